What follows belongs to an exercise in optimizing a design on an open flow for small area, a short achievable clock period and few clock cycles per item; a production flow would make more cautious choices. RTL that was checked went through simulation tests only; none was proved equivalent to the original. Runs are listed by start time; runs that overlapped did not see each other's results, and the first one shown may already differ from the original design. The series may have gaps, and a smaller design here may also do less where the tests do not look. For runs 2, 3, 6, 7, 15 to 17, 20, 24, 28 and 32 to 34, only the layout was checked, not whether the RTL still works.

[config.mk]
export PLATFORM = sky130hd
export DESIGN_NAME = kyber_noise_acc
export DESIGN_NICKNAME = kyber_noise_acc
export VERILOG_FILES = /design/flow/design.v
export SDC_FILE = /design/flow/constraint.sdc
export NUM_CORES = 4
export LEC_CHECK = 0
export CAP_MARGIN = 20
export CORE_MARGIN = 2
export CORE_UTILIZATION = 40
export SLEW_MARGIN = 20
[constraint.sdc]
create_clock -name core_clock -period 6.0 [get_ports {clk}]
set_input_delay 1.2000 -clock core_clock [delete_from_list [all_inputs] [get_ports {clk}]]
set_output_delay 1.2000 -clock core_clock [all_outputs]
set_load 0.01 [all_outputs]
[design.v]
`timescale 1ns/1ps
package kyber_params_pkg;
	localparam int KYBER_Q = 3329;  
	localparam int COEFF_W = 12;  
	localparam int LANES = 4;  
	localparam int NOISE_W = 25;
	localparam int ETA_SEL_BIT = NOISE_W - 1;
	typedef logic [COEFF_W-1:0] coeff_t;
	typedef logic [LANES*COEFF_W-1:0] poly_word_t;
	typedef logic [NOISE_W-1:0] noise_word_t;
endpackage
`timescale 1ns/1ps
package noise_acc_ctrl_pkg;
	localparam int WORDS_PER_POLY = 64;  
	localparam int WORD_IDX_W = $clog2(WORDS_PER_POLY);
	localparam int RING_LEN = 4;
	localparam int RING_LEN_W = $clog2(RING_LEN);
	localparam int RINGS = WORDS_PER_POLY / RING_LEN;
	localparam int RING_IDX_W = $clog2(RINGS);
	localparam int NOISE_SAMPLE_W = 3;
	localparam int NOISE_ENC_W = 4 * NOISE_SAMPLE_W;  
	typedef logic [WORD_IDX_W-1:0] word_idx_t;
	typedef logic [RING_IDX_W-1:0] ring_idx_t;
	typedef logic [NOISE_ENC_W-1:0] noise_enc_t;
endpackage
`timescale 1ns/1ps
module noise_acc_fsm
(
	input  logic clk,
	input  logic rst,
	input  logic start_i,
	input  logic noise_empty_i,
	input  logic poly_empty_i,
	input  logic last_i,       
	input  logic slot_next_i,  
	output logic noise_req_o,
	output logic poly_req_o,
	output logic step_o
);
	logic noise_act_q;  
	logic poly_act_q;   
	logic noise_ok_q;   
	logic poly_ok_q;    
	logic noise_act_d;
	logic poly_act_d;
	assign noise_req_o = !noise_empty_i && (start_i || noise_ok_q);
	assign poly_req_o  = !poly_empty_i && poly_ok_q;
	assign step_o      = noise_req_o || poly_req_o;
	assign noise_act_d = (start_i || noise_act_q) && !(noise_req_o && last_i);
	assign poly_act_d  = (noise_req_o && last_i) || (poly_act_q && !(poly_req_o && last_i));
	always_ff @(posedge clk) begin
		if (rst) begin
			noise_act_q <= 1'b0;
			poly_act_q  <= 1'b0;
			noise_ok_q  <= 1'b0;
			poly_ok_q   <= 1'b0;
		end else begin
			noise_act_q <= noise_act_d;
			poly_act_q  <= poly_act_d;
			noise_ok_q  <= noise_act_d && slot_next_i;
			poly_ok_q   <= poly_act_d && slot_next_i;
		end
	end
endmodule
`timescale 1ns/1ps
module word_counter
(
	input  logic                          clk,
	input  logic                          clr_i,   
	input  logic                          step_i,  
	output noise_acc_ctrl_pkg::word_idx_t idx_o,   
	output logic                          last_o,
	output logic                          slot_next_o  
);
	noise_acc_ctrl_pkg::word_idx_t idx_q;
	logic [noise_acc_ctrl_pkg::RING_LEN_W-1:0] mis_q;
	logic [noise_acc_ctrl_pkg::RING_LEN_W-1:0] mis_base;
	logic [noise_acc_ctrl_pkg::RING_LEN_W-1:0] mis_next;
	assign idx_o    = clr_i ? '0 : idx_q;
	assign last_o   = &idx_o;
	assign mis_base = clr_i ? '0 : mis_q;
	assign mis_next = mis_base + noise_acc_ctrl_pkg::RING_LEN_W'(!step_i);
	assign slot_next_o = mis_next == '0;
	always_ff @(posedge clk) begin
		idx_q <= idx_o + noise_acc_ctrl_pkg::WORD_IDX_W'(step_i);
		mis_q <= mis_next;
	end
endmodule
`timescale 1ns/1ps
module cbd_sampler
(
	input  kyber_params_pkg::noise_word_t word_i,
	output noise_acc_ctrl_pkg::noise_enc_t samples_o
);
	for (genvar n = 0; n < kyber_params_pkg::LANES; n++) begin : g_lane
		logic [1:0] pos_sum;
		logic [1:0] neg_sum;
		assign pos_sum = word_i[kyber_params_pkg::ETA_SEL_BIT]
			? 2'(word_i[6*n]) + 2'(word_i[6*n+1]) + 2'(word_i[6*n+2])
			: 2'(word_i[4*n]) + 2'(word_i[4*n+1]);
		assign neg_sum = word_i[kyber_params_pkg::ETA_SEL_BIT]
			? 2'(word_i[6*n+3]) + 2'(word_i[6*n+4]) + 2'(word_i[6*n+5])
			: 2'(word_i[4*n+2]) + 2'(word_i[4*n+3]);
		assign samples_o[n*noise_acc_ctrl_pkg::NOISE_SAMPLE_W +: noise_acc_ctrl_pkg::NOISE_SAMPLE_W] = {1'b0, pos_sum} - {1'b0, neg_sum};
	end
endmodule
`timescale 1ns/1ps
module poly_ram
(
	input  logic                           clk,
	input  logic                           wr_en_i,
	input  noise_acc_ctrl_pkg::ring_idx_t  wr_ring_i,
	input  noise_acc_ctrl_pkg::noise_enc_t wr_data_i,
	input  noise_acc_ctrl_pkg::ring_idx_t  rd_ring_i,
	output noise_acc_ctrl_pkg::noise_enc_t rd_data_o
);
	localparam int RINGS = noise_acc_ctrl_pkg::RINGS;
	localparam int LEN   = noise_acc_ctrl_pkg::RING_LEN;
	noise_acc_ctrl_pkg::noise_enc_t ring [RINGS][LEN];
	for (genvar j = 0; j < RINGS; j++) begin : g_ring
		always_ff @(posedge clk) begin
			ring[j][0] <= (wr_en_i && wr_ring_i == noise_acc_ctrl_pkg::RING_IDX_W'(j)) ? wr_data_i : ring[j][LEN-1];
			for (int i = 1; i < LEN; i++)
				ring[j][i] <= ring[j][i-1];
		end
	end
	assign rd_data_o = ring[rd_ring_i][LEN-1];
endmodule
`timescale 1ns/1ps
module mod_q_adder
(
	input  kyber_params_pkg::poly_word_t   a_i,
	input  noise_acc_ctrl_pkg::noise_enc_t b_i,
	output kyber_params_pkg::poly_word_t   sum_o
);
	localparam int Q = kyber_params_pkg::KYBER_Q;
	function automatic kyber_params_pkg::coeff_t add_mod_q(input kyber_params_pkg::coeff_t a, input logic [2:0] b);
		logic [13:0] raw;
		raw = {2'b00, a} + {{11{b[2]}}, b};  
		if (raw[13])
			raw = raw + 14'(Q);
		else if (raw >= 14'(Q))
			raw = raw - 14'(Q);
		add_mod_q = raw[kyber_params_pkg::COEFF_W-1:0];
	endfunction
	for (genvar n = 0; n < kyber_params_pkg::LANES; n++) begin : g_lane
		assign sum_o[n*kyber_params_pkg::COEFF_W +: kyber_params_pkg::COEFF_W] = add_mod_q(
			a_i[n*kyber_params_pkg::COEFF_W +: kyber_params_pkg::COEFF_W],
			b_i[n*noise_acc_ctrl_pkg::NOISE_SAMPLE_W +: noise_acc_ctrl_pkg::NOISE_SAMPLE_W]);
	end
endmodule
`timescale 1ns/1ps
module kyber_noise_acc
(
	input  logic        clk,
	input  logic        rst,
	input  logic        start_i,
	input  logic        noise_empty_i,
	output logic        noise_req_o,
	input  kyber_params_pkg::noise_word_t noise_i,
	input  logic        poly_empty_i,
	output logic        poly_req_o,
	input  kyber_params_pkg::poly_word_t  poly_i,
	output kyber_params_pkg::poly_word_t  sum_o,
	output logic        sum_valid_o,
	output logic        done_o
);
	logic       step;
	logic       last;
	logic       slot_next;
	noise_acc_ctrl_pkg::word_idx_t  idx;
	logic       noise_req_q;  
	logic       poly_req_q;   
	noise_acc_ctrl_pkg::word_idx_t  idx_q;  
	noise_acc_ctrl_pkg::noise_enc_t samples;
	noise_acc_ctrl_pkg::noise_enc_t stored;
	kyber_params_pkg::poly_word_t   sum_next;
	noise_acc_fsm u_fsm (
		.clk           (clk),
		.rst           (rst),
		.start_i       (start_i),
		.noise_empty_i (noise_empty_i),
		.poly_empty_i  (poly_empty_i),
		.last_i        (last),
		.slot_next_i   (slot_next),
		.noise_req_o   (noise_req_o),
		.poly_req_o    (poly_req_o),
		.step_o        (step)
	);
	word_counter u_counter (
		.clk         (clk),
		.clr_i       (start_i),
		.step_i      (step),
		.idx_o       (idx),
		.last_o      (last),
		.slot_next_o (slot_next)
	);
	always_ff @(posedge clk) begin
		if (rst) begin
			noise_req_q <= 1'b0;
			poly_req_q  <= 1'b0;
		end else begin
			noise_req_q <= noise_req_o;
			poly_req_q  <= poly_req_o;
		end
		idx_q <= idx;
	end
	cbd_sampler u_sampler (
		.word_i    (noise_i),
		.samples_o (samples)
	);
	poly_ram u_ram (
		.clk       (clk),
		.wr_en_i   (noise_req_q),
		.wr_ring_i (idx_q[noise_acc_ctrl_pkg::WORD_IDX_W-1 -: noise_acc_ctrl_pkg::RING_IDX_W]),
		.wr_data_i (samples),
		.rd_ring_i (idx_q[noise_acc_ctrl_pkg::WORD_IDX_W-1 -: noise_acc_ctrl_pkg::RING_IDX_W]),
		.rd_data_o (stored)
	);
	mod_q_adder u_adder (
		.a_i   (poly_i),
		.b_i   (stored),
		.sum_o (sum_next)
	);
	always_ff @(posedge clk) begin
		sum_o <= sum_next;
		if (rst) begin
			sum_valid_o <= 1'b0;
			done_o      <= 1'b0;
		end else begin
			sum_valid_o <= poly_req_q;
			done_o      <= !start_i && (done_o || (poly_req_q && &idx_q));
		end
	end
endmodule
[run.sh]
#!/bin/bash
# synth_recipe.tcl (not shown) runs the flow's synth.tcl, then flattens the netlist and writes it again
# the make line also repeats each setting of config.mk as NAME=value (left out here)
make -C /OpenROAD-flow-scripts/flow DESIGN_CONFIG=/design/flow/config.mk WORK_HOME=/design/flow/orfs CLKGATE_MAP_FILE= SYNTH_SCRIPT=/design/flow/synth_recipe.tcl finish
==> flow_metrics.env, run 1 <==
export IMPL_postSynthAreaPerCell_um2=11.8
export IMPL_post_dp_cell_area_mm2=0.0285
export IMPL_status="finished clean"
export IMPL_crit_reg2reg_launch="idx_q[3]"
export IMPL_core_mm2=0.0646
export IMPL_gp_congestion=0.841
export IMPL_required_ns=6.43
export IMPL_vias=16400
export IMPL_reg2reg_depth=16
export IMPL_dr_pass1_iters=6
export IMPL_finalWirelength_um=60600
export IMPL_grt_pass1_vias=16300
export IMPL_vias_per_cell=4.97
export IMPL_fillers=5728
export IMPL_multi_input_area_mm2=0.00884
export IMPL_period_needed_ns=5.78
export IMPL_yosysSeqAreaShare=0.641
export IMPL_endpoint="sum_o[37]"
export IMPL_nets=2556
export IMPL_max_freq_mhz=173
export IMPL_num_rows=93
export IMPL_async_flop_share=0
export IMPL_clock_sinks=838
export IMPL_rr_endpoint="sum_o[37]"
export IMPL_seqCellArea_mm2=0.0168
export IMPL_use_met3=0.0342
export IMPL_ant_nets=0
export IMPL_grt_max_degree=45
export IMPL_cts_buffer_depth=3
export IMPL_tightest_slew_ns=1.14
export IMPL_synthesis_nets=2397
export IMPL_ys_flop_type="dfxtp_1"
export IMPL_synth_edf_count=0
export IMPL_slew_headroom=0.241
export IMPL_crit_path_end_kind="register"
export IMPL_criticalPathCategory="register to register"
export IMPL_dp_hpwl_um=41400
export IMPL_antenna_found_initial=1
export IMPL_area_growth_synth_to_final_pct=19.6
export IMPL_drive_gt1_frac=0.122
export IMPL_syn_cell_area_mm2=0.0262
export IMPL_die_area_mm2=0.0675
export IMPL_fp_dieH_um=260
export IMPL_finalInstanceArea_mm2=0.0313
export IMPL_grtUsageMet2=0.283
export IMPL_startpoint="idx_q[3]"
export IMPL_drc_errors=0
export IMPL_cts_tree="built"
export IMPL_post_cts_buffers=0
export IMPL_drv_slew=0
export IMPL_startpoint_type="register"
export IMPL_synth_cell_types=93
export IMPL_grt_setup_unrepaired="no"
export IMPL_antenna_cells=0
export IMPL_ys_warn_count=6
export IMPL_dieWidth_um=260
export IMPL_drt_wirelength_per_cell_um=18.4
export IMPL_clk_latency_ns=0.61
export IMPL_final_setup_skew_ns=0.0253
export IMPL_clockRootBuffer="clkbuf_16"
export IMPL_port_buffer_count=129
export IMPL_crit_arrival_ns=6.22
export IMPL_ios=130
export IMPL_gr_total_overflow=0
export IMPL_grt_most_used_layer="met2"
export IMPL_min_period_over_period=0.964
export IMPL_setup_tns_ns=0
export IMPL_crit_path_max_fanout=44
export IMPL_setup_viol=0
export IMPL_hold_class="register to register"
export IMPL_cts_inserted_buffers=81
export IMPL_drtIter0Drc=1130
export IMPL_cap_violations=0
export IMPL_rrSetupSlack_ns=0.22
export IMPL_grtUsageMet1=0.247
export IMPL_start_util=0.405
export IMPL_hold_viol=0
export IMPL_track_usage=0.179
export IMPL_grt_pass1_wl_um=93600
export IMPL_clk_pin_slew_worst_paths_ns=0.06
export IMPL_cts_htree_levels=3
export IMPL_min_from="u_ram.ring[21][8]"
export IMPL_synth_cells=2220
export IMPL_synth_seq_cells=838
cell usage after synthesis (all sizes together) (9+ instances only):
cell	n	share of area
fa	16	0.012
a31oi	19	0.0056
nor3	29	0.0057
and3	27	0.0065
clkbuf	69	0.0099
dfxtp	838	0.64
nor2b	24	0.0057
and2	13	0.0032
nor2	80	0.011
o21a	9	0.0026
mux2i	29	0.011
nand3	46	0.0088
nand4	10	0.0024
buf	24	0.0050
xnor2	65	0.022
a211oi	20	0.0063
nand2b	12	0.0029
inv	46	0.0066
xor2	25	0.0087
a32oi	13	0.0044
nor4	11	0.0026
a221oi	12	0.0049
a22oi	15	0.0043
mux2	91	0.039
a22o	11	0.0037
a21o	20	0.0058
o21ai	180	0.035
a21oi	65	0.013
nand2	191	0.027
ha	83	0.040
cells in the final DEF, fill, tap and decap left out, drive strengths merged, types with 19 or more instances in the layout:
cell	n
o21ai	180
dfxtp	838
xor2	25
mux2	91
buf	40
nor2	80
nor2b	24
and3	27
mux2i	29
nand2	191
a21o	20
clkbuf	117
clkdlybuf4s50	129
nor3	29
ha	83
inv	52
a31oi	19
nand3	46
a211oi	20
a21oi	65
xnor2	65
sequential cells by signal (all words and copies together) (netlist names):
signal	count
u_counter.idx_q	6
u_fsm.noise_act_q	1
u_fsm.noise_ok_q	1
poly_req_q	1
noise_req_q	1
idx_q	6
u_ram.ring	768
sum_o	48
done_o	1
u_fsm.poly_ok_q	1
u_fsm.poly_act_q	1
u_counter.mis_q	2
sum_valid_o	1
how the worst min path moves through the flow:
stage / end / cells past startpoint / slack, ns
finish: u_ram.ring[22][8] / 0 / 0.31
floorplan: u_ram.ring[10][0] / 0 / 0.31
detailed placement: u_ram.ring[46][1] / 0 / 0.31
CTS: u_ram.ring[58][1] / 0 / 0.30
global route: u_ram.ring[25][8] / 0 / 0.32
global placement: u_ram.ring[33][8] / 0 / 0.31
final cells by class:
cell class	instances	area share
clock buffer	117	0.0760
clock inverter	30	0.0129
inverter	46	0.00552
multi-input combinational	1243	0.283
sequential	838	0.536
tap	855	0.0342
timing repair buffer	169	0.0525
worst max-delay path, cell delays in order (launching register included):
cell	delay (ns)
dfxtp_2	0.66
buf_12	0.33
nor3b_1	0.10
a32o_1	0.22
a22o_1	0.19
nor3_2	0.51
inv_1	0.36
ha_1	0.53
o21ai_1	0.12
a21oi_1	0.28
o21ai_0	0.20
a21oi_1	0.25
nor2_1	0.08
xnor2_1	0.43
a31o_2	0.39
mux2_2	0.36
o21ai_0	0.55
per-layer routing:
| layer | share of wire | vias to the layer above |
|---|---|---|
| li1 | - | 8073 |
| met5 | 0 | - |
| met4 | 0.022 | 0 |
| met2 | 0.45 | 415 |
| met1 | 0.48 | 7802 |
| met3 | 0.050 | 107 |
kinds of logic after synthesis:
logic type,after synthesis,share of synthesized area
AO/OA/AOI/OAI,453,0.116
XOR/XNOR,90,0.0304
adder cells (fa/ha/maj),99,0.0519
buffers and inverters,139,0.0215
flip-flops,838,0.641
multiplexers,122,0.0520
AND/OR/NAND/NOR,479,0.0876
what timing repair did:
action / CTS / global route
endpoints found under the setup margin: 0 / 1
hold buffers: 0 / 0
resized for setup: 0 / 1
metrics by stage:
step                       util  hold WS, ns  cells  setup WS [ns]
after floorplan               -        0.310   2220           1.12
after global placement    0.441        0.309   3149          0.545
after detailed placement  0.441        0.312   3150          0.357
after CTS                 0.484        0.305   3297          0.324
after global routing      0.485        0.316   3298         0.0145
final                     0.485        0.306   3298          0.217
Testbench counts, summed over its fixed seeds: cycles 16,640, transforms 128.
Power of run 1 is not shown: the default activity estimate is doubtful for this run.
==> inputs of run 2 (changes only) <==
--- a/design.v
+++ b/design.v
@@ -16,11 +16,9 @@
 	localparam int RING_LEN = 4;
 	localparam int RING_LEN_W = $clog2(RING_LEN);
 	localparam int RINGS = WORDS_PER_POLY / RING_LEN;
-	localparam int RING_IDX_W = $clog2(RINGS);
 	localparam int NOISE_SAMPLE_W = 3;
 	localparam int NOISE_ENC_W = 4 * NOISE_SAMPLE_W;  
 	typedef logic [WORD_IDX_W-1:0] word_idx_t;
-	typedef logic [RING_IDX_W-1:0] ring_idx_t;
 	typedef logic [NOISE_ENC_W-1:0] noise_enc_t;
 endpackage
 `timescale 1ns/1ps
@@ -68,11 +66,11 @@
 	input  logic                          clk,
 	input  logic                          clr_i,   
 	input  logic                          step_i,  
-	output noise_acc_ctrl_pkg::word_idx_t idx_o,   
 	output logic                          last_o,
 	output logic                          slot_next_o  
 );
 	noise_acc_ctrl_pkg::word_idx_t idx_q;
+	noise_acc_ctrl_pkg::word_idx_t idx_o;  
 	logic [noise_acc_ctrl_pkg::RING_LEN_W-1:0] mis_q;
 	logic [noise_acc_ctrl_pkg::RING_LEN_W-1:0] mis_base;
 	logic [noise_acc_ctrl_pkg::RING_LEN_W-1:0] mis_next;
@@ -108,23 +106,27 @@
 module poly_ram
 (
 	input  logic                           clk,
-	input  logic                           wr_en_i,
-	input  noise_acc_ctrl_pkg::ring_idx_t  wr_ring_i,
+	input  logic                           shift_i,
 	input  noise_acc_ctrl_pkg::noise_enc_t wr_data_i,
-	input  noise_acc_ctrl_pkg::ring_idx_t  rd_ring_i,
 	output noise_acc_ctrl_pkg::noise_enc_t rd_data_o
 );
 	localparam int RINGS = noise_acc_ctrl_pkg::RINGS;
 	localparam int LEN   = noise_acc_ctrl_pkg::RING_LEN;
 	noise_acc_ctrl_pkg::noise_enc_t ring [RINGS][LEN];
 	for (genvar j = 0; j < RINGS; j++) begin : g_ring
+		noise_acc_ctrl_pkg::noise_enc_t feed;
+		if (j == 0) begin : g_head
+			assign feed = wr_data_i;
+		end else begin : g_link
+			assign feed = ring[j-1][LEN-1];
+		end
 		always_ff @(posedge clk) begin
-			ring[j][0] <= (wr_en_i && wr_ring_i == noise_acc_ctrl_pkg::RING_IDX_W'(j)) ? wr_data_i : ring[j][LEN-1];
+			ring[j][0] <= shift_i ? feed : ring[j][LEN-1];
 			for (int i = 1; i < LEN; i++)
 				ring[j][i] <= ring[j][i-1];
 		end
 	end
-	assign rd_data_o = ring[rd_ring_i][LEN-1];
+	assign rd_data_o = ring[RINGS-1][LEN-1];
 endmodule
 `timescale 1ns/1ps
 module mod_q_adder
@@ -168,10 +170,9 @@
 	logic       step;
 	logic       last;
 	logic       slot_next;
-	noise_acc_ctrl_pkg::word_idx_t  idx;
 	logic       noise_req_q;  
 	logic       poly_req_q;   
-	noise_acc_ctrl_pkg::word_idx_t  idx_q;  
+	logic       last_q;       
 	noise_acc_ctrl_pkg::noise_enc_t samples;
 	noise_acc_ctrl_pkg::noise_enc_t stored;
 	kyber_params_pkg::poly_word_t   sum_next;
@@ -191,7 +192,6 @@
 		.clk         (clk),
 		.clr_i       (start_i),
 		.step_i      (step),
-		.idx_o       (idx),
 		.last_o      (last),
 		.slot_next_o (slot_next)
 	);
@@ -203,7 +203,7 @@
 			noise_req_q <= noise_req_o;
 			poly_req_q  <= poly_req_o;
 		end
-		idx_q <= idx;
+		last_q <= poly_req_o && last;
 	end
 	cbd_sampler u_sampler (
 		.word_i    (noise_i),
@@ -211,10 +211,8 @@
 	);
 	poly_ram u_ram (
 		.clk       (clk),
-		.wr_en_i   (noise_req_q),
-		.wr_ring_i (idx_q[noise_acc_ctrl_pkg::WORD_IDX_W-1 -: noise_acc_ctrl_pkg::RING_IDX_W]),
+		.shift_i   (noise_req_q || poly_req_q),
 		.wr_data_i (samples),
-		.rd_ring_i (idx_q[noise_acc_ctrl_pkg::WORD_IDX_W-1 -: noise_acc_ctrl_pkg::RING_IDX_W]),
 		.rd_data_o (stored)
 	);
 	mod_q_adder u_adder (
@@ -229,7 +227,7 @@
 			done_o      <= 1'b0;
 		end else begin
 			sum_valid_o <= poly_req_q;
-			done_o      <= !start_i && (done_o || (poly_req_q && &idx_q));
-		end
-	end
-endmodule
+			done_o      <= !start_i && (done_o || (poly_req_q && last_q));
+		end
+	end
+endmodule
--- a/config.mk
+++ b/config.mk
@@ -5,7 +5,9 @@
 export SDC_FILE = /design/flow/constraint.sdc
 export NUM_CORES = 4
 export LEC_CHECK = 0
+export ABC_AREA = 1
 export CAP_MARGIN = 20
 export CORE_MARGIN = 2
 export CORE_UTILIZATION = 40
+export SETUP_SLACK_MARGIN = 3.0
 export SLEW_MARGIN = 20
==> run 2 against run 1 <==
Via count grew 4.3%. Non-clock buffer count grew 60. Design area grew 6.5%. Count of clock-buffer cells in the layout grew 4. Sequential share of layout area shrank 3.6 points. Setup slack gained 2.8 ns. Routed wire length shrank 19%. Final cell count grew 16%. Synthesized cell count grew 19%. Area after synthesis shrank 1.1%. Largest cell class unchanged.
==> flow_metrics.env, run 2 <==
export IMPL_ys_warn_count=6
export IMPL_dieWidth_um=258
export IMPL_synth_top_area_share=0.645
export IMPL_max_freq_mhz=339
export IMPL_setup_tns_ns=0
export IMPL_synth_cell_types=37
export IMPL_die_area_mm2=0.0667
export IMPL_grt_pass1_vias=16900
export IMPL_drt_wirelength_per_cell_um=12.9
export IMPL_fp_dieH_um=258
export IMPL_cts_inserted_buffers=80
export IMPL_final_cell_mix="dfxtp_1, nand2_1, inv_1"
export IMPL_grt_pass1_wl_um=81200
export IMPL_endpoint="sum_o[42]"
export IMPL_hold_viol=0
export IMPL_cts_htree_levels=3
export IMPL_gp_congestion=0.841
export IMPL_startpoint_type="primary input"
export IMPL_crit_path_max_fanout=5
export IMPL_yosys_top_cells_count="dfxtp_1, nand2_1, inv_1, nor2_1, nand3_1"
export IMPL_final_common_cell="dfxtp_1"
export IMPL_largest_reg_flops=768
export IMPL_async_flop_share=0
export IMPL_grt_setup_unrepaired="yes"
export IMPL_criticalPathCategory="primary input to register"
export IMPL_reg_largest_list="u_ram.ring (768), sum_o (48), u_counter.idx_q (6)"
export IMPL_reg2reg_depth=15
export IMPL_cts_tree="built"
export IMPL_ant_nets=0
export IMPL_synth_seq_cells=833
export IMPL_whs_ns=0.311
export IMPL_antenna_cells=0
export IMPL_clock_sinks=833
export IMPL_drv_slew=0
export IMPL_synth_most_common_cell="dfxtp_1"
export IMPL_status="finished clean"
export IMPL_synth_edf_count=0
export IMPL_hold_class="register to register"
export IMPL_cts_buffer_depth=3
export IMPL_vias=17100
export IMPL_yosysSeqAreaShare=0.645
export IMPL_dp_cells=3562
export IMPL_cap_violations=0
export IMPL_slew_headroom=0.408
export IMPL_final_setup_skew_ns=0.0242
export IMPL_port_buffer_count=129
export IMPL_startpoint="poly_i[46]"
export IMPL_dp_hpwl_um=31300
export IMPL_min_period_over_period=0.492
export IMPL_clockRootBuffer="clkbuf_16"
export IMPL_rr_endpoint="sum_o[7]"
export IMPL_finalWirelength_um=49100
export IMPL_tightest_slew_ns=0.888
export IMPL_gr_total_overflow=0
export IMPL_synth_cells=2634
export IMPL_final_instance_count_excl_fill=3813
export IMPL_rrSetupSlack_ns=3.33
export IMPL_crit_reg2reg_launch="u_ram.ring[63][2]"
export IMPL_synthesis_nets=2811
export IMPL_setup_viol=0
export IMPL_syn_cell_area_mm2=0.0259
export IMPL_required_ns=6.50
export IMPL_drtIter0Drc=864
export IMPL_yosys_area_top_type="dfxtp_1"
export IMPL_crit_path_end_kind="register"
export IMPL_utilization=0.519
export IMPL_vias_per_cell=4.48
export IMPL_ios=130
export IMPL_core_mm2=0.0642
export IMPL_max_flop_register="u_ram.ring"
export IMPL_crit_arrival_ns=3.45
export IMPL_postSynthAreaPerCell_um2=9.82
export IMPL_clk_latency_ns=0.60
export IMPL_dr_pass1_iters=5
export IMPL_num_rows=93
export IMPL_period_needed_ns=2.95
export IMPL_synth_area_top_cells="dfxtp_1, nand2_1, inv_1"
export IMPL_drive_gt1_frac=0.197
export IMPL_clk_pin_slew_worst_paths_ns=0.06
export IMPL_grt_max_degree=277
export IMPL_track_usage=0.144
export IMPL_nets=3071
export IMPL_area_growth_synth_to_final_pct=28.8
export IMPL_start_util=0.403
export IMPL_ys_flop_type="dfxtp_1"
export IMPL_drc_errors=0
export IMPL_antenna_found_initial=0
## run 2: timing repair
action | in CTS | in global routing
hold buffers | 0 | 0
hold endpoints to repair | 0 | 0
setup endpoints to repair | 50 | 51
gates cloned | 6 | 1
pin swaps | 34 | 83
setup buffers | 39 | 58
gates resized for setup | 155 | 234
## run 2: area by class of cell
| type | count | area (µm²) |
|---|---|---|
| clock buffers | 121 | 2400 |
| clock inverters | 25 | 368 |
| fillers | 5724 | 30900 |
| inverters | 292 | 1120 |
| multi-input cells | 1458 | 9570 |
| flip-flops and latches | 833 | 16700 |
| well taps | 855 | 1070 |
| repair buffers | 229 | 2120 |
## run 2: critical path: stages
cell             delay [ns]
clkdlybuf4s50_1        0.43
ha_1                   0.35
inv_1                  0.13
o21bai_1               0.10
a21oi_1                0.19
nand3_2                0.16
xor2_4                 0.22
nor2_4                 0.19
buf_4                  0.15
nand2_2                0.09
nand3_1                0.08
nand2_1                0.05
nand2_1                0.05
nand2_1                0.05
## run 2: worst min-delay path by stage
stage	startpoint	endpoint	slack (ns)	cells past startpoint
2_1_floorplan	u_ram.ring[9][0]	u_ram.ring[10][0]	0.31	0
3_3_place_gp	u_ram.ring[0][2]	u_ram.ring[1][2]	0.31	0
3_5_place_dp	u_ram.ring[49][5]	u_ram.ring[50][5]	0.31	0
4_1_cts	u_ram.ring[46][1]	u_ram.ring[47][1]	0.31	0
5_1_grt	u_ram.ring[62][5]	u_ram.ring[63][5]	0.32	0
6_report	u_ram.ring[60][2]	u_ram.ring[61][2]	0.31	0
## run 2: per-stage QoR
stage	setup slack [ns]	instance area, µm²
floorplan	2.76	26100
global placement	1.63	28200
detailed placement	1.55	28200
CTS	2.96	31900
global route	2.94	33300
finish	3.05	33300
## run 2: cells by family after synthesis
family | share of synthesized area
muxes | 0.0101
and+or+nand+nor | 0.175
adders and majority gates | 0.0525
xor gates and xnor gates | 0.0163
buffers and inverters | 0.0526
AOI/OAI and AO/OA | 0.0491
DFF | 0.645
## run 2: layer usage
metal  wire (µm)  part of all wire  global-route usage  vias to the layer above
met5           0                 0                   0                        -
li1            -                 -                   -                     8861
met3        1860             0.038              0.0271                       72
met2       22800              0.47               0.238                      253
met1       23300              0.48               0.191                     7908
met4        1020             0.021              0.0487                        0
Power of run 2 is not shown: the default activity estimate is doubtful for this run.
==> inputs of run 3 (changes only) <==
--- a/config.mk
+++ b/config.mk
@@ -5,7 +5,7 @@
 export SDC_FILE = /design/flow/constraint.sdc
 export NUM_CORES = 4
 export LEC_CHECK = 0
-export ABC_AREA = 1
+export ABC_CLOCK_PERIOD_IN_PS = 2500
 export CAP_MARGIN = 20
 export CORE_MARGIN = 2
 export CORE_UTILIZATION = 40
==> run 3 against run 2 <==
Still clean on timing, DRC and antenna. Routed wire length down 8.1%. Register-to-register slack worse by 0.76 ns. Final cell count down 12%. Die area down 4.5%.
==> flow_metrics.env, run 3 <==
export IMPL_fillers=5243
export IMPL_gr_total_overflow=0
export IMPL_setup_tns_ns=0
export IMPL_port_buffer_count=129
export IMPL_postSynthAreaPerCell_um2=11.1
export IMPL_crit_arrival_ns=4.25
export IMPL_status="finished clean"
export IMPL_crit_path_max_fanout=6
export IMPL_cts_htree_levels=3
export IMPL_antenna_cells=0
export IMPL_crit_path_end_kind="register"
export IMPL_largest_reg_flops=768
export IMPL_drive_gt1_frac=0.208
export IMPL_synth_edf_count=0
export IMPL_async_flop_share=0
export IMPL_final_common_cell="dfxtp_1"
export IMPL_period_needed_ns=3.70
export IMPL_cts_buffer_depth=3
export IMPL_max_freq_mhz=270
export IMPL_synth_most_common_cell="dfxtp_1"
export IMPL_clk_latency_ns=0.62
export IMPL_tightest_slew_ns=0.981
export IMPL_reg_largest_list="u_ram.ring (768), sum_o (48), u_counter.idx_q (6)"
export IMPL_clockRootBuffer="clkbuf_16"
export IMPL_die_area_mm2=0.0637
export IMPL_gp_congestion=0.863
export IMPL_final_setup_skew_ns=0.0291
export IMPL_drtIter0Drc=594
export IMPL_slew_headroom=0.346
export IMPL_yosysSeqAreaShare=0.675
export IMPL_cap_violations=0
export IMPL_hold_class="register to register"
export IMPL_ant_nets=0
export IMPL_ios=130
export IMPL_synth_cells=2222
export IMPL_yosys_area_top_type="dfxtp_1"
export IMPL_dieWidth_um=252
export IMPL_min_period_over_period=0.617
export IMPL_drv_slew=0
export IMPL_antenna_found_initial=0
export IMPL_synth_area_top_cells="dfxtp_1, nand2_1, ha_1"
export IMPL_start_util=0.402
export IMPL_drc_errors=0
export IMPL_startpoint_type="primary input"
export IMPL_track_usage=0.142
export IMPL_dr_pass1_iters=5
export IMPL_vias_per_cell=4.69
export IMPL_startpoint="poly_i[24]"
export IMPL_cts_hold_fix_buffers=0
export IMPL_fp_dieH_um=252
export IMPL_vias=15700
export IMPL_grt_setup_unrepaired="yes"
export IMPL_hold_viol=0
export IMPL_core_mm2=0.0614
export IMPL_grt_pass1_vias=16200
export IMPL_setup_ws_ns=2.30
export IMPL_finalWirelength_um=45100
export IMPL_reg2reg_depth=12
export IMPL_crit_reg2reg_launch="u_ram.ring[63][8]"
export IMPL_place_ws_ns=1.05
export IMPL_final_instance_count_excl_fill=3339
export IMPL_nets=2663
export IMPL_setup_viol=0
export IMPL_yosys_top_cells_count="dfxtp_1, nand2_1, ha_1, nor2_1, clkbuf_1"
export IMPL_clock_sinks=833
export IMPL_max_flop_register="u_ram.ring"
export IMPL_drt_wirelength_per_cell_um=13.5
export IMPL_required_ns=6.55
export IMPL_syn_cell_area_mm2=0.0247
export IMPL_grt_max_degree=184
export IMPL_cts_tree="built"
export IMPL_cts_inserted_buffers=82
export IMPL_grt_pass1_wl_um=76100
export IMPL_final_cell_mix="dfxtp_1, nand2_1, clkdlybuf4s50_1"
export IMPL_area_growth_synth_to_final_pct=30.9
export IMPL_dp_cells=3081
export IMPL_rr_endpoint="sum_o[25]"
export IMPL_dp_hpwl_um=26300
export IMPL_endpoint="sum_o[25]"
export IMPL_rrSetupSlack_ns=2.57
export IMPL_synth_seq_cells=833
export IMPL_synthesis_nets=2399
export IMPL_criticalPathCategory="primary input to register"
export IMPL_synth_cell_types=81
export IMPL_ys_flop_type="dfxtp_1"
export IMPL_synth_top_area_share=0.675
export IMPL_num_rows=91
export IMPL_clk_pin_slew_worst_paths_ns=0.07
export IMPL_ys_warn_count=6
-- run 3: cell count changes in the layout (fill, tap and decap cells not counted), sizes merged, moves of 22 or more --
cell / delta
a211oi: +24
a21oi: -76
buf: +22
inv: -245
nand3: -159
nand4: -28
nor2: -116
o21ai: -69
xnor2: +34
-- run 3: area by class of cell --
type	instances	area [µm²]	share of cell area
Sequential cell	833	16700	0.516
Multi-Input combinational cell	1286	9400	0.291
Clock buffer	116	2380	0.0736
Timing Repair Buffer	242	2280	0.0707
Tap cell	790	988	0.0306
Clock inverter	31	435	0.0135
Inverter	41	154	0.00476
-- run 3: logic make-up (layout without fill, tap and decap cells) --
kind of cell	after synthesis	in the layout	synth area share
XOR/XNOR	68	68	0.0241
multiplexers	29	29	0.0124
buffers and inverters	104	430	0.0161
AND/OR/NAND/NOR	839	839	0.143
adder cells (fa/ha/maj)	99	99	0.0550
flip-flops	833	833	0.675
AO/OA/AOI/OAI	250	251	0.0742
-- run 3: worst min-delay path by stage --
stage,start,end,slack (ns),depth (start not counted)
global route,u_ram.ring[62][4],u_ram.ring[63][4],0.31,0
detailed placement,u_ram.ring[12][4],u_ram.ring[13][4],0.31,0
finish,u_ram.ring[62][4],u_ram.ring[63][4],0.30,0
floorplan,u_ram.ring[9][0],u_ram.ring[10][0],0.31,0
global placement,u_ram.ring[62][2],u_ram.ring[63][2],0.31,0
CTS,u_ram.ring[54][4],u_ram.ring[55][4],0.30,0
-- run 3: routing by layer --
layer | part of all wire | vias up | GRT usage
met5 | 0 | - | 0
met4 | 0.029 | 0 | 0.0585
met3 | 0.034 | 112 | 0.0297
met2 | 0.48 | 245 | 0.244
met1 | 0.46 | 7410 | 0.172
li1 | - | 7903 | -
-- run 3: worst max-delay path: stages --
cell      delay (ns)
buf_6           0.09
ha_4            0.16
fa_2            0.40
xor2_4          0.22
nor4bb_4        0.32
o221ai_2        0.16
or4_4           0.54
a211oi_4        0.22
buf_4           0.17
nor4_4          0.04
nor2_2          0.14
buf_6           0.16
mux2_4          0.30
a21oi_2         0.13
-- run 3: stage by stage --
stage               area (µm²)  utilization  hold WS [ns]
floorplan                25100            -         0.310
detailed placement       27200        0.444         0.312
finish                   32300        0.527         0.304
CTS                      31600        0.515         0.303
global placement         27200        0.444         0.310
global route             32300        0.527         0.308
-- run 3: repair_timing --
action,in CTS,in global routing
gates cloned,1,0
setup buffers,76,34
setup endpoints to repair,50,49
endpoints found under the hold margin,0,0
resized for setup,283,75
pin swaps,87,59
Power of run 3 is not shown: the default activity estimate is doubtful for this run.
==> inputs of run 4 (changes only) <==
--- a/design.v
+++ b/design.v
@@ -37,26 +37,26 @@
 );
 	logic noise_act_q;  
 	logic poly_act_q;   
-	logic noise_ok_q;   
-	logic poly_ok_q;    
+	logic noise_wait_q;  
+	logic poly_wait_q;   
 	logic noise_act_d;
 	logic poly_act_d;
-	assign noise_req_o = !noise_empty_i && (start_i || noise_ok_q);
-	assign poly_req_o  = !poly_empty_i && poly_ok_q;
+	assign noise_req_o = !(noise_empty_i || noise_wait_q);
+	assign poly_req_o  = !(poly_empty_i || poly_wait_q);
 	assign step_o      = noise_req_o || poly_req_o;
-	assign noise_act_d = (start_i || noise_act_q) && !(noise_req_o && last_i);
+	assign noise_act_d = start_i || (noise_act_q && !(noise_req_o && last_i));
 	assign poly_act_d  = (noise_req_o && last_i) || (poly_act_q && !(poly_req_o && last_i));
 	always_ff @(posedge clk) begin
 		if (rst) begin
 			noise_act_q <= 1'b0;
 			poly_act_q  <= 1'b0;
-			noise_ok_q  <= 1'b0;
-			poly_ok_q   <= 1'b0;
+			noise_wait_q <= 1'b1;
+			poly_wait_q  <= 1'b1;
 		end else begin
 			noise_act_q <= noise_act_d;
 			poly_act_q  <= poly_act_d;
-			noise_ok_q  <= noise_act_d && slot_next_i;
-			poly_ok_q   <= poly_act_d && slot_next_i;
+			noise_wait_q <= !(noise_act_d && slot_next_i);
+			poly_wait_q  <= !(poly_act_d && slot_next_i);
 		end
 	end
 endmodule
@@ -69,18 +69,14 @@
 	output logic                          last_o,
 	output logic                          slot_next_o  
 );
-	noise_acc_ctrl_pkg::word_idx_t idx_q;
-	noise_acc_ctrl_pkg::word_idx_t idx_o;  
+	noise_acc_ctrl_pkg::word_idx_t idx_q;  
 	logic [noise_acc_ctrl_pkg::RING_LEN_W-1:0] mis_q;
-	logic [noise_acc_ctrl_pkg::RING_LEN_W-1:0] mis_base;
 	logic [noise_acc_ctrl_pkg::RING_LEN_W-1:0] mis_next;
-	assign idx_o    = clr_i ? '0 : idx_q;
-	assign last_o   = &idx_o;
-	assign mis_base = clr_i ? '0 : mis_q;
-	assign mis_next = mis_base + noise_acc_ctrl_pkg::RING_LEN_W'(!step_i);
+	assign last_o   = &idx_q;
+	assign mis_next = clr_i ? '0 : mis_q + noise_acc_ctrl_pkg::RING_LEN_W'(!step_i);
 	assign slot_next_o = mis_next == '0;
 	always_ff @(posedge clk) begin
-		idx_q <= idx_o + noise_acc_ctrl_pkg::WORD_IDX_W'(step_i);
+		idx_q <= clr_i ? '0 : idx_q + noise_acc_ctrl_pkg::WORD_IDX_W'(step_i);
 		mis_q <= mis_next;
 	end
 endmodule
@@ -135,15 +131,24 @@
 	input  noise_acc_ctrl_pkg::noise_enc_t b_i,
 	output kyber_params_pkg::poly_word_t   sum_o
 );
-	localparam int Q = kyber_params_pkg::KYBER_Q;
 	function automatic kyber_params_pkg::coeff_t add_mod_q(input kyber_params_pkg::coeff_t a, input logic [2:0] b);
-		logic [13:0] raw;
-		raw = {2'b00, a} + {{11{b[2]}}, b};  
-		if (raw[13])
-			raw = raw + 14'(Q);
-		else if (raw >= 14'(Q))
-			raw = raw - 14'(Q);
-		add_mod_q = raw[kyber_params_pkg::COEFF_W-1:0];
+		logic [12:0] raw;
+		logic        wrap_lo;
+		logic        wrap_hi;
+		raw     = {1'b0, a} + {1'b0, {9{b[2]}}, b};  
+		wrap_lo = b[2] && !raw[12];
+		wrap_hi = !b[2] && raw[11:2] == 10'h340 && raw[1:0] != 2'b00;  
+		if (wrap_lo) begin
+			case (raw[1:0])  
+				2'b01:   add_mod_q = 12'd3326;
+				2'b10:   add_mod_q = 12'd3327;
+				default: add_mod_q = 12'd3328;
+			endcase
+		end else if (wrap_hi) begin
+			add_mod_q = {10'd0, raw[1:0] - 2'd1};
+		end else begin
+			add_mod_q = raw[11:0];
+		end
 	endfunction
 	for (genvar n = 0; n < kyber_params_pkg::LANES; n++) begin : g_lane
 		assign sum_o[n*kyber_params_pkg::COEFF_W +: kyber_params_pkg::COEFF_W] = add_mod_q(
--- a/config.mk
+++ b/config.mk
@@ -5,9 +5,9 @@
 export SDC_FILE = /design/flow/constraint.sdc
 export NUM_CORES = 4
 export LEC_CHECK = 0
-export ABC_CLOCK_PERIOD_IN_PS = 2500
+export ABC_AREA = 1
 export CAP_MARGIN = 20
 export CORE_MARGIN = 2
 export CORE_UTILIZATION = 40
-export SETUP_SLACK_MARGIN = 3.0
+export SETUP_SLACK_MARGIN = 3.25
 export SLEW_MARGIN = 20
==> run 4 against run 3 <==
Non-clock buffer count shrank 82. Core utilization shrank 2.4 points. Count of clock-buffer cells in the layout shrank 3. Fmax grew 36%. Register-to-register slack gained 0.97 ns. Flip-flop and latch count is the same. Routed wire length shrank 18%. Setup slack gained 0.98 ns. Clock skew is essentially flat. Largest cell class unchanged. Highest routed layer unchanged.
==> flow_metrics.env, run 4 <==
export IMPL_crit_arrival_ns=1.52
export IMPL_synth_cell_types=29
export IMPL_criticalPathCategory="primary input to primary output"
export IMPL_antenna_cells=0
export IMPL_grt_pass1_wl_um=62600
export IMPL_synth_most_common_cell="dfxtp_1"
export IMPL_final_instance_count_excl_fill=3194
export IMPL_postSynthAreaPerCell_um2=10.8
export IMPL_area_growth_synth_to_final_pct=24.3
export IMPL_yosys_top_cells_count="dfxtp_1, nand2_1, inv_1, nor2_1, a21oi_1"
export IMPL_cts_htree_levels=3
export IMPL_crit_path_end_kind="primary output"
export IMPL_setup_viol=0
export IMPL_synth_seq_cells=833
export IMPL_crit_reg2reg_launch="u_ram.ring[63][9]"
export IMPL_seqCellArea_mm2=0.0167
export IMPL_grt_pass1_vias=13500
export IMPL_hold_viol=0
export IMPL_rr_endpoint="sum_o[37]"
export IMPL_final_common_cell="dfxtp_1"
export IMPL_cts_tree="built"
export IMPL_drive_gt1_frac=0.133
export IMPL_drc_errors=0
export IMPL_startpoint_type="primary input"
export IMPL_start_util=0.405
export IMPL_antenna_found_initial=0
export IMPL_synth_top_area_share=0.712
export IMPL_utilization=0.503
export IMPL_port_buffer_count=129
export IMPL_crit_path_max_fanout=2
export IMPL_multi_input_area_mm2=0.00630
export IMPL_grt_setup_unrepaired="yes"
export IMPL_vias=13600
export IMPL_required_ns=4.80
export IMPL_status="finished clean"
export IMPL_track_usage=0.123
export IMPL_drv_slew=0
export IMPL_rrSetupSlack_ns=3.54
export IMPL_vias_per_cell=4.27
export IMPL_dieWidth_um=246
export IMPL_grt_max_degree=250
export IMPL_min_period_over_period=0.454
export IMPL_synthesis_nets=2338
export IMPL_gr_total_overflow=0
export IMPL_fp_dieH_um=246
export IMPL_die_area_mm2=0.0605
export IMPL_finalWirelength_um=36900
export IMPL_core_mm2=0.0578
export IMPL_startpoint="poly_empty_i"
export IMPL_cap_violations=0
export IMPL_final_setup_skew_ns=0.0291
export IMPL_reg2reg_depth=14
export IMPL_synth_cells=2173
export IMPL_gp_congestion=0.766
export IMPL_async_flop_share=0
export IMPL_final_cell_mix="dfxtp_1, nand2_1, inv_1"
export IMPL_ys_flop_type="dfxtp_1"
export IMPL_reg_largest_list="u_ram.ring (768), sum_o (48), u_counter.idx_q (6)"
export IMPL_period_needed_ns=2.72
export IMPL_nets=2531
export IMPL_cts_hold_fix_buffers=0
export IMPL_synth_area_top_cells="dfxtp_1, nand2_1, inv_1"
export IMPL_largest_reg_flops=768
export IMPL_tightest_slew_ns=1.06
export IMPL_setup_tns_ns=0
export IMPL_dp_hpwl_um=23100
export IMPL_cts_buffer_depth=3
export IMPL_clk_latency_ns=0.61
export IMPL_dr_pass1_iters=5
export IMPL_fillers=5203
export IMPL_clk_pin_slew_worst_paths_ns=0.06
export IMPL_num_rows=88
export IMPL_dp_cells=3021
export IMPL_synth_edf_count=0
export IMPL_syn_cell_area_mm2=0.0234
export IMPL_endpoint="poly_req_o"
export IMPL_yosys_area_top_type="dfxtp_1"
export IMPL_max_freq_mhz=367
export IMPL_ys_warn_count=6
export IMPL_ant_nets=0
export IMPL_slew_headroom=0.293
export IMPL_clock_sinks=833
export IMPL_yosysSeqAreaShare=0.712
export IMPL_drt_wirelength_per_cell_um=11.6
export IMPL_clockRootBuffer="clkbuf_16"
export IMPL_min_from="u_ram.ring[16][1]"
export IMPL_cts_inserted_buffers=79
export IMPL_max_flop_register="u_ram.ring"
export IMPL_hold_class="register to register"
export IMPL_ios=130
export IMPL_drtIter0Drc=589
## run 4: per-stage QoR
stage	hold slack [ns]	instance area, µm²	setup WS, ns
floorplan	0.310	23500	2.95
global placement	0.310	25600	2.23
detailed placement	0.312	25600	2.23
CTS	0.314	28400	3.14
global route	0.312	29100	3.20
finish	0.315	29100	3.28
## run 4: cells by family after synthesis
group,synth area share
XOR/XNOR,0.00524
buffers and inverters,0.0490
AO/OA/AOI/OAI,0.0509
multiplexers,0.00919
flip-flops,0.712
AND/OR/NAND/NOR,0.122
adder cells (fa/ha/maj),0.0516
## run 4: how the worst min path moves through the flow
stage | depth (start not counted) | to
finish | 0 | u_ram.ring[17][1]
global route | 0 | u_ram.ring[57][7]
CTS | 0 | u_ram.ring[54][3]
detailed placement | 0 | u_ram.ring[10][0]
global placement | 0 | u_ram.ring[63][7]
floorplan | 0 | u_ram.ring[10][0]
## run 4: layout make-up
cell class                 count  share of cell area
multi-input combinational   1043               0.217
timing repair buffer         160              0.0528
inverter                     249              0.0321
sequential                   833               0.573
clock buffer                 113              0.0779
clock inverter                31              0.0141
tap                          765              0.0329
## run 4: metal layers
layer	GRT usage	share of wire
met5	0	0
met4	0.0472	0.025
met3	0.0289	0.041
met2	0.200	0.46
met1	0.159	0.48
## run 4: critical path: stages
cell    delay (ns)
buf_6         0.10
nor2_4        0.09
buf_2         0.13
## run 4: what timing repair did
item                                    CTS  global route
pin swaps                                19            49
gates cloned                              0             1
setup buffers                            13            15
resized for setup                        44           132
endpoints found under the setup margin   59            55
Testbench counts for the RTL of run 4, summed over its fixed seeds: cycles 16,768, transforms 128.
Power of run 4 is not shown: the default activity estimate is doubtful for this run.
==> inputs of run 5 (changes only) <==
--- a/config.mk
+++ b/config.mk
@@ -9,5 +9,6 @@
 export CAP_MARGIN = 20
 export CORE_MARGIN = 2
 export CORE_UTILIZATION = 40
+export CTS_BUF_LIST = sky130_fd_sc_hd__clkbuf_8
 export SETUP_SLACK_MARGIN = 3.25
 export SLEW_MARGIN = 20
==> run 5 against run 4 <==
Fmax down 0.20%. Synthesized cell count did not move. Still clean. Area after synthesis unchanged. Largest cell class unchanged. Critical path type unchanged.
==> flow_metrics.env, run 5 <==
export IMPL_synth_top_area_share=0.712
export IMPL_synth_most_common_cell="dfxtp_1"
export IMPL_clk_latency_ns=0.75
export IMPL_rrSetupSlack_ns=3.47
export IMPL_fp_dieH_um=246
export IMPL_ant_nets=0
export IMPL_crit_path_max_fanout=2
export IMPL_cts_hold_fix_buffers=0
export IMPL_startpoint_type="primary input"
export IMPL_hold_path_endpoint="u_ram.ring[62][10]"
export IMPL_criticalPathCategory="primary input to primary output"
export IMPL_synthesis_nets=2338
export IMPL_synth_seq_cells=833
export IMPL_dp_hpwl_um=23100
export IMPL_crit_reg2reg_launch="u_ram.ring[63][2]"
export IMPL_yosys_mux_area_fraction=0.00919
export IMPL_required_ns=4.80
export IMPL_dieWidth_um=246
export IMPL_grt_pass1_vias=14000
export IMPL_period_needed_ns=2.73
export IMPL_reg2reg_depth=12
export IMPL_clock_sinks=833
export IMPL_postSynthAreaPerCell_um2=10.8
export IMPL_hold_viol=0
export IMPL_start_util=0.405
export IMPL_fillers=5378
export IMPL_yosysSeqAreaShare=0.712
export IMPL_synth_adder_area_share=0.0516
export IMPL_grt_max_degree=250
export IMPL_yosys_top_cells_count="dfxtp_1, nand2_1, inv_1, nor2_1, a21oi_1"
export IMPL_synth_area_top_cells="dfxtp_1, nand2_1, inv_1"
export IMPL_drtIter0Drc=572
export IMPL_synth_comb_area_leader="simple AND/OR/NAND/NOR gates"
export IMPL_rr_endpoint="sum_o[8]"
export IMPL_synth_xor_area_frac=0.00524
export IMPL_setup_viol=0
export IMPL_vias=13800
export IMPL_grt_pass1_wl_um=63100
export IMPL_synth_edf_count=0
export IMPL_final_common_cell="dfxtp_1"
export IMPL_final_cell_mix="dfxtp_1, nand2_1, inv_1"
export IMPL_worstHoldPathCells=0
export IMPL_tightest_slew_ns=1.20
export IMPL_max_flop_register="u_ram.ring"
export IMPL_cts_htree_levels=4
export IMPL_setup_tns_ns=0
export IMPL_drv_slew=0
export IMPL_clk_pin_slew_worst_paths_ns=0.06
export IMPL_min_from="u_ram.ring[61][10]"
export IMPL_crit_path_end_kind="primary output"
export IMPL_nets=2577
export IMPL_drc_errors=0
export IMPL_largest_reg_flops=768
export IMPL_antenna_found_initial=0
export IMPL_synth_simple_gate_area_share=0.122
export IMPL_ios=130
export IMPL_ys_warn_count=6
export IMPL_gr_total_overflow=0
export IMPL_final_setup_skew_ns=0.0335
export IMPL_max_freq_mhz=366
export IMPL_drive_gt1_frac=0.127
export IMPL_port_buffer_count=129
export IMPL_ys_flop_type="dfxtp_1"
export IMPL_track_usage=0.126
export IMPL_min_period_over_period=0.455
export IMPL_die_area_mm2=0.0605
export IMPL_cap_violations=0
export IMPL_cts_inserted_buffers=130
export IMPL_cts_tree="built"
export IMPL_num_rows=88
export IMPL_gp_congestion=0.766
export IMPL_crit_arrival_ns=1.53
export IMPL_synth_compound_area_share=0.0509
export IMPL_antenna_cells=0
export IMPL_syn_cell_area_mm2=0.0234
export IMPL_clockRootBuffer="clkbuf_8"
export IMPL_synth_cells=2173
export IMPL_hold_class="register to register"
export IMPL_grt_setup_unrepaired="yes"
export IMPL_core_mm2=0.0578
export IMPL_synth_cell_types=29
export IMPL_reg_largest_list="u_ram.ring (768), sum_o (48), u_counter.idx_q (6)"
export IMPL_finalWirelength_um=36600
export IMPL_vias_per_cell=4.24
export IMPL_async_flop_share=0
export IMPL_drt_wirelength_per_cell_um=11.2
export IMPL_area_growth_synth_to_final_pct=21.4
export IMPL_cts_buffer_depth=3
export IMPL_status="finished clean"
export IMPL_slew_headroom=0.200
export IMPL_yosys_area_top_type="dfxtp_1"
export IMPL_dr_pass1_iters=4
[run 5: cell type report]
type / instances / area [µm²] / share of cell area
Timing Repair Buffer: 155 / 1420 / 0.0499
Clock buffer: 156 / 2150 / 0.0756
Sequential cell: 833 / 16700 / 0.587
Inverter: 249 / 935 / 0.0329
Tap cell: 765 / 957 / 0.0337
Clock inverter: 63 / 407 / 0.0143
Multi-Input combinational cell: 1043 / 5870 / 0.207
[run 5: kinds of logic (layout without fill, tap and decap cells)]
| family | after synthesis | after routing |
|---|---|---|
| flip-flops | 833 | 833 |
| multiplexers | 20 | 20 |
| AO/OA/AOI/OAI | 235 | 235 |
| adder cells (fa/ha/maj) | 87 | 87 |
| buffers and inverters | 298 | 623 |
| XOR/XNOR | 14 | 14 |
| AND/OR/NAND/NOR | 686 | 687 |
[run 5: metal layers]
layer,track usage,vias up,wire length (µm)
li1,-,7297,-
met1,0.156,6264,17500
met2,0.199,206,16800
met3,0.0384,70,1560
met4,0.0640,0,843
met5,0,-,0
[run 5: how the worst max path moves through the flow]
stage / from / to / slack [ns]
after detailed placement: poly_i[24] / sum_o[32] / 2.23
after CTS: noise_empty_i / noise_req_o / 3.09
after floorplan: poly_i[24] / sum_o[32] / 2.95
final: poly_empty_i / poly_req_o / 3.27
after global routing: poly_i[36] / sum_o[36] / 3.23
after global placement: poly_i[36] / sum_o[44] / 2.23
[run 5: what timing repair did]
item / CTS / global route
gates cloned: 0 / 1
pin swaps: 9 / 19
setup buffers: 6 / 17
setup endpoints to repair: 88 / 55
resized for setup: 68 / 51
[run 5: critical path, cell delays in order]
cell and delay, ns:
buf_2 0.10, nor2_2 0.09, buf_2 0.14
[run 5: stage by stage]
stage	instance area, µm²	util	hold WS, ns	worst slack [ns]	instances
6_report	28400	0.492	0.298	3.27	3264
5_1_grt	28400	0.492	0.307	3.23	3264
4_1_cts	28100	0.486	0.297	3.09	3246
3_5_place_dp	25600	0.442	0.312	2.23	3021
3_3_place_gp	25600	0.442	0.310	2.23	3021
2_1_floorplan	23500	-	0.310	2.95	2173
Power of run 5 is not shown: the default activity estimate is doubtful for this run.
==> inputs of run 6 (changes only) <==
--- a/design.v
+++ b/design.v
@@ -132,14 +132,30 @@
 	output kyber_params_pkg::poly_word_t   sum_o
 );
 	function automatic kyber_params_pkg::coeff_t add_mod_q(input kyber_params_pkg::coeff_t a, input logic [2:0] b);
-		logic [12:0] raw;
+		logic [2:0]  lo;
+		logic        inc;
+		logic        dec;
+		logic [10:0] ones;   
+		logic [10:0] zeros;  
+		logic [11:0] raw;
 		logic        wrap_lo;
 		logic        wrap_hi;
-		raw     = {1'b0, a} + {1'b0, {9{b[2]}}, b};  
-		wrap_lo = b[2] && !raw[12];
+		lo  = {1'b0, a[1:0]} + {1'b0, b[1:0]};
+		inc = !b[2] && lo[2];
+		dec = b[2] && !lo[2];
+		ones[0]  = 1'b1;
+		zeros[0] = 1'b1;
+		for (int i = 1; i < 11; i++) begin
+			ones[i]  = ones[i-1] && a[i+1];
+			zeros[i] = zeros[i-1] && !a[i+1];
+		end
+		raw[1:0] = lo[1:0];
+		for (int i = 2; i < 12; i++)
+			raw[i] = a[i] ^ ((inc && ones[i-2]) || (dec && zeros[i-2]));
+		wrap_lo = dec && zeros[10];                                      
 		wrap_hi = !b[2] && raw[11:2] == 10'h340 && raw[1:0] != 2'b00;  
 		if (wrap_lo) begin
-			case (raw[1:0])  
+			case (raw[1:0])
 				2'b01:   add_mod_q = 12'd3326;
 				2'b10:   add_mod_q = 12'd3327;
 				default: add_mod_q = 12'd3328;
@@ -147,7 +163,7 @@
 		end else if (wrap_hi) begin
 			add_mod_q = {10'd0, raw[1:0] - 2'd1};
 		end else begin
-			add_mod_q = raw[11:0];
+			add_mod_q = raw;
 		end
 	endfunction
 	for (genvar n = 0; n < kyber_params_pkg::LANES; n++) begin : g_lane
--- a/config.mk
+++ b/config.mk
@@ -10,5 +10,7 @@
 export CORE_MARGIN = 2
 export CORE_UTILIZATION = 40
 export CTS_BUF_LIST = sky130_fd_sc_hd__clkbuf_8
+export CTS_CLUSTER_DIAMETER = 50
+export CTS_CLUSTER_SIZE = 16
 export SETUP_SLACK_MARGIN = 3.25
 export SLEW_MARGIN = 20
==> run 6 against run 5 <==
Sequential share of layout area grew 4.9 points. Global-route usage shrank 0.87 points. Critical path type is now primary input to register. Register-to-register slack gained 0.02 ns.
==> flow_metrics.env, run 6 <==
export IMPL_gr_total_overflow=0
export IMPL_critPathTopFamily="simple AND/OR/NAND/NOR gates"
export IMPL_yosysSeqAreaShare=0.751
export IMPL_area_growth_synth_to_final_pct=18.2
export IMPL_grt_pass1_wl_um=56600
export IMPL_async_flop_share=0
export IMPL_synth_cells=1927
export IMPL_drc_errors=0
export IMPL_vias_per_cell=4.28
export IMPL_clk_latency_ns=0.63
export IMPL_max_flop_register="u_ram.ring"
export IMPL_cts_tree="built"
export IMPL_synth_edf_count=0
export IMPL_clock_sinks=833
export IMPL_cpPeakStageDelay_ns=0.58
export IMPL_final_common_cell="dfxtp_1"
export IMPL_grt_pass1_vias=12400
export IMPL_final_setup_skew_ns=0.0221
export IMPL_crit_arrival_ns=3.33
export IMPL_drt_wirelength_per_cell_um=11.5
export IMPL_cap_violations=0
export IMPL_fp_dieH_um=240
export IMPL_die_area_mm2=0.0574
export IMPL_ys_flop_type="dfxtp_1"
export IMPL_status="finished clean"
export IMPL_setup_tns_ns=0
export IMPL_finalWirelength_um=33100
export IMPL_dr_pass1_iters=4
export IMPL_reg_largest_list="u_ram.ring (768), sum_o (48), u_counter.idx_q (6)"
export IMPL_whs_ns=0.311
export IMPL_yosys_area_top_type="dfxtp_1"
export IMPL_path_cells="buf_8, ha_4, fa_2, inv_2, ha_4, or2_4, nor2_2, nand2_1, nor2_1, nand2_1, nor2_2, nand3_2, nor2_4, nand2_2, nor3b_2"
export IMPL_synth_cell_types=30
export IMPL_slew_headroom=0.388
export IMPL_grt_setup_unrepaired="yes"
export IMPL_required_ns=6.51
export IMPL_drtIter0Drc=527
export IMPL_clk_pin_slew_worst_paths_ns=0.09
export IMPL_core_mm2=0.0550
export IMPL_postSynthAreaPerCell_um2=11.5
export IMPL_syn_cell_area_mm2=0.0222
export IMPL_startpoint_type="primary input"
export IMPL_ios=130
export IMPL_cts_buffer_depth=3
export IMPL_synth_seq_cells=833
export IMPL_clockRootBuffer="clkbuf_8"
export IMPL_period_needed_ns=2.82
export IMPL_drive_gt1_frac=0.127
export IMPL_crit_path_end_kind="register"
export IMPL_antenna_cells=0
export IMPL_final_cell_mix="dfxtp_1, nand2_1, inv_1"
export IMPL_antenna_found_initial=0
export IMPL_hold_viol=0
export IMPL_yosys_top_cells_count="dfxtp_1, nand2_1, inv_1, nor2_1, o21ai_0"
export IMPL_multi_input_area_mm2=0.00514
export IMPL_criticalPathCategory="primary input to register"
export IMPL_seqCellArea_mm2=0.0167
export IMPL_setup_viol=0
export IMPL_dieWidth_um=240
export IMPL_cts_htree_levels=3
export IMPL_num_rows=86
export IMPL_track_usage=0.117
export IMPL_fillers=4946
export IMPL_final_instance_count_excl_fill=2884
export IMPL_port_buffer_count=129
export IMPL_drv_slew=0
export IMPL_dp_hpwl_um=20700
export IMPL_tightest_slew_ns=0.918
export IMPL_vias=12300
export IMPL_synthesis_nets=2056
export IMPL_ant_nets=0
export IMPL_cts_hold_fix_buffers=0
export IMPL_dp_cells=2762
export IMPL_hold_class="register to register"
export IMPL_nets=2241
export IMPL_synth_most_common_cell="dfxtp_1"
export IMPL_ys_warn_count=6
export IMPL_min_period_over_period=0.470
export IMPL_largest_reg_flops=768
export IMPL_cts_inserted_buffers=69
export IMPL_max_freq_mhz=354
export IMPL_path_buf_inv=2
export IMPL_gp_congestion=0.756
export IMPL_crit_path_max_fanout=4
export IMPL_slowest_stage="fa_2"
export IMPL_grt_max_degree=221
export IMPL_start_util=0.404
export IMPL_synth_top_area_share=0.751
export IMPL_synth_area_top_cells="dfxtp_1, nand2_1, inv_1"
## run 6: cell count changes after synthesis, sizes merged, moves of 5 or more
cell,change
a21oi,-25
buf,-10
clkbuf,+5
ha,-36
inv,-68
nand2,-117
nand3,-7
nand3b,+6
nor2,-10
nor3,+8
o21ai,+10
## run 6: path summary, 6_finish.rpt
kind	slack [ns]	end	cells after the start	start
min	0.31	u_ram.ring[61][9]	0	u_ram.ring[60][9]
min reg2reg	0.31	u_ram.ring[61][9]	0	u_ram.ring[60][9]
max	3.18	sum_o[33]	15	poly_i[24]
max reg2reg	3.49	sum_o[33]	14	u_ram.ring[63][6]
## run 6: worst register-to-register path, stage by stage (launching register included)
cell     delay [ns]
dfxtp_1        0.35
ha_4           0.17
fa_2           0.58
inv_2          0.06
ha_4           0.14
or2_4          0.22
nor2_2         0.07
nand2_1        0.06
nor2_1         0.08
nand2_1        0.06
nor2_2         0.10
nand3_2        0.09
nor2_4         0.16
nand2_2        0.10
nor3b_2        0.16
## run 6: final cells by class
cell class / count / share of cell area
Tap cell: 748 / 0.0357
Inverter: 181 / 0.0260
Clock buffer: 73 / 0.0383
Clock inverter: 22 / 0.00868
Timing Repair Buffer: 158 / 0.0598
Multi-Input combinational cell: 869 / 0.196
Sequential cell: 833 / 0.636
## run 6: repair_timing
item	4_1_cts	5_1_grt
endpoints found under the setup margin	69	58
setup buffers	18	9
gates resized for setup	67	94
pin swaps	33	64
## run 6: logic make-up after synthesis
logic type,synth area share
flip-flops,0.751
AND/OR/NAND/NOR,0.111
buffers and inverters,0.0384
AO/OA/AOI/OAI,0.0499
adder cells (fa/ha/maj),0.0342
multiplexers,0.0117
XOR/XNOR,0.00316
## run 6: routing by layer
| metal | vias to the layer above | share of wire | track usage | routed length [µm] |
|---|---|---|---|---|
| met3 | 64 | 0.046 | 0.0318 | 1510 |
| met2 | 195 | 0.45 | 0.186 | 14800 |
| met1 | 5678 | 0.49 | 0.153 | 16100 |
| met5 | - | 0 | 0 | 0 |
| met4 | 0 | 0.022 | 0.0436 | 722 |
| li1 | 6397 | - | - | - |
## run 6: metrics by stage
step | util | setup WS [ns] | cell area [µm²]
5_1_grt | 0.477 | 3.11 | 26200
2_1_floorplan | - | 2.77 | 22400
6_report | 0.477 | 3.18 | 26200
4_1_cts | 0.470 | 3.14 | 25900
3_3_place_gp | 0.445 | 2.02 | 24500
3_5_place_dp | 0.445 | 2.04 | 24500
Power of run 6 is not shown: the default activity estimate is doubtful for this run.
==> inputs of run 7 (changes only) <==
--- a/config.mk
+++ b/config.mk
@@ -9,8 +9,8 @@
 export CAP_MARGIN = 20
 export CORE_MARGIN = 2
 export CORE_UTILIZATION = 40
-export CTS_BUF_LIST = sky130_fd_sc_hd__clkbuf_8
+export CTS_BUF_LIST = sky130_fd_sc_hd__clkbuf_16
 export CTS_CLUSTER_DIAMETER = 50
-export CTS_CLUSTER_SIZE = 16
+export CTS_CLUSTER_SIZE = 20
 export SETUP_SLACK_MARGIN = 3.25
 export SLEW_MARGIN = 20
==> run 7 against run 6 <==
Flip-flop and latch count unchanged. Setup slack worse by 0.068 ns. Via count down 0.50%. Hold slack better by 0.0028 ns. Routed wire length up 0.36%.
==> flow_metrics.env, run 7 <==
export IMPL_antenna_found_initial=0
export IMPL_cpPeakStageDelay_ns=0.53
export IMPL_crit_arrival_ns=3.43
export IMPL_hold_path_endpoint="u_ram.ring[6][10]"
export IMPL_hold_class="register to register"
export IMPL_gr_total_overflow=0
export IMPL_drc_errors=0
export IMPL_setup_viol=0
export IMPL_rrSetupSlack_ns=3.43
export IMPL_period_needed_ns=2.89
export IMPL_criticalPathCategory="primary input to register"
export IMPL_startpoint_type="primary input"
export IMPL_synth_most_common_cell="dfxtp_1"
export IMPL_cts_hold_fix_buffers=0
export IMPL_dieWidth_um=240
export IMPL_crit_path_max_fanout=2
export IMPL_post_dp_cell_area_mm2=0.0245
export IMPL_track_usage=0.118
export IMPL_drive_gt1_frac=0.131
export IMPL_slew_headroom=0.421
export IMPL_cts_htree_levels=2
export IMPL_dp_hpwl_um=20700
export IMPL_reg_largest_list="u_ram.ring (768), sum_o (48), u_counter.idx_q (6)"
export IMPL_path_cells="buf_8, ha_4, fa_1, inv_2, buf_4, buf_4, buf_4, buf_4, buf_4, buf_4, buf_4, buf_4, buf_4, buf_4, nand2_2, nand3_2, nand2_1"
export IMPL_yosysSeqAreaShare=0.751
export IMPL_synthesis_nets=2056
export IMPL_drtIter0Drc=559
export IMPL_yosys_top_cells_count="dfxtp_1, nand2_1, inv_1, nor2_1, o21ai_0"
export IMPL_grt_setup_unrepaired="yes"
export IMPL_async_flop_share=0
export IMPL_antenna_cells=0
export IMPL_grt_pass1_vias=12300
export IMPL_finalInstanceArea_mm2=0.0269
export IMPL_drt_wirelength_per_cell_um=11.5
export IMPL_tightest_slew_ns=0.868
export IMPL_min_period_over_period=0.482
export IMPL_dr_pass1_iters=4
export IMPL_worstHoldPathCells=0
export IMPL_synth_seq_cells=833
export IMPL_cts_buffer_depth=3
export IMPL_num_rows=86
export IMPL_synth_top_area_share=0.751
export IMPL_ys_flop_type="dfxtp_1"
export IMPL_start_util=0.404
export IMPL_fp_dieH_um=240
export IMPL_vias=12300
export IMPL_slowest_stage="fa_1"
export IMPL_min_from="u_ram.ring[5][10]"
export IMPL_cts_tree="built"
export IMPL_grt_max_degree=221
export IMPL_finalWirelength_um=33200
export IMPL_multi_input_area_mm2=0.00518
export IMPL_cts_inserted_buffers=58
export IMPL_ys_warn_count=6
export IMPL_synth_cells=1927
export IMPL_synth_cell_types=30
export IMPL_required_ns=6.54
export IMPL_final_common_cell="dfxtp_1"
export IMPL_grt_pass1_wl_um=57000
export IMPL_crit_reg2reg_launch="u_ram.ring[63][6]"
export IMPL_gp_congestion=0.756
export IMPL_final_cell_mix="dfxtp_1, nand2_1, inv_1"
export IMPL_clk_latency_ns=0.60
export IMPL_max_freq_mhz=346
export IMPL_hold_viol=0
export IMPL_clk_pin_slew_worst_paths_ns=0.08
export IMPL_ant_nets=0
export IMPL_final_setup_skew_ns=0.0132
export IMPL_largest_reg_flops=768
export IMPL_crit_path_end_kind="register"
export IMPL_postSynthAreaPerCell_um2=11.5
export IMPL_port_buffer_count=129
export IMPL_fillers=4843
export IMPL_cp_common_cell="buf_4"
export IMPL_rr_endpoint="sum_o[25]"
export IMPL_ios=130
export IMPL_seqCellArea_mm2=0.0167
export IMPL_clock_sinks=833
export IMPL_nets=2235
export IMPL_drv_slew=0
export IMPL_synth_area_top_cells="dfxtp_1, nand2_1, inv_1"
export IMPL_cap_violations=0
export IMPL_area_growth_synth_to_final_pct=21.4
export IMPL_max_flop_register="u_ram.ring"
export IMPL_reg2reg_depth=16
export IMPL_core_mm2=0.0550
export IMPL_die_area_mm2=0.0574
export IMPL_setup_tns_ns=0
export IMPL_clockRootBuffer="clkbuf_16"
export IMPL_vias_per_cell=4.26
export IMPL_yosys_area_top_type="dfxtp_1"
export IMPL_synth_edf_count=0
export IMPL_syn_cell_area_mm2=0.0222
export IMPL_status="finished clean"
-- run 7: cell types whose count changed in the layout (fill, tap and decap cells not counted), moves of 3 or more --
cell,previous run,this run
clkbuf_16,0,61
clkinvlp_4,5,2
nand3_2,18,21
buf_4,27,31
clkbuf_8,73,0
dlygate4sd2_1,21,6
inv_12,0,4
dlymetal6s2s_1,24,8
nand3_1,51,48
clkdlybuf4s50_1,75,105
-- run 7: worst max-delay path by stage --
| stage | slack (ns) | endpoint | cells after the start | start |
|---|---|---|---|---|
| after floorplan | 2.77 | sum_o[33] | 14 | poly_i[24] |
| after global placement | 2.02 | sum_o[33] | 15 | poly_i[24] |
| after detailed placement | 2.04 | sum_o[33] | 15 | poly_i[24] |
| after CTS | 3.09 | noise_req_o | 3 | noise_empty_i |
| after global routing | 3.04 | sum_o[25] | 16 | poly_i[24] |
| final | 3.11 | sum_o[25] | 17 | poly_i[24] |
-- run 7: layer usage --
metal,up-vias,global-route usage,share of wire
li1,6409,-,-
met1,5636,0.154,0.48
met2,162,0.191,0.45
met3,65,0.0287,0.044
met4,0,0.0415,0.025
met5,-,0,0
-- run 7: final cells by class --
class / count / area share
clock buffers: 61 / 0.0566
clock inverters: 28 / 0.0132
flip-flops and latches: 833 / 0.619
well taps: 748 / 0.0347
inverters: 181 / 0.0254
repair buffers: 163 / 0.0588
multi-input cells: 869 / 0.192
-- run 7: critical path, delay by kind of cell --
kind          cells  cell delay, ns
buf+inv          12            1.38
fa+ha+maj         2            0.68
simple gates      3            0.17
-- run 7: what timing repair did --
item / in CTS / in global routing
gates resized for setup: 60 / 88
pin swaps: 38 / 62
setup endpoints to repair: 55 / 43
setup buffers: 27 / 5
-- run 7: kinds of logic after synthesis --
logic type                 after synthesis  share of synthesized area
DFF                                    833                      0.751
AOI/OAI and AO/OA                      221                     0.0499
xor gates and xnor gates                 8                    0.00316
adders and majority gates               51                     0.0342
buffers and inverters                  225                     0.0384
muxes                                   24                     0.0117
and+or+nand+nor                        565                      0.111
-- run 7: per-stage QoR --
step                      instances  hold WS (ns)   util  setup WS (ns)
after global placement         2762         0.310  0.445           2.02
after detailed placement       2762         0.312  0.445           2.04
after CTS                      2878         0.321  0.484           3.09
final                          2883         0.314  0.490           3.11
after floorplan                1927         0.310      -           2.77
after global routing           2883         0.322  0.490           3.04
Power of run 7 is not shown: the default activity estimate is doubtful for this run.
==> inputs of run 8 (changes only) <==
--- a/design.v
+++ b/design.v
@@ -132,39 +132,35 @@
 	output kyber_params_pkg::poly_word_t   sum_o
 );
 	function automatic kyber_params_pkg::coeff_t add_mod_q(input kyber_params_pkg::coeff_t a, input logic [2:0] b);
-		logic [2:0]  lo;
+		logic [1:0]  lo;
+		logic        c2;
 		logic        inc;
 		logic        dec;
-		logic [10:0] ones;   
-		logic [10:0] zeros;  
+		logic [9:0]  ones;   
+		logic [9:0]  zeros;  
 		logic [11:0] raw;
 		logic        wrap_lo;
 		logic        wrap_hi;
-		lo  = {1'b0, a[1:0]} + {1'b0, b[1:0]};
-		inc = !b[2] && lo[2];
-		dec = b[2] && !lo[2];
-		ones[0]  = 1'b1;
-		zeros[0] = 1'b1;
-		for (int i = 1; i < 11; i++) begin
-			ones[i]  = ones[i-1] && a[i+1];
-			zeros[i] = zeros[i-1] && !a[i+1];
-		end
-		raw[1:0] = lo[1:0];
+		lo[0] = a[0] ^ b[0];
+		lo[1] = a[1] ^ b[1] ^ (a[0] & b[0]);
+		c2    = (a[1] & b[1]) | ((a[1] ^ b[1]) & a[0] & b[0]);
+		inc   = !b[2] && c2;
+		dec   = b[2] && !c2;
+		for (int k = 0; k < 10; k++) begin
+			ones[k]  = &(a[11:2] | ~((10'd1 << k) - 10'd1));
+			zeros[k] = ~|(a[11:2] & ((10'd1 << k) - 10'd1));
+		end
+		raw[1:0] = lo;
 		for (int i = 2; i < 12; i++)
 			raw[i] = a[i] ^ ((inc && ones[i-2]) || (dec && zeros[i-2]));
-		wrap_lo = dec && zeros[10];                                      
-		wrap_hi = !b[2] && raw[11:2] == 10'h340 && raw[1:0] != 2'b00;  
-		if (wrap_lo) begin
-			case (raw[1:0])
-				2'b01:   add_mod_q = 12'd3326;
-				2'b10:   add_mod_q = 12'd3327;
-				default: add_mod_q = 12'd3328;
-			endcase
-		end else if (wrap_hi) begin
-			add_mod_q = {10'd0, raw[1:0] - 2'd1};
-		end else begin
+		wrap_lo = dec && a[11:2] == 10'h000;                                                  
+		wrap_hi = !b[2] && lo != 2'b00 && (a[11:2] == 10'h340 || (a[11:2] == 10'h33F && c2));  
+		if (wrap_lo)
+			add_mod_q = {3'b110, lo == 2'b11, {6{lo != 2'b11}}, lo + 2'd1};  
+		else if (wrap_hi)
+			add_mod_q = {10'd0, lo - 2'd1};
+		else
 			add_mod_q = raw;
-		end
 	endfunction
 	for (genvar n = 0; n < kyber_params_pkg::LANES; n++) begin : g_lane
 		assign sum_o[n*kyber_params_pkg::COEFF_W +: kyber_params_pkg::COEFF_W] = add_mod_q(
==> flow/run.sh (new file) <==
#!/bin/bash
# Standard layout, with plain buffers (instead of the default delay-cell
# buffers) on the ports.
set -e
export BUFFER_PORTS_ARGS="-buffer_cell sky130_fd_sc_hd__buf_1"
bash standard.sh > standard.log 2>&1
==> standard.sh (new file) <==
#!/bin/bash
# synth_recipe.tcl (not shown) runs the flow's synth.tcl, then flattens the netlist and writes it again
# the make line also repeats each setting of config.mk as NAME=value (left out here)
make -C /OpenROAD-flow-scripts/flow DESIGN_CONFIG=/design/flow/config.mk WORK_HOME=/design/flow/orfs CLKGATE_MAP_FILE= SYNTH_SCRIPT=/design/flow/synth_recipe.tcl "${@:-finish}"
--- a/config.mk
+++ b/config.mk
@@ -9,8 +9,8 @@
 export CAP_MARGIN = 20
 export CORE_MARGIN = 2
 export CORE_UTILIZATION = 40
-export CTS_BUF_LIST = sky130_fd_sc_hd__clkbuf_16
+export CTS_BUF_LIST = sky130_fd_sc_hd__clkbuf_8
 export CTS_CLUSTER_DIAMETER = 50
-export CTS_CLUSTER_SIZE = 20
+export CTS_CLUSTER_SIZE = 16
 export SETUP_SLACK_MARGIN = 3.25
 export SLEW_MARGIN = 20
removed: run.sh
==> run 8 against run 7 <==
Final cell count grew 1.7%. Setup slack gained 0.12 ns. Critical path depth shrank 14. Clock skew grew 0.016 ns. Global-route usage shrank 0.41 points. Still clean. Via count grew 0.58%. Routed wire length shrank 3.4%. Design area shrank 7.3%.
==> flow_metrics.env, run 8 <==
export IMPL_grt_pass1_vias=11900
export IMPL_yosys_area_top_type="dfxtp_1"
export IMPL_reg_largest_list="u_ram.ring (768), sum_o (48), u_counter.idx_q (6)"
export IMPL_fillers=5187
export IMPL_dieWidth_um=241
export IMPL_cts_htree_levels=3
export IMPL_clk_latency_ns=0.63
export IMPL_dp_hpwl_um=20800
export IMPL_gr_total_overflow=0
export IMPL_drc_errors=0
export IMPL_synth_cell_types=29
export IMPL_period_needed_ns=2.76
export IMPL_grt_pass1_wl_um=54900
export IMPL_num_rows=86
export IMPL_synth_edf_count=0
export IMPL_antenna_cells=0
export IMPL_drive_gt1_frac=0.0696
export IMPL_start_util=0.406
export IMPL_clk_pin_slew_worst_paths_ns=0.08
export IMPL_hold_class="register to register"
export IMPL_ys_flop_type="dfxtp_1"
export IMPL_antenna_found_initial=0
export IMPL_slew_headroom=0.455
export IMPL_cts_inserted_buffers=68
export IMPL_crit_path_end_kind="primary output"
export IMPL_largest_reg_flops=768
export IMPL_cts_buffer_depth=3
export IMPL_grt_most_used_layer="met2"
export IMPL_required_ns=4.80
export IMPL_crit_arrival_ns=1.56
export IMPL_gp_congestion=0.796
export IMPL_synth_seq_cells=833
export IMPL_postSynthAreaPerCell_um2=11.2
export IMPL_port_buffer_count=129
export IMPL_syn_cell_area_mm2=0.0224
export IMPL_final_common_cell="dfxtp_1"
export IMPL_ios=130
export IMPL_fp_dieH_um=241
export IMPL_grtUsageMet1=0.155
export IMPL_max_flop_register="u_ram.ring"
export IMPL_grtUsageMet2=0.172
export IMPL_yosysSeqAreaShare=0.745
export IMPL_core_mm2=0.0552
export IMPL_cap_violations=0
export IMPL_rrSetupSlack_ns=3.70
export IMPL_dr_pass1_iters=7
export IMPL_cts_tree="built"
export IMPL_cts_hold_fix_buffers=0
export IMPL_crit_path_max_fanout=2
export IMPL_yosys_top_cells_count="dfxtp_1, nand2_1, inv_1, nor2_1, o21ai_0"
export IMPL_use_met3=0.0329
export IMPL_track_usage=0.114
export IMPL_rr_endpoint="sum_o[38]"
export IMPL_async_flop_share=0
export IMPL_reg2reg_depth=12
export IMPL_synth_cells=2002
export IMPL_synth_top_area_share=0.745
export IMPL_hold_viol=0
export IMPL_drv_slew=0
export IMPL_setup_viol=0
export IMPL_clockRootBuffer="clkbuf_8"
export IMPL_clock_sinks=833
export IMPL_die_area_mm2=0.0579
export IMPL_nets=2293
export IMPL_crit_reg2reg_launch="u_ram.ring[63][10]"
export IMPL_synthesis_nets=2135
export IMPL_worstHoldPathCells=0
export IMPL_criticalPathCategory="primary input to primary output"
export IMPL_grt_max_degree=91
export IMPL_setup_tns_ns=0
export IMPL_final_cell_mix="dfxtp_1, nand2_1, inv_1"
export IMPL_startpoint_type="primary input"
export IMPL_final_setup_skew_ns=0.0294
export IMPL_grt_setup_unrepaired="no"
export IMPL_max_freq_mhz=362
export IMPL_finalWirelength_um=32100
export IMPL_ys_warn_count=6
export IMPL_area_growth_synth_to_final_pct=11.6
export IMPL_min_from="u_ram.ring[61][3]"
export IMPL_drtIter0Drc=560
export IMPL_ant_nets=0
export IMPL_hold_path_endpoint="u_ram.ring[62][3]"
export IMPL_synth_most_common_cell="dfxtp_1"
export IMPL_min_period_over_period=0.461
export IMPL_tightest_slew_ns=0.818
export IMPL_drt_wirelength_per_cell_um=10.9
export IMPL_vias=12300
export IMPL_synth_area_top_cells="dfxtp_1, nand2_1, inv_1"
export IMPL_status="finished clean"
export IMPL_vias_per_cell=4.21
## run 8: changes by cell type after synthesis, sizes merged, moves of 10 or more
cell	previous run	this run
inv	181	196
nor2	150	164
xor2	6	17
buf	6	35
nand3b	10	0
nand2	296	327
mux2	16	5
nand3	70	96
clkbuf	38	16
## run 8: what timing repair did
action                     CTS  global route
hold endpoints to repair     0             0
setup buffers                1             2
setup endpoints to repair    2            34
pin swaps                    1             2
resized for setup            4            12
## run 8: layout make-up
class                      count  area [µm²]  share of cell area
clock inverter                20         201             0.00806
multi-input combinational    922        4830               0.193
clock buffer                  74        1020              0.0408
sequential                   833       16700               0.667
inverter                     196         736              0.0294
tap                          748         936              0.0375
timing repair buffer         139         591              0.0236
## run 8: per-stage QoR
step                worst slack [ns]  hold slack [ns]  instance area, µm²  utilization  instances
floorplan                       3.25            0.310               22400            -       2002
global placement                2.66            0.310               23700        0.429       2834
detailed placement              2.58            0.312               23700        0.429       2834
CTS                             3.24            0.311               24900        0.451       2929
global route                    3.23            0.311               25000        0.453       2932
finish                          3.24            0.311               25000        0.453       2932
## run 8: worst max-delay path: stages
cell and delay [ns]:
buf_1 0.08, nor2_2 0.13, buf_2 0.16
## run 8: how the worst max path moves through the flow
stage | startpoint | end | cells past startpoint
after floorplan | poly_i[13] | sum_o[18] | 13
after global placement | poly_i[13] | sum_o[19] | 14
after detailed placement | poly_i[13] | sum_o[17] | 14
after CTS | noise_empty_i | noise_req_o | 3
after global routing | poly_empty_i | poly_req_o | 3
final | poly_empty_i | poly_req_o | 3
## run 8: cells by family (layout without fill, tap and decap cells)
family	count (synthesis)	count (layout)	synth area share
adder cells (fa/ha/maj)	55	55	0.0348
AND/OR/NAND/NOR	615	615	0.114
buffers and inverters	247	429	0.0432
XOR/XNOR	23	23	0.00900
flip-flops	833	833	0.745
multiplexers	10	10	0.00475
AO/OA/AOI/OAI	219	219	0.0493
## run 8: layer usage
layer | up-vias | wire [µm] | part of all wire
li1 | 6537 | - | -
met1 | 5561 | 16300 | 0.51
met2 | 181 | 13400 | 0.42
met3 | 64 | 1610 | 0.050
met4 | 0 | 799 | 0.025
met5 | - | 0 | 0
Testbench counts for the RTL of run 8, summed over its fixed seeds: cycles 16,768, transforms 128.
Power of run 8 is not shown: the default activity estimate is doubtful for this run.
==> inputs of run 9 (changes only) <==
==> run.sh (new file) <==
#!/bin/bash
# synth_recipe.tcl (not shown) runs the flow's synth.tcl, then flattens the netlist and writes it again
# the make line also repeats each setting of config.mk as NAME=value (left out here)
make -C /OpenROAD-flow-scripts/flow DESIGN_CONFIG=/design/flow/config.mk WORK_HOME=/design/flow/orfs CLKGATE_MAP_FILE= SYNTH_SCRIPT=/design/flow/synth_recipe.tcl finish
removed: flow/run.sh
removed: standard.sh
==> run 9 against run 8 <==
Still clean. Final cell count is 0.61% higher. Fmax increased by 0.71%. Global-route usage rose by 0.52 points. Die area is the same. Sequential share of layout area is 3.0 points lower. Via count rose by 0.72%. Synthesized cell count unchanged. Clock skew down 0.014 ns. Critical path depth unchanged. Critical path type unchanged. Largest cell class unchanged. Highest routed layer unchanged.
==> flow_metrics.env, run 9 <==
export IMPL_status="finished clean"
export IMPL_startpoint="poly_empty_i"
export IMPL_fp_dieH_um=241
export IMPL_synth_cells=2002
export IMPL_async_flop_share=0
export IMPL_criticalPathCategory="primary input to primary output"
export IMPL_yosys_area_top_type="dfxtp_1"
export IMPL_rr_endpoint="u_ram.ring[8][10]"
export IMPL_synth_top_area_share=0.745
export IMPL_final_setup_skew_ns=0.0159
export IMPL_ant_nets=0
export IMPL_crit_path_end_kind="primary output"
export IMPL_vias=12400
export IMPL_vias_per_cell=4.21
export IMPL_max_flop_register="u_ram.ring"
export IMPL_start_util=0.406
export IMPL_yosysSeqAreaShare=0.745
export IMPL_min_period_over_period=0.457
export IMPL_synth_cell_types=29
export IMPL_cts_inserted_buffers=70
export IMPL_hold_viol=0
export IMPL_seqCellArea_mm2=0.0167
export IMPL_final_cell_mix="dfxtp_1, nand2_1, inv_1"
export IMPL_ys_flop_type="dfxtp_1"
export IMPL_gr_total_overflow=0
export IMPL_cts_htree_levels=3
export IMPL_slowest_stage="buf_2"
export IMPL_rrSetupSlack_ns=3.66
export IMPL_synth_edf_count=0
export IMPL_drtIter0Drc=604
export IMPL_dp_hpwl_um=21600
export IMPL_grt_pass1_wl_um=57200
export IMPL_num_rows=86
export IMPL_multi_input_area_mm2=0.00499
export IMPL_fillers=5115
export IMPL_cap_violations=0
export IMPL_nets=2303
export IMPL_drt_wirelength_per_cell_um=11.4
export IMPL_required_ns=4.80
export IMPL_drive_gt1_frac=0.0867
export IMPL_die_area_mm2=0.0579
export IMPL_synthesis_nets=2135
export IMPL_period_needed_ns=2.74
export IMPL_yosys_top_cells_count="dfxtp_1, nand2_1, inv_1, nor2_1, o21ai_0"
export IMPL_clk_pin_slew_worst_paths_ns=0.08
export IMPL_antenna_cells=0
export IMPL_synth_most_common_cell="dfxtp_1"
export IMPL_cts_hold_fix_buffers=0
export IMPL_largest_reg_flops=768
export IMPL_gp_congestion=0.784
export IMPL_area_growth_synth_to_final_pct=16.9
export IMPL_startpoint_type="primary input"
export IMPL_finalWirelength_um=33500
export IMPL_crit_reg2reg_launch="poly_req_q"
export IMPL_cp_depth=3
export IMPL_endpoint="poly_req_o"
export IMPL_grt_max_degree=156
export IMPL_slew_headroom=0.317
export IMPL_cts_tree="built"
export IMPL_ios=130
export IMPL_drv_slew=0
export IMPL_synth_area_top_cells="dfxtp_1, nand2_1, inv_1"
export IMPL_critPathTopFamily="buffers and inverters"
export IMPL_grt_setup_unrepaired="no"
export IMPL_setup_tns_ns=0
export IMPL_clockRootBuffer="clkbuf_8"
export IMPL_reg_largest_list="u_ram.ring (768), sum_o (48), u_counter.idx_q (6)"
export IMPL_syn_cell_area_mm2=0.0224
export IMPL_clk_latency_ns=0.62
export IMPL_max_freq_mhz=364
export IMPL_synth_seq_cells=833
export IMPL_track_usage=0.119
export IMPL_dr_pass1_iters=5
export IMPL_path_cells="buf_6, nor2_4, buf_2"
export IMPL_setup_viol=0
export IMPL_antenna_found_initial=0
export IMPL_hold_class="register to register"
export IMPL_tightest_slew_ns=1.02
export IMPL_crit_path_max_fanout=2
export IMPL_crit_arrival_ns=1.54
export IMPL_path_buf_inv=2
export IMPL_reg2reg_depth=4
export IMPL_drc_errors=0
export IMPL_ys_warn_count=6
export IMPL_clock_sinks=833
export IMPL_postSynthAreaPerCell_um2=11.2
export IMPL_utilization=0.474
export IMPL_port_buffer_count=129
export IMPL_cts_buffer_depth=3
export IMPL_final_common_cell="dfxtp_1"
export IMPL_core_mm2=0.0552
export IMPL_dieWidth_um=241
export IMPL_cpPeakStageDelay_ns=0.13
export IMPL_grt_pass1_vias=12200
-- run 9: worst min path at each step --
| stage | from | endpoint | slack (ns) | cells past startpoint |
|---|---|---|---|---|
| 2_1_floorplan | u_ram.ring[9][0] | u_ram.ring[10][0] | 0.31 | 0 |
| 3_3_place_gp | u_ram.ring[0][1] | u_ram.ring[1][1] | 0.31 | 0 |
| 3_5_place_dp | u_ram.ring[58][1] | u_ram.ring[59][1] | 0.31 | 0 |
| 4_1_cts | u_ram.ring[50][11] | u_ram.ring[51][11] | 0.32 | 0 |
| 5_1_grt | u_ram.ring[61][7] | u_ram.ring[62][7] | 0.33 | 0 |
| 6_report | u_ram.ring[56][0] | u_ram.ring[57][0] | 0.32 | 0 |
-- run 9: metrics by stage --
stage / instance area [µm²] / std cells / setup WS [ns] / hold slack [ns]
final: 26200 / 2950 / 3.26 / 0.321
after global routing: 26200 / 2950 / 3.25 / 0.326
after CTS: 25900 / 2944 / 3.09 / 0.316
after detailed placement: 24500 / 2833 / 2.27 / 0.312
after global placement: 24500 / 2833 / 2.31 / 0.311
after floorplan: 22400 / 2002 / 3.25 / 0.310
-- run 9: worst register-to-register path: stages, from the launching register on --
cell and delay [ns]:
dfxtp_1 0.35, nor2_4 0.78, buf_4 0.77, nor2_1 0.21, a21oi_1 0.16
-- run 9: timing repair --
| item | 4_1_cts | 5_1_grt |
|---|---|---|
| gates cloned | 0 | 3 |
| hold endpoints to repair | 0 | 0 |
| setup endpoints to repair | 72 | 64 |
| gates resized for setup | 52 | 68 |
| setup buffers | 7 | 3 |
| pin swaps | 2 | 6 |
-- run 9: final cells by class --
cell class	count	area share
tap	748	0.0358
inverter	196	0.0281
clock inverter	25	0.0116
clock buffer	79	0.0416
multi-input combinational	925	0.191
sequential	833	0.637
timing repair buffer	144	0.0548
-- run 9: per-layer routing --
layer / GRT usage / wire [µm] / part of all wire
met1: 0.158 / 16500 / 0.49
met2: 0.185 / 14500 / 0.43
met4: 0.0474 / 924 / 0.028
met5: 0 / 0 / 0
met3: 0.0318 / 1590 / 0.047
-- run 9: kinds of logic (layout without fill, tap and decap cells) --
group,Yosys count,count (layout),synth area share
AO/OA/AOI/OAI,219,219,0.0493
XOR/XNOR,23,23,0.00900
adder cells (fa/ha/maj),55,55,0.0348
buffers and inverters,247,444,0.0432
flip-flops,833,833,0.745
multiplexers,10,10,0.00475
AND/OR/NAND/NOR,615,618,0.114
Power of run 9 is not shown: the default activity estimate is doubtful for this run.
==> inputs of run 10 (changes only) <==
--- a/design.v
+++ b/design.v
@@ -30,32 +30,39 @@
 	input  logic noise_empty_i,
 	input  logic poly_empty_i,
 	input  logic last_i,       
+	input  logic slot_i,       
 	input  logic slot_next_i,  
+	output logic idle_o,       
 	output logic noise_req_o,
 	output logic poly_req_o,
+	output logic noise_take_o,  
+	output logic poly_take_o,   
 	output logic step_o
 );
-	logic noise_act_q;  
-	logic poly_act_q;   
+	logic noise_act_q;   
+	logic poly_act_q;    
 	logic noise_wait_q;  
 	logic poly_wait_q;   
 	logic noise_act_d;
 	logic poly_act_d;
+	assign idle_o = !noise_act_q && !poly_act_q;
 	assign noise_req_o = !(noise_empty_i || noise_wait_q);
 	assign poly_req_o  = !(poly_empty_i || poly_wait_q);
-	assign step_o      = noise_req_o || poly_req_o;
-	assign noise_act_d = start_i || (noise_act_q && !(noise_req_o && last_i));
-	assign poly_act_d  = (noise_req_o && last_i) || (poly_act_q && !(poly_req_o && last_i));
+	assign noise_take_o = !noise_empty_i && (idle_o || (noise_act_q && slot_i));
+	assign poly_take_o  = !poly_empty_i && poly_act_q && slot_i;
+	assign step_o       = noise_take_o || poly_take_o;
+	assign noise_act_d = start_i || (noise_act_q && !(noise_take_o && last_i));
+	assign poly_act_d  = (noise_take_o && last_i) || (poly_act_q && !(poly_take_o && last_i));
 	always_ff @(posedge clk) begin
 		if (rst) begin
-			noise_act_q <= 1'b0;
-			poly_act_q  <= 1'b0;
-			noise_wait_q <= 1'b1;
+			noise_act_q  <= 1'b0;
+			poly_act_q   <= 1'b0;
+			noise_wait_q <= 1'b0;
 			poly_wait_q  <= 1'b1;
 		end else begin
-			noise_act_q <= noise_act_d;
-			poly_act_q  <= poly_act_d;
-			noise_wait_q <= !(noise_act_d && slot_next_i);
+			noise_act_q  <= noise_act_d;
+			poly_act_q   <= poly_act_d;
+			noise_wait_q <= !((noise_act_d && slot_next_i) || (!noise_act_d && !poly_act_d));
 			poly_wait_q  <= !(poly_act_d && slot_next_i);
 		end
 	end
@@ -67,16 +74,20 @@
 	input  logic                          clr_i,   
 	input  logic                          step_i,  
 	output logic                          last_o,
+	output logic                          slot_o,      
 	output logic                          slot_next_o  
 );
 	noise_acc_ctrl_pkg::word_idx_t idx_q;  
 	logic [noise_acc_ctrl_pkg::RING_LEN_W-1:0] mis_q;
 	logic [noise_acc_ctrl_pkg::RING_LEN_W-1:0] mis_next;
-	assign last_o   = &idx_q;
+	noise_acc_ctrl_pkg::word_idx_t idx;    
+	assign idx      = clr_i ? '0 : idx_q;
+	assign last_o   = &idx;
 	assign mis_next = clr_i ? '0 : mis_q + noise_acc_ctrl_pkg::RING_LEN_W'(!step_i);
+	assign slot_o      = mis_q == '0;
 	assign slot_next_o = mis_next == '0;
 	always_ff @(posedge clk) begin
-		idx_q <= clr_i ? '0 : idx_q + noise_acc_ctrl_pkg::WORD_IDX_W'(step_i);
+		idx_q <= idx + noise_acc_ctrl_pkg::WORD_IDX_W'(step_i);
 		mis_q <= mis_next;
 	end
 endmodule
@@ -186,7 +197,11 @@
 );
 	logic       step;
 	logic       last;
+	logic       slot;
+	logic       idle;
 	logic       slot_next;
+	logic       noise_take;
+	logic       poly_take;
 	logic       noise_req_q;  
 	logic       poly_req_q;   
 	logic       last_q;       
@@ -200,16 +215,21 @@
 		.noise_empty_i (noise_empty_i),
 		.poly_empty_i  (poly_empty_i),
 		.last_i        (last),
+		.slot_i        (slot),
 		.slot_next_i   (slot_next),
+		.idle_o        (idle),
 		.noise_req_o   (noise_req_o),
 		.poly_req_o    (poly_req_o),
+		.noise_take_o  (noise_take),
+		.poly_take_o   (poly_take),
 		.step_o        (step)
 	);
 	word_counter u_counter (
 		.clk         (clk),
-		.clr_i       (start_i),
+		.clr_i       (idle),
 		.step_i      (step),
 		.last_o      (last),
+		.slot_o      (slot),
 		.slot_next_o (slot_next)
 	);
 	always_ff @(posedge clk) begin
@@ -217,10 +237,10 @@
 			noise_req_q <= 1'b0;
 			poly_req_q  <= 1'b0;
 		end else begin
-			noise_req_q <= noise_req_o;
-			poly_req_q  <= poly_req_o;
-		end
-		last_q <= poly_req_o && last;
+			noise_req_q <= noise_take;
+			poly_req_q  <= poly_take;
+		end
+		last_q <= poly_take && last;
 	end
 	cbd_sampler u_sampler (
 		.word_i    (noise_i),
==> flow/run.sh (new file) <==
#!/bin/bash
# Standard layout, with plain buffers (instead of the default delay-cell
# buffers) on the ports.
set -e
export BUFFER_PORTS_ARGS="-buffer_cell sky130_fd_sc_hd__buf_1"
bash standard.sh > standard.log 2>&1
==> standard.sh (new file) <==
#!/bin/bash
# synth_recipe.tcl (not shown) runs the flow's synth.tcl, then flattens the netlist and writes it again
# the make line also repeats each setting of config.mk as NAME=value (left out here)
make -C /OpenROAD-flow-scripts/flow DESIGN_CONFIG=/design/flow/config.mk WORK_HOME=/design/flow/orfs CLKGATE_MAP_FILE= SYNTH_SCRIPT=/design/flow/synth_recipe.tcl "${@:-finish}"
--- a/config.mk
+++ b/config.mk
@@ -12,5 +12,5 @@
 export CTS_BUF_LIST = sky130_fd_sc_hd__clkbuf_8
 export CTS_CLUSTER_DIAMETER = 50
 export CTS_CLUSTER_SIZE = 16
-export SETUP_SLACK_MARGIN = 3.25
+export SETUP_SLACK_MARGIN = 3.3
 export SLEW_MARGIN = 20
removed: run.sh
==> run 10 against run 9 <==
Area after synthesis hardly changed. Clock skew is 0.0054 ns higher. Still clean. Critical endpoint is now noise_req_o. Sequential share of layout area is 3.0 points higher. Non-clock buffer count is 9 lower. Critical path type unchanged. Setup slack better by 0.037 ns.
==> flow_metrics.env, run 10 <==
export IMPL_grtUsageMet2=0.177
export IMPL_rrSetupSlack_ns=3.95
export IMPL_synth_top_area_share=0.745
export IMPL_reg_largest_list="u_ram.ring (768), sum_o (48), u_counter.idx_q (6)"
export IMPL_drtIter0Drc=523
export IMPL_cts_tree="built"
export IMPL_max_flop_register="u_ram.ring"
export IMPL_ys_flop_type="dfxtp_1"
export IMPL_syn_cell_area_mm2=0.0224
export IMPL_crit_arrival_ns=1.51
export IMPL_clock_sinks=833
export IMPL_async_flop_share=0
export IMPL_cts_hold_fix_buffers=0
export IMPL_drt_wirelength_per_cell_um=11.0
export IMPL_synth_seq_cells=833
export IMPL_setup_tns_ns=0
export IMPL_dp_hpwl_um=20500
export IMPL_die_area_mm2=0.0578
export IMPL_setup_viol=0
export IMPL_start_util=0.405
export IMPL_hold_path_endpoint="u_ram.ring[59][4]"
export IMPL_synth_cells=1968
export IMPL_fp_dieH_um=241
export IMPL_final_cell_mix="dfxtp_1, nand2_1, inv_1"
export IMPL_ant_nets=0
export IMPL_post_dp_cell_area_mm2=0.0237
export IMPL_crit_path_max_fanout=2
export IMPL_finalWirelength_um=31900
export IMPL_grt_pass1_vias=11900
export IMPL_dr_pass1_iters=7
export IMPL_clk_latency_ns=0.62
export IMPL_status="finished clean"
export IMPL_track_usage=0.115
export IMPL_min_period_over_period=0.451
export IMPL_vias_per_cell=4.20
export IMPL_crit_reg2reg_launch="poly_req_q"
export IMPL_hold_class="register to register"
export IMPL_drive_gt1_frac=0.0781
export IMPL_drc_errors=0
export IMPL_clockRootBuffer="clkbuf_8"
export IMPL_cts_inserted_buffers=69
export IMPL_setup_ws_ns=3.29
export IMPL_synth_cell_types=37
export IMPL_yosys_area_top_type="dfxtp_1"
export IMPL_port_buffer_count=129
export IMPL_max_freq_mhz=369
export IMPL_utilization=0.453
export IMPL_clk_pin_slew_worst_paths_ns=0.09
export IMPL_cap_violations=0
export IMPL_hold_viol=0
export IMPL_cts_htree_levels=3
export IMPL_synth_edf_count=0
export IMPL_use_met3=0.0310
export IMPL_nets=2262
export IMPL_slew_headroom=0.394
export IMPL_synthesis_nets=2101
export IMPL_rr_endpoint="u_ram.ring[28][9]"
export IMPL_grtUsageMet1=0.153
export IMPL_startpoint_type="primary input"
export IMPL_gr_total_overflow=0
export IMPL_drv_slew=0
export IMPL_grt_max_degree=220
export IMPL_cts_buffer_depth=3
export IMPL_num_rows=86
export IMPL_required_ns=4.80
export IMPL_final_setup_skew_ns=0.0213
export IMPL_yosysSeqAreaShare=0.745
export IMPL_postSynthAreaPerCell_um2=11.4
export IMPL_tightest_slew_ns=0.910
export IMPL_synth_area_top_cells="dfxtp_1, nand2_1, inv_1"
export IMPL_worstHoldPathCells=0
export IMPL_crit_path_end_kind="primary output"
export IMPL_gp_congestion=0.795
export IMPL_period_needed_ns=2.71
export IMPL_ys_warn_count=6
export IMPL_reg2reg_depth=5
export IMPL_antenna_found_initial=1
export IMPL_grt_setup_unrepaired="yes"
export IMPL_min_from="u_ram.ring[58][4]"
export IMPL_largest_reg_flops=768
export IMPL_vias=12200
export IMPL_ios=130
export IMPL_synth_most_common_cell="dfxtp_1"
export IMPL_place_ws_ns=2.89
export IMPL_core_mm2=0.0552
export IMPL_yosys_top_cells_count="dfxtp_1, nand2_1, inv_1, nor2_1, o21ai_0"
export IMPL_grt_most_used_layer="met2"
export IMPL_area_growth_synth_to_final_pct=11.7
export IMPL_finalInstanceArea_mm2=0.0250
export IMPL_final_common_cell="dfxtp_1"
export IMPL_criticalPathCategory="primary input to primary output"
export IMPL_dieWidth_um=241
export IMPL_grt_pass1_wl_um=55400
-- run 10: changes by cell type in the layout (fill, tap and decap cells not counted), moves of 9 or more --
cell	change
buf_1	+125
clkdlybuf4s50_1	-78
nand3_1	-31
dlygate4sd2_1	-26
dlymetal6s2s_1	-20
o21ai_1	+14
nor2_1	-11
nand2_1	-9
nand2_2	-9
-- run 10: worst max-delay path by stage --
stage          depth (start not counted)                to           from  slack [ns]
2_1_floorplan                          9  u_ram.ring[0][4]     noise_i[8]        3.26
3_3_place_gp                          10  u_ram.ring[0][7]    noise_i[14]        2.92
3_5_place_dp                          10  u_ram.ring[0][7]    noise_i[14]        2.89
4_1_cts                                3       noise_req_o  noise_empty_i        3.30
5_1_grt                                3       noise_req_o  noise_empty_i        3.28
6_report                               3       noise_req_o  noise_empty_i        3.29
-- run 10: metal layers --
metal  wire, µm  up-vias
met3       1420       73
li1           -     6426
met4        876        0
met1      15900     5503
met2      13600      184
met5          0        -
-- run 10: critical path, stage by stage --
cell    delay [ns]
buf_8         0.10
nor2_4        0.10
buf_6         0.11
-- run 10: logic make-up after synthesis --
| logic type | after synthesis | share of synthesized area |
|---|---|---|
| flops | 833 | 0.745 |
| xor+xnor | 27 | 0.0106 |
| fa+ha+maj | 55 | 0.0348 |
| simple gates | 554 | 0.106 |
| compound gates | 241 | 0.0554 |
| mux | 11 | 0.00520 |
| buf+inv | 247 | 0.0428 |
-- run 10: layout make-up --
cell class                      count  area (µm²)
Antenna cell                        1        2.50
Clock buffer                       73        1000
Clock inverter                     19         196
Fill cell                        5143       30200
Inverter                          202         773
Multi-Input combinational cell    888        4840
Sequential cell                   833       16700
Tap cell                          748         936
Timing Repair Buffer              135         569
-- run 10: what timing repair did --
| item | CTS | global route |
|---|---|---|
| pin swaps | 2 | 1 |
| setup buffers | 0 | 1 |
| gates resized for setup | 4 | 8 |
| setup endpoints to repair | 2 | 2 |
-- run 10: per-stage QoR --
| stage | cells | hold slack (ns) |
|---|---|---|
| floorplan | 1968 | 0.310 |
| global placement | 2805 | 0.310 |
| detailed placement | 2805 | 0.312 |
| CTS | 2897 | 0.318 |
| global route | 2899 | 0.319 |
| finish | 2899 | 0.314 |
Testbench counts for the RTL of run 10, summed over its fixed seeds: cycles 16,640, transforms 128.
Power of run 10 is not shown: the default activity estimate is doubtful for this run.
==> inputs of run 11 (changes only) <==
--- a/config.mk
+++ b/config.mk
@@ -10,7 +10,7 @@
 export CORE_MARGIN = 2
 export CORE_UTILIZATION = 40
 export CTS_BUF_LIST = sky130_fd_sc_hd__clkbuf_8
-export CTS_CLUSTER_DIAMETER = 50
-export CTS_CLUSTER_SIZE = 16
+export CTS_CLUSTER_DIAMETER = 60
+export CTS_CLUSTER_SIZE = 20
 export SETUP_SLACK_MARGIN = 3.3
 export SLEW_MARGIN = 20
==> run 11 against run 10 <==
Design area shrank 1.0%. Still clean. Global-route usage shrank 0.19 points. Synthesized cell count is the same. Clock skew grew 0.0069 ns. Count of clock-buffer cells in the layout shrank 18. Hold slack gained 0.00056 ns. Non-clock buffer count is the same. Routed wire length shrank 1.0%. Register-to-register slack is essentially flat. Final cell count shrank 0.76%.
==> flow_metrics.env, run 11 <==
export IMPL_tightest_slew_ns=0.899
export IMPL_synth_area_top_cells="dfxtp_1, nand2_1, inv_1"
export IMPL_dr_wl_met2_um=13500
export IMPL_ys_flop_type="dfxtp_1"
export IMPL_cts_hold_fix_buffers=0
export IMPL_drive_gt1_frac=0.0691
export IMPL_drv_slew=0
export IMPL_synth_cells=1968
export IMPL_worstHoldPathCells=0
export IMPL_period_needed_ns=2.71
export IMPL_clk_latency_ns=0.66
export IMPL_cts_tree="built"
export IMPL_finalWirelength_um=31600
export IMPL_ant_nets=0
export IMPL_port_buffer_count=129
export IMPL_cts_inserted_buffers=53
export IMPL_wl_met3_um=1470
export IMPL_num_rows=86
export IMPL_final_cell_mix="dfxtp_1, nand2_1, inv_1"
export IMPL_required_ns=4.80
export IMPL_grt_pass1_vias=11800
export IMPL_drt_wirelength_per_cell_um=11.0
export IMPL_dr_pass1_iters=4
export IMPL_grt_pass1_wl_um=54800
export IMPL_criticalPathCategory="primary input to primary output"
export IMPL_yosys_top_cells_count="dfxtp_1, nand2_1, inv_1, nor2_1, o21ai_0"
export IMPL_max_flop_register="u_ram.ring"
export IMPL_rrSetupSlack_ns=3.95
export IMPL_start_util=0.405
export IMPL_fp_dieH_um=241
export IMPL_synth_edf_count=0
export IMPL_grt_setup_unrepaired="yes"
export IMPL_async_flop_share=0
export IMPL_antenna_found_initial=1
export IMPL_synth_most_common_cell="dfxtp_1"
export IMPL_clockRootBuffer="clkbuf_8"
export IMPL_vias_per_cell=4.20
export IMPL_synthesis_nets=2101
export IMPL_die_area_mm2=0.0578
export IMPL_largest_reg_flops=768
export IMPL_synth_cell_types=37
export IMPL_ios=130
export IMPL_gr_total_overflow=0
export IMPL_area_growth_synth_to_final_pct=10.5
export IMPL_crit_reg2reg_launch="poly_req_q"
export IMPL_maxUsedRoutingLayer="met4"
export IMPL_drt_met1_wl_um=15800
export IMPL_status="finished clean"
export IMPL_fillers=5179
export IMPL_nets=2246
export IMPL_yosys_area_top_type="dfxtp_1"
export IMPL_synth_seq_cells=833
export IMPL_drtIter0Drc=553
export IMPL_track_usage=0.113
export IMPL_cts_buffer_depth=3
export IMPL_gp_congestion=0.795
export IMPL_core_mm2=0.0552
export IMPL_multi_input_area_mm2=0.00484
export IMPL_setup_tns_ns=0
export IMPL_reg2reg_depth=5
export IMPL_crit_arrival_ns=1.51
export IMPL_grt_max_degree=220
export IMPL_slew_headroom=0.401
export IMPL_dieWidth_um=241
export IMPL_drc_errors=0
export IMPL_final_setup_skew_ns=0.0281
export IMPL_max_freq_mhz=369
export IMPL_setup_viol=0
export IMPL_hold_class="register to register"
export IMPL_endpoint="noise_req_o"
export IMPL_min_period_over_period=0.451
export IMPL_vias=12100
export IMPL_ys_warn_count=6
export IMPL_dp_hpwl_um=20500
export IMPL_clock_sinks=833
export IMPL_startpoint="noise_empty_i"
export IMPL_postSynthAreaPerCell_um2=11.4
export IMPL_synth_top_area_share=0.745
export IMPL_rr_endpoint="u_ram.ring[28][6]"
export IMPL_reg_largest_list="u_ram.ring (768), sum_o (48), u_counter.idx_q (6)"
export IMPL_hold_viol=0
export IMPL_yosysSeqAreaShare=0.745
export IMPL_syn_cell_area_mm2=0.0224
export IMPL_seqCellArea_mm2=0.0167
export IMPL_crit_path_end_kind="primary output"
export IMPL_crit_path_max_fanout=2
export IMPL_cap_violations=0
export IMPL_clk_pin_slew_worst_paths_ns=0.10
export IMPL_final_common_cell="dfxtp_1"
export IMPL_cts_htree_levels=2
export IMPL_startpoint_type="primary input"
## run 11: per-stage QoR
stage | setup WS [ns] | std cells | util | hold WS, ns | instance area (µm²)
final | 3.29 | 2877 | 0.448 | 0.315 | 24700
after global routing | 3.28 | 2877 | 0.448 | 0.317 | 24700
after CTS | 3.30 | 2875 | 0.447 | 0.312 | 24700
after detailed placement | 2.89 | 2805 | 0.430 | 0.312 | 23700
after global placement | 2.92 | 2805 | 0.430 | 0.310 | 23700
after floorplan | 3.26 | 1968 | - | 0.310 | 22500
## run 11: kinds of logic (layout without fill, tap and decap cells)
group / after synthesis / in the layout / share of synthesized area
simple gates: 554 / 554 / 0.106
compound gates: 241 / 241 / 0.0554
mux: 11 / 11 / 0.00520
xor+xnor: 27 / 27 / 0.0106
flops: 833 / 833 / 0.745
other cells: 0 / 1 / 0
fa+ha+maj: 55 / 55 / 0.0348
buf+inv: 247 / 407 / 0.0428
## run 11: layout make-up
class                   instances  share of cell area
flip-flops and latches        833               0.674
multi-input cells             888               0.195
well taps                     748              0.0378
inverters                     202              0.0313
clock buffers                  55              0.0306
repair buffers                135              0.0230
clock inverters                15             0.00754
diodes                          1            0.000101
## run 11: metal layers
metal,vias up,global-route usage
met2,170,0.175
met4,0,0.0391
met5,-,0
met1,5477,0.153
met3,66,0.0276
li1,6378,-
## run 11: repair_timing
action / 4_1_cts / 5_1_grt
pin swaps: 2 / 1
setup buffers: 0 / 1
resized for setup: 4 / 8
endpoints found under the setup margin: 2 / 2
## run 11: worst min-delay path by stage
stage | start | to | slack [ns]
2_1_floorplan | u_ram.ring[9][0] | u_ram.ring[10][0] | 0.31
3_3_place_gp | u_ram.ring[62][1] | u_ram.ring[63][1] | 0.31
3_5_place_dp | u_ram.ring[12][7] | u_ram.ring[13][7] | 0.31
4_1_cts | u_ram.ring[60][7] | u_ram.ring[61][7] | 0.31
5_1_grt | u_ram.ring[60][7] | u_ram.ring[61][7] | 0.32
6_report | u_ram.ring[60][7] | u_ram.ring[61][7] | 0.31
## run 11: worst max-delay path: stages
cell and delay [ns]:
buf_8 0.10, nor2_4 0.10, buf_6 0.11
Power of run 11 is not shown: the default activity estimate is doubtful for this run.
==> inputs of run 12 (changes only) <==
--- a/config.mk
+++ b/config.mk
@@ -8,7 +8,7 @@
 export ABC_AREA = 1
 export CAP_MARGIN = 20
 export CORE_MARGIN = 2
-export CORE_UTILIZATION = 40
+export CORE_UTILIZATION = 60
 export CTS_BUF_LIST = sky130_fd_sc_hd__clkbuf_8
 export CTS_CLUSTER_DIAMETER = 60
 export CTS_CLUSTER_SIZE = 20
==> run 12 against run 11 <==
Final cell count is 10% lower. Sequential share of layout area is 1.3 points higher. Routed wire length is 4.3% lower. Largest cell class unchanged. Via count is 0.87% lower. Non-clock buffer count is 2 lower. Critical path type unchanged. Fmax is 0.35% higher. Register-to-register slack worse by 0.27 ns. Global-route usage is 4.9 points higher.
==> flow_metrics.env, run 12 <==
export IMPL_gr_total_overflow=0
export IMPL_synth_most_common_cell="dfxtp_1"
export IMPL_crit_path_max_fanout=2
export IMPL_tightest_slew_ns=0.906
export IMPL_clk_pin_slew_worst_paths_ns=0.11
export IMPL_hold_viol=0
export IMPL_synth_cell_types=37
export IMPL_final_cell_mix="dfxtp_1, nand2_1, inv_1"
export IMPL_required_ns=4.80
export IMPL_grt_pass1_wl_um=52200
export IMPL_setup_viol=0
export IMPL_grt_max_degree=202
export IMPL_drive_gt1_frac=0.0674
export IMPL_grt_pass1_vias=11700
export IMPL_gp_congestion=0.823
export IMPL_vias=12000
export IMPL_synth_cells=1968
export IMPL_largest_reg_flops=768
export IMPL_yosys_area_top_type="dfxtp_1"
export IMPL_clockRootBuffer="clkbuf_8"
export IMPL_ys_warn_count=6
export IMPL_max_freq_mhz=371
export IMPL_dr_pass1_iters=4
export IMPL_fp_dieH_um=197
export IMPL_slew_headroom=0.394
export IMPL_criticalPathCategory="primary input to primary output"
export IMPL_clock_sinks=833
export IMPL_utilization=0.662
export IMPL_drt_wirelength_per_cell_um=11.7
export IMPL_cts_inserted_buffers=51
export IMPL_async_flop_share=0
export IMPL_synth_seq_cells=833
export IMPL_drtIter0Drc=462
export IMPL_final_setup_skew_ns=0.0283
export IMPL_yosys_top_cells_count="dfxtp_1, nand2_1, inv_1, nor2_1, o21ai_0"
export IMPL_dieWidth_um=197
export IMPL_cts_tree="built"
export IMPL_core_mm2=0.0367
export IMPL_ant_nets=0
export IMPL_finalWirelength_um=30200
export IMPL_cts_htree_levels=2
export IMPL_status="finished clean"
export IMPL_finalInstanceArea_mm2=0.0243
export IMPL_area_growth_synth_to_final_pct=8.53
export IMPL_min_period_over_period=0.450
export IMPL_whs_ns=0.317
export IMPL_ios=130
export IMPL_drc_errors=0
export IMPL_nets=2242
export IMPL_period_needed_ns=2.70
export IMPL_setup_tns_ns=0
export IMPL_max_flop_register="u_ram.ring"
export IMPL_cts_buffer_depth=3
export IMPL_drv_slew=0
export IMPL_startpoint_type="primary input"
export IMPL_synthesis_nets=2101
export IMPL_reg_largest_list="u_ram.ring (768), sum_o (48), u_counter.idx_q (6)"
export IMPL_port_buffer_count=129
export IMPL_ys_flop_type="dfxtp_1"
export IMPL_vias_per_cell=4.63
export IMPL_num_rows=70
export IMPL_antenna_cells=0
export IMPL_cts_hold_fix_buffers=0
export IMPL_track_usage=0.161
export IMPL_post_dp_cell_area_mm2=0.0234
export IMPL_synth_edf_count=0
export IMPL_crit_path_end_kind="primary output"
export IMPL_clk_latency_ns=0.66
export IMPL_synth_top_area_share=0.745
export IMPL_crit_arrival_ns=1.50
export IMPL_grt_setup_unrepaired="yes"
export IMPL_syn_cell_area_mm2=0.0224
export IMPL_yosysSeqAreaShare=0.745
export IMPL_dp_hpwl_um=19800
export IMPL_synth_area_top_cells="dfxtp_1, nand2_1, inv_1"
export IMPL_start_util=0.610
export IMPL_hold_class="register to register"
export IMPL_postSynthAreaPerCell_um2=11.4
export IMPL_final_common_cell="dfxtp_1"
export IMPL_antenna_found_initial=0
export IMPL_die_area_mm2=0.0389
export IMPL_cap_violations=0
-- run 12: cell counts after synthesis --
No cell type changed its count.
-- run 12: final timing paths --
path / from / end / slack [ns] / depth (start not counted)
worst max-delay path: poly_empty_i / poly_req_o / 3.30 / 3
worst min-delay path: u_ram.ring[0][11] / u_ram.ring[1][11] / 0.32 / 0
worst max register to register: poly_req_q / u_ram.ring[60][9] / 3.68 / 3
worst min register to register: u_ram.ring[0][11] / u_ram.ring[1][11] / 0.32 / 0
-- run 12: cells by family after synthesis --
group	after synthesis	synth area share
fa+ha+maj	55	0.0348
flops	833	0.745
compound gates	241	0.0554
simple gates	554	0.106
xor+xnor	27	0.0106
mux	11	0.00520
buf+inv	247	0.0428
-- run 12: area by class of cell --
| type | count | area, µm² |
|---|---|---|
| Sequential cell | 833 | 16700 |
| Fill cell | 2903 | 12400 |
| Multi-Input combinational cell | 888 | 4830 |
| Inverter | 202 | 773 |
| Clock buffer | 52 | 716 |
| Tap cell | 468 | 586 |
| Timing Repair Buffer | 133 | 562 |
| Clock inverter | 13 | 140 |
-- run 12: per-layer routing --
metal | vias up | share of wire | GRT usage
li1 | 6374 | - | -
met4 | 0 | 0.024 | 0.0602
met3 | 53 | 0.036 | 0.0297
met1 | 5404 | 0.50 | 0.218
met5 | - | 0 | 0
met2 | 155 | 0.44 | 0.261
-- run 12: per-stage QoR --
stage | setup slack [ns] | std cells
4_1_cts | 3.30 | 2588
5_1_grt | 3.29 | 2589
3_3_place_gp | 2.83 | 2523
6_report | 3.30 | 2589
3_5_place_dp | 2.77 | 2523
2_1_floorplan | 3.26 | 1968
-- run 12: repair_timing --
item	in CTS	in global routing
pin swaps	2	1
endpoints found under the setup margin	2	3
setup buffers	0	1
endpoints found under the hold margin	0	0
gates cloned	0	0
gates resized for setup	6	4
-- run 12: critical path, stage by stage --
cell and delay, ns:
buf_8 0.10, nor2_2 0.08, buf_2 0.12
Power of run 12 is not shown: the default activity estimate is doubtful for this run.
==> inputs of run 13 (changes only) <==
--- a/config.mk
+++ b/config.mk
@@ -8,9 +8,9 @@
 export ABC_AREA = 1
 export CAP_MARGIN = 20
 export CORE_MARGIN = 2
-export CORE_UTILIZATION = 60
+export CORE_UTILIZATION = 40
 export CTS_BUF_LIST = sky130_fd_sc_hd__clkbuf_8
 export CTS_CLUSTER_DIAMETER = 60
 export CTS_CLUSTER_SIZE = 20
-export SETUP_SLACK_MARGIN = 3.3
+export SETUP_SLACK_MARGIN = 3.4
 export SLEW_MARGIN = 20
==> run 13 against run 12 <==
Final cell count increased by 11%. Synthesized cell count unchanged. Flip-flop and latch count unchanged. Fmax increased by 0.28%. Die area increased by 49%. Area after synthesis unchanged. Still clean. Hold slack improved by 0.0049 ns. Register-to-register slack improved by 0.29 ns. Non-clock buffer count unchanged. Sequential share of layout area decreased by 1.2 points. Via count increased by 1.2%.
==> flow_metrics.env, run 13 <==
export IMPL_nets=2244
export IMPL_final_setup_skew_ns=0.0154
export IMPL_synth_edf_count=0
export IMPL_vias=12100
export IMPL_crit_path_end_kind="primary output"
export IMPL_fillers=5221
export IMPL_antenna_found_initial=1
export IMPL_max_freq_mhz=372
export IMPL_final_common_cell="dfxtp_1"
export IMPL_cts_buffer_depth=3
export IMPL_dp_hpwl_um=20300
export IMPL_clockRootBuffer="clkbuf_8"
export IMPL_drt_wirelength_per_cell_um=11.0
export IMPL_grt_max_degree=250
export IMPL_reg_largest_list="u_ram.ring (768), sum_o (48), u_counter.idx_q (6)"
export IMPL_rr_endpoint="sum_o[31]"
export IMPL_hold_path_endpoint="u_ram.ring[13][9]"
export IMPL_path_buf_inv=2
export IMPL_min_from="u_ram.ring[12][9]"
export IMPL_reg2reg_depth=11
export IMPL_ys_warn_count=6
export IMPL_seqCellArea_mm2=0.0167
export IMPL_drc_errors=0
export IMPL_start_util=0.405
export IMPL_cpPeakStageDelay_ns=0.13
export IMPL_synthesis_nets=2101
export IMPL_ios=130
export IMPL_dieWidth_um=241
export IMPL_fp_dieH_um=241
export IMPL_synth_top_area_share=0.745
export IMPL_cts_hold_fix_buffers=0
export IMPL_criticalPathCategory="primary input to primary output"
export IMPL_synth_seq_cells=833
export IMPL_rrSetupSlack_ns=3.97
export IMPL_cts_inserted_buffers=53
export IMPL_yosysSeqAreaShare=0.745
export IMPL_required_ns=4.80
export IMPL_yosys_top_cells_count="dfxtp_1, nand2_1, inv_1, nor2_1, o21ai_0"
export IMPL_grt_pass1_wl_um=53900
export IMPL_core_mm2=0.0552
export IMPL_ant_nets=0
export IMPL_drive_gt1_frac=0.0706
export IMPL_worstHoldPathCells=0
export IMPL_final_instance_count_excl_fill=2874
export IMPL_clk_latency_ns=0.66
export IMPL_syn_cell_area_mm2=0.0224
export IMPL_ys_flop_type="dfxtp_1"
export IMPL_max_flop_register="u_ram.ring"
export IMPL_hold_class="register to register"
export IMPL_synth_cell_types=37
export IMPL_whs_ns=0.322
export IMPL_slew_headroom=0.296
export IMPL_num_rows=86
export IMPL_yosys_area_top_type="dfxtp_1"
export IMPL_vias_per_cell=4.22
export IMPL_multi_input_area_mm2=0.00485
export IMPL_gr_total_overflow=0
export IMPL_dp_cells=2802
export IMPL_slowest_stage="buf_2"
export IMPL_drv_slew=0
export IMPL_gp_congestion=0.794
export IMPL_clk_pin_slew_worst_paths_ns=0.11
export IMPL_largest_reg_flops=768
export IMPL_port_buffer_count=129
export IMPL_setup_viol=0
export IMPL_dr_pass1_iters=4
export IMPL_final_cell_mix="dfxtp_1, nand2_1, inv_1"
export IMPL_tightest_slew_ns=1.06
export IMPL_crit_path_max_fanout=2
export IMPL_track_usage=0.112
export IMPL_die_area_mm2=0.0578
export IMPL_finalWirelength_um=31600
export IMPL_postSynthAreaPerCell_um2=11.4
export IMPL_grt_setup_unrepaired="yes"
export IMPL_path_cells="buf_6, nor2_4, buf_2"
export IMPL_synth_most_common_cell="dfxtp_1"
export IMPL_cts_htree_levels=2
export IMPL_min_period_over_period=0.449
export IMPL_crit_arrival_ns=1.49
export IMPL_period_needed_ns=2.69
export IMPL_cts_tree="built"
export IMPL_status="finished clean"
export IMPL_setup_tns_ns=0
export IMPL_area_growth_synth_to_final_pct=10.4
export IMPL_synth_area_top_cells="dfxtp_1, nand2_1, inv_1"
export IMPL_synth_cells=1968
export IMPL_cap_violations=0
export IMPL_hold_viol=0
export IMPL_startpoint_type="primary input"
export IMPL_critPathTopFamily="buffers and inverters"
export IMPL_drtIter0Drc=573
export IMPL_grt_pass1_vias=11700
export IMPL_crit_reg2reg_launch="u_ram.ring[63][7]"
export IMPL_async_flop_share=0
export IMPL_clock_sinks=833
==> run 13: cell counts after synthesis <==
No cell type changed its count.
==> run 13: stage by stage <==
step	instance area [µm²]	util	setup slack (ns)
after detailed placement	23800	0.430	2.65
final	24700	0.448	3.31
after CTS	24700	0.447	3.31
after floorplan	22500	-	3.26
after global routing	24700	0.448	3.29
after global placement	23800	0.430	2.74
==> run 13: how the worst max path moves through the flow <==
stage	from	to	slack, ns	cells past startpoint
after CTS	poly_empty_i	poly_req_o	3.31	3
after detailed placement	noise_i[24]	u_ram.ring[0][10]	2.65	8
after global placement	noise_i[24]	u_ram.ring[0][10]	2.74	8
after floorplan	noise_i[8]	u_ram.ring[0][4]	3.26	9
after global routing	poly_empty_i	poly_req_o	3.29	3
final	poly_empty_i	poly_req_o	3.31	3
==> run 13: per-layer routing <==
metal | share of wire | routed length (µm) | GRT usage | up-vias
met5 | 0 | 0 | 0 | -
met4 | 0.029 | 932 | 0.0489 | 0
met3 | 0.045 | 1420 | 0.0235 | 58
met2 | 0.42 | 13400 | 0.174 | 164
met1 | 0.50 | 15900 | 0.150 | 5518
li1 | - | - | - | 6394
==> run 13: cell type report <==
class                      count  share of cell area
tap                          748              0.0379
inverter                     202              0.0313
antenna                        1            0.000101
sequential                   833               0.675
clock inverter                15             0.00674
timing repair buffer         133              0.0226
clock buffer                  54              0.0301
multi-input combinational    888               0.196
==> run 13: kinds of logic (layout without fill, tap and decap cells) <==
kind of cell / count (synthesis) / after routing / share of synthesized area
flops: 833 / 833 / 0.745
simple gates: 554 / 554 / 0.106
buf+inv: 247 / 404 / 0.0428
compound gates: 241 / 241 / 0.0554
fa+ha+maj: 55 / 55 / 0.0348
xor+xnor: 27 / 27 / 0.0106
mux: 11 / 11 / 0.00520
other cells: 0 / 1 / 0
==> run 13: what timing repair did <==
item | in CTS | in global routing
setup endpoints to repair | 3 | 2
pin swaps | 2 | 0
setup buffers | 2 | 0
resized for setup | 7 | 2
Power of run 13 is not shown: the default activity estimate is doubtful for this run.
==> inputs of run 14 (changes only) <==
--- a/config.mk
+++ b/config.mk
@@ -8,7 +8,7 @@
 export ABC_AREA = 1
 export CAP_MARGIN = 20
 export CORE_MARGIN = 2
-export CORE_UTILIZATION = 40
+export CORE_UTILIZATION = 60
 export CTS_BUF_LIST = sky130_fd_sc_hd__clkbuf_8
 export CTS_CLUSTER_DIAMETER = 60
 export CTS_CLUSTER_SIZE = 20
==> run 14 against run 13 <==
Still clean on timing, DRC and antenna. Critical path depth stayed put. Fmax is 0.83% higher. Die area is 33% lower. Non-clock buffer count is 1 higher. Flip-flop and latch count stayed put. First-iteration DRC count is 26% lower. Sequential share of layout area is 1.0 points higher. Core utilization is 22 points higher. Register-to-register slack worse by 0.15 ns. Global-route usage is 4.9 points higher. Clock skew is 0.0022 ns higher. Synthesized cell count stayed put. Critical path type unchanged. Largest cell class unchanged.
==> flow_metrics.env, run 14 <==
export IMPL_largest_reg_flops=768
export IMPL_vias_per_cell=4.62
export IMPL_ys_flop_type="dfxtp_1"
export IMPL_criticalPathCategory="primary input to primary output"
export IMPL_track_usage=0.161
export IMPL_drv_slew=0
export IMPL_num_rows=70
export IMPL_synth_top_area_share=0.745
export IMPL_vias=12000
export IMPL_setup_tns_ns=0
export IMPL_dr_pass1_iters=4
export IMPL_synth_cells=1968
export IMPL_status="finished clean"
export IMPL_hold_path_endpoint="u_ram.ring[59][7]"
export IMPL_reg2reg_depth=5
export IMPL_synth_most_common_cell="dfxtp_1"
export IMPL_fillers=2892
export IMPL_synth_adder_area_share=0.0348
export IMPL_max_freq_mhz=375
export IMPL_dp_hpwl_um=19500
export IMPL_synth_compound_area_share=0.0554
export IMPL_synth_seq_cells=833
export IMPL_yosys_area_top_type="dfxtp_1"
export IMPL_start_util=0.610
export IMPL_finalInstanceArea_mm2=0.0243
export IMPL_whs_ns=0.325
export IMPL_syn_cell_area_mm2=0.0224
export IMPL_min_from="u_ram.ring[58][7]"
export IMPL_final_common_cell="dfxtp_1"
export IMPL_min_period_over_period=0.445
export IMPL_rr_endpoint="u_ram.ring[8][10]"
export IMPL_worstHoldPathCells=0
export IMPL_drtIter0Drc=424
export IMPL_grt_pass1_vias=11600
export IMPL_drt_wirelength_per_cell_um=11.6
export IMPL_startpoint_type="primary input"
export IMPL_core_mm2=0.0367
export IMPL_ant_nets=0
export IMPL_ios=130
export IMPL_tightest_slew_ns=0.820
export IMPL_cts_htree_levels=2
export IMPL_cts_buffer_depth=3
export IMPL_synth_simple_gate_area_share=0.106
export IMPL_synth_area_top_cells="dfxtp_1, nand2_1, inv_1"
export IMPL_slew_headroom=0.453
export IMPL_port_buffer_count=129
export IMPL_grt_setup_unrepaired="yes"
export IMPL_cts_hold_fix_buffers=0
export IMPL_crit_reg2reg_launch="poly_req_q"
export IMPL_gr_total_overflow=0
export IMPL_hold_class="register to register"
export IMPL_post_dp_cell_area_mm2=0.0234
export IMPL_rrSetupSlack_ns=3.82
export IMPL_final_setup_skew_ns=0.0176
export IMPL_clk_latency_ns=0.65
export IMPL_synthesis_nets=2101
export IMPL_synth_cell_types=37
export IMPL_synth_comb_area_leader="simple AND/OR/NAND/NOR gates"
export IMPL_setup_viol=0
export IMPL_die_area_mm2=0.0389
export IMPL_setup_ws_ns=3.33
export IMPL_drive_gt1_frac=0.0683
export IMPL_drc_errors=0
export IMPL_synth_edf_count=0
export IMPL_antenna_found_initial=0
export IMPL_reg_largest_list="u_ram.ring (768), sum_o (48), u_counter.idx_q (6)"
export IMPL_clk_pin_slew_worst_paths_ns=0.11
export IMPL_yosysSeqAreaShare=0.745
export IMPL_postSynthAreaPerCell_um2=11.4
export IMPL_async_flop_share=0
export IMPL_period_needed_ns=2.67
export IMPL_grt_pass1_wl_um=52100
export IMPL_cts_inserted_buffers=50
export IMPL_cts_tree="built"
export IMPL_fp_dieH_um=197
export IMPL_clockRootBuffer="clkbuf_8"
export IMPL_crit_path_max_fanout=2
export IMPL_grt_max_degree=195
export IMPL_place_ws_ns=2.69
export IMPL_finalWirelength_um=30100
export IMPL_yosys_top_cells_count="dfxtp_1, nand2_1, inv_1, nor2_1, o21ai_0"
export IMPL_crit_arrival_ns=1.47
export IMPL_gp_congestion=0.808
export IMPL_required_ns=4.80
export IMPL_area_growth_synth_to_final_pct=8.78
export IMPL_antenna_cells=0
export IMPL_nets=2242
export IMPL_hold_viol=0
export IMPL_yosys_mux_area_fraction=0.00520
export IMPL_cap_violations=0
export IMPL_dieWidth_um=197
export IMPL_crit_path_end_kind="primary output"
export IMPL_clock_sinks=833
export IMPL_synth_xor_area_frac=0.0106
export IMPL_ys_warn_count=6
export IMPL_final_cell_mix="dfxtp_1, nand2_1, inv_1"
export IMPL_max_flop_register="u_ram.ring"
[run 14: cell counts after synthesis]
Identical to the previous run, type by type.
[run 14: through the flow]
stage	utilization	instances
final	0.663	2590
after global routing	0.663	2590
after CTS	0.662	2590
after detailed placement	0.638	2523
after global placement	0.638	2523
after floorplan	-	1968
[run 14: area by class of cell]
class                           instances  area, µm²  share of cell area
Multi-Input combinational cell        888       4860               0.200
Clock inverter                         14        178             0.00730
Tap cell                              468        586              0.0241
Inverter                              202        773              0.0318
Timing Repair Buffer                  134        569              0.0234
Clock buffer                           51        702              0.0288
Sequential cell                       833      16700               0.685
[run 14: worst max-delay path by stage]
stage	slack, ns	depth (start not counted)	startpoint	to
after detailed placement	2.69	8	noise_i[24]	u_ram.ring[0][10]
after global placement	2.76	8	noise_i[24]	u_ram.ring[0][10]
after CTS	3.31	3	noise_empty_i	noise_req_o
final	3.33	3	poly_empty_i	poly_req_o
after floorplan	3.26	9	noise_i[8]	u_ram.ring[0][4]
after global routing	3.31	3	poly_empty_i	poly_req_o
[run 14: worst max-delay path: stages]
cell and delay [ns]:
buf_6 0.10, nor2_4 0.07, buf_6 0.10
[run 14: kinds of logic (layout without fill, tap and decap cells)]
| family | after synthesis | count (layout) |
|---|---|---|
| muxes | 11 | 11 |
| AOI/OAI and AO/OA | 241 | 241 |
| adders and majority gates | 55 | 55 |
| buffers and inverters | 247 | 401 |
| xor gates and xnor gates | 27 | 27 |
| DFF | 833 | 833 |
| and+or+nand+nor | 554 | 554 |
[run 14: timing repair]
action / CTS / global route
pin swaps: 2 / 0
setup endpoints to repair: 2 / 14
cloned: 0 / 0
resized for setup: 6 / 9
setup buffers: 2 / 0
[run 14: routing by layer]
| layer | up-vias | GRT usage | part of all wire |
|---|---|---|---|
| li1 | 6363 | - | - |
| met1 | 5396 | 0.212 | 0.50 |
| met2 | 149 | 0.267 | 0.45 |
| met3 | 47 | 0.0365 | 0.039 |
| met4 | 0 | 0.0459 | 0.019 |
| met5 | - | 0 | 0 |
Power of run 14 is not shown: the default activity estimate is doubtful for this run.
==> inputs of run 15 (changes only) <==
--- a/design.v
+++ b/design.v
@@ -98,15 +98,12 @@
 	output noise_acc_ctrl_pkg::noise_enc_t samples_o
 );
 	for (genvar n = 0; n < kyber_params_pkg::LANES; n++) begin : g_lane
-		logic [1:0] pos_sum;
-		logic [1:0] neg_sum;
-		assign pos_sum = word_i[kyber_params_pkg::ETA_SEL_BIT]
-			? 2'(word_i[6*n]) + 2'(word_i[6*n+1]) + 2'(word_i[6*n+2])
-			: 2'(word_i[4*n]) + 2'(word_i[4*n+1]);
-		assign neg_sum = word_i[kyber_params_pkg::ETA_SEL_BIT]
-			? 2'(word_i[6*n+3]) + 2'(word_i[6*n+4]) + 2'(word_i[6*n+5])
-			: 2'(word_i[4*n+2]) + 2'(word_i[4*n+3]);
-		assign samples_o[n*noise_acc_ctrl_pkg::NOISE_SAMPLE_W +: noise_acc_ctrl_pkg::NOISE_SAMPLE_W] = {1'b0, pos_sum} - {1'b0, neg_sum};
+		logic [5:0] bits;
+		assign bits = word_i[kyber_params_pkg::ETA_SEL_BIT]
+			? {~word_i[6*n+3 +: 3], word_i[6*n +: 3]}
+			: {1'b0, 1'b1, ~word_i[4*n+2 +: 2], word_i[4*n +: 2]};
+		assign samples_o[n*noise_acc_ctrl_pkg::NOISE_SAMPLE_W +: noise_acc_ctrl_pkg::NOISE_SAMPLE_W] =
+			3'(bits[0]) + 3'(bits[1]) + 3'(bits[2]) + 3'(bits[3]) + 3'(bits[4]) + 3'(bits[5]);
 	end
 endmodule
 `timescale 1ns/1ps
@@ -143,8 +140,7 @@
 	output kyber_params_pkg::poly_word_t   sum_o
 );
 	function automatic kyber_params_pkg::coeff_t add_mod_q(input kyber_params_pkg::coeff_t a, input logic [2:0] b);
-		logic [1:0]  lo;
-		logic        c2;
+		logic [2:0]  lo;
 		logic        inc;
 		logic        dec;
 		logic [9:0]  ones;   
@@ -152,24 +148,22 @@
 		logic [11:0] raw;
 		logic        wrap_lo;
 		logic        wrap_hi;
-		lo[0] = a[0] ^ b[0];
-		lo[1] = a[1] ^ b[1] ^ (a[0] & b[0]);
-		c2    = (a[1] & b[1]) | ((a[1] ^ b[1]) & a[0] & b[0]);
-		inc   = !b[2] && c2;
-		dec   = b[2] && !c2;
+		lo  = {1'b0, a[1:0]} + {1'b0, b[1:0]} + 3'd1;
+		inc = lo[2] && b[2];
+		dec = !lo[2] && !b[2];
 		for (int k = 0; k < 10; k++) begin
 			ones[k]  = &(a[11:2] | ~((10'd1 << k) - 10'd1));
 			zeros[k] = ~|(a[11:2] & ((10'd1 << k) - 10'd1));
 		end
-		raw[1:0] = lo;
+		raw[1:0] = lo[1:0];
 		for (int i = 2; i < 12; i++)
 			raw[i] = a[i] ^ ((inc && ones[i-2]) || (dec && zeros[i-2]));
-		wrap_lo = dec && a[11:2] == 10'h000;                                                  
-		wrap_hi = !b[2] && lo != 2'b00 && (a[11:2] == 10'h340 || (a[11:2] == 10'h33F && c2));  
+		wrap_lo = dec && a[11:2] == 10'h000;                                                       
+		wrap_hi = lo[1:0] != 2'b00 && ((a[11:2] == 10'h340 && !dec) || (a[11:2] == 10'h33F && inc));  
 		if (wrap_lo)
-			add_mod_q = {3'b110, lo == 2'b11, {6{lo != 2'b11}}, lo + 2'd1};  
+			add_mod_q = {3'b110, lo[1:0] == 2'b11, {6{lo[1:0] != 2'b11}}, lo[1:0] + 2'd1};  
 		else if (wrap_hi)
-			add_mod_q = {10'd0, lo - 2'd1};
+			add_mod_q = {10'd0, lo[1:0] - 2'd1};
 		else
 			add_mod_q = raw;
 	endfunction
--- a/config.mk
+++ b/config.mk
@@ -5,7 +5,7 @@
 export SDC_FILE = /design/flow/constraint.sdc
 export NUM_CORES = 4
 export LEC_CHECK = 0
-export ABC_AREA = 1
+export ABC_AREA = 0
 export CAP_MARGIN = 20
 export CORE_MARGIN = 2
 export CORE_UTILIZATION = 60
==> run 15 against run 14 <==
Still clean. Routed wire length fell by 6.9%. Final cell count shrank 18%. Synthesized cell count decreased by 26%. Critical path type is now primary input to register.
==> flow_metrics.env, run 15 <==
export IMPL_grt_pass1_wl_um=47400
export IMPL_num_rows=69
export IMPL_crit_path_max_fanout=3
export IMPL_min_period_over_period=0.482
export IMPL_largest_reg_flops=768
export IMPL_tightest_slew_ns=0.787
export IMPL_period_needed_ns=2.89
export IMPL_required_ns=6.52
export IMPL_grt_pass1_vias=10100
export IMPL_hold_viol=0
export IMPL_status="finished clean"
export IMPL_yosys_top_cells_count="dfxtp_1, mux2_2, nand2_1, inv_1, ha_1"
export IMPL_final_common_cell="dfxtp_1"
export IMPL_antenna_cells=0
export IMPL_cts_hold_fix_buffers=0
export IMPL_vias=10100
export IMPL_cts_inserted_buffers=50
export IMPL_synth_cell_types=53
export IMPL_synth_seq_cells=833
export IMPL_synth_edf_count=0
export IMPL_dieWidth_um=195
export IMPL_ios=130
export IMPL_rrSetupSlack_ns=3.39
export IMPL_clk_pin_slew_worst_paths_ns=0.11
export IMPL_startpoint_type="primary input"
export IMPL_cts_htree_levels=2
export IMPL_setup_viol=0
export IMPL_gr_total_overflow=0
export IMPL_syn_cell_area_mm2=0.0219
export IMPL_hold_class="register to register"
export IMPL_clock_sinks=833
export IMPL_ys_flop_type="dfxtp_1"
export IMPL_track_usage=0.151
export IMPL_crit_arrival_ns=3.42
export IMPL_synth_area_top_cells="dfxtp_1, mux2_2, ha_1"
export IMPL_port_buffer_count=129
export IMPL_max_freq_mhz=346
export IMPL_clockRootBuffer="clkbuf_8"
export IMPL_nets=1766
export IMPL_yosysSeqAreaShare=0.763
export IMPL_setup_tns_ns=0
export IMPL_clk_latency_ns=0.64
export IMPL_start_util=0.611
export IMPL_final_cell_mix="dfxtp_1, mux2_2, buf_1"
export IMPL_synth_cells=1463
export IMPL_final_setup_skew_ns=0.0185
export IMPL_area_growth_synth_to_final_pct=12.7
export IMPL_slew_headroom=0.475
export IMPL_vias_per_cell=4.78
export IMPL_grt_max_degree=109
export IMPL_drtIter0Drc=389
export IMPL_synth_most_common_cell="dfxtp_1"
export IMPL_cts_buffer_depth=3
export IMPL_yosys_area_top_type="dfxtp_1"
export IMPL_reg_largest_list="u_ram.ring (768), sum_o (48), u_counter.idx_q (6)"
export IMPL_drc_errors=0
export IMPL_postSynthAreaPerCell_um2=14.9
export IMPL_criticalPathCategory="primary input to register"
export IMPL_dr_pass1_iters=4
export IMPL_antenna_found_initial=0
export IMPL_die_area_mm2=0.0380
export IMPL_drive_gt1_frac=0.245
export IMPL_ant_nets=0
export IMPL_dp_hpwl_um=17100
export IMPL_drv_slew=0
export IMPL_seqCellArea_mm2=0.0167
export IMPL_fillers=2574
export IMPL_drt_wirelength_per_cell_um=13.3
export IMPL_synth_top_area_share=0.763
export IMPL_cap_violations=0
export IMPL_ys_warn_count=6
export IMPL_synthesis_nets=1588
export IMPL_grt_setup_unrepaired="yes"
export IMPL_fp_dieH_um=195
export IMPL_max_flop_register="u_ram.ring"
export IMPL_finalWirelength_um=28000
export IMPL_async_flop_share=0
export IMPL_multi_input_area_mm2=0.00546
export IMPL_crit_path_end_kind="register"
export IMPL_cts_tree="built"
export IMPL_gp_congestion=0.807
export IMPL_core_mm2=0.0357
[run 15: area by class of cell]
type,count,share of cell area
sequential,833,0.677
multi-input combinational,548,0.222
timing repair buffer,163,0.0362
clock buffer,51,0.0285
tap,461,0.0234
inverter,45,0.00869
clock inverter,11,0.00401
[run 15: layer usage]
metal / up-vias / wire length (µm) / GRT usage
met3: 60 / 1140 / 0.0361
met2: 156 / 12600 / 0.247
met4: 0 / 727 / 0.0577
met1: 4726 / 13500 / 0.195
met5: - / 0 / 0
li1: 5160 / - / -
[run 15: cell families (layout without fill, tap and decap cells)]
family / Yosys count / count (layout) / synth area share
AOI/OAI and AO/OA: 67 / 67 / 0.0195
xor gates and xnor gates: 46 / 46 / 0.0184
adders and majority gates: 47 / 47 / 0.0324
buffers and inverters: 82 / 270 / 0.0147
DFF: 833 / 833 / 0.763
muxes: 211 / 211 / 0.108
and+or+nand+nor: 177 / 177 / 0.0439
[run 15: path summary, 6_finish.rpt]
kind	from	endpoint	depth (start not counted)
worst max-delay path	poly_i[12]	sum_o[13]	11
worst min-delay path	u_ram.ring[56][10]	u_ram.ring[57][10]	0
worst max register to register	u_ram.ring[63][3]	sum_o[13]	10
worst min register to register	u_ram.ring[56][10]	u_ram.ring[57][10]	0
[run 15: worst max-delay path, cell delays in order]
cell	delay [ns]
buf_8	0.11
inv_12	0.04
ha_4	0.11
inv_2	0.03
fa_2	0.34
inv_2	0.07
ha_4	0.12
or4b_4	0.46
or3_4	0.35
or2_4	0.29
mux2_4	0.30
[run 15: metrics by stage]
stage               std cells  instance area [µm²]  worst slack [ns]   util  hold WS [ns]
floorplan                1463                22400              2.44      -         0.310
global placement         2018                23300              1.85  0.651         0.310
detailed placement       2018                23300              1.79  0.651         0.312
CTS                      2106                24400              3.13  0.684         0.326
global route             2112                24600              3.12  0.689         0.319
finish                   2112                24600              3.11  0.689         0.322
[run 15: repair_timing]
action                                  CTS  global route
setup buffers                            25             5
cloned                                    1             0
endpoints found under the hold margin     0             0
pin swaps                                28            24
resized for setup                        55            27
endpoints found under the setup margin   60            51
Power of run 15 is not shown: the default activity estimate is doubtful for this run.
==> inputs of run 16 (changes only) <==
--- a/config.mk
+++ b/config.mk
@@ -5,7 +5,7 @@
 export SDC_FILE = /design/flow/constraint.sdc
 export NUM_CORES = 4
 export LEC_CHECK = 0
-export ABC_AREA = 0
+export ABC_AREA = 1
 export CAP_MARGIN = 20
 export CORE_MARGIN = 2
 export CORE_UTILIZATION = 60
==> run 16 against run 15 <==
Clock skew rose by 0.0035 ns. Hold slack improved by 0.0026 ns. Flip-flop and latch count did not move. First-iteration DRC count rose by 6.7%. Area after synthesis rose by 1.1%. Via count rose by 15%. Design area fell by 1.0%. Synthesized cell count rose by 31%. Sequential share of layout area rose by 0.69 points. Register-to-register slack improved by 0.33 ns. Die area rose by 1.1%. Final cell count rose by 20%. Critical endpoint is now noise_req_o.
==> flow_metrics.env, run 16 <==
export IMPL_status="finished clean"
export IMPL_postSynthAreaPerCell_um2=11.6
export IMPL_synth_cell_types=38
export IMPL_yosys_top_cells_count="dfxtp_1, nand2_1, inv_1, nor2_1, o21ai_0"
export IMPL_vias=11700
export IMPL_cap_violations=0
export IMPL_syn_cell_area_mm2=0.0221
export IMPL_slew_headroom=0.549
export IMPL_drive_gt1_frac=0.0921
export IMPL_vias_per_cell=4.61
export IMPL_min_period_over_period=0.447
export IMPL_cpPeakStageDelay_ns=0.11
export IMPL_gp_congestion=0.839
export IMPL_grt_pass1_vias=11300
export IMPL_drv_slew=0
export IMPL_critPathTopFamily="buffers and inverters"
export IMPL_hold_class="register to register"
export IMPL_crit_path_end_kind="primary output"
export IMPL_async_flop_share=0
export IMPL_fillers=2904
export IMPL_cts_buffer_depth=3
export IMPL_dp_hpwl_um=19000
export IMPL_ant_nets=0
export IMPL_clockRootBuffer="clkbuf_8"
export IMPL_die_area_mm2=0.0384
export IMPL_antenna_cells=0
export IMPL_yosysSeqAreaShare=0.755
export IMPL_cp_common_cell="buf_6"
export IMPL_largest_reg_flops=768
export IMPL_cts_htree_levels=2
export IMPL_clk_latency_ns=0.66
export IMPL_max_flop_register="u_ram.ring"
export IMPL_drc_errors=0
export IMPL_ios=130
export IMPL_final_common_cell="dfxtp_1"
export IMPL_yosys_area_top_type="dfxtp_1"
export IMPL_setup_ws_ns=3.32
export IMPL_gr_total_overflow=0
export IMPL_required_ns=4.80
export IMPL_crit_path_max_fanout=2
export IMPL_synth_top_area_share=0.755
export IMPL_post_dp_cell_area_mm2=0.0233
export IMPL_final_cell_mix="dfxtp_1, nand2_1, inv_1"
export IMPL_path_buf_inv=2
export IMPL_place_ws_ns=1.99
export IMPL_tightest_slew_ns=0.676
export IMPL_startpoint_type="primary input"
export IMPL_reg_largest_list="u_ram.ring (768), sum_o (48), u_counter.idx_q (6)"
export IMPL_final_setup_skew_ns=0.0220
export IMPL_nets=2178
export IMPL_start_util=0.606
export IMPL_slowest_stage="buf_6"
export IMPL_dr_pass1_iters=4
export IMPL_area_growth_synth_to_final_pct=10.3
export IMPL_min_from="u_ram.ring[0][10]"
export IMPL_synth_edf_count=0
export IMPL_setup_viol=0
export IMPL_num_rows=70
export IMPL_criticalPathCategory="primary input to primary output"
export IMPL_synth_seq_cells=833
export IMPL_dieWidth_um=196
export IMPL_grt_max_degree=177
export IMPL_antenna_found_initial=0
export IMPL_grt_setup_unrepaired="yes"
export IMPL_port_buffer_count=129
export IMPL_ys_flop_type="dfxtp_1"
export IMPL_track_usage=0.160
export IMPL_drtIter0Drc=415
export IMPL_startpoint="noise_empty_i"
export IMPL_ys_warn_count=6
export IMPL_drt_wirelength_per_cell_um=11.9
export IMPL_clock_sinks=833
export IMPL_clk_pin_slew_worst_paths_ns=0.11
export IMPL_synthesis_nets=2035
export IMPL_crit_reg2reg_launch="u_ram.ring[63][9]"
export IMPL_synth_area_top_cells="dfxtp_1, nand2_1, inv_1"
export IMPL_hold_viol=0
export IMPL_cts_tree="built"
export IMPL_crit_arrival_ns=1.48
export IMPL_synth_cells=1910
export IMPL_cts_inserted_buffers=51
export IMPL_grt_pass1_wl_um=51500
export IMPL_finalInstanceArea_mm2=0.0244
export IMPL_period_needed_ns=2.68
export IMPL_setup_tns_ns=0
export IMPL_path_cells="buf_6, nor2_4, buf_6"
export IMPL_max_freq_mhz=373
export IMPL_whs_ns=0.324
export IMPL_synth_most_common_cell="dfxtp_1"
export IMPL_finalWirelength_um=30000
export IMPL_fp_dieH_um=196
export IMPL_core_mm2=0.0364
## run 16: cell count changes after synthesis, sizes merged, moves of 16 or more
cell,delta
o21ai,+124
inv,+152
nor2,+133
nand3,+33
xnor2,-17
a21oi,+100
nand2,+201
mux2,-193
mux2i,-16
## run 16: per-stage QoR
stage / utilization / cells
after floorplan: - / 1910
after global placement: 0.639 / 2461
after detailed placement: 0.639 / 2461
after CTS: 0.664 / 2527
after global routing: 0.669 / 2532
final: 0.669 / 2532
## run 16: kinds of logic (layout without fill, tap and decap cells)
family | after synthesis | count (layout) | share of synthesized area
adder cells (fa/ha/maj) | 47 | 47 | 0.0320
XOR/XNOR | 32 | 32 | 0.0130
AO/OA/AOI/OAI | 256 | 256 | 0.0584
buffers and inverters | 245 | 399 | 0.0430
AND/OR/NAND/NOR | 495 | 495 | 0.0978
multiplexers | 2 | 2 | 0.00102
flip-flops | 833 | 833 | 0.755
## run 16: timing repair
item,4_1_cts,5_1_grt
setup endpoints to repair,14,14
gates resized for setup,15,17
pin swaps,2,2
setup buffers,2,2
gates cloned,0,2
hold buffers,0,0
## run 16: worst paths after layout
kind | endpoint | slack [ns] | cells past startpoint
worst max-delay path | noise_req_o | 3.32 | 3
worst min register to register | u_ram.ring[1][10] | 0.32 | 0
worst min-delay path | u_ram.ring[1][10] | 0.32 | 0
worst max register to register | sum_o[39] | 3.72 | 12
## run 16: area by class of cell
cell class	instances	area, µm²	area share
Timing Repair Buffer	138	682	0.0280
Multi-Input combinational cell	832	4780	0.196
Inverter	197	797	0.0327
Clock buffer	51	702	0.0288
Sequential cell	833	16700	0.684
Clock inverter	13	154	0.00631
Tap cell	468	586	0.0240
## run 16: metal layers
metal | part of all wire | up-vias | global-route usage
li1 | - | 6188 | -
met1 | 0.50 | 5302 | 0.219
met2 | 0.44 | 128 | 0.255
met3 | 0.039 | 49 | 0.0383
met4 | 0.019 | 0 | 0.0469
met5 | 0 | - | 0
Power of run 16 is not shown: the default activity estimate is doubtful for this run.
==> inputs of run 17 (changes only) <==
--- a/design.v
+++ b/design.v
@@ -148,7 +148,9 @@
 		logic [11:0] raw;
 		logic        wrap_lo;
 		logic        wrap_hi;
-		lo  = {1'b0, a[1:0]} + {1'b0, b[1:0]} + 3'd1;
+		lo[0] = !(a[0] ^ b[0]);
+		lo[1] = a[1] ^ b[1] ^ (a[0] | b[0]);
+		lo[2] = (a[1] & b[1]) | ((a[1] | b[1]) & (a[0] | b[0]));
 		inc = lo[2] && b[2];
 		dec = !lo[2] && !b[2];
 		for (int k = 0; k < 10; k++) begin
--- a/config.mk
+++ b/config.mk
@@ -5,7 +5,7 @@
 export SDC_FILE = /design/flow/constraint.sdc
 export NUM_CORES = 4
 export LEC_CHECK = 0
-export ABC_AREA = 1
+export ABC_AREA = 0
 export CAP_MARGIN = 20
 export CORE_MARGIN = 2
 export CORE_UTILIZATION = 60
==> run 17 against run 16 <==
Still clean on timing, DRC and antenna. Register-to-register slack got worse by 0.16 ns. Via count fell by 12%. Clock skew fell by 0.011 ns. Area after synthesis fell by 0.55%. Fmax fell by 1.4%. Core utilization rose by 1.3 points. Non-clock buffer count rose by 25. Design area rose by 1.6%. Flip-flop and latch count did not move. Routed wire length fell by 6.3%. Hold slack improved by 0.0022 ns. Critical endpoint is now sum_o[25].
==> flow_metrics.env, run 17 <==
export IMPL_dp_hpwl_um=17100
export IMPL_vias_per_cell=4.80
export IMPL_use_met3=0.0359
export IMPL_gp_congestion=0.817
export IMPL_cts_tree="built"
export IMPL_setup_tns_ns=0
export IMPL_grt_max_degree=57
export IMPL_crit_path_max_fanout=2
export IMPL_ys_flop_type="dfxtp_1"
export IMPL_synth_area_top_cells="dfxtp_1, mux2_2, ha_1"
export IMPL_final_cell_mix="dfxtp_1, mux2_2, buf_1"
export IMPL_grt_setup_unrepaired="yes"
export IMPL_postSynthAreaPerCell_um2=14.8
export IMPL_track_usage=0.147
export IMPL_required_ns=6.52
export IMPL_synthesis_nets=1610
export IMPL_nets=1786
export IMPL_grtUsageMet1=0.201
export IMPL_setup_ws_ns=3.28
export IMPL_synth_xor_area_frac=0.0167
export IMPL_drv_slew=0
export IMPL_port_buffer_count=129
export IMPL_cts_buffer_depth=3
export IMPL_die_area_mm2=0.0382
export IMPL_grt_pass1_vias=9951
export IMPL_antenna_cells=0
export IMPL_slowest_stage="fa_2"
export IMPL_dieWidth_um=195
export IMPL_period_needed_ns=2.72
export IMPL_crit_path_end_kind="register"
export IMPL_max_flop_register="u_ram.ring"
export IMPL_startpoint="poly_i[24]"
export IMPL_criticalPathCategory="primary input to register"
export IMPL_fp_dieH_um=195
export IMPL_hold_class="register to register"
export IMPL_synth_compound_area_share=0.0186
export IMPL_finalWirelength_um=28100
export IMPL_antenna_found_initial=0
export IMPL_slew_headroom=0.506
export IMPL_final_common_cell="dfxtp_1"
export IMPL_clk_latency_ns=0.63
export IMPL_tightest_slew_ns=0.741
export IMPL_min_from="u_ram.ring[13][7]"
export IMPL_clockRootBuffer="clkbuf_8"
export IMPL_cpPeakStageDelay_ns=0.53
export IMPL_path_cells="buf_8, inv_12, ha_4, inv_2, fa_2, inv_2, ha_4, nand3b_1, nor3_4, a21oi_2, mux2i_1, mux2_4"
export IMPL_drive_gt1_frac=0.247
export IMPL_yosys_area_top_type="dfxtp_1"
export IMPL_num_rows=70
export IMPL_grt_pass1_wl_um=46900
export IMPL_critPathTopFamily="adder cells"
export IMPL_startpoint_type="primary input"
export IMPL_drtIter0Drc=261
export IMPL_grtUsageMet2=0.232
export IMPL_largest_reg_flops=768
export IMPL_vias=10300
export IMPL_cap_violations=0
export IMPL_area_growth_synth_to_final_pct=12.7
export IMPL_place_ws_ns=1.77
export IMPL_drt_wirelength_per_cell_um=13.2
export IMPL_synth_simple_gate_area_share=0.0484
export IMPL_cts_htree_levels=2
export IMPL_status="finished clean"
export IMPL_dr_pass1_iters=4
export IMPL_synth_edf_count=0
export IMPL_whs_ns=0.327
export IMPL_final_setup_skew_ns=0.0110
export IMPL_yosys_top_cells_count="dfxtp_1, mux2_2, nand2_1, inv_1"
export IMPL_ios=130
export IMPL_yosys_mux_area_fraction=0.110
export IMPL_max_freq_mhz=367
export IMPL_syn_cell_area_mm2=0.0220
export IMPL_gr_total_overflow=0
export IMPL_setup_viol=0
export IMPL_synth_top_area_share=0.759
export IMPL_crit_reg2reg_launch="u_ram.ring[63][6]"
export IMPL_ant_nets=0
export IMPL_reg_largest_list="u_ram.ring (768), sum_o (48), u_counter.idx_q (6)"
export IMPL_rrSetupSlack_ns=3.56
export IMPL_synth_most_common_cell="dfxtp_1"
export IMPL_synth_seq_cells=833
export IMPL_async_flop_share=0
export IMPL_start_util=0.605
export IMPL_hold_viol=0
export IMPL_utilization=0.682
export IMPL_cts_inserted_buffers=49
export IMPL_synth_adder_area_share=0.0322
export IMPL_yosysSeqAreaShare=0.759
export IMPL_drc_errors=0
export IMPL_synth_comb_area_leader="multiplexers"
export IMPL_ys_warn_count=6
export IMPL_synth_cells=1485
export IMPL_clk_pin_slew_worst_paths_ns=0.11
export IMPL_core_mm2=0.0363
export IMPL_crit_arrival_ns=3.24
export IMPL_clock_sinks=833
export IMPL_grt_most_used_layer="met2"
export IMPL_synth_cell_types=62
export IMPL_path_buf_inv=4
export IMPL_min_period_over_period=0.454
==> run 17: cell types whose count changed after synthesis, moves of 98 or more <==
| cell | before | now |
|---|---|---|
| a21oi_1 | 107 | 9 |
| mux2_2 | 2 | 198 |
| nor2_1 | 145 | 30 |
| inv_1 | 195 | 46 |
| nand2_1 | 241 | 68 |
| o21ai_0 | 144 | 15 |
==> run 17: layer usage <==
metal  vias up  part of all wire  wire (µm)
li1       5228                 -          -
met1      4828              0.49      13700
met2       164              0.45      12600
met3        54             0.043       1220
met4         0             0.022        611
met5         -                 0          0
==> run 17: path summary, 6_finish.rpt <==
path / endpoint / cells after the start
hold / removal: u_ram.ring[14][7] / 0
setup reg to reg: sum_o[25] / 11
setup / recovery: sum_o[25] / 12
hold reg to reg: u_ram.ring[14][7] / 0
==> run 17: final cells by class <==
| class | count | area, µm² |
|---|---|---|
| fillers | 2629 | 11600 |
| multi-input cells | 568 | 5530 |
| inverters | 46 | 223 |
| clock buffers | 53 | 729 |
| clock inverters | 8 | 113 |
| well taps | 468 | 586 |
| repair buffers | 163 | 918 |
| flip-flops and latches | 833 | 16700 |
==> run 17: timing repair <==
item	4_1_cts	5_1_grt
cloned	2	2
gates resized for setup	54	44
setup buffers	17	11
endpoints found under the setup margin	60	51
hold buffers	0	0
pin swaps	23	32
==> run 17: metrics by stage <==
| step | cells | instance area, µm² |
|---|---|---|
| floorplan | 1485 | 22400 |
| global placement | 2045 | 23300 |
| detailed placement | 2045 | 23300 |
| CTS | 2125 | 24400 |
| global route | 2139 | 24800 |
| finish | 2139 | 24800 |
==> run 17: worst register-to-register path: cells and delay by family (launching register included) <==
family | cells | cell delay, ns
AOI/OAI and AO/OA | 1 | 0.11
adders and majority gates | 3 | 0.80
buffers and inverters | 3 | 0.17
DFF | 1 | 0.32
muxes | 2 | 0.40
and+or+nand+nor | 2 | 0.52
==> run 17: cells by family (layout without fill, tap and decap cells) <==
group	after synthesis	count (layout)
XOR/XNOR	42	42
AO/OA/AOI/OAI	61	62
flip-flops	833	833
buffers and inverters	86	270
multiplexers	216	216
AND/OR/NAND/NOR	200	201
adder cells (fa/ha/maj)	47	47
Power of run 17 is not shown: the default activity estimate is doubtful for this run.
==> inputs of run 18 (changes only) <==
==> design.v: back to that of run 10 <==
--- a/config.mk
+++ b/config.mk
@@ -5,10 +5,10 @@
 export SDC_FILE = /design/flow/constraint.sdc
 export NUM_CORES = 4
 export LEC_CHECK = 0
-export ABC_AREA = 0
+export ABC_AREA = 1
 export CAP_MARGIN = 20
 export CORE_MARGIN = 2
-export CORE_UTILIZATION = 60
+export CORE_UTILIZATION = 75
 export CTS_BUF_LIST = sky130_fd_sc_hd__clkbuf_8
 export CTS_CLUSTER_DIAMETER = 60
 export CTS_CLUSTER_SIZE = 20
==> run 18 against run 17 <==
First-iteration DRC count grew to 2.6 times the previous value. Global-route usage grew 5.7 points. Via count grew 21%. Sequential share of layout area grew 1.7 points. Hold slack lost 0.0038 ns. Setup slack gained 0.044 ns. Flip-flop and latch count is the same. Non-clock buffer count shrank 29. Register-to-register slack gained 0.07 ns. Core utilization grew 14 points. Critical path depth shrank 9.
==> flow_metrics.env, run 18 <==
export IMPL_status="finished clean"
export IMPL_start_util=0.759
export IMPL_track_usage=0.204
export IMPL_min_period_over_period=0.446
export IMPL_synth_cell_types=37
export IMPL_synth_edf_count=0
export IMPL_crit_path_end_kind="primary output"
export IMPL_setup_tns_ns=0
export IMPL_drt_wirelength_per_cell_um=12.5
export IMPL_drtIter0Drc=683
export IMPL_final_cell_mix="dfxtp_1, nand2_1, inv_1"
export IMPL_synth_most_common_cell="dfxtp_1"
export IMPL_hold_class="register to register"
export IMPL_gr_total_overflow=0
export IMPL_cts_inserted_buffers=49
export IMPL_tightest_slew_ns=0.952
export IMPL_startpoint_type="primary input"
export IMPL_cts_htree_levels=2
export IMPL_dr_pass1_iters=6
export IMPL_die_area_mm2=0.0312
export IMPL_drc_errors=0
export IMPL_yosys_area_top_type="dfxtp_1"
export IMPL_syn_cell_area_mm2=0.0224
export IMPL_grt_setup_unrepaired="yes"
export IMPL_drive_gt1_frac=0.0671
export IMPL_ios=130
export IMPL_dp_hpwl_um=20400
export IMPL_slew_headroom=0.365
export IMPL_grt_pass1_vias=12200
export IMPL_vias=12400
export IMPL_final_common_cell="dfxtp_1"
export IMPL_ys_flop_type="dfxtp_1"
export IMPL_crit_arrival_ns=1.48
export IMPL_synth_seq_cells=833
export IMPL_final_setup_skew_ns=0.0154
export IMPL_drv_slew=0
export IMPL_cap_violations=0
export IMPL_grt_max_degree=233
export IMPL_yosys_top_cells_count="dfxtp_1, nand2_1, inv_1, nor2_1, o21ai_0"
export IMPL_finalInstanceArea_mm2=0.0241
export IMPL_post_dp_cell_area_mm2=0.0233
export IMPL_synth_top_area_share=0.745
export IMPL_crit_path_max_fanout=2
export IMPL_synthesis_nets=2101
export IMPL_gp_congestion=0.865
export IMPL_postSynthAreaPerCell_um2=11.4
export IMPL_max_freq_mhz=373
export IMPL_fp_dieH_um=177
export IMPL_reg_largest_list="u_ram.ring (768), sum_o (48), u_counter.idx_q (6)"
export IMPL_synth_area_top_cells="dfxtp_1, nand2_1, inv_1"
export IMPL_hold_viol=0
export IMPL_grt_pass1_wl_um=53600
export IMPL_clock_sinks=833
export IMPL_period_needed_ns=2.68
export IMPL_criticalPathCategory="primary input to primary output"
export IMPL_finalWirelength_um=31400
export IMPL_antenna_cells=0
export IMPL_setup_viol=0
export IMPL_port_buffer_count=129
export IMPL_required_ns=4.80
export IMPL_cts_tree="built"
export IMPL_ys_warn_count=6
export IMPL_max_flop_register="u_ram.ring"
export IMPL_largest_reg_flops=768
export IMPL_num_rows=63
export IMPL_area_growth_synth_to_final_pct=7.92
export IMPL_yosysSeqAreaShare=0.745
export IMPL_synth_cells=1968
export IMPL_cts_buffer_depth=3
export IMPL_clk_latency_ns=0.61
export IMPL_antenna_found_initial=0
export IMPL_vias_per_cell=4.96
export IMPL_dieWidth_um=177
export IMPL_async_flop_share=0
export IMPL_clk_pin_slew_worst_paths_ns=0.11
export IMPL_clockRootBuffer="clkbuf_8"
export IMPL_ant_nets=0
export IMPL_core_mm2=0.0295
export IMPL_nets=2241
-- run 18: repair_timing --
action                     in CTS  in global routing
hold endpoints to repair        0                  0
resized for setup               7                  8
setup endpoints to repair       3                  3
setup buffers                   2                  1
hold buffers                    0                  0
pin swaps                       2                  0
-- run 18: cells by family (layout without fill, tap and decap cells) --
logic type / after synthesis / count (layout) / synth area share
flip-flops: 833 / 833 / 0.745
XOR/XNOR: 27 / 27 / 0.0106
AO/OA/AOI/OAI: 241 / 241 / 0.0554
adder cells (fa/ha/maj): 55 / 55 / 0.0348
AND/OR/NAND/NOR: 554 / 554 / 0.106
buffers and inverters: 247 / 394 / 0.0428
multiplexers: 11 / 11 / 0.00520
-- run 18: layout make-up --
type	instances	area, µm²
clock buffers	50	688
clock inverters	8	82.6
fillers	1773	5330
inverters	202	773
multi-input cells	888	4860
flip-flops and latches	833	16700
well taps	390	488
repair buffers	134	583
-- run 18: metal layers --
layer,up-vias,wire length (µm),global-route usage
li1,6371,-,-
met1,5791,14400,0.265
met2,203,15200,0.358
met3,65,1110,0.0307
met4,0,620,0.0582
met5,-,0,0
-- run 18: worst paths after layout --
check	startpoint	to	slack, ns	cells after the start
setup reg to reg	poly_req_q	u_ram.ring[60][6]	3.63	3
setup / recovery	poly_empty_i	poly_req_o	3.32	3
hold / removal	u_ram.ring[2][5]	u_ram.ring[3][5]	0.32	0
hold reg to reg	u_ram.ring[2][5]	u_ram.ring[3][5]	0.32	0
-- run 18: metrics by stage --
step	utilization	cells	hold WS (ns)	setup slack, ns
finish	0.819	2505	0.323	3.32
global route	0.819	2505	0.321	3.31
CTS	0.818	2504	0.323	3.31
detailed placement	0.791	2444	0.312	2.73
global placement	0.791	2444	0.310	2.82
floorplan	-	1968	0.310	3.26
-- run 18: critical path: stages --
cell and delay, ns:
buf_8 0.10, nor2_4 0.07, buf_6 0.10
Testbench counts for the RTL of run 18, summed over its fixed seeds: cycles 16,640, transforms 128.
Power of run 18 is not shown: the default activity estimate is doubtful for this run.
==> inputs of run 19 (changes only) <==
==> flow/run.sh (replaced) <==
#!/bin/bash
# Standard layout, with plain buffers (instead of the default delay-cell
# buffers) on the ports, and a clock tree without dummy balancing loads.
set -e
export BUFFER_PORTS_ARGS="-buffer_cell sky130_fd_sc_hd__buf_1"
export CTS_ARGS="-sink_clustering_enable -repair_clock_nets -sink_clustering_size 20 -sink_clustering_max_diameter 60 -buf_list sky130_fd_sc_hd__clkbuf_8 -dont_use_dummy_load"
bash standard.sh > standard.log 2>&1
--- a/config.mk
+++ b/config.mk
@@ -8,7 +8,7 @@
 export ABC_AREA = 1
 export CAP_MARGIN = 20
 export CORE_MARGIN = 2
-export CORE_UTILIZATION = 75
+export CORE_UTILIZATION = 60
 export CTS_BUF_LIST = sky130_fd_sc_hd__clkbuf_8
 export CTS_CLUSTER_DIAMETER = 60
 export CTS_CLUSTER_SIZE = 20
==> run 19 against run 18 <==
Flip-flop and latch count is the same. Still clean on timing, DRC and antenna. Non-clock buffer count stayed put. Critical endpoint is now noise_req_o. Design area barely moved. Global-route usage down 4.4 points. Clock skew increased by 0.040 ns. Final cell count is 2.8% higher. Core utilization is 16 points lower.
==> flow_metrics.env, run 19 <==
export IMPL_synthesis_nets=2101
export IMPL_grt_max_degree=195
export IMPL_crit_arrival_ns=1.48
export IMPL_cts_tree="built"
export IMPL_yosysSeqAreaShare=0.745
export IMPL_crit_path_end_kind="primary output"
export IMPL_cpPeakStageDelay_ns=0.12
export IMPL_dp_hpwl_um=19500
export IMPL_max_freq_mhz=373
export IMPL_drt_wirelength_per_cell_um=11.6
export IMPL_critPathTopFamily="buffers and inverters"
export IMPL_gp_congestion=0.808
export IMPL_synth_seq_cells=833
export IMPL_grt_setup_unrepaired="yes"
export IMPL_cap_violations=0
export IMPL_rr_endpoint="u_ram.ring[8][10]"
export IMPL_required_ns=4.80
export IMPL_drv_slew=0
export IMPL_clk_latency_ns=0.63
export IMPL_post_dp_cell_area_mm2=0.0234
export IMPL_hold_class="register to register"
export IMPL_rrSetupSlack_ns=3.83
export IMPL_num_rows=70
export IMPL_slowest_stage="buf_2"
export IMPL_reg2reg_depth=5
export IMPL_area_growth_synth_to_final_pct=7.92
export IMPL_async_flop_share=0
export IMPL_largest_reg_flops=768
export IMPL_final_common_cell="dfxtp_1"
export IMPL_grt_pass1_vias=11600
export IMPL_tightest_slew_ns=0.815
export IMPL_min_period_over_period=0.446
export IMPL_cts_hold_fix_buffers=0
export IMPL_vias_per_cell=4.64
export IMPL_port_buffer_count=129
export IMPL_slew_headroom=0.457
export IMPL_core_mm2=0.0367
export IMPL_cp_depth=3
export IMPL_vias=11900
export IMPL_finalInstanceArea_mm2=0.0241
export IMPL_ys_warn_count=6
export IMPL_reg_largest_list="u_ram.ring (768), sum_o (48), u_counter.idx_q (6)"
export IMPL_fillers=2918
export IMPL_max_flop_register="u_ram.ring"
export IMPL_antenna_cells=0
export IMPL_crit_reg2reg_launch="poly_req_q"
export IMPL_track_usage=0.160
export IMPL_criticalPathCategory="primary input to primary output"
export IMPL_dieWidth_um=197
export IMPL_synth_area_top_cells="dfxtp_1, nand2_1, inv_1"
export IMPL_path_buf_inv=2
export IMPL_antenna_found_initial=0
export IMPL_fp_dieH_um=197
export IMPL_cts_inserted_buffers=50
export IMPL_clock_sinks=833
export IMPL_endpoint="noise_req_o"
export IMPL_yosys_area_top_type="dfxtp_1"
export IMPL_die_area_mm2=0.0389
export IMPL_period_needed_ns=2.68
export IMPL_drive_gt1_frac=0.0631
export IMPL_clk_pin_slew_worst_paths_ns=0.11
export IMPL_start_util=0.610
export IMPL_clockRootBuffer="clkbuf_8"
export IMPL_synth_top_area_share=0.745
export IMPL_yosys_top_cells_count="dfxtp_1, nand2_1, inv_1, nor2_1, o21ai_0"
export IMPL_path_cells="buf_6, nor2_4, buf_2"
export IMPL_final_setup_skew_ns=0.0553
export IMPL_cts_htree_levels=2
export IMPL_ios=130
export IMPL_drtIter0Drc=420
export IMPL_final_cell_mix="dfxtp_1, nand2_1, inv_1"
export IMPL_synth_edf_count=0
export IMPL_finalWirelength_um=30000
export IMPL_setup_tns_ns=0
export IMPL_ys_flop_type="dfxtp_1"
export IMPL_hold_viol=0
export IMPL_setup_viol=0
export IMPL_postSynthAreaPerCell_um2=11.4
export IMPL_synth_most_common_cell="dfxtp_1"
export IMPL_cts_buffer_depth=3
export IMPL_drc_errors=0
export IMPL_status="finished clean"
export IMPL_syn_cell_area_mm2=0.0224
export IMPL_utilization=0.658
export IMPL_startpoint="noise_empty_i"
export IMPL_synth_cell_types=37
export IMPL_grt_pass1_wl_um=52000
export IMPL_nets=2242
export IMPL_gr_total_overflow=0
export IMPL_startpoint_type="primary input"
export IMPL_synth_cells=1968
export IMPL_dr_pass1_iters=4
export IMPL_ant_nets=0
export IMPL_crit_path_max_fanout=2
run 19: cell count changes in the layout (fill, tap and decap cells not counted), sizes merged:
cell,change
buf,+1
clkbuf,-1
clkinv,-2
clkinvlp,-2
inv,-4
run 19: cell families (layout without fill, tap and decap cells):
| family | count (synthesis) | count (layout) | share of synthesized area |
|---|---|---|---|
| AO/OA/AOI/OAI | 241 | 241 | 0.0554 |
| XOR/XNOR | 27 | 27 | 0.0106 |
| adder cells (fa/ha/maj) | 55 | 55 | 0.0348 |
| buffers and inverters | 247 | 386 | 0.0428 |
| flip-flops | 833 | 833 | 0.745 |
| multiplexers | 11 | 11 | 0.00520 |
| AND/OR/NAND/NOR | 554 | 554 | 0.106 |
run 19: how the worst min path moves through the flow:
stage	cells past startpoint	end	start
5_1_grt	0	u_ram.ring[59][7]	u_ram.ring[58][7]
6_report	0	u_ram.ring[59][7]	u_ram.ring[58][7]
2_1_floorplan	0	u_ram.ring[10][0]	u_ram.ring[9][0]
3_5_place_dp	0	u_ram.ring[11][8]	u_ram.ring[10][8]
3_3_place_gp	0	u_ram.ring[53][8]	u_ram.ring[52][8]
4_1_cts	0	u_ram.ring[59][7]	u_ram.ring[58][7]
run 19: area by class of cell:
| class | count | area [µm²] | area share |
|---|---|---|---|
| multi-input combinational | 888 | 4860 | 0.201 |
| clock buffer | 50 | 688 | 0.0285 |
| timing repair buffer | 134 | 567 | 0.0235 |
| sequential | 833 | 16700 | 0.691 |
| tap | 468 | 586 | 0.0242 |
| inverter | 202 | 773 | 0.0320 |
run 19: metal layers:
layer,part of all wire,global-route usage,up-vias
met5,0,0,-
met4,0.022,0.0479,0
met3,0.038,0.0353,59
met2,0.44,0.266,148
met1,0.50,0.212,5386
li1,-,-,6350
run 19: metrics by stage:
step / setup slack [ns] / hold slack [ns] / instances
6_report: 3.32 / 0.273 / 2575
5_1_grt: 3.29 / 0.266 / 2575
4_1_cts: 3.31 / 0.277 / 2575
3_5_place_dp: 2.69 / 0.312 / 2523
3_3_place_gp: 2.76 / 0.310 / 2523
2_1_floorplan: 3.26 / 0.310 / 1968
run 19: repair_timing:
| item | CTS | global route |
|---|---|---|
| pin swaps | 2 | 0 |
| setup buffers | 2 | 0 |
| resized for setup | 7 | 7 |
| gates cloned | 0 | 0 |
| setup endpoints to repair | 3 | 5 |
Power of run 19 is not shown: the default activity estimate is doubtful for this run.
==> inputs of run 20 (changes only) <==
==> design.v: back to that of run 15 <==
==> run 20 against run 19 <==
Synthesized cell count is 2.9% lower. Design area is 0.32% higher. Core utilization is 0.69 points higher. Flip-flop and latch count stayed put. Die area is 1.2% lower. Clock skew is 0.0017 ns lower. Setup slack worse by 0.050 ns. First-iteration DRC count is 17% higher. Critical path depth is 6 higher. Final cell count is 2.1% lower. Sequential share of layout area is 0.22 points lower. Fmax is 1.9% lower. Largest cell class unchanged.
==> flow_metrics.env, run 20 <==
export IMPL_hold_viol=0
export IMPL_vias=11700
export IMPL_cap_violations=0
export IMPL_largest_reg_flops=768
export IMPL_synth_cell_types=38
export IMPL_async_flop_share=0
export IMPL_final_common_cell="dfxtp_1"
export IMPL_criticalPathCategory="primary input to register"
export IMPL_slew_headroom=0.521
export IMPL_synth_area_top_cells="dfxtp_1, nand2_1, inv_1"
export IMPL_port_buffer_count=129
export IMPL_synth_most_common_cell="dfxtp_1"
export IMPL_area_growth_synth_to_final_pct=9.63
export IMPL_gp_congestion=0.839
export IMPL_cts_htree_levels=2
export IMPL_yosys_top_cells_count="dfxtp_1, nand2_1, inv_1, nor2_1, o21ai_0"
export IMPL_dieWidth_um=196
export IMPL_period_needed_ns=2.73
export IMPL_final_cell_mix="dfxtp_1, nand2_1, inv_1"
export IMPL_ant_nets=0
export IMPL_syn_cell_area_mm2=0.0221
export IMPL_min_period_over_period=0.455
export IMPL_clockRootBuffer="clkbuf_8"
export IMPL_ys_flop_type="dfxtp_1"
export IMPL_max_flop_register="u_ram.ring"
export IMPL_grt_pass1_vias=11300
export IMPL_final_setup_skew_ns=0.0536
export IMPL_start_util=0.606
export IMPL_grt_max_degree=177
export IMPL_synth_top_area_share=0.755
export IMPL_yosys_area_top_type="dfxtp_1"
export IMPL_nets=2179
export IMPL_antenna_found_initial=0
export IMPL_status="finished clean"
export IMPL_vias_per_cell=4.63
export IMPL_cts_tree="built"
export IMPL_crit_path_max_fanout=6
export IMPL_crit_arrival_ns=3.30
export IMPL_clk_latency_ns=0.64
export IMPL_setup_viol=0
export IMPL_startpoint_type="primary input"
export IMPL_required_ns=6.57
export IMPL_synth_seq_cells=833
export IMPL_reg_largest_list="u_ram.ring (768), sum_o (48), u_counter.idx_q (6)"
export IMPL_drv_slew=0
export IMPL_dr_pass1_iters=4
export IMPL_num_rows=70
export IMPL_finalWirelength_um=30000
export IMPL_fp_dieH_um=196
export IMPL_fillers=2920
export IMPL_drc_errors=0
export IMPL_clock_sinks=833
export IMPL_max_freq_mhz=367
export IMPL_cts_inserted_buffers=51
export IMPL_hold_class="register to register"
export IMPL_drt_wirelength_per_cell_um=11.9
export IMPL_synthesis_nets=2035
export IMPL_seqCellArea_mm2=0.0167
export IMPL_antenna_cells=0
export IMPL_grt_setup_unrepaired="yes"
export IMPL_synth_edf_count=0
export IMPL_setup_tns_ns=0
export IMPL_multi_input_area_mm2=0.00479
export IMPL_gr_total_overflow=0
export IMPL_yosysSeqAreaShare=0.755
export IMPL_die_area_mm2=0.0384
export IMPL_ios=130
export IMPL_core_mm2=0.0364
export IMPL_clk_pin_slew_worst_paths_ns=0.11
export IMPL_drive_gt1_frac=0.0892
export IMPL_dp_hpwl_um=19000
export IMPL_track_usage=0.160
export IMPL_crit_path_end_kind="register"
export IMPL_cts_buffer_depth=3
export IMPL_tightest_slew_ns=0.718
export IMPL_grt_pass1_wl_um=51400
export IMPL_postSynthAreaPerCell_um2=11.6
export IMPL_ys_warn_count=6
export IMPL_drtIter0Drc=493
export IMPL_synth_cells=1910
-- run 20: cells by family after synthesis --
family	after synthesis	synth area share
and+or+nand+nor	495	0.0978
buffers and inverters	245	0.0430
xor gates and xnor gates	32	0.0130
AOI/OAI and AO/OA	256	0.0584
adders and majority gates	47	0.0320
muxes	2	0.00102
DFF	833	0.755
-- run 20: cell type report --
class                   count  share of cell area
flip-flops and latches    833               0.688
multi-input cells         832               0.198
inverters                 197              0.0327
clock buffers              51              0.0290
repair buffers            139              0.0280
well taps                 468              0.0242
-- run 20: final timing paths --
check	startpoint	end	depth (start not counted)	slack [ns]
min reg2reg	u_ram.ring[0][10]	u_ram.ring[1][10]	0	0.27
max reg2reg	u_ram.ring[63][9]	sum_o[39]	12	3.71
max	noise_i[24]	u_ram.ring[0][7]	9	3.27
min	u_ram.ring[0][10]	u_ram.ring[1][10]	0	0.27
-- run 20: critical path, cell delays in order --
cell,delay [ns]
buf_16,0.12
buf_8,0.13
o21ai_4,0.13
ha_4,0.22
fa_1,0.51
fa_2,0.40
inv_2,0.06
fa_1,0.40
o21ai_1,0.13
-- run 20: per-stage QoR --
| stage | utilization | area [µm²] | std cells | hold slack (ns) | setup slack, ns |
|---|---|---|---|---|---|
| after floorplan | - | 22400 | 1910 | 0.310 | 2.80 |
| after global placement | 0.639 | 23300 | 2461 | 0.309 | 2.04 |
| after detailed placement | 0.639 | 23300 | 2461 | 0.312 | 1.99 |
| after CTS | 0.660 | 24000 | 2514 | 0.285 | 3.31 |
| after global routing | 0.665 | 24200 | 2520 | 0.273 | 3.25 |
| final | 0.665 | 24200 | 2520 | 0.274 | 3.27 |
-- run 20: routing by layer --
layer,GRT usage,share of wire,up-vias
li1,-,-,6169
met4,0.0471,0.021,0
met2,0.253,0.44,129
met5,0,0,-
met3,0.0376,0.039,54
met1,0.220,0.50,5317
-- run 20: what timing repair did --
item | 4_1_cts | 5_1_grt
hold buffers | 0 | 0
pin swaps | 2 | 17
endpoints found under the setup margin | 15 | 13
gates resized for setup | 16 | 26
cloned | 0 | 1
setup buffers | 2 | 4
Power of run 20 is not shown: the default activity estimate is doubtful for this run.
==> inputs of run 21 (changes only) <==
--- a/design.v
+++ b/design.v
@@ -32,7 +32,6 @@
 	input  logic last_i,       
 	input  logic slot_i,       
 	input  logic slot_next_i,  
-	output logic idle_o,       
 	output logic noise_req_o,
 	output logic poly_req_o,
 	output logic noise_take_o,  
@@ -45,10 +44,9 @@
 	logic poly_wait_q;   
 	logic noise_act_d;
 	logic poly_act_d;
-	assign idle_o = !noise_act_q && !poly_act_q;
 	assign noise_req_o = !(noise_empty_i || noise_wait_q);
 	assign poly_req_o  = !(poly_empty_i || poly_wait_q);
-	assign noise_take_o = !noise_empty_i && (idle_o || (noise_act_q && slot_i));
+	assign noise_take_o = !noise_empty_i && noise_act_q && slot_i;
 	assign poly_take_o  = !poly_empty_i && poly_act_q && slot_i;
 	assign step_o       = noise_take_o || poly_take_o;
 	assign noise_act_d = start_i || (noise_act_q && !(noise_take_o && last_i));
@@ -57,12 +55,12 @@
 		if (rst) begin
 			noise_act_q  <= 1'b0;
 			poly_act_q   <= 1'b0;
-			noise_wait_q <= 1'b0;
+			noise_wait_q <= 1'b1;
 			poly_wait_q  <= 1'b1;
 		end else begin
 			noise_act_q  <= noise_act_d;
 			poly_act_q   <= poly_act_d;
-			noise_wait_q <= !((noise_act_d && slot_next_i) || (!noise_act_d && !poly_act_d));
+			noise_wait_q <= !(noise_act_d && slot_next_i);
 			poly_wait_q  <= !(poly_act_d && slot_next_i);
 		end
 	end
@@ -80,14 +78,12 @@
 	noise_acc_ctrl_pkg::word_idx_t idx_q;  
 	logic [noise_acc_ctrl_pkg::RING_LEN_W-1:0] mis_q;
 	logic [noise_acc_ctrl_pkg::RING_LEN_W-1:0] mis_next;
-	noise_acc_ctrl_pkg::word_idx_t idx;    
-	assign idx      = clr_i ? '0 : idx_q;
-	assign last_o   = &idx;
+	assign last_o   = &idx_q;
 	assign mis_next = clr_i ? '0 : mis_q + noise_acc_ctrl_pkg::RING_LEN_W'(!step_i);
 	assign slot_o      = mis_q == '0;
 	assign slot_next_o = mis_next == '0;
 	always_ff @(posedge clk) begin
-		idx_q <= idx + noise_acc_ctrl_pkg::WORD_IDX_W'(step_i);
+		idx_q <= clr_i ? '0 : idx_q + noise_acc_ctrl_pkg::WORD_IDX_W'(step_i);
 		mis_q <= mis_next;
 	end
 endmodule
@@ -98,12 +94,15 @@
 	output noise_acc_ctrl_pkg::noise_enc_t samples_o
 );
 	for (genvar n = 0; n < kyber_params_pkg::LANES; n++) begin : g_lane
-		logic [5:0] bits;
-		assign bits = word_i[kyber_params_pkg::ETA_SEL_BIT]
-			? {~word_i[6*n+3 +: 3], word_i[6*n +: 3]}
-			: {1'b0, 1'b1, ~word_i[4*n+2 +: 2], word_i[4*n +: 2]};
-		assign samples_o[n*noise_acc_ctrl_pkg::NOISE_SAMPLE_W +: noise_acc_ctrl_pkg::NOISE_SAMPLE_W] =
-			3'(bits[0]) + 3'(bits[1]) + 3'(bits[2]) + 3'(bits[3]) + 3'(bits[4]) + 3'(bits[5]);
+		logic [1:0] pos_sum;
+		logic [1:0] neg_sum;
+		assign pos_sum = word_i[kyber_params_pkg::ETA_SEL_BIT]
+			? 2'(word_i[6*n]) + 2'(word_i[6*n+1]) + 2'(word_i[6*n+2])
+			: 2'(word_i[4*n]) + 2'(word_i[4*n+1]);
+		assign neg_sum = word_i[kyber_params_pkg::ETA_SEL_BIT]
+			? 2'(word_i[6*n+3]) + 2'(word_i[6*n+4]) + 2'(word_i[6*n+5])
+			: 2'(word_i[4*n+2]) + 2'(word_i[4*n+3]);
+		assign samples_o[n*noise_acc_ctrl_pkg::NOISE_SAMPLE_W +: noise_acc_ctrl_pkg::NOISE_SAMPLE_W] = {1'b0, pos_sum} - {1'b0, neg_sum};
 	end
 endmodule
 `timescale 1ns/1ps
@@ -140,7 +139,8 @@
 	output kyber_params_pkg::poly_word_t   sum_o
 );
 	function automatic kyber_params_pkg::coeff_t add_mod_q(input kyber_params_pkg::coeff_t a, input logic [2:0] b);
-		logic [2:0]  lo;
+		logic [1:0]  lo;
+		logic        c2;
 		logic        inc;
 		logic        dec;
 		logic [9:0]  ones;   
@@ -148,22 +148,24 @@
 		logic [11:0] raw;
 		logic        wrap_lo;
 		logic        wrap_hi;
-		lo  = {1'b0, a[1:0]} + {1'b0, b[1:0]} + 3'd1;
-		inc = lo[2] && b[2];
-		dec = !lo[2] && !b[2];
+		lo[0] = a[0] ^ b[0];
+		lo[1] = a[1] ^ b[1] ^ (a[0] & b[0]);
+		c2    = (a[1] & b[1]) | ((a[1] ^ b[1]) & a[0] & b[0]);
+		inc   = !b[2] && c2;
+		dec   = b[2] && !c2;
 		for (int k = 0; k < 10; k++) begin
 			ones[k]  = &(a[11:2] | ~((10'd1 << k) - 10'd1));
 			zeros[k] = ~|(a[11:2] & ((10'd1 << k) - 10'd1));
 		end
-		raw[1:0] = lo[1:0];
+		raw[1:0] = lo;
 		for (int i = 2; i < 12; i++)
 			raw[i] = a[i] ^ ((inc && ones[i-2]) || (dec && zeros[i-2]));
-		wrap_lo = dec && a[11:2] == 10'h000;                                                       
-		wrap_hi = lo[1:0] != 2'b00 && ((a[11:2] == 10'h340 && !dec) || (a[11:2] == 10'h33F && inc));  
+		wrap_lo = dec && a[11:2] == 10'h000;                                                  
+		wrap_hi = !b[2] && lo != 2'b00 && (a[11:2] == 10'h340 || (a[11:2] == 10'h33F && c2));  
 		if (wrap_lo)
-			add_mod_q = {3'b110, lo[1:0] == 2'b11, {6{lo[1:0] != 2'b11}}, lo[1:0] + 2'd1};  
+			add_mod_q = {3'b110, lo == 2'b11, {6{lo != 2'b11}}, lo + 2'd1};  
 		else if (wrap_hi)
-			add_mod_q = {10'd0, lo[1:0] - 2'd1};
+			add_mod_q = {10'd0, lo - 2'd1};
 		else
 			add_mod_q = raw;
 	endfunction
@@ -192,7 +194,6 @@
 	logic       step;
 	logic       last;
 	logic       slot;
-	logic       idle;
 	logic       slot_next;
 	logic       noise_take;
 	logic       poly_take;
@@ -211,7 +212,6 @@
 		.last_i        (last),
 		.slot_i        (slot),
 		.slot_next_i   (slot_next),
-		.idle_o        (idle),
 		.noise_req_o   (noise_req_o),
 		.poly_req_o    (poly_req_o),
 		.noise_take_o  (noise_take),
@@ -220,7 +220,7 @@
 	);
 	word_counter u_counter (
 		.clk         (clk),
-		.clr_i       (idle),
+		.clr_i       (start_i),
 		.step_i      (step),
 		.last_o      (last),
 		.slot_o      (slot),
==> run 21 against run 20 <==
Count of clock-buffer cells in the layout fell by 1. Setup slack improved by 0.026 ns. Sequential share of layout area rose by 0.58 points. Global-route usage rose by 0.14 points. Core utilization fell by 0.88 points. Critical path type is now primary input to primary output. Critical endpoint is now poly_req_o.
==> flow_metrics.env, run 21 <==
export IMPL_period_needed_ns=2.70
export IMPL_drt_wirelength_per_cell_um=12.0
export IMPL_crit_path_max_fanout=2
export IMPL_die_area_mm2=0.0387
export IMPL_synth_top_area_share=0.748
export IMPL_ys_flop_type="dfxtp_1"
export IMPL_hold_class="register to register"
export IMPL_rrSetupSlack_ns=3.94
export IMPL_reg2reg_depth=11
export IMPL_final_common_cell="dfxtp_1"
export IMPL_cts_inserted_buffers=50
export IMPL_antenna_found_initial=0
export IMPL_grt_pass1_wl_um=52600
export IMPL_cts_buffer_depth=3
export IMPL_reg_largest_list="u_ram.ring (768), sum_o (48), u_counter.idx_q (6)"
export IMPL_track_usage=0.161
export IMPL_core_mm2=0.0366
export IMPL_rr_endpoint="sum_o[19]"
export IMPL_synthesis_nets=2074
export IMPL_vias_per_cell=4.69
export IMPL_clockRootBuffer="clkbuf_8"
export IMPL_final_setup_skew_ns=0.0393
export IMPL_clk_latency_ns=0.61
export IMPL_yosys_area_top_type="dfxtp_1"
export IMPL_finalWirelength_um=30500
export IMPL_setup_viol=0
export IMPL_hold_path_endpoint="u_ram.ring[2][7]"
export IMPL_final_cell_mix="dfxtp_1, nand2_1, inv_1"
export IMPL_dieWidth_um=197
export IMPL_startpoint_type="primary input"
export IMPL_cap_violations=0
export IMPL_crit_path_end_kind="primary output"
export IMPL_fp_dieH_um=197
export IMPL_grt_max_degree=219
export IMPL_yosysSeqAreaShare=0.748
export IMPL_drc_errors=0
export IMPL_vias=11900
export IMPL_postSynthAreaPerCell_um2=11.5
export IMPL_crit_arrival_ns=1.50
export IMPL_finalInstanceArea_mm2=0.0240
export IMPL_grt_pass1_vias=11700
export IMPL_min_period_over_period=0.450
export IMPL_dr_pass1_iters=4
export IMPL_min_from="u_ram.ring[1][7]"
export IMPL_largest_reg_flops=768
export IMPL_ys_warn_count=6
export IMPL_cts_htree_levels=2
export IMPL_start_util=0.609
export IMPL_drv_slew=0
export IMPL_post_dp_cell_area_mm2=0.0233
export IMPL_synth_seq_cells=833
export IMPL_clock_sinks=833
export IMPL_synth_cell_types=36
export IMPL_hold_viol=0
export IMPL_port_buffer_count=129
export IMPL_yosys_top_cells_count="dfxtp_1, nand2_1, inv_1, o21ai_0, nor2_1"
export IMPL_nets=2214
export IMPL_ant_nets=0
export IMPL_ios=130
export IMPL_synth_cells=1941
export IMPL_worstHoldPathCells=0
export IMPL_gp_congestion=0.818
export IMPL_required_ns=4.80
export IMPL_async_flop_share=0
export IMPL_clk_pin_slew_worst_paths_ns=0.11
export IMPL_max_freq_mhz=370
export IMPL_cts_tree="built"
export IMPL_crit_reg2reg_launch="u_ram.ring[63][4]"
export IMPL_gr_total_overflow=0
export IMPL_tightest_slew_ns=0.919
export IMPL_drtIter0Drc=460
export IMPL_num_rows=70
export IMPL_status="finished clean"
export IMPL_criticalPathCategory="primary input to primary output"
export IMPL_grt_setup_unrepaired="yes"
export IMPL_setup_tns_ns=0
export IMPL_synth_area_top_cells="dfxtp_1, nand2_1, inv_1"
export IMPL_max_flop_register="u_ram.ring"
export IMPL_slew_headroom=0.387
export IMPL_drive_gt1_frac=0.0601
export IMPL_synth_edf_count=0
export IMPL_synth_most_common_cell="dfxtp_1"
export IMPL_syn_cell_area_mm2=0.0223
export IMPL_area_growth_synth_to_final_pct=7.77
export IMPL_dp_hpwl_um=19600
export IMPL_antenna_cells=0
[run 21: logic make-up (layout without fill, tap and decap cells)]
logic type | count (synthesis) | after routing | synth area share
XOR/XNOR | 28 | 28 | 0.0117
AND/OR/NAND/NOR | 532 | 532 | 0.103
flip-flops | 833 | 833 | 0.748
multiplexers | 11 | 11 | 0.00522
AO/OA/AOI/OAI | 247 | 247 | 0.0559
adder cells (fa/ha/maj) | 55 | 55 | 0.0349
buffers and inverters | 235 | 373 | 0.0413
[run 21: how the worst max path moves through the flow]
stage | cells after the start | endpoint | startpoint
floorplan | 9 | u_ram.ring[0][4] | noise_i[8]
detailed placement | 8 | u_ram.ring[0][10] | noise_i[24]
CTS | 3 | poly_req_o | poly_empty_i
finish | 3 | poly_req_o | poly_empty_i
global placement | 8 | u_ram.ring[0][10] | noise_i[24]
global route | 3 | poly_req_o | poly_empty_i
[run 21: layout make-up]
cell class                      count  area [µm²]
Inverter                          189         724
Tap cell                          468         586
Fill cell                        2945       12600
Sequential cell                   833       16700
Multi-Input combinational cell    873        4790
Clock buffer                       50         688
Timing Repair Buffer              134         559
[run 21: through the flow]
stage | std cells | hold WS [ns] | utilization | setup slack [ns]
4_1_cts | 2547 | 0.294 | 0.655 | 3.29
5_1_grt | 2547 | 0.291 | 0.656 | 3.27
3_5_place_dp | 2495 | 0.312 | 0.636 | 2.67
3_3_place_gp | 2495 | 0.309 | 0.636 | 2.77
6_report | 2547 | 0.292 | 0.656 | 3.30
2_1_floorplan | 1941 | 0.310 | - | 3.26
[run 21: critical path: stages]
cell	delay, ns
buf_6	0.09
nor2_2	0.08
buf_2	0.13
[run 21: routing by layer]
layer	part of all wire	up-vias	track usage
met1	0.50	5457	0.220
met2	0.45	146	0.264
met3	0.035	47	0.0310
met5	0	-	0
li1	-	6285	-
met4	0.018	0	0.0454
[run 21: timing repair]
item / in CTS / in global routing
pin swaps: 2 / 2
setup endpoints to repair: 5 / 2
resized for setup: 3 / 8
setup buffers: 2 / 0
hold buffers: 0 / 0
Testbench counts for the RTL of run 21, summed over its fixed seeds: cycles 16,768, transforms 128.
Power of run 21 is not shown: the default activity estimate is doubtful for this run.
==> inputs of run 22 (changes only) <==
==> design.v: back to that of run 10 <==
--- a/config.mk
+++ b/config.mk
@@ -12,5 +12,5 @@
 export CTS_BUF_LIST = sky130_fd_sc_hd__clkbuf_8
 export CTS_CLUSTER_DIAMETER = 60
 export CTS_CLUSTER_SIZE = 20
-export SETUP_SLACK_MARGIN = 3.4
+export SETUP_SLACK_MARGIN = 3.3
 export SLEW_MARGIN = 20
==> run 22 against run 21 <==
Register-to-register slack worse by 0.27 ns. Still clean on timing, DRC and antenna. Critical path depth did not move. Clock skew up 0.025 ns.
==> flow_metrics.env, run 22 <==
export IMPL_synth_edf_count=0
export IMPL_core_mm2=0.0367
export IMPL_async_flop_share=0
export IMPL_drtIter0Drc=462
export IMPL_startpoint_type="primary input"
export IMPL_ys_warn_count=6
export IMPL_cts_buffer_depth=3
export IMPL_largest_reg_flops=768
export IMPL_hold_viol=0
export IMPL_synth_cells=1968
export IMPL_start_util=0.610
export IMPL_synth_seq_cells=833
export IMPL_final_setup_skew_ns=0.0647
export IMPL_final_cell_mix="dfxtp_1, nand2_1, inv_1"
export IMPL_antenna_found_initial=0
export IMPL_gp_congestion=0.823
export IMPL_crit_arrival_ns=1.50
export IMPL_slew_headroom=0.394
export IMPL_grt_max_degree=202
export IMPL_grt_pass1_wl_um=52000
export IMPL_yosys_area_top_type="dfxtp_1"
export IMPL_cpPeakStageDelay_ns=0.12
export IMPL_finalWirelength_um=30200
export IMPL_antenna_cells=0
export IMPL_clockRootBuffer="clkbuf_8"
export IMPL_rrSetupSlack_ns=3.67
export IMPL_reg_largest_list="u_ram.ring (768), sum_o (48), u_counter.idx_q (6)"
export IMPL_fillers=2921
export IMPL_yosys_top_cells_count="dfxtp_1, nand2_1, inv_1, nor2_1, o21ai_0"
export IMPL_port_buffer_count=129
export IMPL_min_period_over_period=0.450
export IMPL_synth_most_common_cell="dfxtp_1"
export IMPL_dieWidth_um=197
export IMPL_cp_depth=3
export IMPL_clock_sinks=833
export IMPL_criticalPathCategory="primary input to primary output"
export IMPL_postSynthAreaPerCell_um2=11.4
export IMPL_cts_htree_levels=2
export IMPL_critPathTopFamily="buffers and inverters"
export IMPL_area_growth_synth_to_final_pct=7.85
export IMPL_path_buf_inv=2
export IMPL_drive_gt1_frac=0.0617
export IMPL_synth_cell_types=37
export IMPL_slowest_stage="buf_2"
export IMPL_setup_viol=0
export IMPL_synthesis_nets=2101
export IMPL_cts_inserted_buffers=51
export IMPL_grt_pass1_vias=11700
export IMPL_fp_dieH_um=197
export IMPL_vias_per_cell=4.64
export IMPL_crit_path_end_kind="primary output"
export IMPL_clk_latency_ns=0.66
export IMPL_crit_path_max_fanout=2
export IMPL_cts_hold_fix_buffers=0
export IMPL_setup_tns_ns=0
export IMPL_track_usage=0.161
export IMPL_max_freq_mhz=371
export IMPL_period_needed_ns=2.70
export IMPL_worstHoldPathCells=0
export IMPL_ys_flop_type="dfxtp_1"
export IMPL_drc_errors=0
export IMPL_drt_wirelength_per_cell_um=11.7
export IMPL_max_flop_register="u_ram.ring"
export IMPL_vias=12000
export IMPL_whs_ns=0.277
export IMPL_required_ns=4.80
export IMPL_hold_class="register to register"
export IMPL_synth_top_area_share=0.745
export IMPL_ant_nets=0
export IMPL_clk_pin_slew_worst_paths_ns=0.11
export IMPL_yosysSeqAreaShare=0.745
export IMPL_syn_cell_area_mm2=0.0224
export IMPL_final_common_cell="dfxtp_1"
export IMPL_num_rows=70
export IMPL_cap_violations=0
export IMPL_die_area_mm2=0.0389
export IMPL_synth_area_top_cells="dfxtp_1, nand2_1, inv_1"
export IMPL_cts_tree="built"
export IMPL_drv_slew=0
export IMPL_status="finished clean"
export IMPL_reg2reg_depth=3
export IMPL_path_cells="buf_8, nor2_2, buf_2"
export IMPL_gr_total_overflow=0
export IMPL_dr_pass1_iters=4
export IMPL_ios=130
export IMPL_nets=2242
export IMPL_grt_setup_unrepaired="yes"
export IMPL_dp_hpwl_um=19800
export IMPL_tightest_slew_ns=0.906
## run 22: changes by cell type after synthesis, moves of 3 or more
cell	before	now
nand4_4	0	3
o21ai_0	138	117
nand4_1	18	10
o21ai_2	1	6
buf_2	31	24
nand3b_1	4	0
nand3_1	50	60
o21ai_1	4	12
nand2_1	276	305
buf_1	0	7
inv_1	187	194
nand2_2	12	6
inv_2	1	7
## run 22: path summary, 6_finish.rpt
kind / to / from
setup / recovery: poly_req_o / poly_empty_i
hold / removal: u_ram.ring[1][11] / u_ram.ring[0][11]
setup reg to reg: u_ram.ring[60][9] / poly_req_q
hold reg to reg: u_ram.ring[1][11] / u_ram.ring[0][11]
## run 22: logic make-up (layout without fill, tap and decap cells)
group	Yosys count	in the layout	synth area share
multiplexers	11	11	0.00520
buffers and inverters	247	386	0.0428
adder cells (fa/ha/maj)	55	55	0.0348
XOR/XNOR	27	27	0.0106
AO/OA/AOI/OAI	241	241	0.0554
AND/OR/NAND/NOR	554	554	0.106
flip-flops	833	833	0.745
## run 22: repair_timing
action | CTS | global route
pin swaps | 2 | 1
resized for setup | 6 | 4
setup buffers | 0 | 1
endpoints found under the setup margin | 2 | 3
## run 22: cell type report
class | count | area, µm² | share of cell area
inverter | 202 | 773 | 0.0320
multi-input combinational | 888 | 4830 | 0.200
clock buffer | 51 | 702 | 0.0291
tap | 468 | 586 | 0.0243
timing repair buffer | 133 | 562 | 0.0233
sequential | 833 | 16700 | 0.691
## run 22: per-layer routing
layer  track usage  up-vias  share of wire
met5             0        -              0
met4        0.0610        0          0.024
met3        0.0295       53          0.037
met2         0.260      155           0.44
met1         0.217     5391           0.50
li1              -     6360              -
## run 22: worst register-to-register path: cells and delay by family (launching register included)
| kind | cells | cell delay, ns |
|---|---|---|
| buf+inv | 1 | 0.61 |
| simple gates | 1 | 0.70 |
| mux | 1 | 0.56 |
| flops | 1 | 0.35 |
## run 22: through the flow
| stage | instance area (µm²) | cells | utilization | worst slack (ns) |
|---|---|---|---|---|
| final | 24100 | 2575 | 0.658 | 3.30 |
| after global placement | 23400 | 2523 | 0.638 | 2.83 |
| after detailed placement | 23400 | 2523 | 0.638 | 2.77 |
| after global routing | 24100 | 2575 | 0.658 | 3.29 |
| after floorplan | 22500 | 1968 | - | 3.26 |
| after CTS | 24100 | 2574 | 0.657 | 3.30 |
Testbench counts for the RTL of run 22, summed over its fixed seeds: cycles 16,640, transforms 128.
Power of run 22 is not shown: the default activity estimate is doubtful for this run.
==> inputs of run 23 (changes only) <==
--- a/config.mk
+++ b/config.mk
@@ -8,9 +8,9 @@
 export ABC_AREA = 1
 export CAP_MARGIN = 20
 export CORE_MARGIN = 2
-export CORE_UTILIZATION = 60
+export CORE_UTILIZATION = 70
 export CTS_BUF_LIST = sky130_fd_sc_hd__clkbuf_8
 export CTS_CLUSTER_DIAMETER = 60
 export CTS_CLUSTER_SIZE = 20
-export SETUP_SLACK_MARGIN = 3.3
+export SETUP_SLACK_MARGIN = 3.4
 export SLEW_MARGIN = 20
==> run 23 against run 22 <==
Non-clock buffer count grew 1. Critical path depth is the same. Core utilization rose by 10 points. Synthesized cell count did not move. Via count up 1.7%. Count of clock-buffer cells in the layout is 3 lower. Critical path type unchanged. Highest routed layer unchanged.
==> flow_metrics.env, run 23 <==
export IMPL_grt_setup_unrepaired="yes"
export IMPL_dieWidth_um=183
export IMPL_drv_slew=0
export IMPL_tightest_slew_ns=1.03
export IMPL_synth_cells=1968
export IMPL_drt_met1_wl_um=14800
export IMPL_nets=2240
export IMPL_yosysSeqAreaShare=0.745
export IMPL_synth_edf_count=0
export IMPL_max_flop_register="u_ram.ring"
export IMPL_yosys_top_cells_count="dfxtp_1, nand2_1, inv_1, nor2_1, o21ai_0"
export IMPL_die_area_mm2=0.0334
export IMPL_antenna_cells=0
export IMPL_max_freq_mhz=371
export IMPL_crit_path_max_fanout=2
export IMPL_ys_flop_type="dfxtp_1"
export IMPL_postSynthAreaPerCell_um2=11.4
export IMPL_clk_pin_slew_worst_paths_ns=0.11
export IMPL_dp_hpwl_um=19800
export IMPL_yosys_area_top_type="dfxtp_1"
export IMPL_gp_congestion=0.834
export IMPL_final_common_cell="dfxtp_1"
export IMPL_async_flop_share=0
export IMPL_finalWirelength_um=31000
export IMPL_clock_sinks=833
export IMPL_vias_per_cell=4.85
export IMPL_grt_pass1_vias=11800
export IMPL_hold_viol=0
export IMPL_cap_violations=0
export IMPL_final_setup_skew_ns=0.0483
export IMPL_reg2reg_depth=5
export IMPL_period_needed_ns=2.69
export IMPL_utilization=0.761
export IMPL_slew_headroom=0.316
export IMPL_synthesis_nets=2101
export IMPL_cts_inserted_buffers=48
export IMPL_criticalPathCategory="primary input to primary output"
export IMPL_port_buffer_count=129
export IMPL_synth_top_area_share=0.745
export IMPL_synth_most_common_cell="dfxtp_1"
export IMPL_area_growth_synth_to_final_pct=7.38
export IMPL_drc_errors=0
export IMPL_hold_class="register to register"
export IMPL_dr_wl_met2_um=14600
export IMPL_required_ns=4.80
export IMPL_cts_buffer_depth=3
export IMPL_synth_area_top_cells="dfxtp_1, nand2_1, inv_1"
export IMPL_crit_arrival_ns=1.49
export IMPL_setup_tns_ns=0
export IMPL_startpoint_type="primary input"
export IMPL_place_ws_ns=2.67
export IMPL_synth_cell_types=37
export IMPL_finalInstanceArea_mm2=0.0240
export IMPL_start_util=0.709
export IMPL_largest_reg_flops=768
export IMPL_antenna_found_initial=0
export IMPL_clk_latency_ns=0.61
export IMPL_num_rows=65
export IMPL_cts_tree="built"
export IMPL_synth_seq_cells=833
export IMPL_clockRootBuffer="clkbuf_8"
export IMPL_rrSetupSlack_ns=3.80
export IMPL_fp_dieH_um=183
export IMPL_wl_met3_um=988
export IMPL_crit_reg2reg_launch="poly_req_q"
export IMPL_drt_wirelength_per_cell_um=12.4
export IMPL_maxUsedRoutingLayer="met4"
export IMPL_rr_endpoint="u_ram.ring[4][1]"
export IMPL_ios=130
export IMPL_min_from="u_ram.ring[17][2]"
export IMPL_crit_path_end_kind="primary output"
export IMPL_setup_viol=0
export IMPL_drtIter0Drc=566
export IMPL_min_period_over_period=0.449
export IMPL_dr_pass1_iters=6
export IMPL_core_mm2=0.0316
export IMPL_vias=12200
export IMPL_worstHoldPathCells=0
export IMPL_gr_total_overflow=0
export IMPL_grt_max_degree=240
export IMPL_hold_path_endpoint="u_ram.ring[18][2]"
export IMPL_reg_largest_list="u_ram.ring (768), sum_o (48), u_counter.idx_q (6)"
export IMPL_grt_pass1_wl_um=53400
export IMPL_status="finished clean"
export IMPL_ant_nets=0
export IMPL_syn_cell_area_mm2=0.0224
export IMPL_drive_gt1_frac=0.0632
export IMPL_ys_warn_count=6
export IMPL_track_usage=0.189
export IMPL_post_dp_cell_area_mm2=0.0233
export IMPL_final_cell_mix="dfxtp_1, nand2_1, inv_1"
export IMPL_cts_htree_levels=2
export IMPL_setup_ws_ns=3.31
run 23: cell counts after synthesis:
Identical to the previous run, type by type.
run 23: cells by family (layout without fill, tap and decap cells):
logic type / count (synthesis) / count (layout) / share of synthesized area
flops: 833 / 833 / 0.745
simple gates: 554 / 554 / 0.106
buf+inv: 247 / 384 / 0.0428
compound gates: 241 / 241 / 0.0554
fa+ha+maj: 55 / 55 / 0.0348
xor+xnor: 27 / 27 / 0.0106
mux: 11 / 11 / 0.00520
run 23: area by class of cell:
type / instances / area, µm²
Sequential cell: 833 / 16700
Fill cell: 2137 / 7530
Inverter: 202 / 773
Tap cell: 402 / 503
Clock buffer: 48 / 661
Multi-Input combinational cell: 888 / 4850
Timing Repair Buffer: 134 / 562
run 23: metal layers:
metal  track usage  vias up
met3        0.0274       54
met4        0.0509        0
met5             0        -
met1         0.257     5612
met2         0.322      162
li1              -     6339
run 23: how the worst max path moves through the flow:
stage | endpoint | cells after the start | startpoint
final | poly_req_o | 3 | poly_empty_i
after global routing | poly_req_o | 3 | poly_empty_i
after CTS | noise_req_o | 3 | noise_empty_i
after detailed placement | u_ram.ring[0][10] | 8 | noise_i[24]
after global placement | u_ram.ring[0][10] | 8 | noise_i[24]
after floorplan | u_ram.ring[0][4] | 9 | noise_i[8]
run 23: what timing repair did:
action / 4_1_cts / 5_1_grt
resized for setup: 7 / 6
pin swaps: 2 / 0
gates cloned: 0 / 0
endpoints found under the setup margin: 5 / 4
hold buffers: 0 / 0
setup buffers: 2 / 0
run 23: critical path, stage by stage:
cell and delay, ns:
buf_6 0.10, nor2_4 0.08, buf_6 0.11
run 23: metrics by stage:
stage | hold WS (ns) | std cells
after CTS | 0.310 | 2507
after detailed placement | 0.312 | 2457
after global placement | 0.309 | 2457
final | 0.313 | 2507
after global routing | 0.314 | 2507
after floorplan | 0.310 | 1968
Power of run 23 is not shown: the default activity estimate is doubtful for this run.
==> inputs of run 24 (changes only) <==
--- a/design.v
+++ b/design.v
@@ -98,15 +98,12 @@
 	output noise_acc_ctrl_pkg::noise_enc_t samples_o
 );
 	for (genvar n = 0; n < kyber_params_pkg::LANES; n++) begin : g_lane
-		logic [1:0] pos_sum;
-		logic [1:0] neg_sum;
-		assign pos_sum = word_i[kyber_params_pkg::ETA_SEL_BIT]
-			? 2'(word_i[6*n]) + 2'(word_i[6*n+1]) + 2'(word_i[6*n+2])
-			: 2'(word_i[4*n]) + 2'(word_i[4*n+1]);
-		assign neg_sum = word_i[kyber_params_pkg::ETA_SEL_BIT]
-			? 2'(word_i[6*n+3]) + 2'(word_i[6*n+4]) + 2'(word_i[6*n+5])
-			: 2'(word_i[4*n+2]) + 2'(word_i[4*n+3]);
-		assign samples_o[n*noise_acc_ctrl_pkg::NOISE_SAMPLE_W +: noise_acc_ctrl_pkg::NOISE_SAMPLE_W] = {1'b0, pos_sum} - {1'b0, neg_sum};
+		logic [5:0] bits;
+		assign bits = word_i[kyber_params_pkg::ETA_SEL_BIT]
+			? {~word_i[6*n+3 +: 3], word_i[6*n +: 3]}
+			: {1'b0, 1'b1, ~word_i[4*n+2 +: 2], word_i[4*n +: 2]};
+		assign samples_o[n*noise_acc_ctrl_pkg::NOISE_SAMPLE_W +: noise_acc_ctrl_pkg::NOISE_SAMPLE_W] =
+			3'(bits[0]) + 3'(bits[1]) + 3'(bits[2]) + 3'(bits[3]) + 3'(bits[4]) + 3'(bits[5]) - 3'd3;
 	end
 endmodule
 `timescale 1ns/1ps
--- a/config.mk
+++ b/config.mk
@@ -8,7 +8,7 @@
 export ABC_AREA = 1
 export CAP_MARGIN = 20
 export CORE_MARGIN = 2
-export CORE_UTILIZATION = 70
+export CORE_UTILIZATION = 60
 export CTS_BUF_LIST = sky130_fd_sc_hd__clkbuf_8
 export CTS_CLUSTER_DIAMETER = 60
 export CTS_CLUSTER_SIZE = 20
==> run 24 against run 23 <==
Global-route usage fell by 2.6 points. Non-clock buffer count grew 2. Design area is 1.4% higher. Count of clock-buffer cells in the layout grew 3. Area after synthesis barely moved. Clock skew up 0.041 ns. Critical path type is now primary input to register. Register-to-register slack lost 0.13 ns. Flip-flop and latch count is the same. Fmax shrank 7.6%.
==> flow_metrics.env, run 24 <==
export IMPL_max_freq_mhz=343
export IMPL_yosys_area_top_type="dfxtp_1"
export IMPL_largest_reg_flops=768
export IMPL_synth_cell_types=38
export IMPL_synth_edf_count=0
export IMPL_clk_latency_ns=0.66
export IMPL_rrSetupSlack_ns=3.67
export IMPL_max_flop_register="u_ram.ring"
export IMPL_synth_most_common_cell="dfxtp_1"
export IMPL_min_from="u_ram.ring[54][2]"
export IMPL_num_rows=70
export IMPL_status="finished clean"
export IMPL_synth_seq_cells=833
export IMPL_cp_depth=11
export IMPL_fillers=2844
export IMPL_track_usage=0.163
export IMPL_grt_setup_unrepaired="yes"
export IMPL_gr_total_overflow=0
export IMPL_grt_max_degree=197
export IMPL_port_buffer_count=129
export IMPL_synth_cells=1974
export IMPL_reg2reg_depth=5
export IMPL_criticalPathCategory="primary input to register"
export IMPL_final_cell_mix="dfxtp_1, nand2_1, o21ai_0"
export IMPL_vias=12100
export IMPL_min_period_over_period=0.486
export IMPL_cts_tree="built"
export IMPL_cpPeakStageDelay_ns=0.51
export IMPL_period_needed_ns=2.92
export IMPL_cap_violations=0
export IMPL_crit_arrival_ns=3.38
export IMPL_reg_largest_list="u_ram.ring (768), sum_o (48), u_counter.idx_q (6)"
export IMPL_clock_sinks=833
export IMPL_start_util=0.611
export IMPL_finalWirelength_um=30200
export IMPL_required_ns=6.46
export IMPL_cts_htree_levels=2
export IMPL_final_setup_skew_ns=0.0896
export IMPL_grt_pass1_wl_um=53300
export IMPL_cts_hold_fix_buffers=0
export IMPL_cts_inserted_buffers=51
export IMPL_async_flop_share=0
export IMPL_postSynthAreaPerCell_um2=11.3
export IMPL_area_growth_synth_to_final_pct=8.94
export IMPL_yosysSeqAreaShare=0.746
export IMPL_antenna_cells=0
export IMPL_die_area_mm2=0.0388
export IMPL_dr_pass1_iters=5
export IMPL_syn_cell_area_mm2=0.0224
export IMPL_hold_class="register to register"
export IMPL_crit_path_end_kind="register"
export IMPL_path_buf_inv=4
export IMPL_setup_viol=0
export IMPL_synthesis_nets=2103
export IMPL_drc_errors=0
export IMPL_rr_endpoint="u_ram.ring[44][4]"
export IMPL_drv_slew=0
export IMPL_slew_headroom=0.439
export IMPL_slowest_stage="fa_2"
export IMPL_gp_congestion=0.842
export IMPL_hold_viol=0
export IMPL_synth_area_top_cells="dfxtp_1, nand2_1, o21ai_0"
export IMPL_drive_gt1_frac=0.0728
export IMPL_path_cells="buf_16, mux2_4, ha_4, inv_2, ha_4, fa_1, inv_1, ha_1, inv_1, fa_2, o21ai_1"
export IMPL_yosys_top_cells_count="dfxtp_1, nand2_1, o21ai_0, inv_1, nand3_1"
export IMPL_dieWidth_um=197
export IMPL_ys_warn_count=6
export IMPL_crit_reg2reg_launch="poly_req_q"
export IMPL_vias_per_cell=4.67
export IMPL_drtIter0Drc=490
export IMPL_hold_path_endpoint="u_ram.ring[55][2]"
export IMPL_fp_dieH_um=197
export IMPL_setup_tns_ns=0
export IMPL_ys_flop_type="dfxtp_1"
export IMPL_worstHoldPathCells=0
export IMPL_tightest_slew_ns=0.841
export IMPL_nets=2246
export IMPL_startpoint_type="primary input"
export IMPL_cts_buffer_depth=3
export IMPL_final_common_cell="dfxtp_1"
export IMPL_critPathTopFamily="adder cells"
export IMPL_clk_pin_slew_worst_paths_ns=0.11
export IMPL_antenna_found_initial=0
export IMPL_ant_nets=0
export IMPL_core_mm2=0.0366
export IMPL_grt_pass1_vias=11900
export IMPL_drt_wirelength_per_cell_um=11.7
export IMPL_dp_hpwl_um=18100
export IMPL_crit_path_max_fanout=7
export IMPL_clockRootBuffer="clkbuf_8"
export IMPL_ios=130
export IMPL_synth_top_area_share=0.746
## run 24: changes by cell type after synthesis, sizes merged, moves of 7 or more
cell and change:
xnor2 +7, nor2 -92, inv +11, nand2 +72, buf -9, clkbuf +10
a21oi -91, o21ai +100
## run 24: logic make-up (layout without fill, tap and decap cells)
kind of cell    count (synthesis)  after routing  synth area share
compound gates                250            250            0.0573
xor+xnor                       35             35            0.0137
fa+ha+maj                      51             51            0.0312
buf+inv                       260            401            0.0449
flops                         833            833             0.746
mux                             4              4           0.00196
simple gates                  541            541             0.105
## run 24: per-layer routing
| layer | vias up | GRT usage | share of wire |
|---|---|---|---|
| li1 | 6376 | - | - |
| met3 | 60 | 0.0362 | 0.042 |
| met4 | 0 | 0.0568 | 0.024 |
| met5 | - | 0 | 0 |
| met2 | 180 | 0.256 | 0.43 |
| met1 | 5446 | 0.223 | 0.50 |
## run 24: worst max path at each step
| stage | startpoint | to | slack [ns] |
|---|---|---|---|
| 3_3_place_gp | noise_i[24] | u_ram.ring[0][4] | 1.67 |
| 5_1_grt | noise_i[24] | u_ram.ring[0][5] | 3.06 |
| 6_report | noise_i[24] | u_ram.ring[0][4] | 3.08 |
| 2_1_floorplan | noise_i[24] | u_ram.ring[0][4] | 2.50 |
| 3_5_place_dp | noise_i[24] | u_ram.ring[0][4] | 1.56 |
| 4_1_cts | noise_i[24] | u_ram.ring[0][4] | 3.15 |
## run 24: layout make-up
type / instances / area (µm²) / share of cell area
Sequential cell: 833 / 16700 / 0.685
Multi-Input combinational cell: 881 / 4930 / 0.202
Inverter: 214 / 812 / 0.0333
Clock buffer: 51 / 702 / 0.0288
Timing Repair Buffer: 136 / 653 / 0.0268
Tap cell: 468 / 586 / 0.0240
## run 24: repair_timing
| item | 4_1_cts | 5_1_grt |
|---|---|---|
| setup buffers | 3 | 0 |
| gates cloned | 2 | 0 |
| resized for setup | 26 | 10 |
| endpoints found under the setup margin | 58 | 49 |
| pin swaps | 6 | 1 |
| hold endpoints to repair | 0 | 0 |
## run 24: through the flow
stage               cell area, µm²  instances   util  hold slack (ns)  setup WS (ns)
floorplan                    22600       1974      -            0.310           2.50
global placement             23500       2527  0.641            0.310           1.67
detailed placement           23500       2527  0.641            0.312           1.56
CTS                          24300       2583  0.664            0.240           3.15
global route                 24400       2583  0.665            0.245           3.06
finish                       24400       2583  0.665            0.246           3.08
Power of run 24 is not shown: the default activity estimate is doubtful for this run.
==> inputs of run 25 (changes only) <==
--- a/design.v
+++ b/design.v
@@ -98,12 +98,15 @@
 	output noise_acc_ctrl_pkg::noise_enc_t samples_o
 );
 	for (genvar n = 0; n < kyber_params_pkg::LANES; n++) begin : g_lane
-		logic [5:0] bits;
-		assign bits = word_i[kyber_params_pkg::ETA_SEL_BIT]
-			? {~word_i[6*n+3 +: 3], word_i[6*n +: 3]}
-			: {1'b0, 1'b1, ~word_i[4*n+2 +: 2], word_i[4*n +: 2]};
-		assign samples_o[n*noise_acc_ctrl_pkg::NOISE_SAMPLE_W +: noise_acc_ctrl_pkg::NOISE_SAMPLE_W] =
-			3'(bits[0]) + 3'(bits[1]) + 3'(bits[2]) + 3'(bits[3]) + 3'(bits[4]) + 3'(bits[5]) - 3'd3;
+		logic [1:0] pos_sum;
+		logic [1:0] neg_sum;
+		assign pos_sum = word_i[kyber_params_pkg::ETA_SEL_BIT]
+			? 2'(word_i[6*n]) + 2'(word_i[6*n+1]) + 2'(word_i[6*n+2])
+			: 2'(word_i[4*n]) + 2'(word_i[4*n+1]);
+		assign neg_sum = word_i[kyber_params_pkg::ETA_SEL_BIT]
+			? 2'(word_i[6*n+3]) + 2'(word_i[6*n+4]) + 2'(word_i[6*n+5])
+			: 2'(word_i[4*n+2]) + 2'(word_i[4*n+3]);
+		assign samples_o[n*noise_acc_ctrl_pkg::NOISE_SAMPLE_W +: noise_acc_ctrl_pkg::NOISE_SAMPLE_W] = {1'b0, pos_sum} - {1'b0, neg_sum};
 	end
 endmodule
 `timescale 1ns/1ps
==> flow/run.sh (replaced) <==
#!/bin/bash
# Standard layout, with three changes:
# - synthesis maps logic with an area-oriented ABC script (flow/synth.tcl),
# - plain buffers (instead of the default delay-cell buffers) on the ports,
# - a clock tree without dummy balancing loads.
set -e
export FLOW_WORK=$PWD
export FLOW_ABC_SCRIPT=$PWD/flow/abc_area_map.script
export BUFFER_PORTS_ARGS="-buffer_cell sky130_fd_sc_hd__buf_1"
export CTS_ARGS="-sink_clustering_enable -repair_clock_nets -sink_clustering_size 20 -sink_clustering_max_diameter 60 -buf_list sky130_fd_sc_hd__clkbuf_8 -dont_use_dummy_load"
sed "s#SYNTH_SCRIPT=[^ ]*#SYNTH_SCRIPT=$PWD/flow/synth.tcl#" standard.sh > flow_standard.sh
bash flow_standard.sh > standard.log 2>&1
==> flow/abc_area_map.script (new file) <==
strash
dch
amap
topo
stime -c
==> flow/synth.tcl (new file) <==
# The standard flow's synthesis (synth_recipe.tcl in the work folder), with the ABC
# mapping script replaced by the area-oriented one in this folder.
proc abc {args} {
  set i [lsearch -exact $args -script]
  if {$i >= 0} { lset args [expr {$i + 1}] $::env(FLOW_ABC_SCRIPT) }
  yosys abc {*}$args
}
source $::env(FLOW_WORK)/synth_recipe.tcl
==> run 25 against run 24 <==
Critical endpoint is now poly_req_o. Critical path type is now primary input to primary output. Non-clock buffer count shrank 2. Die area is 4.0% lower. Final cell count down 9.3%. Fmax up 7.9%. Global-route usage is 0.16 points higher.
==> flow_metrics.env, run 25 <==
export IMPL_ios=130
export IMPL_num_rows=69
export IMPL_startpoint="poly_empty_i"
export IMPL_worstHoldPathCells=0
export IMPL_crit_path_end_kind="primary output"
export IMPL_fp_dieH_um=193
export IMPL_clockRootBuffer="clkbuf_8"
export IMPL_max_flop_register="u_ram.ring"
export IMPL_clk_latency_ns=0.63
export IMPL_final_common_cell="dfxtp_1"
export IMPL_drt_wirelength_per_cell_um=12.8
export IMPL_final_cell_mix="dfxtp_1, clkinv_1, o22ai_1"
export IMPL_min_period_over_period=0.450
export IMPL_clock_sinks=833
export IMPL_async_flop_share=0
export IMPL_area_growth_synth_to_final_pct=10.9
export IMPL_required_ns=4.80
export IMPL_ant_nets=0
export IMPL_synth_cells=1698
export IMPL_setup_tns_ns=0
export IMPL_multi_input_area_mm2=0.00422
export IMPL_dieWidth_um=193
export IMPL_dp_hpwl_um=18000
export IMPL_yosys_top_cells_count="dfxtp_1, clkinv_1, o22ai_1, nor2_1, a21oi_1"
export IMPL_antenna_cells=0
export IMPL_cts_tree="built"
export IMPL_crit_path_max_fanout=2
export IMPL_criticalPathCategory="primary input to primary output"
export IMPL_gp_congestion=0.850
export IMPL_finalWirelength_um=30100
export IMPL_rr_endpoint="u_ram.ring[20][5]"
export IMPL_tightest_slew_ns=0.987
export IMPL_dr_pass1_iters=4
export IMPL_start_util=0.606
export IMPL_postSynthAreaPerCell_um2=12.6
export IMPL_final_setup_skew_ns=0.0401
export IMPL_grt_pass1_wl_um=50700
export IMPL_finalInstanceArea_mm2=0.0238
export IMPL_vias=11500
export IMPL_hold_path_endpoint="u_ram.ring[30][3]"
export IMPL_post_dp_cell_area_mm2=0.0229
export IMPL_slew_headroom=0.342
export IMPL_cts_inserted_buffers=50
export IMPL_port_buffer_count=129
export IMPL_grt_setup_unrepaired="yes"
export IMPL_grt_pass1_vias=10900
export IMPL_cts_htree_levels=2
export IMPL_grt_max_degree=198
export IMPL_drc_errors=0
export IMPL_rrSetupSlack_ns=3.72
export IMPL_syn_cell_area_mm2=0.0214
export IMPL_drtIter0Drc=356
export IMPL_track_usage=0.164
export IMPL_synth_area_top_cells="dfxtp_1, o22ai_1, clkinv_1"
export IMPL_reg2reg_depth=5
export IMPL_min_from="u_ram.ring[29][3]"
export IMPL_period_needed_ns=2.70
export IMPL_reg_largest_list="u_ram.ring (768), sum_o (48), u_counter.idx_q (6)"
export IMPL_setup_viol=0
export IMPL_largest_reg_flops=768
export IMPL_drive_gt1_frac=0.0760
export IMPL_crit_arrival_ns=1.50
export IMPL_synth_top_area_share=0.778
export IMPL_cap_violations=0
export IMPL_max_freq_mhz=370
export IMPL_synth_seq_cells=833
export IMPL_ys_warn_count=6
export IMPL_vias_per_cell=4.90
export IMPL_antenna_found_initial=0
export IMPL_nets=2017
export IMPL_startpoint_type="primary input"
export IMPL_gr_total_overflow=0
export IMPL_synthesis_nets=1831
export IMPL_status="finished clean"
export IMPL_crit_reg2reg_launch="noise_req_q"
export IMPL_synth_most_common_cell="dfxtp_1"
export IMPL_ys_flop_type="dfxtp_1"
export IMPL_seqCellArea_mm2=0.0167
export IMPL_dp_cells=2290
export IMPL_die_area_mm2=0.0373
export IMPL_cts_buffer_depth=3
export IMPL_final_instance_count_excl_fill=2343
export IMPL_hold_viol=0
export IMPL_synth_edf_count=0
export IMPL_clk_pin_slew_worst_paths_ns=0.10
export IMPL_hold_class="register to register"
export IMPL_fillers=2695
export IMPL_yosysSeqAreaShare=0.778
export IMPL_drv_slew=0
export IMPL_core_mm2=0.0354
export IMPL_yosys_area_top_type="dfxtp_1"
export IMPL_synth_cell_types=31
[run 25: what timing repair did]
item                       CTS  global route
pin swaps                    3             4
setup endpoints to repair   66            75
gates resized for setup     14            34
hold buffers                 0             0
setup buffers                2             1
[run 25: worst max-delay path by stage]
stage                                   to  slack [ns]  cells past startpoint
final                           poly_req_o        3.30                      3
after global routing           noise_req_o        3.27                      3
after CTS                      noise_req_o        3.31                      3
after detailed placement         sum_o[19]        2.41                     11
after global placement           sum_o[19]        2.47                     11
after floorplan           u_ram.ring[0][0]       -0.88                      3
[run 25: cell type report]
type	instances	area share
well taps	461	0.0243
repair buffers	134	0.0247
flip-flops and latches	833	0.702
clock buffers	50	0.0289
inverters	265	0.0430
multi-input cells	600	0.178
[run 25: worst max-delay path, stage by stage]
cell and delay (ns):
buf_8 0.10, nor2_4 0.10, buf_6 0.10
[run 25: cell families after synthesis]
| group | synth area share |
|---|---|
| AOI/OAI and AO/OA | 0.0957 |
| and+or+nand+nor | 0.0437 |
| DFF | 0.778 |
| buffers and inverters | 0.0464 |
| adders and majority gates | 0.0363 |
[run 25: routing by layer]
metal | GRT usage | wire [µm] | part of all wire
met3 | 0.0311 | 1600 | 0.053
met5 | 0 | 0 | 0
met1 | 0.238 | 15600 | 0.52
met4 | 0.0653 | 756 | 0.025
met2 | 0.245 | 12200 | 0.40
[run 25: stage by stage]
stage               setup slack, ns   util  hold WS [ns]
floorplan                    -0.884      -         0.310
global placement               2.47  0.647         0.310
detailed placement             2.41  0.647         0.312
CTS                            3.31  0.668         0.294
global route                   3.27  0.672         0.298
finish                         3.30  0.672         0.299
Testbench counts for the RTL of run 25, summed over its fixed seeds: cycles 16,640, transforms 128.
Power of run 25 is not shown: the default activity estimate is doubtful for this run.
==> inputs of run 26 (changes only) <==
==> flow/abc_area_map.script (replaced) <==
strash
dch -f
amap
topo
stime -c
==> run 26 against run 25 <==
Final cell count down 7.3%. Clock skew down 0.0027 ns. Core utilization up 0.92 points. Flip-flop and latch count unchanged. Critical path depth up 6. Area after synthesis down 0.92%. Global-route usage about the same. Synthesized cell count down 10%. Via count down 3.6%. Critical endpoint is now sum_o[25]. Count of clock-buffer cells in the layout unchanged.
==> flow_metrics.env, run 26 <==
export IMPL_reg2reg_depth=9
export IMPL_drt_wirelength_per_cell_um=13.6
export IMPL_antenna_found_initial=0
export IMPL_clk_pin_slew_worst_paths_ns=0.10
export IMPL_grt_setup_unrepaired="yes"
export IMPL_synth_most_common_cell="dfxtp_1"
export IMPL_area_growth_synth_to_final_pct=11.3
export IMPL_yosys_mux_area_fraction=0
export IMPL_period_needed_ns=2.73
export IMPL_criticalPathCategory="primary input to register"
export IMPL_hold_class="register to register"
export IMPL_reg_largest_list="u_ram.ring (768), sum_o (48), u_counter.idx_q (6)"
export IMPL_worstHoldPathCells=0
export IMPL_nets=1852
export IMPL_largest_reg_flops=768
export IMPL_ios=130
export IMPL_cap_violations=0
export IMPL_synth_edf_count=0
export IMPL_max_freq_mhz=367
export IMPL_num_rows=68
export IMPL_fillers=2572
export IMPL_antenna_cells=0
export IMPL_port_buffer_count=129
export IMPL_grt_max_degree=188
export IMPL_grt_pass1_wl_um=50500
export IMPL_synth_compound_area_share=0.116
export IMPL_crit_arrival_ns=3.17
export IMPL_ys_warn_count=6
export IMPL_synth_cells=1529
export IMPL_final_setup_skew_ns=0.0374
export IMPL_crit_path_max_fanout=4
export IMPL_place_ws_ns=2.45
export IMPL_clock_sinks=833
export IMPL_slew_headroom=0.305
export IMPL_core_mm2=0.0347
export IMPL_required_ns=6.44
export IMPL_max_flop_register="u_ram.ring"
export IMPL_cts_inserted_buffers=50
export IMPL_final_cell_mix="dfxtp_1, o22a_1, buf_1"
export IMPL_drive_gt1_frac=0.0891
export IMPL_drv_slew=0
export IMPL_startpoint_type="primary input"
export IMPL_cts_buffer_depth=3
export IMPL_final_common_cell="dfxtp_1"
export IMPL_synth_cell_types=31
export IMPL_status="finished clean"
export IMPL_synth_xor_area_frac=0
export IMPL_synth_adder_area_share=0.0366
export IMPL_hold_viol=0
export IMPL_drc_errors=0
export IMPL_fp_dieH_um=192
export IMPL_ys_flop_type="dfxtp_1"
export IMPL_start_util=0.612
export IMPL_yosysSeqAreaShare=0.785
export IMPL_yosys_area_top_type="dfxtp_1"
export IMPL_dieWidth_um=192
export IMPL_yosys_top_cells_count="dfxtp_1, o22a_1, nor2_1, clkinv_1, a21oi_1"
export IMPL_gr_total_overflow=0
export IMPL_synth_top_area_share=0.785
export IMPL_synth_area_top_cells="dfxtp_1, o22a_1, ha_1"
export IMPL_async_flop_share=0
export IMPL_min_period_over_period=0.454
export IMPL_tightest_slew_ns=1.04
export IMPL_die_area_mm2=0.0369
export IMPL_grt_pass1_vias=10900
export IMPL_gp_congestion=0.857
export IMPL_clockRootBuffer="clkbuf_8"
export IMPL_cts_tree="built"
export IMPL_syn_cell_area_mm2=0.0212
export IMPL_cts_hold_fix_buffers=0
export IMPL_dp_hpwl_um=17500
export IMPL_finalWirelength_um=29600
export IMPL_setup_ws_ns=3.27
export IMPL_crit_path_end_kind="register"
export IMPL_postSynthAreaPerCell_um2=13.9
export IMPL_synthesis_nets=1662
export IMPL_cts_htree_levels=2
export IMPL_ant_nets=0
export IMPL_setup_viol=0
export IMPL_drtIter0Drc=436
export IMPL_clk_latency_ns=0.60
export IMPL_vias_per_cell=5.09
export IMPL_synth_comb_area_leader="compound AO/OA/AOI/OAI gates"
export IMPL_vias=11100
export IMPL_synth_simple_gate_area_share=0.0463
export IMPL_synth_seq_cells=833
export IMPL_track_usage=0.164
export IMPL_dr_pass1_iters=4
[run 26: timing repair]
action,4_1_cts,5_1_grt
resized for setup,12,29
endpoints found under the setup margin,14,23
setup buffers,4,3
pin swaps,5,2
[run 26: kinds of logic (layout without fill, tap and decap cells)]
group           after synthesis  after routing
simple gates                220            220
buf+inv                      92            280
flops                       833            833
compound gates              329            329
fa+ha+maj                    55             55
[run 26: final timing paths]
path,startpoint,to,slack (ns)
hold / removal,u_ram.ring[60][5],u_ram.ring[61][5],0.30
setup reg to reg,u_ram.ring[63][7],sum_o[34],3.82
hold reg to reg,u_ram.ring[60][5],u_ram.ring[61][5],0.30
setup / recovery,poly_i[26],sum_o[25],3.27
[run 26: cell type report]
type,count,area (µm²),area share
flip-flops and latches,833,16700,0.706
inverters,92,383,0.0162
clock buffers,50,688,0.0291
well taps,455,569,0.0241
multi-input cells,604,4700,0.199
repair buffers,138,613,0.0259
[run 26: critical path, stage by stage]
cell	delay, ns
buf_8	0.10
or4_4	0.53
or3_4	0.35
or3_4	0.34
o32a_1	0.20
nor3_4	0.18
nor2_1	0.06
a21oi_1	0.12
o22ai_1	0.09
[run 26: stage by stage]
stage / TNS [ns] / hold slack (ns) / cell area, µm² / util / instances
2_1_floorplan: -201.23 / 0.310 / 21700 / - / 1529
3_3_place_gp: 0 / 0.310 / 22800 / 0.656 / 2115
3_5_place_dp: 0 / 0.312 / 22800 / 0.656 / 2115
4_1_cts: 0 / 0.309 / 23500 / 0.677 / 2169
5_1_grt: 0 / 0.306 / 23600 / 0.681 / 2172
6_report: 0 / 0.304 / 23600 / 0.681 / 2172
[run 26: layer usage]
metal	global-route usage	vias to the layer above	routed length, µm
met4	0.0490	0	675
met3	0.0382	60	1500
met2	0.260	194	12500
met5	0	-	0
li1	-	5646	-
met1	0.227	5160	14900
Power of run 26 is not shown: the default activity estimate is doubtful for this run.
==> inputs of run 27 (changes only) <==
--- a/config.mk
+++ b/config.mk
@@ -12,5 +12,5 @@
 export CTS_BUF_LIST = sky130_fd_sc_hd__clkbuf_8
 export CTS_CLUSTER_DIAMETER = 60
 export CTS_CLUSTER_SIZE = 20
-export SETUP_SLACK_MARGIN = 3.4
+export SETUP_SLACK_MARGIN = 3.3
 export SLEW_MARGIN = 20
==> run 27 against run 26 <==
Die area is the same. Still clean on timing, DRC and antenna. Count of clock-buffer cells in the layout shrank 1. Final cell count shrank 0.23%. Flip-flop and latch count is the same. Critical endpoint is now noise_req_o. Setup slack gained 0.026 ns. Clock skew grew 0.019 ns. Synthesized cell count is the same. Hold slack lost 0.017 ns.
==> flow_metrics.env, run 27 <==
export IMPL_grt_setup_unrepaired="yes"
export IMPL_antenna_found_initial=0
export IMPL_dp_hpwl_um=17000
export IMPL_synth_edf_count=0
export IMPL_cap_violations=0
export IMPL_drtIter0Drc=587
export IMPL_finalInstanceArea_mm2=0.0235
export IMPL_dr_pass1_iters=4
export IMPL_synth_cell_types=31
export IMPL_clock_sinks=833
export IMPL_syn_cell_area_mm2=0.0212
export IMPL_crit_path_max_fanout=2
export IMPL_crit_path_end_kind="primary output"
export IMPL_synth_area_top_cells="dfxtp_1, o22a_1, ha_1"
export IMPL_die_area_mm2=0.0369
export IMPL_finalWirelength_um=29300
export IMPL_clk_pin_slew_worst_paths_ns=0.11
export IMPL_vias=11000
export IMPL_start_util=0.612
export IMPL_synth_seq_cells=833
export IMPL_final_common_cell="dfxtp_1"
export IMPL_final_setup_skew_ns=0.0563
export IMPL_period_needed_ns=2.70
export IMPL_cts_tree="built"
export IMPL_ios=130
export IMPL_path_cells="buf_8, nor2_4, buf_6"
export IMPL_cts_hold_fix_buffers=0
export IMPL_grt_max_degree=190
export IMPL_max_flop_register="u_ram.ring"
export IMPL_nets=1847
export IMPL_synth_most_common_cell="dfxtp_1"
export IMPL_synth_compound_area_share=0.116
export IMPL_synth_cells=1529
export IMPL_setup_viol=0
export IMPL_hold_viol=0
export IMPL_clockRootBuffer="clkbuf_8"
export IMPL_cts_buffer_depth=3
export IMPL_utilization=0.676
export IMPL_synth_xor_area_frac=0
export IMPL_antenna_cells=0
export IMPL_gp_congestion=0.855
export IMPL_synth_adder_area_share=0.0366
export IMPL_port_buffer_count=129
export IMPL_post_dp_cell_area_mm2=0.0227
export IMPL_yosysSeqAreaShare=0.785
export IMPL_num_rows=68
export IMPL_tightest_slew_ns=1.28
export IMPL_postSynthAreaPerCell_um2=13.9
export IMPL_drt_wirelength_per_cell_um=13.5
export IMPL_drv_slew=0
export IMPL_cpPeakStageDelay_ns=0.10
export IMPL_required_ns=4.80
export IMPL_clk_latency_ns=0.61
export IMPL_cts_htree_levels=2
export IMPL_criticalPathCategory="primary input to primary output"
export IMPL_crit_arrival_ns=1.50
export IMPL_core_mm2=0.0347
export IMPL_slowest_stage="buf_8"
export IMPL_synth_simple_gate_area_share=0.0463
export IMPL_gr_total_overflow=0
export IMPL_min_period_over_period=0.450
export IMPL_cts_inserted_buffers=49
export IMPL_dieWidth_um=192
export IMPL_largest_reg_flops=768
export IMPL_reg_largest_list="u_ram.ring (768), sum_o (48), u_counter.idx_q (6)"
export IMPL_yosys_area_top_type="dfxtp_1"
export IMPL_ys_warn_count=6
export IMPL_startpoint_type="primary input"
export IMPL_synthesis_nets=1662
export IMPL_grt_pass1_vias=10500
export IMPL_ys_flop_type="dfxtp_1"
export IMPL_drc_errors=0
export IMPL_yosys_mux_area_fraction=0
export IMPL_ant_nets=0
export IMPL_fp_dieH_um=192
export IMPL_area_growth_synth_to_final_pct=10.5
export IMPL_status="finished clean"
export IMPL_vias_per_cell=5.09
export IMPL_slew_headroom=0.145
export IMPL_track_usage=0.160
export IMPL_max_freq_mhz=371
export IMPL_synth_top_area_share=0.785
export IMPL_synth_comb_area_leader="compound AO/OA/AOI/OAI gates"
export IMPL_grt_pass1_wl_um=49100
export IMPL_hold_class="register to register"
export IMPL_async_flop_share=0
export IMPL_drive_gt1_frac=0.0777
export IMPL_final_cell_mix="dfxtp_1, o22a_1, buf_1"
export IMPL_yosys_top_cells_count="dfxtp_1, o22a_1, nor2_1, clkinv_1, a21oi_1"
[run 27: cell counts after synthesis]
No cell type changed its count.
[run 27: cell type report]
cell class	count	area, µm²
Timing Repair Buffer	134	578
Sequential cell	833	16700
Tap cell	455	569
Fill cell	2590	11200
Inverter	92	372
Clock buffer	49	674
Multi-Input combinational cell	604	4610
[run 27: kinds of logic (layout without fill, tap and decap cells)]
family | after synthesis | after routing
adder cells (fa/ha/maj) | 55 | 55
flip-flops | 833 | 833
buffers and inverters | 92 | 275
AND/OR/NAND/NOR | 220 | 220
AO/OA/AOI/OAI | 329 | 329
[run 27: what timing repair did]
item	4_1_cts	5_1_grt
pin swaps	2	4
endpoints found under the hold margin	0	0
setup buffers	1	2
endpoints found under the setup margin	83	93
resized for setup	4	25
[run 27: stage by stage]
| stage | setup TNS, ns | hold slack (ns) | instances | setup slack, ns |
|---|---|---|---|---|
| floorplan | -201.23 | 0.310 | 1529 | -1.08 |
| global placement | 0 | 0.310 | 2115 | 2.52 |
| detailed placement | 0 | 0.312 | 2115 | 2.42 |
| CTS | 0 | 0.288 | 2165 | 3.29 |
| global route | 0 | 0.287 | 2167 | 3.28 |
| finish | 0 | 0.287 | 2167 | 3.30 |
[run 27: path summary, 6_finish.rpt]
kind,cells past startpoint,slack (ns),start,endpoint
max reg2reg,10,3.72,u_ram.ring[63][7],sum_o[35]
min reg2reg,0,0.29,u_ram.ring[13][9],u_ram.ring[14][9]
max,3,3.30,noise_empty_i,noise_req_o
min,0,0.29,u_ram.ring[13][9],u_ram.ring[14][9]
[run 27: per-layer routing]
layer  up-vias  routed length [µm]  global-route usage
met2       204               11800               0.237
met3        40                1560              0.0333
met1      5140               15400               0.237
met5         -                   0                   0
li1       5638                   -                   -
met4         0                 501              0.0470
[run 27: worst max-delay path, delay by kind of cell]
family / cells / cell delay (ns)
buf+inv: 2 / 0.20
simple gates: 1 / 0.10
Power of run 27 is not shown: the default activity estimate is doubtful for this run.
==> inputs of run 28 (changes only) <==
==> design.v: back to that of run 15 <==
==> flow/abc_area_map.script (replaced) <==
strash
&get -n
&st
&synch2
&put
dch -f
amap
topo
stime -c
==> run 28 against run 27 <==
Fmax fell by 3.3%. Via count is 0.74% lower. Clock skew decreased by 0.012 ns. Core utilization increased by 2.1 points. Global-route usage up 0.13 points. Non-clock buffer count grew 37. Flip-flop and latch count did not move. Critical endpoint is now sum_o[37].
==> flow_metrics.env, run 28 <==
export IMPL_area_growth_synth_to_final_pct=14.5
export IMPL_die_area_mm2=0.0366
export IMPL_reg_largest_list="u_ram.ring (768), sum_o (48), u_counter.idx_q (6)"
export IMPL_clk_pin_slew_worst_paths_ns=0.11
export IMPL_postSynthAreaPerCell_um2=14.0
export IMPL_synth_cells=1504
export IMPL_crit_arrival_ns=3.25
export IMPL_grt_pass1_vias=10600
export IMPL_grt_setup_unrepaired="yes"
export IMPL_vias=10900
export IMPL_dr_pass1_iters=4
export IMPL_synth_top_area_share=0.792
export IMPL_crit_path_end_kind="register"
export IMPL_final_common_cell="dfxtp_1"
export IMPL_yosysSeqAreaShare=0.792
export IMPL_dieWidth_um=191
export IMPL_setup_ws_ns=3.21
export IMPL_period_needed_ns=2.79
export IMPL_gp_congestion=0.879
export IMPL_vias_per_cell=5.01
export IMPL_max_freq_mhz=358
export IMPL_cts_tree="built"
export IMPL_dp_cells=2092
export IMPL_tightest_slew_ns=0.898
export IMPL_hold_class="register to register"
export IMPL_ys_flop_type="dfxtp_1"
export IMPL_criticalPathCategory="primary input to register"
export IMPL_antenna_found_initial=0
export IMPL_track_usage=0.161
export IMPL_fillers=2468
export IMPL_port_buffer_count=129
export IMPL_final_cell_mix="dfxtp_1, o22a_1, buf_1"
export IMPL_synth_edf_count=0
export IMPL_synth_cell_types=32
export IMPL_cts_buffer_depth=3
export IMPL_syn_cell_area_mm2=0.0210
export IMPL_cts_inserted_buffers=50
export IMPL_min_period_over_period=0.465
export IMPL_finalWirelength_um=29600
export IMPL_grt_pass1_wl_um=49300
export IMPL_clk_latency_ns=0.60
export IMPL_drive_gt1_frac=0.139
export IMPL_max_flop_register="u_ram.ring"
export IMPL_slew_headroom=0.401
export IMPL_num_rows=68
export IMPL_clockRootBuffer="clkbuf_8"
export IMPL_gr_total_overflow=0
export IMPL_drc_errors=0
export IMPL_yosys_top_cells_count="dfxtp_1, o22a_1, clkinv_1, nor2_1"
export IMPL_dp_hpwl_um=17100
export IMPL_antenna_cells=0
export IMPL_setup_tns_ns=0
export IMPL_yosys_area_top_type="dfxtp_1"
export IMPL_final_instance_count_excl_fill=2183
export IMPL_drtIter0Drc=368
export IMPL_required_ns=6.46
export IMPL_fp_dieH_um=191
export IMPL_synthesis_nets=1629
export IMPL_place_ws_ns=1.76
export IMPL_cts_htree_levels=2
export IMPL_cap_violations=0
export IMPL_ys_warn_count=6
export IMPL_clock_sinks=833
export IMPL_crit_path_max_fanout=3
export IMPL_drt_wirelength_per_cell_um=13.6
export IMPL_ant_nets=0
export IMPL_core_mm2=0.0345
export IMPL_async_flop_share=0
export IMPL_hold_viol=0
export IMPL_synth_most_common_cell="dfxtp_1"
export IMPL_startpoint_type="primary input"
export IMPL_final_setup_skew_ns=0.0445
export IMPL_nets=1855
export IMPL_setup_viol=0
export IMPL_start_util=0.609
export IMPL_grt_max_degree=105
export IMPL_ios=130
export IMPL_synth_seq_cells=833
export IMPL_status="finished clean"
export IMPL_largest_reg_flops=768
export IMPL_drv_slew=0
export IMPL_synth_area_top_cells="dfxtp_1, o22a_1, ha_1"
## run 28: changes by cell type after synthesis, moves of 6 or more
cell      previous run  this run
o21ai_0             18        50
nor2_1             117        92
nand2_1             32        50
o22ai_1             45        28
a21oi_1             56        42
ha_1                43        31
nor3_1              21         9
clkinv_1            92       103
a31oi_1              6         0
o22a_1             181       187
or4_1                8         2
## run 28: final cells by class
cell class / instances / area (µm²) / area share
multi-input combinational: 568 / 4670 / 0.194
tap: 455 / 569 / 0.0236
clock buffer: 50 / 688 / 0.0286
timing repair inverter: 3 / 20.0 / 0.000831
timing repair buffer: 171 / 926 / 0.0384
sequential: 833 / 16700 / 0.693
inverter: 103 / 536 / 0.0222
## run 28: per-stage QoR
stage	hold WS, ns	utilization	cell area [µm²]
2_1_floorplan	0.310	-	21500
6_report	0.278	0.697	24100
3_5_place_dp	0.312	0.654	22600
5_1_grt	0.283	0.697	24100
3_3_place_gp	0.309	0.654	22600
4_1_cts	0.283	0.686	23700
## run 28: path summary, 6_finish.rpt
check                          end  slack, ns  cells past startpoint         startpoint
setup reg to reg         sum_o[37]       3.46                     12  u_ram.ring[63][9]
setup / recovery         sum_o[37]       3.21                     13         poly_i[36]
hold reg to reg   u_ram.ring[1][6]       0.28                      0   u_ram.ring[0][6]
hold / removal    u_ram.ring[1][6]       0.28                      0   u_ram.ring[0][6]
## run 28: per-layer routing
metal / global-route usage / wire [µm]
met5: 0 / 0
met2: 0.248 / 12500
met4: 0.0482 / 597
met3: 0.0303 / 1410
met1: 0.233 / 15100
## run 28: critical path: stages
cell and delay (ns):
buf_8 0.09, clkinv_8 0.04, ha_4 0.14, fa_2 0.37, clkinv_2 0.07, ha_4 0.12, nand2_4 0.05, or3_4 0.37
nor4_4 0.17, o2111ai_2 0.18, clkinv_2 0.14, o22ai_2 0.07, a22o_1 0.22
## run 28: cells by family (layout without fill, tap and decap cells)
logic type,count (synthesis),after routing,synth area share
DFF,833,833,0.792
AOI/OAI and AO/OA,326,326,0.115
and+or+nand+nor,195,195,0.0401
adders and majority gates,47,47,0.0337
buffers and inverters,103,327,0.0184
## run 28: timing repair
| item | 4_1_cts | 5_1_grt |
|---|---|---|
| setup endpoints to repair | 59 | 57 |
| pin swaps | 27 | 37 |
| gates resized for setup | 49 | 78 |
| setup buffers | 28 | 9 |
| cloned | 2 | 2 |
| hold buffers | 0 | 0 |
Power of run 28 is not shown: the default activity estimate is doubtful for this run.
==> inputs of run 29 (changes only) <==
==> design.v: back to that of run 10 <==
==> run 29 against run 28 <==
Core utilization is 2.4 points lower. Critical path depth is 10 lower. Setup slack better by 0.095 ns. First-iteration DRC count is 55% higher. Area after synthesis is 0.43% higher. Non-clock buffer count is 38 lower. Via count is 0.10% lower. Final cell count is 1.7% lower. Design area is 3.1% lower. Sequential share of layout area is 2.3 points higher. Die area is 0.43% higher. Highest routed layer unchanged.
==> flow_metrics.env, run 29 <==
export IMPL_grt_setup_unrepaired="yes"
export IMPL_dp_hpwl_um=17400
export IMPL_nets=1825
export IMPL_gp_congestion=0.892
export IMPL_syn_cell_area_mm2=0.0211
export IMPL_gr_total_overflow=0
export IMPL_grt_pass1_wl_um=49900
export IMPL_finalWirelength_um=29500
export IMPL_fp_dieH_um=192
export IMPL_drc_errors=0
export IMPL_antenna_cells=0
export IMPL_synth_cells=1507
export IMPL_postSynthAreaPerCell_um2=14.0
export IMPL_cts_hold_fix_buffers=0
export IMPL_die_area_mm2=0.0367
export IMPL_drtIter0Drc=570
export IMPL_ios=130
export IMPL_port_buffer_count=129
export IMPL_track_usage=0.165
export IMPL_dp_cells=2094
export IMPL_cts_buffer_depth=3
export IMPL_drive_gt1_frac=0.0710
export IMPL_ys_flop_type="dfxtp_1"
export IMPL_dieWidth_um=192
export IMPL_synth_seq_cells=833
export IMPL_clk_latency_ns=0.64
export IMPL_vias=10900
export IMPL_yosys_area_top_type="dfxtp_1"
export IMPL_required_ns=4.80
export IMPL_crit_reg2reg_launch="u_ram.ring[63][10]"
export IMPL_area_growth_synth_to_final_pct=10.4
export IMPL_status="finished clean"
export IMPL_reg2reg_depth=10
export IMPL_criticalPathCategory="primary input to primary output"
export IMPL_max_flop_register="u_ram.ring"
export IMPL_finalInstanceArea_mm2=0.0233
export IMPL_rrSetupSlack_ns=3.70
export IMPL_reg_largest_list="u_ram.ring (768), sum_o (48), u_counter.idx_q (6)"
export IMPL_synth_top_area_share=0.789
export IMPL_largest_reg_flops=768
export IMPL_startpoint_type="primary input"
export IMPL_slew_headroom=0.396
export IMPL_worstHoldPathCells=0
export IMPL_start_util=0.610
export IMPL_synthesis_nets=1640
export IMPL_cts_htree_levels=2
export IMPL_rr_endpoint="sum_o[37]"
export IMPL_drt_wirelength_per_cell_um=13.8
export IMPL_grt_max_degree=165
export IMPL_crit_arrival_ns=1.50
export IMPL_clockRootBuffer="clkbuf_8"
export IMPL_cts_tree="built"
export IMPL_crit_path_max_fanout=2
export IMPL_hold_viol=0
export IMPL_yosys_top_cells_count="dfxtp_1, o22a_1, nor2_1, clkinv_1, nand2_1"
export IMPL_period_needed_ns=2.70
export IMPL_clk_pin_slew_worst_paths_ns=0.11
export IMPL_fillers=2607
export IMPL_dr_pass1_iters=5
export IMPL_hold_path_endpoint="u_ram.ring[18][10]"
export IMPL_final_setup_skew_ns=0.0454
export IMPL_cap_violations=0
export IMPL_synth_most_common_cell="dfxtp_1"
export IMPL_min_period_over_period=0.449
export IMPL_final_common_cell="dfxtp_1"
export IMPL_tightest_slew_ns=0.906
export IMPL_num_rows=68
export IMPL_final_instance_count_excl_fill=2145
export IMPL_vias_per_cell=5.10
export IMPL_synth_cell_types=28
export IMPL_synth_edf_count=0
export IMPL_async_flop_share=0
export IMPL_min_from="u_ram.ring[17][10]"
export IMPL_drv_slew=0
export IMPL_setup_tns_ns=0
export IMPL_yosysSeqAreaShare=0.789
export IMPL_max_freq_mhz=371
export IMPL_antenna_found_initial=0
export IMPL_cts_inserted_buffers=50
export IMPL_ant_nets=0
export IMPL_final_cell_mix="dfxtp_1, o22a_1, buf_1"
export IMPL_clock_sinks=833
export IMPL_ys_warn_count=6
export IMPL_setup_viol=0
export IMPL_synth_area_top_cells="dfxtp_1, o22a_1, ha_1"
export IMPL_core_mm2=0.0346
export IMPL_post_dp_cell_area_mm2=0.0226
export IMPL_crit_path_end_kind="primary output"
export IMPL_grt_pass1_vias=10700
export IMPL_hold_class="register to register"
==> run 29: changes by cell type in the layout (fill, tap and decap cells not counted), sizes merged, moves of 6 or more <==
| cell | before | now |
|---|---|---|
| ha | 31 | 43 |
| o21ai | 50 | 37 |
| inv | 14 | 1 |
| nor2 | 92 | 98 |
| o22ai | 28 | 41 |
| a31oi | 0 | 7 |
| buf | 170 | 133 |
| nand3 | 10 | 3 |
==> run 29: layer usage <==
layer	global-route usage	routed length [µm]	up-vias
met5	0	0	-
met4	0.0565	629	0
met3	0.0353	1450	51
met2	0.250	12200	216
met1	0.236	15200	5095
li1	-	-	5567
==> run 29: worst max-delay path by stage <==
stage	startpoint	to	slack [ns]	cells past startpoint
floorplan	noise_req_q	u_ram.ring[0][10]	-1.03	3
global placement	noise_i[24]	u_ram.ring[0][7]	2.49	7
detailed placement	noise_i[24]	u_ram.ring[0][10]	2.42	7
CTS	poly_empty_i	poly_req_o	3.30	3
global route	noise_empty_i	noise_req_o	3.28	3
finish	noise_empty_i	noise_req_o	3.30	3
==> run 29: kinds of logic after synthesis <==
| kind of cell | after synthesis | synth area share |
|---|---|---|
| AND/OR/NAND/NOR | 192 | 0.0390 |
| AO/OA/AOI/OAI | 339 | 0.120 |
| buffers and inverters | 88 | 0.0156 |
| adder cells (fa/ha/maj) | 55 | 0.0368 |
| flip-flops | 833 | 0.789 |
==> run 29: layout make-up <==
| cell class | instances | area (µm²) | share of cell area |
|---|---|---|---|
| sequential | 833 | 16700 | 0.715 |
| multi-input combinational | 586 | 4480 | 0.192 |
| clock buffer | 50 | 688 | 0.0295 |
| tap | 455 | 569 | 0.0244 |
| timing repair buffer | 133 | 552 | 0.0237 |
| inverter | 88 | 362 | 0.0155 |
==> run 29: repair_timing <==
| item | in CTS | in global routing |
|---|---|---|
| setup buffers | 0 | 1 |
| pin swaps | 2 | 2 |
| endpoints found under the setup margin | 8 | 3 |
| gates resized for setup | 3 | 10 |
==> run 29: metrics by stage <==
stage	setup slack [ns]	hold slack (ns)	util
detailed placement	2.42	0.312	0.652
global placement	2.49	0.310	0.652
finish	3.30	0.289	0.674
global route	3.28	0.287	0.674
floorplan	-1.03	0.310	-
CTS	3.30	0.293	0.672
==> run 29: worst max-delay path: stages <==
cell and delay (ns):
buf_6 0.09, nor2_2 0.08, buf_2 0.12
Testbench counts for the RTL of run 29, summed over its fixed seeds: cycles 16,640, transforms 128.
Power of run 29 is not shown: the default activity estimate is doubtful for this run.
==> inputs of run 30 (changes only) <==
--- a/config.mk
+++ b/config.mk
@@ -6,11 +6,11 @@
 export NUM_CORES = 4
 export LEC_CHECK = 0
 export ABC_AREA = 1
-export CAP_MARGIN = 20
+export CAP_MARGIN = 0
 export CORE_MARGIN = 2
 export CORE_UTILIZATION = 60
 export CTS_BUF_LIST = sky130_fd_sc_hd__clkbuf_8
 export CTS_CLUSTER_DIAMETER = 60
 export CTS_CLUSTER_SIZE = 20
 export SETUP_SLACK_MARGIN = 3.3
-export SLEW_MARGIN = 20
+export SLEW_MARGIN = 0
==> run 30 against run 29 <==
Count of clock-buffer cells in the layout is the same. Synthesized cell count unchanged. Global-route usage unchanged. Design area is the same. Still clean on timing, DRC and antenna. Sequential share of layout area unchanged. Flip-flop and latch count stayed put. Fmax unchanged. Critical path depth unchanged. Hold slack unchanged. Die area unchanged. Register-to-register slack is essentially flat. Highest routed layer unchanged.
==> flow_metrics.env, run 30 <==
export IMPL_status="finished clean"
export IMPL_required_ns=4.80
export IMPL_finalWirelength_um=29500
export IMPL_synth_most_common_cell="dfxtp_1"
export IMPL_async_flop_share=0
export IMPL_crit_path_end_kind="primary output"
export IMPL_clk_pin_slew_worst_paths_ns=0.11
export IMPL_largest_reg_flops=768
export IMPL_gr_total_overflow=0
export IMPL_cap_violations=0
export IMPL_grt_pass1_vias=10700
export IMPL_multi_input_area_mm2=0.00448
export IMPL_startpoint_type="primary input"
export IMPL_clk_latency_ns=0.64
export IMPL_place_ws_ns=2.42
export IMPL_yosys_top_cells_count="dfxtp_1, o22a_1, nor2_1, clkinv_1, nand2_1"
export IMPL_tightest_slew_ns=0.906
export IMPL_cts_tree="built"
export IMPL_ant_nets=0
export IMPL_clockRootBuffer="clkbuf_8"
export IMPL_vias=10900
export IMPL_ios=130
export IMPL_nets=1825
export IMPL_cts_hold_fix_buffers=0
export IMPL_area_growth_synth_to_final_pct=10.4
export IMPL_hold_class="register to register"
export IMPL_seqCellArea_mm2=0.0167
export IMPL_ys_flop_type="dfxtp_1"
export IMPL_start_util=0.610
export IMPL_synth_cells=1507
export IMPL_drtIter0Drc=570
export IMPL_drc_errors=0
export IMPL_grt_pass1_wl_um=49900
export IMPL_period_needed_ns=2.70
export IMPL_synth_top_area_share=0.789
export IMPL_dr_pass1_iters=5
export IMPL_yosysSeqAreaShare=0.789
export IMPL_yosys_area_top_type="dfxtp_1"
export IMPL_synth_area_top_cells="dfxtp_1, o22a_1, ha_1"
export IMPL_postSynthAreaPerCell_um2=14.0
export IMPL_ys_warn_count=6
export IMPL_drv_slew=0
export IMPL_max_freq_mhz=371
export IMPL_dieWidth_um=192
export IMPL_setup_tns_ns=0
export IMPL_crit_path_max_fanout=2
export IMPL_gp_congestion=0.892
export IMPL_num_rows=68
export IMPL_cts_buffer_depth=3
export IMPL_synthesis_nets=1640
export IMPL_core_mm2=0.0346
export IMPL_port_buffer_count=129
export IMPL_fp_dieH_um=192
export IMPL_drt_wirelength_per_cell_um=13.8
export IMPL_slew_headroom=0.396
export IMPL_synth_seq_cells=833
export IMPL_synth_cell_types=28
export IMPL_final_cell_mix="dfxtp_1, o22a_1, buf_1"
export IMPL_final_common_cell="dfxtp_1"
export IMPL_reg_largest_list="u_ram.ring (768), sum_o (48), u_counter.idx_q (6)"
export IMPL_synth_edf_count=0
export IMPL_fillers=2607
export IMPL_post_dp_cell_area_mm2=0.0226
export IMPL_clock_sinks=833
export IMPL_grt_setup_unrepaired="yes"
export IMPL_antenna_cells=0
export IMPL_grt_max_degree=165
export IMPL_syn_cell_area_mm2=0.0211
export IMPL_final_setup_skew_ns=0.0454
export IMPL_criticalPathCategory="primary input to primary output"
export IMPL_die_area_mm2=0.0367
export IMPL_drive_gt1_frac=0.0710
export IMPL_antenna_found_initial=0
export IMPL_setup_ws_ns=3.30
export IMPL_dp_hpwl_um=17400
export IMPL_vias_per_cell=5.10
export IMPL_min_period_over_period=0.449
export IMPL_hold_viol=0
export IMPL_crit_arrival_ns=1.50
export IMPL_max_flop_register="u_ram.ring"
export IMPL_cts_htree_levels=2
export IMPL_finalInstanceArea_mm2=0.0233
export IMPL_setup_viol=0
export IMPL_cts_inserted_buffers=50
export IMPL_track_usage=0.165
run 30: cell counts after synthesis:
Identical to the previous run, type by type.
run 30: logic make-up after synthesis:
kind of cell | synth area share
simple gates | 0.0390
compound gates | 0.120
buf+inv | 0.0156
fa+ha+maj | 0.0368
flops | 0.789
run 30: stage by stage:
| stage | cells | util | hold slack (ns) |
|---|---|---|---|
| floorplan | 1507 | - | 0.310 |
| global placement | 2094 | 0.652 | 0.310 |
| detailed placement | 2094 | 0.652 | 0.312 |
| CTS | 2144 | 0.672 | 0.293 |
| global route | 2145 | 0.674 | 0.287 |
| finish | 2145 | 0.674 | 0.289 |
run 30: cell type report:
class	count	area share
Sequential cell	833	0.715
Multi-Input combinational cell	586	0.192
Clock buffer	50	0.0295
Tap cell	455	0.0244
Timing Repair Buffer	133	0.0237
Inverter	88	0.0155
run 30: timing repair:
action | 4_1_cts | 5_1_grt
resized for setup | 3 | 10
setup buffers | 0 | 1
pin swaps | 2 | 2
setup endpoints to repair | 8 | 3
run 30: metal layers:
metal,up-vias,wire length (µm),GRT usage,share of wire
li1,5567,-,-,-
met1,5095,15200,0.236,0.52
met2,216,12200,0.250,0.41
met3,51,1450,0.0353,0.049
met4,0,629,0.0565,0.021
met5,-,0,0,0
run 30: path summary, 6_finish.rpt:
| kind | from | end | slack [ns] | cells after the start |
|---|---|---|---|---|
| max reg2reg | u_ram.ring[63][10] | sum_o[37] | 3.70 | 10 |
| min | u_ram.ring[17][10] | u_ram.ring[18][10] | 0.29 | 0 |
| max | noise_empty_i | noise_req_o | 3.30 | 3 |
| min reg2reg | u_ram.ring[17][10] | u_ram.ring[18][10] | 0.29 | 0 |
run 30: worst max-delay path, stage by stage:
cell	delay [ns]
buf_6	0.09
nor2_2	0.08
buf_2	0.12
Power of run 30 is not shown: the default activity estimate is doubtful for this run.
==> inputs of run 31 (changes only) <==
==> design.v: back to that of run 21 <==
--- a/config.mk
+++ b/config.mk
@@ -6,11 +6,11 @@
 export NUM_CORES = 4
 export LEC_CHECK = 0
 export ABC_AREA = 1
-export CAP_MARGIN = 0
+export CAP_MARGIN = 20
 export CORE_MARGIN = 2
 export CORE_UTILIZATION = 60
 export CTS_BUF_LIST = sky130_fd_sc_hd__clkbuf_8
 export CTS_CLUSTER_DIAMETER = 60
 export CTS_CLUSTER_SIZE = 20
 export SETUP_SLACK_MARGIN = 3.3
-export SLEW_MARGIN = 0
+export SLEW_MARGIN = 20
==> run 31 against run 30 <==
Synthesized cell count fell by 0.46%. Register-to-register slack got worse by 0.22 ns. Non-clock buffer count rose by 22. Area after synthesis barely moved. Core utilization rose by 0.75 points. Critical path depth rose by 10. Sequential share of layout area fell by 0.79 points. Final cell count rose by 0.75%. Critical endpoint is now sum_o[29]. Via count rose by 0.38%. Fmax fell by 4.6%. Setup slack got worse by 0.13 ns. Largest cell class unchanged.
==> flow_metrics.env, run 31 <==
export IMPL_vias=11000
export IMPL_synth_comb_area_leader="compound AO/OA/AOI/OAI gates"
export IMPL_cts_htree_levels=2
export IMPL_max_freq_mhz=354
export IMPL_criticalPathCategory="primary input to register"
export IMPL_synth_cells=1500
export IMPL_drv_slew=0
export IMPL_fillers=2574
export IMPL_port_buffer_count=129
export IMPL_crit_path_max_fanout=8
export IMPL_crit_arrival_ns=3.29
export IMPL_crit_path_end_kind="register"
export IMPL_yosys_mux_area_fraction=0
export IMPL_seqCellArea_mm2=0.0167
export IMPL_nets=1841
export IMPL_clockRootBuffer="clkbuf_8"
export IMPL_cp_common_cell="nor2_4"
export IMPL_synth_edf_count=0
export IMPL_synth_most_common_cell="dfxtp_1"
export IMPL_grt_max_degree=101
export IMPL_synthesis_nets=1633
export IMPL_ios=130
export IMPL_vias_per_cell=5.08
export IMPL_setup_viol=0
export IMPL_synth_top_area_share=0.788
export IMPL_multi_input_area_mm2=0.00453
export IMPL_area_growth_synth_to_final_pct=11.5
export IMPL_min_period_over_period=0.471
export IMPL_hold_viol=0
export IMPL_startpoint_type="primary input"
export IMPL_dp_hpwl_um=17500
export IMPL_drc_errors=0
export IMPL_tightest_slew_ns=1.05
export IMPL_yosys_area_top_type="dfxtp_1"
export IMPL_yosys_top_cells_count="dfxtp_1, o22a_1, clkinv_1, nor2_1, nand2_1"
export IMPL_max_flop_register="u_ram.ring"
export IMPL_ys_flop_type="dfxtp_1"
export IMPL_antenna_cells=0
export IMPL_cpPeakStageDelay_ns=0.40
export IMPL_gr_total_overflow=0
export IMPL_period_needed_ns=2.83
export IMPL_cts_buffer_depth=3
export IMPL_whs_ns=0.277
export IMPL_synth_cell_types=37
export IMPL_yosysSeqAreaShare=0.788
export IMPL_synth_adder_area_share=0.0368
export IMPL_final_common_cell="dfxtp_1"
export IMPL_fp_dieH_um=192
export IMPL_reg_largest_list="u_ram.ring (768), sum_o (48), u_counter.idx_q (6)"
export IMPL_status="finished clean"
export IMPL_finalWirelength_um=29500
export IMPL_dr_pass1_iters=5
export IMPL_start_util=0.611
export IMPL_core_mm2=0.0346
export IMPL_cts_inserted_buffers=50
export IMPL_num_rows=68
export IMPL_ys_warn_count=6
export IMPL_grt_pass1_wl_um=48500
export IMPL_clock_sinks=833
export IMPL_grt_setup_unrepaired="yes"
export IMPL_path_cells="buf_6, ha_4, a31oi_4, ha_2, nor3b_4, nand2_1, nor2_2, nand3_2, or3_4, nor2_4, nor2_4, inv_4, o22ai_2"
export IMPL_slowest_stage="or3_4"
export IMPL_cts_tree="built"
export IMPL_largest_reg_flops=768
export IMPL_die_area_mm2=0.0368
export IMPL_clk_latency_ns=0.62
export IMPL_synth_xor_area_frac=0.000414
export IMPL_gp_congestion=0.870
export IMPL_dieWidth_um=192
export IMPL_antenna_found_initial=0
export IMPL_synth_area_top_cells="dfxtp_1, o22a_1, ha_1"
export IMPL_cap_violations=0
export IMPL_synth_compound_area_share=0.120
export IMPL_drtIter0Drc=412
export IMPL_cts_hold_fix_buffers=0
export IMPL_final_setup_skew_ns=0.0460
export IMPL_synth_seq_cells=833
export IMPL_final_cell_mix="dfxtp_1, o22a_1, buf_1"
export IMPL_drt_wirelength_per_cell_um=13.6
export IMPL_track_usage=0.160
export IMPL_slew_headroom=0.303
export IMPL_async_flop_share=0
export IMPL_hold_class="register to register"
export IMPL_clk_pin_slew_worst_paths_ns=0.11
export IMPL_grt_pass1_vias=10400
export IMPL_ant_nets=0
export IMPL_drive_gt1_frac=0.0926
export IMPL_postSynthAreaPerCell_um2=14.1
export IMPL_syn_cell_area_mm2=0.0212
export IMPL_required_ns=6.46
export IMPL_synth_simple_gate_area_share=0.0376
==> run 31: layout make-up <==
| type | instances | share of cell area |
|---|---|---|
| sequential | 833 | 0.707 |
| timing repair inverter | 1 | 0.000159 |
| multi-input combinational | 573 | 0.192 |
| tap | 455 | 0.0241 |
| inverter | 94 | 0.0161 |
| clock buffer | 50 | 0.0292 |
| timing repair buffer | 155 | 0.0310 |
==> run 31: path summary, 6_finish.rpt <==
check                                  startpoint                to  slack [ns]  cells after the start
worst min register to register   u_ram.ring[4][1]  u_ram.ring[5][1]        0.28                      0
worst max register to register  u_ram.ring[63][7]         sum_o[29]        3.48                     12
worst min-delay path             u_ram.ring[4][1]  u_ram.ring[5][1]        0.28                      0
worst max-delay path                   poly_i[25]         sum_o[29]        3.17                     13
==> run 31: kinds of logic (layout without fill, tap and decap cells) <==
family	Yosys count	after routing
flops	833	833
buf+inv	94	300
fa+ha+maj	55	55
simple gates	179	179
xor+xnor	1	1
compound gates	338	338
==> run 31: timing repair <==
action,4_1_cts,5_1_grt
resized for setup,8,46
setup buffers,3,19
gates cloned,0,1
pin swaps,8,25
setup endpoints to repair,20,25
==> run 31: routing by layer <==
metal  global-route usage  vias up  wire length [µm]
met5                    0        -                 0
met4               0.0615        0               746
met3               0.0303       59              1320
met2                0.242      195             12500
met1                0.229     5129             14900
li1                     -     5588                 -
==> run 31: stage by stage <==
step / util / std cells / area, µm² / setup slack [ns] / setup TNS (ns)
after global placement: 0.651 / 2088 / 22500 / 2.46 / 0
after CTS: 0.672 / 2141 / 23300 / 3.28 / 0
after global routing: 0.681 / 2161 / 23600 / 3.13 / 0
final: 0.681 / 2161 / 23600 / 3.17 / 0
after floorplan: - / 1500 / 21500 / -1.03 / -186.07
after detailed placement: 0.651 / 2088 / 22500 / 2.43 / 0
==> run 31: critical path, delay by kind of cell <==
| family | cells | cell delay (ns) |
|---|---|---|
| adders and majority gates | 2 | 0.42 |
| buffers and inverters | 2 | 0.19 |
| and+or+nand+nor | 7 | 1.17 |
| AOI/OAI and AO/OA | 2 | 0.30 |
Testbench counts for the RTL of run 31, summed over its fixed seeds: cycles 16,768, transforms 128.
Power of run 31 is not shown: the default activity estimate is doubtful for this run.
==> inputs of run 32 (changes only) <==
--- a/design.v
+++ b/design.v
@@ -32,6 +32,7 @@
 	input  logic last_i,       
 	input  logic slot_i,       
 	input  logic slot_next_i,  
+	output logic idle_o,       
 	output logic noise_req_o,
 	output logic poly_req_o,
 	output logic noise_take_o,  
@@ -44,9 +45,10 @@
 	logic poly_wait_q;   
 	logic noise_act_d;
 	logic poly_act_d;
+	assign idle_o = !noise_act_q && !poly_act_q;
 	assign noise_req_o = !(noise_empty_i || noise_wait_q);
 	assign poly_req_o  = !(poly_empty_i || poly_wait_q);
-	assign noise_take_o = !noise_empty_i && noise_act_q && slot_i;
+	assign noise_take_o = !noise_empty_i && (idle_o || (noise_act_q && slot_i));
 	assign poly_take_o  = !poly_empty_i && poly_act_q && slot_i;
 	assign step_o       = noise_take_o || poly_take_o;
 	assign noise_act_d = start_i || (noise_act_q && !(noise_take_o && last_i));
@@ -55,12 +57,12 @@
 		if (rst) begin
 			noise_act_q  <= 1'b0;
 			poly_act_q   <= 1'b0;
-			noise_wait_q <= 1'b1;
+			noise_wait_q <= 1'b0;
 			poly_wait_q  <= 1'b1;
 		end else begin
 			noise_act_q  <= noise_act_d;
 			poly_act_q   <= poly_act_d;
-			noise_wait_q <= !(noise_act_d && slot_next_i);
+			noise_wait_q <= !((noise_act_d && slot_next_i) || (!noise_act_d && !poly_act_d));
 			poly_wait_q  <= !(poly_act_d && slot_next_i);
 		end
 	end
@@ -78,12 +80,14 @@
 	noise_acc_ctrl_pkg::word_idx_t idx_q;  
 	logic [noise_acc_ctrl_pkg::RING_LEN_W-1:0] mis_q;
 	logic [noise_acc_ctrl_pkg::RING_LEN_W-1:0] mis_next;
-	assign last_o   = &idx_q;
+	noise_acc_ctrl_pkg::word_idx_t idx;    
+	assign idx      = clr_i ? '0 : idx_q;
+	assign last_o   = &idx;
 	assign mis_next = clr_i ? '0 : mis_q + noise_acc_ctrl_pkg::RING_LEN_W'(!step_i);
 	assign slot_o      = mis_q == '0;
 	assign slot_next_o = mis_next == '0;
 	always_ff @(posedge clk) begin
-		idx_q <= clr_i ? '0 : idx_q + noise_acc_ctrl_pkg::WORD_IDX_W'(step_i);
+		idx_q <= idx + noise_acc_ctrl_pkg::WORD_IDX_W'(step_i);
 		mis_q <= mis_next;
 	end
 endmodule
@@ -148,6 +152,7 @@
 		logic [11:0] raw;
 		logic        wrap_lo;
 		logic        wrap_hi;
+		logic [9:0]  mask;
 		lo[0] = a[0] ^ b[0];
 		lo[1] = a[1] ^ b[1] ^ (a[0] & b[0]);
 		c2    = (a[1] & b[1]) | ((a[1] ^ b[1]) & a[0] & b[0]);
@@ -162,12 +167,8 @@
 			raw[i] = a[i] ^ ((inc && ones[i-2]) || (dec && zeros[i-2]));
 		wrap_lo = dec && a[11:2] == 10'h000;                                                  
 		wrap_hi = !b[2] && lo != 2'b00 && (a[11:2] == 10'h340 || (a[11:2] == 10'h33F && c2));  
-		if (wrap_lo)
-			add_mod_q = {3'b110, lo == 2'b11, {6{lo != 2'b11}}, lo + 2'd1};  
-		else if (wrap_hi)
-			add_mod_q = {10'd0, lo - 2'd1};
-		else
-			add_mod_q = raw;
+		mask = wrap_hi ? 10'h000 : !wrap_lo ? 10'h3FF : lo == 2'b11 ? 10'h340 : 10'h33F;
+		add_mod_q = {raw[11:2] & mask, wrap_hi ? lo - 2'd1 : wrap_lo ? lo + 2'd1 : lo};
 	endfunction
 	for (genvar n = 0; n < kyber_params_pkg::LANES; n++) begin : g_lane
 		assign sum_o[n*kyber_params_pkg::COEFF_W +: kyber_params_pkg::COEFF_W] = add_mod_q(
@@ -194,6 +195,7 @@
 	logic       step;
 	logic       last;
 	logic       slot;
+	logic       idle;
 	logic       slot_next;
 	logic       noise_take;
 	logic       poly_take;
@@ -212,6 +214,7 @@
 		.last_i        (last),
 		.slot_i        (slot),
 		.slot_next_i   (slot_next),
+		.idle_o        (idle),
 		.noise_req_o   (noise_req_o),
 		.poly_req_o    (poly_req_o),
 		.noise_take_o  (noise_take),
@@ -220,7 +223,7 @@
 	);
 	word_counter u_counter (
 		.clk         (clk),
-		.clr_i       (start_i),
+		.clr_i       (idle),
 		.step_i      (step),
 		.last_o      (last),
 		.slot_o      (slot),
==> run 32 against run 31 <==
Global-route usage shrank 0.47 points. Non-clock buffer count is 1 lower. Register-to-register slack improved by 0.09 ns. Sequential share of layout area grew 0.21 points. Die area decreased by 0.47%. Flip-flop and latch count did not move. Synthesized cell count decreased by 0.67%. Critical path depth is 1 higher. Fmax rose by 4.2%. Still clean on timing, DRC and antenna.
==> flow_metrics.env, run 32 <==
export IMPL_status="finished clean"
export IMPL_core_mm2=0.0345
export IMPL_final_common_cell="dfxtp_1"
export IMPL_vias_per_cell=5.00
export IMPL_fp_dieH_um=191
export IMPL_setup_viol=0
export IMPL_drive_gt1_frac=0.0951
export IMPL_period_needed_ns=2.71
export IMPL_vias=10700
export IMPL_cap_violations=0
export IMPL_nets=1827
export IMPL_grt_max_degree=205
export IMPL_antenna_cells=0
export IMPL_utilization=0.681
export IMPL_largest_reg_flops=768
export IMPL_synth_edf_count=0
export IMPL_cts_htree_levels=2
export IMPL_ant_nets=0
export IMPL_postSynthAreaPerCell_um2=14.1
export IMPL_required_ns=6.47
export IMPL_fillers=2534
export IMPL_path_cells="buf_6, ha_4, a31oi_4, ha_2, nor3b_4, nand2_2, nor2_4, inv_4, nor3_4, nand2_2, nor2_4, nor2_4, nor2_4, nor2_1"
export IMPL_ios=130
export IMPL_crit_reg2reg_launch="u_ram.ring[63][7]"
export IMPL_num_rows=68
export IMPL_port_buffer_count=129
export IMPL_dieWidth_um=191
export IMPL_cpPeakStageDelay_ns=0.22
export IMPL_startpoint_type="primary input"
export IMPL_track_usage=0.155
export IMPL_slew_headroom=0.301
export IMPL_clk_latency_ns=0.59
export IMPL_synth_seq_cells=833
export IMPL_yosys_top_cells_count="dfxtp_1, o22a_1, nor2_1, clkinv_1, ha_1"
export IMPL_crit_arrival_ns=3.18
export IMPL_criticalPathCategory="primary input to register"
export IMPL_post_dp_cell_area_mm2=0.0225
export IMPL_final_setup_skew_ns=0.0403
export IMPL_grt_pass1_vias=10200
export IMPL_clockRootBuffer="clkbuf_8"
export IMPL_drt_wirelength_per_cell_um=13.3
export IMPL_min_from="u_ram.ring[21][9]"
export IMPL_crit_path_max_fanout=6
export IMPL_syn_cell_area_mm2=0.0211
export IMPL_ys_flop_type="dfxtp_1"
export IMPL_drtIter0Drc=485
export IMPL_ys_warn_count=6
export IMPL_max_freq_mhz=369
export IMPL_drc_errors=0
export IMPL_synth_top_area_share=0.792
export IMPL_start_util=0.609
export IMPL_cp_common_cell="nor2_4"
export IMPL_max_flop_register="u_ram.ring"
export IMPL_die_area_mm2=0.0366
export IMPL_hold_viol=0
export IMPL_yosys_area_top_type="dfxtp_1"
export IMPL_synth_cell_types=31
export IMPL_final_cell_mix="dfxtp_1, o22a_1, buf_1"
export IMPL_yosysSeqAreaShare=0.792
export IMPL_min_period_over_period=0.452
export IMPL_area_growth_synth_to_final_pct=11.7
export IMPL_cts_inserted_buffers=49
export IMPL_gr_total_overflow=0
export IMPL_finalInstanceArea_mm2=0.0235
export IMPL_antenna_found_initial=0
export IMPL_cts_buffer_depth=3
export IMPL_tightest_slew_ns=1.05
export IMPL_grt_setup_unrepaired="yes"
export IMPL_dp_hpwl_um=16500
export IMPL_cts_tree="built"
export IMPL_startpoint="poly_i[25]"
export IMPL_synthesis_nets=1622
export IMPL_slowest_stage="ha_4"
export IMPL_clk_pin_slew_worst_paths_ns=0.11
export IMPL_synth_most_common_cell="dfxtp_1"
export IMPL_final_instance_count_excl_fill=2148
export IMPL_synth_area_top_cells="dfxtp_1, o22a_1, ha_1"
export IMPL_drv_slew=0
export IMPL_hold_class="register to register"
export IMPL_grt_pass1_wl_um=47600
export IMPL_reg_largest_list="u_ram.ring (768), sum_o (48), u_counter.idx_q (6)"
export IMPL_clock_sinks=833
export IMPL_crit_path_end_kind="register"
export IMPL_synth_cells=1490
export IMPL_dp_cells=2076
export IMPL_async_flop_share=0
export IMPL_dr_pass1_iters=5
export IMPL_gp_congestion=0.901
export IMPL_finalWirelength_um=28600
-- run 32: cell types whose count changed after synthesis, moves of 4 or more --
cell,change
nor2_1,+50
clkinv_1,-19
o21ai_0,-19
o22ai_1,-16
a211oi_1,+15
a21oi_1,-9
or2_0,-4
-- run 32: cell families (layout without fill, tap and decap cells) --
group	count (synthesis)	count (layout)	synth area share
compound gates	301	301	0.112
fa+ha+maj	54	54	0.0364
buf+inv	75	278	0.0134
flops	833	833	0.792
simple gates	227	227	0.0464
-- run 32: path summary, 6_finish.rpt --
path,end,slack [ns],cells past startpoint
setup / recovery,sum_o[27],3.29,14
hold / removal,u_ram.ring[22][9],0.29,0
setup reg to reg,sum_o[27],3.57,13
hold reg to reg,u_ram.ring[22][9],0.29,0
-- run 32: critical path, delay by kind of cell --
family          cells  cell delay [ns]
fa+ha+maj           2             0.41
simple gates        9             1.22
buf+inv             2             0.14
compound gates      1             0.19
-- run 32: what timing repair did --
action | 4_1_cts | 5_1_grt
pin swaps | 10 | 24
setup endpoints to repair | 26 | 43
gates resized for setup | 14 | 35
setup buffers | 5 | 18
hold buffers | 0 | 0
-- run 32: area by class of cell --
| cell class | instances | area (µm²) | area share |
|---|---|---|---|
| Sequential cell | 833 | 16700 | 0.709 |
| Multi-Input combinational cell | 582 | 4560 | 0.194 |
| Timing Repair Buffer | 154 | 724 | 0.0308 |
| Clock buffer | 49 | 674 | 0.0287 |
| Tap cell | 455 | 569 | 0.0242 |
| Inverter | 75 | 307 | 0.0130 |
-- run 32: metrics by stage --
stage | hold WS, ns | setup slack, ns | TNS, ns
6_report | 0.291 | 3.29 | 0
5_1_grt | 0.290 | 3.15 | 0
4_1_cts | 0.292 | 3.29 | 0
3_5_place_dp | 0.312 | 2.45 | 0
3_3_place_gp | 0.310 | 2.52 | 0
2_1_floorplan | 0.310 | -1.03 | -186.07
-- run 32: metal layers --
metal	track usage	vias up	share of wire
li1	-	5530	-
met1	0.227	4993	0.52
met2	0.234	180	0.42
met3	0.0332	39	0.045
met4	0.0447	0	0.016
met5	0	-	0
Power of run 32 is not shown: the default activity estimate is doubtful for this run.
==> inputs of run 33 (changes only) <==
--- a/design.v
+++ b/design.v
@@ -152,7 +152,6 @@
 		logic [11:0] raw;
 		logic        wrap_lo;
 		logic        wrap_hi;
-		logic [9:0]  mask;
 		lo[0] = a[0] ^ b[0];
 		lo[1] = a[1] ^ b[1] ^ (a[0] & b[0]);
 		c2    = (a[1] & b[1]) | ((a[1] ^ b[1]) & a[0] & b[0]);
@@ -165,10 +164,15 @@
 		raw[1:0] = lo;
 		for (int i = 2; i < 12; i++)
 			raw[i] = a[i] ^ ((inc && ones[i-2]) || (dec && zeros[i-2]));
-		wrap_lo = dec && a[11:2] == 10'h000;                                                  
-		wrap_hi = !b[2] && lo != 2'b00 && (a[11:2] == 10'h340 || (a[11:2] == 10'h33F && c2));  
-		mask = wrap_hi ? 10'h000 : !wrap_lo ? 10'h3FF : lo == 2'b11 ? 10'h340 : 10'h33F;
-		add_mod_q = {raw[11:2] & mask, wrap_hi ? lo - 2'd1 : wrap_lo ? lo + 2'd1 : lo};
+		wrap_lo = dec && zeros[9] && !a[11];                               
+		wrap_hi = !b[2] && lo != 2'b00 && a[11:9] == 3'b110
+			&& ((a[8] && zeros[6]) || (!a[8] && ones[6] && c2));           
+		if (wrap_lo)
+			add_mod_q = {3'b110, lo == 2'b11, {6{lo != 2'b11}}, lo + 2'd1};  
+		else if (wrap_hi)
+			add_mod_q = {10'd0, lo - 2'd1};
+		else
+			add_mod_q = raw;
 	endfunction
 	for (genvar n = 0; n < kyber_params_pkg::LANES; n++) begin : g_lane
 		assign sum_o[n*kyber_params_pkg::COEFF_W +: kyber_params_pkg::COEFF_W] = add_mod_q(
==> run 33 against run 32 <==
Setup slack worse by 0.0068 ns. Via count rose by 2.3%. Still clean. Core utilization down 0.70 points. Non-clock buffer count fell by 15. Sequential share of layout area is 0.73 points higher.
==> flow_metrics.env, run 33 <==
export IMPL_status="finished clean"
export IMPL_drc_errors=0
export IMPL_nets=1808
export IMPL_drt_wirelength_per_cell_um=13.9
export IMPL_cts_hold_fix_buffers=0
export IMPL_synth_edf_count=0
export IMPL_final_common_cell="dfxtp_1"
export IMPL_reg_largest_list="u_ram.ring (768), sum_o (48), u_counter.idx_q (6)"
export IMPL_drv_slew=0
export IMPL_fp_dieH_um=191
export IMPL_synth_seq_cells=833
export IMPL_hold_class="register to register"
export IMPL_antenna_found_initial=0
export IMPL_dp_cells=2083
export IMPL_max_flop_register="u_ram.ring"
export IMPL_cts_buffer_depth=3
export IMPL_cap_violations=0
export IMPL_gr_total_overflow=0
export IMPL_ios=130
export IMPL_gp_congestion=0.846
export IMPL_synthesis_nets=1617
export IMPL_startpoint="poly_i[26]"
export IMPL_cts_inserted_buffers=49
export IMPL_vias=11000
export IMPL_crit_reg2reg_launch="poly_req_q"
export IMPL_dr_pass1_iters=4
export IMPL_max_freq_mhz=368
export IMPL_synth_most_common_cell="dfxtp_1"
export IMPL_antenna_cells=0
export IMPL_grt_pass1_vias=10500
export IMPL_period_needed_ns=2.72
export IMPL_min_from="u_ram.ring[57][6]"
export IMPL_start_util=0.610
export IMPL_drtIter0Drc=455
export IMPL_yosysSeqAreaShare=0.792
export IMPL_place_ws_ns=2.42
export IMPL_ys_flop_type="dfxtp_1"
export IMPL_clk_latency_ns=0.61
export IMPL_core_mm2=0.0345
export IMPL_track_usage=0.163
export IMPL_utilization=0.674
export IMPL_synth_cell_types=34
export IMPL_largest_reg_flops=768
export IMPL_area_growth_synth_to_final_pct=10.5
export IMPL_tightest_slew_ns=1.06
export IMPL_syn_cell_area_mm2=0.0211
export IMPL_required_ns=6.44
export IMPL_crit_path_end_kind="register"
export IMPL_criticalPathCategory="primary input to register"
export IMPL_synth_top_area_share=0.792
export IMPL_ys_warn_count=6
export IMPL_hold_viol=0
export IMPL_final_setup_skew_ns=0.0486
export IMPL_clockRootBuffer="clkbuf_8"
export IMPL_num_rows=68
export IMPL_synth_area_top_cells="dfxtp_1, o22a_1, ha_1"
export IMPL_synth_cells=1496
export IMPL_ant_nets=0
export IMPL_cts_tree="built"
export IMPL_async_flop_share=0
export IMPL_vias_per_cell=5.13
export IMPL_slew_headroom=0.296
export IMPL_die_area_mm2=0.0366
export IMPL_port_buffer_count=129
export IMPL_yosys_top_cells_count="dfxtp_1, o22a_1, nor2_1, clkinv_1"
export IMPL_dp_hpwl_um=17900
export IMPL_clock_sinks=833
export IMPL_crit_path_max_fanout=8
export IMPL_crit_arrival_ns=3.16
export IMPL_finalWirelength_um=29700
export IMPL_clk_pin_slew_worst_paths_ns=0.11
export IMPL_final_cell_mix="dfxtp_1, o22a_1, buf_1"
export IMPL_postSynthAreaPerCell_um2=14.1
export IMPL_grt_max_degree=98
export IMPL_setup_ws_ns=3.28
export IMPL_yosys_area_top_type="dfxtp_1"
export IMPL_dieWidth_um=191
export IMPL_grt_pass1_wl_um=49700
export IMPL_fillers=2593
export IMPL_cts_htree_levels=2
export IMPL_min_period_over_period=0.453
export IMPL_setup_viol=0
export IMPL_grt_setup_unrepaired="yes"
export IMPL_drive_gt1_frac=0.0772
export IMPL_startpoint_type="primary input"
export IMPL_final_instance_count_excl_fill=2140
run 33: changes by cell type after synthesis, moves of 10 or more:
| cell | before | now |
|---|---|---|
| ha_1 | 42 | 31 |
| o21ai_0 | 21 | 34 |
| a21oi_1 | 30 | 40 |
| nor2_1 | 128 | 91 |
| o22ai_1 | 19 | 40 |
| a211oi_1 | 18 | 5 |
| clkinv_1 | 75 | 85 |
run 33: metal layers:
| metal | wire [µm] | vias up | global-route usage |
|---|---|---|---|
| met4 | 626 | 0 | 0.0506 |
| met1 | 15300 | 5146 | 0.238 |
| met2 | 12400 | 205 | 0.246 |
| li1 | - | 5577 | - |
| met5 | 0 | - | 0 |
| met3 | 1380 | 58 | 0.0303 |
run 33: timing repair:
item	in CTS	in global routing
setup buffers	2	5
hold endpoints to repair	0	0
pin swaps	5	14
cloned	0	1
resized for setup	7	38
setup endpoints to repair	15	21
run 33: metrics by stage:
step                      instance area, µm²  hold WS (ns)  setup TNS, ns
after floorplan                        21300         0.310        -187.34
after global placement                 22400         0.310              0
after detailed placement               22400         0.312              0
after CTS                              23100         0.293              0
after global routing                   23300         0.287              0
final                                  23300         0.287              0
run 33: cell families after synthesis:
group	after synthesis	share of synthesized area
adders and majority gates	43	0.0298
DFF	833	0.792
buffers and inverters	85	0.0151
and+or+nand+nor	196	0.0417
AOI/OAI and AO/OA	339	0.121
run 33: worst paths after layout:
| path | to | slack [ns] | cells past startpoint |
|---|---|---|---|
| max | sum_o[26] | 3.28 | 9 |
| min | u_ram.ring[58][6] | 0.29 | 0 |
| max reg2reg | u_ram.ring[16][11] | 3.66 | 4 |
| min reg2reg | u_ram.ring[58][6] | 0.29 | 0 |
run 33: worst max-delay path, stage by stage:
cell      delay (ns)
buf_6           0.11
or4_4           0.54
or3_4           0.42
nor2_4          0.18
nand3_4         0.10
nor3_4          0.31
nor2_2          0.10
clkinv_2        0.10
o22ai_1         0.09
run 33: cell type report:
class	count	area (µm²)	share of cell area
Multi-Input combinational cell	578	4370	0.188
Inverter	85	358	0.0154
Sequential cell	833	16700	0.717
Timing Repair inverter	1	6.26	0.000269
Clock buffer	49	674	0.0290
Tap cell	455	569	0.0245
Timing Repair Buffer	139	621	0.0267
Power of run 33 is not shown: the default activity estimate is doubtful for this run.
==> inputs of run 34 (changes only) <==
--- a/design.v
+++ b/design.v
@@ -140,9 +140,13 @@
 (
 	input  kyber_params_pkg::poly_word_t   a_i,
 	input  noise_acc_ctrl_pkg::noise_enc_t b_i,
+	output kyber_params_pkg::poly_word_t   raw_o,   
+	output logic [2*kyber_params_pkg::LANES-1:0] wrap_o,  
+	input  kyber_params_pkg::poly_word_t   raw_i,   
+	input  logic [2*kyber_params_pkg::LANES-1:0] wrap_i,  
 	output kyber_params_pkg::poly_word_t   sum_o
 );
-	function automatic kyber_params_pkg::coeff_t add_mod_q(input kyber_params_pkg::coeff_t a, input logic [2:0] b);
+	function automatic logic [13:0] add_raw(input kyber_params_pkg::coeff_t a, input logic [2:0] b);
 		logic [1:0]  lo;
 		logic        c2;
 		logic        inc;
@@ -164,20 +168,24 @@
 		raw[1:0] = lo;
 		for (int i = 2; i < 12; i++)
 			raw[i] = a[i] ^ ((inc && ones[i-2]) || (dec && zeros[i-2]));
-		wrap_lo = dec && zeros[9] && !a[11];                               
-		wrap_hi = !b[2] && lo != 2'b00 && a[11:9] == 3'b110
-			&& ((a[8] && zeros[6]) || (!a[8] && ones[6] && c2));           
-		if (wrap_lo)
-			add_mod_q = {3'b110, lo == 2'b11, {6{lo != 2'b11}}, lo + 2'd1};  
-		else if (wrap_hi)
-			add_mod_q = {10'd0, lo - 2'd1};
+		wrap_lo = dec && a[11:2] == 10'h000;                                                  
+		wrap_hi = !b[2] && lo != 2'b00 && (a[11:2] == 10'h340 || (a[11:2] == 10'h33F && c2));  
+		add_raw = {wrap_lo, wrap_hi, raw};
+	endfunction
+	function automatic kyber_params_pkg::coeff_t fix(input kyber_params_pkg::coeff_t raw, input logic [1:0] wrap);
+		if (wrap[1])
+			fix = {3'b110, raw[1:0] == 2'b11, {6{raw[1:0] != 2'b11}}, raw[1:0] + 2'd1};  
+		else if (wrap[0])
+			fix = {10'd0, raw[1:0] - 2'd1};
 		else
-			add_mod_q = raw;
+			fix = raw;
 	endfunction
 	for (genvar n = 0; n < kyber_params_pkg::LANES; n++) begin : g_lane
-		assign sum_o[n*kyber_params_pkg::COEFF_W +: kyber_params_pkg::COEFF_W] = add_mod_q(
+		assign {wrap_o[2*n +: 2], raw_o[n*kyber_params_pkg::COEFF_W +: kyber_params_pkg::COEFF_W]} = add_raw(
 			a_i[n*kyber_params_pkg::COEFF_W +: kyber_params_pkg::COEFF_W],
 			b_i[n*noise_acc_ctrl_pkg::NOISE_SAMPLE_W +: noise_acc_ctrl_pkg::NOISE_SAMPLE_W]);
+		assign sum_o[n*kyber_params_pkg::COEFF_W +: kyber_params_pkg::COEFF_W] = fix(
+			raw_i[n*kyber_params_pkg::COEFF_W +: kyber_params_pkg::COEFF_W], wrap_i[2*n +: 2]);
 	end
 endmodule
 `timescale 1ns/1ps
@@ -208,7 +216,10 @@
 	logic       last_q;       
 	noise_acc_ctrl_pkg::noise_enc_t samples;
 	noise_acc_ctrl_pkg::noise_enc_t stored;
-	kyber_params_pkg::poly_word_t   sum_next;
+	kyber_params_pkg::poly_word_t   raw_next;
+	kyber_params_pkg::poly_word_t   raw_q;   
+	logic [7:0]                     wrap_next;
+	logic [7:0]                     wrap_q;  
 	noise_acc_fsm u_fsm (
 		.clk           (clk),
 		.rst           (rst),
@@ -254,12 +265,17 @@
 		.rd_data_o (stored)
 	);
 	mod_q_adder u_adder (
-		.a_i   (poly_i),
-		.b_i   (stored),
-		.sum_o (sum_next)
-	);
-	always_ff @(posedge clk) begin
-		sum_o <= sum_next;
+		.a_i    (poly_i),
+		.b_i    (stored),
+		.raw_o  (raw_next),
+		.wrap_o (wrap_next),
+		.raw_i  (raw_q),
+		.wrap_i (wrap_q),
+		.sum_o  (sum_o)
+	);
+	always_ff @(posedge clk) begin
+		raw_q  <= raw_next;
+		wrap_q <= wrap_next;
 		if (rst) begin
 			sum_valid_o <= 1'b0;
 			done_o      <= 1'b0;
==> run 34 against run 33 <==
Still clean. Final cell count increased by 3.3%. Setup slack got worse by 0.12 ns. Hold slack got worse by 0.021 ns. Design area increased by 2.3%. Routed wire length decreased by 2.3%. Core utilization about the same. Fmax decreased by 4.3%. Die area increased by 1.2%. Synthesized cell count increased by 4.1%. Highest routed layer unchanged. Clock skew increased by 0.011 ns.
==> flow_metrics.env, run 34 <==
export IMPL_yosys_top_cells_count="dfxtp_1, o22a_1, clkinv_1, nor2_1, nand2_1"
export IMPL_num_rows=69
export IMPL_fillers=2622
export IMPL_hold_path_endpoint="u_ram.ring[9][11]"
export IMPL_max_freq_mhz=352
export IMPL_largest_reg_flops=768
export IMPL_crit_reg2reg_launch="poly_req_q"
export IMPL_gr_total_overflow=0
export IMPL_synth_seq_cells=841
export IMPL_vias=11000
export IMPL_vias_per_cell=4.96
export IMPL_period_needed_ns=2.84
export IMPL_start_util=0.604
export IMPL_cts_htree_levels=2
export IMPL_cp_common_cell="o22ai_2"
export IMPL_criticalPathCategory="register to primary output"
export IMPL_cpPeakStageDelay_ns=0.37
export IMPL_ant_nets=0
export IMPL_required_ns=4.80
export IMPL_place_ws_ns=2.44
export IMPL_path_buf_inv=2
export IMPL_final_common_cell="dfxtp_1"
export IMPL_max_flop_register="u_ram.ring"
export IMPL_whs_ns=0.267
export IMPL_cap_violations=0
export IMPL_clk_latency_ns=0.60
export IMPL_reg2reg_depth=5
export IMPL_cts_hold_fix_buffers=0
export IMPL_ys_warn_count=6
export IMPL_rrSetupSlack_ns=3.71
export IMPL_synthesis_nets=1682
export IMPL_min_from="u_ram.ring[8][11]"
export IMPL_hold_class="register to register"
export IMPL_startpoint_type="register"
export IMPL_track_usage=0.154
export IMPL_dieWidth_um=193
export IMPL_tightest_slew_ns=0.829
export IMPL_ios=130
export IMPL_fp_dieH_um=193
export IMPL_clockRootBuffer="clkbuf_8"
export IMPL_cts_tree="built"
export IMPL_clk_pin_slew_worst_paths_ns=0.11
export IMPL_min_period_over_period=0.473
export IMPL_async_flop_share=0
export IMPL_grt_pass1_vias=10300
export IMPL_slowest_stage="dfxtp_4"
export IMPL_postSynthAreaPerCell_um2=13.7
export IMPL_area_growth_synth_to_final_pct=11.6
export IMPL_multi_input_area_mm2=0.00447
export IMPL_synth_cells=1558
export IMPL_status="finished clean"
export IMPL_cts_inserted_buffers=50
export IMPL_antenna_found_initial=0
export IMPL_drtIter0Drc=477
export IMPL_synth_top_area_share=0.789
export IMPL_critPathTopFamily="flip-flops"
export IMPL_final_cell_mix="dfxtp_1, o22a_1, clkinv_1"
export IMPL_crit_path_max_fanout=2
export IMPL_dr_pass1_iters=4
export IMPL_rr_endpoint="u_ram.ring[40][10]"
export IMPL_synth_cell_types=25
export IMPL_synth_edf_count=0
export IMPL_finalWirelength_um=29100
export IMPL_startpoint="raw_q[12]"
export IMPL_nets=1875
export IMPL_synth_most_common_cell="dfxtp_1"
export IMPL_final_setup_skew_ns=0.0592
export IMPL_core_mm2=0.0353
export IMPL_seqCellArea_mm2=0.0169
export IMPL_cts_buffer_depth=3
export IMPL_dp_hpwl_um=16200
export IMPL_antenna_cells=0
export IMPL_path_cells="ha_4, inv_2, o22ai_2, o22ai_2, buf_2"
export IMPL_drive_gt1_frac=0.122
export IMPL_cp_depth=5
export IMPL_gp_congestion=0.809
export IMPL_clock_sinks=841
export IMPL_grt_max_degree=206
export IMPL_setup_viol=0
export IMPL_drv_slew=0
export IMPL_crit_arrival_ns=1.64
export IMPL_slew_headroom=0.447
export IMPL_grt_setup_unrepaired="yes"
export IMPL_syn_cell_area_mm2=0.0213
export IMPL_yosys_area_top_type="dfxtp_1"
export IMPL_reg_largest_list="u_ram.ring (768), raw_q (48), wrap_q (8)"
export IMPL_drc_errors=0
export IMPL_setup_ws_ns=3.16
export IMPL_hold_viol=0
export IMPL_worstHoldPathCells=0
export IMPL_yosysSeqAreaShare=0.789
export IMPL_crit_path_end_kind="primary output"
export IMPL_ys_flop_type="dfxtp_1"
export IMPL_drt_wirelength_per_cell_um=13.1
export IMPL_synth_area_top_cells="dfxtp_1, o22a_1, clkinv_1"
export IMPL_die_area_mm2=0.0371
export IMPL_grt_pass1_wl_um=47600
export IMPL_port_buffer_count=129
==> run 34: repair_timing <==
item                                    4_1_cts  5_1_grt
pin swaps                                    14       11
gates resized for setup                     132       61
endpoints found under the setup margin      125      121
gates cloned                                  0        1
setup buffers                                 9        0
==> run 34: worst max-delay path by stage <==
stage,end
floorplan,u_ram.ring[0][10]
global placement,u_ram.ring[0][10]
detailed placement,u_ram.ring[0][10]
CTS,sum_o[37]
global route,sum_o[13]
finish,sum_o[13]
==> run 34: final cells by class <==
cell class / instances / share of cell area
inverters: 118 / 0.0206
flip-flops and latches: 841 / 0.709
well taps: 461 / 0.0242
repair buffers: 141 / 0.0293
clock buffers: 50 / 0.0289
multi-input cells: 599 / 0.188
==> run 34: logic make-up (layout without fill, tap and decap cells) <==
logic type / count (synthesis) / after routing / synth area share
adders and majority gates: 46 / 46 / 0.0312
xor gates and xnor gates: 2 / 2 / 0.000822
AOI/OAI and AO/OA: 333 / 333 / 0.115
buffers and inverters: 118 / 309 / 0.0208
and+or+nand+nor: 218 / 218 / 0.0424
DFF: 841 / 841 / 0.789
==> run 34: worst reg2reg max path, stage by stage, from the launching register on <==
cell and delay (ns):
dfxtp_2 0.38, nor2_4 0.08, buf_16 0.23, inv_6 0.67, buf_6 0.60, o22a_1 0.29
==> run 34: through the flow <==
step | TNS [ns] | instance area, µm² | cells | utilization
after global placement | 0 | 22600 | 2150 | 0.640
final | 0 | 23800 | 2210 | 0.674
after floorplan | -186.07 | 21500 | 1558 | -
after CTS | 0 | 23600 | 2209 | 0.669
after global routing | 0 | 23800 | 2210 | 0.674
after detailed placement | 0 | 22600 | 2150 | 0.640
==> run 34: metal layers <==
layer / global-route usage / routed length (µm) / up-vias
li1: - / - / 5654
met1: 0.222 / 15100 / 5082
met2: 0.236 / 12100 / 178
met3: 0.0309 / 1340 / 47
met4: 0.0464 / 556 / 0
met5: 0 / 0 / -
Power of run 34 is not shown: the default activity estimate is doubtful for this run.
==> inputs of run 35 (changes only) <==
==> design.v: back to that of run 10 <==
==> flow/abc_area_map.script (replaced) <==
strash
&get -n
&st
&synch2
&put
dch -f
amap
topo
stime -c
buffer -c
upsize -c
dnsize -c
==> run 35 against run 34 <==
Hold slack improved by 0.036 ns. Non-clock buffer count fell by 9. Routed wire length rose by 3.9%. Highest routed layer unchanged. Setup slack improved by 0.15 ns. Final cell count fell by 2.7%. Critical path type is now primary input to primary output. Design area fell by 2.3%. Critical path depth fell by 2. Still clean. Synthesized cell count fell by 0.51%. Flip-flop and latch count fell by 8.
==> flow_metrics.env, run 35 <==
export IMPL_synth_comb_area_leader="compound AO/OA/AOI/OAI gates"
export IMPL_track_usage=0.164
export IMPL_cts_buffer_depth=3
export IMPL_vias_per_cell=5.06
export IMPL_use_met3=0.0302
export IMPL_slowest_stage="buf_2"
export IMPL_cap_violations=0
export IMPL_final_common_cell="dfxtp_1"
export IMPL_hold_viol=0
export IMPL_async_flop_share=0
export IMPL_criticalPathCategory="primary input to primary output"
export IMPL_gr_total_overflow=0
export IMPL_hold_path_endpoint="u_ram.ring[9][9]"
export IMPL_max_flop_register="u_ram.ring"
export IMPL_crit_path_end_kind="primary output"
export IMPL_final_cell_mix="dfxtp_1, o22a_1, buf_1"
export IMPL_finalInstanceArea_mm2=0.0233
export IMPL_clk_pin_slew_worst_paths_ns=0.10
export IMPL_synth_compound_area_share=0.119
export IMPL_drive_gt1_frac=0.0675
export IMPL_ys_warn_count=6
export IMPL_startpoint_type="primary input"
export IMPL_setup_viol=0
export IMPL_max_freq_mhz=371
export IMPL_clockRootBuffer="clkbuf_8"
export IMPL_cts_tree="built"
export IMPL_cts_htree_levels=2
export IMPL_synth_cells=1550
export IMPL_drv_slew=0
export IMPL_antenna_found_initial=0
export IMPL_dp_hpwl_um=18100
export IMPL_multi_input_area_mm2=0.00444
export IMPL_synth_xor_area_frac=0
export IMPL_antenna_cells=0
export IMPL_synth_cell_types=43
export IMPL_yosysSeqAreaShare=0.780
export IMPL_drt_wirelength_per_cell_um=14.0
export IMPL_synth_area_top_cells="dfxtp_1, o22a_1, ha_1"
export IMPL_ys_flop_type="dfxtp_1"
export IMPL_grt_pass1_wl_um=49300
export IMPL_gp_congestion=0.850
export IMPL_synth_top_area_share=0.780
export IMPL_hold_class="register to register"
export IMPL_tightest_slew_ns=0.866
export IMPL_cts_hold_fix_buffers=0
export IMPL_min_from="u_ram.ring[8][9]"
export IMPL_worstHoldPathCells=0
export IMPL_core_mm2=0.0353
export IMPL_synth_simple_gate_area_share=0.0412
export IMPL_synthesis_nets=1683
export IMPL_fillers=2701
export IMPL_syn_cell_area_mm2=0.0214
export IMPL_synth_seq_cells=833
export IMPL_seqCellArea_mm2=0.0167
export IMPL_yosys_top_cells_count="dfxtp_1, o22a_1, nor2_1, inv_1, nand2_1"
export IMPL_grt_pass1_vias=10400
export IMPL_grt_setup_unrepaired="yes"
export IMPL_critPathTopFamily="buffers and inverters"
export IMPL_crit_path_max_fanout=2
export IMPL_utilization=0.659
export IMPL_setup_tns_ns=0
export IMPL_fp_dieH_um=193
export IMPL_period_needed_ns=2.69
export IMPL_clk_latency_ns=0.62
export IMPL_final_setup_skew_ns=0.0513
export IMPL_required_ns=4.80
export IMPL_rr_endpoint="u_ram.ring[0][2]"
export IMPL_min_period_over_period=0.449
export IMPL_clock_sinks=833
export IMPL_synth_most_common_cell="dfxtp_1"
export IMPL_crit_reg2reg_launch="poly_req_q"
export IMPL_reg2reg_depth=4
export IMPL_yosys_mux_area_fraction=0
export IMPL_start_util=0.605
export IMPL_largest_reg_flops=768
export IMPL_drtIter0Drc=443
export IMPL_synth_adder_area_share=0.0364
export IMPL_area_growth_synth_to_final_pct=8.80
export IMPL_port_buffer_count=129
export IMPL_dr_pass1_iters=4
export IMPL_synth_edf_count=0
export IMPL_grt_most_used_layer="met2"
export IMPL_path_cells="buf_1, nor2_1, buf_2"
export IMPL_cpPeakStageDelay_ns=0.13
export IMPL_rrSetupSlack_ns=3.51
export IMPL_dieWidth_um=193
export IMPL_yosys_area_top_type="dfxtp_1"
export IMPL_grtUsageMet1=0.225
export IMPL_num_rows=69
export IMPL_status="finished clean"
export IMPL_postSynthAreaPerCell_um2=13.8
export IMPL_path_buf_inv=2
export IMPL_grtUsageMet2=0.256
export IMPL_ios=130
export IMPL_grt_max_degree=181
export IMPL_nets=1824
export IMPL_post_dp_cell_area_mm2=0.0225
export IMPL_cts_inserted_buffers=50
export IMPL_vias=10900
export IMPL_slew_headroom=0.423
export IMPL_drc_errors=0
export IMPL_reg_largest_list="u_ram.ring (768), sum_o (48), u_counter.idx_q (6)"
export IMPL_crit_arrival_ns=1.49
export IMPL_ant_nets=0
export IMPL_die_area_mm2=0.0371
export IMPL_finalWirelength_um=30200
==> run 35: cell types whose count changed after synthesis, sizes merged, moves of 14 or more <==
cell and delta:
o22ai +14, nand2 -20, inv +86, clkbuf +40
o21ai -30, clkinv -116
==> run 35: cell type report <==
type	instances	share of cell area
Clock buffer	50	0.0296
Timing Repair Buffer	132	0.0225
Inverter	88	0.0150
Multi-Input combinational cell	586	0.191
Tap cell	461	0.0248
Sequential cell	833	0.717
==> run 35: worst max path at each step <==
stage | start | end | slack (ns) | depth (start not counted)
after global routing | noise_empty_i | noise_req_o | 3.27 | 3
after floorplan | poly_i[37] | sum_o[40] | 3.15 | 11
after CTS | poly_empty_i | poly_req_o | 3.30 | 3
after global placement | noise_i[24] | u_ram.ring[0][7] | 2.50 | 7
after detailed placement | noise_i[24] | u_ram.ring[0][4] | 2.43 | 7
final | noise_empty_i | noise_req_o | 3.31 | 3
==> run 35: logic make-up (layout without fill, tap and decap cells) <==
logic type,after synthesis,after routing
AND/OR/NAND/NOR,192,192
adder cells (fa/ha/maj),55,55
AO/OA/AOI/OAI,339,339
flip-flops,833,833
buffers and inverters,131,270
==> run 35: layer usage <==
metal | vias up | wire length (µm)
li1 | 5553 | -
met1 | 5101 | 15000
met3 | 62 | 1180
met4 | 0 | 1010
met2 | 153 | 13000
met5 | - | 0
==> run 35: metrics by stage <==
stage	hold slack, ns	setup slack (ns)	cells
6_report	0.302	3.31	2150
5_1_grt	0.301	3.27	2150
4_1_cts	0.297	3.30	2149
3_5_place_dp	0.312	2.43	2099
3_3_place_gp	0.310	2.50	2099
2_1_floorplan	0.310	3.15	1550
==> run 35: what timing repair did <==
item / 4_1_cts / 5_1_grt
endpoints found under the setup margin: 8 / 6
resized for setup: 3 / 2
setup buffers: 0 / 1
pin swaps: 0 / 2
Testbench counts for the RTL of run 35, summed over its fixed seeds: cycles 16,640, transforms 128.
Power of run 35 is not shown: the default activity estimate is doubtful for this run.

## afterwards: timing with drivers on the ports
No port has a modelled driver above. Below, the same layouts with a new extraction and two added sets of constraints.
Step 1 (the two cells are an assumption about what drives the block):
set clk [get_ports {clk}]
set_driving_cell -lib_cell sky130_fd_sc_hd__clkbuf_16 $clk
set_driving_cell -lib_cell sky130_fd_sc_hd__buf_2 [delete_from_list [all_inputs] $clk]
Step 2 times the ports against the registers' clock, not the clock port: input delays grow and output delays shrink by t, the midpoint of the rising clock arrivals with the driver on.
Slacks: no drivers / after step 1 / after step 2; pairs: no drivers / after step 1.
| run | shift t [ns] | setup WS [ns] | worst setup path at the end | latest minus earliest clock arrival (ns) |
|---|---|---|---|---|
| run 1 | 0.667 | 0.217 / 0.217 / 0.217 | register to register | 0.033 / 0.034 |
| run 2 | 0.646 | 3.049 / 3.063 / 2.417 | input to register | 0.026 / 0.026 |
| run 3 | 0.665 | 2.301 / 2.320 / 1.654 | input to register | 0.033 / 0.033 |
| run 4 | 0.651 | 3.276 / 3.240 / 2.610 | input to register | 0.031 / 0.031 |
| run 5 | 0.782 | 3.271 / 3.244 / 2.507 | input to register | 0.036 / 0.037 |
| run 6 | 0.665 | 3.178 / 3.181 / 2.515 | input to register | 0.025 / 0.025 |
| run 7 | 0.651 | 3.111 / 3.116 / 2.465 | input to register | 0.019 / 0.019 |
| run 8 | 0.669 | 3.236 / 3.215 / 2.765 | input to register | 0.031 / 0.031 |
| run 9 | 0.663 | 3.255 / 3.224 / 2.606 | input to register | 0.025 / 0.025 |
| run 10 | 0.661 | 3.292 / 3.251 / 2.910 | input to register | 0.025 / 0.025 |
| run 11 | 0.699 | 3.292 / 3.250 / 2.897 | input to register | 0.028 / 0.028 |
| run 12 | 0.699 | 3.301 / 3.260 / 2.879 | input to register | 0.037 / 0.036 |
| run 13 | 0.700 | 3.309 / 3.274 / 2.889 | input to register | 0.025 / 0.025 |
| run 14 | 0.692 | 3.331 / 3.297 / 2.889 | input to register | 0.024 / 0.024 |
| run 15 | 0.679 | 3.107 / 3.116 / 2.437 | input to register | 0.029 / 0.029 |
| run 16 | 0.694 | 3.316 / 3.283 / 2.614 | input to register | 0.031 / 0.031 |
| run 17 | 0.671 | 3.278 / 3.200 / 2.529 | input to register | 0.017 / 0.018 |
| run 18 | 0.644 | 3.321 / 3.274 / 2.891 | input to register | 0.028 / 0.028 |
| run 19 | 0.659 | 3.323 / 3.290 / 2.893 | input to register | 0.083 / 0.083 |
| run 20 | 0.664 | 3.272 / 3.203 / 2.539 | input to register | 0.068 / 0.068 |
| run 21 | 0.629 | 3.298 / 3.264 / 2.908 | input to register | 0.051 / 0.051 |
| run 22 | 0.665 | 3.301 / 3.260 / 2.897 | input to register | 0.102 / 0.103 |
| run 23 | 0.619 | 3.305 / 3.272 / 2.960 | input to register | 0.071 / 0.071 |
| run 24 | 0.669 | 3.084 / 2.960 / 2.291 | input to register | 0.090 / 0.090 |
| run 25 | 0.666 | 3.298 / 3.256 / 2.665 | input to register | 0.056 / 0.056 |
| run 26 | 0.644 | 3.275 / 3.283 / 2.639 | input to register | 0.065 / 0.064 |
| run 27 | 0.633 | 3.301 / 3.260 / 2.704 | input to register | 0.056 / 0.057 |
| run 28 | 0.611 | 3.210 / 3.161 / 2.550 | input to register | 0.063 / 0.063 |
| run 29 | 0.653 | 3.305 / 3.272 / 2.770 | input to register | 0.064 / 0.064 |
| run 30 | 0.653 | 3.305 / 3.272 / 2.770 | input to register | 0.064 / 0.064 |
| run 31 | 0.651 | 3.174 / 3.192 / 2.541 | input to register | 0.059 / 0.059 |
| run 32 | 0.625 | 3.288 / 3.280 / 2.678 | input to register | 0.056 / 0.057 |
| run 33 | 0.631 | 3.282 / 3.264 / 2.664 | input to register | 0.053 / 0.053 |
| run 34 | 0.625 | 3.160 / 3.113 / 2.977 | input to register | 0.066 / 0.067 |
| run 35 | 0.656 | 3.307 / 3.287 / 2.761 | input to register | 0.087 / 0.087 |
After both steps setup and hold are still met in every run listed. For run 24, which loses most, drivers alone change the setup slack by -0.124 ns; drivers and shift together by -0.793 ns.
